Background: an optimization exercise with open tools, aiming at small area, a short achievable clock period and few clock cycles per item. Do not read the settings as production practice. At most, simulation tests tie the RTL to the original design; equivalence was not proved. Order is by start time. A run may have started before the one above it ended, and the first run may already hold edits. Some runs may be left out. An edit can pass the tests and still lose a function that they never use. For runs 3 to 7, 9, 12 to 14 and 21, only the layout was checked, not whether the RTL still works.

<file path="config.mk">
export PLATFORM = sky130hd
export DESIGN_NAME = samplerz_top
export DESIGN_NICKNAME = samplerz_top
export VERILOG_FILES = /design/flow/design.v
export SDC_FILE = /design/flow/constraint.sdc
export NUM_CORES = 4
export LEC_CHECK = 0
export CAP_MARGIN = 20
export CORE_MARGIN = 2
export CORE_UTILIZATION = 40
export SLEW_MARGIN = 20
</file>
<file path="constraint.sdc">
create_clock -name core_clock -period 11.0 [get_ports {clk}]
set_input_delay 2.2000 -clock core_clock [delete_from_list [all_inputs] [get_ports {clk}]]
set_output_delay 2.2000 -clock core_clock [all_outputs]
set_load 0.01 [all_outputs]
</file>
<file path="design.v">
package samplerz_pkg;
  localparam int MU_W    = 32;   
  localparam int FRAC_W  = 16;   
  localparam int Z_W     = 8;    
  localparam int W_W     = 16;   
  localparam int CDT_W   = 24;   
  localparam int CDT_LEN = 18;
  localparam int CCS_W   = 9;    
  localparam int CCS_SHIFT = 23;   
  localparam int D_W   = Z_W + FRAC_W + 1;       
  localparam int DSQ_W = 2 * D_W - 1 - FRAC_W;   
  localparam logic [CDT_LEN*CDT_W-1:0] BASE_CDT = {
    24'd0,        24'd0,
    24'd0,        24'd0,       24'd0,       24'd0,
    24'd0,        24'd0,       24'd1,       24'd31,
    24'd417,      24'd4132,    24'd30538,   24'd169348,
    24'd708981,   24'd2260429, 24'd5559083, 24'd10745844
  };
  localparam logic [FRAC_W-1:0] INV_SIGMA_MAX_SQR_DIV_2 = 16'h269F;   
  localparam logic [FRAC_W-1:0] SIGMA_MIN_512  = 16'hA390;   
  localparam logic [FRAC_W-1:0] SIGMA_MIN_1024 = 16'hA62E;   
  localparam int EXP_LEN        = 32;
  localparam int EXP_STEP_SHIFT = 13;   
  localparam int EXP_IDX_W      = $clog2(EXP_LEN);
  localparam logic [EXP_LEN*8-1:0] EXP_NEG_TABLE = {
    8'd5,   8'd6,   8'd7,   8'd8,   8'd9,   8'd10,  8'd11,  8'd13,
    8'd14,  8'd16,  8'd19,  8'd21,  8'd24,  8'd27,  8'd31,  8'd35,
    8'd39,  8'd44,  8'd50,  8'd57,  8'd65,  8'd73,  8'd83,  8'd94,
    8'd107, 8'd121, 8'd137, 8'd155, 8'd176, 8'd199, 8'd226, 8'd255
  };
  typedef enum logic {
    FALCON_512,
    FALCON_1024
  } falcon_type_e;
  typedef enum logic {
    ST_IDLE,
    ST_SAMPLING
  } sampler_state_e;
endpackage
module base_sampler (
  input  logic                                   clk,
  input  logic                                   rst_n_i,
  input  logic                                   rand_val_i,
  input  logic                                   busy_i,
  input  logic                                   flush_i,
  input  logic [samplerz_pkg::CDT_W-1:0]         rand_cdt_i,
  input  logic                                   rand_b_i,
  input  logic [7:0]                             rand_8_i,
  output logic                                   val_o,
  output logic signed [samplerz_pkg::Z_W-1:0]    z_o,
  output logic [samplerz_pkg::Z_W-1:0]           z0_o,
  output logic [7:0]                             rand_8_o
);
  logic                           take;     
  logic [samplerz_pkg::Z_W-1:0]   z0_cnt;   
  logic [samplerz_pkg::Z_W-1:0]   z_next;
  assign take = rand_val_i & busy_i & ~flush_i;   
  always_comb begin
    z0_cnt = '0;
    for (int i = 0; i < samplerz_pkg::CDT_LEN; i++) begin
      if (samplerz_pkg::BASE_CDT[i*samplerz_pkg::CDT_W +: samplerz_pkg::CDT_W] > rand_cdt_i) begin
        z0_cnt = z0_cnt + 1'b1;
      end
    end
  end
  assign z_next = rand_b_i ? (z0_cnt + 1'b1) : ('0 - z0_cnt);
  always_ff @(posedge clk) begin
    if (!rst_n_i) begin
      val_o <= 1'b0;
    end else begin
      val_o <= take;
    end
  end
  always_ff @(posedge clk) begin
    if (take) begin
      z_o      <= z_next;
      z0_o     <= z0_cnt;     
      rand_8_o <= rand_8_i;   
    end
  end
endmodule
module gaussian_exponent (
  input  logic                                  clk,
  input  logic                                  rst_n_i,
  input  logic                                  flush_i,
  input  logic                                  val_i,
  input  logic signed [samplerz_pkg::Z_W-1:0]   z_i,
  input  logic [samplerz_pkg::Z_W-1:0]          z0_i,
  input  logic [7:0]                            rand_8_i,
  input  logic [samplerz_pkg::FRAC_W-1:0]       r_i,
  input  logic [samplerz_pkg::FRAC_W-1:0]       inv_sigma_sqr_div_2_i,
  output logic                                  val_o,
  output logic [samplerz_pkg::MU_W-1:0]         x_o,
  output logic signed [samplerz_pkg::Z_W-1:0]   z_o,
  output logic [7:0]                            rand_8_o
);
  logic signed [samplerz_pkg::D_W-1:0]       d;        
  logic signed [2*samplerz_pkg::D_W-1:0]     d_sq;     
  logic                                      val_s1;
  logic signed [samplerz_pkg::Z_W-1:0]       z_s1;
  logic [7:0]                                r8_s1;
  logic [samplerz_pkg::DSQ_W-1:0]            dsq_s1;   
  logic [2*samplerz_pkg::Z_W-1:0]            z0sq_s1;  
  logic [samplerz_pkg::DSQ_W+samplerz_pkg::FRAC_W-1:0] part1_full;
  logic [samplerz_pkg::DSQ_W-1:0]            part1;
  logic [samplerz_pkg::MU_W-1:0]             part2;    
  logic [samplerz_pkg::DSQ_W-1:0]            diff;
  logic [samplerz_pkg::MU_W-1:0]             x_next;
  assign d = {z_i[samplerz_pkg::Z_W-1], z_i, {samplerz_pkg::FRAC_W{1'b0}}}
           - {{(samplerz_pkg::Z_W+1){1'b0}}, r_i};
  assign d_sq = d * d;
  always_ff @(posedge clk) begin
    if (!rst_n_i) begin
      val_s1 <= 1'b0;
    end else begin
      val_s1 <= val_i & ~flush_i;
    end
  end
  always_ff @(posedge clk) begin
    dsq_s1  <= d_sq[2*samplerz_pkg::D_W-2:samplerz_pkg::FRAC_W];   
    z0sq_s1 <= z0_i * z0_i;
    z_s1    <= z_i;
    r8_s1   <= rand_8_i;
  end
  assign part1_full = dsq_s1 * inv_sigma_sqr_div_2_i;
  assign part1      = part1_full[samplerz_pkg::DSQ_W+samplerz_pkg::FRAC_W-1:samplerz_pkg::FRAC_W];
  assign part2      = z0sq_s1 * samplerz_pkg::INV_SIGMA_MAX_SQR_DIV_2;
  always_comb begin
    if (part1 > {1'b0, part2}) begin
      diff = part1 - {1'b0, part2};
    end else begin
      diff = '0;   
    end
  end
  assign x_next = diff[samplerz_pkg::DSQ_W-1] ? '1 : diff[samplerz_pkg::MU_W-1:0];
  always_ff @(posedge clk) begin
    if (!rst_n_i) begin
      val_o <= 1'b0;
    end else begin
      val_o <= val_s1 & ~flush_i;
    end
  end
  always_ff @(posedge clk) begin
    x_o      <= x_next;
    z_o      <= z_s1;
    rand_8_o <= r8_s1;
  end
endmodule
module berexp (
  input  logic                                  clk,
  input  logic                                  rst_n_i,
  input  logic                                  flush_i,
  input  logic                                  val_i,
  input  logic [samplerz_pkg::MU_W-1:0]         x_i,
  input  logic signed [samplerz_pkg::Z_W-1:0]   z_i,
  input  logic [7:0]                            rand_8_i,
  input  logic [samplerz_pkg::CCS_W-1:0]        ccs_i,
  output logic                                  val_o,
  output logic                                  accept_o,
  output logic signed [samplerz_pkg::Z_W-1:0]   z_o
);
  localparam int IDX_LO = samplerz_pkg::EXP_STEP_SHIFT;
  localparam int IDX_HI = samplerz_pkg::EXP_STEP_SHIFT + samplerz_pkg::EXP_IDX_W - 1;
  logic                                     past_table;   
  logic [7:0]                               exp_val;      
  logic [8+samplerz_pkg::CCS_W-1:0]         prod;
  logic [samplerz_pkg::CCS_W-1:0]           threshold;
  assign past_table = |x_i[samplerz_pkg::MU_W-1:IDX_HI+1];
  assign exp_val    = past_table ? 8'd0 : samplerz_pkg::EXP_NEG_TABLE[x_i[IDX_HI:IDX_LO]*8 +: 8];
  assign prod      = exp_val * ccs_i;
  assign threshold = prod[8+samplerz_pkg::CCS_W-1:8];
  always_ff @(posedge clk) begin
    if (!rst_n_i) begin
      val_o <= 1'b0;
    end else begin
      val_o <= val_i & ~flush_i;
    end
  end
  always_ff @(posedge clk) begin
    accept_o <= ({1'b0, rand_8_i} < threshold);   
    z_o      <= z_i;
  end
endmodule
module job_ctrl (
  input  logic                                  clk,
  input  logic                                  rst_n_i,
  input  logic                                  start_i,
  input  logic [samplerz_pkg::MU_W-1:0]         mu_i,
  input  logic [samplerz_pkg::FRAC_W-1:0]       inv_sigma_prime_i,
  input  logic [samplerz_pkg::FRAC_W-1:0]       inv_sigma_sqr_div_2_i,
  input  logic                                  falcon_type_i,
  input  logic                                  attempt_val_i,
  input  logic                                  accept_i,
  input  logic signed [samplerz_pkg::Z_W-1:0]   z_i,
  output logic                                  flush_o,
  output logic                                  busy_o,
  output logic signed [samplerz_pkg::W_W-1:0]   floor_mu_o,
  output logic [samplerz_pkg::FRAC_W-1:0]       r_o,
  output logic [samplerz_pkg::CCS_W-1:0]        ccs_o,
  output logic [samplerz_pkg::FRAC_W-1:0]       inv_sigma_sqr_div_2_o,
  output logic                                  dout_val_o,
  output logic signed [samplerz_pkg::W_W-1:0]   w_o,
  output logic                                  request_rand_o
);
  samplerz_pkg::sampler_state_e           state;
  logic [samplerz_pkg::FRAC_W-1:0]        sigma_min;   
  logic [2*samplerz_pkg::FRAC_W-1:0]      ccs_prod;    
  logic [samplerz_pkg::CCS_W-1:0]         ccs_raw;
  logic [samplerz_pkg::CCS_W-1:0]         ccs_next;
  logic                                   take_job;
  logic                                   hit;         
  logic                                   miss;        
  assign sigma_min = (falcon_type_i == 1'b1) ?
                     samplerz_pkg::SIGMA_MIN_1024 : samplerz_pkg::SIGMA_MIN_512;
  assign ccs_prod  = sigma_min * inv_sigma_prime_i;
  assign ccs_raw   = ccs_prod[samplerz_pkg::CCS_SHIFT+samplerz_pkg::CCS_W-1:samplerz_pkg::CCS_SHIFT];
  assign ccs_next  = (ccs_raw > 9'd256) ? 9'd256 : ccs_raw;   
  assign busy_o   = (state == samplerz_pkg::ST_SAMPLING);
  assign take_job = start_i & (state == samplerz_pkg::ST_IDLE);
  assign hit      = busy_o & attempt_val_i & accept_i;
  assign miss     = busy_o & attempt_val_i & ~accept_i;
  assign flush_o  = hit;   
  always_ff @(posedge clk) begin
    if (!rst_n_i) begin
      state <= samplerz_pkg::ST_IDLE;
    end else begin
      case (state)
        samplerz_pkg::ST_IDLE: begin
          if (start_i) state <= samplerz_pkg::ST_SAMPLING;
        end
        samplerz_pkg::ST_SAMPLING: begin
          if (hit) state <= samplerz_pkg::ST_IDLE;   
        end
        default: state <= samplerz_pkg::ST_IDLE;
      endcase
    end
  end
  always_ff @(posedge clk) begin
    if (take_job) begin
      floor_mu_o            <= mu_i[samplerz_pkg::MU_W-1:samplerz_pkg::FRAC_W];   
      r_o                   <= mu_i[samplerz_pkg::FRAC_W-1:0];
      ccs_o                 <= ccs_next;
      inv_sigma_sqr_div_2_o <= inv_sigma_sqr_div_2_i;
    end
  end
  always_ff @(posedge clk) begin
    if (!rst_n_i) begin
      dout_val_o     <= 1'b0;
      request_rand_o <= 1'b0;
    end else begin
      dout_val_o     <= hit;
      request_rand_o <= miss;   
    end
  end
  always_ff @(posedge clk) begin
    if (hit) begin
      w_o <= floor_mu_o + {{(samplerz_pkg::W_W-samplerz_pkg::Z_W){z_i[samplerz_pkg::Z_W-1]}}, z_i};
    end
  end
endmodule
module samplerz_top (
  input  logic                                  clk,
  input  logic                                  rst_n_i,
  input  logic                                  start_i,
  input  logic [samplerz_pkg::MU_W-1:0]         mu_i,
  input  logic [samplerz_pkg::FRAC_W-1:0]       inv_sigma_prime_i,
  input  logic [samplerz_pkg::FRAC_W-1:0]       inv_sigma_sqr_div_2_i,
  input  logic                                  falcon_type_i,   
  input  logic                                  rand_val_i,
  input  logic [samplerz_pkg::CDT_W-1:0]        rand_cdt_i,
  input  logic                                  rand_b_i,
  input  logic [7:0]                            rand_8_i,
  output logic                                  dout_val_o,
  output logic signed [samplerz_pkg::W_W-1:0]   w_o,
  output logic                                  request_rand_o,
  output logic                                  busy_o
);
  logic [samplerz_pkg::FRAC_W-1:0]        r;
  logic [samplerz_pkg::CCS_W-1:0]         ccs;
  logic [samplerz_pkg::FRAC_W-1:0]        inv_sq;
  logic                                   bs_val;
  logic signed [samplerz_pkg::Z_W-1:0]    bs_z;
  logic [samplerz_pkg::Z_W-1:0]           bs_z0;
  logic [7:0]                             bs_r8;
  logic                                   ge_val;
  logic [samplerz_pkg::MU_W-1:0]          ge_x;
  logic signed [samplerz_pkg::Z_W-1:0]    ge_z;
  logic [7:0]                             ge_r8;
  logic                                   be_val;
  logic                                   be_accept;
  logic signed [samplerz_pkg::Z_W-1:0]    be_z;
  logic                                   flush;
  job_ctrl i_job_ctrl (
    .clk                   (clk),
    .rst_n_i               (rst_n_i),
    .start_i               (start_i),
    .mu_i                  (mu_i),
    .inv_sigma_prime_i     (inv_sigma_prime_i),
    .inv_sigma_sqr_div_2_i (inv_sigma_sqr_div_2_i),
    .falcon_type_i         (falcon_type_i),
    .attempt_val_i         (be_val),
    .accept_i              (be_accept),
    .z_i                   (be_z),
    .flush_o               (flush),
    .busy_o                (busy_o),
    .floor_mu_o            (),         
    .r_o                   (r),
    .ccs_o                 (ccs),
    .inv_sigma_sqr_div_2_o (inv_sq),
    .dout_val_o            (dout_val_o),
    .w_o                   (w_o),
    .request_rand_o        (request_rand_o)
  );
  base_sampler i_base_sampler (
    .clk        (clk),
    .rst_n_i    (rst_n_i),
    .rand_val_i (rand_val_i),
    .busy_i     (busy_o),
    .flush_i    (flush),
    .rand_cdt_i (rand_cdt_i),
    .rand_b_i   (rand_b_i),
    .rand_8_i   (rand_8_i),
    .val_o      (bs_val),
    .z_o        (bs_z),
    .z0_o       (bs_z0),
    .rand_8_o   (bs_r8)
  );
  gaussian_exponent i_gaussian_exponent (
    .clk                   (clk),
    .rst_n_i               (rst_n_i),
    .flush_i               (flush),
    .val_i                 (bs_val),
    .z_i                   (bs_z),
    .z0_i                  (bs_z0),
    .rand_8_i              (bs_r8),
    .r_i                   (r),
    .inv_sigma_sqr_div_2_i (inv_sq),
    .val_o                 (ge_val),
    .x_o                   (ge_x),
    .z_o                   (ge_z),
    .rand_8_o              (ge_r8)
  );
  berexp i_berexp (
    .clk      (clk),
    .rst_n_i  (rst_n_i),
    .flush_i  (flush),
    .val_i    (ge_val),
    .x_i      (ge_x),
    .z_i      (ge_z),
    .rand_8_i (ge_r8),
    .ccs_i    (ccs),
    .val_o    (be_val),
    .accept_o (be_accept),
    .z_o      (be_z)
  );
endmodule
</file>
<file path="run.sh">
#!/bin/bash
# synth_recipe.tcl (not shown) runs the flow's synth.tcl, then flattens the netlist and writes it again
# the make line also repeats each setting of config.mk as NAME=value (left out here)
make -C /OpenROAD-flow-scripts/flow DESIGN_CONFIG=/design/flow/config.mk WORK_HOME=/design/flow/orfs CLKGATE_MAP_FILE= SYNTH_SCRIPT=/design/flow/synth_recipe.tcl finish
</file>
==> reports/results.ini, run 1 <==
[logic_synthesis]
postSynthAreaPerCell_um2=9.700
dominantRegCellSynth=sky130_fd_sc_hd__dfxtp_1
seq_area_frac_synth=0.09226
syn-cell-area_um2=56520
synth-warning-count=4
synth.area.top_cells=sky130_fd_sc_hd__fa_1 46%, sky130_fd_sc_hd__ha_1 14%, sky130_fd_sc_hd__inv_1 9.5%
synth-seq-cells=212
synth_common_cells=1434 x sky130_fd_sc_hd__inv_1, 1297 x sky130_fd_sc_hd__fa_1, 667 x sky130_fd_sc_hd__nand2_1
synthArstFlopShare=0
most_used_standard_cell_by_instance_count_after_synthesis=sky130_fd_sc_hd__inv_1
postSynthCellCount=5827
synth-edff-count=97
ys_types=88
netlist.top_cell.by_area=sky130_fd_sc_hd__fa_1
area_share_of_the_leading_cell_type_in_the_synthesized_netlist=0.4594

[timing]
totalNegativeSetupSlack_ns=0
timing.final.hold_violations=0
worstMarginPinSlew_ns=1.051
grt_setup_unrepaired=no
finClkSkew_ns=0.03306
finalCritPeriodShare=0.9409
max_freq_ghz=0.09662
final.min_clock_period_ns=10.35
setup_viol=0
timing.slew.headroom=0.2962
slew_violations=0

[global_route]
via_count_of_the_first_global_routing_pass=42320
grt_max_degree=58
grt.total_usage=0.1952
globalRouteOverflowTotal=0
initial_antenna_violation_count=2
grt_first_pass_wirelength_mm=225.4

[drt]
first_pass_iters=7
postRouteAntennaNets=0
wirelength_mm=135.1
via_per_inst=4.907
detailroute.via_count=38520
initialDrtViolationCount=2309
mean_routed_wirelength_per_cell_um=17.21
drcViolationCount=0

[placement]
gp_routability_congestion=0.9040
dp_hpwl_mm=113.5
placement.io_buffers=120

[worst_setup_path]
worstSetupStartpointType=register
crit_path_top_delay_cell=sky130_fd_sc_hd__or4b_2
reg2reg_capture_point=i_gaussian_exponent.dsq_s1[31]$_DFF_P_
worstSetupStartpoint=i_job_ctrl.r_o[7]$_DFFE_PP_
worst-setup-path-type=register to register
r2r_slack_ns=0.65
delay_of_the_slowest_critical_path_stage_ns=0.70
rr_worst_depth=36
cp_data_arrival_time_ns=10.88
regToRegStartpoint=i_job_ctrl.r_o[7]$_DFFE_PP_
critPathMostFrequentCell=sky130_fd_sc_hd__fa_1
crit_fanout=7
cp.required_ns=11.53
worst_setup_path_end_kind=register

[clock_network]
clock_latency_at_the_later_pin_of_the_worst_skew_pair_ns=0.65
cts_root_buf=sky130_fd_sc_hd__clkbuf_16
cts-htree-levels=1
cts-root-to-sink-buffers=3
cts_made_buffers=29
cts.hold.buffers_added=0
cts_tree=done
clock_sinks=212
cts.clk_slew.worst_paths_ns=0.06

[layout]
final_nets=7977
final_layout_size_suffix_gt1_frac=0.03817
n_fill_cell=13560
antenna_cells=0
flow.area_growth_from_synthesis_pct=8.825

[floorplan]
row_count=137
ioPinCount=121
fp.dieW_um=379.9
start_util=0.4041
core_area_um2=139900
design.die.area_um2=144300
fp.dieH_um=379.9

[run_status]
outcome=timing/DRC/antenna clean

[hold_path]
whs_endpoint=i_berexp.z_o[3]$_DFF_P_
worst_hold_path.num_cells=0
worst_hold_startpoint=i_gaussian_exponent.z_o[3]$_DFF_P_
hold_crit_class=register to register

[flow_run]
cap_viol_max_count=0

## kinds of logic (layout without fill, tap and decap cells)
| logic type | after synthesis | after routing | share of synthesized area |
|---|---|---|---|
| AO/OA/AOI/OAI | 430 | 430 | 0.04969 |
| other | 2 | 15 | 0.0001329 |
| flip-flops | 212 | 212 | 0.09226 |
| XOR/XNOR | 203 | 203 | 0.03272 |
| buffers and inverters | 1606 | 1739 | 0.1069 |
| AND/OR/NAND/NOR | 1438 | 1438 | 0.1177 |
| multiplexers | 11 | 11 | 0.002258 |
| adder cells (fa/ha/maj) | 1925 | 1925 | 0.5984 |
## registers in the layout (all words and copies together) (netlist names), 8 cells and up
| name | count |
|---|---|
| i_gaussian_exponent.z_o | 8 |
| i_base_sampler.rand_8_o | 8 |
| i_gaussian_exponent.r8_s1 | 8 |
| i_gaussian_exponent.x_o | 19 |
| i_job_ctrl.floor_mu_o | 16 |
| i_gaussian_exponent.z0sq_s1 | 15 |
| i_job_ctrl.r_o | 16 |
| i_berexp.z_o | 8 |
| i_base_sampler.z0_o | 8 |
| i_base_sampler.z_o | 8 |
| i_gaussian_exponent.dsq_s1 | 33 |
| i_job_ctrl.inv_sigma_sqr_div_2_o | 16 |
| i_job_ctrl.ccs_o | 9 |
| i_gaussian_exponent.z_s1 | 8 |
| i_gaussian_exponent.rand_8_o | 8 |
| i_job_ctrl.w_o | 16 |
## worst max-delay path: cells and delay by family, from the launching register on
| kind | cells | cell delay (ns) |
|---|---|---|
| AOI/OAI and AO/OA | 11 | 2.49 |
| xor gates and xnor gates | 2 | 0.42 |
| adders and majority gates | 8 | 3.90 |
| buffers and inverters | 8 | 0.86 |
| DFF | 1 | 0.45 |
| and+or+nand+nor | 7 | 2.13 |
## repair_timing
item / 4_1_cts / 5_1_grt
setup buffers: 0 / 22
hold endpoints to repair: 0 / 0
gates resized for setup: 0 / 15
endpoints found under the setup margin: 0 / 20
## per-stage QoR
| step | worst slack, ns | utilization | hold slack, ns | std cells | area (um2) |
|---|---|---|---|---|---|
| global route | 0.02535 | 0.4398 | 0.3265 | 7849 | 61510 |
| floorplan | 0.7791 | - | 0.3096 | 5840 | 56570 |
| CTS | 0.4620 | 0.4383 | 0.3213 | 7827 | 61310 |
| detailed placement | 0.4944 | 0.4308 | 0.3121 | 7773 | 60260 |
| finish | 0.6502 | 0.4398 | 0.3255 | 7849 | 61510 |
| global placement | 0.5842 | 0.4308 | 0.3125 | 7773 | 60260 |
## cell usage in the layout (no fill, tap or decap), types with 51 or more instances in the layout
cell                              count
sky130_fd_sc_hd__nand2_1            667
sky130_fd_sc_hd__xor2_1              71
sky130_fd_sc_hd__clkdlybuf4s50_1    120
sky130_fd_sc_hd__edfxtp_1            97
sky130_fd_sc_hd__ha_1               628
sky130_fd_sc_hd__a21o_1              51
sky130_fd_sc_hd__dfxtp_1            105
sky130_fd_sc_hd__buf_4              120
sky130_fd_sc_hd__inv_1             1434
sky130_fd_sc_hd__and2_1             223
sky130_fd_sc_hd__a21oi_1            136
sky130_fd_sc_hd__fa_1              1297
sky130_fd_sc_hd__nor2_1             273
sky130_fd_sc_hd__xnor2_1            126
sky130_fd_sc_hd__o21ai_0             68
## cell type report
cell class              instances  area [um2]  share of cell area
well taps                    1876        2347             0.03816
flip-flops and latches        212        5228             0.08498
clock buffers                  36       804.5             0.01308
multi-input cells            4022       45340              0.7372
repair buffers                242        2133             0.03468
inverters                    1443        5416             0.08805
clock inverters                18       239.0            0.003885
## worst max path at each step
| stage | end | slack [ns] |
|---|---|---|
| floorplan | i_gaussian_exponent.dsq_s1[32]$_DFF_P_ | 0.78 |
| global placement | i_gaussian_exponent.dsq_s1[31]$_DFF_P_ | 0.58 |
| detailed placement | i_gaussian_exponent.dsq_s1[31]$_DFF_P_ | 0.49 |
| CTS | i_gaussian_exponent.dsq_s1[32]$_DFF_P_ | 0.46 |
| global route | i_gaussian_exponent.dsq_s1[32]$_DFF_P_ | 0.03 |
| finish | i_gaussian_exponent.dsq_s1[31]$_DFF_P_ | 0.65 |
## layer usage
layer / up-vias / wire [um] / global-route usage
li1: 17780 / - / -
met4: 4 / 3876 / 0.05151
met1: 19580 / 61460 / 0.2748
met5: - / 21 / 0
met3: 188 / 8584 / 0.03246
met2: 962 / 61120 / 0.3123
Testbench counts, summed over its fixed seeds: cycles 16,024, samples 2,400.
Power of run 1 is not shown: default switching activity piles up to over one toggle a cycle in this logic, so the estimate is an artifact.
==> run 2, diff against run 1 <==
==> design.v (replaced) <==
package samplerz_pkg;
  localparam logic [15:0] INV_SIGMA_MAX_SQR_DIV_2 = 16'h269F;
  localparam logic [15:0] SIGMA_MIN_512  = 16'hA390;
  localparam logic [15:0] SIGMA_MIN_1024 = 16'hA62E;
  localparam logic [32*8-1:0] EXP_NEG_TABLE = {
    8'd5,   8'd6,   8'd7,   8'd8,   8'd9,   8'd10,  8'd11,  8'd13,
    8'd14,  8'd16,  8'd19,  8'd21,  8'd24,  8'd27,  8'd31,  8'd35,
    8'd39,  8'd44,  8'd50,  8'd57,  8'd65,  8'd73,  8'd83,  8'd94,
    8'd107, 8'd121, 8'd137, 8'd155, 8'd176, 8'd199, 8'd226, 8'd255
  };
endpackage
module samplerz_top (
  input  logic               clk,
  input  logic               rst_n_i,
  input  logic               start_i,
  input  logic [31:0]        mu_i,
  input  logic [15:0]        inv_sigma_prime_i,
  input  logic [15:0]        inv_sigma_sqr_div_2_i,
  input  logic               falcon_type_i,
  input  logic               rand_val_i,
  input  logic [23:0]        rand_cdt_i,
  input  logic               rand_b_i,
  input  logic [7:0]         rand_8_i,
  output logic               dout_val_o,
  output logic signed [15:0] w_o,
  output logic               request_rand_o,
  output logic               busy_o
);
  logic        busy_q;
  logic        ph1_q, ph2_q;    
  logic        take_job;
  logic        hit, acc;
  logic        v1_q, v2_q, v3_q;
  assign busy_o   = busy_q;
  assign take_job = start_i & ~busy_q;
  always_ff @(posedge clk) begin
    if (!rst_n_i) begin
      busy_q         <= 1'b0;
      ph1_q          <= 1'b0;
      ph2_q          <= 1'b0;
      v1_q           <= 1'b0;
      v2_q           <= 1'b0;
      v3_q           <= 1'b0;
      dout_val_o     <= 1'b0;
      request_rand_o <= 1'b0;
    end else begin
      busy_q         <= busy_q ? ~hit : start_i;
      ph1_q          <= take_job;
      ph2_q          <= ph1_q;
      v1_q           <= rand_val_i & busy_q & ~hit;
      v2_q           <= v1_q & ~hit;
      v3_q           <= v2_q & ~hit;
      dout_val_o     <= hit;
      request_rand_o <= v3_q & ~acc;
    end
  end
  logic [15:0] r_q, fmu_q, isq_q, isp_q, r2_q;
  logic        ft_q;
  logic [8:0]  ccs_q;
  always_ff @(posedge clk) begin
    if (take_job) begin
      r_q   <= mu_i[15:0];
      fmu_q <= mu_i[31:16];
      isq_q <= inv_sigma_sqr_div_2_i;
      isp_q <= inv_sigma_prime_i;
      ft_q  <= falcon_type_i;
    end
  end
  logic [3:0] z0_1;
  logic       b_1;
  logic [7:0] r8_1;
  logic [3:0] z0_cnt;
  always_comb begin
    z0_cnt = 4'd0;
    if (rand_cdt_i < 24'd10745844) z0_cnt = z0_cnt + 4'd1;
    if (rand_cdt_i < 24'd5559083)  z0_cnt = z0_cnt + 4'd1;
    if (rand_cdt_i < 24'd2260429)  z0_cnt = z0_cnt + 4'd1;
    if (rand_cdt_i < 24'd708981)   z0_cnt = z0_cnt + 4'd1;
    if (rand_cdt_i < 24'd169348)   z0_cnt = z0_cnt + 4'd1;
    if (rand_cdt_i < 24'd30538)    z0_cnt = z0_cnt + 4'd1;
    if (rand_cdt_i < 24'd4132)     z0_cnt = z0_cnt + 4'd1;
    if (rand_cdt_i < 24'd417)      z0_cnt = z0_cnt + 4'd1;
    if (rand_cdt_i < 24'd31)       z0_cnt = z0_cnt + 4'd1;
    if (rand_cdt_i < 24'd1)        z0_cnt = z0_cnt + 4'd1;
  end
  always_ff @(posedge clk) begin
    z0_1 <= z0_cnt;
    b_1  <= rand_b_i;
    r8_1 <= rand_8_i;
  end
  logic [3:0]  m;          
  logic [6:0]  zsq;
  logic [19:0] mr;
  logic [22:0] mr2;
  logic [22:0] dsq_next;
  logic [22:0] mb_q;       
  logic [3:0]  z0_2;
  logic        b_2;
  logic [7:0]  r8_2;
  assign m   = z0_1 + {3'd0, b_1};
  assign zsq = m * m;
  assign mr  = m * r_q;
  assign mr2 = {2'd0, mr, 1'b0};
  assign dsq_next = {zsq, r2_q} + (b_1 ? (23'd0 - mr2) : mr2);
  always_ff @(posedge clk) begin
    if (take_job)   mb_q <= {7'd0, mu_i[15:0]};
    else if (ph1_q) mb_q <= {7'd0, ft_q ? samplerz_pkg::SIGMA_MIN_1024 : samplerz_pkg::SIGMA_MIN_512};
    else            mb_q <= dsq_next;
    z0_2 <= z0_1;
    b_2  <= b_1;
    r8_2 <= r8_1;
  end
  logic [15:0] ma;
  logic [19:0] p2;
  logic [38:0] pm;
  logic [40:0] t;
  logic [4:0]  k_3;
  logic        ok_3;
  logic [3:0]  z0_3;
  logic        b_3;
  logic [7:0]  r8_3;
  assign ma = ph1_q ? r_q : (ph2_q ? isp_q : isq_q);
  always_comb begin
    case (z0_2)
      4'd1:    p2 = 20'd9887;
      4'd2:    p2 = 20'd39548;
      4'd3:    p2 = 20'd88983;
      4'd4:    p2 = 20'd158192;
      4'd5:    p2 = 20'd247175;
      4'd6:    p2 = 20'd355932;
      4'd7:    p2 = 20'd484463;
      4'd8:    p2 = 20'd632768;
      4'd9:    p2 = 20'd800847;
      4'd10:   p2 = 20'd988700;
      default: p2 = 20'd0;
    endcase
    if (ph1_q | ph2_q) p2 = 20'd0;
  end
  assign pm = ma * mb_q;
  assign t  = {2'b00, pm} - {5'd0, p2, 16'd0};
  always_ff @(posedge clk) begin
    if (ph1_q) r2_q  <= t[31:16];
    if (ph2_q) ccs_q <= (t[31:23] > 9'd256) ? 9'd256 : t[31:23];
    k_3  <= t[40] ? 5'd0 : t[33:29];
    ok_3 <= t[40] | ~|t[39:34];
    z0_3 <= z0_2;
    b_3  <= b_2;
    r8_3 <= r8_2;
  end
  logic [7:0]  ev;
  logic [16:0] prod;
  logic [4:0]  z_3;
  assign ev   = ok_3 ? samplerz_pkg::EXP_NEG_TABLE[k_3*8 +: 8] : 8'd0;
  assign prod = ev * ccs_q;
  assign acc  = r8_3 < prod[16:8];
  assign hit  = v3_q & acc;
  assign z_3  = b_3 ? {1'b0, z0_3 + 4'd1} : 5'd0 - {1'b0, z0_3};
  always_ff @(posedge clk) begin
    if (v3_q) w_o <= fmu_q + {{11{z_3[4]}}, z_3};
  end
endmodule
==> run 2 against run 1 <==
Die area shrank 53%. Cell count shrank 52%. Critical path depth unchanged. Hold slack worse by 0.0037 ns. Sequential cell count decreased by 11. Core utilization rose by 1.2 points. Wire length fell by 51%. Highest routed layer is now met4. Critical path type is now input pin to register. Clock-buffer cell count grew 1. Non-clock buffer count is 94 lower.
==> reports/results.ini, run 2 <==
[clock_network]
cts_made_buffers=25  ; -14%
post_cts_resized=0  ; unchanged
cts_tree=done
cts-htree-levels=1  ; unchanged
cts_root_buf=sky130_fd_sc_hd__clkbuf_16
cts.clk_slew.worst_paths_ns=0.06  ; about the same
clock_latency_at_the_later_pin_of_the_worst_skew_pair_ns=0.56  ; -0.09 ns
clock_sinks=201  ; -5.2%
post_cts_setup_inserts=0  ; unchanged
cts.hold.buffers_added=0  ; unchanged
cts-root-to-sink-buffers=3  ; unchanged

[worst_setup_path]
cp.required_ns=11.45  ; -0.08 ns
crit_path_top_delay_cell=sky130_fd_sc_hd__clkdlybuf4s50_1
path_buf_inv=5  ; -3
worst-setup-path-type=input pin to register
crit_fanout=7  ; unchanged
critPathMostFrequentCell=sky130_fd_sc_hd__ha_1
worstSetupStartpointType=input pin
cp_data_arrival_time_ns=9.08  ; -1.80 ns
delay_of_the_slowest_critical_path_stage_ns=0.53  ; -0.17 ns
worst_setup_path_end_kind=register
crit_family=compound AO/OA/AOI/OAI gates

[drt]
via_per_inst=5.184  ; +5.6%
mean_routed_wirelength_per_cell_um=17.49  ; +1.6%
drcViolationCount=0  ; unchanged
wirelength_mm=66.29  ; -51%
first_pass_iters=5  ; -2
initialDrtViolationCount=1133  ; -51%
detailroute.via_count=19650  ; -49%
postRouteAntennaNets=0  ; unchanged

[layout]
final_layout_size_suffix_gt1_frac=0.03680  ; -0.001374
flow.area_growth_from_synthesis_pct=11.41
final_cell_mix=525 x sky130_fd_sc_hd__inv_1, 409 x sky130_fd_sc_hd__nand2_1, 393 x sky130_fd_sc_hd__fa_1
antenna_cells=0  ; unchanged
n_fill_cell=6181  ; -54%
final_nets=3641  ; -54%
register_with_the_most_flip_flops=mb_q
layout.cells.most_common=sky130_fd_sc_hd__inv_1
max_reg_flops=23  ; -30%

[logic_synthesis]
area_share_of_the_leading_cell_type_in_the_synthesized_netlist=0.3002  ; -0.1591
dominantRegCellSynth=sky130_fd_sc_hd__edfxtp_1
synthArstFlopShare=0  ; unchanged
postSynthAreaPerCell_um2=9.244  ; -4.7%
ys_types=86  ; -2.3%
netlist.top_cell.by_area=sky130_fd_sc_hd__fa_1
synth-seq-cells=201  ; -5.2%
synth.area.top_cells=sky130_fd_sc_hd__fa_1 30%, sky130_fd_sc_hd__edfxtp_1 12%, sky130_fd_sc_hd__ha_1 11%
synth-warning-count=1  ; -3
postSynthCellCount=2835  ; -51%
syn-cell-area_um2=26210  ; -54%
synth-edff-count=106  ; +9.3%
seq_area_frac_synth=0.1940  ; +0.1018
most_used_standard_cell_by_instance_count_after_synthesis=sky130_fd_sc_hd__inv_1
synth_common_cells=526 x sky130_fd_sc_hd__inv_1, 409 x sky130_fd_sc_hd__nand2_1, 393 x sky130_fd_sc_hd__fa_1

[floorplan]
ioPinCount=121  ; unchanged
fp.dieW_um=260.0  ; -32%
core_area_um2=64580  ; -54%
row_count=93  ; -32%
start_util=0.4058  ; +0.001685
design.die.area_um2=67580  ; -53%
fp.dieH_um=260.0  ; -32%

[timing]
grt_setup_unrepaired=no
finClkSkew_ns=0.02018  ; -0.01289 ns
setup_viol=0  ; unchanged
timing.slew.headroom=0.2912  ; -0.005050
max_freq_ghz=0.1159  ; +20%
totalNegativeSetupSlack_ns=0  ; unchanged
worstMarginPinSlew_ns=1.062  ; +0.01129 ns
timing.final.hold_violations=0  ; unchanged
final.min_clock_period_ns=8.627  ; -1.723 ns
slew_violations=0  ; unchanged
finalCritPeriodShare=0.7843  ; -0.1566

[global_route]
grt.total_usage=0.2020  ; +0.006830
grt_first_pass_wirelength_mm=108.8  ; -52%
initial_antenna_violation_count=0  ; -2
grt_max_degree=53  ; -8.6%
via_count_of_the_first_global_routing_pass=21090  ; -50%
globalRouteOverflowTotal=0  ; unchanged

[placement]
gp_routability_congestion=0.8942  ; -1.1%
dp_hpwl_mm=51.65  ; -54%
placement.io_buffers=120  ; unchanged

[hold_path]
hold_crit_class=register to register

[run_status]
outcome=timing/DRC/antenna clean

[flow_run]
cap_viol_max_count=0  ; unchanged

## run 2: worst paths after layout
| path | startpoint | to | slack (ns) | cells past startpoint |
|---|---|---|---|---|
| hold / removal | z0_2[2]$_DFF_P_ | z0_3[2]$_DFF_P_ | 0.32 | 0 |
| hold reg to reg | z0_2[2]$_DFF_P_ | z0_3[2]$_DFF_P_ | 0.32 | 0 |
| setup / recovery | rand_cdt_i[7] | z0_1[3]$_DFF_P_ | 2.37 | 36 |
| setup reg to reg | ph1_q$_SDFF_PN0_ | ccs_q[0]$_SDFFCE_PN0P_ | 2.45 | 26 |
## run 2: stage by stage
stage / cell area [um2] / hold slack (ns) / setup slack [ns] / cells / util
final: 29200 / 0.3218 / 2.373 / 3790 / 0.4521
after global routing: 29200 / 0.3309 / 1.920 / 3790 / 0.4521
after CTS: 29190 / 0.3221 / 2.421 / 3790 / 0.4521
after detailed placement: 28320 / 0.3132 / 1.836 / 3744 / 0.4385
after global placement: 28320 / 0.3130 / 2.004 / 3744 / 0.4385
after floorplan: 26210 / 0.3096 / 2.999 / 2835 / -
## run 2: cell families after synthesis
logic type	Yosys count	synth area share
adders and majority gates	623	0.4100
and+or+nand+nor	917	0.1704
DFF	201	0.1940
buffers and inverters	620	0.08942
muxes	29	0.01174
AOI/OAI and AO/OA	341	0.08699
xor gates and xnor gates	104	0.03743
## run 2: routing by layer
layer	vias to the layer above	GRT usage	wire length, um
met3	110	0.02680	3530
li1	9164	-	-
met2	520	0.3496	32700
met5	-	0	0
met4	0	0.05939	1917
met1	9853	0.2634	28140
## run 2: area by class of cell
| type | instances | area [um2] | share of cell area |
|---|---|---|---|
| Multi-Input combinational cell | 2014 | 18780 | 0.6432 |
| Sequential cell | 201 | 5086 | 0.1742 |
| Inverter | 526 | 1976 | 0.06767 |
| Timing Repair Buffer | 148 | 1411 | 0.04834 |
| Tap cell | 855 | 1070 | 0.03664 |
| Clock buffer | 37 | 772.0 | 0.02644 |
| Clock inverter | 9 | 101.3 | 0.003471 |
## run 2: worst reg2reg max path, stage by stage (launching register included)
cell and delay [ns]:
sky130_fd_sc_hd__dfxtp_2 0.62, sky130_fd_sc_hd__buf_4 0.53, sky130_fd_sc_hd__nand2_1 0.12, sky130_fd_sc_hd__o21ai_1 0.10, sky130_fd_sc_hd__buf_4 0.36, sky130_fd_sc_hd__nand2_1 0.16
sky130_fd_sc_hd__fa_1 0.57, sky130_fd_sc_hd__inv_1 0.05, sky130_fd_sc_hd__fa_1 0.53, sky130_fd_sc_hd__inv_1 0.05, sky130_fd_sc_hd__fa_1 0.49, sky130_fd_sc_hd__inv_1 0.05
sky130_fd_sc_hd__fa_1 0.48, sky130_fd_sc_hd__inv_1 0.07, sky130_fd_sc_hd__fa_1 0.53, sky130_fd_sc_hd__inv_1 0.06, sky130_fd_sc_hd__fa_1 0.48, sky130_fd_sc_hd__ha_1 0.34
sky130_fd_sc_hd__a21oi_1 0.16, sky130_fd_sc_hd__nand2_1 0.12, sky130_fd_sc_hd__nor4_1 0.40, sky130_fd_sc_hd__a21oi_1 0.18, sky130_fd_sc_hd__a41oi_1 0.57, sky130_fd_sc_hd__o21ai_1 0.37
sky130_fd_sc_hd__xor2_1 0.47, sky130_fd_sc_hd__inv_1 0.25, sky130_fd_sc_hd__and2_1 0.20
Testbench counts for the RTL of run 2, summed over its fixed seeds: cycles 13,624, samples 2,400.
Power of run 2 is left out for the same reason.
==> run 3, diff against run 2 <==
--- a/design.v
+++ b/design.v
@@ -72,15 +72,17 @@
   logic [3:0] z0_cnt;
-  always_comb begin
-    z0_cnt = 4'd0;
-    if (rand_cdt_i < 24'd10745844) z0_cnt = z0_cnt + 4'd1;
-    if (rand_cdt_i < 24'd5559083)  z0_cnt = z0_cnt + 4'd1;
-    if (rand_cdt_i < 24'd2260429)  z0_cnt = z0_cnt + 4'd1;
-    if (rand_cdt_i < 24'd708981)   z0_cnt = z0_cnt + 4'd1;
-    if (rand_cdt_i < 24'd169348)   z0_cnt = z0_cnt + 4'd1;
-    if (rand_cdt_i < 24'd30538)    z0_cnt = z0_cnt + 4'd1;
-    if (rand_cdt_i < 24'd4132)     z0_cnt = z0_cnt + 4'd1;
-    if (rand_cdt_i < 24'd417)      z0_cnt = z0_cnt + 4'd1;
-    if (rand_cdt_i < 24'd31)       z0_cnt = z0_cnt + 4'd1;
-    if (rand_cdt_i < 24'd1)        z0_cnt = z0_cnt + 4'd1;
-  end
+  logic [9:0] th;
+  assign th[0] = rand_cdt_i < 24'd10745844;
+  assign th[1] = rand_cdt_i < 24'd5559083;
+  assign th[2] = rand_cdt_i < 24'd2260429;
+  assign th[3] = rand_cdt_i < 24'd708981;
+  assign th[4] = rand_cdt_i < 24'd169348;
+  assign th[5] = rand_cdt_i < 24'd30538;
+  assign th[6] = rand_cdt_i < 24'd4132;
+  assign th[7] = rand_cdt_i < 24'd417;
+  assign th[8] = rand_cdt_i < 24'd31;
+  assign th[9] = rand_cdt_i < 24'd1;
+  assign z0_cnt[0] = (th[0] & ~th[1]) | (th[2] & ~th[3]) | (th[4] & ~th[5]) | (th[6] & ~th[7]) | (th[8] & ~th[9]);
+  assign z0_cnt[1] = (th[1] & ~th[3]) | (th[5] & ~th[7]) | th[9];
+  assign z0_cnt[2] = th[3] & ~th[7];
+  assign z0_cnt[3] = th[7];
   always_ff @(posedge clk) begin
@@ -150,7 +152,7 @@
   logic [7:0]  ev;
-  logic [16:0] prod;
+  logic [17:0] prod;
   logic [4:0]  z_3;
   assign ev   = ok_3 ? samplerz_pkg::EXP_NEG_TABLE[k_3*8 +: 8] : 8'd0;
-  assign prod = ev * ccs_q;
-  assign acc  = r8_3 < prod[16:8];
+  assign prod = ev * ccs_q - {r8_3, 8'hff} - 18'd1;
+  assign acc  = ~prod[17];
   assign hit  = v3_q & acc;
--- a/config.mk
+++ b/config.mk
@@ -7,2 +7,3 @@
 export LEC_CHECK = 0
+export ABC_CLOCK_PERIOD_IN_PS = 4000
 export CAP_MARGIN = 20
@@ -10,2 +11,3 @@
 export CORE_UTILIZATION = 40
+export SETUP_SLACK_MARGIN = 5
 export SLEW_MARGIN = 20
==> run 3 against run 2 <==
Synthesized area fell by 3.5%. Worst setup slack improved by 1.6 ns. Critical endpoint is now ok_3$_DFF_P_. Hold slack worse by 0.0011 ns. Sequential cell count unchanged. Core utilization grew 4.0 points. Sequential share of layout area decreased by 0.88 points. Register-to-register slack improved by 1.6 ns. Still clean. Design area increased by 5.8%. Critical path depth is 8 lower.
==> reports/results.ini, run 3 <==
[worst_setup_path]
crit_path_top_delay_cell=sky130_fd_sc_hd__fa_2
cp_data_arrival_time_ns=7.47  ; -1.61 ns
worst_setup_path_end_kind=register
worstSetupStartpointType=register
delay_of_the_slowest_critical_path_stage_ns=0.58  ; +0.05 ns
worst-setup-path-type=register to register
rr_worst_depth=28  ; +7.7%
crit_fanout=7  ; unchanged
cp.required_ns=11.48  ; +0.03 ns

[global_route]
grt_max_degree=60  ; +13%
via_count_of_the_first_global_routing_pass=20920  ; -0.79%
grt_first_pass_wirelength_mm=114.1  ; +4.9%
grt.total_usage=0.2208  ; +0.01876
globalRouteOverflowTotal=0  ; unchanged
initial_antenna_violation_count=0  ; unchanged

[logic_synthesis]
synth.area.top_cells=sky130_fd_sc_hd__fa_1 32%, sky130_fd_sc_hd__edfxtp_1 13%, sky130_fd_sc_hd__ha_1 10%
most_used_standard_cell_by_instance_count_after_synthesis=sky130_fd_sc_hd__inv_1
dominantRegCellSynth=sky130_fd_sc_hd__edfxtp_1
synth_common_cells=492 x sky130_fd_sc_hd__inv_1, 407 x sky130_fd_sc_hd__nand2_1, 401 x sky130_fd_sc_hd__fa_1
netlist.top_cell.by_area=sky130_fd_sc_hd__fa_1
postSynthCellCount=2708  ; -4.5%
ys_types=66  ; -23%
synth-seq-cells=201  ; unchanged
syn-cell-area_um2=25290  ; -3.5%
synth-warning-count=1  ; unchanged
synth-edff-count=106  ; unchanged
area_share_of_the_leading_cell_type_in_the_synthesized_netlist=0.3174  ; +0.01719
postSynthAreaPerCell_um2=9.340  ; +1.0%
synthArstFlopShare=0  ; unchanged
seq_area_frac_synth=0.2010  ; +0.007017

[timing]
grt_setup_unrepaired=yes
worstMarginPinSlew_ns=1.161  ; +0.09903 ns
totalNegativeSetupSlack_ns=0  ; unchanged
finalCritPeriodShare=0.6355  ; -0.1488
setup_viol=0  ; unchanged
finClkSkew_ns=0.03112  ; +0.01094 ns
max_freq_ghz=0.1431  ; +23%
timing.final.hold_violations=0  ; unchanged
final.min_clock_period_ns=6.990  ; -1.637 ns
timing.slew.headroom=0.2250  ; -0.06611
worst_slack_ns=4.010  ; +1.637 ns
slew_violations=0  ; unchanged

[hold_path]
hold_crit_class=register to register
worst_hold_path.num_cells=0  ; unchanged

[layout]
final_cell_mix=477 x sky130_fd_sc_hd__inv_1, 387 x sky130_fd_sc_hd__nand2_1, 385 x sky130_fd_sc_hd__fa_1
flow.area_growth_from_synthesis_pct=22.18
register_with_the_most_flip_flops=mb_q
layout.cells.most_common=sky130_fd_sc_hd__inv_1
final_layout_size_suffix_gt1_frac=0.1419  ; +0.1051
final_nets=3619  ; -0.60%
max_reg_flops=23  ; unchanged

[flow_run]
cap_viol_max_count=0  ; unchanged

[floorplan]
start_util=0.4032  ; -0.002642
row_count=92  ; -1.1%
ioPinCount=121  ; unchanged
fp.dieH_um=255.5  ; -1.7%
design.die.area_um2=65260  ; -3.4%
core_area_um2=62740  ; -2.9%
fp.dieW_um=255.5  ; -1.7%

[clock_network]
cts.clk_slew.worst_paths_ns=0.06  ; about the same
cts_root_buf=sky130_fd_sc_hd__clkbuf_16
cts-htree-levels=1  ; unchanged
clock_latency_at_the_later_pin_of_the_worst_skew_pair_ns=0.58  ; +0.02 ns
cts-root-to-sink-buffers=3  ; unchanged
cts.hold.buffers_added=0  ; unchanged
cts_made_buffers=27  ; +8.0%
cts_tree=done
clock_sinks=201  ; unchanged

[drt]
via_per_inst=5.170  ; -0.28%
drcViolationCount=0  ; unchanged
mean_routed_wirelength_per_cell_um=18.80  ; +7.5%
first_pass_iters=5  ; unchanged
initialDrtViolationCount=1108  ; -2.2%
wirelength_mm=70.94  ; +7.0%
postRouteAntennaNets=0  ; unchanged
detailroute.via_count=19510  ; -0.72%

[placement]
dp_hpwl_mm=50.24  ; -2.7%
placement.io_buffers=120  ; unchanged
gp_routability_congestion=0.8832  ; -1.2%
pre_cts_ws_ns=3.499  ; +1.662 ns

[run_status]
outcome=timing/DRC/antenna clean

==> run 3: area by class of cell <==
| class | count | area, um2 |
|---|---|---|
| inverter | 492 | 1848 |
| tap | 846 | 1059 |
| sequential | 201 | 5112 |
| clock buffer | 32 | 705.7 |
| clock inverter | 18 | 178.9 |
| timing repair buffer | 265 | 2716 |
| multi-input combinational | 1917 | 19280 |
| fill | 5690 | 31830 |
| antenna | 2 | 5.005 |
==> run 3: critical path, delay by kind of cell (launching register included) <==
kind / cells / cell delay [ns]
AOI/OAI and AO/OA: 9 / 1.65
adders and majority gates: 7 / 3.33
buffers and inverters: 8 / 0.96
DFF: 1 / 0.39
muxes: 1 / 0.14
and+or+nand+nor: 3 / 0.41
==> run 3: what timing repair did <==
| action | in CTS | in global routing |
|---|---|---|
| gates cloned | 13 | 0 |
| hold endpoints to repair | 0 | 0 |
| pin swaps | 70 | 94 |
| resized for setup | 188 | 93 |
| setup buffers | 79 | 32 |
| endpoints found under the setup margin | 50 | 45 |
==> run 3: stage by stage <==
| step | instance area (um2) | hold slack, ns | util | cells |
|---|---|---|---|---|
| floorplan | 25650 | 0.3096 | - | 2708 |
| global placement | 27580 | 0.3098 | 0.4395 | 3597 |
| detailed placement | 27580 | 0.3121 | 0.4395 | 3597 |
| CTS | 30240 | 0.3215 | 0.4821 | 3739 |
| global route | 30900 | 0.3267 | 0.4925 | 3771 |
| finish | 30900 | 0.3207 | 0.4926 | 3773 |
==> run 3: path summary, 6_finish.rpt <==
path	from	end	slack, ns
setup reg to reg	ph2_q$_SDFF_PN0_	ok_3$_DFF_P_	4.01
setup / recovery	ph2_q$_SDFF_PN0_	ok_3$_DFF_P_	4.01
hold / removal	r8_2[7]$_DFF_P_	r8_3[7]$_DFF_P_	0.32
hold reg to reg	r8_2[7]$_DFF_P_	r8_3[7]$_DFF_P_	0.32
==> run 3: logic make-up after synthesis <==
logic type	after synthesis	synth area share
AO/OA/AOI/OAI	320	0.08138
XOR/XNOR	92	0.03186
adder cells (fa/ha/maj)	613	0.4223
buffers and inverters	591	0.08771
flip-flops	201	0.2010
multiplexers	26	0.01182
AND/OR/NAND/NOR	865	0.1639
==> run 3: per-layer routing <==
metal	up-vias	routed length [um]	track usage
met5	-	0	0
met4	0	2147	0.06644
met3	118	4848	0.03532
met2	610	34140	0.3694
met1	9875	29800	0.2951
li1	8902	-	-
Power of run 3 is left out for the same reason.
==> run 4, diff against run 3 <==
--- a/config.mk
+++ b/config.mk
@@ -7,3 +7,2 @@
 export LEC_CHECK = 0
-export ABC_CLOCK_PERIOD_IN_PS = 4000
 export CAP_MARGIN = 20
==> run 4 against run 3 <==
Global-route usage is the same. Via count stayed put. Clock-buffer cell count stayed put. Core utilization unchanged. Largest cell class unchanged.
==> reports/results.ini, run 4 <==
[layout]
max_reg_flops=23  ; unchanged
final_layout_size_suffix_gt1_frac=0.1419  ; unchanged
final_cell_mix=477 x sky130_fd_sc_hd__inv_1, 387 x sky130_fd_sc_hd__nand2_1, 385 x sky130_fd_sc_hd__fa_1
post_layout_nonfiller_instances=3773  ; unchanged
n_fill_cell=5690  ; unchanged
register_with_the_most_flip_flops=mb_q
seq_area_um2=5112  ; unchanged
flow.area_growth_from_synthesis_pct=22.18  ; unchanged
layout.cells.most_common=sky130_fd_sc_hd__inv_1
final_nets=3619  ; unchanged
multi_input_comb_area_um2=19280  ; unchanged

[logic_synthesis]
ys_types=66  ; unchanged
synth_common_cells=492 x sky130_fd_sc_hd__inv_1, 407 x sky130_fd_sc_hd__nand2_1, 401 x sky130_fd_sc_hd__fa_1
synthArstFlopShare=0  ; unchanged
dominantRegCellSynth=sky130_fd_sc_hd__edfxtp_1
postSynthCellCount=2708  ; unchanged
postSynthAreaPerCell_um2=9.340  ; unchanged
area_share_of_the_leading_cell_type_in_the_synthesized_netlist=0.3174  ; unchanged
netlist.top_cell.by_area=sky130_fd_sc_hd__fa_1
most_used_standard_cell_by_instance_count_after_synthesis=sky130_fd_sc_hd__inv_1
syn-cell-area_um2=25290  ; unchanged
synth-warning-count=1  ; unchanged
synth-seq-cells=201  ; unchanged
synth-edff-count=106  ; unchanged
synth.area.top_cells=sky130_fd_sc_hd__fa_1 32%, sky130_fd_sc_hd__edfxtp_1 13%, sky130_fd_sc_hd__ha_1 10%
seq_area_frac_synth=0.2010  ; unchanged

[hold_path]
worst_hold_path.num_cells=0  ; unchanged
hold_crit_class=register to register
whs_endpoint=r8_3[7]$_DFF_P_
worst_hold_startpoint=r8_2[7]$_DFF_P_

[flow_run]
cap_viol_max_count=0  ; unchanged

[floorplan]
fp.dieH_um=255.5  ; unchanged
fp.dieW_um=255.5  ; unchanged
row_count=92  ; unchanged
start_util=0.4032  ; unchanged
core_area_um2=62740  ; unchanged
ioPinCount=121  ; unchanged
design.die.area_um2=65260  ; unchanged

[placement]
placed_cell_count=3597  ; unchanged
dp_hpwl_mm=50.24  ; unchanged
pre_cts_ws_ns=3.499  ; unchanged
placement.io_buffers=120  ; unchanged
gp_routability_congestion=0.8832  ; unchanged

[worst_setup_path]
regToRegStartpoint=ph2_q$_SDFF_PN0_
worst-setup-path-type=register to register
reg2reg_capture_point=ok_3$_DFF_P_
worst_setup_path_end_kind=register
cp_data_arrival_time_ns=7.47  ; about the same
r2r_slack_ns=4.01  ; about the same
rr_worst_depth=28  ; unchanged
worstSetupStartpointType=register
cp.required_ns=11.48  ; about the same
delay_of_the_slowest_critical_path_stage_ns=0.58  ; about the same
crit_fanout=7  ; unchanged
crit_path_top_delay_cell=sky130_fd_sc_hd__fa_2

[global_route]
grt_first_pass_wirelength_mm=114.1  ; unchanged
globalRouteOverflowTotal=0  ; unchanged
grt.total_usage=0.2208  ; unchanged
initial_antenna_violation_count=0  ; unchanged
grt_max_degree=60  ; unchanged
via_count_of_the_first_global_routing_pass=20920  ; unchanged

[clock_network]
clock_latency_at_the_later_pin_of_the_worst_skew_pair_ns=0.58  ; about the same
cts.clk_slew.worst_paths_ns=0.06  ; about the same
cts.hold.buffers_added=0  ; unchanged
clock_sinks=201  ; unchanged
cts-htree-levels=1  ; unchanged
cts_root_buf=sky130_fd_sc_hd__clkbuf_16
cts_tree=done
cts-root-to-sink-buffers=3  ; unchanged
cts_made_buffers=27  ; unchanged

[timing]
finClkSkew_ns=0.03112  ; unchanged
setup_viol=0  ; unchanged
finalCritPeriodShare=0.6355  ; unchanged
worstMarginPinSlew_ns=1.161  ; unchanged
grt_setup_unrepaired=yes
worst_slack_ns=4.010  ; unchanged
totalNegativeSetupSlack_ns=0  ; unchanged
timing.final.hold_violations=0  ; unchanged
timing.slew.headroom=0.2250  ; unchanged
final.min_clock_period_ns=6.990  ; unchanged
max_freq_ghz=0.1431  ; unchanged
slew_violations=0  ; unchanged

[drt]
initialDrtViolationCount=1108  ; unchanged
via_per_inst=5.170  ; unchanged
postRouteAntennaNets=0  ; unchanged
wirelength_mm=70.94  ; unchanged
detailroute.via_count=19510  ; unchanged
mean_routed_wirelength_per_cell_um=18.80  ; unchanged
first_pass_iters=5  ; unchanged
drcViolationCount=0  ; unchanged

[run_status]
outcome=timing/DRC/antenna clean

==> run 4: cell counts after synthesis <==
Identical to the previous run, type by type.
==> run 4: worst max-delay path by stage <==
| stage | from | end | cells past startpoint |
|---|---|---|---|
| finish | ph2_q$_SDFF_PN0_ | ok_3$_DFF_P_ | 28 |
| global route | ph2_q$_SDFF_PN0_ | ok_3$_DFF_P_ | 27 |
| CTS | ph2_q$_SDFF_PN0_ | ok_3$_DFF_P_ | 30 |
| detailed placement | ph2_q$_SDFF_PN0_ | ccs_q[0]$_SDFFCE_PN0P_ | 22 |
| global placement | ph2_q$_SDFF_PN0_ | ccs_q[3]$_SDFFCE_PN0P_ | 22 |
| floorplan | ph2_q$_SDFF_PN0_ | ok_3$_DFF_P_ | 27 |
==> run 4: layout make-up <==
| cell class | instances | area share |
|---|---|---|
| antenna | 2 | 0.0001620 |
| clock buffer | 32 | 0.02284 |
| clock inverter | 18 | 0.005790 |
| inverter | 492 | 0.05980 |
| multi-input combinational | 1917 | 0.6238 |
| sequential | 201 | 0.1654 |
| tap | 846 | 0.03425 |
| timing repair buffer | 265 | 0.08790 |
==> run 4: timing repair <==
item	4_1_cts	5_1_grt
hold endpoints to repair	0	0
resized for setup	188	93
gates cloned	13	0
pin swaps	70	94
setup endpoints to repair	50	45
setup buffers	79	32
==> run 4: logic make-up after synthesis <==
kind of cell | Yosys count | share of synthesized area
AND/OR/NAND/NOR | 865 | 0.1639
AO/OA/AOI/OAI | 320 | 0.08138
adder cells (fa/ha/maj) | 613 | 0.4223
XOR/XNOR | 92 | 0.03186
flip-flops | 201 | 0.2010
buffers and inverters | 591 | 0.08771
multiplexers | 26 | 0.01182
==> run 4: through the flow <==
stage	hold slack, ns	utilization	cell area [um2]
after floorplan	0.3096	-	25650
after global placement	0.3098	0.4395	27580
after detailed placement	0.3121	0.4395	27580
after CTS	0.3215	0.4821	30240
after global routing	0.3267	0.4925	30900
final	0.3207	0.4926	30900
==> run 4: worst max-delay path, delay by kind of cell, from the launching register on <==
family	cells	cell delay (ns)
adders and majority gates	7	3.33
AOI/OAI and AO/OA	9	1.65
buffers and inverters	8	0.96
and+or+nand+nor	3	0.41
DFF	1	0.39
muxes	1	0.14
==> run 4: metal layers <==
metal	up-vias	track usage	routed length (um)
met4	0	0.06644	2147
met3	118	0.03532	4848
met2	610	0.3694	34140
met5	-	0	0
met1	9875	0.2951	29800
li1	8902	-	-
Power of run 4 is left out for the same reason.
==> run 5, diff against run 4 <==
--- a/design.v
+++ b/design.v
@@ -56,3 +56,3 @@
   end
-  logic [15:0] r_q, fmu_q, isq_q, isp_q, r2_q;
+  logic [15:0] r_q, fmu_q, isq_q, r2_q;   
   logic        ft_q;
@@ -64,3 +64,2 @@
       isq_q <= inv_sigma_sqr_div_2_i;
-      isp_q <= inv_sigma_prime_i;
       ft_q  <= falcon_type_i;
@@ -94,4 +93,2 @@
   logic [6:0]  zsq;
-  logic [19:0] mr;
-  logic [22:0] mr2;
   logic [22:0] dsq_next;
@@ -103,8 +100,15 @@
   assign zsq = m * m;
-  assign mr  = m * r_q;
-  assign mr2 = {2'd0, mr, 1'b0};
-  assign dsq_next = {zsq, r2_q} + (b_1 ? (23'd0 - mr2) : mr2);
+  logic [15:0] rb;
+  logic [15:0] f0, f1, f2, f3;
+  assign rb = r_q ^ {16{b_1}};
+  assign f0 = m[0] ? rb : {16{b_1}};
+  assign f1 = m[1] ? rb : {16{b_1}};
+  assign f2 = m[2] ? rb : {16{b_1}};
+  assign f3 = m[3] ? rb : {16{b_1}};
+  assign dsq_next = {zsq, r2_q}
+                  + {6'd0, f0, 1'b0} + {5'd0, f1, 2'b0} + {4'd0, f2, 3'b0} + {3'd0, f3, 4'b0}
+                  + (b_1 ? 23'd6422558 : 23'd0);
   always_ff @(posedge clk) begin
     if (take_job)   mb_q <= {7'd0, mu_i[15:0]};
-    else if (ph1_q) mb_q <= {7'd0, ft_q ? samplerz_pkg::SIGMA_MIN_1024 : samplerz_pkg::SIGMA_MIN_512};
+    else if (ph1_q) mb_q <= {7'd0, r2_q};   
     else            mb_q <= dsq_next;
@@ -115,4 +119,3 @@
   logic [15:0] ma;
-  logic [19:0] p2;
-  logic [38:0] pm;
+  logic [24:0] np2;
   logic [40:0] t;
@@ -123,23 +126,50 @@
   logic [7:0]  r8_3;
-  assign ma = ph1_q ? r_q : (ph2_q ? isp_q : isq_q);
+  assign ma = ph1_q ? r_q
+            : ph2_q ? (ft_q ? samplerz_pkg::SIGMA_MIN_1024 : samplerz_pkg::SIGMA_MIN_512)
+            : isq_q;
+  logic [17:0] ax;
+  logic [7:0]  one, two, neg;
+  logic [23:0] bx;
+  logic [24:0] row [8];
+  assign ax = {1'b0, ma, 1'b0};
+  assign bx = {mb_q, 1'b0};
+  always_comb begin
+    for (int i = 0; i < 8; i++) begin
+      one[i] = ax[2*i+1] ^ ax[2*i];
+      two[i] = (ax[2*i+2] & ~ax[2*i+1] & ~ax[2*i]) | (~ax[2*i+2] & ax[2*i+1] & ax[2*i]);
+      neg[i] = ax[2*i+2];
+      for (int j = 0; j < 24; j++) begin
+        row[i][j] = ((one[i] & (j < 23 ? mb_q[j < 23 ? j : 0] : 1'b0)) | (two[i] & bx[j])) ^ neg[i];
+      end
+      row[i][24] = ~neg[i];
+    end
+  end
   always_comb begin
     case (z0_2)
-      4'd1:    p2 = 20'd9887;
-      4'd2:    p2 = 20'd39548;
-      4'd3:    p2 = 20'd88983;
-      4'd4:    p2 = 20'd158192;
-      4'd5:    p2 = 20'd247175;
-      4'd6:    p2 = 20'd355932;
-      4'd7:    p2 = 20'd484463;
-      4'd8:    p2 = 20'd632768;
-      4'd9:    p2 = 20'd800847;
-      4'd10:   p2 = 20'd988700;
-      default: p2 = 20'd0;
+      4'd1:    np2 = 25'd33544545;
+      4'd2:    np2 = 25'd33514884;
+      4'd3:    np2 = 25'd33465449;
+      4'd4:    np2 = 25'd33396240;
+      4'd5:    np2 = 25'd33307257;
+      4'd6:    np2 = 25'd33198500;
+      4'd7:    np2 = 25'd33069969;
+      4'd8:    np2 = 25'd32921664;
+      4'd9:    np2 = 25'd32753585;
+      4'd10:   np2 = 25'd32565732;
+      default: np2 = 25'd0;
     endcase
-    if (ph1_q | ph2_q) p2 = 20'd0;
+    if (ph1_q | ph2_q) np2 = 25'd0;
   end
-  assign pm = ma * mb_q;
-  assign t  = {2'b00, pm} - {5'd0, p2, 16'd0};
+  localparam logic [40:0] BOOTH_K = 41'h2_0000_0000_00 - 41'h0_0055_5500_0000;
+  assign t = {16'd0, row[0]}        + {14'd0, row[1], 2'd0}  + {12'd0, row[2], 4'd0}
+           + {10'd0, row[3], 6'd0}  + {8'd0, row[4], 8'd0}   + {6'd0, row[5], 10'd0}
+           + {4'd0, row[6], 12'd0}  + {2'd0, row[7], 14'd0}
+           + {2'd0, ma[15] ? mb_q : 23'd0, 16'd0}
+           + {26'd0, neg[7], 1'b0, neg[6], 1'b0, neg[5], 1'b0, neg[4], 1'b0,
+                     neg[3], 1'b0, neg[2], 1'b0, neg[1], 1'b0, neg[0]}
+           + BOOTH_K
+           + {np2, 16'd0};
   always_ff @(posedge clk) begin
-    if (ph1_q) r2_q  <= t[31:16];
+    if (take_job)   r2_q <= inv_sigma_prime_i;
+    else if (ph1_q) r2_q <= t[31:16];
     if (ph2_q) ccs_q <= (t[31:23] > 9'd256) ? 9'd256 : t[31:23];
==> run 5 against run 4 <==
Still clean on timing, DRC and antenna. Design area is 1.5% higher. Hold slack better by 0.0076 ns. Global-route usage is 6.3 points higher. Synthesized cell count is 10% higher. Die area is 2.2% lower. Worst setup slack worse by 0.22 ns. Non-clock buffer count is 83 higher. Critical path depth stayed put. Wire length is 30% higher. Largest cell class unchanged.
==> reports/results.ini, run 5 <==
[flow_run]
cap_viol_max_count=0  ; unchanged

[layout]
flow.area_growth_from_synthesis_pct=26.89
layout.cells.most_common=sky130_fd_sc_hd__nand2_1
post_layout_nonfiller_instances=3961  ; +5.0%
final_nets=3755  ; +3.8%
antenna_cells=0  ; -2
final_layout_size_suffix_gt1_frac=0.1914  ; +0.04954
final_cell_mix=447 x sky130_fd_sc_hd__nand2_1, 302 x sky130_fd_sc_hd__inv_1, 257 x sky130_fd_sc_hd__fa_1
n_fill_cell=5602  ; -1.5%

[clock_network]
clock_latency_at_the_later_pin_of_the_worst_skew_pair_ns=0.46  ; -0.12 ns
cts.clk_slew.worst_paths_ns=0.08  ; +0.02 ns
cts_tree=done
cts_made_buffers=17  ; -37%
cts.hold.buffers_added=0  ; unchanged
clock_sinks=185  ; -8.0%
cts-htree-levels=4  ; +3
cts_root_buf=sky130_fd_sc_hd__clkbuf_16
cts-root-to-sink-buffers=2  ; -1

[drt]
initialDrtViolationCount=2568  ; +130%
dr_wl_met3_mm=8.870  ; +83%
drcViolationCount=0  ; unchanged
wirelength_met1_mm=35.85  ; +20%
via_per_inst=5.982  ; +16%
wirelength_mm=92.13  ; +30%
routed-wl-met2_mm=41.82  ; +22%
dr_top_layer=met4
postRouteAntennaNets=0  ; unchanged
detailroute.via_count=23690  ; +21%
mean_routed_wirelength_per_cell_um=23.26  ; +24%
first_pass_iters=6  ; +1

[global_route]
via_count_of_the_first_global_routing_pass=23390  ; +12%
grt_first_pass_wirelength_mm=138.7  ; +22%
globalRouteOverflowTotal=0  ; unchanged
initial_antenna_violation_count=0  ; unchanged
grt.total_usage=0.2841  ; +0.06330
grt_max_degree=48  ; -20%

[floorplan]
core_area_um2=61370  ; -2.2%
row_count=91  ; -1.1%
start_util=0.4028  ; about the same
design.die.area_um2=63800  ; -2.2%
fp.dieW_um=252.6  ; -1.1%
fp.dieH_um=252.6  ; -1.1%
ioPinCount=121  ; unchanged

[logic_synthesis]
ys_types=72  ; +9.1%
synth-edff-count=90  ; -15%
synth_common_cells=462 x sky130_fd_sc_hd__nand2_1, 325 x sky130_fd_sc_hd__inv_1, 276 x sky130_fd_sc_hd__fa_1
seq_area_frac_synth=0.1863  ; -0.01479
synth-seq-cells=185  ; -8.0%
synthArstFlopShare=0  ; unchanged
dominantRegCellSynth=sky130_fd_sc_hd__dfxtp_1
synth-warning-count=3  ; +2
postSynthCellCount=2990  ; +10%
most_used_standard_cell_by_instance_count_after_synthesis=sky130_fd_sc_hd__nand2_1
syn-cell-area_um2=24720  ; -2.3%
area_share_of_the_leading_cell_type_in_the_synthesized_netlist=0.2235  ; -0.09389
synth.area.top_cells=sky130_fd_sc_hd__fa_1 22%, sky130_fd_sc_hd__ha_1 11%, sky130_fd_sc_hd__edfxtp_1 11%
postSynthAreaPerCell_um2=8.268  ; -11%
netlist.top_cell.by_area=sky130_fd_sc_hd__fa_1

[timing]
totalNegativeSetupSlack_ns=0  ; unchanged
grt_setup_unrepaired=yes
worstMarginPinSlew_ns=0.9618  ; -0.1991 ns
slew_violations=0  ; unchanged
timing.slew.headroom=0.3588  ; +0.1338
timing.final.hold_violations=0  ; unchanged
final.min_clock_period_ns=7.207  ; +0.2174 ns
max_freq_ghz=0.1387  ; -3.0%
setup_viol=0  ; unchanged
finalCritPeriodShare=0.6552  ; +0.01976
hold-worst-slack_ns=0.3283  ; +0.007595 ns
finClkSkew_ns=0.01202  ; -0.01909 ns

[placement]
placed_cell_count=3730  ; +3.7%
gp_routability_congestion=0.9536  ; +8.0%
placement.io_buffers=120  ; unchanged
dp_hpwl_mm=60.17  ; +20%

[hold_path]
hold_crit_class=register to register

[worst_setup_path]
crit_path_top_delay_cell=sky130_fd_sc_hd__fa_2
cp.required_ns=11.39  ; -0.09 ns
crit_fanout=9  ; +2
worst-setup-path-type=register to register
delay_of_the_slowest_critical_path_stage_ns=0.58  ; about the same
worstSetupStartpointType=register
worst_setup_path_end_kind=register
cp_data_arrival_time_ns=7.60  ; +0.13 ns

[run_status]
outcome=timing/DRC/antenna clean

==> run 5: through the flow <==
| stage | setup slack, ns | area, um2 | util |
|---|---|---|---|
| after floorplan | 4.502 | 25680 | - |
| after detailed placement | 1.794 | 27180 | 0.4428 |
| after global routing | 3.623 | 31370 | 0.5111 |
| final | 3.793 | 31370 | 0.5111 |
| after global placement | 1.818 | 27180 | 0.4428 |
| after CTS | 4.118 | 30410 | 0.4955 |
==> run 5: final timing paths <==
check / startpoint / cells past startpoint / slack (ns) / endpoint
worst max-delay path: ft_q$_DFFE_PP_ / 28 / 3.79 / k_3[2]$_SDFF_PP0_
worst min-delay path: r8_2[6]$_DFF_P_ / 0 / 0.33 / r8_3[6]$_DFF_P_
worst max register to register: ft_q$_DFFE_PP_ / 28 / 3.79 / k_3[2]$_SDFF_PP0_
worst min register to register: r8_2[6]$_DFF_P_ / 0 / 0.33 / r8_3[6]$_DFF_P_
==> run 5: area by class of cell <==
class,count,area (um2),area share
Timing Repair Buffer,348,3760,0.1199
Inverter,328,1304,0.04156
Clock buffer,18,429.2,0.01368
Tap cell,790,988.4,0.03151
Multi-Input combinational cell,2276,20110,0.6410
Timing Repair inverter,2,12.51,0.0003989
Clock inverter,14,132.6,0.004228
Sequential cell,185,4634,0.1477
==> run 5: layer usage <==
layer  GRT usage  vias to the layer above
li1            -                    10450
met1      0.3645                    11560
met2      0.4542                     1358
met3     0.05716                      329
met4      0.1449                        0
met5           0                        -
==> run 5: critical path: cells and delay by family (launching register included) <==
kind | cells | cell delay [ns]
simple gates | 7 | 1.45
fa+ha+maj | 6 | 2.83
flops | 1 | 0.35
buf+inv | 8 | 0.95
compound gates | 7 | 1.53
==> run 5: cell families after synthesis <==
| kind of cell | after synthesis | share of synthesized area |
|---|---|---|
| flops | 185 | 0.1863 |
| buf+inv | 547 | 0.08311 |
| fa+ha+maj | 495 | 0.3344 |
| mux | 22 | 0.009414 |
| xor+xnor | 115 | 0.04075 |
| compound gates | 736 | 0.1929 |
| simple gates | 890 | 0.1532 |
==> run 5: timing repair <==
| action | in CTS | in global routing |
|---|---|---|
| pin swaps | 100 | 81 |
| gates resized for setup | 262 | 132 |
| setup buffers | 119 | 45 |
| cloned | 31 | 4 |
| setup endpoints to repair | 41 | 43 |
Power of run 5 is left out for the same reason.
==> run 6, diff against run 5 <==
--- a/design.v
+++ b/design.v
@@ -68,2 +68,3 @@
   logic [3:0] z0_1;
+  logic [3:0] m_1;    
   logic       b_1;
@@ -88,2 +89,3 @@
     z0_1 <= z0_cnt;
+    m_1  <= z0_cnt + {3'd0, rand_b_i};
     b_1  <= rand_b_i;
@@ -98,3 +100,3 @@
   logic [7:0]  r8_2;
-  assign m   = z0_1 + {3'd0, b_1};
+  assign m   = m_1;
   assign zsq = m * m;
@@ -118,3 +120,3 @@
   end
-  logic [15:0] ma;
+  logic [15:0] ma_next;
   logic [24:0] np2;
@@ -126,10 +128,25 @@
   logic [7:0]  r8_3;
-  assign ma = ph1_q ? r_q
-            : ph2_q ? (ft_q ? samplerz_pkg::SIGMA_MIN_1024 : samplerz_pkg::SIGMA_MIN_512)
-            : isq_q;
+  assign ma_next = take_job ? mu_i[15:0]
+                 : ph1_q ? (ft_q ? samplerz_pkg::SIGMA_MIN_1024 : samplerz_pkg::SIGMA_MIN_512)
+                 : isq_q;
   logic [17:0] ax;
-  logic [7:0]  one, two, neg;
+  logic [7:0]  one_d, two_d, neg_d;
+  logic [7:0]  one_q, two_q, neg_q;
+  logic        top_q;
+  assign ax = {1'b0, ma_next, 1'b0};
+  always_comb begin
+    for (int i = 0; i < 8; i++) begin
+      one_d[i] = ax[2*i+1] ^ ax[2*i];
+      two_d[i] = (ax[2*i+2] & ~ax[2*i+1] & ~ax[2*i]) | (~ax[2*i+2] & ax[2*i+1] & ax[2*i]);
+      neg_d[i] = ax[2*i+2];
+    end
+  end
+  always_ff @(posedge clk) begin
+    one_q <= one_d;
+    two_q <= two_d;
+    neg_q <= neg_d;
+    top_q <= ma_next[15];
+  end
   logic [23:0] bx;
-  logic [24:0] row [8];
-  assign ax = {1'b0, ma, 1'b0};
+  logic [23:0] pp [8];
   assign bx = {mb_q, 1'b0};
@@ -137,9 +154,5 @@
     for (int i = 0; i < 8; i++) begin
-      one[i] = ax[2*i+1] ^ ax[2*i];
-      two[i] = (ax[2*i+2] & ~ax[2*i+1] & ~ax[2*i]) | (~ax[2*i+2] & ax[2*i+1] & ax[2*i]);
-      neg[i] = ax[2*i+2];
       for (int j = 0; j < 24; j++) begin
-        row[i][j] = ((one[i] & (j < 23 ? mb_q[j < 23 ? j : 0] : 1'b0)) | (two[i] & bx[j])) ^ neg[i];
+        pp[i][j] = ((one_q[i] & (j < 23 ? mb_q[j < 23 ? j : 0] : 1'b0)) | (two_q[i] & bx[j])) ^ neg_q[i];
       end
-      row[i][24] = ~neg[i];
     end
@@ -162,10 +175,11 @@
   end
-  localparam logic [40:0] BOOTH_K = 41'h2_0000_0000_00 - 41'h0_0055_5500_0000;
-  assign t = {16'd0, row[0]}        + {14'd0, row[1], 2'd0}  + {12'd0, row[2], 4'd0}
-           + {10'd0, row[3], 6'd0}  + {8'd0, row[4], 8'd0}   + {6'd0, row[5], 10'd0}
-           + {4'd0, row[6], 12'd0}  + {2'd0, row[7], 14'd0}
-           + {2'd0, ma[15] ? mb_q : 23'd0, 16'd0}
-           + {26'd0, neg[7], 1'b0, neg[6], 1'b0, neg[5], 1'b0, neg[4], 1'b0,
-                     neg[3], 1'b0, neg[2], 1'b0, neg[1], 1'b0, neg[0]}
-           + BOOTH_K
+  assign t = {14'd0, ~neg_q[0], neg_q[0], neg_q[0], pp[0]}
+           + {13'd0, 1'b1, ~neg_q[1], pp[1], 1'b0, neg_q[0]}
+           + {11'd0, 1'b1, ~neg_q[2], pp[2], 1'b0, neg_q[1], 2'd0}
+           + {9'd0,  1'b1, ~neg_q[3], pp[3], 1'b0, neg_q[2], 4'd0}
+           + {7'd0,  1'b1, ~neg_q[4], pp[4], 1'b0, neg_q[3], 6'd0}
+           + {5'd0,  1'b1, ~neg_q[5], pp[5], 1'b0, neg_q[4], 8'd0}
+           + {3'd0,  1'b1, ~neg_q[6], pp[6], 1'b0, neg_q[5], 10'd0}
+           + {       2'b11, ~neg_q[7], pp[7], 1'b0, neg_q[6], 12'd0}
+           + {2'd0, top_q ? mb_q : 23'd0, 1'b0, neg_q[7], 14'd0}
            + {np2, 16'd0};
==> run 6 against run 5 <==
Die area fell by 3.5%. Sequential cell count rose by 28. Sequential share of layout area rose by 3.2 points. Clock skew rose by 0.0069 ns. Non-clock buffer count fell by 44. Global-route usage fell by 6.7 points. Wire length fell by 27%. Core utilization fell by 1.1 points. Clock-buffer cell count rose by 16. Via count fell by 19%.
==> reports/results.ini, run 6 <==
[logic_synthesis]
ys_types=74  ; +2.8%
synth-warning-count=2  ; -1
synth_common_cells=342 x sky130_fd_sc_hd__inv_1, 284 x sky130_fd_sc_hd__xnor2_1, 257 x sky130_fd_sc_hd__fa_1
syn-cell-area_um2=23850  ; -3.5%
most_used_standard_cell_by_instance_count_after_synthesis=sky130_fd_sc_hd__inv_1
synth-seq-cells=213  ; +15%
netlist.top_cell.by_area=sky130_fd_sc_hd__fa_1
postSynthAreaPerCell_um2=9.293  ; +12%
dominantRegCellSynth=sky130_fd_sc_hd__dfxtp_1
synth-edff-count=90  ; unchanged
seq_area_frac_synth=0.2166  ; +0.03033
synthArstFlopShare=0  ; unchanged
area_share_of_the_leading_cell_type_in_the_synthesized_netlist=0.2158  ; -0.007765
postSynthCellCount=2566  ; -14%
synth.area.top_cells=sky130_fd_sc_hd__fa_1 22%, sky130_fd_sc_hd__edfxtp_1 11%, sky130_fd_sc_hd__ha_1 11%

[worst_setup_path]
crit_fanout=6  ; -3
r2r_slack_ns=2.68  ; -1.11 ns
rr_worst_depth=36  ; +29%
cp.required_ns=11.41  ; +0.02 ns
critPathMostFrequentCell=sky130_fd_sc_hd__fa_1
regToRegStartpoint=mb_q[7]$_DFF_P_
worst-setup-path-type=register to register
worst_setup_path_end_kind=register
worstSetupStartpointType=register
delay_of_the_slowest_critical_path_stage_ns=0.51  ; -0.07 ns
crit_path_top_delay_cell=sky130_fd_sc_hd__fa_1
reg2reg_capture_point=k_3[3]$_SDFF_PP0_
cp_data_arrival_time_ns=8.73  ; +1.13 ns

[timing]
grt_setup_unrepaired=yes
totalNegativeSetupSlack_ns=0  ; unchanged
finalCritPeriodShare=0.7564  ; +0.1012
max_freq_ghz=0.1202  ; -13%
slew_violations=0  ; unchanged
worstMarginPinSlew_ns=1.037  ; +0.07475 ns
finClkSkew_ns=0.01888  ; +0.006857 ns
timing.slew.headroom=0.3090  ; -0.04983
setup_viol=0  ; unchanged
final.min_clock_period_ns=8.321  ; +1.113 ns
timing.final.hold_violations=0  ; unchanged

[global_route]
grt_max_degree=80  ; +67%
globalRouteOverflowTotal=0  ; unchanged
via_count_of_the_first_global_routing_pass=19460  ; -17%
initial_antenna_violation_count=1  ; +1
grt_first_pass_wirelength_mm=105.3  ; -24%
grt.total_usage=0.2169  ; -0.06721

[drt]
postRouteAntennaNets=0  ; unchanged
wirelength_mm=67.55  ; -27%
wirelength_met1_mm=27.70  ; -23%
routed-wl-met2_mm=33.48  ; -20%
dr_wl_met3_mm=3.993  ; -55%
first_pass_iters=5  ; -1
via_per_inst=5.403  ; -9.7%
mean_routed_wirelength_per_cell_um=19.09  ; -18%
dr_top_layer=met4
initialDrtViolationCount=1343  ; -48%
drcViolationCount=0  ; unchanged
detailroute.via_count=19120  ; -19%

[placement]
gp_routability_congestion=0.8941  ; -6.2%
placement.io_buffers=120  ; unchanged
dp_hpwl_mm=48.33  ; -20%

[clock_network]
clock_latency_at_the_later_pin_of_the_worst_skew_pair_ns=0.55  ; +0.09 ns
cts_root_buf=sky130_fd_sc_hd__clkbuf_16
clock_sinks=213  ; +15%
cts-root-to-sink-buffers=3  ; +1
cts_made_buffers=24  ; +7
cts-htree-levels=1  ; -3
cts.clk_slew.worst_paths_ns=0.06  ; -0.02 ns
cts_tree=done

[floorplan]
fp.dieH_um=248.2  ; -1.8%
design.die.area_um2=61590  ; -3.5%
core_area_um2=59020  ; -3.8%
start_util=0.4040  ; +0.001248
row_count=89  ; -2.2%
ioPinCount=121  ; unchanged
fp.dieW_um=248.2  ; -1.8%

[layout]
n_fill_cell=5323  ; -5.0%
final_layout_size_suffix_gt1_frac=0.1765  ; -0.01493
layout.cells.most_common=sky130_fd_sc_hd__inv_1
max_reg_flops=23
final_nets=3315  ; -12%
final_cell_mix=326 x sky130_fd_sc_hd__inv_1, 263 x sky130_fd_sc_hd__xnor2_1, 255 x sky130_fd_sc_hd__fa_1
register_with_the_most_flip_flops=mb_q
flow.area_growth_from_synthesis_pct=23.69

[run_status]
outcome=timing/DRC/antenna clean

[hold_path]
worst_hold_path.num_cells=0  ; unchanged
worst_hold_startpoint=z0_2[0]$_DFF_P_
hold_crit_class=register to register
whs_endpoint=z0_3[0]$_DFF_P_

[flow_run]
cap_viol_max_count=0  ; unchanged

run 6: cell types whose count changed after synthesis, moves of 69 or more:
cell	previous run	this run
sky130_fd_sc_hd__nor2_1	232	117
sky130_fd_sc_hd__o21ai_0	154	77
sky130_fd_sc_hd__a221oi_1	87	3
sky130_fd_sc_hd__clkbuf_1	202	133
sky130_fd_sc_hd__nand2_1	462	239
sky130_fd_sc_hd__a22oi_1	74	175
sky130_fd_sc_hd__xnor2_1	95	284
sky130_fd_sc_hd__a21oi_1	242	96
run 6: worst max path at each step:
stage | startpoint | endpoint | slack, ns
after global routing | two_q[0]$_DFF_P_ | ccs_q[6]$_SDFFCE_PN0P_ | 2.41
after floorplan | mb_q[7]$_DFF_P_ | k_3[2]$_SDFF_PP0_ | 3.27
final | mb_q[7]$_DFF_P_ | k_3[3]$_SDFF_PP0_ | 2.68
after global placement | one_q[2]$_DFF_P_ | ccs_q[4]$_SDFFCE_PN0P_ | 1.87
after detailed placement | one_q[2]$_DFF_P_ | ccs_q[3]$_SDFFCE_PN0P_ | 1.70
after CTS | one_q[0]$_DFF_P_ | k_3[2]$_SDFF_PP0_ | 2.70
run 6: worst max-delay path, delay by kind of cell (launching register included):
family	cells	cell delay, ns
AOI/OAI and AO/OA	15	3.01
xor gates and xnor gates	2	0.22
adders and majority gates	8	3.42
buffers and inverters	7	0.67
DFF	1	0.37
and+or+nand+nor	4	0.47
run 6: kinds of logic after synthesis:
logic type	Yosys count	synth area share
buffers and inverters	493	0.07813
XOR/XNOR	335	0.1236
multiplexers	17	0.008447
AO/OA/AOI/OAI	500	0.1443
adder cells (fa/ha/maj)	466	0.3254
AND/OR/NAND/NOR	542	0.1035
flip-flops	213	0.2166
run 6: area by class of cell:
class,instances,area (um2),area share
multi-input cells,1860,18110,0.6140
flip-flops and latches,213,5311,0.1801
repair buffers,304,3023,0.1025
inverters,344,1295,0.04390
well taps,773,967.2,0.03279
clock buffers,34,673.1,0.02282
clock inverters,10,112.6,0.003818
diodes,1,2.502,0.00008484
run 6: layer usage:
metal | vias up | global-route usage
li1 | 8857 | -
met2 | 618 | 0.3738
met4 | 0 | 0.07353
met1 | 9503 | 0.2844
met3 | 143 | 0.02209
met5 | - | 0
run 6: timing repair:
item                                    4_1_cts  5_1_grt
pin swaps                                    65      128
hold buffers                                  0        0
cloned                                        2        2
endpoints found under the setup margin       43       45
endpoints found under the hold margin         0        0
setup buffers                                85       62
gates resized for setup                     188      133
run 6: per-stage QoR:
step	instances	util	setup slack (ns)	area, um2	hold WS (ns)
global route	3539	0.4998	2.413	29500	0.3280
detailed placement	3343	0.4414	1.700	26050	0.3121
finish	3539	0.4998	2.679	29500	0.3248
global placement	3343	0.4413	1.874	26040	0.3119
CTS	3474	0.4794	2.696	28290	0.3229
floorplan	2566	-	3.269	24530	0.3096
Power of run 6 is left out for the same reason.
==> run 7, diff against run 6 <==
--- a/config.mk
+++ b/config.mk
@@ -10,3 +10,3 @@
 export CORE_UTILIZATION = 40
-export SETUP_SLACK_MARGIN = 5
+export SETUP_SLACK_MARGIN = 3
 export SLEW_MARGIN = 20
==> run 7 against run 6 <==
Synthesized cell count is the same. Clock-buffer cell count is the same. Highest routed layer unchanged. First-iteration DRC count grew 2.5%. Still clean on timing, DRC and antenna. Synthesized area is the same. Design area shrank 2.8%. Largest cell class unchanged. Sequential cell count is the same. Core utilization shrank 1.4 points. Cell count shrank 0.59%.
==> reports/results.ini, run 7 <==
[run_status]
outcome=timing/DRC/antenna clean

[layout]
final_layout_size_suffix_gt1_frac=0.1397  ; -0.03681
final_nets=3292  ; -0.69%
seq_area_um2=5304  ; -0.14%
n_fill_cell=5387  ; +1.2%
final_cell_mix=337 x sky130_fd_sc_hd__inv_1, 274 x sky130_fd_sc_hd__xnor2_1, 252 x sky130_fd_sc_hd__fa_1
max_reg_flops=23  ; unchanged
postLayoutCellArea_um2=28670  ; -2.8%
final_util=0.4857  ; -0.01408
register_with_the_most_flip_flops=mb_q
multi_input_comb_area_um2=17610  ; -2.8%
layout.cells.most_common=sky130_fd_sc_hd__inv_1
flow.area_growth_from_synthesis_pct=20.21

[timing]
totalNegativeSetupSlack_ns=0  ; unchanged
final.min_clock_period_ns=8.366  ; +0.04520 ns
finClkSkew_ns=0.03657  ; +0.01769 ns
timing.slew.headroom=0.3404  ; +0.03146
setup_viol=0  ; unchanged
finalCritPeriodShare=0.7605  ; +0.004109
grt_setup_unrepaired=yes
worstMarginPinSlew_ns=0.9893  ; -0.04719 ns
timing.final.hold_violations=0  ; unchanged
slew_violations=0  ; unchanged
max_freq_ghz=0.1195  ; -0.54%

[floorplan]
row_count=89  ; unchanged
start_util=0.4040  ; unchanged
fp.dieH_um=248.2  ; unchanged
fp.dieW_um=248.2  ; unchanged
ioPinCount=121  ; unchanged
core_area_um2=59020  ; unchanged
design.die.area_um2=61590  ; unchanged

[clock_network]
clock_sinks=213  ; unchanged
cts.clk_slew.worst_paths_ns=0.06  ; about the same
cts-htree-levels=1  ; unchanged
cts_tree=done
cts_made_buffers=25  ; +4.2%
cts_root_buf=sky130_fd_sc_hd__clkbuf_16
cts.hold.buffers_added=0  ; unchanged
cts-root-to-sink-buffers=3  ; unchanged
clock_latency_at_the_later_pin_of_the_worst_skew_pair_ns=0.56  ; about the same

[worst_setup_path]
crit_path_top_delay_cell=sky130_fd_sc_hd__fa_1
cp.required_ns=11.28  ; -0.13 ns
rr_worst_depth=36  ; unchanged
crit_fanout=11  ; +5
worstSetupStartpointType=register
cp_data_arrival_time_ns=8.64  ; -0.09 ns
crit_family=adder cells
worst_setup_path_end_kind=register
delay_of_the_slowest_critical_path_stage_ns=0.57  ; +0.06 ns
worst-path-stages=36  ; unchanged
path_buf_inv=7  ; unchanged
worst-setup-path-type=register to register
setup.worst_path.end=r2_q[15]$_DFFE_PP_
reg2reg_capture_point=r2_q[15]$_DFFE_PP_
regToRegStartpoint=mb_q[4]$_DFF_P_
critPathMostFrequentCell=sky130_fd_sc_hd__fa_1
r2r_slack_ns=2.63  ; -0.05 ns
worstSetupStartpoint=mb_q[4]$_DFF_P_

[logic_synthesis]
synth-warning-count=2  ; unchanged
most_used_standard_cell_by_instance_count_after_synthesis=sky130_fd_sc_hd__inv_1
syn-cell-area_um2=23850  ; unchanged
dominantRegCellSynth=sky130_fd_sc_hd__dfxtp_1
synth-edff-count=90  ; unchanged
ys_types=74  ; unchanged
synth_common_cells=342 x sky130_fd_sc_hd__inv_1, 284 x sky130_fd_sc_hd__xnor2_1, 257 x sky130_fd_sc_hd__fa_1
postSynthCellCount=2566  ; unchanged
synthArstFlopShare=0  ; unchanged
seq_area_frac_synth=0.2166  ; unchanged
netlist.top_cell.by_area=sky130_fd_sc_hd__fa_1
postSynthAreaPerCell_um2=9.293  ; unchanged
area_share_of_the_leading_cell_type_in_the_synthesized_netlist=0.2158  ; unchanged
synth.area.top_cells=sky130_fd_sc_hd__fa_1 22%, sky130_fd_sc_hd__edfxtp_1 11%, sky130_fd_sc_hd__ha_1 11%
synth-seq-cells=213  ; unchanged

[global_route]
grt_first_pass_wirelength_mm=105.3  ; about the same
globalRouteOverflowTotal=0  ; unchanged
grt_max_degree=80  ; unchanged
initial_antenna_violation_count=3  ; +2
grt.total_usage=0.2174  ; +0.0004939
via_count_of_the_first_global_routing_pass=19280  ; -0.92%

[drt]
via_per_inst=5.360  ; -0.79%
initialDrtViolationCount=1376  ; +2.5%
mean_routed_wirelength_per_cell_um=19.01  ; -0.42%
first_pass_iters=6  ; +1
detailroute.via_count=18860  ; -1.4%
postRouteAntennaNets=0  ; unchanged
wirelength_mm=66.86  ; -1.0%
drcViolationCount=0  ; unchanged

[placement]
detailed_place.area_um2=25820  ; -0.87%
gp_routability_congestion=0.8680  ; -2.9%
dp_hpwl_mm=48.96  ; +1.3%
placement.io_buffers=120  ; unchanged

[hold_path]
hold_crit_class=register to register

[flow_run]
cap_viol_max_count=0  ; unchanged

run 7: how the worst min path moves through the flow:
stage / endpoint / start / cells after the start / slack, ns
after detailed placement: z0_3[1]$_DFF_P_ / z0_2[1]$_DFF_P_ / 0 / 0.31
after CTS: r8_3[4]$_DFF_P_ / r8_2[4]$_DFF_P_ / 0 / 0.32
after global placement: z0_3[2]$_DFF_P_ / z0_2[2]$_DFF_P_ / 0 / 0.31
after global routing: r8_3[3]$_DFF_P_ / r8_2[3]$_DFF_P_ / 0 / 0.33
final: r8_3[4]$_DFF_P_ / r8_2[4]$_DFF_P_ / 0 / 0.32
after floorplan: b_3$_DFF_P_ / b_2$_DFF_P_ / 0 / 0.31
run 7: metrics by stage:
stage	instances	setup slack, ns	hold WS (ns)
3_3_place_gp	3350	1.749	0.3108
2_1_floorplan	2566	3.022	0.3096
3_5_place_dp	3350	1.503	0.3121
4_1_cts	3481	2.588	0.3209
5_1_grt	3517	2.304	0.3258
6_report	3518	2.634	0.3222
run 7: final cells by class:
class / count / share of cell area
multi-input combinational: 1860 / 0.6144
sequential: 213 / 0.1850
inverter: 344 / 0.04513
tap: 773 / 0.03374
clock inverter: 11 / 0.003143
clock buffer: 34 / 0.02584
antenna: 3 / 0.0002619
timing repair buffer: 280 / 0.09244
run 7: per-layer routing:
metal,part of all wire,global-route usage,vias to the layer above
met5,0,0,-
met4,0.037,0.08018,0
met3,0.060,0.03178,142
met2,0.48,0.3654,592
met1,0.42,0.2839,9316
li1,-,-,8808
run 7: logic make-up after synthesis:
kind of cell	Yosys count	synth area share
AND/OR/NAND/NOR	542	0.1035
XOR/XNOR	335	0.1236
multiplexers	17	0.008447
buffers and inverters	493	0.07813
AO/OA/AOI/OAI	500	0.1443
flip-flops	213	0.2166
adder cells (fa/ha/maj)	466	0.3254
run 7: what timing repair did:
item | 4_1_cts | 5_1_grt
gates resized for setup | 155 | 77
gates cloned | 0 | 1
setup buffers | 86 | 33
hold endpoints to repair | 0 | 0
pin swaps | 75 | 80
endpoints found under the setup margin | 27 | 25
run 7: worst register-to-register path, delay by kind of cell (launching register included):
family / cells / cell delay [ns]
AOI/OAI and AO/OA: 12 / 2.28
xor gates and xnor gates: 3 / 0.55
adders and majority gates: 8 / 3.64
buffers and inverters: 7 / 0.82
DFF: 1 / 0.39
and+or+nand+nor: 6 / 0.38
Power of run 7 is left out for the same reason.
==> run 8, diff against run 7 <==
--- a/design.v
+++ b/design.v
@@ -109,5 +109,216 @@
   assign f3 = m[3] ? rb : {16{b_1}};
-  assign dsq_next = {zsq, r2_q}
-                  + {6'd0, f0, 1'b0} + {5'd0, f1, 2'b0} + {4'd0, f2, 3'b0} + {3'd0, f3, 4'b0}
-                  + (b_1 ? 23'd6422558 : 23'd0);
+  logic s2_s0, s2_c0;
+  assign s2_s0 = r2_q[3] ^ b_1;
+  assign s2_c0 = r2_q[3] & b_1;
+  logic s2_s1, s2_c1;
+  assign s2_s1 = r2_q[4] ^ b_1 ^ f0[3];
+  assign s2_c1 = (r2_q[4] & b_1) | (r2_q[4] & f0[3]) | (b_1 & f0[3]);
+  logic s2_s2, s2_c2;
+  assign s2_s2 = f1[2] ^ f2[1];
+  assign s2_c2 = f1[2] & f2[1];
+  logic s2_s3, s2_c3;
+  assign s2_s3 = r2_q[5] ^ f0[4] ^ f1[3];
+  assign s2_c3 = (r2_q[5] & f0[4]) | (r2_q[5] & f1[3]) | (f0[4] & f1[3]);
+  logic s2_s4, s2_c4;
+  assign s2_s4 = f2[2] ^ f3[1];
+  assign s2_c4 = f2[2] & f3[1];
+  logic s2_s5, s2_c5;
+  assign s2_s5 = r2_q[6] ^ f0[5] ^ f1[4];
+  assign s2_c5 = (r2_q[6] & f0[5]) | (r2_q[6] & f1[4]) | (f0[5] & f1[4]);
+  logic s2_s6, s2_c6;
+  assign s2_s6 = f2[3] ^ f3[2];
+  assign s2_c6 = f2[3] & f3[2];
+  logic s2_s7, s2_c7;
+  assign s2_s7 = r2_q[7] ^ f0[6] ^ f1[5];
+  assign s2_c7 = (r2_q[7] & f0[6]) | (r2_q[7] & f1[5]) | (f0[6] & f1[5]);
+  logic s2_s8, s2_c8;
+  assign s2_s8 = f2[4] ^ f3[3];
+  assign s2_c8 = f2[4] & f3[3];
+  logic s2_s9, s2_c9;
+  assign s2_s9 = r2_q[8] ^ f0[7] ^ f1[6];
+  assign s2_c9 = (r2_q[8] & f0[7]) | (r2_q[8] & f1[6]) | (f0[7] & f1[6]);
+  logic s2_s10, s2_c10;
+  assign s2_s10 = f2[5] ^ f3[4];
+  assign s2_c10 = f2[5] & f3[4];
+  logic s2_s11, s2_c11;
+  assign s2_s11 = r2_q[9] ^ f0[8] ^ f1[7];
+  assign s2_c11 = (r2_q[9] & f0[8]) | (r2_q[9] & f1[7]) | (f0[8] & f1[7]);
+  logic s2_s12, s2_c12;
+  assign s2_s12 = f2[6] ^ f3[5];
+  assign s2_c12 = f2[6] & f3[5];
+  logic s2_s13, s2_c13;
+  assign s2_s13 = r2_q[10] ^ f0[9] ^ f1[8];
+  assign s2_c13 = (r2_q[10] & f0[9]) | (r2_q[10] & f1[8]) | (f0[9] & f1[8]);
+  logic s2_s14, s2_c14;
+  assign s2_s14 = f2[7] ^ f3[6];
+  assign s2_c14 = f2[7] & f3[6];
+  logic s2_s15, s2_c15;
+  assign s2_s15 = r2_q[11] ^ f0[10] ^ f1[9];
+  assign s2_c15 = (r2_q[11] & f0[10]) | (r2_q[11] & f1[9]) | (f0[10] & f1[9]);
+  logic s2_s16, s2_c16;
+  assign s2_s16 = f2[8] ^ f3[7];
+  assign s2_c16 = f2[8] & f3[7];
+  logic s2_s17, s2_c17;
+  assign s2_s17 = r2_q[12] ^ f0[11] ^ f1[10];
+  assign s2_c17 = (r2_q[12] & f0[11]) | (r2_q[12] & f1[10]) | (f0[11] & f1[10]);
+  logic s2_s18, s2_c18;
+  assign s2_s18 = f2[9] ^ f3[8];
+  assign s2_c18 = f2[9] & f3[8];
+  logic s2_s19, s2_c19;
+  assign s2_s19 = r2_q[13] ^ f0[12] ^ f1[11];
+  assign s2_c19 = (r2_q[13] & f0[12]) | (r2_q[13] & f1[11]) | (f0[12] & f1[11]);
+  logic s2_s20, s2_c20;
+  assign s2_s20 = f2[10] ^ f3[9];
+  assign s2_c20 = f2[10] & f3[9];
+  logic s2_s21, s2_c21;
+  assign s2_s21 = r2_q[14] ^ f0[13] ^ f1[12];
+  assign s2_c21 = (r2_q[14] & f0[13]) | (r2_q[14] & f1[12]) | (f0[13] & f1[12]);
+  logic s2_s22, s2_c22;
+  assign s2_s22 = f2[11] ^ f3[10];
+  assign s2_c22 = f2[11] & f3[10];
+  logic s2_s23, s2_c23;
+  assign s2_s23 = r2_q[15] ^ f0[14] ^ f1[13];
+  assign s2_c23 = (r2_q[15] & f0[14]) | (r2_q[15] & f1[13]) | (f0[14] & f1[13]);
+  logic s2_s24, s2_c24;
+  assign s2_s24 = f2[12] ^ f3[11];
+  assign s2_c24 = f2[12] & f3[11];
+  logic s2_s25, s2_c25;
+  assign s2_s25 = zsq[0] ^ f0[15] ^ f1[14];
+  assign s2_c25 = (zsq[0] & f0[15]) | (zsq[0] & f1[14]) | (f0[15] & f1[14]);
+  logic s2_s26, s2_c26;
+  assign s2_s26 = f2[13] ^ f3[12];
+  assign s2_c26 = f2[13] & f3[12];
+  logic s2_s27, s2_c27;
+  assign s2_s27 = b_1 ^ zsq[1] ^ f1[15];
+  assign s2_c27 = (b_1 & zsq[1]) | (b_1 & f1[15]) | (zsq[1] & f1[15]);
+  logic s2_s28, s2_c28;
+  assign s2_s28 = f2[14] ^ f3[13];
+  assign s2_c28 = f2[14] & f3[13];
+  logic s2_s29, s2_c29;
+  assign s2_s29 = zsq[2] ^ f2[15];
+  assign s2_c29 = zsq[2] & f2[15];
+  logic s2_s30, s2_c30;
+  assign s2_s30 = r2_q[2] ^ b_1;
+  assign s2_c30 = r2_q[2] & b_1;
+  logic s2_s31, s2_c31;
+  assign s2_s31 = s2_s0 ^ f0[2] ^ f1[1];
+  assign s2_c31 = (s2_s0 & f0[2]) | (s2_s0 & f1[1]) | (f0[2] & f1[1]);
+  logic s2_s32, s2_c32;
+  assign s2_s32 = s2_c0 ^ f3[0] ^ s2_s1;
+  assign s2_c32 = (s2_c0 & f3[0]) | (s2_c0 & s2_s1) | (f3[0] & s2_s1);
+  logic s2_s33, s2_c33;
+  assign s2_s33 = s2_c1 ^ s2_c2 ^ s2_s3;
+  assign s2_c33 = (s2_c1 & s2_c2) | (s2_c1 & s2_s3) | (s2_c2 & s2_s3);
+  logic s2_s34, s2_c34;
+  assign s2_s34 = s2_c3 ^ s2_c4 ^ s2_s5;
+  assign s2_c34 = (s2_c3 & s2_c4) | (s2_c3 & s2_s5) | (s2_c4 & s2_s5);
+  logic s2_s35, s2_c35;
+  assign s2_s35 = s2_c5 ^ s2_c6 ^ s2_s7;
+  assign s2_c35 = (s2_c5 & s2_c6) | (s2_c5 & s2_s7) | (s2_c6 & s2_s7);
+  logic s2_s36, s2_c36;
+  assign s2_s36 = s2_c7 ^ s2_c8 ^ s2_s9;
+  assign s2_c36 = (s2_c7 & s2_c8) | (s2_c7 & s2_s9) | (s2_c8 & s2_s9);
+  logic s2_s37, s2_c37;
+  assign s2_s37 = s2_c9 ^ s2_c10 ^ s2_s11;
+  assign s2_c37 = (s2_c9 & s2_c10) | (s2_c9 & s2_s11) | (s2_c10 & s2_s11);
+  logic s2_s38, s2_c38;
+  assign s2_s38 = s2_c11 ^ s2_c12 ^ s2_s13;
+  assign s2_c38 = (s2_c11 & s2_c12) | (s2_c11 & s2_s13) | (s2_c12 & s2_s13);
+  logic s2_s39, s2_c39;
+  assign s2_s39 = s2_c13 ^ s2_c14 ^ s2_s15;
+  assign s2_c39 = (s2_c13 & s2_c14) | (s2_c13 & s2_s15) | (s2_c14 & s2_s15);
+  logic s2_s40, s2_c40;
+  assign s2_s40 = s2_c15 ^ s2_c16 ^ s2_s17;
+  assign s2_c40 = (s2_c15 & s2_c16) | (s2_c15 & s2_s17) | (s2_c16 & s2_s17);
+  logic s2_s41, s2_c41;
+  assign s2_s41 = s2_c17 ^ s2_c18 ^ s2_s19;
+  assign s2_c41 = (s2_c17 & s2_c18) | (s2_c17 & s2_s19) | (s2_c18 & s2_s19);
+  logic s2_s42, s2_c42;
+  assign s2_s42 = s2_c19 ^ s2_c20 ^ s2_s21;
+  assign s2_c42 = (s2_c19 & s2_c20) | (s2_c19 & s2_s21) | (s2_c20 & s2_s21);
+  logic s2_s43, s2_c43;
+  assign s2_s43 = s2_c21 ^ s2_c22 ^ s2_s23;
+  assign s2_c43 = (s2_c21 & s2_c22) | (s2_c21 & s2_s23) | (s2_c22 & s2_s23);
+  logic s2_s44, s2_c44;
+  assign s2_s44 = s2_c23 ^ s2_c24 ^ s2_s25;
+  assign s2_c44 = (s2_c23 & s2_c24) | (s2_c23 & s2_s25) | (s2_c24 & s2_s25);
+  logic s2_s45, s2_c45;
+  assign s2_s45 = s2_c25 ^ s2_c26 ^ s2_s27;
+  assign s2_c45 = (s2_c25 & s2_c26) | (s2_c25 & s2_s27) | (s2_c26 & s2_s27);
+  logic s2_s46, s2_c46;
+  assign s2_s46 = f3[14] ^ s2_c27 ^ s2_c28;
+  assign s2_c46 = (f3[14] & s2_c27) | (f3[14] & s2_c28) | (s2_c27 & s2_c28);
+  logic s2_s47, s2_c47;
+  assign s2_s47 = zsq[3] ^ f3[15];
+  assign s2_c47 = zsq[3] & f3[15];
+  logic s2_s48, s2_c48;
+  assign s2_s48 = r2_q[1] ^ b_1;
+  assign s2_c48 = r2_q[1] & b_1;
+  logic s2_s49, s2_c49;
+  assign s2_s49 = s2_s30 ^ f0[1] ^ f1[0];
+  assign s2_c49 = (s2_s30 & f0[1]) | (s2_s30 & f1[0]) | (f0[1] & f1[0]);
+  logic s2_s50, s2_c50;
+  assign s2_s50 = s2_c30 ^ f2[0] ^ s2_s31;
+  assign s2_c50 = (s2_c30 & f2[0]) | (s2_c30 & s2_s31) | (f2[0] & s2_s31);
+  logic s2_s51, s2_c51;
+  assign s2_s51 = s2_c31 ^ s2_s2 ^ s2_s32;
+  assign s2_c51 = (s2_c31 & s2_s2) | (s2_c31 & s2_s32) | (s2_s2 & s2_s32);
+  logic s2_s52, s2_c52;
+  assign s2_s52 = s2_s4 ^ s2_c32 ^ s2_s33;
+  assign s2_c52 = (s2_s4 & s2_c32) | (s2_s4 & s2_s33) | (s2_c32 & s2_s33);
+  logic s2_s53, s2_c53;
+  assign s2_s53 = s2_s6 ^ s2_c33 ^ s2_s34;
+  assign s2_c53 = (s2_s6 & s2_c33) | (s2_s6 & s2_s34) | (s2_c33 & s2_s34);
+  logic s2_s54, s2_c54;
+  assign s2_s54 = s2_s8 ^ s2_c34 ^ s2_s35;
+  assign s2_c54 = (s2_s8 & s2_c34) | (s2_s8 & s2_s35) | (s2_c34 & s2_s35);
+  logic s2_s55, s2_c55;
+  assign s2_s55 = s2_s10 ^ s2_c35 ^ s2_s36;
+  assign s2_c55 = (s2_s10 & s2_c35) | (s2_s10 & s2_s36) | (s2_c35 & s2_s36);
+  logic s2_s56, s2_c56;
+  assign s2_s56 = s2_s12 ^ s2_c36 ^ s2_s37;
+  assign s2_c56 = (s2_s12 & s2_c36) | (s2_s12 & s2_s37) | (s2_c36 & s2_s37);
+  logic s2_s57, s2_c57;
+  assign s2_s57 = s2_s14 ^ s2_c37 ^ s2_s38;
+  assign s2_c57 = (s2_s14 & s2_c37) | (s2_s14 & s2_s38) | (s2_c37 & s2_s38);
+  logic s2_s58, s2_c58;
+  assign s2_s58 = s2_s16 ^ s2_c38 ^ s2_s39;
+  assign s2_c58 = (s2_s16 & s2_c38) | (s2_s16 & s2_s39) | (s2_c38 & s2_s39);
+  logic s2_s59, s2_c59;
+  assign s2_s59 = s2_s18 ^ s2_c39 ^ s2_s40;
+  assign s2_c59 = (s2_s18 & s2_c39) | (s2_s18 & s2_s40) | (s2_c39 & s2_s40);
+  logic s2_s60, s2_c60;
+  assign s2_s60 = s2_s20 ^ s2_c40 ^ s2_s41;
+  assign s2_c60 = (s2_s20 & s2_c40) | (s2_s20 & s2_s41) | (s2_c40 & s2_s41);
+  logic s2_s61, s2_c61;
+  assign s2_s61 = s2_s22 ^ s2_c41 ^ s2_s42;
+  assign s2_c61 = (s2_s22 & s2_c41) | (s2_s22 & s2_s42) | (s2_c41 & s2_s42);
+  logic s2_s62, s2_c62;
+  assign s2_s62 = s2_s24 ^ s2_c42 ^ s2_s43;
+  assign s2_c62 = (s2_s24 & s2_c42) | (s2_s24 & s2_s43) | (s2_c42 & s2_s43);
+  logic s2_s63, s2_c63;
+  assign s2_s63 = s2_s26 ^ s2_c43 ^ s2_s44;
+  assign s2_c63 = (s2_s26 & s2_c43) | (s2_s26 & s2_s44) | (s2_c43 & s2_s44);
+  logic s2_s64, s2_c64;
+  assign s2_s64 = s2_s28 ^ s2_c44 ^ s2_s45;
+  assign s2_c64 = (s2_s28 & s2_c44) | (s2_s28 & s2_s45) | (s2_c44 & s2_s45);
+  logic s2_s65, s2_c65;
+  assign s2_s65 = s2_s29 ^ s2_c45 ^ s2_s46;
+  assign s2_c65 = (s2_s29 & s2_c45) | (s2_s29 & s2_s46) | (s2_c45 & s2_s46);
+  logic s2_s66, s2_c66;
+  assign s2_s66 = s2_s47 ^ s2_c29 ^ s2_c46;
+  assign s2_c66 = (s2_s47 & s2_c29) | (s2_s47 & s2_c46) | (s2_c29 & s2_c46);
+  logic s2_s67, s2_c67;
+  assign s2_s67 = zsq[4] ^ s2_c47;
+  assign s2_c67 = zsq[4] & s2_c47;
+  logic s2_s68, s2_c68;
+  assign s2_s68 = b_1 ^ zsq[5];
+  assign s2_c68 = b_1 & zsq[5];
+  logic s2_s69, s2_c69;
+  assign s2_s69 = b_1 ^ zsq[6];
+  assign s2_c69 = b_1 & zsq[6];
+  logic [22:0] s2_a, s2_b;
+  assign s2_a = {s2_c68, s2_c67, s2_c66, s2_c65, s2_c64, s2_c63, s2_c62, s2_c61, s2_c60, s2_c59, s2_c58, s2_c57, s2_c56, s2_c55, s2_c54, s2_c53, s2_c52, s2_c51, s2_c50, s2_c49, s2_c48, s2_s48, r2_q[0]};
+  assign s2_b = {s2_s69, s2_s68, s2_s67, s2_s66, s2_s65, s2_s64, s2_s63, s2_s62, s2_s61, s2_s60, s2_s59, s2_s58, s2_s57, s2_s56, s2_s55, s2_s54, s2_s53, s2_s52, s2_s51, s2_s50, s2_s49, f0[0], 1'b0};
+  assign dsq_next = s2_a + s2_b;
   always_ff @(posedge clk) begin
@@ -149,2 +360,4 @@
   end
+  logic [22:0] mb_top;
+  assign mb_top = top_q ? mb_q : 23'd0;
   logic [23:0] bx;
@@ -175,12 +388,624 @@
   end
-  assign t = {14'd0, ~neg_q[0], neg_q[0], neg_q[0], pp[0]}
-           + {13'd0, 1'b1, ~neg_q[1], pp[1], 1'b0, neg_q[0]}
-           + {11'd0, 1'b1, ~neg_q[2], pp[2], 1'b0, neg_q[1], 2'd0}
-           + {9'd0,  1'b1, ~neg_q[3], pp[3], 1'b0, neg_q[2], 4'd0}
-           + {7'd0,  1'b1, ~neg_q[4], pp[4], 1'b0, neg_q[3], 6'd0}
-           + {5'd0,  1'b1, ~neg_q[5], pp[5], 1'b0, neg_q[4], 8'd0}
-           + {3'd0,  1'b1, ~neg_q[6], pp[6], 1'b0, neg_q[5], 10'd0}
-           + {       2'b11, ~neg_q[7], pp[7], 1'b0, neg_q[6], 12'd0}
-           + {2'd0, top_q ? mb_q : 23'd0, 1'b0, neg_q[7], 14'd0}
-           + {np2, 16'd0};
+  logic s3_s0, s3_c0;
+  assign s3_s0 = mb_top[0] ^ np2[0];
+  assign s3_c0 = mb_top[0] & np2[0];
+  logic s3_s1, s3_c1;
+  assign s3_s1 = mb_top[1] ^ np2[1] ^ pp[0][17];
+  assign s3_c1 = (mb_top[1] & np2[1]) | (mb_top[1] & pp[0][17]) | (np2[1] & pp[0][17]);
+  logic s3_s2, s3_c2;
+  assign s3_s2 = mb_top[2] ^ np2[2] ^ pp[0][18];
+  assign s3_c2 = (mb_top[2] & np2[2]) | (mb_top[2] & pp[0][18]) | (np2[2] & pp[0][18]);
+  logic s3_s3, s3_c3;
+  assign s3_s3 = mb_top[3] ^ np2[3] ^ pp[0][19];
+  assign s3_c3 = (mb_top[3] & np2[3]) | (mb_top[3] & pp[0][19]) | (np2[3] & pp[0][19]);
+  logic s3_s4, s3_c4;
+  assign s3_s4 = mb_top[4] ^ np2[4] ^ pp[0][20];
+  assign s3_c4 = (mb_top[4] & np2[4]) | (mb_top[4] & pp[0][20]) | (np2[4] & pp[0][20]);
+  logic s3_s5, s3_c5;
+  assign s3_s5 = mb_top[5] ^ np2[5] ^ pp[0][21];
+  assign s3_c5 = (mb_top[5] & np2[5]) | (mb_top[5] & pp[0][21]) | (np2[5] & pp[0][21]);
+  logic s3_s6, s3_c6;
+  assign s3_s6 = mb_top[6] ^ np2[6] ^ pp[0][22];
+  assign s3_c6 = (mb_top[6] & np2[6]) | (mb_top[6] & pp[0][22]) | (np2[6] & pp[0][22]);
+  logic s3_s7, s3_c7;
+  assign s3_s7 = mb_top[7] ^ np2[7] ^ pp[0][23];
+  assign s3_c7 = (mb_top[7] & np2[7]) | (mb_top[7] & pp[0][23]) | (np2[7] & pp[0][23]);
+  logic s3_s8, s3_c8;
+  assign s3_s8 = neg_q[0] ^ mb_top[8] ^ np2[8];
+  assign s3_c8 = (neg_q[0] & mb_top[8]) | (neg_q[0] & np2[8]) | (mb_top[8] & np2[8]);
+  logic s3_s9, s3_c9;
+  assign s3_s9 = neg_q[0] ^ mb_top[9] ^ np2[9];
+  assign s3_c9 = (neg_q[0] & mb_top[9]) | (neg_q[0] & np2[9]) | (mb_top[9] & np2[9]);
+  logic s3_s10, s3_c10;
+  assign s3_s10 = ~neg_q[0] ^ ~neg_q[1] ^ mb_top[10];
+  assign s3_c10 = (~neg_q[0] & ~neg_q[1]) | (~neg_q[0] & mb_top[10]) | (~neg_q[1] & mb_top[10]);
+  logic s3_s11, s3_c11;
+  assign s3_s11 = 1'b1 ^ mb_top[11];
+  assign s3_c11 = 1'b1 & mb_top[11];
+  logic s3_s12, s3_c12;
+  assign s3_s12 = neg_q[5] ^ pp[0][10];
+  assign s3_c12 = neg_q[5] & pp[0][10];
+  logic s3_s13, s3_c13;
+  assign s3_s13 = pp[0][11] ^ pp[1][9];
+  assign s3_c13 = pp[0][11] & pp[1][9];
+  logic s3_s14, s3_c14;
+  assign s3_s14 = neg_q[6] ^ pp[0][12] ^ pp[1][10];
+  assign s3_c14 = (neg_q[6] & pp[0][12]) | (neg_q[6] & pp[1][10]) | (pp[0][12] & pp[1][10]);
+  logic s3_s15, s3_c15;
+  assign s3_s15 = pp[2][8] ^ pp[3][6];
+  assign s3_c15 = pp[2][8] & pp[3][6];
+  logic s3_s16, s3_c16;
+  assign s3_s16 = pp[0][13] ^ pp[1][11] ^ pp[2][9];
+  assign s3_c16 = (pp[0][13] & pp[1][11]) | (pp[0][13] & pp[2][9]) | (pp[1][11] & pp[2][9]);
+  logic s3_s17, s3_c17;
+  assign s3_s17 = pp[3][7] ^ pp[4][5];
+  assign s3_c17 = pp[3][7] & pp[4][5];
+  logic s3_s18, s3_c18;
+  assign s3_s18 = neg_q[7] ^ pp[0][14] ^ pp[1][12];
+  assign s3_c18 = (neg_q[7] & pp[0][14]) | (neg_q[7] & pp[1][12]) | (pp[0][14] & pp[1][12]);
+  logic s3_s19, s3_c19;
+  assign s3_s19 = pp[2][10] ^ pp[3][8] ^ pp[4][6];
+  assign s3_c19 = (pp[2][10] & pp[3][8]) | (pp[2][10] & pp[4][6]) | (pp[3][8] & pp[4][6]);
+  logic s3_s20, s3_c20;
+  assign s3_s20 = pp[5][4] ^ pp[6][2];
+  assign s3_c20 = pp[5][4] & pp[6][2];
+  logic s3_s21, s3_c21;
+  assign s3_s21 = pp[0][15] ^ pp[1][13] ^ pp[2][11];
+  assign s3_c21 = (pp[0][15] & pp[1][13]) | (pp[0][15] & pp[2][11]) | (pp[1][13] & pp[2][11]);
+  logic s3_s22, s3_c22;
+  assign s3_s22 = pp[3][9] ^ pp[4][7] ^ pp[5][5];
+  assign s3_c22 = (pp[3][9] & pp[4][7]) | (pp[3][9] & pp[5][5]) | (pp[4][7] & pp[5][5]);
+  logic s3_s23, s3_c23;
+  assign s3_s23 = pp[6][3] ^ pp[7][1];
+  assign s3_c23 = pp[6][3] & pp[7][1];
+  logic s3_s24, s3_c24;
+  assign s3_s24 = pp[0][16] ^ pp[1][14] ^ pp[2][12];
+  assign s3_c24 = (pp[0][16] & pp[1][14]) | (pp[0][16] & pp[2][12]) | (pp[1][14] & pp[2][12]);
+  logic s3_s25, s3_c25;
+  assign s3_s25 = pp[3][10] ^ pp[4][8] ^ pp[5][6];
+  assign s3_c25 = (pp[3][10] & pp[4][8]) | (pp[3][10] & pp[5][6]) | (pp[4][8] & pp[5][6]);
+  logic s3_s26, s3_c26;
+  assign s3_s26 = pp[6][4] ^ pp[7][2] ^ s3_s0;
+  assign s3_c26 = (pp[6][4] & pp[7][2]) | (pp[6][4] & s3_s0) | (pp[7][2] & s3_s0);
+  logic s3_s27, s3_c27;
+  assign s3_s27 = pp[1][15] ^ pp[2][13] ^ pp[3][11];
+  assign s3_c27 = (pp[1][15] & pp[2][13]) | (pp[1][15] & pp[3][11]) | (pp[2][13] & pp[3][11]);
+  logic s3_s28, s3_c28;
+  assign s3_s28 = pp[4][9] ^ pp[5][7] ^ pp[6][5];
+  assign s3_c28 = (pp[4][9] & pp[5][7]) | (pp[4][9] & pp[6][5]) | (pp[5][7] & pp[6][5]);
+  logic s3_s29, s3_c29;
+  assign s3_s29 = pp[7][3] ^ s3_c0 ^ s3_s1;
+  assign s3_c29 = (pp[7][3] & s3_c0) | (pp[7][3] & s3_s1) | (s3_c0 & s3_s1);
+  logic s3_s30, s3_c30;
+  assign s3_s30 = pp[1][16] ^ pp[2][14] ^ pp[3][12];
+  assign s3_c30 = (pp[1][16] & pp[2][14]) | (pp[1][16] & pp[3][12]) | (pp[2][14] & pp[3][12]);
+  logic s3_s31, s3_c31;
+  assign s3_s31 = pp[4][10] ^ pp[5][8] ^ pp[6][6];
+  assign s3_c31 = (pp[4][10] & pp[5][8]) | (pp[4][10] & pp[6][6]) | (pp[5][8] & pp[6][6]);
+  logic s3_s32, s3_c32;
+  assign s3_s32 = pp[7][4] ^ s3_c1 ^ s3_s2;
+  assign s3_c32 = (pp[7][4] & s3_c1) | (pp[7][4] & s3_s2) | (s3_c1 & s3_s2);
+  logic s3_s33, s3_c33;
+  assign s3_s33 = pp[1][17] ^ pp[2][15] ^ pp[3][13];
+  assign s3_c33 = (pp[1][17] & pp[2][15]) | (pp[1][17] & pp[3][13]) | (pp[2][15] & pp[3][13]);
+  logic s3_s34, s3_c34;
+  assign s3_s34 = pp[4][11] ^ pp[5][9] ^ pp[6][7];
+  assign s3_c34 = (pp[4][11] & pp[5][9]) | (pp[4][11] & pp[6][7]) | (pp[5][9] & pp[6][7]);
+  logic s3_s35, s3_c35;
+  assign s3_s35 = pp[7][5] ^ s3_c2 ^ s3_s3;
+  assign s3_c35 = (pp[7][5] & s3_c2) | (pp[7][5] & s3_s3) | (s3_c2 & s3_s3);
+  logic s3_s36, s3_c36;
+  assign s3_s36 = pp[1][18] ^ pp[2][16] ^ pp[3][14];
+  assign s3_c36 = (pp[1][18] & pp[2][16]) | (pp[1][18] & pp[3][14]) | (pp[2][16] & pp[3][14]);
+  logic s3_s37, s3_c37;
+  assign s3_s37 = pp[4][12] ^ pp[5][10] ^ pp[6][8];
+  assign s3_c37 = (pp[4][12] & pp[5][10]) | (pp[4][12] & pp[6][8]) | (pp[5][10] & pp[6][8]);
+  logic s3_s38, s3_c38;
+  assign s3_s38 = pp[7][6] ^ s3_c3 ^ s3_s4;
+  assign s3_c38 = (pp[7][6] & s3_c3) | (pp[7][6] & s3_s4) | (s3_c3 & s3_s4);
+  logic s3_s39, s3_c39;
+  assign s3_s39 = pp[1][19] ^ pp[2][17] ^ pp[3][15];
+  assign s3_c39 = (pp[1][19] & pp[2][17]) | (pp[1][19] & pp[3][15]) | (pp[2][17] & pp[3][15]);
+  logic s3_s40, s3_c40;
+  assign s3_s40 = pp[4][13] ^ pp[5][11] ^ pp[6][9];
+  assign s3_c40 = (pp[4][13] & pp[5][11]) | (pp[4][13] & pp[6][9]) | (pp[5][11] & pp[6][9]);
+  logic s3_s41, s3_c41;
+  assign s3_s41 = pp[7][7] ^ s3_c4 ^ s3_s5;
+  assign s3_c41 = (pp[7][7] & s3_c4) | (pp[7][7] & s3_s5) | (s3_c4 & s3_s5);
+  logic s3_s42, s3_c42;
+  assign s3_s42 = pp[1][20] ^ pp[2][18] ^ pp[3][16];
+  assign s3_c42 = (pp[1][20] & pp[2][18]) | (pp[1][20] & pp[3][16]) | (pp[2][18] & pp[3][16]);
+  logic s3_s43, s3_c43;
+  assign s3_s43 = pp[4][14] ^ pp[5][12] ^ pp[6][10];
+  assign s3_c43 = (pp[4][14] & pp[5][12]) | (pp[4][14] & pp[6][10]) | (pp[5][12] & pp[6][10]);
+  logic s3_s44, s3_c44;
+  assign s3_s44 = pp[7][8] ^ s3_c5 ^ s3_s6;
+  assign s3_c44 = (pp[7][8] & s3_c5) | (pp[7][8] & s3_s6) | (s3_c5 & s3_s6);
+  logic s3_s45, s3_c45;
+  assign s3_s45 = pp[1][21] ^ pp[2][19] ^ pp[3][17];
+  assign s3_c45 = (pp[1][21] & pp[2][19]) | (pp[1][21] & pp[3][17]) | (pp[2][19] & pp[3][17]);
+  logic s3_s46, s3_c46;
+  assign s3_s46 = pp[4][15] ^ pp[5][13] ^ pp[6][11];
+  assign s3_c46 = (pp[4][15] & pp[5][13]) | (pp[4][15] & pp[6][11]) | (pp[5][13] & pp[6][11]);
+  logic s3_s47, s3_c47;
+  assign s3_s47 = pp[7][9] ^ s3_c6 ^ s3_s7;
+  assign s3_c47 = (pp[7][9] & s3_c6) | (pp[7][9] & s3_s7) | (s3_c6 & s3_s7);
+  logic s3_s48, s3_c48;
+  assign s3_s48 = pp[1][22] ^ pp[2][20] ^ pp[3][18];
+  assign s3_c48 = (pp[1][22] & pp[2][20]) | (pp[1][22] & pp[3][18]) | (pp[2][20] & pp[3][18]);
+  logic s3_s49, s3_c49;
+  assign s3_s49 = pp[4][16] ^ pp[5][14] ^ pp[6][12];
+  assign s3_c49 = (pp[4][16] & pp[5][14]) | (pp[4][16] & pp[6][12]) | (pp[5][14] & pp[6][12]);
+  logic s3_s50, s3_c50;
+  assign s3_s50 = pp[7][10] ^ s3_s8 ^ s3_c7;
+  assign s3_c50 = (pp[7][10] & s3_s8) | (pp[7][10] & s3_c7) | (s3_s8 & s3_c7);
+  logic s3_s51, s3_c51;
+  assign s3_s51 = pp[1][23] ^ pp[2][21] ^ pp[3][19];
+  assign s3_c51 = (pp[1][23] & pp[2][21]) | (pp[1][23] & pp[3][19]) | (pp[2][21] & pp[3][19]);
+  logic s3_s52, s3_c52;
+  assign s3_s52 = pp[4][17] ^ pp[5][15] ^ pp[6][13];
+  assign s3_c52 = (pp[4][17] & pp[5][15]) | (pp[4][17] & pp[6][13]) | (pp[5][15] & pp[6][13]);
+  logic s3_s53, s3_c53;
+  assign s3_s53 = pp[7][11] ^ s3_c8 ^ s3_s9;
+  assign s3_c53 = (pp[7][11] & s3_c8) | (pp[7][11] & s3_s9) | (s3_c8 & s3_s9);
+  logic s3_s54, s3_c54;
+  assign s3_s54 = np2[10] ^ pp[2][22] ^ pp[3][20];
+  assign s3_c54 = (np2[10] & pp[2][22]) | (np2[10] & pp[3][20]) | (pp[2][22] & pp[3][20]);
+  logic s3_s55, s3_c55;
+  assign s3_s55 = pp[4][18] ^ pp[5][16] ^ pp[6][14];
+  assign s3_c55 = (pp[4][18] & pp[5][16]) | (pp[4][18] & pp[6][14]) | (pp[5][16] & pp[6][14]);
+  logic s3_s56, s3_c56;
+  assign s3_s56 = pp[7][12] ^ s3_c9 ^ s3_s10;
+  assign s3_c56 = (pp[7][12] & s3_c9) | (pp[7][12] & s3_s10) | (s3_c9 & s3_s10);
+  logic s3_s57, s3_c57;
+  assign s3_s57 = np2[11] ^ pp[2][23] ^ pp[3][21];
+  assign s3_c57 = (np2[11] & pp[2][23]) | (np2[11] & pp[3][21]) | (pp[2][23] & pp[3][21]);
+  logic s3_s58, s3_c58;
+  assign s3_s58 = pp[4][19] ^ pp[5][17] ^ pp[6][15];
+  assign s3_c58 = (pp[4][19] & pp[5][17]) | (pp[4][19] & pp[6][15]) | (pp[5][17] & pp[6][15]);
+  logic s3_s59, s3_c59;
+  assign s3_s59 = pp[7][13] ^ s3_c10 ^ s3_s11;
+  assign s3_c59 = (pp[7][13] & s3_c10) | (pp[7][13] & s3_s11) | (s3_c10 & s3_s11);
+  logic s3_s60, s3_c60;
+  assign s3_s60 = ~neg_q[2] ^ mb_top[12] ^ np2[12];
+  assign s3_c60 = (~neg_q[2] & mb_top[12]) | (~neg_q[2] & np2[12]) | (mb_top[12] & np2[12]);
+  logic s3_s61, s3_c61;
+  assign s3_s61 = pp[3][22] ^ pp[4][20] ^ pp[5][18];
+  assign s3_c61 = (pp[3][22] & pp[4][20]) | (pp[3][22] & pp[5][18]) | (pp[4][20] & pp[5][18]);
+  logic s3_s62, s3_c62;
+  assign s3_s62 = pp[6][16] ^ pp[7][14] ^ s3_c11;
+  assign s3_c62 = (pp[6][16] & pp[7][14]) | (pp[6][16] & s3_c11) | (pp[7][14] & s3_c11);
+  logic s3_s63, s3_c63;
+  assign s3_s63 = 1'b1 ^ mb_top[13] ^ np2[13];
+  assign s3_c63 = (1'b1 & mb_top[13]) | (1'b1 & np2[13]) | (mb_top[13] & np2[13]);
+  logic s3_s64, s3_c64;
+  assign s3_s64 = pp[3][23] ^ pp[4][21] ^ pp[5][19];
+  assign s3_c64 = (pp[3][23] & pp[4][21]) | (pp[3][23] & pp[5][19]) | (pp[4][21] & pp[5][19]);
+  logic s3_s65, s3_c65;
+  assign s3_s65 = pp[6][17] ^ pp[7][15];
+  assign s3_c65 = pp[6][17] & pp[7][15];
+  logic s3_s66, s3_c66;
+  assign s3_s66 = ~neg_q[3] ^ mb_top[14] ^ np2[14];
+  assign s3_c66 = (~neg_q[3] & mb_top[14]) | (~neg_q[3] & np2[14]) | (mb_top[14] & np2[14]);
+  logic s3_s67, s3_c67;
+  assign s3_s67 = pp[4][22] ^ pp[5][20] ^ pp[6][18];
+  assign s3_c67 = (pp[4][22] & pp[5][20]) | (pp[4][22] & pp[6][18]) | (pp[5][20] & pp[6][18]);
+  logic s3_s68, s3_c68;
+  assign s3_s68 = 1'b1 ^ mb_top[15] ^ np2[15];
+  assign s3_c68 = (1'b1 & mb_top[15]) | (1'b1 & np2[15]) | (mb_top[15] & np2[15]);
+  logic s3_s69, s3_c69;
+  assign s3_s69 = pp[4][23] ^ pp[5][21];
+  assign s3_c69 = pp[4][23] & pp[5][21];
+  logic s3_s70, s3_c70;
+  assign s3_s70 = ~neg_q[4] ^ mb_top[16] ^ np2[16];
+  assign s3_c70 = (~neg_q[4] & mb_top[16]) | (~neg_q[4] & np2[16]) | (mb_top[16] & np2[16]);
+  logic s3_s71, s3_c71;
+  assign s3_s71 = 1'b1 ^ mb_top[17];
+  assign s3_c71 = 1'b1 & mb_top[17];
+  logic s3_s72, s3_c72;
+  assign s3_s72 = neg_q[3] ^ pp[0][6];
+  assign s3_c72 = neg_q[3] & pp[0][6];
+  logic s3_s73, s3_c73;
+  assign s3_s73 = pp[0][7] ^ pp[1][5];
+  assign s3_c73 = pp[0][7] & pp[1][5];
+  logic s3_s74, s3_c74;
+  assign s3_s74 = neg_q[4] ^ pp[0][8] ^ pp[1][6];
+  assign s3_c74 = (neg_q[4] & pp[0][8]) | (neg_q[4] & pp[1][6]) | (pp[0][8] & pp[1][6]);
+  logic s3_s75, s3_c75;
+  assign s3_s75 = pp[2][4] ^ pp[3][2];
+  assign s3_c75 = pp[2][4] & pp[3][2];
+  logic s3_s76, s3_c76;
+  assign s3_s76 = pp[0][9] ^ pp[1][7] ^ pp[2][5];
+  assign s3_c76 = (pp[0][9] & pp[1][7]) | (pp[0][9] & pp[2][5]) | (pp[1][7] & pp[2][5]);
+  logic s3_s77, s3_c77;
+  assign s3_s77 = pp[3][3] ^ pp[4][1];
+  assign s3_c77 = pp[3][3] & pp[4][1];
+  logic s3_s78, s3_c78;
+  assign s3_s78 = pp[1][8] ^ pp[2][6] ^ pp[3][4];
+  assign s3_c78 = (pp[1][8] & pp[2][6]) | (pp[1][8] & pp[3][4]) | (pp[2][6] & pp[3][4]);
+  logic s3_s79, s3_c79;
+  assign s3_s79 = pp[4][2] ^ pp[5][0] ^ s3_s12;
+  assign s3_c79 = (pp[4][2] & pp[5][0]) | (pp[4][2] & s3_s12) | (pp[5][0] & s3_s12);
+  logic s3_s80, s3_c80;
+  assign s3_s80 = pp[2][7] ^ pp[3][5] ^ pp[4][3];
+  assign s3_c80 = (pp[2][7] & pp[3][5]) | (pp[2][7] & pp[4][3]) | (pp[3][5] & pp[4][3]);
+  logic s3_s81, s3_c81;
+  assign s3_s81 = pp[5][1] ^ s3_c12 ^ s3_s13;
+  assign s3_c81 = (pp[5][1] & s3_c12) | (pp[5][1] & s3_s13) | (s3_c12 & s3_s13);
+  logic s3_s82, s3_c82;
+  assign s3_s82 = pp[4][4] ^ pp[5][2] ^ pp[6][0];
+  assign s3_c82 = (pp[4][4] & pp[5][2]) | (pp[4][4] & pp[6][0]) | (pp[5][2] & pp[6][0]);
+  logic s3_s83, s3_c83;
+  assign s3_s83 = s3_c13 ^ s3_s14 ^ s3_s15;
+  assign s3_c83 = (s3_c13 & s3_s14) | (s3_c13 & s3_s15) | (s3_s14 & s3_s15);
+  logic s3_s84, s3_c84;
+  assign s3_s84 = pp[5][3] ^ pp[6][1] ^ s3_c14;
+  assign s3_c84 = (pp[5][3] & pp[6][1]) | (pp[5][3] & s3_c14) | (pp[6][1] & s3_c14);
+  logic s3_s85, s3_c85;
+  assign s3_s85 = s3_c15 ^ s3_s16 ^ s3_s17;
+  assign s3_c85 = (s3_c15 & s3_s16) | (s3_c15 & s3_s17) | (s3_s16 & s3_s17);
+  logic s3_s86, s3_c86;
+  assign s3_s86 = pp[7][0] ^ s3_c16 ^ s3_c17;
+  assign s3_c86 = (pp[7][0] & s3_c16) | (pp[7][0] & s3_c17) | (s3_c16 & s3_c17);
+  logic s3_s87, s3_c87;
+  assign s3_s87 = s3_s18 ^ s3_s19 ^ s3_s20;
+  assign s3_c87 = (s3_s18 & s3_s19) | (s3_s18 & s3_s20) | (s3_s19 & s3_s20);
+  logic s3_s88, s3_c88;
+  assign s3_s88 = s3_c18 ^ s3_c19 ^ s3_c20;
+  assign s3_c88 = (s3_c18 & s3_c19) | (s3_c18 & s3_c20) | (s3_c19 & s3_c20);
+  logic s3_s89, s3_c89;
+  assign s3_s89 = s3_s21 ^ s3_s22 ^ s3_s23;
+  assign s3_c89 = (s3_s21 & s3_s22) | (s3_s21 & s3_s23) | (s3_s22 & s3_s23);
+  logic s3_s90, s3_c90;
+  assign s3_s90 = s3_c21 ^ s3_c22 ^ s3_c23;
+  assign s3_c90 = (s3_c21 & s3_c22) | (s3_c21 & s3_c23) | (s3_c22 & s3_c23);
+  logic s3_s91, s3_c91;
+  assign s3_s91 = s3_s24 ^ s3_s25 ^ s3_s26;
+  assign s3_c91 = (s3_s24 & s3_s25) | (s3_s24 & s3_s26) | (s3_s25 & s3_s26);
+  logic s3_s92, s3_c92;
+  assign s3_s92 = s3_c24 ^ s3_c25 ^ s3_s27;
+  assign s3_c92 = (s3_c24 & s3_c25) | (s3_c24 & s3_s27) | (s3_c25 & s3_s27);
+  logic s3_s93, s3_c93;
+  assign s3_s93 = s3_s28 ^ s3_c26 ^ s3_s29;
+  assign s3_c93 = (s3_s28 & s3_c26) | (s3_s28 & s3_s29) | (s3_c26 & s3_s29);
+  logic s3_s94, s3_c94;
+  assign s3_s94 = s3_c27 ^ s3_c28 ^ s3_s30;
+  assign s3_c94 = (s3_c27 & s3_c28) | (s3_c27 & s3_s30) | (s3_c28 & s3_s30);
+  logic s3_s95, s3_c95;
+  assign s3_s95 = s3_s31 ^ s3_c29 ^ s3_s32;
+  assign s3_c95 = (s3_s31 & s3_c29) | (s3_s31 & s3_s32) | (s3_c29 & s3_s32);
+  logic s3_s96, s3_c96;
+  assign s3_s96 = s3_c30 ^ s3_c31 ^ s3_s33;
+  assign s3_c96 = (s3_c30 & s3_c31) | (s3_c30 & s3_s33) | (s3_c31 & s3_s33);
+  logic s3_s97, s3_c97;
+  assign s3_s97 = s3_s34 ^ s3_c32 ^ s3_s35;
+  assign s3_c97 = (s3_s34 & s3_c32) | (s3_s34 & s3_s35) | (s3_c32 & s3_s35);
+  logic s3_s98, s3_c98;
+  assign s3_s98 = s3_c33 ^ s3_c34 ^ s3_s36;
+  assign s3_c98 = (s3_c33 & s3_c34) | (s3_c33 & s3_s36) | (s3_c34 & s3_s36);
+  logic s3_s99, s3_c99;
+  assign s3_s99 = s3_s37 ^ s3_c35 ^ s3_s38;
+  assign s3_c99 = (s3_s37 & s3_c35) | (s3_s37 & s3_s38) | (s3_c35 & s3_s38);
+  logic s3_s100, s3_c100;
+  assign s3_s100 = s3_c36 ^ s3_c37 ^ s3_s39;
+  assign s3_c100 = (s3_c36 & s3_c37) | (s3_c36 & s3_s39) | (s3_c37 & s3_s39);
+  logic s3_s101, s3_c101;
+  assign s3_s101 = s3_s40 ^ s3_c38 ^ s3_s41;
+  assign s3_c101 = (s3_s40 & s3_c38) | (s3_s40 & s3_s41) | (s3_c38 & s3_s41);
+  logic s3_s102, s3_c102;
+  assign s3_s102 = s3_c39 ^ s3_c40 ^ s3_s42;
+  assign s3_c102 = (s3_c39 & s3_c40) | (s3_c39 & s3_s42) | (s3_c40 & s3_s42);
+  logic s3_s103, s3_c103;
+  assign s3_s103 = s3_s43 ^ s3_c41 ^ s3_s44;
+  assign s3_c103 = (s3_s43 & s3_c41) | (s3_s43 & s3_s44) | (s3_c41 & s3_s44);
+  logic s3_s104, s3_c104;
+  assign s3_s104 = s3_c42 ^ s3_c43 ^ s3_s45;
+  assign s3_c104 = (s3_c42 & s3_c43) | (s3_c42 & s3_s45) | (s3_c43 & s3_s45);
+  logic s3_s105, s3_c105;
+  assign s3_s105 = s3_s46 ^ s3_c44 ^ s3_s47;
+  assign s3_c105 = (s3_s46 & s3_c44) | (s3_s46 & s3_s47) | (s3_c44 & s3_s47);
+  logic s3_s106, s3_c106;
+  assign s3_s106 = s3_c45 ^ s3_c46 ^ s3_s48;
+  assign s3_c106 = (s3_c45 & s3_c46) | (s3_c45 & s3_s48) | (s3_c46 & s3_s48);
+  logic s3_s107, s3_c107;
+  assign s3_s107 = s3_s49 ^ s3_c47 ^ s3_s50;
+  assign s3_c107 = (s3_s49 & s3_c47) | (s3_s49 & s3_s50) | (s3_c47 & s3_s50);
+  logic s3_s108, s3_c108;
+  assign s3_s108 = s3_c48 ^ s3_c49 ^ s3_s51;
+  assign s3_c108 = (s3_c48 & s3_c49) | (s3_c48 & s3_s51) | (s3_c49 & s3_s51);
+  logic s3_s109, s3_c109;
+  assign s3_s109 = s3_s52 ^ s3_s53 ^ s3_c50;
+  assign s3_c109 = (s3_s52 & s3_s53) | (s3_s52 & s3_c50) | (s3_s53 & s3_c50);
+  logic s3_s110, s3_c110;
+  assign s3_s110 = s3_c51 ^ s3_c52 ^ s3_s54;
+  assign s3_c110 = (s3_c51 & s3_c52) | (s3_c51 & s3_s54) | (s3_c52 & s3_s54);
+  logic s3_s111, s3_c111;
+  assign s3_s111 = s3_s55 ^ s3_c53 ^ s3_s56;
+  assign s3_c111 = (s3_s55 & s3_c53) | (s3_s55 & s3_s56) | (s3_c53 & s3_s56);
+  logic s3_s112, s3_c112;
+  assign s3_s112 = s3_c54 ^ s3_c55 ^ s3_s57;
+  assign s3_c112 = (s3_c54 & s3_c55) | (s3_c54 & s3_s57) | (s3_c55 & s3_s57);
+  logic s3_s113, s3_c113;
+  assign s3_s113 = s3_s58 ^ s3_c56 ^ s3_s59;
+  assign s3_c113 = (s3_s58 & s3_c56) | (s3_s58 & s3_s59) | (s3_c56 & s3_s59);
+  logic s3_s114, s3_c114;
+  assign s3_s114 = s3_s60 ^ s3_c57 ^ s3_c58;
+  assign s3_c114 = (s3_s60 & s3_c57) | (s3_s60 & s3_c58) | (s3_c57 & s3_c58);
+  logic s3_s115, s3_c115;
+  assign s3_s115 = s3_s61 ^ s3_c59 ^ s3_s62;
+  assign s3_c115 = (s3_s61 & s3_c59) | (s3_s61 & s3_s62) | (s3_c59 & s3_s62);
+  logic s3_s116, s3_c116;
+  assign s3_s116 = s3_c60 ^ s3_s63 ^ s3_c61;
+  assign s3_c116 = (s3_c60 & s3_s63) | (s3_c60 & s3_c61) | (s3_s63 & s3_c61);
+  logic s3_s117, s3_c117;
+  assign s3_s117 = s3_s64 ^ s3_s65 ^ s3_c62;
+  assign s3_c117 = (s3_s64 & s3_s65) | (s3_s64 & s3_c62) | (s3_s65 & s3_c62);
+  logic s3_s118, s3_c118;
+  assign s3_s118 = pp[7][16] ^ s3_c63 ^ s3_s66;
+  assign s3_c118 = (pp[7][16] & s3_c63) | (pp[7][16] & s3_s66) | (s3_c63 & s3_s66);
+  logic s3_s119, s3_c119;
+  assign s3_s119 = s3_c64 ^ s3_c65 ^ s3_s67;
+  assign s3_c119 = (s3_c64 & s3_c65) | (s3_c64 & s3_s67) | (s3_c65 & s3_s67);
+  logic s3_s120, s3_c120;
+  assign s3_s120 = pp[6][19] ^ pp[7][17] ^ s3_c66;
+  assign s3_c120 = (pp[6][19] & pp[7][17]) | (pp[6][19] & s3_c66) | (pp[7][17] & s3_c66);
+  logic s3_s121, s3_c121;
+  assign s3_s121 = s3_s68 ^ s3_c67 ^ s3_s69;
+  assign s3_c121 = (s3_s68 & s3_c67) | (s3_s68 & s3_s69) | (s3_c67 & s3_s69);
+  logic s3_s122, s3_c122;
+  assign s3_s122 = pp[5][22] ^ pp[6][20] ^ pp[7][18];
+  assign s3_c122 = (pp[5][22] & pp[6][20]) | (pp[5][22] & pp[7][18]) | (pp[6][20] & pp[7][18]);
+  logic s3_s123, s3_c123;
+  assign s3_s123 = s3_c68 ^ s3_s70 ^ s3_c69;
+  assign s3_c123 = (s3_c68 & s3_s70) | (s3_c68 & s3_c69) | (s3_s70 & s3_c69);
+  logic s3_s124, s3_c124;
+  assign s3_s124 = np2[17] ^ pp[5][23] ^ pp[6][21];
+  assign s3_c124 = (np2[17] & pp[5][23]) | (np2[17] & pp[6][21]) | (pp[5][23] & pp[6][21]);
+  logic s3_s125, s3_c125;
+  assign s3_s125 = pp[7][19] ^ s3_c70 ^ s3_s71;
+  assign s3_c125 = (pp[7][19] & s3_c70) | (pp[7][19] & s3_s71) | (s3_c70 & s3_s71);
+  logic s3_s126, s3_c126;
+  assign s3_s126 = ~neg_q[5] ^ mb_top[18] ^ np2[18];
+  assign s3_c126 = (~neg_q[5] & mb_top[18]) | (~neg_q[5] & np2[18]) | (mb_top[18] & np2[18]);
+  logic s3_s127, s3_c127;
+  assign s3_s127 = pp[6][22] ^ pp[7][20] ^ s3_c71;
+  assign s3_c127 = (pp[6][22] & pp[7][20]) | (pp[6][22] & s3_c71) | (pp[7][20] & s3_c71);
+  logic s3_s128, s3_c128;
+  assign s3_s128 = 1'b1 ^ mb_top[19] ^ np2[19];
+  assign s3_c128 = (1'b1 & mb_top[19]) | (1'b1 & np2[19]) | (mb_top[19] & np2[19]);
+  logic s3_s129, s3_c129;
+  assign s3_s129 = pp[6][23] ^ pp[7][21];
+  assign s3_c129 = pp[6][23] & pp[7][21];
+  logic s3_s130, s3_c130;
+  assign s3_s130 = ~neg_q[6] ^ mb_top[20] ^ np2[20];
+  assign s3_c130 = (~neg_q[6] & mb_top[20]) | (~neg_q[6] & np2[20]) | (mb_top[20] & np2[20]);
+  logic s3_s131, s3_c131;
+  assign s3_s131 = 1'b1 ^ mb_top[21];
+  assign s3_c131 = 1'b1 & mb_top[21];
+  logic s3_s132, s3_c132;
+  assign s3_s132 = neg_q[2] ^ pp[0][4];
+  assign s3_c132 = neg_q[2] & pp[0][4];
+  logic s3_s133, s3_c133;
+  assign s3_s133 = pp[0][5] ^ pp[1][3];
+  assign s3_c133 = pp[0][5] & pp[1][3];
+  logic s3_s134, s3_c134;
+  assign s3_s134 = pp[1][4] ^ pp[2][2] ^ pp[3][0];
+  assign s3_c134 = (pp[1][4] & pp[2][2]) | (pp[1][4] & pp[3][0]) | (pp[2][2] & pp[3][0]);
+  logic s3_s135, s3_c135;
+  assign s3_s135 = pp[2][3] ^ pp[3][1] ^ s3_c72;
+  assign s3_c135 = (pp[2][3] & pp[3][1]) | (pp[2][3] & s3_c72) | (pp[3][1] & s3_c72);
+  logic s3_s136, s3_c136;
+  assign s3_s136 = pp[4][0] ^ s3_c73 ^ s3_s74;
+  assign s3_c136 = (pp[4][0] & s3_c73) | (pp[4][0] & s3_s74) | (s3_c73 & s3_s74);
+  logic s3_s137, s3_c137;
+  assign s3_s137 = s3_c74 ^ s3_c75 ^ s3_s76;
+  assign s3_c137 = (s3_c74 & s3_c75) | (s3_c74 & s3_s76) | (s3_c75 & s3_s76);
+  logic s3_s138, s3_c138;
+  assign s3_s138 = s3_c76 ^ s3_c77 ^ s3_s78;
+  assign s3_c138 = (s3_c76 & s3_c77) | (s3_c76 & s3_s78) | (s3_c77 & s3_s78);
+  logic s3_s139, s3_c139;
+  assign s3_s139 = s3_c78 ^ s3_s80 ^ s3_c79;
+  assign s3_c139 = (s3_c78 & s3_s80) | (s3_c78 & s3_c79) | (s3_s80 & s3_c79);
+  logic s3_s140, s3_c140;
+  assign s3_s140 = s3_c80 ^ s3_s82 ^ s3_c81;
+  assign s3_c140 = (s3_c80 & s3_s82) | (s3_c80 & s3_c81) | (s3_s82 & s3_c81);
+  logic s3_s141, s3_c141;
+  assign s3_s141 = s3_c82 ^ s3_c83 ^ s3_s84;
+  assign s3_c141 = (s3_c82 & s3_c83) | (s3_c82 & s3_s84) | (s3_c83 & s3_s84);
+  logic s3_s142, s3_c142;
+  assign s3_s142 = s3_c84 ^ s3_c85 ^ s3_s86;
+  assign s3_c142 = (s3_c84 & s3_c85) | (s3_c84 & s3_s86) | (s3_c85 & s3_s86);
+  logic s3_s143, s3_c143;
+  assign s3_s143 = s3_c86 ^ s3_c87 ^ s3_s88;
+  assign s3_c143 = (s3_c86 & s3_c87) | (s3_c86 & s3_s88) | (s3_c87 & s3_s88);
+  logic s3_s144, s3_c144;
+  assign s3_s144 = s3_c88 ^ s3_c89 ^ s3_s90;
+  assign s3_c144 = (s3_c88 & s3_c89) | (s3_c88 & s3_s90) | (s3_c89 & s3_s90);
+  logic s3_s145, s3_c145;
+  assign s3_s145 = s3_c90 ^ s3_s92 ^ s3_c91;
+  assign s3_c145 = (s3_c90 & s3_s92) | (s3_c90 & s3_c91) | (s3_s92 & s3_c91);
+  logic s3_s146, s3_c146;
+  assign s3_s146 = s3_c92 ^ s3_s94 ^ s3_c93;
+  assign s3_c146 = (s3_c92 & s3_s94) | (s3_c92 & s3_c93) | (s3_s94 & s3_c93);
+  logic s3_s147, s3_c147;
+  assign s3_s147 = s3_c94 ^ s3_s96 ^ s3_c95;
+  assign s3_c147 = (s3_c94 & s3_s96) | (s3_c94 & s3_c95) | (s3_s96 & s3_c95);
+  logic s3_s148, s3_c148;
+  assign s3_s148 = s3_c96 ^ s3_s98 ^ s3_c97;
+  assign s3_c148 = (s3_c96 & s3_s98) | (s3_c96 & s3_c97) | (s3_s98 & s3_c97);
+  logic s3_s149, s3_c149;
+  assign s3_s149 = s3_c98 ^ s3_s100 ^ s3_c99;
+  assign s3_c149 = (s3_c98 & s3_s100) | (s3_c98 & s3_c99) | (s3_s100 & s3_c99);
+  logic s3_s150, s3_c150;
+  assign s3_s150 = s3_c100 ^ s3_s102 ^ s3_c101;
+  assign s3_c150 = (s3_c100 & s3_s102) | (s3_c100 & s3_c101) | (s3_s102 & s3_c101);
+  logic s3_s151, s3_c151;
+  assign s3_s151 = s3_c102 ^ s3_s104 ^ s3_c103;
+  assign s3_c151 = (s3_c102 & s3_s104) | (s3_c102 & s3_c103) | (s3_s104 & s3_c103);
+  logic s3_s152, s3_c152;
+  assign s3_s152 = s3_c104 ^ s3_s106 ^ s3_c105;
+  assign s3_c152 = (s3_c104 & s3_s106) | (s3_c104 & s3_c105) | (s3_s106 & s3_c105);
+  logic s3_s153, s3_c153;
+  assign s3_s153 = s3_c106 ^ s3_s108 ^ s3_c107;
+  assign s3_c153 = (s3_c106 & s3_s108) | (s3_c106 & s3_c107) | (s3_s108 & s3_c107);
+  logic s3_s154, s3_c154;
+  assign s3_s154 = s3_c108 ^ s3_s110 ^ s3_s111;
+  assign s3_c154 = (s3_c108 & s3_s110) | (s3_c108 & s3_s111) | (s3_s110 & s3_s111);
+  logic s3_s155, s3_c155;
+  assign s3_s155 = s3_c110 ^ s3_s112 ^ s3_c111;
+  assign s3_c155 = (s3_c110 & s3_s112) | (s3_c110 & s3_c111) | (s3_s112 & s3_c111);
+  logic s3_s156, s3_c156;
+  assign s3_s156 = s3_c112 ^ s3_s114 ^ s3_c113;
+  assign s3_c156 = (s3_c112 & s3_s114) | (s3_c112 & s3_c113) | (s3_s114 & s3_c113);
+  logic s3_s157, s3_c157;
+  assign s3_s157 = s3_c114 ^ s3_s116 ^ s3_c115;
+  assign s3_c157 = (s3_c114 & s3_s116) | (s3_c114 & s3_c115) | (s3_s116 & s3_c115);
+  logic s3_s158, s3_c158;
+  assign s3_s158 = s3_s118 ^ s3_c116 ^ s3_s119;
+  assign s3_c158 = (s3_s118 & s3_c116) | (s3_s118 & s3_s119) | (s3_c116 & s3_s119);
+  logic s3_s159, s3_c159;
+  assign s3_s159 = s3_c118 ^ s3_s120 ^ s3_c119;
+  assign s3_c159 = (s3_c118 & s3_s120) | (s3_c118 & s3_c119) | (s3_s120 & s3_c119);
+  logic s3_s160, s3_c160;
+  assign s3_s160 = s3_s122 ^ s3_c120 ^ s3_c121;
+  assign s3_c160 = (s3_s122 & s3_c120) | (s3_s122 & s3_c121) | (s3_c120 & s3_c121);
+  logic s3_s161, s3_c161;
+  assign s3_s161 = s3_c122 ^ s3_s124 ^ s3_s125;
+  assign s3_c161 = (s3_c122 & s3_s124) | (s3_c122 & s3_s125) | (s3_s124 & s3_s125);
+  logic s3_s162, s3_c162;
+  assign s3_s162 = s3_s126 ^ s3_c124 ^ s3_c125;
+  assign s3_c162 = (s3_s126 & s3_c124) | (s3_s126 & s3_c125) | (s3_c124 & s3_c125);
+  logic s3_s163, s3_c163;
+  assign s3_s163 = s3_c126 ^ s3_s128 ^ s3_s129;
+  assign s3_c163 = (s3_c126 & s3_s128) | (s3_c126 & s3_s129) | (s3_s128 & s3_s129);
+  logic s3_s164, s3_c164;
+  assign s3_s164 = pp[7][22] ^ s3_c128 ^ s3_s130;
+  assign s3_c164 = (pp[7][22] & s3_c128) | (pp[7][22] & s3_s130) | (s3_c128 & s3_s130);
+  logic s3_s165, s3_c165;
+  assign s3_s165 = np2[21] ^ pp[7][23] ^ s3_c130;
+  assign s3_c165 = (np2[21] & pp[7][23]) | (np2[21] & s3_c130) | (pp[7][23] & s3_c130);
+  logic s3_s166, s3_c166;
+  assign s3_s166 = ~neg_q[7] ^ mb_top[22] ^ np2[22];
+  assign s3_c166 = (~neg_q[7] & mb_top[22]) | (~neg_q[7] & np2[22]) | (mb_top[22] & np2[22]);
+  logic s3_s167, s3_c167;
+  assign s3_s167 = neg_q[1] ^ pp[0][2];
+  assign s3_c167 = neg_q[1] & pp[0][2];
+  logic s3_s168, s3_c168;
+  assign s3_s168 = pp[0][3] ^ pp[1][1];
+  assign s3_c168 = pp[0][3] & pp[1][1];
+  logic s3_s169, s3_c169;
+  assign s3_s169 = pp[1][2] ^ pp[2][0] ^ s3_s132;
+  assign s3_c169 = (pp[1][2] & pp[2][0]) | (pp[1][2] & s3_s132) | (pp[2][0] & s3_s132);
+  logic s3_s170, s3_c170;
+  assign s3_s170 = pp[2][1] ^ s3_c132 ^ s3_s133;
+  assign s3_c170 = (pp[2][1] & s3_c132) | (pp[2][1] & s3_s133) | (s3_c132 & s3_s133);
+  logic s3_s171, s3_c171;
+  assign s3_s171 = s3_c133 ^ s3_s134 ^ s3_s72;
+  assign s3_c171 = (s3_c133 & s3_s134) | (s3_c133 & s3_s72) | (s3_s134 & s3_s72);
+  logic s3_s172, s3_c172;
+  assign s3_s172 = s3_c134 ^ s3_s73 ^ s3_s135;
+  assign s3_c172 = (s3_c134 & s3_s73) | (s3_c134 & s3_s135) | (s3_s73 & s3_s135);
+  logic s3_s173, s3_c173;
+  assign s3_s173 = s3_s75 ^ s3_c135 ^ s3_s136;
+  assign s3_c173 = (s3_s75 & s3_c135) | (s3_s75 & s3_s136) | (s3_c135 & s3_s136);
+  logic s3_s174, s3_c174;
+  assign s3_s174 = s3_s77 ^ s3_c136 ^ s3_s137;
+  assign s3_c174 = (s3_s77 & s3_c136) | (s3_s77 & s3_s137) | (s3_c136 & s3_s137);
+  logic s3_s175, s3_c175;
+  assign s3_s175 = s3_c137 ^ s3_s138 ^ s3_s79;
+  assign s3_c175 = (s3_c137 & s3_s138) | (s3_c137 & s3_s79) | (s3_s138 & s3_s79);
+  logic s3_s176, s3_c176;
+  assign s3_s176 = s3_c138 ^ s3_s81 ^ s3_s139;
+  assign s3_c176 = (s3_c138 & s3_s81) | (s3_c138 & s3_s139) | (s3_s81 & s3_s139);
+  logic s3_s177, s3_c177;
+  assign s3_s177 = s3_s83 ^ s3_c139 ^ s3_s140;
+  assign s3_c177 = (s3_s83 & s3_c139) | (s3_s83 & s3_s140) | (s3_c139 & s3_s140);
+  logic s3_s178, s3_c178;
+  assign s3_s178 = s3_s85 ^ s3_c140 ^ s3_s141;
+  assign s3_c178 = (s3_s85 & s3_c140) | (s3_s85 & s3_s141) | (s3_c140 & s3_s141);
+  logic s3_s179, s3_c179;
+  assign s3_s179 = s3_s87 ^ s3_c141 ^ s3_s142;
+  assign s3_c179 = (s3_s87 & s3_c141) | (s3_s87 & s3_s142) | (s3_c141 & s3_s142);
+  logic s3_s180, s3_c180;
+  assign s3_s180 = s3_s89 ^ s3_c142 ^ s3_s143;
+  assign s3_c180 = (s3_s89 & s3_c142) | (s3_s89 & s3_s143) | (s3_c142 & s3_s143);
+  logic s3_s181, s3_c181;
+  assign s3_s181 = s3_s91 ^ s3_c143 ^ s3_s144;
+  assign s3_c181 = (s3_s91 & s3_c143) | (s3_s91 & s3_s144) | (s3_c143 & s3_s144);
+  logic s3_s182, s3_c182;
+  assign s3_s182 = s3_c144 ^ s3_s93 ^ s3_s145;
+  assign s3_c182 = (s3_c144 & s3_s93) | (s3_c144 & s3_s145) | (s3_s93 & s3_s145);
+  logic s3_s183, s3_c183;
+  assign s3_s183 = s3_s95 ^ s3_c145 ^ s3_s146;
+  assign s3_c183 = (s3_s95 & s3_c145) | (s3_s95 & s3_s146) | (s3_c145 & s3_s146);
+  logic s3_s184, s3_c184;
+  assign s3_s184 = s3_s97 ^ s3_c146 ^ s3_s147;
+  assign s3_c184 = (s3_s97 & s3_c146) | (s3_s97 & s3_s147) | (s3_c146 & s3_s147);
+  logic s3_s185, s3_c185;
+  assign s3_s185 = s3_s99 ^ s3_c147 ^ s3_s148;
+  assign s3_c185 = (s3_s99 & s3_c147) | (s3_s99 & s3_s148) | (s3_c147 & s3_s148);
+  logic s3_s186, s3_c186;
+  assign s3_s186 = s3_s101 ^ s3_c148 ^ s3_s149;
+  assign s3_c186 = (s3_s101 & s3_c148) | (s3_s101 & s3_s149) | (s3_c148 & s3_s149);
+  logic s3_s187, s3_c187;
+  assign s3_s187 = s3_s103 ^ s3_c149 ^ s3_s150;
+  assign s3_c187 = (s3_s103 & s3_c149) | (s3_s103 & s3_s150) | (s3_c149 & s3_s150);
+  logic s3_s188, s3_c188;
+  assign s3_s188 = s3_s105 ^ s3_c150 ^ s3_s151;
+  assign s3_c188 = (s3_s105 & s3_c150) | (s3_s105 & s3_s151) | (s3_c150 & s3_s151);
+  logic s3_s189, s3_c189;
+  assign s3_s189 = s3_s107 ^ s3_c151 ^ s3_s152;
+  assign s3_c189 = (s3_s107 & s3_c151) | (s3_s107 & s3_s152) | (s3_c151 & s3_s152);
+  logic s3_s190, s3_c190;
+  assign s3_s190 = s3_s109 ^ s3_c152 ^ s3_s153;
+  assign s3_c190 = (s3_s109 & s3_c152) | (s3_s109 & s3_s153) | (s3_c152 & s3_s153);
+  logic s3_s191, s3_c191;
+  assign s3_s191 = s3_c109 ^ s3_s154 ^ s3_c153;
+  assign s3_c191 = (s3_c109 & s3_s154) | (s3_c109 & s3_c153) | (s3_s154 & s3_c153);
+  logic s3_s192, s3_c192;
+  assign s3_s192 = s3_s113 ^ s3_c154 ^ s3_s155;
+  assign s3_c192 = (s3_s113 & s3_c154) | (s3_s113 & s3_s155) | (s3_c154 & s3_s155);
+  logic s3_s193, s3_c193;
+  assign s3_s193 = s3_s115 ^ s3_c155 ^ s3_s156;
+  assign s3_c193 = (s3_s115 & s3_c155) | (s3_s115 & s3_s156) | (s3_c155 & s3_s156);
+  logic s3_s194, s3_c194;
+  assign s3_s194 = s3_s117 ^ s3_c156 ^ s3_s157;
+  assign s3_c194 = (s3_s117 & s3_c156) | (s3_s117 & s3_s157) | (s3_c156 & s3_s157);
+  logic s3_s195, s3_c195;
+  assign s3_s195 = s3_c117 ^ s3_s158 ^ s3_c157;
+  assign s3_c195 = (s3_c117 & s3_s158) | (s3_c117 & s3_c157) | (s3_s158 & s3_c157);
+  logic s3_s196, s3_c196;
+  assign s3_s196 = s3_s121 ^ s3_c158 ^ s3_s159;
+  assign s3_c196 = (s3_s121 & s3_c158) | (s3_s121 & s3_s159) | (s3_c158 & s3_s159);
+  logic s3_s197, s3_c197;
+  assign s3_s197 = s3_s123 ^ s3_c159 ^ s3_s160;
+  assign s3_c197 = (s3_s123 & s3_c159) | (s3_s123 & s3_s160) | (s3_c159 & s3_s160);
+  logic s3_s198, s3_c198;
+  assign s3_s198 = s3_c123 ^ s3_s161 ^ s3_c160;
+  assign s3_c198 = (s3_c123 & s3_s161) | (s3_c123 & s3_c160) | (s3_s161 & s3_c160);
+  logic s3_s199, s3_c199;
+  assign s3_s199 = s3_s127 ^ s3_c161 ^ s3_s162;
+  assign s3_c199 = (s3_s127 & s3_c161) | (s3_s127 & s3_s162) | (s3_c161 & s3_s162);
+  logic s3_s200, s3_c200;
+  assign s3_s200 = s3_c127 ^ s3_s163 ^ s3_c162;
+  assign s3_c200 = (s3_c127 & s3_s163) | (s3_c127 & s3_c162) | (s3_s163 & s3_c162);
+  logic s3_s201, s3_c201;
+  assign s3_s201 = s3_c129 ^ s3_s164 ^ s3_c163;
+  assign s3_c201 = (s3_c129 & s3_s164) | (s3_c129 & s3_c163) | (s3_s164 & s3_c163);
+  logic s3_s202, s3_c202;
+  assign s3_s202 = s3_s131 ^ s3_c164 ^ s3_s165;
+  assign s3_c202 = (s3_s131 & s3_c164) | (s3_s131 & s3_s165) | (s3_c164 & s3_s165);
+  logic s3_s203, s3_c203;
+  assign s3_s203 = s3_s166 ^ s3_c131 ^ s3_c165;
+  assign s3_c203 = (s3_s166 & s3_c131) | (s3_s166 & s3_c165) | (s3_c131 & s3_c165);
+  logic s3_s204, s3_c204;
+  assign s3_s204 = 1'b1 ^ np2[23] ^ s3_c166;
+  assign s3_c204 = (1'b1 & np2[23]) | (1'b1 & s3_c166) | (np2[23] & s3_c166);
+  logic s3_s205, s3_c205;
+  assign s3_s205 = 1'b1 ^ np2[24];
+  assign s3_c205 = 1'b1 & np2[24];
+  logic [40:0] s3_a, s3_b;
+  assign s3_a = {s3_c204, s3_c203, s3_c202, s3_c201, s3_c200, s3_c199, s3_c198, s3_c197, s3_c196, s3_c195, s3_c194, s3_c193, s3_c192, s3_c191, s3_c190, s3_c189, s3_c188, s3_c187, s3_c186, s3_c185, s3_c184, s3_c183, s3_c182, s3_c181, s3_c180, s3_c179, s3_c178, s3_c177, s3_c176, s3_c175, s3_c174, s3_c173, s3_c172, s3_c171, s3_c170, s3_c169, s3_c168, s3_c167, s3_s167, pp[0][1], neg_q[0]};
+  assign s3_b = {s3_s205, s3_s204, s3_s203, s3_s202, s3_s201, s3_s200, s3_s199, s3_s198, s3_s197, s3_s196, s3_s195, s3_s194, s3_s193, s3_s192, s3_s191, s3_s190, s3_s189, s3_s188, s3_s187, s3_s186, s3_s185, s3_s184, s3_s183, s3_s182, s3_s181, s3_s180, s3_s179, s3_s178, s3_s177, s3_s176, s3_s175, s3_s174, s3_s173, s3_s172, s3_s171, s3_s170, s3_s169, s3_s168, pp[1][0], 1'b0, pp[0][0]};
+  assign t = s3_a + s3_b;
   always_ff @(posedge clk) begin
@@ -196,7 +1021,180 @@
   logic [7:0]  ev;
-  logic [17:0] prod;
+  logic [16:0] prod;
   logic [4:0]  z_3;
   assign ev   = ok_3 ? samplerz_pkg::EXP_NEG_TABLE[k_3*8 +: 8] : 8'd0;
-  assign prod = ev * ccs_q - {r8_3, 8'hff} - 18'd1;
-  assign acc  = ~prod[17];
+  logic [8:0] evp [8];
+  always_comb for (int j = 0; j < 8; j++) evp[j] = ev[j] ? ccs_q : 9'd0;
+  logic s4_s0, s4_c0;
+  assign s4_s0 = evp[0][6] ^ evp[1][5];
+  assign s4_c0 = evp[0][6] & evp[1][5];
+  logic s4_s1, s4_c1;
+  assign s4_s1 = evp[0][7] ^ evp[1][6] ^ evp[2][5];
+  assign s4_c1 = (evp[0][7] & evp[1][6]) | (evp[0][7] & evp[2][5]) | (evp[1][6] & evp[2][5]);
+  logic s4_s2, s4_c2;
+  assign s4_s2 = evp[3][4] ^ evp[4][3];
+  assign s4_c2 = evp[3][4] & evp[4][3];
+  logic s4_s3, s4_c3;
+  assign s4_s3 = ~r8_3[0] ^ evp[0][8] ^ evp[1][7];
+  assign s4_c3 = (~r8_3[0] & evp[0][8]) | (~r8_3[0] & evp[1][7]) | (evp[0][8] & evp[1][7]);
+  logic s4_s4, s4_c4;
+  assign s4_s4 = evp[2][6] ^ evp[3][5] ^ evp[4][4];
+  assign s4_c4 = (evp[2][6] & evp[3][5]) | (evp[2][6] & evp[4][4]) | (evp[3][5] & evp[4][4]);
+  logic s4_s5, s4_c5;
+  assign s4_s5 = evp[5][3] ^ evp[6][2];
+  assign s4_c5 = evp[5][3] & evp[6][2];
+  logic s4_s6, s4_c6;
+  assign s4_s6 = ~r8_3[1] ^ evp[1][8] ^ evp[2][7];
+  assign s4_c6 = (~r8_3[1] & evp[1][8]) | (~r8_3[1] & evp[2][7]) | (evp[1][8] & evp[2][7]);
+  logic s4_s7, s4_c7;
+  assign s4_s7 = evp[3][6] ^ evp[4][5] ^ evp[5][4];
+  assign s4_c7 = (evp[3][6] & evp[4][5]) | (evp[3][6] & evp[5][4]) | (evp[4][5] & evp[5][4]);
+  logic s4_s8, s4_c8;
+  assign s4_s8 = evp[6][3] ^ evp[7][2];
+  assign s4_c8 = evp[6][3] & evp[7][2];
+  logic s4_s9, s4_c9;
+  assign s4_s9 = ~r8_3[2] ^ evp[2][8] ^ evp[3][7];
+  assign s4_c9 = (~r8_3[2] & evp[2][8]) | (~r8_3[2] & evp[3][7]) | (evp[2][8] & evp[3][7]);
+  logic s4_s10, s4_c10;
+  assign s4_s10 = evp[4][6] ^ evp[5][5] ^ evp[6][4];
+  assign s4_c10 = (evp[4][6] & evp[5][5]) | (evp[4][6] & evp[6][4]) | (evp[5][5] & evp[6][4]);
+  logic s4_s11, s4_c11;
+  assign s4_s11 = ~r8_3[3] ^ evp[3][8] ^ evp[4][7];
+  assign s4_c11 = (~r8_3[3] & evp[3][8]) | (~r8_3[3] & evp[4][7]) | (evp[3][8] & evp[4][7]);
+  logic s4_s12, s4_c12;
+  assign s4_s12 = evp[0][4] ^ evp[1][3];
+  assign s4_c12 = evp[0][4] & evp[1][3];
+  logic s4_s13, s4_c13;
+  assign s4_s13 = evp[0][5] ^ evp[1][4] ^ evp[2][3];
+  assign s4_c13 = (evp[0][5] & evp[1][4]) | (evp[0][5] & evp[2][3]) | (evp[1][4] & evp[2][3]);
+  logic s4_s14, s4_c14;
+  assign s4_s14 = evp[3][2] ^ evp[4][1];
+  assign s4_c14 = evp[3][2] & evp[4][1];
+  logic s4_s15, s4_c15;
+  assign s4_s15 = evp[2][4] ^ evp[3][3] ^ evp[4][2];
+  assign s4_c15 = (evp[2][4] & evp[3][3]) | (evp[2][4] & evp[4][2]) | (evp[3][3] & evp[4][2]);
+  logic s4_s16, s4_c16;
+  assign s4_s16 = evp[5][1] ^ evp[6][0] ^ s4_s0;
+  assign s4_c16 = (evp[5][1] & evp[6][0]) | (evp[5][1] & s4_s0) | (evp[6][0] & s4_s0);
+  logic s4_s17, s4_c17;
+  assign s4_s17 = evp[5][2] ^ evp[6][1] ^ evp[7][0];
+  assign s4_c17 = (evp[5][2] & evp[6][1]) | (evp[5][2] & evp[7][0]) | (evp[6][1] & evp[7][0]);
+  logic s4_s18, s4_c18;
+  assign s4_s18 = s4_c0 ^ s4_s1 ^ s4_s2;
+  assign s4_c18 = (s4_c0 & s4_s1) | (s4_c0 & s4_s2) | (s4_s1 & s4_s2);
+  logic s4_s19, s4_c19;
+  assign s4_s19 = evp[7][1] ^ s4_c1 ^ s4_c2;
+  assign s4_c19 = (evp[7][1] & s4_c1) | (evp[7][1] & s4_c2) | (s4_c1 & s4_c2);
+  logic s4_s20, s4_c20;
+  assign s4_s20 = s4_s3 ^ s4_s4 ^ s4_s5;
+  assign s4_c20 = (s4_s3 & s4_s4) | (s4_s3 & s4_s5) | (s4_s4 & s4_s5);
+  logic s4_s21, s4_c21;
+  assign s4_s21 = s4_c3 ^ s4_c4 ^ s4_c5;
+  assign s4_c21 = (s4_c3 & s4_c4) | (s4_c3 & s4_c5) | (s4_c4 & s4_c5);
+  logic s4_s22, s4_c22;
+  assign s4_s22 = s4_s6 ^ s4_s7 ^ s4_s8;
+  assign s4_c22 = (s4_s6 & s4_s7) | (s4_s6 & s4_s8) | (s4_s7 & s4_s8);
+  logic s4_s23, s4_c23;
+  assign s4_s23 = evp[7][3] ^ s4_c6 ^ s4_c7;
+  assign s4_c23 = (evp[7][3] & s4_c6) | (evp[7][3] & s4_c7) | (s4_c6 & s4_c7);
+  logic s4_s24, s4_c24;
+  assign s4_s24 = s4_c8 ^ s4_s9 ^ s4_s10;
+  assign s4_c24 = (s4_c8 & s4_s9) | (s4_c8 & s4_s10) | (s4_s9 & s4_s10);
+  logic s4_s25, s4_c25;
+  assign s4_s25 = evp[5][6] ^ evp[6][5] ^ evp[7][4];
+  assign s4_c25 = (evp[5][6] & evp[6][5]) | (evp[5][6] & evp[7][4]) | (evp[6][5] & evp[7][4]);
+  logic s4_s26, s4_c26;
+  assign s4_s26 = s4_c9 ^ s4_c10 ^ s4_s11;
+  assign s4_c26 = (s4_c9 & s4_c10) | (s4_c9 & s4_s11) | (s4_c10 & s4_s11);
+  logic s4_s27, s4_c27;
+  assign s4_s27 = ~r8_3[4] ^ evp[4][8] ^ evp[5][7];
+  assign s4_c27 = (~r8_3[4] & evp[4][8]) | (~r8_3[4] & evp[5][7]) | (evp[4][8] & evp[5][7]);
+  logic s4_s28, s4_c28;
+  assign s4_s28 = evp[6][6] ^ evp[7][5] ^ s4_c11;
+  assign s4_c28 = (evp[6][6] & evp[7][5]) | (evp[6][6] & s4_c11) | (evp[7][5] & s4_c11);
+  logic s4_s29, s4_c29;
+  assign s4_s29 = ~r8_3[5] ^ evp[5][8] ^ evp[6][7];
+  assign s4_c29 = (~r8_3[5] & evp[5][8]) | (~r8_3[5] & evp[6][7]) | (evp[5][8] & evp[6][7]);
+  logic s4_s30, s4_c30;
+  assign s4_s30 = evp[0][3] ^ evp[1][2];
+  assign s4_c30 = evp[0][3] & evp[1][2];
+  logic s4_s31, s4_c31;
+  assign s4_s31 = evp[2][2] ^ evp[3][1] ^ evp[4][0];
+  assign s4_c31 = (evp[2][2] & evp[3][1]) | (evp[2][2] & evp[4][0]) | (evp[3][1] & evp[4][0]);
+  logic s4_s32, s4_c32;
+  assign s4_s32 = evp[5][0] ^ s4_c12 ^ s4_s13;
+  assign s4_c32 = (evp[5][0] & s4_c12) | (evp[5][0] & s4_s13) | (s4_c12 & s4_s13);
+  logic s4_s33, s4_c33;
+  assign s4_s33 = s4_c13 ^ s4_c14 ^ s4_s15;
+  assign s4_c33 = (s4_c13 & s4_c14) | (s4_c13 & s4_s15) | (s4_c14 & s4_s15);
+  logic s4_s34, s4_c34;
+  assign s4_s34 = s4_c15 ^ s4_s17 ^ s4_c16;
+  assign s4_c34 = (s4_c15 & s4_s17) | (s4_c15 & s4_c16) | (s4_s17 & s4_c16);
+  logic s4_s35, s4_c35;
+  assign s4_s35 = s4_c17 ^ s4_c18 ^ s4_s19;
+  assign s4_c35 = (s4_c17 & s4_c18) | (s4_c17 & s4_s19) | (s4_c18 & s4_s19);
+  logic s4_s36, s4_c36;
+  assign s4_s36 = s4_c19 ^ s4_c20 ^ s4_s21;
+  assign s4_c36 = (s4_c19 & s4_c20) | (s4_c19 & s4_s21) | (s4_c20 & s4_s21);
+  logic s4_s37, s4_c37;
+  assign s4_s37 = s4_c21 ^ s4_c22 ^ s4_s23;
+  assign s4_c37 = (s4_c21 & s4_c22) | (s4_c21 & s4_s23) | (s4_c22 & s4_s23);
+  logic s4_s38, s4_c38;
+  assign s4_s38 = s4_s25 ^ s4_c23 ^ s4_c24;
+  assign s4_c38 = (s4_s25 & s4_c23) | (s4_s25 & s4_c24) | (s4_c23 & s4_c24);
+  logic s4_s39, s4_c39;
+  assign s4_s39 = s4_c25 ^ s4_s27 ^ s4_c26;
+  assign s4_c39 = (s4_c25 & s4_s27) | (s4_c25 & s4_c26) | (s4_s27 & s4_c26);
+  logic s4_s40, s4_c40;
+  assign s4_s40 = evp[7][6] ^ s4_c27 ^ s4_s29;
+  assign s4_c40 = (evp[7][6] & s4_c27) | (evp[7][6] & s4_s29) | (s4_c27 & s4_s29);
+  logic s4_s41, s4_c41;
+  assign s4_s41 = ~r8_3[6] ^ evp[6][8] ^ evp[7][7];
+  assign s4_c41 = (~r8_3[6] & evp[6][8]) | (~r8_3[6] & evp[7][7]) | (evp[6][8] & evp[7][7]);
+  logic s4_s42, s4_c42;
+  assign s4_s42 = evp[0][2] ^ evp[1][1];
+  assign s4_c42 = evp[0][2] & evp[1][1];
+  logic s4_s43, s4_c43;
+  assign s4_s43 = evp[2][1] ^ evp[3][0] ^ s4_s30;
+  assign s4_c43 = (evp[2][1] & evp[3][0]) | (evp[2][1] & s4_s30) | (evp[3][0] & s4_s30);
+  logic s4_s44, s4_c44;
+  assign s4_s44 = s4_c30 ^ s4_s31 ^ s4_s12;
+  assign s4_c44 = (s4_c30 & s4_s31) | (s4_c30 & s4_s12) | (s4_s31 & s4_s12);
+  logic s4_s45, s4_c45;
+  assign s4_s45 = s4_c31 ^ s4_s14 ^ s4_s32;
+  assign s4_c45 = (s4_c31 & s4_s14) | (s4_c31 & s4_s32) | (s4_s14 & s4_s32);
+  logic s4_s46, s4_c46;
+  assign s4_s46 = s4_c32 ^ s4_s33 ^ s4_s16;
+  assign s4_c46 = (s4_c32 & s4_s33) | (s4_c32 & s4_s16) | (s4_s33 & s4_s16);
+  logic s4_s47, s4_c47;
+  assign s4_s47 = s4_c33 ^ s4_s18 ^ s4_s34;
+  assign s4_c47 = (s4_c33 & s4_s18) | (s4_c33 & s4_s34) | (s4_s18 & s4_s34);
+  logic s4_s48, s4_c48;
+  assign s4_s48 = s4_s20 ^ s4_c34 ^ s4_s35;
+  assign s4_c48 = (s4_s20 & s4_c34) | (s4_s20 & s4_s35) | (s4_c34 & s4_s35);
+  logic s4_s49, s4_c49;
+  assign s4_s49 = s4_s22 ^ s4_c35 ^ s4_s36;
+  assign s4_c49 = (s4_s22 & s4_c35) | (s4_s22 & s4_s36) | (s4_c35 & s4_s36);
+  logic s4_s50, s4_c50;
+  assign s4_s50 = s4_s24 ^ s4_c36 ^ s4_s37;
+  assign s4_c50 = (s4_s24 & s4_c36) | (s4_s24 & s4_s37) | (s4_c36 & s4_s37);
+  logic s4_s51, s4_c51;
+  assign s4_s51 = s4_s26 ^ s4_c37 ^ s4_s38;
+  assign s4_c51 = (s4_s26 & s4_c37) | (s4_s26 & s4_s38) | (s4_c37 & s4_s38);
+  logic s4_s52, s4_c52;
+  assign s4_s52 = s4_s28 ^ s4_c38 ^ s4_s39;
+  assign s4_c52 = (s4_s28 & s4_c38) | (s4_s28 & s4_s39) | (s4_c38 & s4_s39);
+  logic s4_s53, s4_c53;
+  assign s4_s53 = s4_s40 ^ s4_c28 ^ s4_c39;
+  assign s4_c53 = (s4_s40 & s4_c28) | (s4_s40 & s4_c39) | (s4_c28 & s4_c39);
+  logic s4_s54, s4_c54;
+  assign s4_s54 = s4_s41 ^ s4_c29 ^ s4_c40;
+  assign s4_c54 = (s4_s41 & s4_c29) | (s4_s41 & s4_c40) | (s4_c29 & s4_c40);
+  logic s4_s55, s4_c55;
+  assign s4_s55 = ~r8_3[7] ^ evp[7][8] ^ s4_c41;
+  assign s4_c55 = (~r8_3[7] & evp[7][8]) | (~r8_3[7] & s4_c41) | (evp[7][8] & s4_c41);
+  logic [16:0] s4_a, s4_b;
+  assign s4_a = {s4_c55, s4_c54, s4_c53, s4_c52, s4_c51, s4_c50, s4_c49, s4_c48, s4_c47, s4_c46, s4_c45, s4_c44, s4_c43, s4_c42, s4_s42, evp[0][1], evp[0][0]};
+  assign s4_b = {1'b0, s4_s55, s4_s54, s4_s53, s4_s52, s4_s51, s4_s50, s4_s49, s4_s48, s4_s47, s4_s46, s4_s45, s4_s44, s4_s43, evp[2][0], evp[1][0], 1'b0};
+  assign prod = s4_a + s4_b;
+  assign acc  = prod[16];
   assign hit  = v3_q & acc;
==> run 8 against run 7 <==
Core utilization shrank 3.2 points. Synthesized cell count shrank 1.2%. Via count shrank 5.1%. Maximum frequency grew 25%. Clock-buffer cell count grew 7. Cell count shrank 4.3%. Critical path type unchanged.
==> reports/results.ini, run 8 <==
[worst_setup_path]
crit_path_top_delay_cell=sky130_fd_sc_hd__dfxtp_1
worst-setup-path-type=register to register
crit_fanout=23  ; +12
worst_setup_path_end_kind=register
cp_data_arrival_time_ns=7.18  ; -1.46 ns
r2r_slack_ns=4.30  ; +1.66 ns
cp.required_ns=11.48  ; +0.20 ns
path_buf_inv=3  ; -4
crit_family=compound AO/OA/AOI/OAI gates
delay_of_the_slowest_critical_path_stage_ns=1.08  ; +0.51 ns
critPathMostFrequentCell=sky130_fd_sc_hd__fa_1
path_cells=a22oi_1 -> xor2_1 -> fa_1 -> inv_1 -> fa_1 -> fa_1 -> inv_1 -> fa_1 -> inv_1 -> ha_1 -> a21oi_1 -> o21ai_0 -> nor4_1 -> o2111ai_1 -> a311o_1 -> a31oi_4 -> o21ai_2 -> a221o_1 -> xnor2_2 -> a41o_1
worstSetupStartpointType=register

[hold_path]
hold_crit_class=register to register

[logic_synthesis]
netlist.top_cell.by_area=sky130_fd_sc_hd__fa_1
synth.area.top_cells=sky130_fd_sc_hd__fa_1 24%, sky130_fd_sc_hd__edfxtp_1 12%, sky130_fd_sc_hd__dfxtp_1 11%
ys_types=68  ; -8.1%
area_share_of_the_leading_cell_type_in_the_synthesized_netlist=0.2350  ; +0.01928
syn-cell-area_um2=23340  ; -2.1%
most_used_standard_cell_by_instance_count_after_synthesis=sky130_fd_sc_hd__inv_1
synth-seq-cells=213  ; unchanged
dominantRegCellSynth=sky130_fd_sc_hd__dfxtp_1
postSynthAreaPerCell_um2=9.203  ; -0.97%
synth-warning-count=3  ; +1
synthArstFlopShare=0  ; unchanged
postSynthCellCount=2536  ; -1.2%
synth-edff-count=90  ; unchanged
synth_common_cells=414 x sky130_fd_sc_hd__inv_1, 274 x sky130_fd_sc_hd__fa_1, 251 x sky130_fd_sc_hd__xnor2_1
seq_area_frac_synth=0.2213  ; +0.004714

[floorplan]
design.die.area_um2=60290  ; -2.1%
fp.dieH_um=245.6  ; -1.1%
start_util=0.4045  ; +0.0004659
fp.dieW_um=245.6  ; -1.1%
core_area_um2=57700  ; -2.2%
ioPinCount=121  ; unchanged
row_count=88  ; -1.1%

[drt]
detailroute.via_count=17900  ; -5.1%
via_per_inst=5.319  ; -0.77%
drcViolationCount=0  ; unchanged
first_pass_iters=5  ; -1
initialDrtViolationCount=1294  ; -6.0%
wirelength_mm=65.81  ; -1.6%
postRouteAntennaNets=0  ; unchanged
mean_routed_wirelength_per_cell_um=19.56  ; +2.9%

[timing]
slew_violations=0  ; unchanged
finalCritPeriodShare=0.6095  ; -0.1510
totalNegativeSetupSlack_ns=0  ; unchanged
grt_setup_unrepaired=no
timing.final.hold_violations=0  ; unchanged
final.min_clock_period_ns=6.704  ; -1.662 ns
max_freq_ghz=0.1492  ; +25%
worstMarginPinSlew_ns=1.185  ; +0.1954 ns
timing.slew.headroom=0.2091  ; -0.1313
setup_viol=0  ; unchanged
finClkSkew_ns=0.02124  ; -0.01533 ns

[layout]
multi_input_comb_area_um2=16080  ; -8.7%
final_cell_mix=413 x sky130_fd_sc_hd__inv_1, 274 x sky130_fd_sc_hd__fa_1, 251 x sky130_fd_sc_hd__xnor2_1
layout.cells.most_common=sky130_fd_sc_hd__inv_1
flow.area_growth_from_synthesis_pct=12.05
post_layout_nonfiller_instances=3365  ; -4.3%
n_fill_cell=5601  ; +4.0%
max_reg_flops=23  ; unchanged
final_layout_size_suffix_gt1_frac=0.03732  ; -0.1024
seq_area_um2=5170  ; -2.5%
postLayoutCellArea_um2=26150  ; -8.8%
register_with_the_most_flip_flops=mb_q
final_nets=3115  ; -5.4%

[placement]
gp_routability_congestion=0.9069  ; +4.5%
detailed_place.area_um2=25230  ; -2.3%
placement.io_buffers=120  ; unchanged
placed_cell_count=3314  ; -1.1%
dp_hpwl_mm=50.31  ; +2.7%

[global_route]
grt_first_pass_wirelength_mm=104.5  ; -0.77%
globalRouteOverflowTotal=0  ; unchanged
grt_max_degree=50  ; -38%
via_count_of_the_first_global_routing_pass=18860  ; -2.2%
initial_antenna_violation_count=1  ; -2
grt.total_usage=0.2202  ; +0.002790

[clock_network]
clock_sinks=213  ; unchanged
cts-root-to-sink-buffers=3  ; unchanged
clock_latency_at_the_later_pin_of_the_worst_skew_pair_ns=0.58  ; +0.02 ns
cts-htree-levels=1  ; unchanged
post_cts_setup_inserts=0  ; -100%
cts_made_buffers=27  ; +8.0%
cts.clk_slew.worst_paths_ns=0.07  ; about the same
post_cts_resized=0  ; -100%
cts_tree=done
cts.hold.buffers_added=0  ; unchanged
cts_root_buf=sky130_fd_sc_hd__clkbuf_16

[flow_run]
cap_viol_max_count=0  ; unchanged

[run_status]
outcome=timing/DRC/antenna clean

run 8: changes by cell type in the layout (fill, tap and decap cells not counted), moves of 33 or more:
cell,delta
sky130_fd_sc_hd__buf_4,-92
sky130_fd_sc_hd__inv_1,+76
sky130_fd_sc_hd__dfxtp_1,+41
sky130_fd_sc_hd__dfxtp_4,-33
sky130_fd_sc_hd__xor2_1,+33
run 8: path summary, 6_finish.rpt:
path                     endpoint             start  cells after the start
setup reg to reg     ok_3$_DFF_P_  one_q[7]$_DFF_P_                     20
hold reg to reg   z0_3[0]$_DFF_P_   z0_2[0]$_DFF_P_                      0
hold / removal    z0_3[0]$_DFF_P_   z0_2[0]$_DFF_P_                      0
setup / recovery     ok_3$_DFF_P_  one_q[7]$_DFF_P_                     20
run 8: area by class of cell:
type / instances / area share
timing repair buffer: 155 / 0.05598
clock buffer: 41 / 0.03139
sequential: 213 / 0.1977
antenna: 1 / 0.00009569
inverter: 417 / 0.05986
multi-input combinational: 1764 / 0.6149
tap: 765 / 0.03660
clock inverter: 9 / 0.003493
run 8: through the flow:
| stage | hold WS [ns] | setup slack [ns] | util |
|---|---|---|---|
| 6_report | 0.3247 | 4.296 | 0.4532 |
| 5_1_grt | 0.3294 | 3.908 | 0.4532 |
| 4_1_cts | 0.3262 | 4.271 | 0.4531 |
| 3_3_place_gp | 0.3117 | 4.392 | 0.4373 |
| 3_5_place_dp | 0.3132 | 4.276 | 0.4373 |
| 2_1_floorplan | 0.3096 | 4.928 | - |
run 8: kinds of logic after synthesis:
group                    share of synthesized area
AND/OR/NAND/NOR                             0.1016
AO/OA/AOI/OAI                               0.1380
XOR/XNOR                                    0.1242
buffers and inverters                      0.09001
flip-flops                                  0.2213
adder cells (fa/ha/maj)                     0.3213
multiplexers                              0.003485
run 8: routing by layer:
| metal | up-vias | routed length (um) | track usage |
|---|---|---|---|
| met5 | - | 0 | 0 |
| met2 | 635 | 31190 | 0.3699 |
| met3 | 133 | 4466 | 0.03460 |
| met4 | 0 | 2083 | 0.07433 |
| li1 | 8293 | - | - |
| met1 | 8838 | 28080 | 0.2883 |
Testbench counts for the RTL of run 8, summed over its fixed seeds: cycles 13,624, samples 2,400.
Power of run 8 is left out for the same reason.
## Run 9: large edit since run 8, in outline
design.v: 1205 -> 1199 lines; modules unchanged: 0
  samplerz_top: edited, 1194 -> 1188 lines, not shown
--- a/config.mk
+++ b/config.mk
@@ -10,3 +10,3 @@
 export CORE_UTILIZATION = 40
-export SETUP_SLACK_MARGIN = 3
+export SETUP_SLACK_MARGIN = 5
 export SLEW_MARGIN = 20
==> run 9 against run 8 <==
Still clean. Global-route usage up 0.38 points. Wire length up 7.5%. Hold slack better by 0.0016 ns. Clock-buffer cell count down 9. Register-to-register slack better by 0.83 ns. Worst setup slack better by 0.83 ns. Critical path depth unchanged. Clock skew down 0.0087 ns. Design area up 3.5%. Cell count up 2.1%.
==> reports/results.ini, run 9 <==
[worst_setup_path]
regToRegStartpoint=mb_q[11]$_DFF_P_
r2r_slack_ns=5.12  ; +0.83 ns
worstSetupStartpointType=register
cp_data_arrival_time_ns=6.17  ; -1.01 ns
worst_setup_path_end_kind=register
cp.required_ns=11.29  ; -0.19 ns
worst-setup-path-type=register to register
reg2reg_capture_point=c_one[4]$_DFFE_PP_
crit_fanout=17  ; -26%
rr_worst_depth=20  ; unchanged

[clock_network]
cts-root-to-sink-buffers=3  ; unchanged
cts_made_buffers=25  ; -7.4%
cts_root_buf=sky130_fd_sc_hd__clkbuf_16
cts-htree-levels=1  ; unchanged
cts.clk_slew.worst_paths_ns=0.06  ; about the same
clock_latency_at_the_later_pin_of_the_worst_skew_pair_ns=0.55  ; -0.03 ns
clock_sinks=214  ; +0.47%
cts_tree=done

[floorplan]
fp.dieH_um=248.8  ; +1.3%
fp.dieW_um=248.8  ; +1.3%
row_count=89  ; +1.1%
ioPinCount=121  ; unchanged
core_area_um2=59130  ; +2.5%
start_util=0.4054  ; +0.0008468
design.die.area_um2=61900  ; +2.7%

[layout]
final_cell_mix=351 x sky130_fd_sc_hd__inv_1, 267 x sky130_fd_sc_hd__xnor2_1, 254 x sky130_fd_sc_hd__fa_1
final_nets=3164  ; +1.6%
flow.area_growth_from_synthesis_pct=12.95
layout.cells.most_common=sky130_fd_sc_hd__inv_1
register_with_the_most_flip_flops=mb_q
n_fill_cell=5616  ; +0.27%
max_reg_flops=23  ; unchanged
antenna_cells=0  ; -1
final_layout_size_suffix_gt1_frac=0.06649  ; +0.02917

[global_route]
initial_antenna_violation_count=0  ; -1
grt_max_degree=72  ; +44%
via_count_of_the_first_global_routing_pass=19290  ; +2.2%
globalRouteOverflowTotal=0  ; unchanged
grt_first_pass_wirelength_mm=109.7  ; +5.0%
grt.total_usage=0.2240  ; +0.003833

[logic_synthesis]
dominantRegCellSynth=sky130_fd_sc_hd__dfxtp_1
most_used_standard_cell_by_instance_count_after_synthesis=sky130_fd_sc_hd__inv_1
synth-seq-cells=214  ; +0.47%
syn-cell-area_um2=23970  ; +2.7%
seq_area_frac_synth=0.2184  ; -0.002899
synth-warning-count=3  ; unchanged
ys_types=81  ; +19%
postSynthAreaPerCell_um2=9.149  ; -0.59%
netlist.top_cell.by_area=sky130_fd_sc_hd__fa_1
synth-edff-count=95  ; +5.6%
postSynthCellCount=2620  ; +3.3%
area_share_of_the_leading_cell_type_in_the_synthesized_netlist=0.2121  ; -0.02289
synthArstFlopShare=0  ; unchanged
synth_common_cells=353 x sky130_fd_sc_hd__inv_1, 271 x sky130_fd_sc_hd__xnor2_1, 254 x sky130_fd_sc_hd__fa_1
synth.area.top_cells=sky130_fd_sc_hd__fa_1 21%, sky130_fd_sc_hd__edfxtp_1 12%, sky130_fd_sc_hd__dfxtp_1 9.9%

[timing]
finClkSkew_ns=0.01257  ; -0.008666 ns
worstMarginPinSlew_ns=0.9949  ; -0.1898 ns
timing.slew.headroom=0.3368  ; +0.1276
setup_viol=0  ; unchanged
totalNegativeSetupSlack_ns=0  ; unchanged
hold-worst-slack_ns=0.3263  ; +0.001618 ns
slew_violations=0  ; unchanged
grt_setup_unrepaired=yes
timing.final.hold_violations=0  ; unchanged
finalCritPeriodShare=0.5342  ; -0.07533
max_freq_ghz=0.1702  ; +14%
final.min_clock_period_ns=5.876  ; -0.8286 ns

[drt]
mean_routed_wirelength_per_cell_um=20.59  ; +5.3%
wirelength_mm=70.73  ; +7.5%
detailroute.via_count=19160  ; +7.0%
initialDrtViolationCount=1639  ; +27%
drcViolationCount=0  ; unchanged
first_pass_iters=6  ; +1
postRouteAntennaNets=0  ; unchanged
via_per_inst=5.577  ; +4.8%

[hold_path]
whs_endpoint=r8_2[3]$_DFF_P_
hold_crit_class=register to register
worst_hold_startpoint=r8_1[3]$_DFF_P_
worst_hold_path.num_cells=0  ; unchanged

[placement]
gp_routability_congestion=0.9076  ; about the same
dp_hpwl_mm=52.67  ; +4.7%
placement.io_buffers=120  ; unchanged

[flow_run]
cap_viol_max_count=0  ; unchanged

[run_status]
outcome=timing/DRC/antenna clean

## run 9: cell types whose count changed in the layout (fill, tap and decap cells not counted), sizes merged, moves of 10 or more
| cell | delta |
|---|---|
| fa | -20 |
| and2 | -43 |
| xnor2 | +19 |
| xor2 | +10 |
| a22oi | +30 |
| a21o | +10 |
| inv | -61 |
| a21oi | +25 |
| buf | +18 |
## run 9: stage by stage
| stage | worst slack (ns) | utilization | instances | instance area, um2 |
|---|---|---|---|---|
| final | 5.124 | 0.4578 | 3435 | 27070 |
| after global placement | 3.865 | 0.4350 | 3372 | 25720 |
| after global routing | 4.936 | 0.4578 | 3435 | 27070 |
| after detailed placement | 3.585 | 0.4350 | 3372 | 25720 |
| after floorplan | 5.015 | - | 2620 | 23980 |
| after CTS | 4.883 | 0.4513 | 3422 | 26690 |
## run 9: cell type report
type / instances / area, um2 / share of cell area
flip-flops and latches: 214 / 5311 / 0.1962
clock inverters: 12 / 116.4 / 0.004298
well taps: 773 / 967.2 / 0.03573
clock buffers: 32 / 728.2 / 0.02690
multi-input cells: 1873 / 16870 / 0.6232
repair buffers: 173 / 1720 / 0.06355
inverters: 358 / 1356 / 0.05010
## run 9: worst max-delay path by stage
stage,startpoint,endpoint,cells after the start
global route,mb_q[15]$_DFF_P_,c_one[4]$_DFFE_PP_,20
floorplan,mb_q[22]$_SDFF_PP0_,c_one[4]$_DFFE_PP_,23
CTS,mb_q[1]$_DFF_P_,c_one[4]$_DFFE_PP_,19
detailed placement,neg_q[1]$_DFF_P_,c_one[4]$_DFFE_PP_,18
finish,mb_q[11]$_DFF_P_,c_one[4]$_DFFE_PP_,20
global placement,neg_q[1]$_DFF_P_,c_one[4]$_DFFE_PP_,18
## run 9: metal layers
layer | GRT usage | routed length, um | vias to the layer above
met2 | 0.3586 | 32190 | 770
li1 | - | - | 8778
met4 | 0.07861 | 2571 | 0
met1 | 0.3023 | 30730 | 9465
met5 | 0 | 0 | -
met3 | 0.04326 | 5242 | 143
## run 9: worst max-delay path: stages, from the launching register on
cell and delay [ns]:
sky130_fd_sc_hd__dfxtp_1 0.30, sky130_fd_sc_hd__buf_4 0.29, sky130_fd_sc_hd__a22oi_1 0.15, sky130_fd_sc_hd__xnor2_1 0.16, sky130_fd_sc_hd__fa_1 0.50, sky130_fd_sc_hd__inv_1 0.06
sky130_fd_sc_hd__fa_1 0.44, sky130_fd_sc_hd__fa_1 0.53, sky130_fd_sc_hd__fa_1 0.53, sky130_fd_sc_hd__inv_1 0.05, sky130_fd_sc_hd__ha_1 0.34, sky130_fd_sc_hd__a21oi_1 0.14
sky130_fd_sc_hd__o21ai_0 0.14, sky130_fd_sc_hd__a211o_1 0.30, sky130_fd_sc_hd__a311oi_4 0.29, sky130_fd_sc_hd__and4bb_4 0.31, sky130_fd_sc_hd__o21ai_4 0.21, sky130_fd_sc_hd__a21oi_1 0.12
sky130_fd_sc_hd__or2_2 0.34, sky130_fd_sc_hd__nor2_1 0.14, sky130_fd_sc_hd__ha_1 0.25
## run 9: logic make-up (layout without fill, tap and decap cells)
family,Yosys count,after routing,synth area share
and+or+nand+nor,504,504,0.09746
AOI/OAI and AO/OA,580,580,0.1651
xor gates and xnor gates,359,359,0.1312
muxes,13,13,0.006055
DFF,214,214,0.2184
adders and majority gates,417,417,0.2972
buffers and inverters,533,575,0.08456
## run 9: timing repair
action                                  in CTS  in global routing
pin swaps                                    1                  5
resized for setup                           35                 67
hold buffers                                 0                  0
setup buffers                                6                 13
endpoints found under the setup margin      38                 37
Power of run 9 is left out for the same reason.
==> run 10, diff against run 9 <==
==> design.v: back to that of run 8 <==
==> flow/run.sh (new file) <==
#!/bin/bash
set -euo pipefail
MARGIN=8
bash standard.sh synth > synth.log 2>&1
MK=$(grep '^make ' standard.sh | sed 's/ "\${@:-finish}"$//' | sed "s/SETUP_SLACK_MARGIN=[-0-9.]*/SETUP_SLACK_MARGIN=$MARGIN/")
eval "$MK finish" > layout.log 2>&1
bash standard.sh finish > write_def.log 2>&1
==> standard.sh (new file) <==
#!/bin/bash
# synth_recipe.tcl (not shown) runs the flow's synth.tcl, then flattens the netlist and writes it again
# the make line also repeats each setting of config.mk as NAME=value (left out here)
make -C /OpenROAD-flow-scripts/flow DESIGN_CONFIG=/design/flow/config.mk WORK_HOME=/design/flow/orfs CLKGATE_MAP_FILE= SYNTH_SCRIPT=/design/flow/synth_recipe.tcl "${@:-finish}"
removed: run.sh
==> run 10 against run 9 <==
Synthesized cell count fell by 3.2%. Clock-buffer cell count shrank 5. Synthesized area shrank 2.6%. Largest cell class unchanged. Still clean. Wire length is 0.78% higher. Design area is 10% higher. Cell count grew 2.4%.
==> reports/results.ini, run 10 <==
[clock_network]
cts_tree=done
cts.clk_slew.worst_paths_ns=0.07  ; about the same
cts-root-to-sink-buffers=3  ; unchanged
cts.hold.buffers_added=0  ; unchanged
cts_made_buffers=24  ; -4.0%
clock_latency_at_the_later_pin_of_the_worst_skew_pair_ns=0.56  ; about the same
cts-htree-levels=1  ; unchanged
cts_root_buf=sky130_fd_sc_hd__clkbuf_16
clock_sinks=213  ; -0.47%

[worst_setup_path]
crit_path_top_delay_cell=sky130_fd_sc_hd__fa_1
worstSetupStartpointType=register
cp.required_ns=11.44  ; +0.15 ns
path_buf_inv=3  ; unchanged
cp_data_arrival_time_ns=6.13  ; -0.04 ns
critPathMostFrequentCell=sky130_fd_sc_hd__fa_1
delay_of_the_slowest_critical_path_stage_ns=0.55  ; +0.02 ns
worst-setup-path-type=register to register
crit_family=adder cells
worst_setup_path_end_kind=register
crit_fanout=6  ; -11
path_cells=buf_12 -> nor2_4 -> and2_4 -> ha_1 -> fa_1 -> fa_1 -> fa_1 -> inv_1 -> fa_1 -> inv_1 -> ha_1 -> a211oi_4 -> o21bai_2 -> a221oi_2 -> nor2_1 -> a311o_1 -> a31oi_4 -> o21ai_2 -> a221o_1 -> xnor2_2 -> a41o_1

[layout]
antenna_cells=0  ; unchanged
register_with_the_most_flip_flops=mb_q
flow.area_growth_from_synthesis_pct=28.10
final_nets=3273  ; +3.4%
layout.cells.most_common=sky130_fd_sc_hd__inv_1
multi_input_comb_area_um2=18060  ; +7.1%
final_layout_size_suffix_gt1_frac=0.2364  ; +0.1699
final_cell_mix=379 x sky130_fd_sc_hd__inv_1, 252 x sky130_fd_sc_hd__fa_1, 223 x sky130_fd_sc_hd__xnor2_1
post_layout_nonfiller_instances=3519  ; +2.4%
max_reg_flops=23  ; unchanged
n_fill_cell=5159  ; -8.1%
seq_area_um2=5325  ; +0.26%
final_util=0.5182  ; +0.06033
postLayoutCellArea_um2=29900  ; +10%

[floorplan]
design.die.area_um2=60290  ; -2.6%
ioPinCount=121  ; unchanged
start_util=0.4045  ; -0.0008468
row_count=88  ; -1.1%
fp.dieH_um=245.6  ; -1.3%
fp.dieW_um=245.6  ; -1.3%
core_area_um2=57700  ; -2.4%

[logic_synthesis]
netlist.top_cell.by_area=sky130_fd_sc_hd__fa_1
most_used_standard_cell_by_instance_count_after_synthesis=sky130_fd_sc_hd__inv_1
area_share_of_the_leading_cell_type_in_the_synthesized_netlist=0.2350  ; +0.02289
ys_types=68  ; -16%
seq_area_frac_synth=0.2213  ; +0.002899
syn-cell-area_um2=23340  ; -2.6%
synth-warning-count=3  ; unchanged
synth-edff-count=90  ; -5.3%
synth.area.top_cells=sky130_fd_sc_hd__fa_1 24%, sky130_fd_sc_hd__edfxtp_1 12%, sky130_fd_sc_hd__dfxtp_1 11%
postSynthCellCount=2536  ; -3.2%
synth-seq-cells=213  ; -0.47%
dominantRegCellSynth=sky130_fd_sc_hd__dfxtp_1
synth_common_cells=414 x sky130_fd_sc_hd__inv_1, 274 x sky130_fd_sc_hd__fa_1, 251 x sky130_fd_sc_hd__xnor2_1
postSynthAreaPerCell_um2=9.203  ; +0.59%
synthArstFlopShare=0  ; unchanged

[global_route]
globalRouteOverflowTotal=0  ; unchanged
grt.total_usage=0.2346  ; +0.01061
initial_antenna_violation_count=2  ; +2
via_count_of_the_first_global_routing_pass=19690  ; +2.1%
grt_max_degree=32  ; -56%
grt_first_pass_wirelength_mm=110.3  ; +0.57%

[drt]
first_pass_iters=6  ; unchanged
initialDrtViolationCount=1558  ; -4.9%
postRouteAntennaNets=0  ; unchanged
detailroute.via_count=18950  ; -1.1%
drcViolationCount=0  ; unchanged
wirelength_mm=71.28  ; +0.78%
via_per_inst=5.384  ; -3.5%
mean_routed_wirelength_per_cell_um=20.26  ; -1.6%

[timing]
worstMarginPinSlew_ns=1.089  ; +0.09434 ns
timing.final.hold_violations=0  ; unchanged
final.min_clock_period_ns=5.685  ; -0.1905 ns
max_freq_ghz=0.1759  ; +3.3%
finalCritPeriodShare=0.5169  ; -0.01731
setup_viol=0  ; unchanged
totalNegativeSetupSlack_ns=0  ; unchanged
timing.slew.headroom=0.2729  ; -0.06389
finClkSkew_ns=0.03092  ; +0.01835 ns
slew_violations=0  ; unchanged
grt_setup_unrepaired=yes

[placement]
detailed_place.area_um2=25860  ; +0.52%
placement.io_buffers=120  ; unchanged
placed_cell_count=3301  ; -2.1%
gp_routability_congestion=0.8953  ; -1.4%
dp_hpwl_mm=48.76  ; -7.4%

[flow_run]
cap_viol_max_count=0  ; unchanged

[run_status]
outcome=timing/DRC/antenna clean

[hold_path]
hold_crit_class=register to register

-- run 10: worst register-to-register path, delay by kind of cell, from the launching register on --
| kind | cells | cell delay (ns) |
|---|---|---|
| compound gates | 8 | 1.94 |
| xor+xnor | 1 | 0.19 |
| fa+ha+maj | 6 | 2.38 |
| buf+inv | 3 | 0.26 |
| flops | 1 | 0.33 |
| simple gates | 3 | 0.47 |
-- run 10: stage by stage --
step	hold WS [ns]	setup slack [ns]
after global placement	0.3117	4.555
after CTS	0.3219	5.332
final	0.3181	5.315
after floorplan	0.3096	5.471
after global routing	0.3320	5.161
after detailed placement	0.3121	4.536
-- run 10: cells by family (layout without fill, tap and decap cells) --
family                     Yosys count  after routing  synth area share
AOI/OAI and AO/OA                  474            474            0.1380
muxes                                8              8          0.003485
and+or+nand+nor                    517            520            0.1016
DFF                                213            213            0.2213
xor gates and xnor gates           330            330            0.1242
adders and majority gates          435            435            0.3213
buffers and inverters              559            774           0.09001
-- run 10: final cells by class --
| cell class | count | share of cell area |
|---|---|---|
| tap | 765 | 0.03202 |
| clock inverter | 17 | 0.005315 |
| sequential | 213 | 0.1781 |
| timing repair inverter | 2 | 0.0005022 |
| clock buffer | 27 | 0.02118 |
| multi-input combinational | 1767 | 0.6042 |
| timing repair buffer | 311 | 0.1048 |
| inverter | 417 | 0.05382 |
-- run 10: worst paths after layout --
check,from,to,slack (ns),depth (start not counted)
hold reg to reg,r8_1[0]$_DFF_P_,r8_2[0]$_DFF_P_,0.32,0
setup reg to reg,ph1_q$_SDFF_PN0_,ok_3$_DFF_P_,5.31,21
setup / recovery,ph1_q$_SDFF_PN0_,ok_3$_DFF_P_,5.31,21
hold / removal,r8_1[0]$_DFF_P_,r8_2[0]$_DFF_P_,0.32,0
-- run 10: what timing repair did --
item                                    CTS  global route
hold endpoints to repair                  0             0
endpoints found under the setup margin  180           113
pin swaps                               115            95
resized for setup                       435           146
gates cloned                             15             0
setup buffers                           117            42
-- run 10: layer usage --
layer / up-vias / track usage / routed length (um)
li1: 8630 / - / -
met1: 9357 / 0.2912 / 28580
met2: 753 / 0.3970 / 33710
met3: 204 / 0.04573 / 5642
met4: 2 / 0.1000 / 3330
met5: - / 0 / 13
Testbench counts for the RTL of run 10, summed over its fixed seeds: cycles 13,624, samples 2,400.
Power of run 10 is left out for the same reason.
==> run 11, diff against run 10 <==
==> run.sh (new file) <==
#!/bin/bash
# synth_recipe.tcl (not shown) runs the flow's synth.tcl, then flattens the netlist and writes it again
# the make line also repeats each setting of config.mk as NAME=value (left out here)
make -C /OpenROAD-flow-scripts/flow DESIGN_CONFIG=/design/flow/config.mk WORK_HOME=/design/flow/orfs CLKGATE_MAP_FILE= SYNTH_SCRIPT=/design/flow/synth_recipe.tcl finish
removed: flow/run.sh
removed: standard.sh
==> run 11 against run 10 <==
Global-route usage down 0.92 points. Critical path depth decreased by 3. Core utilization shrank 4.9 points. Hold slack better by 0.0060 ns. Highest routed layer unchanged. First-iteration DRC count is 16% lower. Wire length shrank 4.8%. Cell count shrank 3.6%. Die area stayed put. Synthesized cell count did not move. Worst setup slack worse by 0.18 ns. Largest cell class unchanged. Maximum frequency down 3.0%. Clock skew is 0.0097 ns lower.
==> reports/results.ini, run 11 <==
[floorplan]
ioPinCount=121  ; unchanged
fp.dieH_um=245.6  ; unchanged
start_util=0.4045  ; unchanged
row_count=88  ; unchanged
core_area_um2=57700  ; unchanged
fp.dieW_um=245.6  ; unchanged
design.die.area_um2=60290  ; unchanged

[drt]
mean_routed_wirelength_per_cell_um=20.00  ; -1.3%
first_pass_iters=6  ; unchanged
initialDrtViolationCount=1314  ; -16%
postRouteAntennaNets=0  ; unchanged
wirelength_mm=67.84  ; -4.8%
via_per_inst=5.358  ; -0.47%
drcViolationCount=0  ; unchanged
detailroute.via_count=18180  ; -4.1%

[run_status]
outcome=timing/DRC/antenna clean

[logic_synthesis]
synth-warning-count=3  ; unchanged
seq_area_frac_synth=0.2213  ; unchanged
synth.area.top_cells=sky130_fd_sc_hd__fa_1 24%, sky130_fd_sc_hd__edfxtp_1 12%, sky130_fd_sc_hd__dfxtp_1 11%
synth-edff-count=90  ; unchanged
synth-seq-cells=213  ; unchanged
dominantRegCellSynth=sky130_fd_sc_hd__dfxtp_1
postSynthCellCount=2536  ; unchanged
area_share_of_the_leading_cell_type_in_the_synthesized_netlist=0.2350  ; unchanged
postSynthAreaPerCell_um2=9.203  ; unchanged
ys_types=68  ; unchanged
synthArstFlopShare=0  ; unchanged
netlist.top_cell.by_area=sky130_fd_sc_hd__fa_1
syn-cell-area_um2=23340  ; unchanged
synth_common_cells=414 x sky130_fd_sc_hd__inv_1, 274 x sky130_fd_sc_hd__fa_1, 251 x sky130_fd_sc_hd__xnor2_1
most_used_standard_cell_by_instance_count_after_synthesis=sky130_fd_sc_hd__inv_1

[clock_network]
cts_made_buffers=26  ; +8.3%
clock_latency_at_the_later_pin_of_the_worst_skew_pair_ns=0.58  ; +0.02 ns
cts-htree-levels=1  ; unchanged
cts.clk_slew.worst_paths_ns=0.06  ; about the same
cts_root_buf=sky130_fd_sc_hd__clkbuf_16
cts.hold.buffers_added=0  ; unchanged
clock_sinks=213  ; unchanged
cts_tree=done
cts-root-to-sink-buffers=3  ; unchanged

[global_route]
initial_antenna_violation_count=1  ; -1
grt.total_usage=0.2254  ; -0.009190
grt_first_pass_wirelength_mm=107.1  ; -2.9%
globalRouteOverflowTotal=0  ; unchanged
grt_max_degree=72  ; +130%
via_count_of_the_first_global_routing_pass=19190  ; -2.5%

[layout]
final_cell_mix=408 x sky130_fd_sc_hd__inv_1, 272 x sky130_fd_sc_hd__fa_1, 248 x sky130_fd_sc_hd__xnor2_1
n_fill_cell=5459  ; +5.8%
final_layout_size_suffix_gt1_frac=0.07804  ; -0.1583
antenna_cells=0  ; unchanged
seq_area_um2=5265  ; -1.1%
max_reg_flops=23  ; unchanged
register_with_the_most_flip_flops=mb_q
multi_input_comb_area_um2=16350  ; -9.5%
final_nets=3144  ; -3.9%
layout.cells.most_common=sky130_fd_sc_hd__inv_1
flow.area_growth_from_synthesis_pct=15.90

[worst_setup_path]
worst-path-stages=18  ; -14%
critPathMostFrequentCell=sky130_fd_sc_hd__fa_1
cp.required_ns=11.45  ; about the same
cp_data_arrival_time_ns=6.31  ; +0.18 ns
worst-setup-path-type=register to register
rr_worst_depth=18  ; -14%
path_buf_inv=3  ; unchanged
crit_family=adder cells
crit_path_top_delay_cell=sky130_fd_sc_hd__fa_1
worst_setup_path_end_kind=register
crit_fanout=7  ; +1
path_cells=buf_12 -> buf_4 -> fa_1 -> inv_1 -> fa_1 -> fa_1 -> fa_1 -> fa_1 -> ha_1 -> o21a_1 -> a221oi_2 -> nor2_1 -> a311o_1 -> a31oi_4 -> o21ai_2 -> a221o_1 -> xnor2_2 -> a41o_1
worstSetupStartpointType=register
delay_of_the_slowest_critical_path_stage_ns=0.59  ; +0.04 ns

[timing]
grt_setup_unrepaired=yes
finalCritPeriodShare=0.5330  ; +0.01618
timing.final.hold_violations=0  ; unchanged
slew_violations=0  ; unchanged
totalNegativeSetupSlack_ns=0  ; unchanged
worstMarginPinSlew_ns=0.9226  ; -0.1666 ns
timing.slew.headroom=0.3841  ; +0.1112
setup_viol=0  ; unchanged
max_freq_ghz=0.1705  ; -3.0%
final.min_clock_period_ns=5.863  ; +0.1780 ns
finClkSkew_ns=0.02122  ; -0.009701 ns

[placement]
gp_routability_congestion=0.8956  ; about the same
placement.io_buffers=120  ; unchanged
dp_hpwl_mm=50.83  ; +4.2%

[hold_path]
hold_crit_class=register to register
worst_hold_path.num_cells=0  ; unchanged

[flow_run]
cap_viol_max_count=0  ; unchanged

run 11: final timing paths:
path	from	end	slack, ns
worst max-delay path	neg_q[0]$_DFF_P_	ok_3$_DFF_P_	5.14
worst min-delay path	r8_2[1]$_DFF_P_	r8_3[1]$_DFF_P_	0.32
worst max register to register	neg_q[0]$_DFF_P_	ok_3$_DFF_P_	5.14
worst min register to register	r8_2[1]$_DFF_P_	r8_3[1]$_DFF_P_	0.32
run 11: cell type report:
class,instances,area share
multi-input cells,1764,0.6043
flip-flops and latches,213,0.1946
repair buffers,185,0.07091
inverters,417,0.05824
well taps,765,0.03539
clock buffers,31,0.02706
clock inverters,17,0.009482
run 11: kinds of logic after synthesis:
logic type / after synthesis / synth area share
simple gates: 517 / 0.1016
flops: 213 / 0.2213
fa+ha+maj: 435 / 0.3213
mux: 8 / 0.003485
xor+xnor: 330 / 0.1242
buf+inv: 559 / 0.09001
compound gates: 474 / 0.1380
run 11: repair_timing:
item                                    4_1_cts  5_1_grt
endpoints found under the setup margin       33       33
pin swaps                                     5       35
resized for setup                            62       90
setup buffers                                 6       15
gates cloned                                  0        6
hold endpoints to repair                      0        0
run 11: per-layer routing:
metal  routed length [um]  track usage  vias up
li1                     -            -     8364
met1                28370       0.2964     8970
met2                31800       0.3771      687
met3                 5003      0.03438      153
met4                 2660      0.07807        2
met5                   11            0        -
run 11: stage by stage:
stage / setup WS, ns / util / hold WS, ns / instance area, um2 / cells
2_1_floorplan: 5.020 / - / 0.3096 / 23340 / 2536
3_3_place_gp: 4.427 / 0.4377 / 0.3119 / 25260 / 3317
3_5_place_dp: 4.303 / 0.4377 / 0.3121 / 25260 / 3317
4_1_cts: 5.001 / 0.4583 / 0.3264 / 26440 / 3371
5_1_grt: 4.927 / 0.4688 / 0.3321 / 27050 / 3392
6_report: 5.137 / 0.4688 / 0.3241 / 27050 / 3392
run 11: worst reg2reg max path: stages (launching register included):
cell,delay (ns)
sky130_fd_sc_hd__dfxtp_2,0.36
sky130_fd_sc_hd__buf_12,0.16
sky130_fd_sc_hd__buf_4,0.18
sky130_fd_sc_hd__fa_1,0.53
sky130_fd_sc_hd__inv_1,0.05
sky130_fd_sc_hd__fa_1,0.49
sky130_fd_sc_hd__fa_1,0.43
sky130_fd_sc_hd__fa_1,0.59
sky130_fd_sc_hd__fa_1,0.46
sky130_fd_sc_hd__ha_1,0.39
sky130_fd_sc_hd__o21a_1,0.23
sky130_fd_sc_hd__a221oi_2,0.31
sky130_fd_sc_hd__nor2_1,0.09
sky130_fd_sc_hd__a311o_1,0.38
sky130_fd_sc_hd__a31oi_4,0.22
sky130_fd_sc_hd__o21ai_2,0.10
sky130_fd_sc_hd__a221o_1,0.37
sky130_fd_sc_hd__xnor2_2,0.19
sky130_fd_sc_hd__a41o_1,0.22
Power of run 11 is left out for the same reason.
## Run 12: large edit since run 11, in outline
design.v: 1205 -> 1195 lines; modules unchanged: 0
  samplerz_top: edited, 1194 -> 1184 lines, shown in part
==> module samplerz_top, changes in run 12, first 37 of 1542 lines <==
@@ -47,3 +47,2 @@
   logic        ft_q;
-  logic [8:0]  ccs_q;
   always_ff @(posedge clk) begin
@@ -56,3 +55,4 @@
   end
-  logic [3:0] z0_1;
+  logic [9:0] th;
+  logic [3:0] z0_cnt;
   logic [3:0] m_1;    
@@ -60,4 +60,2 @@
   logic [7:0] r8_1;
-  logic [3:0] z0_cnt;
-  logic [9:0] th;
   assign th[0] = rand_cdt_i < 24'd10745844;
@@ -77,3 +75,2 @@
   always_ff @(posedge clk) begin
-    z0_1 <= z0_cnt;
     m_1  <= z0_cnt + {3'd0, rand_b_i};
@@ -82,18 +79,16 @@
   end
-  logic [3:0]  m;          
   logic [6:0]  zsq;
+  logic [15:0] rb;
+  logic [15:0] f0, f1, f2, f3;
   logic [22:0] dsq_next;
   logic [22:0] mb_q;       
-  logic [3:0]  z0_2;
+  logic [3:0]  m_2;
   logic        b_2;
   logic [7:0]  r8_2;
-  assign m   = m_1;
-  assign zsq = m * m;
-  logic [15:0] rb;
-  logic [15:0] f0, f1, f2, f3;
-  assign rb = r_q ^ {16{b_1}};
-  assign f0 = m[0] ? rb : {16{b_1}};
==> run 12 against run 11 <==
Core utilization down 1.3 points. Wire length is 3.5% higher. Clock-buffer cell count is 14 lower.
==> reports/results.ini, run 12 <==
[clock_network]
cts_tree=done
cts-htree-levels=4  ; +3
clock_sinks=196  ; -8.0%
cts.clk_slew.worst_paths_ns=0.09  ; +0.03 ns
cts-root-to-sink-buffers=2  ; -1
clock_latency_at_the_later_pin_of_the_worst_skew_pair_ns=0.50  ; -0.08 ns
cts_made_buffers=17  ; -35%
cts_root_buf=sky130_fd_sc_hd__clkbuf_16

[timing]
worstMarginPinSlew_ns=1.053  ; +0.1305 ns
grt_setup_unrepaired=yes
finalCritPeriodShare=0.5351  ; +0.002047
setup_viol=0  ; unchanged
final.min_clock_period_ns=5.886  ; +0.02252 ns
timing.final.hold_violations=0  ; unchanged
timing.slew.headroom=0.2979  ; -0.08618
worst_slack_ns=5.114  ; -0.02252 ns
slew_violations=0  ; unchanged
finClkSkew_ns=0.02014  ; -0.001078 ns
max_freq_ghz=0.1699  ; -0.38%
totalNegativeSetupSlack_ns=0  ; unchanged

[placement]
dp_hpwl_mm=52.98  ; +4.2%
placement.io_buffers=120  ; unchanged
pre_cts_ws_ns=3.519  ; -0.7842 ns
gp_routability_congestion=0.9129  ; +1.9%

[floorplan]
design.die.area_um2=60270  ; about the same
ioPinCount=121  ; unchanged
fp.dieW_um=245.5  ; about the same
row_count=88  ; unchanged
core_area_um2=57700  ; unchanged
fp.dieH_um=245.5  ; about the same
start_util=0.4043  ; about the same

[worst_setup_path]
worstSetupStartpoint=one_q[5]$_DFF_P_
critPathMostFrequentCell=sky130_fd_sc_hd__fa_1
cp.required_ns=11.25  ; -0.20 ns
worstSetupStartpointType=register
delay_of_the_slowest_critical_path_stage_ns=0.52  ; -0.07 ns
crit_fanout=17  ; +10
worst-setup-path-type=register to register
regToRegStartpoint=one_q[5]$_DFF_P_
crit_path_top_delay_cell=sky130_fd_sc_hd__fa_1
cp_data_arrival_time_ns=6.14  ; -0.17 ns
worst_setup_path_end_kind=register
path_cells=buf_6 -> a22oi_1 -> xor2_1 -> fa_1 -> fa_1 -> inv_1 -> fa_1 -> fa_1 -> ha_1 -> a21o_1 -> a21o_1 -> a2bb2oi_2 -> nand2_1 -> o211ai_1 -> buf_4 -> a2111oi_4 -> buf_4 -> o41a_1 -> buf_4 -> a21oi_4 -> and3b_1

[hold_path]
worst_hold_startpoint=r8_2[0]$_DFF_P_
hold_crit_class=register to register

[flow_run]
cap_viol_max_count=0  ; unchanged

[layout]
final_cell_mix=336 x sky130_fd_sc_hd__inv_1, 259 x sky130_fd_sc_hd__xnor2_1, 255 x sky130_fd_sc_hd__fa_1
register_with_the_most_flip_flops=mb_q
final_layout_size_suffix_gt1_frac=0.06510  ; -0.01294
layout.cells.most_common=sky130_fd_sc_hd__inv_1
max_reg_flops=23  ; unchanged
flow.area_growth_from_synthesis_pct=12.78
final_nets=3177  ; +1.0%

[global_route]
grt_max_degree=64  ; -11%
grt.total_usage=0.2369  ; +0.01150
grt_first_pass_wirelength_mm=109.8  ; +2.5%
globalRouteOverflowTotal=0  ; unchanged
via_count_of_the_first_global_routing_pass=19320  ; +0.68%
initial_antenna_violation_count=1  ; unchanged

[drt]
detailroute.via_count=19160  ; +5.4%
initialDrtViolationCount=1593  ; +21%
via_per_inst=5.571  ; +4.0%
first_pass_iters=6  ; unchanged
postRouteAntennaNets=0  ; unchanged
drcViolationCount=0  ; unchanged
wirelength_mm=70.19  ; +3.5%
mean_routed_wirelength_per_cell_um=20.41  ; +2.0%

[logic_synthesis]
synth.area.top_cells=sky130_fd_sc_hd__fa_1 22%, sky130_fd_sc_hd__dfxtp_1 10%, sky130_fd_sc_hd__xnor2_1 9.7%
ys_types=67  ; -1.5%
most_used_standard_cell_by_instance_count_after_synthesis=sky130_fd_sc_hd__inv_1
postSynthCellCount=2645  ; +4.3%
seq_area_frac_synth=0.2000  ; -0.02135
synth-seq-cells=196  ; -8.0%
synth_common_cells=338 x sky130_fd_sc_hd__inv_1, 259 x sky130_fd_sc_hd__xnor2_1, 255 x sky130_fd_sc_hd__fa_1
dominantRegCellSynth=sky130_fd_sc_hd__dfxtp_1
postSynthAreaPerCell_um2=8.819  ; -4.2%
netlist.top_cell.by_area=sky130_fd_sc_hd__fa_1
synthArstFlopShare=0  ; unchanged
area_share_of_the_leading_cell_type_in_the_synthesized_netlist=0.2188  ; -0.01619
synth-edff-count=74  ; -18%
syn-cell-area_um2=23330  ; about the same
synth-warning-count=3  ; unchanged

[run_status]
outcome=timing/DRC/antenna clean

run 12: cell families (layout without fill, tap and decap cells):
logic type / after synthesis / after routing / share of synthesized area
other: 0 / 1 / 0
AO/OA/AOI/OAI: 625 / 626 / 0.1753
XOR/XNOR: 323 / 323 / 0.1213
adder cells (fa/ha/maj): 419 / 419 / 0.3064
AND/OR/NAND/NOR: 539 / 539 / 0.1038
buffers and inverters: 528 / 555 / 0.08496
flip-flops: 196 / 196 / 0.2000
multiplexers: 15 / 15 / 0.008260
run 12: metal layers:
layer,track usage,up-vias,share of wire
met2,0.3688,711,0.45
met1,0.3107,9416,0.42
met5,0,-,0
met4,0.1043,0,0.039
li1,-,8914,-
met3,0.05948,119,0.083
run 12: worst max-delay path, delay by kind of cell, from the launching register on:
family / cells / cell delay [ns]
adders and majority gates: 5 / 2.24
AOI/OAI and AO/OA: 8 / 1.66
buffers and inverters: 5 / 0.83
DFF: 1 / 0.42
and+or+nand+nor: 2 / 0.29
xor gates and xnor gates: 1 / 0.18
run 12: path summary, 6_finish.rpt:
| check | cells past startpoint | end | slack (ns) |
|---|---|---|---|
| setup / recovery | 21 | ccs_q[2]$_SDFFCE_PN0P_ | 5.11 |
| hold / removal | 0 | r8_3[0]$_DFF_P_ | 0.33 |
| setup reg to reg | 21 | ccs_q[2]$_SDFFCE_PN0P_ | 5.11 |
| hold reg to reg | 0 | r8_3[0]$_DFF_P_ | 0.33 |
run 12: cell type report:
cell class,count,area (um2)
inverters,346,1318
fillers,5653,31390
well taps,765,957.2
diodes,1,2.502
clock inverters,15,209.0
multi-input cells,1922,16890
clock buffers,17,425.4
flip-flops and latches,196,4765
repair buffers,177,1743
run 12: timing repair:
| action | 4_1_cts | 5_1_grt |
|---|---|---|
| gates cloned | 1 | 0 |
| hold buffers | 0 | 0 |
| pin swaps | 4 | 8 |
| setup buffers | 4 | 16 |
| endpoints found under the setup margin | 38 | 39 |
| resized for setup | 72 | 53 |
run 12: through the flow:
stage | std cells | area [um2] | hold slack, ns | util
2_1_floorplan | 2645 | 23330 | 0.3096 | -
4_1_cts | 3421 | 25970 | 0.3246 | 0.4502
6_report | 3439 | 26310 | 0.3264 | 0.4560
3_3_place_gp | 3384 | 25080 | 0.3128 | 0.4347
3_5_place_dp | 3384 | 25080 | 0.3128 | 0.4347
5_1_grt | 3438 | 26310 | 0.3348 | 0.4559
Power of run 12 is left out for the same reason.
==> run 13, diff against run 12 <==
--- a/config.mk
+++ b/config.mk
@@ -9,3 +9,3 @@
 export CORE_MARGIN = 2
-export CORE_UTILIZATION = 40
+export CORE_UTILIZATION = 65
 export SETUP_SLACK_MARGIN = 5
==> run 13 against run 12 <==
Design area shrank 2.3%. First-iteration DRC count shrank 0.31%. Clock-buffer cell count increased by 1. Critical endpoint is now r2_q[15]$_DFFE_PP_. Still clean on timing, DRC and antenna. Sequential cell count is the same. Register-to-register slack lost 0.06 ns. Global-route usage is 12 points higher. Highest routed layer unchanged. Synthesized cell count stayed put. Maximum frequency shrank 1.0%. Sequential share of layout area increased by 0.53 points. Worst setup slack worse by 0.060 ns. Critical path depth grew 1. Hold slack gained 0.0062 ns.
==> reports/results.ini, run 13 <==
[run_status]
outcome=timing/DRC/antenna clean

[logic_synthesis]
ys_types=67  ; unchanged
netlist.top_cell.by_area=sky130_fd_sc_hd__fa_1
most_used_standard_cell_by_instance_count_after_synthesis=sky130_fd_sc_hd__inv_1
postSynthAreaPerCell_um2=8.819  ; unchanged
area_share_of_the_leading_cell_type_in_the_synthesized_netlist=0.2188  ; unchanged
syn-cell-area_um2=23330  ; unchanged
synthArstFlopShare=0  ; unchanged
synth-warning-count=3  ; unchanged
seq_area_frac_synth=0.2000  ; unchanged
dominantRegCellSynth=sky130_fd_sc_hd__dfxtp_1
synth_common_cells=338 x sky130_fd_sc_hd__inv_1, 259 x sky130_fd_sc_hd__xnor2_1, 255 x sky130_fd_sc_hd__fa_1
synth.area.top_cells=sky130_fd_sc_hd__fa_1 22%, sky130_fd_sc_hd__dfxtp_1 10%, sky130_fd_sc_hd__xnor2_1 9.7%
synth-seq-cells=196  ; unchanged
postSynthCellCount=2645  ; unchanged
synth-edff-count=74  ; unchanged

[timing]
grt_setup_unrepaired=yes
timing.final.hold_violations=0  ; unchanged
final.min_clock_period_ns=5.946  ; +0.06011 ns
max_freq_ghz=0.1682  ; -1.0%
timing.slew.headroom=0.2652  ; -0.03272
setup_viol=0  ; unchanged
finClkSkew_ns=0.01986  ; -0.0002816 ns
slew_violations=0  ; unchanged
totalNegativeSetupSlack_ns=0  ; unchanged
worstMarginPinSlew_ns=1.102  ; +0.04908 ns
finalCritPeriodShare=0.5406  ; +0.005465

[clock_network]
cts-htree-levels=4  ; unchanged
cts_made_buffers=17  ; unchanged
cts.clk_slew.worst_paths_ns=0.09  ; about the same
cts_root_buf=sky130_fd_sc_hd__clkbuf_16
clock_sinks=196  ; unchanged
cts_tree=done
clock_latency_at_the_later_pin_of_the_worst_skew_pair_ns=0.47  ; -0.03 ns
cts-root-to-sink-buffers=2  ; unchanged

[worst_setup_path]
worst-setup-path-type=register to register
regToRegStartpoint=m_2[3]$_SDFF_PP0_
worst_setup_path_end_kind=register
cp_data_arrival_time_ns=6.17  ; +0.03 ns
worstSetupStartpointType=register
crit_fanout=23  ; +6
cp.required_ns=11.22  ; -0.03 ns
worstSetupStartpoint=m_2[3]$_SDFF_PP0_

[drt]
initialDrtViolationCount=1588  ; -0.31%
detailroute.via_count=19450  ; +1.5%
via_per_inst=6.241  ; +12%
first_pass_iters=6  ; unchanged
mean_routed_wirelength_per_cell_um=21.12  ; +3.5%
postRouteAntennaNets=0  ; unchanged
drcViolationCount=0  ; unchanged
wirelength_mm=65.81  ; -6.2%

[global_route]
grt_use_met1=0.4527  ; +0.1421
initial_antenna_violation_count=2  ; +1
met2_usage_grt=0.5927  ; +0.2239
grt_busiest_layer=met2
globalRouteOverflowTotal=0  ; unchanged
grt_max_degree=76  ; +19%
grt.total_usage=0.3550  ; +0.1180
grt_first_pass_wirelength_mm=105.3  ; -4.1%
via_count_of_the_first_global_routing_pass=19610  ; +1.5%
global_route.usage.met3=0.07061  ; +0.01113

[floorplan]
ioPinCount=121  ; unchanged
start_util=0.6574  ; +0.2531
fp.dieH_um=193.4  ; -21%
design.die.area_um2=37420  ; -38%
row_count=69  ; -22%
fp.dieW_um=193.4  ; -21%
core_area_um2=35480  ; -38%

[layout]
layout.cells.most_common=sky130_fd_sc_hd__inv_1
max_reg_flops=23  ; unchanged
register_with_the_most_flip_flops=mb_q
n_fill_cell=2746  ; -51%
flow.area_growth_from_synthesis_pct=10.13
final_layout_size_suffix_gt1_frac=0.06142  ; -0.003679
final_nets=3158  ; -0.60%
final_cell_mix=337 x sky130_fd_sc_hd__inv_1, 259 x sky130_fd_sc_hd__xnor2_1, 255 x sky130_fd_sc_hd__fa_1

[hold_path]
hold_crit_class=register to register
worst_hold_startpoint=r8_2[3]$_DFF_P_

[placement]
dp_hpwl_mm=48.91  ; -7.7%
gp_routability_congestion=0.9506  ; +4.1%
placement.io_buffers=120  ; unchanged

[flow_run]
cap_viol_max_count=0  ; unchanged

==> run 13: critical path: stages (launching register included) <==
cell                        delay [ns]
sky130_fd_sc_hd__dfxtp_1          0.39
sky130_fd_sc_hd__buf_4            0.28
sky130_fd_sc_hd__nand2_1          0.15
sky130_fd_sc_hd__nand2_1          0.09
sky130_fd_sc_hd__o21ai_0          0.10
sky130_fd_sc_hd__nand2_1          0.20
sky130_fd_sc_hd__fa_1             0.48
sky130_fd_sc_hd__fa_1             0.37
sky130_fd_sc_hd__inv_1            0.08
sky130_fd_sc_hd__fa_1             0.43
sky130_fd_sc_hd__fa_1             0.46
sky130_fd_sc_hd__ha_1             0.37
sky130_fd_sc_hd__and3_1           0.30
sky130_fd_sc_hd__nand2_1          0.13
sky130_fd_sc_hd__a2bb2oi_2        0.18
sky130_fd_sc_hd__a31oi_1          0.19
sky130_fd_sc_hd__o211ai_1         0.13
sky130_fd_sc_hd__buf_4            0.18
sky130_fd_sc_hd__a2111oi_4        0.37
sky130_fd_sc_hd__o41a_1           0.29
sky130_fd_sc_hd__a21oi_2          0.07
sky130_fd_sc_hd__buf_4            0.18
sky130_fd_sc_hd__mux2_2           0.26
==> run 13: logic make-up (layout without fill, tap and decap cells) <==
group	after synthesis	in the layout	synth area share
buffers and inverters	528	537	0.08496
other	0	1	0
AOI/OAI and AO/OA	625	625	0.1753
and+or+nand+nor	539	539	0.1038
DFF	196	196	0.2000
muxes	15	15	0.008260
xor gates and xnor gates	323	323	0.1213
adders and majority gates	419	419	0.3064
==> run 13: area by class of cell <==
cell class	instances	area, um2	share of cell area
Tap cell	461	576.8	0.02245
Antenna cell	1	2.502	0.00009740
Clock buffer	18	450.4	0.01753
Clock inverter	14	180.2	0.007013
Sequential cell	196	4790	0.1864
Multi-Input combinational cell	1921	16840	0.6555
Inverter	346	1311	0.05104
Timing Repair Buffer	159	1540	0.05995
==> run 13: final timing paths <==
kind	to	slack, ns	depth (start not counted)
max reg2reg	r2_q[15]$_DFFE_PP_	5.05	22
min	r8_3[3]$_DFF_P_	0.33	0
min reg2reg	r8_3[3]$_DFF_P_	0.33	0
max	r2_q[15]$_DFFE_PP_	5.05	22
==> run 13: per-stage QoR <==
step                instances  utilization  setup WS, ns  hold slack, ns  instance area (um2)
detailed placement       3069       0.6938         4.135          0.3146                24620
floorplan                2645            -         5.023          0.3096                23330
global placement         3069       0.6938         4.225          0.3138                24620
CTS                      3103       0.7165         5.017          0.3332                25420
global route             3116       0.7240         4.933          0.3349                25690
finish                   3116       0.7240         5.054          0.3326                25690
==> run 13: repair_timing <==
action | CTS | global route
resized for setup | 70 | 48
hold buffers | 0 | 0
setup buffers | 2 | 12
pin swaps | 2 | 3
endpoints found under the setup margin | 32 | 30
==> run 13: per-layer routing <==
| metal | share of wire | wire, um |
|---|---|---|
| met5 | 0 | 0 |
| met4 | 0.044 | 2905 |
| met3 | 0.083 | 5468 |
| met2 | 0.48 | 31540 |
| met1 | 0.39 | 25890 |
Power of run 13 is left out for the same reason.
==> run 14, diff against run 13 <==
==> flow/run.sh (new file) <==
#!/bin/bash
# standard synthesis and layout, with the port buffers inserted as buf_1 cells
# (every input and output port still gets its own buffer)
set -euo pipefail
MARGIN=5
bash standard.sh synth > synth.log 2>&1
MK=$(grep '^make ' standard.sh | sed 's/ "\${@:-finish}"$//' | sed "s/SETUP_SLACK_MARGIN=[-0-9.]*/SETUP_SLACK_MARGIN=$MARGIN/")
eval "$MK \"BUFFER_PORTS_ARGS=-buffer_cell sky130_fd_sc_hd__buf_1\" finish" > layout.log 2>&1
bash standard.sh finish > write_def.log 2>&1
==> standard.sh (new file) <==
#!/bin/bash
# synth_recipe.tcl (not shown) runs the flow's synth.tcl, then flattens the netlist and writes it again
# the make line also repeats each setting of config.mk as NAME=value (left out here)
make -C /OpenROAD-flow-scripts/flow DESIGN_CONFIG=/design/flow/config.mk WORK_HOME=/design/flow/orfs CLKGATE_MAP_FILE= SYNTH_SCRIPT=/design/flow/synth_recipe.tcl "${@:-finish}"
--- a/config.mk
+++ b/config.mk
@@ -9,3 +9,3 @@
 export CORE_MARGIN = 2
-export CORE_UTILIZATION = 65
+export CORE_UTILIZATION = 40
 export SETUP_SLACK_MARGIN = 5
removed: run.sh
==> run 14 against run 13 <==
Clock skew increased by 0.0015 ns. Sequential share of layout area decreased by 0.077 points. Synthesized area unchanged. Wire length up 4.2%. Synthesized cell count did not move. Core utilization is 28 points lower. Sequential cell count is the same. Non-clock buffer count rose by 23. Global-route usage down 12 points. Via count down 1.1%. Worst setup slack gained 0.15 ns. First-iteration DRC count increased by 24%. Critical path type unchanged.
==> reports/results.ini, run 14 <==
[logic_synthesis]
synth-edff-count=74  ; unchanged
netlist.top_cell.by_area=sky130_fd_sc_hd__fa_1
ys_types=67  ; unchanged
syn-cell-area_um2=23330  ; unchanged
area_share_of_the_leading_cell_type_in_the_synthesized_netlist=0.2188  ; unchanged
postSynthCellCount=2645  ; unchanged
synthArstFlopShare=0  ; unchanged
most_used_standard_cell_by_instance_count_after_synthesis=sky130_fd_sc_hd__inv_1
synth_common_cells=338 x sky130_fd_sc_hd__inv_1, 259 x sky130_fd_sc_hd__xnor2_1, 255 x sky130_fd_sc_hd__fa_1
synth-seq-cells=196  ; unchanged
seq_area_frac_synth=0.2000  ; unchanged
synth.area.top_cells=sky130_fd_sc_hd__fa_1 22%, sky130_fd_sc_hd__dfxtp_1 10%, sky130_fd_sc_hd__xnor2_1 9.7%
postSynthAreaPerCell_um2=8.819  ; unchanged
dominantRegCellSynth=sky130_fd_sc_hd__dfxtp_1
synth-warning-count=3  ; unchanged

[clock_network]
clock_sinks=196  ; unchanged
cts_root_buf=sky130_fd_sc_hd__clkbuf_16
cts-htree-levels=4  ; unchanged
cts.clk_slew.worst_paths_ns=0.09  ; about the same
cts_tree=done
clock_latency_at_the_later_pin_of_the_worst_skew_pair_ns=0.51  ; +0.04 ns
cts-root-to-sink-buffers=2  ; unchanged
cts_made_buffers=17  ; unchanged

[floorplan]
fp.dieH_um=245.5  ; +27%
start_util=0.4043  ; -0.2531
row_count=88  ; +28%
fp.dieW_um=245.5  ; +27%
core_area_um2=57700  ; +63%
ioPinCount=121  ; unchanged
design.die.area_um2=60270  ; +61%

[global_route]
grt.total_usage=0.2300  ; -0.1250
grt_first_pass_wirelength_mm=106.5  ; +1.2%
via_count_of_the_first_global_routing_pass=18840  ; -3.9%
grt_max_degree=64  ; -16%
initial_antenna_violation_count=3  ; +1
globalRouteOverflowTotal=0  ; unchanged

[timing]
grt_setup_unrepaired=yes
setup_viol=0  ; unchanged
max_freq_ghz=0.1726  ; +2.6%
worst_slack_ns=5.206  ; +0.1523 ns
totalNegativeSetupSlack_ns=0  ; unchanged
timing.slew.headroom=0.2793  ; +0.01410
worstMarginPinSlew_ns=1.080  ; -0.02262 ns
finalCritPeriodShare=0.5267  ; -0.01385
final.min_clock_period_ns=5.794  ; -0.1523 ns
slew_violations=0  ; unchanged
timing.final.hold_violations=0  ; unchanged
finClkSkew_ns=0.02133  ; +0.001469 ns

[drt]
postRouteAntennaNets=0  ; unchanged
wirelength_mm=68.57  ; +4.2%
initialDrtViolationCount=1966  ; +24%
mean_routed_wirelength_per_cell_um=19.91  ; -5.7%
detailroute.via_count=19240  ; -1.1%
via_per_inst=5.587  ; -10%
first_pass_iters=6  ; unchanged
drcViolationCount=0  ; unchanged

[worst_setup_path]
cp_data_arrival_time_ns=6.18  ; about the same
worst-setup-path-type=register to register
crit_fanout=18  ; -22%
r2r_slack_ns=5.21  ; +0.15 ns
critPathMostFrequentCell=sky130_fd_sc_hd__fa_1
rr_worst_depth=19  ; -14%
worstSetupStartpoint=mb_q[22]$_SDFF_PP0_
delay_of_the_slowest_critical_path_stage_ns=0.56  ; +0.08 ns
path_cells=a22oi_1 -> xnor2_1 -> fa_1 -> fa_1 -> inv_1 -> fa_1 -> inv_1 -> fa_1 -> fa_1 -> ha_1 -> nand4_1 -> nor4_4 -> nand3_1 -> a31oi_1 -> nor3_1 -> o31ai_2 -> o21a_1 -> nor2_1 -> xnor2_1
regToRegStartpoint=mb_q[22]$_SDFF_PP0_
worstSetupStartpointType=register
worst_setup_path_end_kind=register
reg2reg_capture_point=t_3[10]$_DFF_P_
crit_path_top_delay_cell=sky130_fd_sc_hd__dfxtp_2
cp.required_ns=11.39  ; +0.17 ns

[hold_path]
whs_endpoint=r8_3[6]$_DFF_P_
hold_crit_class=register to register
worst_hold_path.num_cells=0  ; unchanged
worst_hold_startpoint=r8_2[6]$_DFF_P_

[layout]
n_fill_cell=5687  ; +110%
register_with_the_most_flip_flops=mb_q
flow.area_growth_from_synthesis_pct=10.04  ; about the same
final_nets=3181  ; +0.73%
postLayoutCellArea_um2=25670  ; about the same
final_cell_mix=337 x sky130_fd_sc_hd__inv_1, 259 x sky130_fd_sc_hd__xnor2_1, 255 x sky130_fd_sc_hd__fa_1
max_reg_flops=23  ; unchanged
layout.cells.most_common=sky130_fd_sc_hd__inv_1
final_layout_size_suffix_gt1_frac=0.06836  ; +0.006943

[placement]
gp_routability_congestion=0.8909  ; -6.3%
pre_cts_ws_ns=3.669  ; -0.4664 ns
detailed_place.area_um2=24310  ; -1.2%
placement.io_buffers=120  ; unchanged
dp_hpwl_mm=51.83  ; +6.0%

[run_status]
outcome=timing/DRC/antenna clean

[flow_run]
cap_viol_max_count=0  ; unchanged

-- run 14: cell types whose count changed in the layout (fill, tap and decap cells not counted), sizes merged --
cell	change
inv	-1
clkinv	+2
diode	+1
buf	+142
clkdlybuf4s50	-120
-- run 14: per-layer routing --
| layer | vias up | wire length [um] | track usage |
|---|---|---|---|
| met4 | 2 | 2708 | 0.1007 |
| met5 | - | 13 | 0 |
| met1 | 9422 | 28880 | 0.3022 |
| li1 | 8899 | - | - |
| met2 | 771 | 31240 | 0.3624 |
| met3 | 146 | 5739 | 0.05118 |
-- run 14: how the worst max path moves through the flow --
stage,endpoint,slack (ns),depth (start not counted)
2_1_floorplan,ccs_q[2]$_SDFFCE_PN0P_,5.02,19
3_3_place_gp,ccs_q[2]$_SDFFCE_PN0P_,3.59,19
3_5_place_dp,ccs_q[2]$_SDFFCE_PN0P_,3.67,19
4_1_cts,ccs_q[2]$_SDFFCE_PN0P_,4.99,21
5_1_grt,t_3[10]$_DFF_P_,4.97,22
6_report,t_3[10]$_DFF_P_,5.21,19
-- run 14: repair_timing --
| action | in CTS | in global routing |
|---|---|---|
| setup buffers | 5 | 22 |
| gates cloned | 0 | 1 |
| hold buffers | 0 | 0 |
| endpoints found under the hold margin | 0 | 0 |
| setup endpoints to repair | 38 | 33 |
| pin swaps | 2 | 7 |
| resized for setup | 68 | 71 |
-- run 14: kinds of logic (layout without fill, tap and decap cells) --
group / Yosys count / after routing / synth area share
multiplexers: 15 / 15 / 0.008260
other: 0 / 2 / 0
buffers and inverters: 528 / 560 / 0.08496
AND/OR/NAND/NOR: 539 / 539 / 0.1038
XOR/XNOR: 323 / 323 / 0.1213
flip-flops: 196 / 196 / 0.2000
adder cells (fa/ha/maj): 419 / 419 / 0.3064
AO/OA/AOI/OAI: 625 / 625 / 0.1753
-- run 14: critical path: cells and delay by family, from the launching register on --
family	cells	cell delay, ns
AOI/OAI and AO/OA	4	1.05
xor gates and xnor gates	2	0.36
adders and majority gates	6	2.64
buffers and inverters	2	0.13
DFF	1	0.56
and+or+nand+nor	5	0.95
-- run 14: cell type report --
cell class / count / area (um2) / area share
repair buffers: 182 / 1070 / 0.04167
clock inverters: 15 / 210.2 / 0.008189
inverters: 346 / 1316 / 0.05128
clock buffers: 17 / 425.4 / 0.01657
flip-flops and latches: 196 / 4766 / 0.1857
multi-input cells: 1921 / 16920 / 0.6591
well taps: 765 / 957.2 / 0.03729
diodes: 2 / 5.005 / 0.0001950
-- run 14: through the flow --
| stage | util | cells | hold slack (ns) |
|---|---|---|---|
| after CTS | 0.4365 | 3419 | 0.3352 |
| after global routing | 0.4448 | 3442 | 0.3387 |
| after detailed placement | 0.4214 | 3382 | 0.3143 |
| after floorplan | - | 2645 | 0.3096 |
| after global placement | 0.4214 | 3382 | 0.3132 |
| final | 0.4449 | 3444 | 0.3326 |
Power of run 14 is left out for the same reason.
==> run 15, diff against run 14 <==
==> design.v (replaced) <==
package samplerz_pkg;
  localparam logic [15:0] INV_SIGMA_MAX_SQR_DIV_2 = 16'h269F;
  localparam logic [15:0] SIGMA_MIN_512  = 16'hA390;
  localparam logic [15:0] SIGMA_MIN_1024 = 16'hA62E;
  localparam logic [32*8-1:0] EXP_NEG_TABLE = {
    8'd5,   8'd6,   8'd7,   8'd8,   8'd9,   8'd10,  8'd11,  8'd13,
    8'd14,  8'd16,  8'd19,  8'd21,  8'd24,  8'd27,  8'd31,  8'd35,
    8'd39,  8'd44,  8'd50,  8'd57,  8'd65,  8'd73,  8'd83,  8'd94,
    8'd107, 8'd121, 8'd137, 8'd155, 8'd176, 8'd199, 8'd226, 8'd255
  };
endpackage
module samplerz_top (
  input  logic               clk,
  input  logic               rst_n_i,
  input  logic               start_i,
  input  logic [31:0]        mu_i,
  input  logic [15:0]        inv_sigma_prime_i,
  input  logic [15:0]        inv_sigma_sqr_div_2_i,
  input  logic               falcon_type_i,
  input  logic               rand_val_i,
  input  logic [23:0]        rand_cdt_i,
  input  logic               rand_b_i,
  input  logic [7:0]         rand_8_i,
  output logic               dout_val_o,
  output logic signed [15:0] w_o,
  output logic               request_rand_o,
  output logic               busy_o
);
  logic        busy_q;
  logic        ph1_q, ph2_q;    
  logic        take_job;
  logic        hit, acc;
  logic        v1_q, v2_q, v3_q;
  assign busy_o   = busy_q;
  assign take_job = start_i & ~busy_q;
  always_ff @(posedge clk) begin
    if (!rst_n_i) begin
      busy_q         <= 1'b0;
      ph1_q          <= 1'b0;
      ph2_q          <= 1'b0;
      v1_q           <= 1'b0;
      v2_q           <= 1'b0;
      v3_q           <= 1'b0;
      dout_val_o     <= 1'b0;
      request_rand_o <= 1'b0;
    end else begin
      busy_q         <= busy_q ? ~hit : start_i;
      ph1_q          <= take_job;
      ph2_q          <= ph1_q;
      v1_q           <= rand_val_i & busy_q & ~hit;
      v2_q           <= v1_q & ~hit;
      v3_q           <= v2_q & ~hit;
      dout_val_o     <= hit;
      request_rand_o <= v3_q & ~acc;
    end
  end
  logic [15:0] r_q, fmu_q, isq_q, r2_q;   
  logic        ft_q;
  always_ff @(posedge clk) begin
    if (take_job) begin
      r_q   <= mu_i[15:0];
      fmu_q <= mu_i[31:16];
      isq_q <= inv_sigma_sqr_div_2_i;
      ft_q  <= falcon_type_i;
    end
  end
  logic [9:0] th;
  logic [3:0] z0_cnt;
  logic [3:0] m_1;    
  logic       b_1;
  logic [7:0] r8_1;
  assign th[0] = rand_cdt_i < 24'd10745844;
  assign th[1] = rand_cdt_i < 24'd5559083;
  assign th[2] = rand_cdt_i < 24'd2260429;
  assign th[3] = rand_cdt_i < 24'd708981;
  assign th[4] = rand_cdt_i < 24'd169348;
  assign th[5] = rand_cdt_i < 24'd30538;
  assign th[6] = rand_cdt_i < 24'd4132;
  assign th[7] = rand_cdt_i < 24'd417;
  assign th[8] = rand_cdt_i < 24'd31;
  assign th[9] = rand_cdt_i < 24'd1;
  assign z0_cnt[0] = (th[0] & ~th[1]) | (th[2] & ~th[3]) | (th[4] & ~th[5]) | (th[6] & ~th[7]) | (th[8] & ~th[9]);
  assign z0_cnt[1] = (th[1] & ~th[3]) | (th[5] & ~th[7]) | th[9];
  assign z0_cnt[2] = th[3] & ~th[7];
  assign z0_cnt[3] = th[7];
  always_ff @(posedge clk) begin
    m_1  <= z0_cnt + {3'd0, rand_b_i};
    b_1  <= rand_b_i;
    r8_1 <= rand_8_i;
  end
  logic [6:0]  zsq;
  logic [15:0] rb;
  logic [15:0] f0, f1, f2, f3;
  logic [22:0] dsq_next;
  logic [22:0] mb_q;       
  logic [3:0]  m_2;
  logic        b_2;
  logic [7:0]  r8_2;
  assign zsq = m_1 * m_1;
  assign rb  = r_q ^ {16{b_1}};
  assign f0  = m_1[0] ? rb : {16{b_1}};
  assign f1  = m_1[1] ? rb : {16{b_1}};
  assign f2  = m_1[2] ? rb : {16{b_1}};
  assign f3  = m_1[3] ? rb : {16{b_1}};
  logic s2_s0, s2_c0;
  csa_ha u_s2_s0 (.a(r2_q[3]), .b(b_1), .s(s2_s0), .co(s2_c0));
  logic s2_s1, s2_c1;
  csa_fa u_s2_s1 (.a(r2_q[4]), .b(b_1), .c(f0[3]), .s(s2_s1), .co(s2_c1));
  logic s2_s2, s2_c2;
  csa_ha u_s2_s2 (.a(f1[2]), .b(f2[1]), .s(s2_s2), .co(s2_c2));
  logic s2_s3, s2_c3;
  csa_fa u_s2_s3 (.a(r2_q[5]), .b(f0[4]), .c(f1[3]), .s(s2_s3), .co(s2_c3));
  logic s2_s4, s2_c4;
  csa_ha u_s2_s4 (.a(f2[2]), .b(f3[1]), .s(s2_s4), .co(s2_c4));
  logic s2_s5, s2_c5;
  csa_fa u_s2_s5 (.a(r2_q[6]), .b(f0[5]), .c(f1[4]), .s(s2_s5), .co(s2_c5));
  logic s2_s6, s2_c6;
  csa_ha u_s2_s6 (.a(f2[3]), .b(f3[2]), .s(s2_s6), .co(s2_c6));
  logic s2_s7, s2_c7;
  csa_fa u_s2_s7 (.a(r2_q[7]), .b(f0[6]), .c(f1[5]), .s(s2_s7), .co(s2_c7));
  logic s2_s8, s2_c8;
  csa_ha u_s2_s8 (.a(f2[4]), .b(f3[3]), .s(s2_s8), .co(s2_c8));
  logic s2_s9, s2_c9;
  csa_fa u_s2_s9 (.a(r2_q[8]), .b(f0[7]), .c(f1[6]), .s(s2_s9), .co(s2_c9));
  logic s2_s10, s2_c10;
  csa_ha u_s2_s10 (.a(f2[5]), .b(f3[4]), .s(s2_s10), .co(s2_c10));
  logic s2_s11, s2_c11;
  csa_fa u_s2_s11 (.a(r2_q[9]), .b(f0[8]), .c(f1[7]), .s(s2_s11), .co(s2_c11));
  logic s2_s12, s2_c12;
  csa_ha u_s2_s12 (.a(f2[6]), .b(f3[5]), .s(s2_s12), .co(s2_c12));
  logic s2_s13, s2_c13;
  csa_fa u_s2_s13 (.a(r2_q[10]), .b(f0[9]), .c(f1[8]), .s(s2_s13), .co(s2_c13));
  logic s2_s14, s2_c14;
  csa_ha u_s2_s14 (.a(f2[7]), .b(f3[6]), .s(s2_s14), .co(s2_c14));
  logic s2_s15, s2_c15;
  csa_fa u_s2_s15 (.a(r2_q[11]), .b(f0[10]), .c(f1[9]), .s(s2_s15), .co(s2_c15));
  logic s2_s16, s2_c16;
  csa_ha u_s2_s16 (.a(f2[8]), .b(f3[7]), .s(s2_s16), .co(s2_c16));
  logic s2_s17, s2_c17;
  csa_fa u_s2_s17 (.a(r2_q[12]), .b(f0[11]), .c(f1[10]), .s(s2_s17), .co(s2_c17));
  logic s2_s18, s2_c18;
  csa_ha u_s2_s18 (.a(f2[9]), .b(f3[8]), .s(s2_s18), .co(s2_c18));
  logic s2_s19, s2_c19;
  csa_fa u_s2_s19 (.a(r2_q[13]), .b(f0[12]), .c(f1[11]), .s(s2_s19), .co(s2_c19));
  logic s2_s20, s2_c20;
  csa_ha u_s2_s20 (.a(f2[10]), .b(f3[9]), .s(s2_s20), .co(s2_c20));
  logic s2_s21, s2_c21;
  csa_fa u_s2_s21 (.a(r2_q[14]), .b(f0[13]), .c(f1[12]), .s(s2_s21), .co(s2_c21));
  logic s2_s22, s2_c22;
  csa_ha u_s2_s22 (.a(f2[11]), .b(f3[10]), .s(s2_s22), .co(s2_c22));
  logic s2_s23, s2_c23;
  csa_fa u_s2_s23 (.a(r2_q[15]), .b(f0[14]), .c(f1[13]), .s(s2_s23), .co(s2_c23));
  logic s2_s24, s2_c24;
  csa_ha u_s2_s24 (.a(f2[12]), .b(f3[11]), .s(s2_s24), .co(s2_c24));
  logic s2_s25, s2_c25;
  csa_fa u_s2_s25 (.a(f0[15]), .b(f1[14]), .c(f2[13]), .s(s2_s25), .co(s2_c25));
  logic s2_s26, s2_c26;
  csa_ha u_s2_s26 (.a(f3[12]), .b(zsq[0]), .s(s2_s26), .co(s2_c26));
  logic s2_s27, s2_c27;
  csa_fa u_s2_s27 (.a(b_1), .b(f1[15]), .c(f2[14]), .s(s2_s27), .co(s2_c27));
  logic s2_s28, s2_c28;
  csa_ha u_s2_s28 (.a(f3[13]), .b(zsq[1]), .s(s2_s28), .co(s2_c28));
  logic s2_s29, s2_c29;
  csa_ha u_s2_s29 (.a(f2[15]), .b(f3[14]), .s(s2_s29), .co(s2_c29));
  logic s2_s30, s2_c30;
  csa_ha u_s2_s30 (.a(r2_q[2]), .b(b_1), .s(s2_s30), .co(s2_c30));
  logic s2_s31, s2_c31;
  csa_fa u_s2_s31 (.a(f0[2]), .b(f1[1]), .c(f2[0]), .s(s2_s31), .co(s2_c31));
  logic s2_s32, s2_c32;
  csa_fa u_s2_s32 (.a(f3[0]), .b(s2_c0), .c(s2_s1), .s(s2_s32), .co(s2_c32));
  logic s2_s33, s2_c33;
  csa_fa u_s2_s33 (.a(s2_c1), .b(s2_c2), .c(s2_s3), .s(s2_s33), .co(s2_c33));
  logic s2_s34, s2_c34;
  csa_fa u_s2_s34 (.a(s2_c3), .b(s2_c4), .c(s2_s5), .s(s2_s34), .co(s2_c34));
  logic s2_s35, s2_c35;
  csa_fa u_s2_s35 (.a(s2_c5), .b(s2_c6), .c(s2_s7), .s(s2_s35), .co(s2_c35));
  logic s2_s36, s2_c36;
  csa_fa u_s2_s36 (.a(s2_c7), .b(s2_c8), .c(s2_s9), .s(s2_s36), .co(s2_c36));
  logic s2_s37, s2_c37;
  csa_fa u_s2_s37 (.a(s2_c9), .b(s2_c10), .c(s2_s11), .s(s2_s37), .co(s2_c37));
  logic s2_s38, s2_c38;
  csa_fa u_s2_s38 (.a(s2_c11), .b(s2_c12), .c(s2_s13), .s(s2_s38), .co(s2_c38));
  logic s2_s39, s2_c39;
  csa_fa u_s2_s39 (.a(s2_c13), .b(s2_c14), .c(s2_s15), .s(s2_s39), .co(s2_c39));
  logic s2_s40, s2_c40;
  csa_fa u_s2_s40 (.a(s2_c15), .b(s2_c16), .c(s2_s17), .s(s2_s40), .co(s2_c40));
  logic s2_s41, s2_c41;
  csa_fa u_s2_s41 (.a(s2_c17), .b(s2_c18), .c(s2_s19), .s(s2_s41), .co(s2_c41));
  logic s2_s42, s2_c42;
  csa_fa u_s2_s42 (.a(s2_c19), .b(s2_c20), .c(s2_s21), .s(s2_s42), .co(s2_c42));
  logic s2_s43, s2_c43;
  csa_fa u_s2_s43 (.a(s2_c21), .b(s2_c22), .c(s2_s23), .s(s2_s43), .co(s2_c43));
  logic s2_s44, s2_c44;
  csa_fa u_s2_s44 (.a(s2_c23), .b(s2_c24), .c(s2_s25), .s(s2_s44), .co(s2_c44));
  logic s2_s45, s2_c45;
  csa_fa u_s2_s45 (.a(s2_c25), .b(s2_s27), .c(s2_c26), .s(s2_s45), .co(s2_c45));
  logic s2_s46, s2_c46;
  csa_fa u_s2_s46 (.a(zsq[2]), .b(s2_c27), .c(s2_s29), .s(s2_s46), .co(s2_c46));
  logic s2_s47, s2_c47;
  csa_ha u_s2_s47 (.a(f3[15]), .b(zsq[3]), .s(s2_s47), .co(s2_c47));
  logic s2_s48, s2_c48;
  csa_ha u_s2_s48 (.a(r2_q[1]), .b(b_1), .s(s2_s48), .co(s2_c48));
  logic s2_s49, s2_c49;
  csa_fa u_s2_s49 (.a(f0[1]), .b(f1[0]), .c(s2_s30), .s(s2_s49), .co(s2_c49));
  logic s2_s50, s2_c50;
  csa_fa u_s2_s50 (.a(s2_c30), .b(s2_s0), .c(s2_s31), .s(s2_s50), .co(s2_c50));
  logic s2_s51, s2_c51;
  csa_fa u_s2_s51 (.a(s2_c31), .b(s2_s2), .c(s2_s32), .s(s2_s51), .co(s2_c51));
  logic s2_s52, s2_c52;
  csa_fa u_s2_s52 (.a(s2_s4), .b(s2_c32), .c(s2_s33), .s(s2_s52), .co(s2_c52));
  logic s2_s53, s2_c53;
  csa_fa u_s2_s53 (.a(s2_s6), .b(s2_c33), .c(s2_s34), .s(s2_s53), .co(s2_c53));
  logic s2_s54, s2_c54;
  csa_fa u_s2_s54 (.a(s2_s8), .b(s2_c34), .c(s2_s35), .s(s2_s54), .co(s2_c54));
  logic s2_s55, s2_c55;
  csa_fa u_s2_s55 (.a(s2_s10), .b(s2_c35), .c(s2_s36), .s(s2_s55), .co(s2_c55));
  logic s2_s56, s2_c56;
  csa_fa u_s2_s56 (.a(s2_s12), .b(s2_c36), .c(s2_s37), .s(s2_s56), .co(s2_c56));
  logic s2_s57, s2_c57;
  csa_fa u_s2_s57 (.a(s2_s14), .b(s2_c37), .c(s2_s38), .s(s2_s57), .co(s2_c57));
  logic s2_s58, s2_c58;
  csa_fa u_s2_s58 (.a(s2_s16), .b(s2_c38), .c(s2_s39), .s(s2_s58), .co(s2_c58));
  logic s2_s59, s2_c59;
  csa_fa u_s2_s59 (.a(s2_s18), .b(s2_c39), .c(s2_s40), .s(s2_s59), .co(s2_c59));
  logic s2_s60, s2_c60;
  csa_fa u_s2_s60 (.a(s2_s20), .b(s2_c40), .c(s2_s41), .s(s2_s60), .co(s2_c60));
  logic s2_s61, s2_c61;
  csa_fa u_s2_s61 (.a(s2_s22), .b(s2_c41), .c(s2_s42), .s(s2_s61), .co(s2_c61));
  logic s2_s62, s2_c62;
  csa_fa u_s2_s62 (.a(s2_s24), .b(s2_c42), .c(s2_s43), .s(s2_s62), .co(s2_c62));
  logic s2_s63, s2_c63;
  csa_fa u_s2_s63 (.a(s2_s26), .b(s2_c43), .c(s2_s44), .s(s2_s63), .co(s2_c63));
  logic s2_s64, s2_c64;
  csa_fa u_s2_s64 (.a(s2_s28), .b(s2_c44), .c(s2_s45), .s(s2_s64), .co(s2_c64));
  logic s2_s65, s2_c65;
  csa_fa u_s2_s65 (.a(s2_c28), .b(s2_s46), .c(s2_c45), .s(s2_s65), .co(s2_c65));
  logic s2_s66, s2_c66;
  csa_fa u_s2_s66 (.a(s2_c29), .b(s2_s47), .c(s2_c46), .s(s2_s66), .co(s2_c66));
  logic s2_s67, s2_c67;
  csa_ha u_s2_s67 (.a(zsq[4]), .b(s2_c47), .s(s2_s67), .co(s2_c67));
  logic s2_s68, s2_c68;
  csa_ha u_s2_s68 (.a(b_1), .b(zsq[5]), .s(s2_s68), .co(s2_c68));
  logic s2_s69, s2_c69;
  csa_ha u_s2_s69 (.a(b_1), .b(zsq[6]), .s(s2_s69), .co(s2_c69));
  logic [22:0] s2_a, s2_b;
  assign s2_a = {s2_c68, s2_c67, s2_c66, s2_c65, s2_c64, s2_c63, s2_c62, s2_c61, s2_c60, s2_c59, s2_c58, s2_c57, s2_c56, s2_c55, s2_c54, s2_c53, s2_c52, s2_c51, s2_c50, s2_c49, s2_c48, s2_s48, r2_q[0]};
  assign s2_b = {s2_s69, s2_s68, s2_s67, s2_s66, s2_s65, s2_s64, s2_s63, s2_s62, s2_s61, s2_s60, s2_s59, s2_s58, s2_s57, s2_s56, s2_s55, s2_s54, s2_s53, s2_s52, s2_s51, s2_s50, s2_s49, f0[0], 1'b0};
  assign dsq_next = s2_a + s2_b;
  always_ff @(posedge clk) begin
    if (take_job)   mb_q <= {7'd0, mu_i[15:0]};
    else if (ph1_q) mb_q <= {7'd0, r2_q};   
    else            mb_q <= dsq_next;
    m_2  <= (take_job | ph1_q) ? 4'd0 : m_1;
    b_2  <= (take_job | ph1_q) ? 1'b0 : b_1;
    r8_2 <= r8_1;
  end
  logic [15:0] ma_next;
  assign ma_next = take_job ? mu_i[15:0]
                 : ph1_q ? (ft_q ? samplerz_pkg::SIGMA_MIN_1024 : samplerz_pkg::SIGMA_MIN_512)
                 : isq_q;
  logic [17:0] ax;
  logic [7:0]  one_d, two_d, neg_d;
  logic [7:0]  one_q, two_q, neg_q;
  logic        top_q;
  assign ax = {1'b0, ma_next, 1'b0};
  always_comb begin
    for (int i = 0; i < 8; i++) begin
      one_d[i] = ax[2*i+1] ^ ax[2*i];
      two_d[i] = (ax[2*i+2] & ~ax[2*i+1] & ~ax[2*i]) | (~ax[2*i+2] & ax[2*i+1] & ax[2*i]);
      neg_d[i] = ax[2*i+2];
    end
  end
  always_ff @(posedge clk) begin
    one_q <= one_d;
    two_q <= two_d;
    neg_q <= neg_d;
    top_q <= ma_next[15];
  end
  logic [23:0] bx;
  logic [23:0] pp [8];
  logic [22:0] mb_top;
  assign bx     = {mb_q, 1'b0};
  assign mb_top = top_q ? mb_q : 23'd0;
  always_comb begin
    for (int i = 0; i < 8; i++) begin
      for (int j = 0; j < 24; j++) begin
        pp[i][j] = ((one_q[i] & (j < 23 ? mb_q[j < 23 ? j : 0] : 1'b0)) | (two_q[i] & bx[j])) ^ neg_q[i];
      end
    end
  end
  logic [24:0] np2;
  assign np2 =
    ({m_2, b_2} == 5'b00010) ? 25'd33544545 :
    ({m_2, b_2} == 5'b00100) ? 25'd33514884 :
    ({m_2, b_2} == 5'b00101) ? 25'd33544545 :
    ({m_2, b_2} == 5'b00110) ? 25'd33465449 :
    ({m_2, b_2} == 5'b00111) ? 25'd33514884 :
    ({m_2, b_2} == 5'b01000) ? 25'd33396240 :
    ({m_2, b_2} == 5'b01001) ? 25'd33465449 :
    ({m_2, b_2} == 5'b01010) ? 25'd33307257 :
    ({m_2, b_2} == 5'b01011) ? 25'd33396240 :
    ({m_2, b_2} == 5'b01100) ? 25'd33198500 :
    ({m_2, b_2} == 5'b01101) ? 25'd33307257 :
    ({m_2, b_2} == 5'b01110) ? 25'd33069969 :
    ({m_2, b_2} == 5'b01111) ? 25'd33198500 :
    ({m_2, b_2} == 5'b10000) ? 25'd32921664 :
    ({m_2, b_2} == 5'b10001) ? 25'd33069969 :
    ({m_2, b_2} == 5'b10010) ? 25'd32753585 :
    ({m_2, b_2} == 5'b10011) ? 25'd32921664 :
    ({m_2, b_2} == 5'b10100) ? 25'd32565732 :
    ({m_2, b_2} == 5'b10101) ? 25'd32753585 :
    ({m_2, b_2} == 5'b10111) ? 25'd32565732 :
    25'd0;
  logic [40:0] t;
  logic [11:0] t_3;    
  logic [3:0]  m_3;
  logic        b_3;
  logic [7:0]  r8_3;
  logic s3_s0, s3_c0;
  csa_ha u_s3_s0 (.a(mb_top[0]), .b(pp[0][16]), .s(s3_s0), .co(s3_c0));
  logic s3_s1, s3_c1;
  csa_fa u_s3_s1 (.a(mb_top[1]), .b(pp[0][17]), .c(pp[1][15]), .s(s3_s1), .co(s3_c1));
  logic s3_s2, s3_c2;
  csa_fa u_s3_s2 (.a(mb_top[2]), .b(pp[0][18]), .c(pp[1][16]), .s(s3_s2), .co(s3_c2));
  logic s3_s3, s3_c3;
  csa_fa u_s3_s3 (.a(mb_top[3]), .b(pp[0][19]), .c(pp[1][17]), .s(s3_s3), .co(s3_c3));
  logic s3_s4, s3_c4;
  csa_fa u_s3_s4 (.a(mb_top[4]), .b(pp[0][20]), .c(pp[1][18]), .s(s3_s4), .co(s3_c4));
  logic s3_s5, s3_c5;
  csa_fa u_s3_s5 (.a(mb_top[5]), .b(pp[0][21]), .c(pp[1][19]), .s(s3_s5), .co(s3_c5));
  logic s3_s6, s3_c6;
  csa_fa u_s3_s6 (.a(mb_top[6]), .b(pp[0][22]), .c(pp[1][20]), .s(s3_s6), .co(s3_c6));
  logic s3_s7, s3_c7;
  csa_fa u_s3_s7 (.a(mb_top[7]), .b(pp[0][23]), .c(pp[1][21]), .s(s3_s7), .co(s3_c7));
  logic s3_s8, s3_c8;
  csa_fa u_s3_s8 (.a(1'b1), .b(~neg_q[0]), .c(mb_top[8]), .s(s3_s8), .co(s3_c8));
  logic s3_s9, s3_c9;
  csa_ha u_s3_s9 (.a(pp[1][22]), .b(pp[2][20]), .s(s3_s9), .co(s3_c9));
  logic s3_s10, s3_c10;
  csa_fa u_s3_s10 (.a(1'b1), .b(mb_top[9]), .c(pp[1][23]), .s(s3_s10), .co(s3_c10));
  logic s3_s11, s3_c11;
  csa_ha u_s3_s11 (.a(pp[2][21]), .b(pp[3][19]), .s(s3_s11), .co(s3_c11));
  logic s3_s12, s3_c12;
  csa_fa u_s3_s12 (.a(~neg_q[1]), .b(mb_top[10]), .c(pp[2][22]), .s(s3_s12), .co(s3_c12));
  logic s3_s13, s3_c13;
  csa_ha u_s3_s13 (.a(1'b1), .b(mb_top[11]), .s(s3_s13), .co(s3_c13));
  logic s3_s14, s3_c14;
  csa_ha u_s3_s14 (.a(neg_q[5]), .b(pp[0][10]), .s(s3_s14), .co(s3_c14));
  logic s3_s15, s3_c15;
  csa_ha u_s3_s15 (.a(pp[0][11]), .b(pp[1][9]), .s(s3_s15), .co(s3_c15));
  logic s3_s16, s3_c16;
  csa_fa u_s3_s16 (.a(neg_q[6]), .b(pp[0][12]), .c(pp[1][10]), .s(s3_s16), .co(s3_c16));
  logic s3_s17, s3_c17;
  csa_ha u_s3_s17 (.a(pp[2][8]), .b(pp[3][6]), .s(s3_s17), .co(s3_c17));
  logic s3_s18, s3_c18;
  csa_fa u_s3_s18 (.a(pp[0][13]), .b(pp[1][11]), .c(pp[2][9]), .s(s3_s18), .co(s3_c18));
  logic s3_s19, s3_c19;
  csa_ha u_s3_s19 (.a(pp[3][7]), .b(pp[4][5]), .s(s3_s19), .co(s3_c19));
  logic s3_s20, s3_c20;
  csa_fa u_s3_s20 (.a(neg_q[7]), .b(pp[0][14]), .c(pp[1][12]), .s(s3_s20), .co(s3_c20));
  logic s3_s21, s3_c21;
  csa_fa u_s3_s21 (.a(pp[2][10]), .b(pp[3][8]), .c(pp[4][6]), .s(s3_s21), .co(s3_c21));
  logic s3_s22, s3_c22;
  csa_ha u_s3_s22 (.a(pp[5][4]), .b(pp[6][2]), .s(s3_s22), .co(s3_c22));
  logic s3_s23, s3_c23;
  csa_fa u_s3_s23 (.a(pp[0][15]), .b(pp[1][13]), .c(pp[2][11]), .s(s3_s23), .co(s3_c23));
  logic s3_s24, s3_c24;
  csa_fa u_s3_s24 (.a(pp[3][9]), .b(pp[4][7]), .c(pp[5][5]), .s(s3_s24), .co(s3_c24));
  logic s3_s25, s3_c25;
  csa_ha u_s3_s25 (.a(pp[6][3]), .b(pp[7][1]), .s(s3_s25), .co(s3_c25));
  logic s3_s26, s3_c26;
  csa_fa u_s3_s26 (.a(pp[1][14]), .b(pp[2][12]), .c(pp[3][10]), .s(s3_s26), .co(s3_c26));
  logic s3_s27, s3_c27;
  csa_fa u_s3_s27 (.a(pp[4][8]), .b(pp[5][6]), .c(pp[6][4]), .s(s3_s27), .co(s3_c27));
  logic s3_s28, s3_c28;
  csa_fa u_s3_s28 (.a(pp[7][2]), .b(s3_s0), .c(np2[0]), .s(s3_s28), .co(s3_c28));
  logic s3_s29, s3_c29;
  csa_fa u_s3_s29 (.a(pp[2][13]), .b(pp[3][11]), .c(pp[4][9]), .s(s3_s29), .co(s3_c29));
  logic s3_s30, s3_c30;
  csa_fa u_s3_s30 (.a(pp[5][7]), .b(pp[6][5]), .c(pp[7][3]), .s(s3_s30), .co(s3_c30));
  logic s3_s31, s3_c31;
  csa_fa u_s3_s31 (.a(s3_c0), .b(s3_s1), .c(np2[1]), .s(s3_s31), .co(s3_c31));
  logic s3_s32, s3_c32;
  csa_fa u_s3_s32 (.a(pp[2][14]), .b(pp[3][12]), .c(pp[4][10]), .s(s3_s32), .co(s3_c32));
  logic s3_s33, s3_c33;
  csa_fa u_s3_s33 (.a(pp[5][8]), .b(pp[6][6]), .c(pp[7][4]), .s(s3_s33), .co(s3_c33));
  logic s3_s34, s3_c34;
  csa_fa u_s3_s34 (.a(s3_c1), .b(s3_s2), .c(np2[2]), .s(s3_s34), .co(s3_c34));
  logic s3_s35, s3_c35;
  csa_fa u_s3_s35 (.a(pp[2][15]), .b(pp[3][13]), .c(pp[4][11]), .s(s3_s35), .co(s3_c35));
  logic s3_s36, s3_c36;
  csa_fa u_s3_s36 (.a(pp[5][9]), .b(pp[6][7]), .c(pp[7][5]), .s(s3_s36), .co(s3_c36));
  logic s3_s37, s3_c37;
  csa_fa u_s3_s37 (.a(s3_c2), .b(s3_s3), .c(np2[3]), .s(s3_s37), .co(s3_c37));
  logic s3_s38, s3_c38;
  csa_fa u_s3_s38 (.a(pp[2][16]), .b(pp[3][14]), .c(pp[4][12]), .s(s3_s38), .co(s3_c38));
  logic s3_s39, s3_c39;
  csa_fa u_s3_s39 (.a(pp[5][10]), .b(pp[6][8]), .c(pp[7][6]), .s(s3_s39), .co(s3_c39));
  logic s3_s40, s3_c40;
  csa_fa u_s3_s40 (.a(s3_c3), .b(s3_s4), .c(np2[4]), .s(s3_s40), .co(s3_c40));
  logic s3_s41, s3_c41;
  csa_fa u_s3_s41 (.a(pp[2][17]), .b(pp[3][15]), .c(pp[4][13]), .s(s3_s41), .co(s3_c41));
  logic s3_s42, s3_c42;
  csa_fa u_s3_s42 (.a(pp[5][11]), .b(pp[6][9]), .c(pp[7][7]), .s(s3_s42), .co(s3_c42));
  logic s3_s43, s3_c43;
  csa_fa u_s3_s43 (.a(s3_c4), .b(s3_s5), .c(np2[5]), .s(s3_s43), .co(s3_c43));
  logic s3_s44, s3_c44;
  csa_fa u_s3_s44 (.a(pp[2][18]), .b(pp[3][16]), .c(pp[4][14]), .s(s3_s44), .co(s3_c44));
  logic s3_s45, s3_c45;
  csa_fa u_s3_s45 (.a(pp[5][12]), .b(pp[6][10]), .c(pp[7][8]), .s(s3_s45), .co(s3_c45));
  logic s3_s46, s3_c46;
  csa_fa u_s3_s46 (.a(s3_c5), .b(s3_s6), .c(np2[6]), .s(s3_s46), .co(s3_c46));
  logic s3_s47, s3_c47;
  csa_fa u_s3_s47 (.a(pp[2][19]), .b(pp[3][17]), .c(pp[4][15]), .s(s3_s47), .co(s3_c47));
  logic s3_s48, s3_c48;
  csa_fa u_s3_s48 (.a(pp[5][13]), .b(pp[6][11]), .c(pp[7][9]), .s(s3_s48), .co(s3_c48));
  logic s3_s49, s3_c49;
  csa_fa u_s3_s49 (.a(s3_c6), .b(s3_s7), .c(np2[7]), .s(s3_s49), .co(s3_c49));
  logic s3_s50, s3_c50;
  csa_fa u_s3_s50 (.a(pp[3][18]), .b(pp[4][16]), .c(pp[5][14]), .s(s3_s50), .co(s3_c50));
  logic s3_s51, s3_c51;
  csa_fa u_s3_s51 (.a(pp[6][12]), .b(pp[7][10]), .c(s3_s8), .s(s3_s51), .co(s3_c51));
  logic s3_s52, s3_c52;
  csa_fa u_s3_s52 (.a(s3_c7), .b(s3_s9), .c(np2[8]), .s(s3_s52), .co(s3_c52));
  logic s3_s53, s3_c53;
  csa_fa u_s3_s53 (.a(pp[4][17]), .b(pp[5][15]), .c(pp[6][13]), .s(s3_s53), .co(s3_c53));
  logic s3_s54, s3_c54;
  csa_fa u_s3_s54 (.a(pp[7][11]), .b(s3_c8), .c(s3_c9), .s(s3_s54), .co(s3_c54));
  logic s3_s55, s3_c55;
  csa_fa u_s3_s55 (.a(s3_s10), .b(s3_s11), .c(np2[9]), .s(s3_s55), .co(s3_c55));
  logic s3_s56, s3_c56;
  csa_fa u_s3_s56 (.a(pp[3][20]), .b(pp[4][18]), .c(pp[5][16]), .s(s3_s56), .co(s3_c56));
  logic s3_s57, s3_c57;
  csa_fa u_s3_s57 (.a(pp[6][14]), .b(pp[7][12]), .c(s3_c10), .s(s3_s57), .co(s3_c57));
  logic s3_s58, s3_c58;
  csa_fa u_s3_s58 (.a(s3_c11), .b(s3_s12), .c(np2[10]), .s(s3_s58), .co(s3_c58));
  logic s3_s59, s3_c59;
  csa_fa u_s3_s59 (.a(pp[2][23]), .b(pp[3][21]), .c(pp[4][19]), .s(s3_s59), .co(s3_c59));
  logic s3_s60, s3_c60;
  csa_fa u_s3_s60 (.a(pp[5][17]), .b(pp[6][15]), .c(pp[7][13]), .s(s3_s60), .co(s3_c60));
  logic s3_s61, s3_c61;
  csa_fa u_s3_s61 (.a(s3_s13), .b(s3_c12), .c(np2[11]), .s(s3_s61), .co(s3_c61));
  logic s3_s62, s3_c62;
  csa_fa u_s3_s62 (.a(~neg_q[2]), .b(mb_top[12]), .c(pp[3][22]), .s(s3_s62), .co(s3_c62));
  logic s3_s63, s3_c63;
  csa_fa u_s3_s63 (.a(pp[4][20]), .b(pp[5][18]), .c(pp[6][16]), .s(s3_s63), .co(s3_c63));
  logic s3_s64, s3_c64;
  csa_fa u_s3_s64 (.a(pp[7][14]), .b(s3_c13), .c(np2[12]), .s(s3_s64), .co(s3_c64));
  logic s3_s65, s3_c65;
  csa_fa u_s3_s65 (.a(1'b1), .b(mb_top[13]), .c(pp[3][23]), .s(s3_s65), .co(s3_c65));
  logic s3_s66, s3_c66;
  csa_fa u_s3_s66 (.a(pp[4][21]), .b(pp[5][19]), .c(pp[6][17]), .s(s3_s66), .co(s3_c66));
  logic s3_s67, s3_c67;
  csa_ha u_s3_s67 (.a(pp[7][15]), .b(np2[13]), .s(s3_s67), .co(s3_c67));
  logic s3_s68, s3_c68;
  csa_fa u_s3_s68 (.a(~neg_q[3]), .b(mb_top[14]), .c(pp[4][22]), .s(s3_s68), .co(s3_c68));
  logic s3_s69, s3_c69;
  csa_fa u_s3_s69 (.a(pp[5][20]), .b(pp[6][18]), .c(pp[7][16]), .s(s3_s69), .co(s3_c69));
  logic s3_s70, s3_c70;
  csa_fa u_s3_s70 (.a(1'b1), .b(mb_top[15]), .c(pp[4][23]), .s(s3_s70), .co(s3_c70));
  logic s3_s71, s3_c71;
  csa_ha u_s3_s71 (.a(pp[5][21]), .b(pp[6][19]), .s(s3_s71), .co(s3_c71));
  logic s3_s72, s3_c72;
  csa_fa u_s3_s72 (.a(~neg_q[4]), .b(mb_top[16]), .c(pp[5][22]), .s(s3_s72), .co(s3_c72));
  logic s3_s73, s3_c73;
  csa_ha u_s3_s73 (.a(1'b1), .b(mb_top[17]), .s(s3_s73), .co(s3_c73));
  logic s3_s74, s3_c74;
  csa_ha u_s3_s74 (.a(neg_q[3]), .b(pp[0][6]), .s(s3_s74), .co(s3_c74));
  logic s3_s75, s3_c75;
  csa_ha u_s3_s75 (.a(pp[0][7]), .b(pp[1][5]), .s(s3_s75), .co(s3_c75));
  logic s3_s76, s3_c76;
  csa_fa u_s3_s76 (.a(neg_q[4]), .b(pp[0][8]), .c(pp[1][6]), .s(s3_s76), .co(s3_c76));
  logic s3_s77, s3_c77;
  csa_ha u_s3_s77 (.a(pp[2][4]), .b(pp[3][2]), .s(s3_s77), .co(s3_c77));
  logic s3_s78, s3_c78;
  csa_fa u_s3_s78 (.a(pp[0][9]), .b(pp[1][7]), .c(pp[2][5]), .s(s3_s78), .co(s3_c78));
  logic s3_s79, s3_c79;
  csa_ha u_s3_s79 (.a(pp[3][3]), .b(pp[4][1]), .s(s3_s79), .co(s3_c79));
  logic s3_s80, s3_c80;
  csa_fa u_s3_s80 (.a(pp[1][8]), .b(pp[2][6]), .c(pp[3][4]), .s(s3_s80), .co(s3_c80));
  logic s3_s81, s3_c81;
  csa_fa u_s3_s81 (.a(pp[4][2]), .b(pp[5][0]), .c(s3_s14), .s(s3_s81), .co(s3_c81));
  logic s3_s82, s3_c82;
  csa_fa u_s3_s82 (.a(pp[2][7]), .b(pp[3][5]), .c(pp[4][3]), .s(s3_s82), .co(s3_c82));
  logic s3_s83, s3_c83;
  csa_fa u_s3_s83 (.a(pp[5][1]), .b(s3_c14), .c(s3_s15), .s(s3_s83), .co(s3_c83));
  logic s3_s84, s3_c84;
  csa_fa u_s3_s84 (.a(pp[4][4]), .b(pp[5][2]), .c(pp[6][0]), .s(s3_s84), .co(s3_c84));
  logic s3_s85, s3_c85;
  csa_fa u_s3_s85 (.a(s3_c15), .b(s3_s16), .c(s3_s17), .s(s3_s85), .co(s3_c85));
  logic s3_s86, s3_c86;
  csa_fa u_s3_s86 (.a(pp[5][3]), .b(pp[6][1]), .c(s3_c16), .s(s3_s86), .co(s3_c86));
  logic s3_s87, s3_c87;
  csa_fa u_s3_s87 (.a(s3_c17), .b(s3_s18), .c(s3_s19), .s(s3_s87), .co(s3_c87));
  logic s3_s88, s3_c88;
  csa_fa u_s3_s88 (.a(pp[7][0]), .b(s3_c18), .c(s3_c19), .s(s3_s88), .co(s3_c88));
  logic s3_s89, s3_c89;
  csa_fa u_s3_s89 (.a(s3_s20), .b(s3_s21), .c(s3_s22), .s(s3_s89), .co(s3_c89));
  logic s3_s90, s3_c90;
  csa_fa u_s3_s90 (.a(s3_c20), .b(s3_c21), .c(s3_c22), .s(s3_s90), .co(s3_c90));
  logic s3_s91, s3_c91;
  csa_fa u_s3_s91 (.a(s3_s23), .b(s3_s24), .c(s3_s25), .s(s3_s91), .co(s3_c91));
  logic s3_s92, s3_c92;
  csa_fa u_s3_s92 (.a(s3_c23), .b(s3_c24), .c(s3_c25), .s(s3_s92), .co(s3_c92));
  logic s3_s93, s3_c93;
  csa_fa u_s3_s93 (.a(s3_s26), .b(s3_s27), .c(s3_s28), .s(s3_s93), .co(s3_c93));
  logic s3_s94, s3_c94;
  csa_fa u_s3_s94 (.a(s3_c26), .b(s3_c27), .c(s3_s29), .s(s3_s94), .co(s3_c94));
  logic s3_s95, s3_c95;
  csa_fa u_s3_s95 (.a(s3_s30), .b(s3_c28), .c(s3_s31), .s(s3_s95), .co(s3_c95));
  logic s3_s96, s3_c96;
  csa_fa u_s3_s96 (.a(s3_c29), .b(s3_c30), .c(s3_s32), .s(s3_s96), .co(s3_c96));
  logic s3_s97, s3_c97;
  csa_fa u_s3_s97 (.a(s3_s33), .b(s3_c31), .c(s3_s34), .s(s3_s97), .co(s3_c97));
  logic s3_s98, s3_c98;
  csa_fa u_s3_s98 (.a(s3_c32), .b(s3_c33), .c(s3_s35), .s(s3_s98), .co(s3_c98));
  logic s3_s99, s3_c99;
  csa_fa u_s3_s99 (.a(s3_s36), .b(s3_c34), .c(s3_s37), .s(s3_s99), .co(s3_c99));
  logic s3_s100, s3_c100;
  csa_fa u_s3_s100 (.a(s3_c35), .b(s3_c36), .c(s3_s38), .s(s3_s100), .co(s3_c100));
  logic s3_s101, s3_c101;
  csa_fa u_s3_s101 (.a(s3_s39), .b(s3_c37), .c(s3_s40), .s(s3_s101), .co(s3_c101));
  logic s3_s102, s3_c102;
  csa_fa u_s3_s102 (.a(s3_c38), .b(s3_c39), .c(s3_s41), .s(s3_s102), .co(s3_c102));
  logic s3_s103, s3_c103;
  csa_fa u_s3_s103 (.a(s3_s42), .b(s3_c40), .c(s3_s43), .s(s3_s103), .co(s3_c103));
  logic s3_s104, s3_c104;
  csa_fa u_s3_s104 (.a(s3_c41), .b(s3_c42), .c(s3_s44), .s(s3_s104), .co(s3_c104));
  logic s3_s105, s3_c105;
  csa_fa u_s3_s105 (.a(s3_s45), .b(s3_c43), .c(s3_s46), .s(s3_s105), .co(s3_c105));
  logic s3_s106, s3_c106;
  csa_fa u_s3_s106 (.a(s3_c44), .b(s3_c45), .c(s3_s47), .s(s3_s106), .co(s3_c106));
  logic s3_s107, s3_c107;
  csa_fa u_s3_s107 (.a(s3_s48), .b(s3_c46), .c(s3_s49), .s(s3_s107), .co(s3_c107));
  logic s3_s108, s3_c108;
  csa_fa u_s3_s108 (.a(s3_c47), .b(s3_c48), .c(s3_s50), .s(s3_s108), .co(s3_c108));
  logic s3_s109, s3_c109;
  csa_fa u_s3_s109 (.a(s3_s51), .b(s3_c49), .c(s3_s52), .s(s3_s109), .co(s3_c109));
  logic s3_s110, s3_c110;
  csa_fa u_s3_s110 (.a(s3_c50), .b(s3_s53), .c(s3_c51), .s(s3_s110), .co(s3_c110));
  logic s3_s111, s3_c111;
  csa_fa u_s3_s111 (.a(s3_s54), .b(s3_c52), .c(s3_s55), .s(s3_s111), .co(s3_c111));
  logic s3_s112, s3_c112;
  csa_fa u_s3_s112 (.a(s3_c53), .b(s3_s56), .c(s3_c54), .s(s3_s112), .co(s3_c112));
  logic s3_s113, s3_c113;
  csa_fa u_s3_s113 (.a(s3_s57), .b(s3_c55), .c(s3_s58), .s(s3_s113), .co(s3_c113));
  logic s3_s114, s3_c114;
  csa_fa u_s3_s114 (.a(s3_c56), .b(s3_s59), .c(s3_s60), .s(s3_s114), .co(s3_c114));
  logic s3_s115, s3_c115;
  csa_fa u_s3_s115 (.a(s3_c57), .b(s3_c58), .c(s3_s61), .s(s3_s115), .co(s3_c115));
  logic s3_s116, s3_c116;
  csa_fa u_s3_s116 (.a(s3_c59), .b(s3_c60), .c(s3_s62), .s(s3_s116), .co(s3_c116));
  logic s3_s117, s3_c117;
  csa_fa u_s3_s117 (.a(s3_s63), .b(s3_c61), .c(s3_s64), .s(s3_s117), .co(s3_c117));
  logic s3_s118, s3_c118;
  csa_fa u_s3_s118 (.a(s3_c62), .b(s3_c63), .c(s3_s65), .s(s3_s118), .co(s3_c118));
  logic s3_s119, s3_c119;
  csa_fa u_s3_s119 (.a(s3_s66), .b(s3_c64), .c(s3_s67), .s(s3_s119), .co(s3_c119));
  logic s3_s120, s3_c120;
  csa_fa u_s3_s120 (.a(s3_c65), .b(s3_c66), .c(s3_s68), .s(s3_s120), .co(s3_c120));
  logic s3_s121, s3_c121;
  csa_fa u_s3_s121 (.a(s3_s69), .b(np2[14]), .c(s3_c67), .s(s3_s121), .co(s3_c121));
  logic s3_s122, s3_c122;
  csa_fa u_s3_s122 (.a(pp[7][17]), .b(s3_c68), .c(s3_c69), .s(s3_s122), .co(s3_c122));
  logic s3_s123, s3_c123;
  csa_fa u_s3_s123 (.a(s3_s70), .b(s3_s71), .c(np2[15]), .s(s3_s123), .co(s3_c123));
  logic s3_s124, s3_c124;
  csa_fa u_s3_s124 (.a(pp[6][20]), .b(pp[7][18]), .c(s3_c70), .s(s3_s124), .co(s3_c124));
  logic s3_s125, s3_c125;
  csa_fa u_s3_s125 (.a(s3_c71), .b(s3_s72), .c(np2[16]), .s(s3_s125), .co(s3_c125));
  logic s3_s126, s3_c126;
  csa_fa u_s3_s126 (.a(pp[5][23]), .b(pp[6][21]), .c(pp[7][19]), .s(s3_s126), .co(s3_c126));
  logic s3_s127, s3_c127;
  csa_fa u_s3_s127 (.a(s3_s73), .b(s3_c72), .c(np2[17]), .s(s3_s127), .co(s3_c127));
  logic s3_s128, s3_c128;
  csa_fa u_s3_s128 (.a(~neg_q[5]), .b(mb_top[18]), .c(pp[6][22]), .s(s3_s128), .co(s3_c128));
  logic s3_s129, s3_c129;
  csa_fa u_s3_s129 (.a(pp[7][20]), .b(s3_c73), .c(np2[18]), .s(s3_s129), .co(s3_c129));
  logic s3_s130, s3_c130;
  csa_fa u_s3_s130 (.a(1'b1), .b(mb_top[19]), .c(pp[6][23]), .s(s3_s130), .co(s3_c130));
  logic s3_s131, s3_c131;
  csa_ha u_s3_s131 (.a(pp[7][21]), .b(np2[19]), .s(s3_s131), .co(s3_c131));
  logic s3_s132, s3_c132;
  csa_fa u_s3_s132 (.a(~neg_q[6]), .b(mb_top[20]), .c(pp[7][22]), .s(s3_s132), .co(s3_c132));
  logic s3_s133, s3_c133;
  csa_ha u_s3_s133 (.a(1'b1), .b(mb_top[21]), .s(s3_s133), .co(s3_c133));
  logic s3_s134, s3_c134;
  csa_ha u_s3_s134 (.a(neg_q[2]), .b(pp[0][4]), .s(s3_s134), .co(s3_c134));
  logic s3_s135, s3_c135;
  csa_ha u_s3_s135 (.a(pp[0][5]), .b(pp[1][3]), .s(s3_s135), .co(s3_c135));
  logic s3_s136, s3_c136;
  csa_fa u_s3_s136 (.a(pp[1][4]), .b(pp[2][2]), .c(pp[3][0]), .s(s3_s136), .co(s3_c136));
  logic s3_s137, s3_c137;
  csa_fa u_s3_s137 (.a(pp[2][3]), .b(pp[3][1]), .c(s3_c74), .s(s3_s137), .co(s3_c137));
  logic s3_s138, s3_c138;
  csa_fa u_s3_s138 (.a(pp[4][0]), .b(s3_c75), .c(s3_s76), .s(s3_s138), .co(s3_c138));
  logic s3_s139, s3_c139;
  csa_fa u_s3_s139 (.a(s3_c76), .b(s3_c77), .c(s3_s78), .s(s3_s139), .co(s3_c139));
  logic s3_s140, s3_c140;
  csa_fa u_s3_s140 (.a(s3_c78), .b(s3_c79), .c(s3_s80), .s(s3_s140), .co(s3_c140));
  logic s3_s141, s3_c141;
  csa_fa u_s3_s141 (.a(s3_c80), .b(s3_s82), .c(s3_c81), .s(s3_s141), .co(s3_c141));
  logic s3_s142, s3_c142;
  csa_fa u_s3_s142 (.a(s3_c82), .b(s3_s84), .c(s3_c83), .s(s3_s142), .co(s3_c142));
  logic s3_s143, s3_c143;
  csa_fa u_s3_s143 (.a(s3_c84), .b(s3_c85), .c(s3_s86), .s(s3_s143), .co(s3_c143));
  logic s3_s144, s3_c144;
  csa_fa u_s3_s144 (.a(s3_c86), .b(s3_c87), .c(s3_s88), .s(s3_s144), .co(s3_c144));
  logic s3_s145, s3_c145;
  csa_fa u_s3_s145 (.a(s3_c88), .b(s3_c89), .c(s3_s90), .s(s3_s145), .co(s3_c145));
  logic s3_s146, s3_c146;
  csa_fa u_s3_s146 (.a(s3_c90), .b(s3_c91), .c(s3_s92), .s(s3_s146), .co(s3_c146));
  logic s3_s147, s3_c147;
  csa_fa u_s3_s147 (.a(s3_c92), .b(s3_s94), .c(s3_c93), .s(s3_s147), .co(s3_c147));
  logic s3_s148, s3_c148;
  csa_fa u_s3_s148 (.a(s3_c94), .b(s3_s96), .c(s3_c95), .s(s3_s148), .co(s3_c148));
  logic s3_s149, s3_c149;
  csa_fa u_s3_s149 (.a(s3_c96), .b(s3_s98), .c(s3_c97), .s(s3_s149), .co(s3_c149));
  logic s3_s150, s3_c150;
  csa_fa u_s3_s150 (.a(s3_c98), .b(s3_s100), .c(s3_c99), .s(s3_s150), .co(s3_c150));
  logic s3_s151, s3_c151;
  csa_fa u_s3_s151 (.a(s3_c100), .b(s3_s102), .c(s3_c101), .s(s3_s151), .co(s3_c151));
  logic s3_s152, s3_c152;
  csa_fa u_s3_s152 (.a(s3_c102), .b(s3_s104), .c(s3_c103), .s(s3_s152), .co(s3_c152));
  logic s3_s153, s3_c153;
  csa_fa u_s3_s153 (.a(s3_c104), .b(s3_s106), .c(s3_c105), .s(s3_s153), .co(s3_c153));
  logic s3_s154, s3_c154;
  csa_fa u_s3_s154 (.a(s3_c106), .b(s3_s108), .c(s3_c107), .s(s3_s154), .co(s3_c154));
  logic s3_s155, s3_c155;
  csa_fa u_s3_s155 (.a(s3_c108), .b(s3_s110), .c(s3_c109), .s(s3_s155), .co(s3_c155));
  logic s3_s156, s3_c156;
  csa_fa u_s3_s156 (.a(s3_c110), .b(s3_s112), .c(s3_c111), .s(s3_s156), .co(s3_c156));
  logic s3_s157, s3_c157;
  csa_fa u_s3_s157 (.a(s3_s114), .b(s3_c112), .c(s3_c113), .s(s3_s157), .co(s3_c157));
  logic s3_s158, s3_c158;
  csa_fa u_s3_s158 (.a(s3_c114), .b(s3_s116), .c(s3_c115), .s(s3_s158), .co(s3_c158));
  logic s3_s159, s3_c159;
  csa_fa u_s3_s159 (.a(s3_c116), .b(s3_s118), .c(s3_c117), .s(s3_s159), .co(s3_c159));
  logic s3_s160, s3_c160;
  csa_fa u_s3_s160 (.a(s3_c118), .b(s3_s120), .c(s3_c119), .s(s3_s160), .co(s3_c160));
  logic s3_s161, s3_c161;
  csa_fa u_s3_s161 (.a(s3_c120), .b(s3_s122), .c(s3_s123), .s(s3_s161), .co(s3_c161));
  logic s3_s162, s3_c162;
  csa_fa u_s3_s162 (.a(s3_c122), .b(s3_s124), .c(s3_c123), .s(s3_s162), .co(s3_c162));
  logic s3_s163, s3_c163;
  csa_fa u_s3_s163 (.a(s3_s126), .b(s3_c124), .c(s3_c125), .s(s3_s163), .co(s3_c163));
  logic s3_s164, s3_c164;
  csa_fa u_s3_s164 (.a(s3_c126), .b(s3_s128), .c(s3_c127), .s(s3_s164), .co(s3_c164));
  logic s3_s165, s3_c165;
  csa_fa u_s3_s165 (.a(s3_c128), .b(s3_s130), .c(s3_c129), .s(s3_s165), .co(s3_c165));
  logic s3_s166, s3_c166;
  csa_fa u_s3_s166 (.a(s3_c130), .b(s3_s132), .c(np2[20]), .s(s3_s166), .co(s3_c166));
  logic s3_s167, s3_c167;
  csa_fa u_s3_s167 (.a(pp[7][23]), .b(s3_s133), .c(s3_c132), .s(s3_s167), .co(s3_c167));
  logic s3_s168, s3_c168;
  csa_fa u_s3_s168 (.a(~neg_q[7]), .b(mb_top[22]), .c(s3_c133), .s(s3_s168), .co(s3_c168));
  logic s3_s169, s3_c169;
  csa_ha u_s3_s169 (.a(neg_q[1]), .b(pp[0][2]), .s(s3_s169), .co(s3_c169));
  logic s3_s170, s3_c170;
  csa_ha u_s3_s170 (.a(pp[0][3]), .b(pp[1][1]), .s(s3_s170), .co(s3_c170));
  logic s3_s171, s3_c171;
  csa_fa u_s3_s171 (.a(pp[1][2]), .b(pp[2][0]), .c(s3_s134), .s(s3_s171), .co(s3_c171));
  logic s3_s172, s3_c172;
  csa_fa u_s3_s172 (.a(pp[2][1]), .b(s3_c134), .c(s3_s135), .s(s3_s172), .co(s3_c172));
  logic s3_s173, s3_c173;
  csa_fa u_s3_s173 (.a(s3_c135), .b(s3_s136), .c(s3_s74), .s(s3_s173), .co(s3_c173));
  logic s3_s174, s3_c174;
  csa_fa u_s3_s174 (.a(s3_c136), .b(s3_s75), .c(s3_s137), .s(s3_s174), .co(s3_c174));
  logic s3_s175, s3_c175;
  csa_fa u_s3_s175 (.a(s3_s77), .b(s3_c137), .c(s3_s138), .s(s3_s175), .co(s3_c175));
  logic s3_s176, s3_c176;
  csa_fa u_s3_s176 (.a(s3_s79), .b(s3_c138), .c(s3_s139), .s(s3_s176), .co(s3_c176));
  logic s3_s177, s3_c177;
  csa_fa u_s3_s177 (.a(s3_c139), .b(s3_s140), .c(s3_s81), .s(s3_s177), .co(s3_c177));
  logic s3_s178, s3_c178;
  csa_fa u_s3_s178 (.a(s3_c140), .b(s3_s83), .c(s3_s141), .s(s3_s178), .co(s3_c178));
  logic s3_s179, s3_c179;
  csa_fa u_s3_s179 (.a(s3_s85), .b(s3_c141), .c(s3_s142), .s(s3_s179), .co(s3_c179));
  logic s3_s180, s3_c180;
  csa_fa u_s3_s180 (.a(s3_s87), .b(s3_c142), .c(s3_s143), .s(s3_s180), .co(s3_c180));
  logic s3_s181, s3_c181;
  csa_fa u_s3_s181 (.a(s3_s89), .b(s3_c143), .c(s3_s144), .s(s3_s181), .co(s3_c181));
  logic s3_s182, s3_c182;
  csa_fa u_s3_s182 (.a(s3_s91), .b(s3_c144), .c(s3_s145), .s(s3_s182), .co(s3_c182));
  logic s3_s183, s3_c183;
  csa_fa u_s3_s183 (.a(s3_c145), .b(s3_s146), .c(s3_s93), .s(s3_s183), .co(s3_c183));
  logic s3_s184, s3_c184;
  csa_fa u_s3_s184 (.a(s3_c146), .b(s3_s95), .c(s3_s147), .s(s3_s184), .co(s3_c184));
  logic s3_s185, s3_c185;
  csa_fa u_s3_s185 (.a(s3_s97), .b(s3_c147), .c(s3_s148), .s(s3_s185), .co(s3_c185));
  logic s3_s186, s3_c186;
  csa_fa u_s3_s186 (.a(s3_s99), .b(s3_c148), .c(s3_s149), .s(s3_s186), .co(s3_c186));
  logic s3_s187, s3_c187;
  csa_fa u_s3_s187 (.a(s3_s101), .b(s3_c149), .c(s3_s150), .s(s3_s187), .co(s3_c187));
  logic s3_s188, s3_c188;
  csa_fa u_s3_s188 (.a(s3_s103), .b(s3_c150), .c(s3_s151), .s(s3_s188), .co(s3_c188));
  logic s3_s189, s3_c189;
  csa_fa u_s3_s189 (.a(s3_s105), .b(s3_c151), .c(s3_s152), .s(s3_s189), .co(s3_c189));
  logic s3_s190, s3_c190;
  csa_fa u_s3_s190 (.a(s3_s107), .b(s3_c152), .c(s3_s153), .s(s3_s190), .co(s3_c190));
  logic s3_s191, s3_c191;
  csa_fa u_s3_s191 (.a(s3_s109), .b(s3_c153), .c(s3_s154), .s(s3_s191), .co(s3_c191));
  logic s3_s192, s3_c192;
  csa_fa u_s3_s192 (.a(s3_s111), .b(s3_c154), .c(s3_s155), .s(s3_s192), .co(s3_c192));
  logic s3_s193, s3_c193;
  csa_fa u_s3_s193 (.a(s3_s113), .b(s3_c155), .c(s3_s156), .s(s3_s193), .co(s3_c193));
  logic s3_s194, s3_c194;
  csa_fa u_s3_s194 (.a(s3_s115), .b(s3_c156), .c(s3_s157), .s(s3_s194), .co(s3_c194));
  logic s3_s195, s3_c195;
  csa_fa u_s3_s195 (.a(s3_s117), .b(s3_c157), .c(s3_s158), .s(s3_s195), .co(s3_c195));
  logic s3_s196, s3_c196;
  csa_fa u_s3_s196 (.a(s3_s119), .b(s3_c158), .c(s3_s159), .s(s3_s196), .co(s3_c196));
  logic s3_s197, s3_c197;
  csa_fa u_s3_s197 (.a(s3_s121), .b(s3_c159), .c(s3_s160), .s(s3_s197), .co(s3_c197));
  logic s3_s198, s3_c198;
  csa_fa u_s3_s198 (.a(s3_s161), .b(s3_c121), .c(s3_c160), .s(s3_s198), .co(s3_c198));
  logic s3_s199, s3_c199;
  csa_fa u_s3_s199 (.a(s3_s125), .b(s3_c161), .c(s3_s162), .s(s3_s199), .co(s3_c199));
  logic s3_s200, s3_c200;
  csa_fa u_s3_s200 (.a(s3_s127), .b(s3_c162), .c(s3_s163), .s(s3_s200), .co(s3_c200));
  logic s3_s201, s3_c201;
  csa_fa u_s3_s201 (.a(s3_s129), .b(s3_c163), .c(s3_s164), .s(s3_s201), .co(s3_c201));
  logic s3_s202, s3_c202;
  csa_fa u_s3_s202 (.a(s3_s131), .b(s3_c164), .c(s3_s165), .s(s3_s202), .co(s3_c202));
  logic s3_s203, s3_c203;
  csa_fa u_s3_s203 (.a(s3_s166), .b(s3_c131), .c(s3_c165), .s(s3_s203), .co(s3_c203));
  logic s3_s204, s3_c204;
  csa_fa u_s3_s204 (.a(np2[21]), .b(s3_s167), .c(s3_c166), .s(s3_s204), .co(s3_c204));
  logic s3_s205, s3_c205;
  csa_fa u_s3_s205 (.a(np2[22]), .b(s3_s168), .c(s3_c167), .s(s3_s205), .co(s3_c205));
  logic s3_s206, s3_c206;
  csa_fa u_s3_s206 (.a(1'b1), .b(np2[23]), .c(s3_c168), .s(s3_s206), .co(s3_c206));
  logic s3_s207, s3_c207;
  csa_ha u_s3_s207 (.a(1'b1), .b(np2[24]), .s(s3_s207), .co(s3_c207));
  logic [40:0] s3_a, s3_b;
  assign s3_a = {s3_c206, s3_c205, s3_c204, s3_c203, s3_c202, s3_c201, s3_c200, s3_c199, s3_c198, s3_c197, s3_c196, s3_c195, s3_c194, s3_c193, s3_c192, s3_c191, s3_c190, s3_c189, s3_c188, s3_c187, s3_c186, s3_c185, s3_c184, s3_c183, s3_c182, s3_c181, s3_c180, s3_c179, s3_c178, s3_c177, s3_c176, s3_c175, s3_c174, s3_c173, s3_c172, s3_c171, s3_c170, s3_c169, s3_s169, pp[0][1], neg_q[0]};
  assign s3_b = {s3_s207, s3_s206, s3_s205, s3_s204, s3_s203, s3_s202, s3_s201, s3_s200, s3_s199, s3_s198, s3_s197, s3_s196, s3_s195, s3_s194, s3_s193, s3_s192, s3_s191, s3_s190, s3_s189, s3_s188, s3_s187, s3_s186, s3_s185, s3_s184, s3_s183, s3_s182, s3_s181, s3_s180, s3_s179, s3_s178, s3_s177, s3_s176, s3_s175, s3_s174, s3_s173, s3_s172, s3_s171, s3_s170, pp[1][0], 1'b0, pp[0][0]};
  assign t = s3_a + s3_b;
  logic [8:0]  ccs_q;
  always_ff @(posedge clk) begin
    if (take_job)   r2_q <= inv_sigma_prime_i;
    else if (ph1_q) r2_q <= t[31:16];
    if (ph2_q) ccs_q <= (t[31:23] > 9'd256) ? 9'd256 : t[31:23];
    t_3  <= t[40:29];
    m_3  <= m_2;
    b_3  <= b_2;
    r8_3 <= r8_2;
  end
  logic [7:0]  ev;
  logic [8:0]  evx;
  logic [8:0]  cp [5];
  logic [16:0] prod;
  logic [4:0]  z_3;
  logic [10:0] cx;
  logic [4:0]  c_one, c_two, c_neg;
  assign cx = {1'b0, ccs_q, 1'b0};
  always_comb begin
    for (int i = 0; i < 5; i++) begin
      c_one[i] = cx[2*i+1] ^ cx[2*i];
      c_two[i] = (cx[2*i+2] & ~cx[2*i+1] & ~cx[2*i]) | (~cx[2*i+2] & cx[2*i+1] & cx[2*i]);
      c_neg[i] = cx[2*i+2];
    end
  end
  assign ev  = t_3[11] ? 8'd255
             : (|t_3[10:5]) ? 8'd0
             : samplerz_pkg::EXP_NEG_TABLE[t_3[4:0]*8 +: 8];
  assign evx = {ev, 1'b0};
  always_comb begin
    for (int i = 0; i < 5; i++) begin
      for (int j = 0; j < 9; j++) begin
        cp[i][j] = ((c_one[i] & (j < 8 ? ev[j < 8 ? j : 0] : 1'b0)) | (c_two[i] & evx[j])) ^ c_neg[i];
      end
    end
  end
  logic s4_s0, s4_c0;
  csa_ha u_s4_s0 (.a(c_neg[4]), .b(~r8_3[0]), .s(s4_s0), .co(s4_c0));
  logic s4_s1, s4_c1;
  csa_fa u_s4_s1 (.a(1'b1), .b(~c_neg[0]), .c(~r8_3[1]), .s(s4_s1), .co(s4_c1));
  logic s4_s2, s4_c2;
  csa_ha u_s4_s2 (.a(1'b1), .b(~r8_3[2]), .s(s4_s2), .co(s4_c2));
  logic s4_s3, s4_c3;
  csa_ha u_s4_s3 (.a(c_neg[3]), .b(cp[0][6]), .s(s4_s3), .co(s4_c3));
  logic s4_s4, s4_c4;
  csa_ha u_s4_s4 (.a(cp[0][7]), .b(cp[1][5]), .s(s4_s4), .co(s4_c4));
  logic s4_s5, s4_c5;
  csa_fa u_s4_s5 (.a(s4_s0), .b(cp[0][8]), .c(cp[1][6]), .s(s4_s5), .co(s4_c5));
  logic s4_s6, s4_c6;
  csa_ha u_s4_s6 (.a(cp[2][4]), .b(cp[3][2]), .s(s4_s6), .co(s4_c6));
  logic s4_s7, s4_c7;
  csa_fa u_s4_s7 (.a(s4_c0), .b(s4_s1), .c(cp[1][7]), .s(s4_s7), .co(s4_c7));
  logic s4_s8, s4_c8;
  csa_fa u_s4_s8 (.a(cp[2][5]), .b(cp[3][3]), .c(cp[4][1]), .s(s4_s8), .co(s4_c8));
  logic s4_s9, s4_c9;
  csa_fa u_s4_s9 (.a(s4_c1), .b(s4_s2), .c(cp[1][8]), .s(s4_s9), .co(s4_c9));
  logic s4_s10, s4_c10;
  csa_fa u_s4_s10 (.a(cp[2][6]), .b(cp[3][4]), .c(cp[4][2]), .s(s4_s10), .co(s4_c10));
  logic s4_s11, s4_c11;
  csa_fa u_s4_s11 (.a(~c_neg[1]), .b(~r8_3[3]), .c(s4_c2), .s(s4_s11), .co(s4_c11));
  logic s4_s12, s4_c12;
  csa_fa u_s4_s12 (.a(cp[2][7]), .b(cp[3][5]), .c(cp[4][3]), .s(s4_s12), .co(s4_c12));
  logic s4_s13, s4_c13;
  csa_fa u_s4_s13 (.a(1'b1), .b(~r8_3[4]), .c(cp[2][8]), .s(s4_s13), .co(s4_c13));
  logic s4_s14, s4_c14;
  csa_ha u_s4_s14 (.a(cp[3][6]), .b(cp[4][4]), .s(s4_s14), .co(s4_c14));
  logic s4_s15, s4_c15;
  csa_fa u_s4_s15 (.a(~c_neg[2]), .b(~r8_3[5]), .c(cp[3][7]), .s(s4_s15), .co(s4_c15));
  logic s4_s16, s4_c16;
  csa_ha u_s4_s16 (.a(1'b1), .b(~r8_3[6]), .s(s4_s16), .co(s4_c16));
  logic s4_s17, s4_c17;
  csa_ha u_s4_s17 (.a(c_neg[2]), .b(cp[0][4]), .s(s4_s17), .co(s4_c17));
  logic s4_s18, s4_c18;
  csa_ha u_s4_s18 (.a(cp[0][5]), .b(cp[1][3]), .s(s4_s18), .co(s4_c18));
  logic s4_s19, s4_c19;
  csa_fa u_s4_s19 (.a(cp[1][4]), .b(cp[2][2]), .c(cp[3][0]), .s(s4_s19), .co(s4_c19));
  logic s4_s20, s4_c20;
  csa_fa u_s4_s20 (.a(cp[2][3]), .b(cp[3][1]), .c(s4_c3), .s(s4_s20), .co(s4_c20));
  logic s4_s21, s4_c21;
  csa_fa u_s4_s21 (.a(cp[4][0]), .b(s4_c4), .c(s4_s5), .s(s4_s21), .co(s4_c21));
  logic s4_s22, s4_c22;
  csa_fa u_s4_s22 (.a(s4_c5), .b(s4_c6), .c(s4_s7), .s(s4_s22), .co(s4_c22));
  logic s4_s23, s4_c23;
  csa_fa u_s4_s23 (.a(s4_c7), .b(s4_c8), .c(s4_s9), .s(s4_s23), .co(s4_c23));
  logic s4_s24, s4_c24;
  csa_fa u_s4_s24 (.a(s4_s11), .b(s4_c9), .c(s4_c10), .s(s4_s24), .co(s4_c24));
  logic s4_s25, s4_c25;
  csa_fa u_s4_s25 (.a(s4_c11), .b(s4_c12), .c(s4_s13), .s(s4_s25), .co(s4_c25));
  logic s4_s26, s4_c26;
  csa_fa u_s4_s26 (.a(cp[4][5]), .b(s4_c13), .c(s4_c14), .s(s4_s26), .co(s4_c26));
  logic s4_s27, s4_c27;
  csa_fa u_s4_s27 (.a(s4_s16), .b(cp[3][8]), .c(cp[4][6]), .s(s4_s27), .co(s4_c27));
  logic s4_s28, s4_c28;
  csa_fa u_s4_s28 (.a(~c_neg[3]), .b(~r8_3[7]), .c(s4_c16), .s(s4_s28), .co(s4_c28));
  logic s4_s29, s4_c29;
  csa_ha u_s4_s29 (.a(c_neg[1]), .b(cp[0][2]), .s(s4_s29), .co(s4_c29));
  logic s4_s30, s4_c30;
  csa_ha u_s4_s30 (.a(cp[0][3]), .b(cp[1][1]), .s(s4_s30), .co(s4_c30));
  logic s4_s31, s4_c31;
  csa_fa u_s4_s31 (.a(cp[1][2]), .b(cp[2][0]), .c(s4_s17), .s(s4_s31), .co(s4_c31));
  logic s4_s32, s4_c32;
  csa_fa u_s4_s32 (.a(cp[2][1]), .b(s4_c17), .c(s4_s18), .s(s4_s32), .co(s4_c32));
  logic s4_s33, s4_c33;
  csa_fa u_s4_s33 (.a(s4_c18), .b(s4_s19), .c(s4_s3), .s(s4_s33), .co(s4_c33));
  logic s4_s34, s4_c34;
  csa_fa u_s4_s34 (.a(s4_c19), .b(s4_s4), .c(s4_s20), .s(s4_s34), .co(s4_c34));
  logic s4_s35, s4_c35;
  csa_fa u_s4_s35 (.a(s4_s6), .b(s4_c20), .c(s4_s21), .s(s4_s35), .co(s4_c35));
  logic s4_s36, s4_c36;
  csa_fa u_s4_s36 (.a(s4_s8), .b(s4_c21), .c(s4_s22), .s(s4_s36), .co(s4_c36));
  logic s4_s37, s4_c37;
  csa_fa u_s4_s37 (.a(s4_s10), .b(s4_c22), .c(s4_s23), .s(s4_s37), .co(s4_c37));
  logic s4_s38, s4_c38;
  csa_fa u_s4_s38 (.a(s4_s12), .b(s4_c23), .c(s4_s24), .s(s4_s38), .co(s4_c38));
  logic s4_s39, s4_c39;
  csa_fa u_s4_s39 (.a(s4_s14), .b(s4_c24), .c(s4_s25), .s(s4_s39), .co(s4_c39));
  logic s4_s40, s4_c40;
  csa_fa u_s4_s40 (.a(s4_s15), .b(s4_c25), .c(s4_s26), .s(s4_s40), .co(s4_c40));
  logic s4_s41, s4_c41;
  csa_fa u_s4_s41 (.a(s4_s27), .b(s4_c15), .c(s4_c26), .s(s4_s41), .co(s4_c41));
  logic s4_s42, s4_c42;
  csa_fa u_s4_s42 (.a(cp[4][7]), .b(s4_s28), .c(s4_c27), .s(s4_s42), .co(s4_c42));
  logic s4_s43, s4_c43;
  csa_fa u_s4_s43 (.a(1'b1), .b(cp[4][8]), .c(s4_c28), .s(s4_s43), .co(s4_c43));
  logic [16:0] s4_a, s4_b;
  assign s4_a = {s4_c42, s4_c41, s4_c40, s4_c39, s4_c38, s4_c37, s4_c36, s4_c35, s4_c34, s4_c33, s4_c32, s4_c31, s4_c30, s4_c29, s4_s29, cp[0][1], c_neg[0]};
  assign s4_b = {s4_s43, s4_s42, s4_s41, s4_s40, s4_s39, s4_s38, s4_s37, s4_s36, s4_s35, s4_s34, s4_s33, s4_s32, s4_s31, s4_s30, cp[1][0], 1'b0, cp[0][0]};
  assign prod = s4_a + s4_b;
  assign acc  = prod[16];
  assign hit  = v3_q & acc;
  assign z_3  = b_3 ? {1'b0, m_3} : 5'd0 - {1'b0, m_3};
  always_ff @(posedge clk) begin
    w_o <= fmu_q + {{11{z_3[4]}}, z_3};
  end
endmodule
module csa_fa (
  input  logic a,
  input  logic b,
  input  logic c,
  output logic s,
  output logic co
);
  assign s  = a ^ b ^ c;
  assign co = (a & b) | (a & c) | (b & c);
endmodule
module csa_ha (
  input  logic a,
  input  logic b,
  output logic s,
  output logic co
);
  assign s  = a ^ b;
  assign co = a & b;
endmodule
==> run.sh (new file) <==
#!/bin/bash
# synth_recipe.tcl (not shown) runs the flow's synth.tcl, then flattens the netlist and writes it again
# the make line also repeats each setting of config.mk as NAME=value (left out here)
make -C /OpenROAD-flow-scripts/flow DESIGN_CONFIG=/design/flow/config.mk WORK_HOME=/design/flow/orfs CLKGATE_MAP_FILE= SYNTH_SCRIPT=/design/flow/synth_recipe.tcl finish
--- a/config.mk
+++ b/config.mk
@@ -12 +12,3 @@
 export SLEW_MARGIN = 20
+export SYNTH_HIERARCHICAL = 1
+export SYNTH_MINIMUM_KEEP_SIZE = 0
removed: flow/run.sh
removed: standard.sh
==> run 15 against run 14 <==
Still clean on timing, DRC and antenna. Hold slack improved by 0.0015 ns. First-iteration DRC count is 19% lower. Critical path depth shrank 3. Design area shrank 1.9%. Worst setup slack got worse by 0.033 ns. Synthesized cell count decreased by 11%. Wire length fell by 5.1%. Core utilization increased by 0.35 points. Critical path type unchanged.
==> reports/results.ini, run 15 <==
[run_status]
outcome=timing/DRC/antenna clean

[logic_synthesis]
synth.area.top_cells=sky130_fd_sc_hd__fa_1 24%, sky130_fd_sc_hd__xnor2_1 11%, sky130_fd_sc_hd__dfxtp_1 11%
postSynthAreaPerCell_um2=9.597  ; +8.8%
synth-warning-count=11  ; +8
synthArstFlopShare=0  ; unchanged
area_share_of_the_leading_cell_type_in_the_synthesized_netlist=0.2371  ; +0.01825
post_synthesis_share_of_cell_area_spent_on_full_adders_half_adders_and_majority_gates=0.3253  ; +0.01896
synth-seq-cells=196  ; unchanged
postSynthCellCount=2358  ; -11%
ys_types=83  ; +24%
seq_area_frac_synth=0.2061  ; +0.006169
most_used_standard_cell_by_instance_count_after_synthesis=sky130_fd_sc_hd__xnor2_1
synthXorXnorAreaFrac=0.1270  ; +0.005732
dominant_combinational_cell_family_by_area_after_synthesis=adder cells
syn-cell-area_um2=22630  ; -3.0%
synth_compound_gate_area_share=0.1914  ; +0.01603
synth_simple_gate_area_share=0.1033  ; -0.0005561
synthMuxAreaShare=0.004810  ; -0.003450
synth-edff-count=74  ; unchanged
netlist.top_cell.by_area=sky130_fd_sc_hd__fa_1
synth_common_cells=295 x sky130_fd_sc_hd__xnor2_1, 268 x sky130_fd_sc_hd__fa_1, 185 x sky130_fd_sc_hd__nand2_1
dominantRegCellSynth=sky130_fd_sc_hd__dfxtp_1

[worst_setup_path]
r2r_slack_ns=5.17  ; -0.03 ns
critPathMostFrequentCell=sky130_fd_sc_hd__fa_1
cp.required_ns=11.42  ; +0.03 ns
crit_fanout=17  ; -1
reg2reg_capture_point=t_3[11]$_DFF_P_
path_cells=and2_1 -> fa_1 -> fa_1 -> fa_1 -> fa_1 -> fa_1 -> ha_1 -> a211oi_1 -> o21ai_0 -> a221oi_1 -> o21ai_1 -> a31oi_1 -> o21ai_2 -> a31o_2 -> a221oi_2 -> xnor2_1
cp_data_arrival_time_ns=6.25  ; +0.07 ns
worst_setup_path_end_kind=register
rr_worst_depth=16  ; -3
delay_of_the_slowest_critical_path_stage_ns=0.86  ; +0.30 ns
worstSetupStartpointType=register
regToRegStartpoint=mb_q[4]$_DFF_P_
worst-setup-path-type=register to register
crit_path_top_delay_cell=sky130_fd_sc_hd__dfxtp_1

[timing]
max_freq_ghz=0.1716  ; -0.57%
worstMarginPinSlew_ns=1.086  ; +0.006833 ns
timing.final.hold_violations=0  ; unchanged
setup_viol=0  ; unchanged
totalNegativeSetupSlack_ns=0  ; unchanged
hold-worst-slack_ns=0.3341  ; +0.001505 ns
finalCritPeriodShare=0.5297  ; +0.003023
final.min_clock_period_ns=5.827  ; +0.03325 ns
grt_setup_unrepaired=yes
finClkSkew_ns=0.01751  ; -0.003823 ns
timing.slew.headroom=0.2757  ; -0.003571
slew_violations=0  ; unchanged

[drt]
mean_routed_wirelength_per_cell_um=20.80  ; +4.4%
wirelength_mm=65.07  ; -5.1%
initialDrtViolationCount=1598  ; -19%
drcViolationCount=0  ; unchanged
detailroute.via_count=17880  ; -7.0%
first_pass_iters=5  ; -1
via_per_inst=5.716  ; +2.3%
postRouteAntennaNets=0  ; unchanged

[clock_network]
cts.clk_slew.worst_paths_ns=0.09  ; about the same
cts.hold.buffers_added=0  ; unchanged
cts-htree-levels=4  ; unchanged
cts_tree=done
cts-root-to-sink-buffers=2  ; unchanged
clock_latency_at_the_later_pin_of_the_worst_skew_pair_ns=0.50  ; about the same
cts_root_buf=sky130_fd_sc_hd__clkbuf_16
cts_made_buffers=17  ; unchanged
clock_sinks=196  ; unchanged

[global_route]
via_count_of_the_first_global_routing_pass=18070  ; -4.1%
grt_max_degree=84  ; +31%
grt_first_pass_wirelength_mm=101.7  ; -4.6%
grt.total_usage=0.2211  ; -0.008882
globalRouteOverflowTotal=0  ; unchanged
initial_antenna_violation_count=1  ; -2

[placement]
placement.io_buffers=120  ; unchanged
gp_routability_congestion=0.9452  ; +6.1%
dp_hpwl_mm=48.29  ; -6.8%

[layout]
final_layout_size_suffix_gt1_frac=0.05944  ; -0.008917
max_reg_flops=23  ; unchanged
final_nets=2887  ; -9.2%
n_fill_cell=5391  ; -5.2%
final_cell_mix=295 x sky130_fd_sc_hd__xnor2_1, 268 x sky130_fd_sc_hd__fa_1, 185 x sky130_fd_sc_hd__nand2_1
layout.cells.most_common=sky130_fd_sc_hd__xnor2_1
register_with_the_most_flip_flops=mb_q
flow.area_growth_from_synthesis_pct=11.30

[floorplan]
row_count=87  ; -1.1%
ioPinCount=121  ; unchanged
start_util=0.4029  ; -0.001442
fp.dieH_um=241.9  ; -1.5%
fp.dieW_um=241.9  ; -1.5%
core_area_um2=56170  ; -2.6%
design.die.area_um2=58490  ; -2.9%

[hold_path]
whs_endpoint=r8_2[1]$_DFF_P_
worst_hold_path.num_cells=0  ; unchanged
hold_crit_class=register to register
worst_hold_startpoint=r8_1[1]$_DFF_P_

[flow_run]
cap_viol_max_count=0  ; unchanged

run 15: per-stage QoR:
stage / std cells / setup slack, ns / utilization / area (um2)
after floorplan: 2374 / 5.316 / - / 22690
after detailed placement: 3093 / 4.644 / 0.4335 / 24350
after global routing: 3128 / 4.951 / 0.4483 / 25180
final: 3129 / 5.173 / 0.4484 / 25190
after global placement: 3093 / 4.803 / 0.4335 / 24350
after CTS: 3125 / 4.985 / 0.4458 / 25040
run 15: logic make-up after synthesis:
logic type      after synthesis
flops                       196
buf+inv                     247
xor+xnor                    326
compound gates              643
simple gates                506
fa+ha+maj                   428
mux                          10
other cells                   2
run 15: per-layer routing:
metal | track usage | up-vias | share of wire
met3 | 0.03452 | 129 | 0.055
li1 | - | 8268 | -
met2 | 0.3579 | 653 | 0.47
met1 | 0.2921 | 8834 | 0.44
met4 | 0.09913 | 0 | 0.040
met5 | 0 | - | 0
run 15: final cells by class:
type / instances / area (um2) / share of cell area
inverters: 60 / 230.2 / 0.009141
clock inverters: 15 / 226.5 / 0.008992
well taps: 756 / 945.9 / 0.03756
repair buffers: 153 / 1453 / 0.05768
clock buffers: 17 / 425.4 / 0.01689
flip-flops and latches: 196 / 4718 / 0.1873
multi-input cells: 1931 / 17180 / 0.6823
diodes: 1 / 2.502 / 0.00009936
run 15: worst max-delay path by stage:
stage / to / cells past startpoint / start
final: t_3[11]$_DFF_P_ / 16 / mb_q[4]$_DFF_P_
after global routing: t_3[11]$_DFF_P_ / 16 / mb_q[4]$_DFF_P_
after CTS: t_3[11]$_DFF_P_ / 18 / m_2[0]$_SDFF_PP0_
after detailed placement: t_3[11]$_DFF_P_ / 18 / m_2[2]$_SDFF_PP0_
after global placement: r2_q[15]$_DFFE_PP_ / 18 / m_2[2]$_SDFF_PP0_
after floorplan: r2_q[8]$_DFFE_PP_ / 16 / neg_q[7]$_DFF_P_
run 15: per-module statistics from Yosys (local to each module, per instance):
module        flops+latches  area [um2]  cells inside  times used
samplerz_top            196       16610          2036           1
csa_fa                    0       20.02             1         265
csa_ha                    0       12.51             1          57
run 15: worst max-delay path: cells and delay by family, from the launching register on:
kind,cells,cell delay (ns)
AOI/OAI and AO/OA,8,1.86
xor gates and xnor gates,1,0.14
DFF,1,0.86
adders and majority gates,6,2.61
and+or+nand+nor,1,0.27
run 15: what timing repair did:
action,CTS,global route
setup endpoints to repair,29,32
pin swaps,0,1
resized for setup,22,37
gates cloned,0,0
hold endpoints to repair,0,0
setup buffers,0,2
Testbench counts for the RTL of run 15, summed over its fixed seeds: cycles 13,624, samples 2,400.
Power of run 15 is left out for the same reason.
==> run 16, diff against run 15 <==
==> flow/run.sh (new file) <==
#!/bin/bash
# standard synthesis and layout, with the port buffers inserted as buf_1 cells
# (every input and output port still gets its own buffer)
set -euo pipefail
MARGIN=7
bash standard.sh synth > synth.log 2>&1
MK=$(grep '^make ' standard.sh | sed 's/ "\${@:-finish}"$//' | sed "s/SETUP_SLACK_MARGIN=[-0-9.]*/SETUP_SLACK_MARGIN=$MARGIN/")
eval "$MK \"BUFFER_PORTS_ARGS=-buffer_cell sky130_fd_sc_hd__buf_1\" finish" > layout.log 2>&1
bash standard.sh finish > write_def.log 2>&1
==> standard.sh (new file) <==
#!/bin/bash
# synth_recipe.tcl (not shown) runs the flow's synth.tcl, then flattens the netlist and writes it again
# the make line also repeats each setting of config.mk as NAME=value (left out here)
make -C /OpenROAD-flow-scripts/flow DESIGN_CONFIG=/design/flow/config.mk WORK_HOME=/design/flow/orfs CLKGATE_MAP_FILE= SYNTH_SCRIPT=/design/flow/synth_recipe.tcl "${@:-finish}"
--- a/config.mk
+++ b/config.mk
@@ -9,3 +9,3 @@
 export CORE_MARGIN = 2
-export CORE_UTILIZATION = 40
+export CORE_UTILIZATION = 60
 export SETUP_SLACK_MARGIN = 5
removed: run.sh
==> run 16 against run 15 <==
Register-to-register slack better by 0.27 ns. Clock skew increased by 0.0013 ns. Still clean on timing, DRC and antenna. Critical endpoint is now r2_q[12]$_DFFE_PP_. Wire length grew 7.2%. First-iteration DRC count is 16% higher.
==> reports/results.ini, run 16 <==
[run_status]
outcome=timing/DRC/antenna clean

[clock_network]
clock_latency_at_the_later_pin_of_the_worst_skew_pair_ns=0.47  ; -0.03 ns
cts-root-to-sink-buffers=2  ; unchanged
cts-htree-levels=4  ; unchanged
clock_sinks=196  ; unchanged
cts.hold.buffers_added=0  ; unchanged
cts.clk_slew.worst_paths_ns=0.08  ; about the same
cts_made_buffers=17  ; unchanged
cts_root_buf=sky130_fd_sc_hd__clkbuf_16
cts_tree=done

[logic_synthesis]
synthArstFlopShare=0  ; unchanged
most_used_standard_cell_by_instance_count_after_synthesis=sky130_fd_sc_hd__xnor2_1
area_share_of_the_leading_cell_type_in_the_synthesized_netlist=0.2371  ; unchanged
ys_types=83  ; unchanged
synth_common_cells=295 x sky130_fd_sc_hd__xnor2_1, 268 x sky130_fd_sc_hd__fa_1, 185 x sky130_fd_sc_hd__nand2_1
syn-cell-area_um2=22630  ; unchanged
synth-seq-cells=196  ; unchanged
netlist.top_cell.by_area=sky130_fd_sc_hd__fa_1
postSynthAreaPerCell_um2=9.597  ; unchanged
synth-edff-count=74  ; unchanged
dominantRegCellSynth=sky130_fd_sc_hd__dfxtp_1
synth-warning-count=11  ; unchanged
seq_area_frac_synth=0.2061  ; unchanged
postSynthCellCount=2358  ; unchanged
synth.area.top_cells=sky130_fd_sc_hd__fa_1 24%, sky130_fd_sc_hd__xnor2_1 11%, sky130_fd_sc_hd__dfxtp_1 11%

[layout]
final_layout_size_suffix_gt1_frac=0.2235  ; +0.1641
final_cell_mix=267 x sky130_fd_sc_hd__xnor2_1, 236 x sky130_fd_sc_hd__fa_1, 169 x sky130_fd_sc_hd__nand2_1
flow.area_growth_from_synthesis_pct=22.07
final_nets=3034  ; +5.1%
final_util=0.7386  ; +0.2902
max_reg_flops=23  ; unchanged
register_with_the_most_flip_flops=mb_q
layout.cells.most_common=sky130_fd_sc_hd__xnor2_1
post_layout_nonfiller_instances=3032  ; -3.1%

[placement]
placement.io_buffers=120  ; unchanged
pre_cts_ws_ns=4.944  ; +0.2998 ns
dp_hpwl_mm=46.33  ; -4.1%
placed_cell_count=2854  ; -7.7%
gp_routability_congestion=0.9577  ; +1.3%

[timing]
timing.final.hold_violations=0  ; unchanged
slew_violations=0  ; unchanged
final.min_clock_period_ns=5.554  ; -0.2730 ns
finalCritPeriodShare=0.5049  ; -0.02482
totalNegativeSetupSlack_ns=0  ; unchanged
timing.slew.headroom=0.3429  ; +0.06725
grt_setup_unrepaired=yes
worst_slack_ns=5.446  ; +0.2730 ns
worstMarginPinSlew_ns=0.9856  ; -0.1009 ns
max_freq_ghz=0.1801  ; +4.9%
finClkSkew_ns=0.01880  ; +0.001291 ns
setup_viol=0  ; unchanged

[worst_setup_path]
r2r_slack_ns=5.45  ; +0.27 ns
cp_data_arrival_time_ns=5.74  ; -0.51 ns
cp.required_ns=11.19  ; -0.23 ns
delay_of_the_slowest_critical_path_stage_ns=0.61  ; -0.25 ns
worst-setup-path-type=register to register
path_cells=buf_12 -> buf_8 -> a22oi_2 -> xnor2_1 -> fa_2 -> fa_2 -> fa_1 -> fa_1 -> ha_1 -> o21ai_0 -> o21ai_4 -> o2111a_2 -> o21ai_4 -> a31oi_4 -> o211a_1 -> buf_4 -> nor3_4 -> o31ai_2
crit_fanout=6  ; -11
crit_family=adder cells
worstSetupStartpointType=register
path_buf_inv=3  ; +3
crit_path_top_delay_cell=sky130_fd_sc_hd__o21ai_0
worst_setup_path_end_kind=register

[drt]
dr_top_layer=met5
mean_routed_wirelength_per_cell_um=23.00  ; +11%
detailroute.via_count=19490  ; +9.0%
dr_wl_met3_mm=6.134  ; +70%
first_pass_iters=8  ; +3
wirelength_mm=69.75  ; +7.2%
via_per_inst=6.426  ; +12%
initialDrtViolationCount=1856  ; +16%
postRouteAntennaNets=0  ; unchanged
drcViolationCount=0  ; unchanged
wirelength_met1_mm=27.20  ; -4.3%
routed-wl-met2_mm=33.52  ; +10%

[floorplan]
fp.dieW_um=198.2  ; -18%
row_count=71  ; -18%
core_area_um2=37400  ; -33%
fp.dieH_um=198.2  ; -18%
start_util=0.6051  ; +0.2022
ioPinCount=121  ; unchanged
design.die.area_um2=39290  ; -33%

[global_route]
initial_antenna_violation_count=2  ; +1
grt_max_degree=68  ; -19%
via_count_of_the_first_global_routing_pass=19550  ; +8.2%
globalRouteOverflowTotal=0  ; unchanged
grt.total_usage=0.3574  ; +0.1363
grt_first_pass_wirelength_mm=107.8  ; +6.0%

[flow_run]
cap_viol_max_count=0  ; unchanged

[hold_path]
hold_crit_class=register to register

==> run 16: cell counts after synthesis <==
Identical to the previous run, type by type.
==> run 16: metrics by stage <==
stage | cell area [um2] | hold WS [ns]
3_3_place_gp | 23790 | 0.3106
2_1_floorplan | 23500 | 0.3096
5_1_grt | 27620 | 0.3365
3_5_place_dp | 23790 | 0.3121
6_report | 27620 | 0.3263
4_1_cts | 26360 | 0.3271
==> run 16: worst reg2reg max path, delay by kind of cell, from the launching register on <==
kind / cells / cell delay [ns]
adders and majority gates: 5 / 2.19
AOI/OAI and AO/OA: 8 / 1.86
DFF: 1 / 0.36
and+or+nand+nor: 1 / 0.20
buffers and inverters: 3 / 0.42
xor gates and xnor gates: 1 / 0.26
==> run 16: per-module statistics from Yosys, one instance, submodules excluded <==
module / flops+latches / times used / area [um2]
csa_ha: 0 / 57 / 12.51
csa_fa: 0 / 265 / 20.02
samplerz_top: 196 / 1 / 16610
==> run 16: cell type report <==
class,count,area [um2]
Multi-Input combinational cell,1931,18960
Antenna cell,2,5.005
Tap cell,511,639.4
Sequential cell,196,4771
Clock inverter,15,163.9
Timing Repair inverter,1,7.507
Clock buffer,17,425.4
Inverter,60,237.7
Timing Repair Buffer,299,2412
Fill cell,2646,9777
==> run 16: what timing repair did <==
item | 4_1_cts | 5_1_grt
gates cloned | 9 | 1
resized for setup | 253 | 189
setup buffers | 93 | 41
pin swaps | 107 | 132
endpoints found under the setup margin | 70 | 78
==> run 16: metal layers <==
| metal | vias to the layer above | track usage |
|---|---|---|
| met5 | - | 0 |
| met4 | 2 | 0.1504 |
| met3 | 233 | 0.07103 |
| met2 | 1079 | 0.5817 |
| met1 | 9602 | 0.4662 |
| li1 | 8569 | - |
==> run 16: worst paths after layout <==
| kind | from | endpoint | depth (start not counted) |
|---|---|---|---|
| worst max-delay path | two_q[0]$_DFF_P_ | r2_q[12]$_DFFE_PP_ | 18 |
| worst min-delay path | r8_1[6]$_DFF_P_ | r8_2[6]$_DFF_P_ | 0 |
| worst min register to register | r8_1[6]$_DFF_P_ | r8_2[6]$_DFF_P_ | 0 |
| worst max register to register | two_q[0]$_DFF_P_ | r2_q[12]$_DFFE_PP_ | 18 |
==> run 16: kinds of logic after synthesis <==
logic type / after synthesis / share of synthesized area
compound gates: 643 / 0.1914
simple gates: 506 / 0.1033
fa+ha+maj: 428 / 0.3253
xor+xnor: 326 / 0.1270
buf+inv: 247 / 0.04175
flops: 196 / 0.2061
mux: 10 / 0.004810
other cells: 2 / 0.0003319
Power of run 16 is left out for the same reason.
==> run 17, diff against run 16 <==
--- a/flow/run.sh
+++ b/flow/run.sh
@@ -4,3 +4,3 @@
 set -euo pipefail
-MARGIN=7
+MARGIN=6
 bash standard.sh synth > synth.log 2>&1
==> run 17 against run 16 <==
Critical path depth is 1 lower. Design area is 4.1% lower. First-iteration DRC count is 0.70% lower. Via count is 2.3% lower. Clock-buffer cell count is 1 higher. Clock skew is 0.0045 ns lower. Core utilization is 3.1 points lower. Register-to-register slack better by 0.09 ns. Die area stayed put. Cell count is 1.4% lower. Synthesized cell count stayed put. Critical path type unchanged. Highest routed layer is now met4.
==> reports/results.ini, run 17 <==
[layout]
final_layout_size_suffix_gt1_frac=0.1788  ; -0.04473
flow.area_growth_from_synthesis_pct=17.02
final_util=0.7081  ; -0.03051
layout.cells.most_common=sky130_fd_sc_hd__xnor2_1
final_nets=2993  ; -1.4%
antenna_cells=0  ; -2
max_reg_flops=23  ; unchanged
final_cell_mix=271 x sky130_fd_sc_hd__xnor2_1, 232 x sky130_fd_sc_hd__fa_1, 180 x sky130_fd_sc_hd__nand2_1
n_fill_cell=2830  ; +7.0%
postLayoutCellArea_um2=26480  ; -4.1%
register_with_the_most_flip_flops=mb_q

[logic_synthesis]
most_used_standard_cell_by_instance_count_after_synthesis=sky130_fd_sc_hd__xnor2_1
synth.area.top_cells=sky130_fd_sc_hd__fa_1 24%, sky130_fd_sc_hd__xnor2_1 11%, sky130_fd_sc_hd__dfxtp_1 11%
area_share_of_the_leading_cell_type_in_the_synthesized_netlist=0.2371  ; unchanged
ys_types=83  ; unchanged
synth-edff-count=74  ; unchanged
seq_area_frac_synth=0.2061  ; unchanged
netlist.top_cell.by_area=sky130_fd_sc_hd__fa_1
synthArstFlopShare=0  ; unchanged
dominantRegCellSynth=sky130_fd_sc_hd__dfxtp_1
synth_common_cells=295 x sky130_fd_sc_hd__xnor2_1, 268 x sky130_fd_sc_hd__fa_1, 185 x sky130_fd_sc_hd__nand2_1
postSynthCellCount=2358  ; unchanged
postSynthAreaPerCell_um2=9.597  ; unchanged
synth-seq-cells=196  ; unchanged
synth-warning-count=11  ; unchanged
syn-cell-area_um2=22630  ; unchanged

[global_route]
grt.total_usage=0.3470  ; -0.01040
globalRouteOverflowTotal=0  ; unchanged
grt_first_pass_wirelength_mm=104.2  ; -3.3%
initial_antenna_violation_count=0  ; -2
grt_max_degree=61  ; -10%
via_count_of_the_first_global_routing_pass=18510  ; -5.3%

[placement]
placement.io_buffers=120  ; unchanged
detailed_place.area_um2=23490  ; -1.3%
pre_cts_ws_ns=5.019  ; +0.07507 ns
dp_hpwl_mm=47.37  ; +2.2%
gp_routability_congestion=0.9191  ; -4.0%

[worst_setup_path]
worst_setup_path_end_kind=register
crit_fanout=16  ; +10
worstSetupStartpointType=register
cp.required_ns=11.21  ; +0.02 ns
cp_data_arrival_time_ns=5.68  ; -0.06 ns
worst-setup-path-type=register to register

[timing]
finalCritPeriodShare=0.4971  ; -0.007805
final.min_clock_period_ns=5.468  ; -0.08585 ns
worstMarginPinSlew_ns=0.9966  ; +0.01100 ns
max_freq_ghz=0.1829  ; +1.6%
totalNegativeSetupSlack_ns=0  ; unchanged
timing.final.hold_violations=0  ; unchanged
timing.slew.headroom=0.3356  ; -0.007334
finClkSkew_ns=0.01433  ; -0.004467 ns
grt_setup_unrepaired=yes
setup_viol=0  ; unchanged
worst_slack_ns=5.532  ; +0.08585 ns
slew_violations=0  ; unchanged

[floorplan]
fp.dieH_um=198.2  ; unchanged
design.die.area_um2=39290  ; unchanged
start_util=0.6051  ; unchanged
row_count=71  ; unchanged
fp.dieW_um=198.2  ; unchanged
ioPinCount=121  ; unchanged
core_area_um2=37400  ; unchanged

[clock_network]
cts_root_buf=sky130_fd_sc_hd__clkbuf_16
clock_latency_at_the_later_pin_of_the_worst_skew_pair_ns=0.47  ; about the same
clock_sinks=196  ; unchanged
cts.clk_slew.worst_paths_ns=0.08  ; about the same
cts_made_buffers=17  ; unchanged
cts_tree=done
cts-htree-levels=4  ; unchanged
cts-root-to-sink-buffers=2  ; unchanged

[drt]
first_pass_iters=7  ; -1
postRouteAntennaNets=0  ; unchanged
routed-wl-met2_mm=32.55  ; -2.9%
dr_wl_met3_mm=5.735  ; -6.5%
via_per_inst=6.366  ; -0.94%
drcViolationCount=0  ; unchanged
dr_top_layer=met4
wirelength_met1_mm=28.06  ; +3.2%
initialDrtViolationCount=1843  ; -0.70%
mean_routed_wirelength_per_cell_um=23.11  ; +0.48%
wirelength_mm=69.09  ; -0.94%
detailroute.via_count=19030  ; -2.3%

[run_status]
outcome=timing/DRC/antenna clean

[flow_run]
cap_viol_max_count=0  ; unchanged

[hold_path]
hold_crit_class=register to register

==> run 17: changes by cell type in the layout (fill, tap and decap cells not counted), sizes merged <==
cell and delta:
buf -38, inv -4, clkinvlp +3, clkbuf -2, diode -2, bufbuf -1
bufinv -1, clkinv +1, xnor2 +1
==> run 17: through the flow <==
step	hold WS, ns	instances
after floorplan	0.3096	2374
after global placement	0.3117	2853
after detailed placement	0.3139	2853
after CTS	0.3316	2947
after global routing	0.3358	2989
final	0.3283	2989
==> run 17: cell type report <==
class                      instances  area, um2  share of cell area
multi-input combinational       1932      18360              0.6935
timing repair inverter             1      5.005           0.0001890
clock inverter                    14      125.1            0.004725
clock buffer                      18      429.2             0.01621
sequential                       196       4783              0.1806
inverter                          60      239.0            0.009024
tap                              511      639.4             0.02414
timing repair buffer             257       1897             0.07163
==> run 17: worst paths after layout <==
path              startpoint            endpoint  slack [ns]  cells past startpoint
max          mb_q[0]$_DFF_P_  r2_q[13]$_DFFE_PP_        5.53                     17
min reg2reg  r8_1[1]$_DFF_P_     r8_2[1]$_DFF_P_        0.33                      0
max reg2reg  mb_q[0]$_DFF_P_  r2_q[13]$_DFFE_PP_        5.53                     17
min          r8_1[1]$_DFF_P_     r8_2[1]$_DFF_P_        0.33                      0
==> run 17: logic make-up (layout without fill, tap and decap cells) <==
kind of cell             after synthesis  after routing  share of synthesized area
XOR/XNOR                             326            327                     0.1270
multiplexers                          10             10                   0.004810
other                                  2             18                  0.0003319
flip-flops                           196            196                     0.2061
buffers and inverters                247            350                    0.04175
AND/OR/NAND/NOR                      506            506                     0.1033
AO/OA/AOI/OAI                        643            643                     0.1914
adder cells (fa/ha/maj)              428            428                     0.3253
==> run 17: Yosys stat by module, one instance, submodules excluded <==
module | flops+latches | area [um2] | copies in the design
csa_fa | 0 | 20.02 | 265
csa_ha | 0 | 12.51 | 57
samplerz_top | 196 | 16610 | 1
==> run 17: critical path: stages, from the launching register on <==
cell and delay [ns]:
sky130_fd_sc_hd__dfxtp_1 0.82, sky130_fd_sc_hd__nand2_1 0.16, sky130_fd_sc_hd__xnor2_1 0.23, sky130_fd_sc_hd__fa_1 0.48
sky130_fd_sc_hd__fa_1 0.56, sky130_fd_sc_hd__fa_1 0.46, sky130_fd_sc_hd__ha_1 0.35, sky130_fd_sc_hd__nand2_4 0.10
sky130_fd_sc_hd__buf_4 0.13, sky130_fd_sc_hd__o2111ai_4 0.14, sky130_fd_sc_hd__a31o_1 0.26, sky130_fd_sc_hd__o2111a_2 0.31
sky130_fd_sc_hd__o21ai_4 0.21, sky130_fd_sc_hd__a31oi_4 0.20, sky130_fd_sc_hd__o211a_1 0.30, sky130_fd_sc_hd__a211oi_2 0.26
sky130_fd_sc_hd__buf_4 0.16, sky130_fd_sc_hd__o21ai_2 0.07
==> run 17: what timing repair did <==
| item | in CTS | in global routing |
|---|---|---|
| hold buffers | 0 | 0 |
| pin swaps | 71 | 68 |
| setup buffers | 55 | 40 |
| endpoints found under the setup margin | 45 | 44 |
| cloned | 7 | 2 |
| gates resized for setup | 234 | 123 |
==> run 17: metal layers <==
| metal | vias up | track usage |
|---|---|---|
| li1 | 8492 | - |
| met1 | 9359 | 0.4685 |
| met2 | 980 | 0.5517 |
| met3 | 198 | 0.06047 |
| met4 | 0 | 0.1484 |
| met5 | - | 0 |
Power of run 17 is left out for the same reason.
==> run 18, diff against run 17 <==
--- a/flow/run.sh
+++ b/flow/run.sh
@@ -4,3 +4,3 @@
 set -euo pipefail
-MARGIN=6
+MARGIN=5
 bash standard.sh synth > synth.log 2>&1
--- a/config.mk
+++ b/config.mk
@@ -14 +14,2 @@
 export SYNTH_MINIMUM_KEEP_SIZE = 0
+export TNS_END_PERCENT = 10
==> run 18 against run 17 <==
Sequential share of layout area up 1.6 points. Largest cell class unchanged. Non-clock buffer count fell by 110. Critical path depth decreased by 1. Critical path type unchanged. Clock-buffer cell count unchanged. Design area is 9.1% lower. Register-to-register slack got worse by 0.36 ns. Clock skew is 0.0012 ns higher. Maximum frequency down 6.2%.
==> reports/results.ini, run 18 <==
[worst_setup_path]
regToRegStartpoint=mb_q[14]$_DFF_P_
cp.required_ns=11.21  ; about the same
worst-setup-path-type=register to register
worstSetupStartpointType=register
cp_data_arrival_time_ns=6.04  ; +0.36 ns
worst_setup_path_end_kind=register
crit_fanout=17  ; +1
worstSetupStartpoint=mb_q[14]$_DFF_P_

[timing]
finClkSkew_ns=0.01557  ; +0.001241 ns
totalNegativeSetupSlack_ns=0  ; unchanged
setup_viol=0  ; unchanged
worstMarginPinSlew_ns=1.109  ; +0.1122 ns
slew_violations=0  ; unchanged
grt_setup_unrepaired=yes
max_freq_ghz=0.1716  ; -6.2%
finalCritPeriodShare=0.5298  ; +0.03270
final.min_clock_period_ns=5.828  ; +0.3597 ns
timing.final.hold_violations=0  ; unchanged
timing.slew.headroom=0.2608  ; -0.07480

[global_route]
initial_antenna_violation_count=0  ; unchanged
grt_max_degree=73  ; +20%
globalRouteOverflowTotal=0  ; unchanged
grt_first_pass_wirelength_mm=98.28  ; -5.7%
via_count_of_the_first_global_routing_pass=17890  ; -3.4%
grt.total_usage=0.3265  ; -0.02051

[clock_network]
cts_root_buf=sky130_fd_sc_hd__clkbuf_16
cts_tree=done
cts.clk_slew.worst_paths_ns=0.08  ; about the same
cts-htree-levels=4  ; unchanged
cts.hold.buffers_added=0  ; unchanged
clock_sinks=196  ; unchanged
cts_made_buffers=17  ; unchanged
cts-root-to-sink-buffers=2  ; unchanged
post_cts_setup_inserts=0  ; -100%
clock_latency_at_the_later_pin_of_the_worst_skew_pair_ns=0.48  ; about the same

[drt]
wirelength_mm=62.56  ; -9.5%
initialDrtViolationCount=1740  ; -5.6%
detailroute.via_count=18020  ; -5.3%
via_per_inst=6.262  ; -1.6%
postRouteAntennaNets=0  ; unchanged
first_pass_iters=8  ; +1
mean_routed_wirelength_per_cell_um=21.74  ; -5.9%
drcViolationCount=0  ; unchanged

[logic_synthesis]
synth_compound_gate_area_share=0.1914  ; unchanged
dominant_combinational_cell_family_by_area_after_synthesis=adder cells
synth-warning-count=11  ; unchanged
ys_types=83  ; unchanged
netlist.top_cell.by_area=sky130_fd_sc_hd__fa_1
synth.area.top_cells=sky130_fd_sc_hd__fa_1 24%, sky130_fd_sc_hd__xnor2_1 11%, sky130_fd_sc_hd__dfxtp_1 11%
dominantRegCellSynth=sky130_fd_sc_hd__dfxtp_1
synth_simple_gate_area_share=0.1033  ; unchanged
synth_common_cells=295 x sky130_fd_sc_hd__xnor2_1, 268 x sky130_fd_sc_hd__fa_1, 185 x sky130_fd_sc_hd__nand2_1
post_synthesis_share_of_cell_area_spent_on_full_adders_half_adders_and_majority_gates=0.3253  ; unchanged
most_used_standard_cell_by_instance_count_after_synthesis=sky130_fd_sc_hd__xnor2_1
synth-edff-count=74  ; unchanged
area_share_of_the_leading_cell_type_in_the_synthesized_netlist=0.2371  ; unchanged
synthArstFlopShare=0  ; unchanged
synth-seq-cells=196  ; unchanged
syn-cell-area_um2=22630  ; unchanged
postSynthAreaPerCell_um2=9.597  ; unchanged
postSynthCellCount=2358  ; unchanged
seq_area_frac_synth=0.2061  ; unchanged
synthXorXnorAreaFrac=0.1270  ; unchanged
synthMuxAreaShare=0.004810  ; unchanged

[placement]
gp_routability_congestion=0.9853  ; +7.2%
placed_cell_count=2845  ; -0.28%
dp_hpwl_mm=46.25  ; -2.4%
placement.io_buffers=120  ; unchanged

[run_status]
outcome=timing/DRC/antenna clean

[hold_path]
hold_crit_class=register to register
worst_hold_startpoint=r8_1[4]$_DFF_P_

[floorplan]
ioPinCount=121  ; unchanged
row_count=71  ; unchanged
core_area_um2=37400  ; unchanged
fp.dieH_um=198.2  ; unchanged
start_util=0.6051  ; unchanged
fp.dieW_um=198.2  ; unchanged
design.die.area_um2=39290  ; unchanged

[layout]
n_fill_cell=3197  ; +13%
final_cell_mix=294 x sky130_fd_sc_hd__xnor2_1, 268 x sky130_fd_sc_hd__fa_1, 185 x sky130_fd_sc_hd__nand2_1
register_with_the_most_flip_flops=mb_q
final_layout_size_suffix_gt1_frac=0.06086  ; -0.1179
flow.area_growth_from_synthesis_pct=6.359
final_nets=2881  ; -3.7%
max_reg_flops=23  ; unchanged
post_layout_nonfiller_instances=2877  ; -3.7%
antenna_cells=0  ; unchanged
layout.cells.most_common=sky130_fd_sc_hd__xnor2_1

[flow_run]
cap_viol_max_count=0  ; unchanged

[run 18: through the flow]
stage               hold slack, ns  setup slack [ns]  area (um2)    util
floorplan                   0.3096             5.316       22690       -
global placement            0.3121             4.566       23270  0.6222
detailed placement          0.3132             4.517       23270  0.6222
CTS                         0.3319             4.925       23920  0.6396
global route                0.3349             4.987       24070  0.6435
finish                      0.3303             5.172       24070  0.6435
[run 18: final cells by class]
class / count / area [um2] / area share
tap: 511 / 639.4 / 0.02656
multi-input combinational: 1931 / 17220 / 0.7153
sequential: 196 / 4727 / 0.1964
clock inverter: 14 / 158.9 / 0.006602
clock buffer: 18 / 439.2 / 0.01825
timing repair buffer: 147 / 656.9 / 0.02729
inverter: 60 / 230.2 / 0.009565
[run 18: per-layer routing]
layer | track usage | share of wire | vias to the layer above | wire, um
li1 | - | - | 8251 | -
met1 | 0.4308 | 0.42 | 8933 | 26000
met2 | 0.5458 | 0.49 | 712 | 30520
met3 | 0.04326 | 0.064 | 119 | 3983
met4 | 0.1295 | 0.033 | 0 | 2047
met5 | 0 | 0 | - | 0
[run 18: per-module statistics from Yosys, one instance, submodules excluded]
module | cell area (um2) | copies in the design | cells inside
csa_fa | 20.02 | 265 | 1
csa_ha | 12.51 | 57 | 1
samplerz_top | 16610 | 1 | 2036
[run 18: kinds of logic after synthesis]
kind of cell,count (synthesis)
buffers and inverters,247
AO/OA/AOI/OAI,643
XOR/XNOR,326
other,2
adder cells (fa/ha/maj),428
AND/OR/NAND/NOR,506
multiplexers,10
flip-flops,196
[run 18: critical path, stage by stage, from the launching register on]
cell and delay (ns):
sky130_fd_sc_hd__dfxtp_2 0.65, sky130_fd_sc_hd__a22oi_1 0.19, sky130_fd_sc_hd__xnor2_1 0.23, sky130_fd_sc_hd__fa_1 0.49
sky130_fd_sc_hd__fa_1 0.46, sky130_fd_sc_hd__fa_1 0.56, sky130_fd_sc_hd__fa_1 0.47, sky130_fd_sc_hd__ha_1 0.31
sky130_fd_sc_hd__a22oi_1 0.15, sky130_fd_sc_hd__o2111ai_1 0.16, sky130_fd_sc_hd__a31o_1 0.25, sky130_fd_sc_hd__o2111ai_1 0.63
sky130_fd_sc_hd__a21oi_1 0.21, sky130_fd_sc_hd__a21o_1 0.25, sky130_fd_sc_hd__a21oi_1 0.19, sky130_fd_sc_hd__xor2_1 0.22
sky130_fd_sc_hd__o21ai_0 0.11
[run 18: final timing paths]
check | endpoint | cells past startpoint | slack (ns)
max | r2_q[8]$_DFFE_PP_ | 16 | 5.17
min reg2reg | r8_2[4]$_DFF_P_ | 0 | 0.33
max reg2reg | r2_q[8]$_DFFE_PP_ | 16 | 5.17
min | r8_2[4]$_DFF_P_ | 0 | 0.33
[run 18: timing repair]
| action | 4_1_cts | 5_1_grt |
|---|---|---|
| endpoints found under the hold margin | 0 | 0 |
| resized for setup | 26 | 38 |
| setup endpoints to repair | 33 | 29 |
Power of run 18 is left out for the same reason.
==> run 19, diff against run 18 <==
--- a/config.mk
+++ b/config.mk
@@ -7,3 +7,3 @@
 export LEC_CHECK = 0
-export CAP_MARGIN = 20
+export CAP_MARGIN = 0
 export CORE_MARGIN = 2
@@ -11,5 +11,4 @@
 export SETUP_SLACK_MARGIN = 5
-export SLEW_MARGIN = 20
+export SLEW_MARGIN = 0
 export SYNTH_HIERARCHICAL = 1
 export SYNTH_MINIMUM_KEEP_SIZE = 0
-export TNS_END_PERCENT = 10
==> run 19 against run 18 <==
Clock skew grew 0.0011 ns. Clock-buffer cell count is the same. Maximum frequency grew 0.48%. Critical path depth is the same. Design area is essentially flat. Largest cell class unchanged.
==> reports/results.ini, run 19 <==
[run_status]
outcome=timing/DRC/antenna clean

[layout]
register_with_the_most_flip_flops=mb_q
antenna_cells=0  ; unchanged
flow.area_growth_from_synthesis_pct=6.342  ; about the same
layout.cells.most_common=sky130_fd_sc_hd__xnor2_1
final_layout_size_suffix_gt1_frac=0.06044  ; -0.0004227
final_nets=2881  ; unchanged
seq_area_um2=4727  ; unchanged
max_reg_flops=23  ; unchanged
n_fill_cell=3197  ; unchanged
multi_input_comb_area_um2=17210  ; about the same
final_cell_mix=294 x sky130_fd_sc_hd__xnor2_1, 268 x sky130_fd_sc_hd__fa_1, 185 x sky130_fd_sc_hd__nand2_1

[floorplan]
start_util=0.6051  ; unchanged
ioPinCount=121  ; unchanged
design.die.area_um2=39290  ; unchanged
core_area_um2=37400  ; unchanged
row_count=71  ; unchanged
fp.dieH_um=198.2  ; unchanged
fp.dieW_um=198.2  ; unchanged

[timing]
finClkSkew_ns=0.01664  ; +0.001069 ns
slew_violations=0  ; unchanged
setup_viol=0  ; unchanged
timing.slew.headroom=0.2370  ; -0.02381
totalNegativeSetupSlack_ns=0  ; unchanged
final.min_clock_period_ns=5.800  ; -0.02770 ns
max_freq_ghz=0.1724  ; +0.48%
finalCritPeriodShare=0.5273  ; -0.002518
timing.final.hold_violations=0  ; unchanged
worstMarginPinSlew_ns=1.144  ; +0.03572 ns
grt_setup_unrepaired=yes

[logic_synthesis]
postSynthCellCount=2358  ; unchanged
netlist.top_cell.by_area=sky130_fd_sc_hd__fa_1
synth_common_cells=295 x sky130_fd_sc_hd__xnor2_1, 268 x sky130_fd_sc_hd__fa_1, 185 x sky130_fd_sc_hd__nand2_1
postSynthAreaPerCell_um2=9.597  ; unchanged
synthArstFlopShare=0  ; unchanged
synth.area.top_cells=sky130_fd_sc_hd__fa_1 24%, sky130_fd_sc_hd__xnor2_1 11%, sky130_fd_sc_hd__dfxtp_1 11%
synth-edff-count=74  ; unchanged
most_used_standard_cell_by_instance_count_after_synthesis=sky130_fd_sc_hd__xnor2_1
synth-seq-cells=196  ; unchanged
syn-cell-area_um2=22630  ; unchanged
synth-warning-count=11  ; unchanged
ys_types=83  ; unchanged
dominantRegCellSynth=sky130_fd_sc_hd__dfxtp_1
area_share_of_the_leading_cell_type_in_the_synthesized_netlist=0.2371  ; unchanged
seq_area_frac_synth=0.2061  ; unchanged

[worst_setup_path]
cp.required_ns=11.21  ; about the same
path_cells=a22oi_1 -> xnor2_1 -> fa_1 -> fa_1 -> fa_1 -> fa_1 -> ha_1 -> a22oi_1 -> o2111ai_1 -> a31o_1 -> o2111ai_1 -> a21oi_1 -> a21o_1 -> a21oi_1 -> xor2_1 -> o21ai_0
path_buf_inv=0  ; unchanged
worstSetupStartpointType=register
worst_setup_path_end_kind=register
crit_fanout=17  ; unchanged
cp_data_arrival_time_ns=6.01  ; -0.03 ns
crit_path_top_delay_cell=sky130_fd_sc_hd__dfxtp_2
delay_of_the_slowest_critical_path_stage_ns=0.65  ; about the same
crit_family=adder cells
worst-setup-path-type=register to register
critPathMostFrequentCell=sky130_fd_sc_hd__fa_1

[hold_path]
hold_crit_class=register to register

[clock_network]
cts-htree-levels=4  ; unchanged
cts.clk_slew.worst_paths_ns=0.08  ; about the same
clock_sinks=196  ; unchanged
clock_latency_at_the_later_pin_of_the_worst_skew_pair_ns=0.48  ; about the same
cts.hold.buffers_added=0  ; unchanged
cts-root-to-sink-buffers=2  ; unchanged
cts_tree=done
cts_made_buffers=17  ; unchanged
cts_root_buf=sky130_fd_sc_hd__clkbuf_16

[flow_run]
cap_viol_max_count=0  ; unchanged

[placement]
dp_hpwl_mm=46.25  ; unchanged
gp_routability_congestion=0.9853  ; unchanged
placement.io_buffers=120  ; unchanged

[drt]
detailroute.via_count=18000  ; -0.11%
initialDrtViolationCount=1722  ; -1.0%
postRouteAntennaNets=0  ; unchanged
drcViolationCount=0  ; unchanged
wirelength_mm=62.52  ; about the same
mean_routed_wirelength_per_cell_um=21.73  ; about the same
first_pass_iters=6  ; -2
via_per_inst=6.255  ; -0.11%

[global_route]
grt_first_pass_wirelength_mm=98.29  ; about the same
grt_max_degree=73  ; unchanged
initial_antenna_violation_count=0  ; unchanged
via_count_of_the_first_global_routing_pass=17900  ; +0.022%
globalRouteOverflowTotal=0  ; unchanged
grt.total_usage=0.3265  ; unchanged

[run 19: changes by cell type in the layout (fill, tap and decap cells not counted)]
cell / change
sky130_fd_sc_hd__a21oi_1: +1
sky130_fd_sc_hd__a21oi_2: -1
[run 19: path summary, 6_finish.rpt]
check | start | cells after the start | end | slack [ns]
worst max-delay path | mb_q[14]$_DFF_P_ | 16 | r2_q[8]$_DFFE_PP_ | 5.20
worst min-delay path | r8_1[4]$_DFF_P_ | 0 | r8_2[4]$_DFF_P_ | 0.33
worst max register to register | mb_q[14]$_DFF_P_ | 16 | r2_q[8]$_DFFE_PP_ | 5.20
worst min register to register | r8_1[4]$_DFF_P_ | 0 | r8_2[4]$_DFF_P_ | 0.33
[run 19: layout make-up]
cell class	instances	share of cell area
multi-input combinational	1931	0.7153
sequential	196	0.1964
timing repair buffer	147	0.02730
tap	511	0.02657
clock buffer	18	0.01825
inverter	60	0.009567
clock inverter	14	0.006603
[run 19: repair_timing]
action,in CTS,in global routing
setup endpoints to repair,33,29
resized for setup,29,39
endpoints found under the hold margin,0,0
setup buffers,0,0
[run 19: through the flow]
step	cell area (um2)	setup slack (ns)	util	hold slack, ns	cells
finish	24060	5.200	0.6434	0.3301	2877
global route	24060	4.987	0.6434	0.3349	2877
CTS	23930	4.925	0.6398	0.3319	2877
detailed placement	23270	4.517	0.6222	0.3132	2845
global placement	23270	4.566	0.6222	0.3121	2845
floorplan	22690	5.316	-	0.3096	2374
[run 19: per-module statistics from Yosys (local to each module, per instance)]
module / area [um2] / cells / flip-flops and latches
samplerz_top: 16610 / 2036 / 196
csa_fa: 20.02 / 1 / 0
csa_ha: 12.51 / 1 / 0
[run 19: logic make-up after synthesis]
group,Yosys count,share of synthesized area
other,2,0.0003319
buffers and inverters,247,0.04175
AND/OR/NAND/NOR,506,0.1033
AO/OA/AOI/OAI,643,0.1914
XOR/XNOR,326,0.1270
adder cells (fa/ha/maj),428,0.3253
flip-flops,196,0.2061
multiplexers,10,0.004810
[run 19: worst reg2reg max path, stage by stage (launching register included)]
cell                        delay, ns
sky130_fd_sc_hd__dfxtp_2         0.65
sky130_fd_sc_hd__a22oi_1         0.19
sky130_fd_sc_hd__xnor2_1         0.23
sky130_fd_sc_hd__fa_1            0.49
sky130_fd_sc_hd__fa_1            0.46
sky130_fd_sc_hd__fa_1            0.56
sky130_fd_sc_hd__fa_1            0.47
sky130_fd_sc_hd__ha_1            0.31
sky130_fd_sc_hd__a22oi_1         0.15
sky130_fd_sc_hd__o2111ai_1       0.16
sky130_fd_sc_hd__a31o_1          0.25
sky130_fd_sc_hd__o2111ai_1       0.63
sky130_fd_sc_hd__a21oi_1         0.21
sky130_fd_sc_hd__a21o_1          0.25
sky130_fd_sc_hd__a21oi_1         0.18
sky130_fd_sc_hd__xor2_1          0.21
sky130_fd_sc_hd__o21ai_0         0.10
[run 19: metal layers]
layer  share of wire  global-route usage
met5               0                   0
met4           0.034              0.1295
met3           0.064             0.04326
met2            0.49              0.5461
met1            0.42              0.4306
Power of run 19 is left out for the same reason.
==> run 20, diff against run 19 <==
--- a/config.mk
+++ b/config.mk
@@ -7,3 +7,3 @@
 export LEC_CHECK = 0
-export CAP_MARGIN = 0
+export CAP_MARGIN = 20
 export CORE_MARGIN = 2
@@ -11,3 +11,3 @@
 export SETUP_SLACK_MARGIN = 5
-export SLEW_MARGIN = 0
+export SLEW_MARGIN = 20
 export SYNTH_HIERARCHICAL = 1
==> run 20 against run 19 <==
Still clean on timing, DRC and antenna. Register-to-register slack barely moved. First-iteration DRC count fell by 4.1%. Clock skew fell by 0.0022 ns. Cell count did not move. Largest cell class unchanged.
==> reports/results.ini, run 20 <==
[run_status]
outcome=timing/DRC/antenna clean

[logic_synthesis]
syn-cell-area_um2=22630  ; unchanged
area_share_of_the_leading_cell_type_in_the_synthesized_netlist=0.2371  ; unchanged
synthXorXnorAreaFrac=0.1270  ; unchanged
synth_common_cells=295 x sky130_fd_sc_hd__xnor2_1, 268 x sky130_fd_sc_hd__fa_1, 185 x sky130_fd_sc_hd__nand2_1
postSynthCellCount=2358  ; unchanged
ys_types=83  ; unchanged
post_synthesis_share_of_cell_area_spent_on_full_adders_half_adders_and_majority_gates=0.3253  ; unchanged
dominantRegCellSynth=sky130_fd_sc_hd__dfxtp_1
dominant_combinational_cell_family_by_area_after_synthesis=adder cells
synthMuxAreaShare=0.004810  ; unchanged
most_used_standard_cell_by_instance_count_after_synthesis=sky130_fd_sc_hd__xnor2_1
postSynthAreaPerCell_um2=9.597  ; unchanged
synth-edff-count=74  ; unchanged
synth-seq-cells=196  ; unchanged
synth-warning-count=11  ; unchanged
netlist.top_cell.by_area=sky130_fd_sc_hd__fa_1
synth.area.top_cells=sky130_fd_sc_hd__fa_1 24%, sky130_fd_sc_hd__xnor2_1 11%, sky130_fd_sc_hd__dfxtp_1 11%
synth_simple_gate_area_share=0.1033  ; unchanged
synthArstFlopShare=0  ; unchanged
seq_area_frac_synth=0.2061  ; unchanged
synth_compound_gate_area_share=0.1914  ; unchanged

[global_route]
grt_first_pass_wirelength_mm=98.29  ; unchanged
grt_max_degree=73  ; unchanged
grt.total_usage=0.3265  ; unchanged
via_count_of_the_first_global_routing_pass=17900  ; unchanged
globalRouteOverflowTotal=0  ; unchanged
initial_antenna_violation_count=0  ; unchanged

[floorplan]
row_count=71  ; unchanged
design.die.area_um2=39290  ; unchanged
core_area_um2=37400  ; unchanged
start_util=0.6051  ; unchanged
fp.dieH_um=198.2  ; unchanged
fp.dieW_um=198.2  ; unchanged
ioPinCount=121  ; unchanged

[worst_setup_path]
worstSetupStartpointType=register
cp.required_ns=11.21  ; about the same
crit_fanout=17  ; unchanged
rr_worst_depth=16  ; unchanged
cp_data_arrival_time_ns=5.99  ; -0.02 ns
worst-setup-path-type=register to register
regToRegStartpoint=mb_q[14]$_DFF_P_
worst_setup_path_end_kind=register
worstSetupStartpoint=mb_q[14]$_DFF_P_

[layout]
layout.cells.most_common=sky130_fd_sc_hd__xnor2_1
final_nets=2881  ; unchanged
final_cell_mix=294 x sky130_fd_sc_hd__xnor2_1, 268 x sky130_fd_sc_hd__fa_1, 185 x sky130_fd_sc_hd__nand2_1
register_with_the_most_flip_flops=mb_q
flow.area_growth_from_synthesis_pct=6.359  ; about the same
final_layout_size_suffix_gt1_frac=0.06086  ; +0.0004227
max_reg_flops=23  ; unchanged
antenna_cells=0  ; unchanged

[timing]
slew_violations=0  ; unchanged
worstMarginPinSlew_ns=1.106  ; -0.03894 ns
final.min_clock_period_ns=5.788  ; -0.01198 ns
setup_viol=0  ; unchanged
totalNegativeSetupSlack_ns=0  ; unchanged
timing.slew.headroom=0.2630  ; +0.02596
grt_setup_unrepaired=yes
timing.final.hold_violations=0  ; unchanged
finClkSkew_ns=0.01447  ; -0.002169 ns
finalCritPeriodShare=0.5262  ; -0.001089
max_freq_ghz=0.1728  ; +0.21%

[drt]
via_per_inst=6.256  ; about the same
initialDrtViolationCount=1651  ; -4.1%
drcViolationCount=0  ; unchanged
wirelength_mm=62.55  ; about the same
mean_routed_wirelength_per_cell_um=21.74  ; about the same
detailroute.via_count=18000  ; +0.022%
postRouteAntennaNets=0  ; unchanged
first_pass_iters=6  ; unchanged

[clock_network]
cts_made_buffers=17  ; unchanged
cts.clk_slew.worst_paths_ns=0.08  ; about the same
clock_sinks=196  ; unchanged
cts_tree=done
post_cts_setup_inserts=0  ; unchanged
cts-htree-levels=4  ; unchanged
cts_root_buf=sky130_fd_sc_hd__clkbuf_16
cts-root-to-sink-buffers=2  ; unchanged
clock_latency_at_the_later_pin_of_the_worst_skew_pair_ns=0.48  ; about the same
cts.hold.buffers_added=0  ; unchanged

[placement]
placement.io_buffers=120  ; unchanged
dp_hpwl_mm=46.25  ; unchanged
gp_routability_congestion=0.9853  ; unchanged

[hold_path]
worst_hold_path.num_cells=0  ; unchanged
worst_hold_startpoint=r8_1[4]$_DFF_P_
hold_crit_class=register to register

[flow_run]
cap_viol_max_count=0  ; unchanged

## run 20: metal layers
metal / vias to the layer above / routed length [um] / global-route usage
li1: 8248 / - / -
met1: 8900 / 26080 / 0.4306
met2: 728 / 30450 / 0.5461
met3: 123 / 3963 / 0.04326
met4: 0 / 2067 / 0.1295
met5: - / 0 / 0
## run 20: through the flow
stage	hold WS (ns)	util	worst slack [ns]	instance area, um2	instances
2_1_floorplan	0.3096	-	5.316	22690	2374
3_3_place_gp	0.3121	0.6222	4.566	23270	2845
3_5_place_dp	0.3132	0.6222	4.517	23270	2845
4_1_cts	0.3319	0.6398	4.925	23930	2877
5_1_grt	0.3349	0.6435	4.987	24070	2877
6_report	0.3302	0.6435	5.212	24070	2877
## run 20: worst max-delay path: stages, from the launching register on
cell	delay [ns]
sky130_fd_sc_hd__dfxtp_2	0.65
sky130_fd_sc_hd__a22oi_1	0.19
sky130_fd_sc_hd__xnor2_1	0.23
sky130_fd_sc_hd__fa_1	0.49
sky130_fd_sc_hd__fa_1	0.46
sky130_fd_sc_hd__fa_1	0.56
sky130_fd_sc_hd__fa_1	0.47
sky130_fd_sc_hd__ha_1	0.31
sky130_fd_sc_hd__a22oi_1	0.15
sky130_fd_sc_hd__o2111ai_1	0.16
sky130_fd_sc_hd__a31o_1	0.25
sky130_fd_sc_hd__o2111ai_1	0.62
sky130_fd_sc_hd__a21oi_1	0.21
sky130_fd_sc_hd__a21o_1	0.25
sky130_fd_sc_hd__a21oi_1	0.19
sky130_fd_sc_hd__xor2_1	0.22
sky130_fd_sc_hd__o21ai_0	0.11
## run 20: final timing paths
| kind | end | slack (ns) |
|---|---|---|
| setup / recovery | r2_q[8]$_DFFE_PP_ | 5.21 |
| hold / removal | r8_2[4]$_DFF_P_ | 0.33 |
| setup reg to reg | r2_q[8]$_DFFE_PP_ | 5.21 |
| hold reg to reg | r8_2[4]$_DFF_P_ | 0.33 |
## run 20: timing repair
| item | in CTS | in global routing |
|---|---|---|
| endpoints found under the setup margin | 33 | 29 |
| cloned | 0 | 0 |
| endpoints found under the hold margin | 0 | 0 |
| gates resized for setup | 29 | 35 |
## run 20: kinds of logic after synthesis
kind of cell	after synthesis
XOR/XNOR	326
adder cells (fa/ha/maj)	428
AO/OA/AOI/OAI	643
buffers and inverters	247
flip-flops	196
AND/OR/NAND/NOR	506
other	2
multiplexers	10
## run 20: cell type report
type / count / area (um2)
clock buffer: 18 / 439.2
clock inverter: 14 / 158.9
fill: 3197 / 13330
inverter: 60 / 230.2
multi-input combinational: 1931 / 17220
sequential: 196 / 4727
tap: 511 / 639.4
timing repair buffer: 147 / 656.9
## run 20: Yosys stat by module, one instance, submodules excluded
| module | cells | copies in the design | cell area, um2 | flip-flops and latches |
|---|---|---|---|---|
| csa_ha | 1 | 57 | 12.51 | 0 |
| csa_fa | 1 | 265 | 20.02 | 0 |
| samplerz_top | 2036 | 1 | 16610 | 196 |
Power of run 20 is left out for the same reason.
==> run 21, diff against run 20 <==
--- a/design.v
+++ b/design.v
@@ -335,3 +335,4 @@
   logic s3_s8, s3_c8;
-  csa_fa u_s3_s8 (.a(1'b1), .b(~neg_q[0]), .c(mb_top[8]), .s(s3_s8), .co(s3_c8));
+  assign s3_s8 = ~(~neg_q[0] ^ mb_top[8]);
+  assign s3_c8 = ~neg_q[0] | mb_top[8];
   logic s3_s9, s3_c9;
@@ -339,3 +340,4 @@
   logic s3_s10, s3_c10;
-  csa_fa u_s3_s10 (.a(1'b1), .b(mb_top[9]), .c(pp[1][23]), .s(s3_s10), .co(s3_c10));
+  assign s3_s10 = ~(mb_top[9] ^ pp[1][23]);
+  assign s3_c10 = mb_top[9] | pp[1][23];
   logic s3_s11, s3_c11;
@@ -345,3 +347,4 @@
   logic s3_s13, s3_c13;
-  csa_ha u_s3_s13 (.a(1'b1), .b(mb_top[11]), .s(s3_s13), .co(s3_c13));
+  assign s3_s13 = ~mb_top[11];
+  assign s3_c13 = mb_top[11];
   logic s3_s14, s3_c14;
@@ -449,3 +452,4 @@
   logic s3_s65, s3_c65;
-  csa_fa u_s3_s65 (.a(1'b1), .b(mb_top[13]), .c(pp[3][23]), .s(s3_s65), .co(s3_c65));
+  assign s3_s65 = ~(mb_top[13] ^ pp[3][23]);
+  assign s3_c65 = mb_top[13] | pp[3][23];
   logic s3_s66, s3_c66;
@@ -459,3 +463,4 @@
   logic s3_s70, s3_c70;
-  csa_fa u_s3_s70 (.a(1'b1), .b(mb_top[15]), .c(pp[4][23]), .s(s3_s70), .co(s3_c70));
+  assign s3_s70 = ~(mb_top[15] ^ pp[4][23]);
+  assign s3_c70 = mb_top[15] | pp[4][23];
   logic s3_s71, s3_c71;
@@ -465,3 +470,4 @@
   logic s3_s73, s3_c73;
-  csa_ha u_s3_s73 (.a(1'b1), .b(mb_top[17]), .s(s3_s73), .co(s3_c73));
+  assign s3_s73 = ~mb_top[17];
+  assign s3_c73 = mb_top[17];
   logic s3_s74, s3_c74;
@@ -579,3 +585,4 @@
   logic s3_s130, s3_c130;
-  csa_fa u_s3_s130 (.a(1'b1), .b(mb_top[19]), .c(pp[6][23]), .s(s3_s130), .co(s3_c130));
+  assign s3_s130 = ~(mb_top[19] ^ pp[6][23]);
+  assign s3_c130 = mb_top[19] | pp[6][23];
   logic s3_s131, s3_c131;
@@ -585,3 +592,4 @@
   logic s3_s133, s3_c133;
-  csa_ha u_s3_s133 (.a(1'b1), .b(mb_top[21]), .s(s3_s133), .co(s3_c133));
+  assign s3_s133 = ~mb_top[21];
+  assign s3_c133 = mb_top[21];
   logic s3_s134, s3_c134;
@@ -731,5 +739,7 @@
   logic s3_s206, s3_c206;
-  csa_fa u_s3_s206 (.a(1'b1), .b(np2[23]), .c(s3_c168), .s(s3_s206), .co(s3_c206));
+  assign s3_s206 = ~(np2[23] ^ s3_c168);
+  assign s3_c206 = np2[23] | s3_c168;
   logic s3_s207, s3_c207;
-  csa_ha u_s3_s207 (.a(1'b1), .b(np2[24]), .s(s3_s207), .co(s3_c207));
+  assign s3_s207 = ~np2[24];
+  assign s3_c207 = np2[24];
   logic [40:0] s3_a, s3_b;
@@ -777,5 +787,7 @@
   logic s4_s1, s4_c1;
-  csa_fa u_s4_s1 (.a(1'b1), .b(~c_neg[0]), .c(~r8_3[1]), .s(s4_s1), .co(s4_c1));
+  assign s4_s1 = ~(~c_neg[0] ^ ~r8_3[1]);
+  assign s4_c1 = ~c_neg[0] | ~r8_3[1];
   logic s4_s2, s4_c2;
-  csa_ha u_s4_s2 (.a(1'b1), .b(~r8_3[2]), .s(s4_s2), .co(s4_c2));
+  assign s4_s2 = ~~r8_3[2];
+  assign s4_c2 = ~r8_3[2];
   logic s4_s3, s4_c3;
@@ -801,3 +813,4 @@
   logic s4_s13, s4_c13;
-  csa_fa u_s4_s13 (.a(1'b1), .b(~r8_3[4]), .c(cp[2][8]), .s(s4_s13), .co(s4_c13));
+  assign s4_s13 = ~(~r8_3[4] ^ cp[2][8]);
+  assign s4_c13 = ~r8_3[4] | cp[2][8];
   logic s4_s14, s4_c14;
@@ -807,3 +820,4 @@
   logic s4_s16, s4_c16;
-  csa_ha u_s4_s16 (.a(1'b1), .b(~r8_3[6]), .s(s4_s16), .co(s4_c16));
+  assign s4_s16 = ~~r8_3[6];
+  assign s4_c16 = ~r8_3[6];
   logic s4_s17, s4_c17;
@@ -861,3 +875,4 @@
   logic s4_s43, s4_c43;
-  csa_fa u_s4_s43 (.a(1'b1), .b(cp[4][8]), .c(s4_c28), .s(s4_s43), .co(s4_c43));
+  assign s4_s43 = ~(cp[4][8] ^ s4_c28);
+  assign s4_c43 = cp[4][8] | s4_c28;
   logic [16:0] s4_a, s4_b;
==> run 21 against run 20 <==
Cell count increased by 1.8%. Critical path depth decreased by 1. Still clean on timing, DRC and antenna. Register-to-register slack hardly changed. Core utilization grew 0.72 points.
==> reports/results.ini, run 21 <==
[drt]
mean_routed_wirelength_per_cell_um=22.38  ; +2.9%
initialDrtViolationCount=1369  ; -17%
wirelength_mm=65.58  ; +4.8%
via_per_inst=6.267  ; +0.18%
first_pass_iters=6  ; unchanged
drcViolationCount=0  ; unchanged
detailroute.via_count=18360  ; +2.0%
postRouteAntennaNets=0  ; unchanged

[logic_synthesis]
postSynthCellCount=2396  ; +1.6%
postSynthAreaPerCell_um2=9.432  ; -1.7%
synthArstFlopShare=0  ; unchanged
synth-seq-cells=196  ; unchanged
most_used_standard_cell_by_instance_count_after_synthesis=sky130_fd_sc_hd__xnor2_1
synth-edff-count=74  ; unchanged
ys_types=76  ; -8.4%
synth_common_cells=298 x sky130_fd_sc_hd__xnor2_1, 259 x sky130_fd_sc_hd__fa_1, 203 x sky130_fd_sc_hd__nand2_1
area_share_of_the_leading_cell_type_in_the_synthesized_netlist=0.2294  ; -0.007658
syn-cell-area_um2=22600  ; -0.13%
synth.area.top_cells=sky130_fd_sc_hd__fa_1 23%, sky130_fd_sc_hd__xnor2_1 12%, sky130_fd_sc_hd__dfxtp_1 11%
seq_area_frac_synth=0.2064  ; +0.0002739
synth-warning-count=11  ; unchanged
dominantRegCellSynth=sky130_fd_sc_hd__dfxtp_1
netlist.top_cell.by_area=sky130_fd_sc_hd__fa_1

[run_status]
outcome=timing/DRC/antenna clean

[worst_setup_path]
path_cells=a22oi_1 -> xnor2_1 -> fa_1 -> fa_1 -> fa_1 -> ha_1 -> a21oi_1 -> nand2_1 -> o21ai_0 -> nand2_1 -> a41oi_1 -> o21ai_0 -> o31ai_1 -> xnor2_2 -> mux2_2
crit_path_top_delay_cell=sky130_fd_sc_hd__dfxtp_2
worstSetupStartpointType=register
crit_fanout=17  ; unchanged
cp.required_ns=11.22  ; about the same
critPathMostFrequentCell=sky130_fd_sc_hd__fa_1
worst-setup-path-type=register to register
worst_setup_path_end_kind=register
delay_of_the_slowest_critical_path_stage_ns=0.67  ; +0.02 ns
cp_data_arrival_time_ns=6.02  ; +0.03 ns

[floorplan]
fp.dieH_um=198.1  ; about the same
ioPinCount=121  ; unchanged
core_area_um2=37400  ; unchanged
start_util=0.6043  ; -0.0008029
fp.dieW_um=198.1  ; about the same
design.die.area_um2=39230  ; -0.13%
row_count=71  ; unchanged

[clock_network]
cts_root_buf=sky130_fd_sc_hd__clkbuf_16
clock_sinks=196  ; unchanged
cts.clk_slew.worst_paths_ns=0.08  ; about the same
cts-htree-levels=4  ; unchanged
cts_tree=done
clock_latency_at_the_later_pin_of_the_worst_skew_pair_ns=0.48  ; about the same
cts_made_buffers=17  ; unchanged
cts.hold.buffers_added=0  ; unchanged
cts-root-to-sink-buffers=2  ; unchanged

[timing]
finalCritPeriodShare=0.5273  ; +0.001062
slew_violations=0  ; unchanged
final.min_clock_period_ns=5.800  ; +0.01168 ns
grt_setup_unrepaired=no
worstMarginPinSlew_ns=1.110  ; +0.004578 ns
setup_viol=0  ; unchanged
finClkSkew_ns=0.02613  ; +0.01165 ns
worst_slack_ns=5.200  ; -0.01168 ns
timing.final.hold_violations=0  ; unchanged
totalNegativeSetupSlack_ns=0  ; unchanged
max_freq_ghz=0.1724  ; -0.20%
timing.slew.headroom=0.2599  ; -0.003052
hold-worst-slack_ns=0.3291  ; -0.001112 ns

[placement]
placement.io_buffers=120  ; unchanged
dp_hpwl_mm=47.16  ; +2.0%
gp_routability_congestion=0.9390  ; -4.7%
detailed_place.area_um2=23220  ; -0.22%
pre_cts_ws_ns=4.309  ; -0.2081 ns

[global_route]
via_count_of_the_first_global_routing_pass=17970  ; +0.38%
grt_max_degree=78  ; +6.8%
globalRouteOverflowTotal=0  ; unchanged
grt.total_usage=0.3402  ; +0.01372
initial_antenna_violation_count=0  ; unchanged
grt_first_pass_wirelength_mm=101.3  ; +3.1%

[layout]
register_with_the_most_flip_flops=mb_q
n_fill_cell=3114  ; -2.6%
max_reg_flops=23  ; unchanged
antenna_cells=0  ; unchanged
final_nets=2927  ; +1.6%
layout.cells.most_common=sky130_fd_sc_hd__xnor2_1
flow.area_growth_from_synthesis_pct=7.690
final_cell_mix=297 x sky130_fd_sc_hd__xnor2_1, 259 x sky130_fd_sc_hd__fa_1, 202 x sky130_fd_sc_hd__nand2_1
final_layout_size_suffix_gt1_frac=0.07317  ; +0.01231
postLayoutCellArea_um2=24340  ; +1.1%

[flow_run]
cap_viol_max_count=0  ; unchanged

[hold_path]
hold_crit_class=register to register

[run 21: cell types whose count changed in the layout (fill, tap and decap cells not counted), moves of 9 or more]
cell / delta
sky130_fd_sc_hd__o21ai_0: +37
sky130_fd_sc_hd__buf_4: +29
sky130_fd_sc_hd__inv_1: +22
sky130_fd_sc_hd__nand2_1: +17
sky130_fd_sc_hd__conb_1: -15
sky130_fd_sc_hd__nand3_1: +10
sky130_fd_sc_hd__fa_1: -9
sky130_fd_sc_hd__o22ai_1: -9
[run 21: cell type report]
cell class	count	area [um2]	share of cell area
tap	511	639.4	0.02627
inverter	82	315.3	0.01296
timing repair buffer	179	943.4	0.03876
clock inverter	15	215.2	0.008843
sequential	196	4751	0.1952
multi-input combinational	1930	17050	0.7005
clock buffer	17	425.4	0.01748
[run 21: worst paths after layout]
check                           cells past startpoint                 end  slack, ns             from
worst max register to register                     15  r2_q[13]$_DFFE_PP_       5.20  mb_q[7]$_DFF_P_
worst min register to register                      0     r8_2[1]$_DFF_P_       0.33  r8_1[1]$_DFF_P_
worst max-delay path                               15  r2_q[13]$_DFFE_PP_       5.20  mb_q[7]$_DFF_P_
worst min-delay path                                0     r8_2[1]$_DFF_P_       0.33  r8_1[1]$_DFF_P_
[run 21: modules after synthesis (local to each module, per instance)]
| module | copies in the design | flops+latches | area, um2 | cells |
|---|---|---|---|---|
| csa_fa | 256 | 0 | 20.02 | 1 |
| csa_ha | 51 | 0 | 12.51 | 1 |
| samplerz_top | 1 | 196 | 16840 | 2089 |
[run 21: kinds of logic after synthesis]
family,share of synthesized area
AO/OA/AOI/OAI,0.1901
adder cells (fa/ha/maj),0.3198
XOR/XNOR,0.1268
multiplexers,0.008581
other,0.0001659
buffers and inverters,0.04534
flip-flops,0.2064
AND/OR/NAND/NOR,0.1029
[run 21: critical path: cells and delay by family, from the launching register on]
kind | cells | cell delay [ns]
xor+xnor | 2 | 0.47
flops | 1 | 0.67
simple gates | 2 | 0.26
fa+ha+maj | 4 | 1.74
compound gates | 6 | 2.07
mux | 1 | 0.31
[run 21: stage by stage]
step | utilization | cells
6_report | 0.6507 | 2930
4_1_cts | 0.6400 | 2902
2_1_floorplan | - | 2398
3_5_place_dp | 0.6209 | 2870
5_1_grt | 0.6507 | 2930
3_3_place_gp | 0.6209 | 2870
[run 21: timing repair]
action | in CTS | in global routing
resized for setup | 37 | 51
endpoints found under the setup margin | 31 | 35
setup buffers | 0 | 27
cloned | 0 | 1
hold endpoints to repair | 0 | 0
pin swaps | 0 | 4
[run 21: metal layers]
metal	track usage	vias up	share of wire
met3	0.05093	182	0.069
li1	-	8400	-
met2	0.5716	818	0.48
met5	0	-	0
met4	0.1618	0	0.050
met1	0.4327	8963	0.40
Power of run 21 is left out for the same reason.
==> run 22, diff against run 21 <==
==> design.v: back to that of run 15 <==
--- a/flow/run.sh
+++ b/flow/run.sh
@@ -4,3 +4,3 @@
 set -euo pipefail
-MARGIN=5
+MARGIN=5.5
 bash standard.sh synth > synth.log 2>&1
==> run 22 against run 21 <==
Still clean on timing, DRC and antenna. Critical path depth increased by 3. Via count increased by 0.90%. Design area increased by 5.3%. Non-clock buffer count increased by 41. Die area increased by 0.13%. Global-route usage decreased by 1.3 points. Highest routed layer unchanged.
==> reports/results.ini, run 22 <==
[timing]
grt_setup_unrepaired=yes
worstMarginPinSlew_ns=0.9969  ; -0.1132 ns
max_freq_ghz=0.1833  ; +6.3%
setup_viol=0  ; unchanged
finalCritPeriodShare=0.4960  ; -0.03121
totalNegativeSetupSlack_ns=0  ; unchanged
finClkSkew_ns=0.01895  ; -0.007176 ns
timing.slew.headroom=0.3354  ; +0.07549
timing.final.hold_violations=0  ; unchanged
slew_violations=0  ; unchanged
final.min_clock_period_ns=5.457  ; -0.3433 ns

[worst_setup_path]
cp.required_ns=11.22  ; about the same
critPathMostFrequentCell=sky130_fd_sc_hd__a21o_1
crit_family=adder cells
worstSetupStartpointType=register
delay_of_the_slowest_critical_path_stage_ns=0.51  ; -0.16 ns
path_cells=buf_4 -> a22oi_1 -> xnor2_1 -> fa_2 -> fa_2 -> fa_1 -> fa_1 -> fa_1 -> ha_2 -> a21o_1 -> a21o_1 -> a21o_1 -> a21o_1 -> a21oi_2 -> o21ai_1 -> a21oi_4 -> xnor2_4 -> mux2_4
crit_path_top_delay_cell=sky130_fd_sc_hd__fa_2
crit_fanout=6  ; -11
worst_setup_path_end_kind=register
worst-setup-path-type=register to register
path_buf_inv=1  ; +1
cp_data_arrival_time_ns=5.68  ; -0.34 ns

[flow_run]
cap_viol_max_count=0  ; unchanged

[logic_synthesis]
synth_common_cells=295 x sky130_fd_sc_hd__xnor2_1, 268 x sky130_fd_sc_hd__fa_1, 185 x sky130_fd_sc_hd__nand2_1
synth-edff-count=74  ; unchanged
dominantRegCellSynth=sky130_fd_sc_hd__dfxtp_1
postSynthCellCount=2358  ; -1.6%
most_used_standard_cell_by_instance_count_after_synthesis=sky130_fd_sc_hd__xnor2_1
synth-seq-cells=196  ; unchanged
area_share_of_the_leading_cell_type_in_the_synthesized_netlist=0.2371  ; +0.007658
seq_area_frac_synth=0.2061  ; -0.0002739
synth.area.top_cells=sky130_fd_sc_hd__fa_1 24%, sky130_fd_sc_hd__xnor2_1 11%, sky130_fd_sc_hd__dfxtp_1 11%
postSynthAreaPerCell_um2=9.597  ; +1.7%
netlist.top_cell.by_area=sky130_fd_sc_hd__fa_1
synthArstFlopShare=0  ; unchanged
ys_types=83  ; +9.2%
syn-cell-area_um2=22630  ; +0.13%
synth-warning-count=11  ; unchanged

[drt]
mean_routed_wirelength_per_cell_um=22.10  ; -1.3%
first_pass_iters=6  ; unchanged
drcViolationCount=0  ; unchanged
wirelength_mm=65.22  ; -0.55%
postRouteAntennaNets=0  ; unchanged
via_per_inst=6.279  ; +0.18%
detailroute.via_count=18530  ; +0.90%
initialDrtViolationCount=1668  ; +22%

[layout]
final_layout_size_suffix_gt1_frac=0.1357  ; +0.06249
final_cell_mix=285 x sky130_fd_sc_hd__xnor2_1, 249 x sky130_fd_sc_hd__fa_1, 185 x sky130_fd_sc_hd__nand2_1
flow.area_growth_from_synthesis_pct=13.26
layout.cells.most_common=sky130_fd_sc_hd__xnor2_1
max_reg_flops=23  ; unchanged
antenna_cells=0  ; unchanged
final_nets=2955  ; +0.96%
register_with_the_most_flip_flops=mb_q

[clock_network]
cts.hold.buffers_added=0  ; unchanged
cts.clk_slew.worst_paths_ns=0.09  ; about the same
cts_tree=done
cts-htree-levels=4  ; unchanged
clock_sinks=196  ; unchanged
cts_root_buf=sky130_fd_sc_hd__clkbuf_16
cts-root-to-sink-buffers=2  ; unchanged
clock_latency_at_the_later_pin_of_the_worst_skew_pair_ns=0.47  ; about the same
cts_made_buffers=17  ; unchanged

[placement]
placement.io_buffers=120  ; unchanged
dp_hpwl_mm=46.25  ; -1.9%
gp_routability_congestion=0.9721  ; +3.5%

[floorplan]
fp.dieH_um=198.2  ; about the same
design.die.area_um2=39290  ; +0.13%
core_area_um2=37400  ; unchanged
fp.dieW_um=198.2  ; about the same
row_count=71  ; unchanged
start_util=0.6051  ; +0.0008029
ioPinCount=121  ; unchanged

[global_route]
grt_first_pass_wirelength_mm=98.39  ; -2.9%
via_count_of_the_first_global_routing_pass=17940  ; -0.16%
globalRouteOverflowTotal=0  ; unchanged
initial_antenna_violation_count=0  ; unchanged
grt.total_usage=0.3271  ; -0.01307
grt_max_degree=84  ; +7.7%

[hold_path]
hold_crit_class=register to register

[run_status]
outcome=timing/DRC/antenna clean

run 22: cells by family (layout without fill, tap and decap cells):
family	after synthesis	in the layout	share of synthesized area
compound gates	643	643	0.1914
simple gates	506	506	0.1033
fa+ha+maj	428	428	0.3253
xor+xnor	326	327	0.1270
buf+inv	247	312	0.04175
flops	196	196	0.2061
mux	10	10	0.004810
other cells	2	18	0.0003319
run 22: worst paths after layout:
| kind | slack [ns] | endpoint | cells after the start | startpoint |
|---|---|---|---|---|
| hold reg to reg | 0.33 | r8_2[0]$_DFF_P_ | 0 | r8_1[0]$_DFF_P_ |
| setup reg to reg | 5.54 | r2_q[15]$_DFFE_PP_ | 18 | two_q[1]$_DFF_P_ |
| hold / removal | 0.33 | r8_2[0]$_DFF_P_ | 0 | r8_1[0]$_DFF_P_ |
| setup / recovery | 5.54 | r2_q[15]$_DFFE_PP_ | 18 | two_q[1]$_DFF_P_ |
run 22: metal layers:
metal  up-vias  part of all wire  global-route usage
li1       8415                 -                   -
met1      9095              0.41              0.4270
met2       849              0.49              0.5436
met3       169             0.066             0.04650
met4         0             0.040              0.1431
met5         -                 0                   0
run 22: per-stage QoR:
stage	instance area (um2)	std cells	util	hold slack [ns]	setup WS, ns
finish	25630	2951	0.6853	0.3295	5.544
global route	25630	2951	0.6853	0.3341	5.273
CTS	24370	2900	0.6516	0.3319	5.481
detailed placement	23290	2847	0.6226	0.3121	4.555
global placement	23290	2847	0.6226	0.3132	4.608
floorplan	22690	2374	-	0.3096	5.535
run 22: area by class of cell:
type / instances / area [um2]
clock buffer: 19 / 454.2
clock inverter: 13 / 155.1
fill: 3007 / 11770
inverter: 60 / 232.7
multi-input combinational: 1932 / 17840
sequential: 196 / 4795
tap: 511 / 639.4
timing repair buffer: 220 / 1511
run 22: timing repair:
action,4_1_cts,5_1_grt
cloned,0,6
setup buffers,21,45
pin swaps,4,66
setup endpoints to repair,40,38
resized for setup,106,175
run 22: modules after synthesis, one instance, submodules excluded:
module,flip-flops and latches,times used,cells inside
samplerz_top,196,1,2036
csa_fa,0,265,1
csa_ha,0,57,1
Testbench counts for the RTL of run 22, summed over its fixed seeds: cycles 13,624, samples 2,400.
Power of run 22 is left out for the same reason.
==> run 23, diff against run 22 <==
--- a/flow/run.sh
+++ b/flow/run.sh
@@ -4,3 +4,3 @@
 set -euo pipefail
-MARGIN=5.5
+MARGIN=5
 bash standard.sh synth > synth.log 2>&1
--- a/config.mk
+++ b/config.mk
@@ -9,3 +9,3 @@
 export CORE_MARGIN = 2
-export CORE_UTILIZATION = 60
+export CORE_UTILIZATION = 70
 export SETUP_SLACK_MARGIN = 5
==> run 23 against run 22 <==
Critical path depth is 1 lower. Synthesized area did not move. Global-route usage rose by 4.5 points. Register-to-register slack worse by 0.35 ns. Hold slack worse by 0.0042 ns. Wire length down 5.8%. Worst setup slack worse by 0.35 ns. Largest cell class unchanged.
==> reports/results.ini, run 23 <==
[floorplan]
core_area_um2=31720  ; -15%
fp.dieW_um=183.8  ; -7.3%
ioPinCount=121  ; unchanged
fp.dieH_um=183.8  ; -7.3%
design.die.area_um2=33780  ; -14%
start_util=0.7135  ; +0.1084
row_count=65  ; -8.5%

[worst_setup_path]
worst-setup-path-type=register to register
worstSetupStartpointType=register
rr_worst_depth=17  ; -1
regToRegStartpoint=mb_q[19]$_SDFF_PP0_
cp.required_ns=11.38  ; +0.16 ns
crit_fanout=17  ; +11
worst_setup_path_end_kind=register
cp_data_arrival_time_ns=6.19  ; +0.51 ns
r2r_slack_ns=5.19  ; -0.35 ns
reg2reg_capture_point=t_3[11]$_DFF_P_

[hold_path]
worst_hold_path.num_cells=0  ; unchanged
hold_crit_class=register to register
worst_hold_startpoint=r8_1[3]$_DFF_P_
whs_endpoint=r8_2[3]$_DFF_P_

[clock_network]
cts.hold.buffers_added=0  ; unchanged
cts_root_buf=sky130_fd_sc_hd__clkbuf_16
cts_made_buffers=17  ; unchanged
cts.clk_slew.worst_paths_ns=0.08  ; about the same
clock_latency_at_the_later_pin_of_the_worst_skew_pair_ns=0.45  ; -0.02 ns
cts-root-to-sink-buffers=2  ; unchanged
cts_tree=done
cts-htree-levels=4  ; unchanged
clock_sinks=196  ; unchanged

[logic_synthesis]
synth-seq-cells=196  ; unchanged
synth_simple_gate_area_share=0.1033  ; unchanged
post_synthesis_share_of_cell_area_spent_on_full_adders_half_adders_and_majority_gates=0.3253  ; unchanged
synth_common_cells=295 x sky130_fd_sc_hd__xnor2_1, 268 x sky130_fd_sc_hd__fa_1, 185 x sky130_fd_sc_hd__nand2_1
most_used_standard_cell_by_instance_count_after_synthesis=sky130_fd_sc_hd__xnor2_1
postSynthCellCount=2358  ; unchanged
synthMuxAreaShare=0.004810  ; unchanged
synth-warning-count=11  ; unchanged
synth_compound_gate_area_share=0.1914  ; unchanged
synthXorXnorAreaFrac=0.1270  ; unchanged
netlist.top_cell.by_area=sky130_fd_sc_hd__fa_1
postSynthAreaPerCell_um2=9.597  ; unchanged
ys_types=83  ; unchanged
synth.area.top_cells=sky130_fd_sc_hd__fa_1 24%, sky130_fd_sc_hd__xnor2_1 11%, sky130_fd_sc_hd__dfxtp_1 11%
area_share_of_the_leading_cell_type_in_the_synthesized_netlist=0.2371  ; unchanged
dominant_combinational_cell_family_by_area_after_synthesis=adder cells
syn-cell-area_um2=22630  ; unchanged
dominantRegCellSynth=sky130_fd_sc_hd__dfxtp_1
synthArstFlopShare=0  ; unchanged
seq_area_frac_synth=0.2061  ; unchanged
synth-edff-count=74  ; unchanged

[timing]
finalCritPeriodShare=0.5283  ; +0.03221
max_freq_ghz=0.1721  ; -6.1%
slew_violations=0  ; unchanged
totalNegativeSetupSlack_ns=0  ; unchanged
final.min_clock_period_ns=5.811  ; +0.3544 ns
worstMarginPinSlew_ns=1.080  ; +0.08340 ns
setup_viol=0  ; unchanged
finClkSkew_ns=0.01370  ; -0.005254 ns
timing.final.hold_violations=0  ; unchanged
grt_setup_unrepaired=yes
timing.slew.headroom=0.2790  ; -0.05639

[global_route]
grt_busiest_layer=met2
global_route.usage.met3=0.06379  ; +0.01729
grt.total_usage=0.3721  ; +0.04499
globalRouteOverflowTotal=0  ; unchanged
met2_usage_grt=0.6050  ; +0.06138
grt_max_degree=73  ; -13%
via_count_of_the_first_global_routing_pass=18510  ; +3.2%
grt_use_met1=0.4866  ; +0.05958
grt_first_pass_wirelength_mm=97.34  ; -1.1%
initial_antenna_violation_count=1  ; +1

[layout]
post_layout_nonfiller_instances=2768  ; -6.2%
final_layout_size_suffix_gt1_frac=0.05917  ; -0.07648
register_with_the_most_flip_flops=mb_q
antenna_cells=0  ; unchanged
final_util=0.7528  ; +0.06749
layout.cells.most_common=sky130_fd_sc_hd__xnor2_1
final_cell_mix=295 x sky130_fd_sc_hd__xnor2_1, 268 x sky130_fd_sc_hd__fa_1, 185 x sky130_fd_sc_hd__nand2_1
max_reg_flops=23  ; unchanged
final_nets=2881  ; -2.5%
flow.area_growth_from_synthesis_pct=5.512

[drt]
first_pass_iters=6  ; unchanged
mean_routed_wirelength_per_cell_um=22.20  ; +0.47%
drcViolationCount=0  ; unchanged
postRouteAntennaNets=0  ; unchanged
via_per_inst=6.679  ; +6.4%
initialDrtViolationCount=2143  ; +28%
wirelength_mm=61.46  ; -5.8%
detailroute.via_count=18490  ; -0.22%

[placement]
gp_routability_congestion=1.003  ; +3.2%
placed_cell_count=2735  ; -3.9%
placement.io_buffers=120  ; unchanged
dp_hpwl_mm=44.86  ; -3.0%

[run_status]
outcome=timing/DRC/antenna clean

[flow_run]
cap_viol_max_count=0  ; unchanged

[run 23: cell counts after synthesis]
Identical to the previous run, type by type.
[run 23: critical path, cell delays in order, from the launching register on]
cell and delay [ns]:
sky130_fd_sc_hd__dfxtp_2 0.62, sky130_fd_sc_hd__a22oi_1 0.17, sky130_fd_sc_hd__xnor2_1 0.25, sky130_fd_sc_hd__fa_1 0.47
sky130_fd_sc_hd__fa_1 0.49, sky130_fd_sc_hd__fa_1 0.40, sky130_fd_sc_hd__fa_1 0.52, sky130_fd_sc_hd__fa_1 0.42
sky130_fd_sc_hd__ha_1 0.37, sky130_fd_sc_hd__a211oi_1 0.26, sky130_fd_sc_hd__o21ai_0 0.14, sky130_fd_sc_hd__a221oi_1 0.37
sky130_fd_sc_hd__o21ai_1 0.16, sky130_fd_sc_hd__a31oi_1 0.18, sky130_fd_sc_hd__o21ai_1 0.19, sky130_fd_sc_hd__a31o_2 0.33
sky130_fd_sc_hd__a221oi_2 0.26, sky130_fd_sc_hd__xnor2_1 0.14
[run 23: stage by stage]
stage / setup slack (ns) / area [um2] / hold slack, ns
2_1_floorplan: 5.316 / 22690 / 0.3096
3_3_place_gp: 4.749 / 23130 / 0.3124
3_5_place_dp: 4.630 / 23130 / 0.3121
4_1_cts: 5.000 / 23730 / 0.3260
5_1_grt: 4.960 / 23880 / 0.3314
6_report: 5.189 / 23880 / 0.3253
[run 23: how the worst max path moves through the flow]
stage	start	depth (start not counted)	end	slack [ns]
2_1_floorplan	neg_q[7]$_DFF_P_	16	r2_q[8]$_DFFE_PP_	5.32
3_3_place_gp	m_2[2]$_SDFF_PP0_	17	r2_q[13]$_DFFE_PP_	4.75
3_5_place_dp	m_2[2]$_SDFF_PP0_	18	r2_q[15]$_DFFE_PP_	4.63
4_1_cts	two_q[2]$_DFF_P_	16	r2_q[13]$_DFFE_PP_	5.00
5_1_grt	m_2[0]$_SDFF_PP0_	18	t_3[11]$_DFF_P_	4.96
6_report	mb_q[19]$_SDFF_PP0_	17	t_3[11]$_DFF_P_	5.19
[run 23: what timing repair did]
action | 4_1_cts | 5_1_grt
setup buffers | 0 | 1
setup endpoints to repair | 27 | 31
gates resized for setup | 16 | 52
pin swaps | 0 | 1
[run 23: kinds of logic (layout without fill, tap and decap cells)]
kind of cell	Yosys count	after routing
XOR/XNOR	326	326
AND/OR/NAND/NOR	506	506
multiplexers	10	10
flip-flops	196	196
AO/OA/AOI/OAI	643	643
adder cells (fa/ha/maj)	428	428
buffers and inverters	247	239
other	2	18
[run 23: Yosys stat by module, one instance, submodules excluded]
module	copies in the design	cells inside	flip-flops and latches
csa_fa	265	1	0
samplerz_top	1	2036	196
csa_ha	57	1	0
[run 23: layer usage]
layer | vias to the layer above | part of all wire
li1 | 8255 | -
met1 | 8972 | 0.39
met2 | 1033 | 0.47
met3 | 228 | 0.084
met4 | 0 | 0.049
met5 | - | 0
[run 23: area by class of cell]
class / instances / area (um2)
Clock buffer: 19 / 432.9
Clock inverter: 13 / 138.9
Fill cell: 2313 / 7841
Inverter: 60 / 230.2
Multi-Input combinational cell: 1931 / 17180
Sequential cell: 196 / 4740
Tap cell: 402 / 503.0
Timing Repair Buffer: 147 / 656.9
Power of run 23 is left out for the same reason.
==> run 24, diff against run 23 <==
--- a/design.v
+++ b/design.v
@@ -335,3 +335,4 @@
   logic s3_s8, s3_c8;
-  csa_fa u_s3_s8 (.a(1'b1), .b(~neg_q[0]), .c(mb_top[8]), .s(s3_s8), .co(s3_c8));
+  assign s3_s8 = ~(~neg_q[0] ^ mb_top[8]);
+  assign s3_c8 = ~neg_q[0] | mb_top[8];
   logic s3_s9, s3_c9;
@@ -339,3 +340,4 @@
   logic s3_s10, s3_c10;
-  csa_fa u_s3_s10 (.a(1'b1), .b(mb_top[9]), .c(pp[1][23]), .s(s3_s10), .co(s3_c10));
+  assign s3_s10 = ~(mb_top[9] ^ pp[1][23]);
+  assign s3_c10 = mb_top[9] | pp[1][23];
   logic s3_s11, s3_c11;
@@ -345,3 +347,4 @@
   logic s3_s13, s3_c13;
-  csa_ha u_s3_s13 (.a(1'b1), .b(mb_top[11]), .s(s3_s13), .co(s3_c13));
+  assign s3_s13 = ~mb_top[11];
+  assign s3_c13 = mb_top[11];
   logic s3_s14, s3_c14;
@@ -449,3 +452,4 @@
   logic s3_s65, s3_c65;
-  csa_fa u_s3_s65 (.a(1'b1), .b(mb_top[13]), .c(pp[3][23]), .s(s3_s65), .co(s3_c65));
+  assign s3_s65 = ~(mb_top[13] ^ pp[3][23]);
+  assign s3_c65 = mb_top[13] | pp[3][23];
   logic s3_s66, s3_c66;
@@ -459,3 +463,4 @@
   logic s3_s70, s3_c70;
-  csa_fa u_s3_s70 (.a(1'b1), .b(mb_top[15]), .c(pp[4][23]), .s(s3_s70), .co(s3_c70));
+  assign s3_s70 = ~(mb_top[15] ^ pp[4][23]);
+  assign s3_c70 = mb_top[15] | pp[4][23];
   logic s3_s71, s3_c71;
@@ -465,3 +470,4 @@
   logic s3_s73, s3_c73;
-  csa_ha u_s3_s73 (.a(1'b1), .b(mb_top[17]), .s(s3_s73), .co(s3_c73));
+  assign s3_s73 = ~mb_top[17];
+  assign s3_c73 = mb_top[17];
   logic s3_s74, s3_c74;
@@ -579,3 +585,4 @@
   logic s3_s130, s3_c130;
-  csa_fa u_s3_s130 (.a(1'b1), .b(mb_top[19]), .c(pp[6][23]), .s(s3_s130), .co(s3_c130));
+  assign s3_s130 = ~(mb_top[19] ^ pp[6][23]);
+  assign s3_c130 = mb_top[19] | pp[6][23];
   logic s3_s131, s3_c131;
@@ -585,3 +592,4 @@
   logic s3_s133, s3_c133;
-  csa_ha u_s3_s133 (.a(1'b1), .b(mb_top[21]), .s(s3_s133), .co(s3_c133));
+  assign s3_s133 = ~mb_top[21];
+  assign s3_c133 = mb_top[21];
   logic s3_s134, s3_c134;
@@ -731,5 +739,7 @@
   logic s3_s206, s3_c206;
-  csa_fa u_s3_s206 (.a(1'b1), .b(np2[23]), .c(s3_c168), .s(s3_s206), .co(s3_c206));
+  assign s3_s206 = ~(np2[23] ^ s3_c168);
+  assign s3_c206 = np2[23] | s3_c168;
   logic s3_s207, s3_c207;
-  csa_ha u_s3_s207 (.a(1'b1), .b(np2[24]), .s(s3_s207), .co(s3_c207));
+  assign s3_s207 = ~np2[24];
+  assign s3_c207 = np2[24];
   logic [40:0] s3_a, s3_b;
@@ -750,15 +760,4 @@
   logic [8:0]  evx;
-  logic [8:0]  cp [5];
   logic [16:0] prod;
   logic [4:0]  z_3;
-  logic [10:0] cx;
-  logic [4:0]  c_one, c_two, c_neg;
-  assign cx = {1'b0, ccs_q, 1'b0};
-  always_comb begin
-    for (int i = 0; i < 5; i++) begin
-      c_one[i] = cx[2*i+1] ^ cx[2*i];
-      c_two[i] = (cx[2*i+2] & ~cx[2*i+1] & ~cx[2*i]) | (~cx[2*i+2] & cx[2*i+1] & cx[2*i]);
-      c_neg[i] = cx[2*i+2];
-    end
-  end
   assign ev  = t_3[11] ? 8'd255
@@ -767,100 +766,119 @@
   assign evx = {ev, 1'b0};
-  always_comb begin
-    for (int i = 0; i < 5; i++) begin
-      for (int j = 0; j < 9; j++) begin
-        cp[i][j] = ((c_one[i] & (j < 8 ? ev[j < 8 ? j : 0] : 1'b0)) | (c_two[i] & evx[j])) ^ c_neg[i];
-      end
-    end
-  end
+  logic [8:0] evp [8];
+  always_comb for (int j = 0; j < 8; j++) evp[j] = ev[j] ? ccs_q : 9'd0;
   logic s4_s0, s4_c0;
-  csa_ha u_s4_s0 (.a(c_neg[4]), .b(~r8_3[0]), .s(s4_s0), .co(s4_c0));
+  csa_ha u_s4_s0 (.a(evp[0][6]), .b(evp[1][5]), .s(s4_s0), .co(s4_c0));
   logic s4_s1, s4_c1;
-  csa_fa u_s4_s1 (.a(1'b1), .b(~c_neg[0]), .c(~r8_3[1]), .s(s4_s1), .co(s4_c1));
+  csa_fa u_s4_s1 (.a(evp[0][7]), .b(evp[1][6]), .c(evp[2][5]), .s(s4_s1), .co(s4_c1));
   logic s4_s2, s4_c2;
-  csa_ha u_s4_s2 (.a(1'b1), .b(~r8_3[2]), .s(s4_s2), .co(s4_c2));
+  csa_ha u_s4_s2 (.a(evp[3][4]), .b(evp[4][3]), .s(s4_s2), .co(s4_c2));
   logic s4_s3, s4_c3;
-  csa_ha u_s4_s3 (.a(c_neg[3]), .b(cp[0][6]), .s(s4_s3), .co(s4_c3));
+  csa_fa u_s4_s3 (.a(~r8_3[0]), .b(evp[0][8]), .c(evp[1][7]), .s(s4_s3), .co(s4_c3));
   logic s4_s4, s4_c4;
-  csa_ha u_s4_s4 (.a(cp[0][7]), .b(cp[1][5]), .s(s4_s4), .co(s4_c4));
+  csa_fa u_s4_s4 (.a(evp[2][6]), .b(evp[3][5]), .c(evp[4][4]), .s(s4_s4), .co(s4_c4));
   logic s4_s5, s4_c5;
-  csa_fa u_s4_s5 (.a(s4_s0), .b(cp[0][8]), .c(cp[1][6]), .s(s4_s5), .co(s4_c5));
+  csa_ha u_s4_s5 (.a(evp[5][3]), .b(evp[6][2]), .s(s4_s5), .co(s4_c5));
   logic s4_s6, s4_c6;
-  csa_ha u_s4_s6 (.a(cp[2][4]), .b(cp[3][2]), .s(s4_s6), .co(s4_c6));
+  csa_fa u_s4_s6 (.a(~r8_3[1]), .b(evp[1][8]), .c(evp[2][7]), .s(s4_s6), .co(s4_c6));
   logic s4_s7, s4_c7;
-  csa_fa u_s4_s7 (.a(s4_c0), .b(s4_s1), .c(cp[1][7]), .s(s4_s7), .co(s4_c7));
+  csa_fa u_s4_s7 (.a(evp[3][6]), .b(evp[4][5]), .c(evp[5][4]), .s(s4_s7), .co(s4_c7));
   logic s4_s8, s4_c8;
-  csa_fa u_s4_s8 (.a(cp[2][5]), .b(cp[3][3]), .c(cp[4][1]), .s(s4_s8), .co(s4_c8));
+  csa_ha u_s4_s8 (.a(evp[6][3]), .b(evp[7][2]), .s(s4_s8), .co(s4_c8));
   logic s4_s9, s4_c9;
-  csa_fa u_s4_s9 (.a(s4_c1), .b(s4_s2), .c(cp[1][8]), .s(s4_s9), .co(s4_c9));
+  csa_fa u_s4_s9 (.a(~r8_3[2]), .b(evp[2][8]), .c(evp[3][7]), .s(s4_s9), .co(s4_c9));
   logic s4_s10, s4_c10;
-  csa_fa u_s4_s10 (.a(cp[2][6]), .b(cp[3][4]), .c(cp[4][2]), .s(s4_s10), .co(s4_c10));
+  csa_fa u_s4_s10 (.a(evp[4][6]), .b(evp[5][5]), .c(evp[6][4]), .s(s4_s10), .co(s4_c10));
   logic s4_s11, s4_c11;
-  csa_fa u_s4_s11 (.a(~c_neg[1]), .b(~r8_3[3]), .c(s4_c2), .s(s4_s11), .co(s4_c11));
+  csa_fa u_s4_s11 (.a(~r8_3[3]), .b(evp[3][8]), .c(evp[4][7]), .s(s4_s11), .co(s4_c11));
   logic s4_s12, s4_c12;
-  csa_fa u_s4_s12 (.a(cp[2][7]), .b(cp[3][5]), .c(cp[4][3]), .s(s4_s12), .co(s4_c12));
+  csa_ha u_s4_s12 (.a(evp[0][4]), .b(evp[1][3]), .s(s4_s12), .co(s4_c12));
   logic s4_s13, s4_c13;
-  csa_fa u_s4_s13 (.a(1'b1), .b(~r8_3[4]), .c(cp[2][8]), .s(s4_s13), .co(s4_c13));
+  csa_fa u_s4_s13 (.a(evp[0][5]), .b(evp[1][4]), .c(evp[2][3]), .s(s4_s13), .co(s4_c13));
   logic s4_s14, s4_c14;
-  csa_ha u_s4_s14 (.a(cp[3][6]), .b(cp[4][4]), .s(s4_s14), .co(s4_c14));
+  csa_ha u_s4_s14 (.a(evp[3][2]), .b(evp[4][1]), .s(s4_s14), .co(s4_c14));
   logic s4_s15, s4_c15;
-  csa_fa u_s4_s15 (.a(~c_neg[2]), .b(~r8_3[5]), .c(cp[3][7]), .s(s4_s15), .co(s4_c15));
+  csa_fa u_s4_s15 (.a(evp[2][4]), .b(evp[3][3]), .c(evp[4][2]), .s(s4_s15), .co(s4_c15));
   logic s4_s16, s4_c16;
-  csa_ha u_s4_s16 (.a(1'b1), .b(~r8_3[6]), .s(s4_s16), .co(s4_c16));
+  csa_fa u_s4_s16 (.a(evp[5][1]), .b(evp[6][0]), .c(s4_s0), .s(s4_s16), .co(s4_c16));
   logic s4_s17, s4_c17;
-  csa_ha u_s4_s17 (.a(c_neg[2]), .b(cp[0][4]), .s(s4_s17), .co(s4_c17));
+  csa_fa u_s4_s17 (.a(evp[5][2]), .b(evp[6][1]), .c(evp[7][0]), .s(s4_s17), .co(s4_c17));
   logic s4_s18, s4_c18;
-  csa_ha u_s4_s18 (.a(cp[0][5]), .b(cp[1][3]), .s(s4_s18), .co(s4_c18));
+  csa_fa u_s4_s18 (.a(s4_c0), .b(s4_s1), .c(s4_s2), .s(s4_s18), .co(s4_c18));
   logic s4_s19, s4_c19;
-  csa_fa u_s4_s19 (.a(cp[1][4]), .b(cp[2][2]), .c(cp[3][0]), .s(s4_s19), .co(s4_c19));
+  csa_fa u_s4_s19 (.a(evp[7][1]), .b(s4_c1), .c(s4_c2), .s(s4_s19), .co(s4_c19));
   logic s4_s20, s4_c20;
-  csa_fa u_s4_s20 (.a(cp[2][3]), .b(cp[3][1]), .c(s4_c3), .s(s4_s20), .co(s4_c20));
+  csa_fa u_s4_s20 (.a(s4_s3), .b(s4_s4), .c(s4_s5), .s(s4_s20), .co(s4_c20));
   logic s4_s21, s4_c21;
-  csa_fa u_s4_s21 (.a(cp[4][0]), .b(s4_c4), .c(s4_s5), .s(s4_s21), .co(s4_c21));
+  csa_fa u_s4_s21 (.a(s4_c3), .b(s4_c4), .c(s4_c5), .s(s4_s21), .co(s4_c21));
   logic s4_s22, s4_c22;
-  csa_fa u_s4_s22 (.a(s4_c5), .b(s4_c6), .c(s4_s7), .s(s4_s22), .co(s4_c22));
+  csa_fa u_s4_s22 (.a(s4_s6), .b(s4_s7), .c(s4_s8), .s(s4_s22), .co(s4_c22));
   logic s4_s23, s4_c23;
-  csa_fa u_s4_s23 (.a(s4_c7), .b(s4_c8), .c(s4_s9), .s(s4_s23), .co(s4_c23));
+  csa_fa u_s4_s23 (.a(evp[7][3]), .b(s4_c6), .c(s4_c7), .s(s4_s23), .co(s4_c23));
   logic s4_s24, s4_c24;
-  csa_fa u_s4_s24 (.a(s4_s11), .b(s4_c9), .c(s4_c10), .s(s4_s24), .co(s4_c24));
+  csa_fa u_s4_s24 (.a(s4_c8), .b(s4_s9), .c(s4_s10), .s(s4_s24), .co(s4_c24));
   logic s4_s25, s4_c25;
-  csa_fa u_s4_s25 (.a(s4_c11), .b(s4_c12), .c(s4_s13), .s(s4_s25), .co(s4_c25));
+  csa_fa u_s4_s25 (.a(evp[5][6]), .b(evp[6][5]), .c(evp[7][4]), .s(s4_s25), .co(s4_c25));
   logic s4_s26, s4_c26;
-  csa_fa u_s4_s26 (.a(cp[4][5]), .b(s4_c13), .c(s4_c14), .s(s4_s26), .co(s4_c26));
+  csa_fa u_s4_s26 (.a(s4_c9), .b(s4_c10), .c(s4_s11), .s(s4_s26), .co(s4_c26));
   logic s4_s27, s4_c27;
-  csa_fa u_s4_s27 (.a(s4_s16), .b(cp[3][8]), .c(cp[4][6]), .s(s4_s27), .co(s4_c27));
+  csa_fa u_s4_s27 (.a(~r8_3[4]), .b(evp[4][8]), .c(evp[5][7]), .s(s4_s27), .co(s4_c27));
   logic s4_s28, s4_c28;
-  csa_fa u_s4_s28 (.a(~c_neg[3]), .b(~r8_3[7]), .c(s4_c16), .s(s4_s28), .co(s4_c28));
+  csa_fa u_s4_s28 (.a(evp[6][6]), .b(evp[7][5]), .c(s4_c11), .s(s4_s28), .co(s4_c28));
   logic s4_s29, s4_c29;
-  csa_ha u_s4_s29 (.a(c_neg[1]), .b(cp[0][2]), .s(s4_s29), .co(s4_c29));
+  csa_fa u_s4_s29 (.a(~r8_3[5]), .b(evp[5][8]), .c(evp[6][7]), .s(s4_s29), .co(s4_c29));
   logic s4_s30, s4_c30;
-  csa_ha u_s4_s30 (.a(cp[0][3]), .b(cp[1][1]), .s(s4_s30), .co(s4_c30));
+  csa_ha u_s4_s30 (.a(evp[0][3]), .b(evp[1][2]), .s(s4_s30), .co(s4_c30));
   logic s4_s31, s4_c31;
-  csa_fa u_s4_s31 (.a(cp[1][2]), .b(cp[2][0]), .c(s4_s17), .s(s4_s31), .co(s4_c31));
+  csa_fa u_s4_s31 (.a(evp[2][2]), .b(evp[3][1]), .c(evp[4][0]), .s(s4_s31), .co(s4_c31));
   logic s4_s32, s4_c32;
-  csa_fa u_s4_s32 (.a(cp[2][1]), .b(s4_c17), .c(s4_s18), .s(s4_s32), .co(s4_c32));
+  csa_fa u_s4_s32 (.a(evp[5][0]), .b(s4_c12), .c(s4_s13), .s(s4_s32), .co(s4_c32));
   logic s4_s33, s4_c33;
-  csa_fa u_s4_s33 (.a(s4_c18), .b(s4_s19), .c(s4_s3), .s(s4_s33), .co(s4_c33));
+  csa_fa u_s4_s33 (.a(s4_c13), .b(s4_c14), .c(s4_s15), .s(s4_s33), .co(s4_c33));
   logic s4_s34, s4_c34;
-  csa_fa u_s4_s34 (.a(s4_c19), .b(s4_s4), .c(s4_s20), .s(s4_s34), .co(s4_c34));
+  csa_fa u_s4_s34 (.a(s4_c15), .b(s4_s17), .c(s4_c16), .s(s4_s34), .co(s4_c34));
   logic s4_s35, s4_c35;
-  csa_fa u_s4_s35 (.a(s4_s6), .b(s4_c20), .c(s4_s21), .s(s4_s35), .co(s4_c35));
+  csa_fa u_s4_s35 (.a(s4_c17), .b(s4_c18), .c(s4_s19), .s(s4_s35), .co(s4_c35));
   logic s4_s36, s4_c36;
-  csa_fa u_s4_s36 (.a(s4_s8), .b(s4_c21), .c(s4_s22), .s(s4_s36), .co(s4_c36));
+  csa_fa u_s4_s36 (.a(s4_c19), .b(s4_c20), .c(s4_s21), .s(s4_s36), .co(s4_c36));
   logic s4_s37, s4_c37;
-  csa_fa u_s4_s37 (.a(s4_s10), .b(s4_c22), .c(s4_s23), .s(s4_s37), .co(s4_c37));
+  csa_fa u_s4_s37 (.a(s4_c21), .b(s4_c22), .c(s4_s23), .s(s4_s37), .co(s4_c37));
   logic s4_s38, s4_c38;
-  csa_fa u_s4_s38 (.a(s4_s12), .b(s4_c23), .c(s4_s24), .s(s4_s38), .co(s4_c38));
+  csa_fa u_s4_s38 (.a(s4_s25), .b(s4_c23), .c(s4_c24), .s(s4_s38), .co(s4_c38));
   logic s4_s39, s4_c39;
-  csa_fa u_s4_s39 (.a(s4_s14), .b(s4_c24), .c(s4_s25), .s(s4_s39), .co(s4_c39));
+  csa_fa u_s4_s39 (.a(s4_c25), .b(s4_s27), .c(s4_c26), .s(s4_s39), .co(s4_c39));
   logic s4_s40, s4_c40;
-  csa_fa u_s4_s40 (.a(s4_s15), .b(s4_c25), .c(s4_s26), .s(s4_s40), .co(s4_c40));
+  csa_fa u_s4_s40 (.a(evp[7][6]), .b(s4_c27), .c(s4_s29), .s(s4_s40), .co(s4_c40));
   logic s4_s41, s4_c41;
-  csa_fa u_s4_s41 (.a(s4_s27), .b(s4_c15), .c(s4_c26), .s(s4_s41), .co(s4_c41));
+  csa_fa u_s4_s41 (.a(~r8_3[6]), .b(evp[6][8]), .c(evp[7][7]), .s(s4_s41), .co(s4_c41));
   logic s4_s42, s4_c42;
-  csa_fa u_s4_s42 (.a(cp[4][7]), .b(s4_s28), .c(s4_c27), .s(s4_s42), .co(s4_c42));
+  csa_ha u_s4_s42 (.a(evp[0][2]), .b(evp[1][1]), .s(s4_s42), .co(s4_c42));
   logic s4_s43, s4_c43;
-  csa_fa u_s4_s43 (.a(1'b1), .b(cp[4][8]), .c(s4_c28), .s(s4_s43), .co(s4_c43));
+  csa_fa u_s4_s43 (.a(evp[2][1]), .b(evp[3][0]), .c(s4_s30), .s(s4_s43), .co(s4_c43));
+  logic s4_s44, s4_c44;
+  csa_fa u_s4_s44 (.a(s4_c30), .b(s4_s31), .c(s4_s12), .s(s4_s44), .co(s4_c44));
+  logic s4_s45, s4_c45;
+  csa_fa u_s4_s45 (.a(s4_c31), .b(s4_s14), .c(s4_s32), .s(s4_s45), .co(s4_c45));
+  logic s4_s46, s4_c46;
+  csa_fa u_s4_s46 (.a(s4_c32), .b(s4_s33), .c(s4_s16), .s(s4_s46), .co(s4_c46));
+  logic s4_s47, s4_c47;
+  csa_fa u_s4_s47 (.a(s4_c33), .b(s4_s18), .c(s4_s34), .s(s4_s47), .co(s4_c47));
+  logic s4_s48, s4_c48;
+  csa_fa u_s4_s48 (.a(s4_s20), .b(s4_c34), .c(s4_s35), .s(s4_s48), .co(s4_c48));
+  logic s4_s49, s4_c49;
+  csa_fa u_s4_s49 (.a(s4_s22), .b(s4_c35), .c(s4_s36), .s(s4_s49), .co(s4_c49));
+  logic s4_s50, s4_c50;
+  csa_fa u_s4_s50 (.a(s4_s24), .b(s4_c36), .c(s4_s37), .s(s4_s50), .co(s4_c50));
+  logic s4_s51, s4_c51;
+  csa_fa u_s4_s51 (.a(s4_s26), .b(s4_c37), .c(s4_s38), .s(s4_s51), .co(s4_c51));
+  logic s4_s52, s4_c52;
+  csa_fa u_s4_s52 (.a(s4_s28), .b(s4_c38), .c(s4_s39), .s(s4_s52), .co(s4_c52));
+  logic s4_s53, s4_c53;
+  csa_fa u_s4_s53 (.a(s4_s40), .b(s4_c28), .c(s4_c39), .s(s4_s53), .co(s4_c53));
+  logic s4_s54, s4_c54;
+  csa_fa u_s4_s54 (.a(s4_s41), .b(s4_c29), .c(s4_c40), .s(s4_s54), .co(s4_c54));
+  logic s4_s55, s4_c55;
+  csa_fa u_s4_s55 (.a(~r8_3[7]), .b(evp[7][8]), .c(s4_c41), .s(s4_s55), .co(s4_c55));
   logic [16:0] s4_a, s4_b;
-  assign s4_a = {s4_c42, s4_c41, s4_c40, s4_c39, s4_c38, s4_c37, s4_c36, s4_c35, s4_c34, s4_c33, s4_c32, s4_c31, s4_c30, s4_c29, s4_s29, cp[0][1], c_neg[0]};
-  assign s4_b = {s4_s43, s4_s42, s4_s41, s4_s40, s4_s39, s4_s38, s4_s37, s4_s36, s4_s35, s4_s34, s4_s33, s4_s32, s4_s31, s4_s30, cp[1][0], 1'b0, cp[0][0]};
+  assign s4_a = {s4_c55, s4_c54, s4_c53, s4_c52, s4_c51, s4_c50, s4_c49, s4_c48, s4_c47, s4_c46, s4_c45, s4_c44, s4_c43, s4_c42, s4_s42, evp[0][1], evp[0][0]};
+  assign s4_b = {1'b0, s4_s55, s4_s54, s4_s53, s4_s52, s4_s51, s4_s50, s4_s49, s4_s48, s4_s47, s4_s46, s4_s45, s4_s44, s4_s43, evp[2][0], evp[1][0], 1'b0};
   assign prod = s4_a + s4_b;
--- a/config.mk
+++ b/config.mk
@@ -9,3 +9,3 @@
 export CORE_MARGIN = 2
-export CORE_UTILIZATION = 70
+export CORE_UTILIZATION = 60
 export SETUP_SLACK_MARGIN = 5
==> run 24 against run 23 <==
Still clean on timing, DRC and antenna. Register-to-register slack worse by 0.03 ns. First-iteration DRC count is 43% lower. Core utilization is 10 points lower. Wire length is 3.5% lower. Sequential cell count stayed put. Non-clock buffer count is 9 higher. Design area is 0.84% lower. Sequential share of layout area is 0.32 points higher. Global-route usage is 5.3 points lower. Largest cell class unchanged.
==> reports/results.ini, run 24 <==
[run_status]
outcome=timing/DRC/antenna clean

[worst_setup_path]
path_cells=a22oi_1 -> xnor2_1 -> fa_1 -> fa_1 -> fa_1 -> fa_1 -> ha_2 -> a21o_1 -> a21oi_1 -> nor2_1 -> or4_1 -> o31ai_4 -> o31ai_4 -> xor2_2 -> mux2_2
crit_fanout=23  ; +6
crit_family=adder cells
worstSetupStartpointType=register
cp_data_arrival_time_ns=6.06  ; -0.13 ns
critPathMostFrequentCell=sky130_fd_sc_hd__fa_1
delay_of_the_slowest_critical_path_stage_ns=0.73  ; +0.11 ns
cp.required_ns=11.22  ; -0.16 ns
crit_path_top_delay_cell=sky130_fd_sc_hd__dfxtp_2
worst-setup-path-type=register to register
path_buf_inv=0  ; unchanged
worst_setup_path_end_kind=register

[global_route]
grt_max_degree=73  ; unchanged
via_count_of_the_first_global_routing_pass=17350  ; -6.2%
initial_antenna_violation_count=0  ; -1
grt_first_pass_wirelength_mm=95.01  ; -2.4%
globalRouteOverflowTotal=0  ; unchanged
grt.total_usage=0.3189  ; -0.05325

[logic_synthesis]
synth-warning-count=11  ; unchanged
synth_common_cells=298 x sky130_fd_sc_hd__xnor2_1, 277 x sky130_fd_sc_hd__fa_1, 176 x sky130_fd_sc_hd__a22oi_1
ys_types=64  ; -23%
synth.area.top_cells=sky130_fd_sc_hd__fa_1 25%, sky130_fd_sc_hd__xnor2_1 12%, sky130_fd_sc_hd__dfxtp_1 11%
dominantRegCellSynth=sky130_fd_sc_hd__dfxtp_1
synthArstFlopShare=0  ; unchanged
postSynthCellCount=2219  ; -5.9%
postSynthAreaPerCell_um2=9.879  ; +2.9%
area_share_of_the_leading_cell_type_in_the_synthesized_netlist=0.2530  ; +0.01588
seq_area_frac_synth=0.2128  ; +0.006659
most_used_standard_cell_by_instance_count_after_synthesis=sky130_fd_sc_hd__xnor2_1
synth-seq-cells=196  ; unchanged
synth-edff-count=74  ; unchanged
syn-cell-area_um2=21920  ; -3.1%
netlist.top_cell.by_area=sky130_fd_sc_hd__fa_1

[timing]
hold-worst-slack_ns=0.3311  ; +0.005859 ns
grt_setup_unrepaired=no
finClkSkew_ns=0.01607  ; +0.002372 ns
timing.slew.headroom=0.2700  ; -0.009051
timing.final.hold_violations=0  ; unchanged
final.min_clock_period_ns=5.844  ; +0.03291 ns
finalCritPeriodShare=0.5313  ; +0.002992
setup_viol=0  ; unchanged
max_freq_ghz=0.1711  ; -0.56%
worst_slack_ns=5.156  ; -0.03291 ns
worstMarginPinSlew_ns=1.095  ; +0.01477 ns
totalNegativeSetupSlack_ns=0  ; unchanged
slew_violations=0  ; unchanged

[floorplan]
fp.dieW_um=195.1  ; +6.2%
design.die.area_um2=38080  ; +13%
ioPinCount=121  ; unchanged
fp.dieH_um=195.1  ; +6.2%
start_util=0.6046  ; -0.1089
row_count=70  ; +7.7%
core_area_um2=36260  ; +14%

[drt]
postRouteAntennaNets=0  ; unchanged
initialDrtViolationCount=1217  ; -43%
first_pass_iters=6  ; unchanged
via_per_inst=6.192  ; -7.3%
wirelength_mm=59.31  ; -3.5%
detailroute.via_count=16890  ; -8.6%
mean_routed_wirelength_per_cell_um=21.74  ; -2.1%
drcViolationCount=0  ; unchanged

[clock_network]
cts-root-to-sink-buffers=2  ; unchanged
cts_root_buf=sky130_fd_sc_hd__clkbuf_16
cts_tree=done
cts-htree-levels=4  ; unchanged
cts_made_buffers=17  ; unchanged
cts.clk_slew.worst_paths_ns=0.08  ; about the same
clock_latency_at_the_later_pin_of_the_worst_skew_pair_ns=0.47  ; +0.02 ns
clock_sinks=196  ; unchanged

[flow_run]
cap_viol_max_count=0  ; unchanged

[layout]
final_nets=2782  ; -3.4%
register_with_the_most_flip_flops=mb_q
multi_input_comb_area_um2=16610  ; -3.3%
postLayoutCellArea_um2=23680  ; -0.84%
max_reg_flops=23  ; unchanged
seq_area_um2=4775  ; +0.74%
n_fill_cell=3029  ; +31%
layout.cells.most_common=sky130_fd_sc_hd__xnor2_1
flow.area_growth_from_synthesis_pct=8.008
antenna_cells=0  ; unchanged
final_layout_size_suffix_gt1_frac=0.07080  ; +0.01162
final_cell_mix=298 x sky130_fd_sc_hd__xnor2_1, 277 x sky130_fd_sc_hd__fa_1, 175 x sky130_fd_sc_hd__a22oi_1

[placement]
gp_routability_congestion=0.8805  ; -12%
pre_cts_ws_ns=4.018  ; -0.6117 ns
detailed_place.area_um2=22530  ; -2.6%
placement.io_buffers=120  ; unchanged
dp_hpwl_mm=43.70  ; -2.6%

[hold_path]
hold_crit_class=register to register

-- run 24: worst register-to-register path: stages, from the launching register on --
cell and delay, ns:
sky130_fd_sc_hd__dfxtp_2 0.73, sky130_fd_sc_hd__a22oi_1 0.19, sky130_fd_sc_hd__xnor2_1 0.29, sky130_fd_sc_hd__fa_1 0.48
sky130_fd_sc_hd__fa_1 0.53, sky130_fd_sc_hd__fa_1 0.45, sky130_fd_sc_hd__fa_1 0.51, sky130_fd_sc_hd__ha_2 0.31
sky130_fd_sc_hd__a21o_1 0.23, sky130_fd_sc_hd__a21oi_1 0.18, sky130_fd_sc_hd__nor2_1 0.06, sky130_fd_sc_hd__or4_1 0.57
sky130_fd_sc_hd__o31ai_4 0.40, sky130_fd_sc_hd__o31ai_4 0.14, sky130_fd_sc_hd__xor2_2 0.24, sky130_fd_sc_hd__mux2_2 0.30
-- run 24: layer usage --
layer  vias up  wire (um)  part of all wire  track usage
met2       700      28520              0.48       0.5276
li1       7750          -                 -            -
met1      8322      25300              0.43       0.4296
met5         -          0                 0            0
met3       121       3834             0.065      0.04663
met4         0       1662             0.028       0.1148
-- run 24: cell type report --
| class | instances | area share |
|---|---|---|
| clock buffer | 17 | 0.01797 |
| clock inverter | 15 | 0.009512 |
| inverter | 73 | 0.01189 |
| multi-input combinational | 1803 | 0.7016 |
| sequential | 196 | 0.2017 |
| tap | 468 | 0.02473 |
| timing repair buffer | 156 | 0.03266 |
-- run 24: timing repair --
item / in CTS / in global routing
gates resized for setup: 45 / 69
setup endpoints to repair: 37 / 33
pin swaps: 1 / 2
setup buffers: 0 / 19
cloned: 1 / 1
hold buffers: 0 / 0
endpoints found under the hold margin: 0 / 0
-- run 24: per-module statistics from Yosys (local to each module, per instance) --
module	times used	area, um2	flops+latches	cells inside
samplerz_top	1	15810	196	1895
csa_fa	274	20.02	0	1
csa_ha	50	12.51	0	1
-- run 24: worst paths after layout --
kind	cells after the start	endpoint	slack (ns)	startpoint
setup / recovery	15	r2_q[15]$_DFFE_PP_	5.16	one_q[4]$_DFF_P_
hold / removal	0	r8_2[0]$_DFF_P_	0.33	r8_1[0]$_DFF_P_
setup reg to reg	15	r2_q[15]$_DFFE_PP_	5.16	one_q[4]$_DFF_P_
hold reg to reg	0	r8_2[0]$_DFF_P_	0.33	r8_1[0]$_DFF_P_
-- run 24: logic make-up (layout without fill, tap and decap cells) --
family | Yosys count | count (layout) | synth area share
adders and majority gates | 433 | 433 | 0.3420
muxes | 11 | 11 | 0.006507
and+or+nand+nor | 504 | 504 | 0.1102
xor gates and xnor gates | 319 | 320 | 0.1275
AOI/OAI and AO/OA | 533 | 533 | 0.1629
DFF | 196 | 196 | 0.2128
other | 1 | 2 | 0.0001711
buffers and inverters | 222 | 261 | 0.03801
-- run 24: stage by stage --
step / instances / util
floorplan: 2220 / -
global placement: 2675 / 0.6213
detailed placement: 2675 / 0.6213
CTS: 2708 / 0.6425
global route: 2728 / 0.6530
finish: 2728 / 0.6530
Testbench counts for the RTL of run 24, summed over its fixed seeds: cycles 13,624, samples 2,400.
Power of run 24 is left out for the same reason.
==> run 25, diff against run 24 <==
--- a/flow/run.sh
+++ b/flow/run.sh
@@ -4,3 +4,3 @@
 set -euo pipefail
-MARGIN=5
+MARGIN=5.25
 bash standard.sh synth > synth.log 2>&1
==> run 25 against run 24 <==
Still clean. Register-to-register slack gained 0.19 ns. Worst setup slack gained 0.19 ns. Largest cell class unchanged. Critical path depth grew 2. Critical endpoint unchanged. Core utilization grew 0.65 points. First-iteration DRC count grew 18%.
==> reports/results.ini, run 25 <==
[run_status]
outcome=timing/DRC/antenna clean

[logic_synthesis]
postSynthAreaPerCell_um2=9.879  ; unchanged
netlist.top_cell.by_area=sky130_fd_sc_hd__fa_1
most_used_standard_cell_by_instance_count_after_synthesis=sky130_fd_sc_hd__xnor2_1
syn-cell-area_um2=21920  ; unchanged
synth-seq-cells=196  ; unchanged
synth_common_cells=298 x sky130_fd_sc_hd__xnor2_1, 277 x sky130_fd_sc_hd__fa_1, 176 x sky130_fd_sc_hd__a22oi_1
ys_types=64  ; unchanged
area_share_of_the_leading_cell_type_in_the_synthesized_netlist=0.2530  ; unchanged
seq_area_frac_synth=0.2128  ; unchanged
synthArstFlopShare=0  ; unchanged
synth.area.top_cells=sky130_fd_sc_hd__fa_1 25%, sky130_fd_sc_hd__xnor2_1 12%, sky130_fd_sc_hd__dfxtp_1 11%
synth-warning-count=11  ; unchanged
dominantRegCellSynth=sky130_fd_sc_hd__dfxtp_1
synth-edff-count=74  ; unchanged
postSynthCellCount=2219  ; unchanged

[floorplan]
row_count=70  ; unchanged
ioPinCount=121  ; unchanged
fp.dieH_um=195.1  ; unchanged
core_area_um2=36260  ; unchanged
start_util=0.6046  ; unchanged
fp.dieW_um=195.1  ; unchanged
design.die.area_um2=38080  ; unchanged

[layout]
final_cell_mix=297 x sky130_fd_sc_hd__xnor2_1, 272 x sky130_fd_sc_hd__fa_1, 173 x sky130_fd_sc_hd__nand2_1, 173 x sky130_fd_sc_hd__a22oi_1, 151 x sky130_fd_sc_hd__ha_1
flow.area_growth_from_synthesis_pct=9.087
final_layout_size_suffix_gt1_frac=0.08506  ; +0.01426
max_reg_flops=23  ; unchanged
final_nets=2791  ; +0.32%
register_with_the_most_flip_flops=mb_q
antenna_cells=0  ; unchanged
post_layout_nonfiller_instances=2737  ; +0.33%
layout.cells.most_common=sky130_fd_sc_hd__xnor2_1

[global_route]
grt.total_usage=0.3218  ; +0.002926
via_count_of_the_first_global_routing_pass=17450  ; +0.58%
grt_first_pass_wirelength_mm=95.30  ; +0.30%
grt_max_degree=73  ; unchanged
initial_antenna_violation_count=1  ; +1
globalRouteOverflowTotal=0  ; unchanged

[drt]
detailroute.via_count=16960  ; +0.38%
postRouteAntennaNets=0  ; unchanged
mean_routed_wirelength_per_cell_um=21.99  ; +1.1%
wirelength_mm=60.18  ; +1.5%
first_pass_iters=5  ; -1
initialDrtViolationCount=1430  ; +18%
via_per_inst=6.196  ; about the same
drcViolationCount=0  ; unchanged

[timing]
worst_slack_ns=5.346  ; +0.1897 ns
slew_violations=0  ; unchanged
setup_viol=0  ; unchanged
totalNegativeSetupSlack_ns=0  ; unchanged
timing.final.hold_violations=0  ; unchanged
hold-worst-slack_ns=0.3321  ; +0.0009430 ns
grt_setup_unrepaired=yes
final.min_clock_period_ns=5.654  ; -0.1897 ns
finalCritPeriodShare=0.5140  ; -0.01725
timing.slew.headroom=0.2592  ; -0.01079
worstMarginPinSlew_ns=1.111  ; +0.01618 ns
max_freq_ghz=0.1769  ; +3.4%
finClkSkew_ns=0.01554  ; -0.0005289 ns

[clock_network]
cts_tree=done
cts.clk_slew.worst_paths_ns=0.09  ; about the same
cts_root_buf=sky130_fd_sc_hd__clkbuf_16
cts-htree-levels=4  ; unchanged
cts-root-to-sink-buffers=2  ; unchanged
cts_made_buffers=17  ; unchanged
clock_sinks=196  ; unchanged
clock_latency_at_the_later_pin_of_the_worst_skew_pair_ns=0.47  ; about the same

[placement]
gp_routability_congestion=0.8882  ; +0.87%
placement.io_buffers=120  ; unchanged
pre_cts_ws_ns=4.296  ; +0.2781 ns
placed_cell_count=2677  ; +0.075%
dp_hpwl_mm=43.87  ; +0.38%

[worst_setup_path]
cp_data_arrival_time_ns=5.88  ; -0.18 ns
critPathMostFrequentCell=sky130_fd_sc_hd__fa_1
worst-setup-path-type=register to register
crit_fanout=12  ; -48%
worst_setup_path_end_kind=register
delay_of_the_slowest_critical_path_stage_ns=0.53  ; -0.20 ns
worstSetupStartpointType=register
crit_path_top_delay_cell=sky130_fd_sc_hd__fa_1
path_cells=nand2b_1 -> nor2_2 -> nor2_1 -> o31ai_2 -> fa_1 -> fa_1 -> fa_1 -> fa_1 -> ha_1 -> a21o_1 -> a21oi_1 -> nor2_1 -> or4_4 -> o31ai_4 -> o31ai_4 -> xor2_4 -> mux2_2
cp.required_ns=11.23  ; about the same

[hold_path]
hold_crit_class=register to register

[flow_run]
cap_viol_max_count=0  ; unchanged

-- run 25: cell counts after synthesis --
Identical to the previous run, type by type.
-- run 25: per-module statistics from Yosys (local to each module, per instance) --
| module | times used | cells |
|---|---|---|
| csa_fa | 274 | 1 |
| csa_ha | 50 | 1 |
| samplerz_top | 1 | 1895 |
-- run 25: kinds of logic (layout without fill, tap and decap cells) --
kind of cell / after synthesis / count (layout) / share of synthesized area
muxes: 11 / 11 / 0.006507
and+or+nand+nor: 504 / 504 / 0.1102
adders and majority gates: 433 / 433 / 0.3420
AOI/OAI and AO/OA: 533 / 533 / 0.1629
DFF: 196 / 196 / 0.2128
buffers and inverters: 222 / 271 / 0.03801
xor gates and xnor gates: 319 / 319 / 0.1275
other: 1 / 2 / 0.0001711
-- run 25: final cells by class --
type / count / area (um2)
Fill cell: 2961 / 12350
Clock buffer: 17 / 425.4
Clock inverter: 15 / 217.7
Tap cell: 468 / 585.6
Timing Repair Buffer: 166 / 878.3
Multi-Input combinational cell: 1802 / 16740
Inverter: 73 / 285.3
Sequential cell: 196 / 4781
-- run 25: timing repair --
item,4_1_cts,5_1_grt
resized for setup,75,73
endpoints found under the hold margin,0,0
setup buffers,3,24
setup endpoints to repair,38,37
pin swaps,1,13
cloned,0,1
hold buffers,0,0
-- run 25: final timing paths --
kind	to	cells past startpoint	from	slack [ns]
max	r2_q[15]$_DFFE_PP_	17	b_2$_SDFF_PP0_	5.35
min	r8_3[0]$_DFF_P_	0	r8_2[0]$_DFF_P_	0.33
max reg2reg	r2_q[15]$_DFFE_PP_	17	b_2$_SDFF_PP0_	5.35
min reg2reg	r8_3[0]$_DFF_P_	0	r8_2[0]$_DFF_P_	0.33
-- run 25: worst max-delay path: cells and delay by family, from the launching register on --
family                   cells  cell delay, ns
AND/OR/NAND/NOR              5            1.22
flip-flops                   1            0.41
AO/OA/AOI/OAI                5            1.22
multiplexers                 1            0.29
adder cells (fa/ha/maj)      5            2.07
XOR/XNOR                     1            0.21
-- run 25: metal layers --
metal / vias to the layer above / GRT usage / wire (um)
met2: 709 / 0.5422 / 29170
met5: - / 0 / 0
met4: 0 / 0.1057 / 1368
li1: 7767 / - / -
met3: 103 / 0.04819 / 4201
met1: 8379 / 0.4286 / 25440
-- run 25: per-stage QoR --
step | area [um2] | utilization
floorplan | 21930 | -
global route | 23910 | 0.6595
detailed placement | 22550 | 0.6218
finish | 23910 | 0.6595
global placement | 22550 | 0.6218
CTS | 23390 | 0.6451
Power of run 25 is left out for the same reason.
==> run 26, diff against run 25 <==
--- a/flow/run.sh
+++ b/flow/run.sh
@@ -4,3 +4,3 @@
 set -euo pipefail
-MARGIN=5.25
+MARGIN=5
 bash standard.sh synth > synth.log 2>&1
--- a/config.mk
+++ b/config.mk
@@ -9,3 +9,3 @@
 export CORE_MARGIN = 2
-export CORE_UTILIZATION = 60
+export CORE_UTILIZATION = 80
 export SETUP_SLACK_MARGIN = 5
==> run 26 against run 25 <==
Still clean on timing, DRC and antenna. Sequential share of layout area is 0.47 points higher. Global-route usage rose by 11 points. Critical path depth fell by 1. Design area down 2.5%. Critical endpoint is now r2_q[14]$_DFFE_PP_. Highest routed layer is now met5.
==> reports/results.ini, run 26 <==
[logic_synthesis]
postSynthAreaPerCell_um2=9.879  ; unchanged
synthArstFlopShare=0  ; unchanged
synth-edff-count=74  ; unchanged
synth.area.top_cells=sky130_fd_sc_hd__fa_1 25%, sky130_fd_sc_hd__xnor2_1 12%, sky130_fd_sc_hd__dfxtp_1 11%
postSynthCellCount=2219  ; unchanged
netlist.top_cell.by_area=sky130_fd_sc_hd__fa_1
synth-seq-cells=196  ; unchanged
area_share_of_the_leading_cell_type_in_the_synthesized_netlist=0.2530  ; unchanged
most_used_standard_cell_by_instance_count_after_synthesis=sky130_fd_sc_hd__xnor2_1
dominantRegCellSynth=sky130_fd_sc_hd__dfxtp_1
ys_types=64  ; unchanged
synth-warning-count=11  ; unchanged
syn-cell-area_um2=21920  ; unchanged
synth_common_cells=298 x sky130_fd_sc_hd__xnor2_1, 277 x sky130_fd_sc_hd__fa_1, 176 x sky130_fd_sc_hd__a22oi_1
seq_area_frac_synth=0.2128  ; unchanged

[drt]
via_per_inst=7.013  ; +13%
first_pass_iters=9  ; +4
postRouteAntennaNets=0  ; unchanged
detailroute.via_count=18120  ; +6.9%
drcViolationCount=0  ; unchanged
initialDrtViolationCount=2661  ; +86%
mean_routed_wirelength_per_cell_um=23.92  ; +8.8%
wirelength_mm=61.80  ; +2.7%

[timing]
final.min_clock_period_ns=6.027  ; +0.3730 ns
setup_viol=0  ; unchanged
totalNegativeSetupSlack_ns=0  ; unchanged
timing.final.hold_violations=0  ; unchanged
finalCritPeriodShare=0.5479  ; +0.03391
finClkSkew_ns=0.01602  ; +0.0004834 ns
slew_violations=0  ; unchanged
grt_setup_unrepaired=yes
timing.slew.headroom=0.2532  ; -0.005954
worstMarginPinSlew_ns=1.120  ; +0.008932 ns
worst_slack_ns=4.973  ; -0.3730 ns
hold-worst-slack_ns=0.3308  ; -0.001266 ns
max_freq_ghz=0.1659  ; -6.2%

[hold_path]
worst_hold_startpoint=r8_2[5]$_DFF_P_
worst_hold_path.num_cells=0  ; unchanged
whs_endpoint=r8_3[5]$_DFF_P_
hold_crit_class=register to register

[worst_setup_path]
crit_fanout=23  ; +11
cp_data_arrival_time_ns=6.25  ; +0.37 ns
worst-setup-path-type=register to register
cp.required_ns=11.22  ; about the same
worstSetupStartpointType=register
regToRegStartpoint=two_q[4]$_DFF_P_
rr_worst_depth=16  ; -1
reg2reg_capture_point=r2_q[14]$_DFFE_PP_
r2r_slack_ns=4.97  ; -0.37 ns
worst_setup_path_end_kind=register

[floorplan]
row_count=60  ; -14%
fp.dieW_um=169.5  ; -13%
ioPinCount=121  ; unchanged
core_area_um2=26950  ; -26%
fp.dieH_um=169.5  ; -13%
start_util=0.8134  ; +0.2088
design.die.area_um2=28740  ; -25%

[placement]
placement.io_buffers=120  ; unchanged
gp_routability_congestion=0.9737  ; +9.6%
pre_cts_ws_ns=4.187  ; -0.1092 ns
dp_hpwl_mm=43.25  ; -1.4%

[layout]
layout.cells.most_common=sky130_fd_sc_hd__xnor2_1
final_cell_mix=298 x sky130_fd_sc_hd__xnor2_1, 277 x sky130_fd_sc_hd__fa_1, 176 x sky130_fd_sc_hd__a22oi_1
register_with_the_most_flip_flops=mb_q
max_reg_flops=23  ; unchanged
final_nets=2763  ; -1.0%
final_util=0.8650  ; +0.2056
n_fill_cell=1438  ; -51%
flow.area_growth_from_synthesis_pct=6.353
final_layout_size_suffix_gt1_frac=0.06158  ; -0.02348

[clock_network]
cts-htree-levels=4  ; unchanged
cts.hold.buffers_added=0  ; unchanged
cts-root-to-sink-buffers=2  ; unchanged
cts_made_buffers=17  ; unchanged
clock_latency_at_the_later_pin_of_the_worst_skew_pair_ns=0.47  ; about the same
cts.clk_slew.worst_paths_ns=0.09  ; about the same
cts_root_buf=sky130_fd_sc_hd__clkbuf_16
cts_tree=done
clock_sinks=196  ; unchanged

[global_route]
grt.total_usage=0.4322  ; +0.1103
initial_antenna_violation_count=3  ; +2
grt_max_degree=77  ; +5.5%
globalRouteOverflowTotal=0  ; unchanged
grt_first_pass_wirelength_mm=96.06  ; +0.80%
via_count_of_the_first_global_routing_pass=18720  ; +7.3%

[run_status]
outcome=timing/DRC/antenna clean

[flow_run]
cap_viol_max_count=0  ; unchanged

## run 26: how the worst max path moves through the flow
stage,startpoint,endpoint,slack [ns],cells past startpoint
final,two_q[4]$_DFF_P_,r2_q[14]$_DFFE_PP_,4.97,16
after global routing,mb_q[22]$_SDFF_PP0_,r2_q[15]$_DFFE_PP_,4.94,16
after CTS,m_2[0]$_SDFF_PP0_,r2_q[15]$_DFFE_PP_,5.00,17
after detailed placement,m_2[2]$_SDFF_PP0_,ccs_q[5]$_SDFFCE_PN0P_,4.19,17
after global placement,m_2[2]$_SDFF_PP0_,r2_q[15]$_DFFE_PP_,4.36,17
after floorplan,neg_q[0]$_DFF_P_,r2_q[15]$_DFFE_PP_,5.19,17
## run 26: cell families (layout without fill, tap and decap cells)
| family | count (synthesis) | count (layout) | share of synthesized area |
|---|---|---|---|
| AO/OA/AOI/OAI | 533 | 533 | 0.1629 |
| XOR/XNOR | 319 | 320 | 0.1275 |
| adder cells (fa/ha/maj) | 433 | 433 | 0.3420 |
| buffers and inverters | 222 | 242 | 0.03801 |
| flip-flops | 196 | 196 | 0.2128 |
| multiplexers | 11 | 11 | 0.006507 |
| other | 1 | 4 | 0.0001711 |
| AND/OR/NAND/NOR | 504 | 504 | 0.1102 |
## run 26: final cells by class
class / instances / area [um2] / area share
Multi-Input combinational cell: 1803 / 16580 / 0.7110
Sequential cell: 196 / 4771 / 0.2046
Timing Repair Buffer: 137 / 604.3 / 0.02592
Tap cell: 341 / 426.7 / 0.01830
Clock buffer: 17 / 425.4 / 0.01825
Inverter: 73 / 281.5 / 0.01208
Clock inverter: 15 / 222.7 / 0.009553
Antenna cell: 2 / 5.005 / 0.0002147
## run 26: per-module statistics from Yosys, one instance, submodules excluded
| module | cells | copies in the design | area (um2) |
|---|---|---|---|
| csa_fa | 1 | 274 | 20.02 |
| csa_ha | 1 | 50 | 12.51 |
| samplerz_top | 1895 | 1 | 15810 |
## run 26: repair_timing
item / 4_1_cts / 5_1_grt
pin swaps: 2 / 2
gates resized for setup: 48 / 50
setup buffers: 1 / 6
setup endpoints to repair: 36 / 36
cloned: 0 / 1
## run 26: per-stage QoR
stage | std cells | area, um2
floorplan | 2220 | 21920
global placement | 2542 | 22330
detailed placement | 2542 | 22330
CTS | 2575 | 23090
global route | 2582 | 23310
finish | 2584 | 23310
## run 26: worst max-delay path: stages (launching register included)
cell and delay (ns):
sky130_fd_sc_hd__dfxtp_2 0.78, sky130_fd_sc_hd__a22oi_1 0.24, sky130_fd_sc_hd__xnor2_1 0.34, sky130_fd_sc_hd__fa_1 0.51, sky130_fd_sc_hd__fa_1 0.44, sky130_fd_sc_hd__fa_1 0.63, sky130_fd_sc_hd__fa_1 0.45, sky130_fd_sc_hd__ha_1 0.39
sky130_fd_sc_hd__a21o_1 0.23, sky130_fd_sc_hd__a21o_1 0.25, sky130_fd_sc_hd__a21oi_1 0.18, sky130_fd_sc_hd__o22ai_1 0.09, sky130_fd_sc_hd__a211oi_1 0.29, sky130_fd_sc_hd__o31ai_1 0.14, sky130_fd_sc_hd__nor2_1 0.33, sky130_fd_sc_hd__a311oi_4 0.18
sky130_fd_sc_hd__mux2_2 0.29
## run 26: layer usage
metal / part of all wire / up-vias / track usage
met5: 0.00061 / - / 0.01043
met2: 0.47 / 1323 / 0.7052
met1: 0.36 / 8746 / 0.5216
met4: 0.066 / 2 / 0.2661
li1: - / 7701 / -
met3: 0.11 / 350 / 0.1026
Power of run 26 is left out for the same reason.
==> run 27, diff against run 26 <==
--- a/design.v
+++ b/design.v
@@ -290,25 +290,25 @@
   end
-  logic [24:0] np2;
-  assign np2 =
-    ({m_2, b_2} == 5'b00010) ? 25'd33544545 :
-    ({m_2, b_2} == 5'b00100) ? 25'd33514884 :
-    ({m_2, b_2} == 5'b00101) ? 25'd33544545 :
-    ({m_2, b_2} == 5'b00110) ? 25'd33465449 :
-    ({m_2, b_2} == 5'b00111) ? 25'd33514884 :
-    ({m_2, b_2} == 5'b01000) ? 25'd33396240 :
-    ({m_2, b_2} == 5'b01001) ? 25'd33465449 :
-    ({m_2, b_2} == 5'b01010) ? 25'd33307257 :
-    ({m_2, b_2} == 5'b01011) ? 25'd33396240 :
-    ({m_2, b_2} == 5'b01100) ? 25'd33198500 :
-    ({m_2, b_2} == 5'b01101) ? 25'd33307257 :
-    ({m_2, b_2} == 5'b01110) ? 25'd33069969 :
-    ({m_2, b_2} == 5'b01111) ? 25'd33198500 :
-    ({m_2, b_2} == 5'b10000) ? 25'd32921664 :
-    ({m_2, b_2} == 5'b10001) ? 25'd33069969 :
-    ({m_2, b_2} == 5'b10010) ? 25'd32753585 :
-    ({m_2, b_2} == 5'b10011) ? 25'd32921664 :
-    ({m_2, b_2} == 5'b10100) ? 25'd32565732 :
-    ({m_2, b_2} == 5'b10101) ? 25'd32753585 :
-    ({m_2, b_2} == 5'b10111) ? 25'd32565732 :
-    25'd0;
+  logic [19:0] p2;
+  assign p2 =
+    ({m_2, b_2} == 5'b00010) ? 20'd9887 :
+    ({m_2, b_2} == 5'b00100) ? 20'd39548 :
+    ({m_2, b_2} == 5'b00101) ? 20'd9887 :
+    ({m_2, b_2} == 5'b00110) ? 20'd88983 :
+    ({m_2, b_2} == 5'b00111) ? 20'd39548 :
+    ({m_2, b_2} == 5'b01000) ? 20'd158192 :
+    ({m_2, b_2} == 5'b01001) ? 20'd88983 :
+    ({m_2, b_2} == 5'b01010) ? 20'd247175 :
+    ({m_2, b_2} == 5'b01011) ? 20'd158192 :
+    ({m_2, b_2} == 5'b01100) ? 20'd355932 :
+    ({m_2, b_2} == 5'b01101) ? 20'd247175 :
+    ({m_2, b_2} == 5'b01110) ? 20'd484463 :
+    ({m_2, b_2} == 5'b01111) ? 20'd355932 :
+    ({m_2, b_2} == 5'b10000) ? 20'd632768 :
+    ({m_2, b_2} == 5'b10001) ? 20'd484463 :
+    ({m_2, b_2} == 5'b10010) ? 20'd800847 :
+    ({m_2, b_2} == 5'b10011) ? 20'd632768 :
+    ({m_2, b_2} == 5'b10100) ? 20'd988700 :
+    ({m_2, b_2} == 5'b10101) ? 20'd800847 :
+    ({m_2, b_2} == 5'b10111) ? 20'd988700 :
+    20'd0;
   logic [40:0] t;
@@ -319,3 +319,4 @@
   logic s3_s0, s3_c0;
-  csa_ha u_s3_s0 (.a(mb_top[0]), .b(pp[0][16]), .s(s3_s0), .co(s3_c0));
+  assign s3_s0 = ~(mb_top[0] ^ pp[0][16]);
+  assign s3_c0 = mb_top[0] | pp[0][16];
   logic s3_s1, s3_c1;
@@ -378,3 +379,3 @@
   logic s3_s28, s3_c28;
-  csa_fa u_s3_s28 (.a(pp[7][2]), .b(s3_s0), .c(np2[0]), .s(s3_s28), .co(s3_c28));
+  csa_fa u_s3_s28 (.a(pp[7][2]), .b(s3_s0), .c(~p2[0]), .s(s3_s28), .co(s3_c28));
   logic s3_s29, s3_c29;
@@ -384,3 +385,3 @@
   logic s3_s31, s3_c31;
-  csa_fa u_s3_s31 (.a(s3_c0), .b(s3_s1), .c(np2[1]), .s(s3_s31), .co(s3_c31));
+  csa_fa u_s3_s31 (.a(s3_c0), .b(s3_s1), .c(~p2[1]), .s(s3_s31), .co(s3_c31));
   logic s3_s32, s3_c32;
@@ -390,3 +391,3 @@
   logic s3_s34, s3_c34;
-  csa_fa u_s3_s34 (.a(s3_c1), .b(s3_s2), .c(np2[2]), .s(s3_s34), .co(s3_c34));
+  csa_fa u_s3_s34 (.a(s3_c1), .b(s3_s2), .c(~p2[2]), .s(s3_s34), .co(s3_c34));
   logic s3_s35, s3_c35;
@@ -396,3 +397,3 @@
   logic s3_s37, s3_c37;
-  csa_fa u_s3_s37 (.a(s3_c2), .b(s3_s3), .c(np2[3]), .s(s3_s37), .co(s3_c37));
+  csa_fa u_s3_s37 (.a(s3_c2), .b(s3_s3), .c(~p2[3]), .s(s3_s37), .co(s3_c37));
   logic s3_s38, s3_c38;
@@ -402,3 +403,3 @@
   logic s3_s40, s3_c40;
-  csa_fa u_s3_s40 (.a(s3_c3), .b(s3_s4), .c(np2[4]), .s(s3_s40), .co(s3_c40));
+  csa_fa u_s3_s40 (.a(s3_c3), .b(s3_s4), .c(~p2[4]), .s(s3_s40), .co(s3_c40));
   logic s3_s41, s3_c41;
@@ -408,3 +409,3 @@
   logic s3_s43, s3_c43;
-  csa_fa u_s3_s43 (.a(s3_c4), .b(s3_s5), .c(np2[5]), .s(s3_s43), .co(s3_c43));
+  csa_fa u_s3_s43 (.a(s3_c4), .b(s3_s5), .c(~p2[5]), .s(s3_s43), .co(s3_c43));
   logic s3_s44, s3_c44;
@@ -414,3 +415,3 @@
   logic s3_s46, s3_c46;
-  csa_fa u_s3_s46 (.a(s3_c5), .b(s3_s6), .c(np2[6]), .s(s3_s46), .co(s3_c46));
+  csa_fa u_s3_s46 (.a(s3_c5), .b(s3_s6), .c(~p2[6]), .s(s3_s46), .co(s3_c46));
   logic s3_s47, s3_c47;
@@ -420,3 +421,3 @@
   logic s3_s49, s3_c49;
-  csa_fa u_s3_s49 (.a(s3_c6), .b(s3_s7), .c(np2[7]), .s(s3_s49), .co(s3_c49));
+  csa_fa u_s3_s49 (.a(s3_c6), .b(s3_s7), .c(~p2[7]), .s(s3_s49), .co(s3_c49));
   logic s3_s50, s3_c50;
@@ -426,3 +427,3 @@
   logic s3_s52, s3_c52;
-  csa_fa u_s3_s52 (.a(s3_c7), .b(s3_s9), .c(np2[8]), .s(s3_s52), .co(s3_c52));
+  csa_fa u_s3_s52 (.a(s3_c7), .b(s3_s9), .c(~p2[8]), .s(s3_s52), .co(s3_c52));
   logic s3_s53, s3_c53;
@@ -432,3 +433,3 @@
   logic s3_s55, s3_c55;
-  csa_fa u_s3_s55 (.a(s3_s10), .b(s3_s11), .c(np2[9]), .s(s3_s55), .co(s3_c55));
+  csa_fa u_s3_s55 (.a(s3_s10), .b(s3_s11), .c(~p2[9]), .s(s3_s55), .co(s3_c55));
   logic s3_s56, s3_c56;
@@ -438,3 +439,3 @@
   logic s3_s58, s3_c58;
-  csa_fa u_s3_s58 (.a(s3_c11), .b(s3_s12), .c(np2[10]), .s(s3_s58), .co(s3_c58));
+  csa_fa u_s3_s58 (.a(s3_c11), .b(s3_s12), .c(~p2[10]), .s(s3_s58), .co(s3_c58));
   logic s3_s59, s3_c59;
@@ -444,3 +445,3 @@
   logic s3_s61, s3_c61;
-  csa_fa u_s3_s61 (.a(s3_s13), .b(s3_c12), .c(np2[11]), .s(s3_s61), .co(s3_c61));
+  csa_fa u_s3_s61 (.a(s3_s13), .b(s3_c12), .c(~p2[11]), .s(s3_s61), .co(s3_c61));
   logic s3_s62, s3_c62;
@@ -450,3 +451,3 @@
   logic s3_s64, s3_c64;
-  csa_fa u_s3_s64 (.a(pp[7][14]), .b(s3_c13), .c(np2[12]), .s(s3_s64), .co(s3_c64));
+  csa_fa u_s3_s64 (.a(pp[7][14]), .b(s3_c13), .c(~p2[12]), .s(s3_s64), .co(s3_c64));
   logic s3_s65, s3_c65;
@@ -457,3 +458,3 @@
   logic s3_s67, s3_c67;
-  csa_ha u_s3_s67 (.a(pp[7][15]), .b(np2[13]), .s(s3_s67), .co(s3_c67));
+  csa_ha u_s3_s67 (.a(pp[7][15]), .b(~p2[13]), .s(s3_s67), .co(s3_c67));
   logic s3_s68, s3_c68;
@@ -567,3 +568,3 @@
   logic s3_s121, s3_c121;
-  csa_fa u_s3_s121 (.a(s3_s69), .b(np2[14]), .c(s3_c67), .s(s3_s121), .co(s3_c121));
+  csa_fa u_s3_s121 (.a(s3_s69), .b(~p2[14]), .c(s3_c67), .s(s3_s121), .co(s3_c121));
   logic s3_s122, s3_c122;
@@ -571,3 +572,3 @@
   logic s3_s123, s3_c123;
-  csa_fa u_s3_s123 (.a(s3_s70), .b(s3_s71), .c(np2[15]), .s(s3_s123), .co(s3_c123));
+  csa_fa u_s3_s123 (.a(s3_s70), .b(s3_s71), .c(~p2[15]), .s(s3_s123), .co(s3_c123));
   logic s3_s124, s3_c124;
@@ -575,3 +576,3 @@
   logic s3_s125, s3_c125;
-  csa_fa u_s3_s125 (.a(s3_c71), .b(s3_s72), .c(np2[16]), .s(s3_s125), .co(s3_c125));
+  csa_fa u_s3_s125 (.a(s3_c71), .b(s3_s72), .c(~p2[16]), .s(s3_s125), .co(s3_c125));
   logic s3_s126, s3_c126;
@@ -579,3 +580,3 @@
   logic s3_s127, s3_c127;
-  csa_fa u_s3_s127 (.a(s3_s73), .b(s3_c72), .c(np2[17]), .s(s3_s127), .co(s3_c127));
+  csa_fa u_s3_s127 (.a(s3_s73), .b(s3_c72), .c(~p2[17]), .s(s3_s127), .co(s3_c127));
   logic s3_s128, s3_c128;
@@ -583,3 +584,3 @@
   logic s3_s129, s3_c129;
-  csa_fa u_s3_s129 (.a(pp[7][20]), .b(s3_c73), .c(np2[18]), .s(s3_s129), .co(s3_c129));
+  csa_fa u_s3_s129 (.a(pp[7][20]), .b(s3_c73), .c(~p2[18]), .s(s3_s129), .co(s3_c129));
   logic s3_s130, s3_c130;
@@ -588,161 +589,151 @@
   logic s3_s131, s3_c131;
-  csa_ha u_s3_s131 (.a(pp[7][21]), .b(np2[19]), .s(s3_s131), .co(s3_c131));
+  csa_ha u_s3_s131 (.a(pp[7][21]), .b(~p2[19]), .s(s3_s131), .co(s3_c131));
   logic s3_s132, s3_c132;
-  csa_fa u_s3_s132 (.a(~neg_q[6]), .b(mb_top[20]), .c(pp[7][22]), .s(s3_s132), .co(s3_c132));
+  assign s3_s132 = ~(~neg_q[6] ^ mb_top[20]);
+  assign s3_c132 = ~neg_q[6] | mb_top[20];
   logic s3_s133, s3_c133;
-  assign s3_s133 = ~mb_top[21];
-  assign s3_c133 = mb_top[21];
+  csa_ha u_s3_s133 (.a(neg_q[2]), .b(pp[0][4]), .s(s3_s133), .co(s3_c133));
   logic s3_s134, s3_c134;
-  csa_ha u_s3_s134 (.a(neg_q[2]), .b(pp[0][4]), .s(s3_s134), .co(s3_c134));
+  csa_ha u_s3_s134 (.a(pp[0][5]), .b(pp[1][3]), .s(s3_s134), .co(s3_c134));
   logic s3_s135, s3_c135;
-  csa_ha u_s3_s135 (.a(pp[0][5]), .b(pp[1][3]), .s(s3_s135), .co(s3_c135));
+  csa_fa u_s3_s135 (.a(pp[1][4]), .b(pp[2][2]), .c(pp[3][0]), .s(s3_s135), .co(s3_c135));
   logic s3_s136, s3_c136;
-  csa_fa u_s3_s136 (.a(pp[1][4]), .b(pp[2][2]), .c(pp[3][0]), .s(s3_s136), .co(s3_c136));
+  csa_fa u_s3_s136 (.a(pp[2][3]), .b(pp[3][1]), .c(s3_c74), .s(s3_s136), .co(s3_c136));
   logic s3_s137, s3_c137;
-  csa_fa u_s3_s137 (.a(pp[2][3]), .b(pp[3][1]), .c(s3_c74), .s(s3_s137), .co(s3_c137));
+  csa_fa u_s3_s137 (.a(pp[4][0]), .b(s3_c75), .c(s3_s76), .s(s3_s137), .co(s3_c137));
   logic s3_s138, s3_c138;
-  csa_fa u_s3_s138 (.a(pp[4][0]), .b(s3_c75), .c(s3_s76), .s(s3_s138), .co(s3_c138));
+  csa_fa u_s3_s138 (.a(s3_c76), .b(s3_c77), .c(s3_s78), .s(s3_s138), .co(s3_c138));
   logic s3_s139, s3_c139;
-  csa_fa u_s3_s139 (.a(s3_c76), .b(s3_c77), .c(s3_s78), .s(s3_s139), .co(s3_c139));
+  csa_fa u_s3_s139 (.a(s3_c78), .b(s3_c79), .c(s3_s80), .s(s3_s139), .co(s3_c139));
   logic s3_s140, s3_c140;
-  csa_fa u_s3_s140 (.a(s3_c78), .b(s3_c79), .c(s3_s80), .s(s3_s140), .co(s3_c140));
+  csa_fa u_s3_s140 (.a(s3_c80), .b(s3_s82), .c(s3_c81), .s(s3_s140), .co(s3_c140));
   logic s3_s141, s3_c141;
-  csa_fa u_s3_s141 (.a(s3_c80), .b(s3_s82), .c(s3_c81), .s(s3_s141), .co(s3_c141));
+  csa_fa u_s3_s141 (.a(s3_c82), .b(s3_s84), .c(s3_c83), .s(s3_s141), .co(s3_c141));
   logic s3_s142, s3_c142;
-  csa_fa u_s3_s142 (.a(s3_c82), .b(s3_s84), .c(s3_c83), .s(s3_s142), .co(s3_c142));
+  csa_fa u_s3_s142 (.a(s3_c84), .b(s3_c85), .c(s3_s86), .s(s3_s142), .co(s3_c142));
   logic s3_s143, s3_c143;
-  csa_fa u_s3_s143 (.a(s3_c84), .b(s3_c85), .c(s3_s86), .s(s3_s143), .co(s3_c143));
+  csa_fa u_s3_s143 (.a(s3_c86), .b(s3_c87), .c(s3_s88), .s(s3_s143), .co(s3_c143));
   logic s3_s144, s3_c144;
-  csa_fa u_s3_s144 (.a(s3_c86), .b(s3_c87), .c(s3_s88), .s(s3_s144), .co(s3_c144));
+  csa_fa u_s3_s144 (.a(s3_c88), .b(s3_c89), .c(s3_s90), .s(s3_s144), .co(s3_c144));
   logic s3_s145, s3_c145;
-  csa_fa u_s3_s145 (.a(s3_c88), .b(s3_c89), .c(s3_s90), .s(s3_s145), .co(s3_c145));
+  csa_fa u_s3_s145 (.a(s3_c90), .b(s3_c91), .c(s3_s92), .s(s3_s145), .co(s3_c145));
   logic s3_s146, s3_c146;
-  csa_fa u_s3_s146 (.a(s3_c90), .b(s3_c91), .c(s3_s92), .s(s3_s146), .co(s3_c146));
+  csa_fa u_s3_s146 (.a(s3_c92), .b(s3_s94), .c(s3_c93), .s(s3_s146), .co(s3_c146));
   logic s3_s147, s3_c147;
-  csa_fa u_s3_s147 (.a(s3_c92), .b(s3_s94), .c(s3_c93), .s(s3_s147), .co(s3_c147));
+  csa_fa u_s3_s147 (.a(s3_c94), .b(s3_s96), .c(s3_c95), .s(s3_s147), .co(s3_c147));
   logic s3_s148, s3_c148;
-  csa_fa u_s3_s148 (.a(s3_c94), .b(s3_s96), .c(s3_c95), .s(s3_s148), .co(s3_c148));
+  csa_fa u_s3_s148 (.a(s3_c96), .b(s3_s98), .c(s3_c97), .s(s3_s148), .co(s3_c148));
   logic s3_s149, s3_c149;
-  csa_fa u_s3_s149 (.a(s3_c96), .b(s3_s98), .c(s3_c97), .s(s3_s149), .co(s3_c149));
+  csa_fa u_s3_s149 (.a(s3_c98), .b(s3_s100), .c(s3_c99), .s(s3_s149), .co(s3_c149));
   logic s3_s150, s3_c150;
-  csa_fa u_s3_s150 (.a(s3_c98), .b(s3_s100), .c(s3_c99), .s(s3_s150), .co(s3_c150));
+  csa_fa u_s3_s150 (.a(s3_c100), .b(s3_s102), .c(s3_c101), .s(s3_s150), .co(s3_c150));
   logic s3_s151, s3_c151;
-  csa_fa u_s3_s151 (.a(s3_c100), .b(s3_s102), .c(s3_c101), .s(s3_s151), .co(s3_c151));
+  csa_fa u_s3_s151 (.a(s3_c102), .b(s3_s104), .c(s3_c103), .s(s3_s151), .co(s3_c151));
   logic s3_s152, s3_c152;
-  csa_fa u_s3_s152 (.a(s3_c102), .b(s3_s104), .c(s3_c103), .s(s3_s152), .co(s3_c152));
+  csa_fa u_s3_s152 (.a(s3_c104), .b(s3_s106), .c(s3_c105), .s(s3_s152), .co(s3_c152));
   logic s3_s153, s3_c153;
-  csa_fa u_s3_s153 (.a(s3_c104), .b(s3_s106), .c(s3_c105), .s(s3_s153), .co(s3_c153));
+  csa_fa u_s3_s153 (.a(s3_c106), .b(s3_s108), .c(s3_c107), .s(s3_s153), .co(s3_c153));
   logic s3_s154, s3_c154;
-  csa_fa u_s3_s154 (.a(s3_c106), .b(s3_s108), .c(s3_c107), .s(s3_s154), .co(s3_c154));
+  csa_fa u_s3_s154 (.a(s3_c108), .b(s3_s110), .c(s3_c109), .s(s3_s154), .co(s3_c154));
   logic s3_s155, s3_c155;
-  csa_fa u_s3_s155 (.a(s3_c108), .b(s3_s110), .c(s3_c109), .s(s3_s155), .co(s3_c155));
+  csa_fa u_s3_s155 (.a(s3_c110), .b(s3_s112), .c(s3_c111), .s(s3_s155), .co(s3_c155));
   logic s3_s156, s3_c156;
-  csa_fa u_s3_s156 (.a(s3_c110), .b(s3_s112), .c(s3_c111), .s(s3_s156), .co(s3_c156));
+  csa_fa u_s3_s156 (.a(s3_s114), .b(s3_c112), .c(s3_c113), .s(s3_s156), .co(s3_c156));
   logic s3_s157, s3_c157;
-  csa_fa u_s3_s157 (.a(s3_s114), .b(s3_c112), .c(s3_c113), .s(s3_s157), .co(s3_c157));
+  csa_fa u_s3_s157 (.a(s3_c114), .b(s3_s116), .c(s3_c115), .s(s3_s157), .co(s3_c157));
   logic s3_s158, s3_c158;
-  csa_fa u_s3_s158 (.a(s3_c114), .b(s3_s116), .c(s3_c115), .s(s3_s158), .co(s3_c158));
+  csa_fa u_s3_s158 (.a(s3_c116), .b(s3_s118), .c(s3_c117), .s(s3_s158), .co(s3_c158));
   logic s3_s159, s3_c159;
-  csa_fa u_s3_s159 (.a(s3_c116), .b(s3_s118), .c(s3_c117), .s(s3_s159), .co(s3_c159));
+  csa_fa u_s3_s159 (.a(s3_c118), .b(s3_s120), .c(s3_c119), .s(s3_s159), .co(s3_c159));
   logic s3_s160, s3_c160;
-  csa_fa u_s3_s160 (.a(s3_c118), .b(s3_s120), .c(s3_c119), .s(s3_s160), .co(s3_c160));
+  csa_fa u_s3_s160 (.a(s3_c120), .b(s3_s122), .c(s3_s123), .s(s3_s160), .co(s3_c160));
   logic s3_s161, s3_c161;
-  csa_fa u_s3_s161 (.a(s3_c120), .b(s3_s122), .c(s3_s123), .s(s3_s161), .co(s3_c161));
+  csa_fa u_s3_s161 (.a(s3_c122), .b(s3_s124), .c(s3_c123), .s(s3_s161), .co(s3_c161));
   logic s3_s162, s3_c162;
-  csa_fa u_s3_s162 (.a(s3_c122), .b(s3_s124), .c(s3_c123), .s(s3_s162), .co(s3_c162));
+  csa_fa u_s3_s162 (.a(s3_s126), .b(s3_c124), .c(s3_c125), .s(s3_s162), .co(s3_c162));
   logic s3_s163, s3_c163;
-  csa_fa u_s3_s163 (.a(s3_s126), .b(s3_c124), .c(s3_c125), .s(s3_s163), .co(s3_c163));
+  csa_fa u_s3_s163 (.a(s3_c126), .b(s3_s128), .c(s3_c127), .s(s3_s163), .co(s3_c163));
   logic s3_s164, s3_c164;
-  csa_fa u_s3_s164 (.a(s3_c126), .b(s3_s128), .c(s3_c127), .s(s3_s164), .co(s3_c164));
+  csa_fa u_s3_s164 (.a(s3_c128), .b(s3_s130), .c(s3_c129), .s(s3_s164), .co(s3_c164));
   logic s3_s165, s3_c165;
-  csa_fa u_s3_s165 (.a(s3_c128), .b(s3_s130), .c(s3_c129), .s(s3_s165), .co(s3_c165));
+  csa_fa u_s3_s165 (.a(pp[7][22]), .b(s3_s132), .c(s3_c130), .s(s3_s165), .co(s3_c165));
   logic s3_s166, s3_c166;
-  csa_fa u_s3_s166 (.a(s3_c130), .b(s3_s132), .c(np2[20]), .s(s3_s166), .co(s3_c166));
+  csa_ha u_s3_s166 (.a(mb_top[21]), .b(pp[7][23]), .s(s3_s166), .co(s3_c166));
   logic s3_s167, s3_c167;
-  csa_fa u_s3_s167 (.a(pp[7][23]), .b(s3_s133), .c(s3_c132), .s(s3_s167), .co(s3_c167));
+  csa_ha u_s3_s167 (.a(neg_q[1]), .b(pp[0][2]), .s(s3_s167), .co(s3_c167));
   logic s3_s168, s3_c168;
-  csa_fa u_s3_s168 (.a(~neg_q[7]), .b(mb_top[22]), .c(s3_c133), .s(s3_s168), .co(s3_c168));
+  csa_ha u_s3_s168 (.a(pp[0][3]), .b(pp[1][1]), .s(s3_s168), .co(s3_c168));
   logic s3_s169, s3_c169;
-  csa_ha u_s3_s169 (.a(neg_q[1]), .b(pp[0][2]), .s(s3_s169), .co(s3_c169));
+  csa_fa u_s3_s169 (.a(pp[1][2]), .b(pp[2][0]), .c(s3_s133), .s(s3_s169), .co(s3_c169));
   logic s3_s170, s3_c170;
-  csa_ha u_s3_s170 (.a(pp[0][3]), .b(pp[1][1]), .s(s3_s170), .co(s3_c170));
+  csa_fa u_s3_s170 (.a(pp[2][1]), .b(s3_c133), .c(s3_s134), .s(s3_s170), .co(s3_c170));
   logic s3_s171, s3_c171;
-  csa_fa u_s3_s171 (.a(pp[1][2]), .b(pp[2][0]), .c(s3_s134), .s(s3_s171), .co(s3_c171));
+  csa_fa u_s3_s171 (.a(s3_c134), .b(s3_s135), .c(s3_s74), .s(s3_s171), .co(s3_c171));
   logic s3_s172, s3_c172;
-  csa_fa u_s3_s172 (.a(pp[2][1]), .b(s3_c134), .c(s3_s135), .s(s3_s172), .co(s3_c172));
+  csa_fa u_s3_s172 (.a(s3_c135), .b(s3_s75), .c(s3_s136), .s(s3_s172), .co(s3_c172));
   logic s3_s173, s3_c173;
-  csa_fa u_s3_s173 (.a(s3_c135), .b(s3_s136), .c(s3_s74), .s(s3_s173), .co(s3_c173));
+  csa_fa u_s3_s173 (.a(s3_s77), .b(s3_c136), .c(s3_s137), .s(s3_s173), .co(s3_c173));
   logic s3_s174, s3_c174;
-  csa_fa u_s3_s174 (.a(s3_c136), .b(s3_s75), .c(s3_s137), .s(s3_s174), .co(s3_c174));
+  csa_fa u_s3_s174 (.a(s3_s79), .b(s3_c137), .c(s3_s138), .s(s3_s174), .co(s3_c174));
   logic s3_s175, s3_c175;
-  csa_fa u_s3_s175 (.a(s3_s77), .b(s3_c137), .c(s3_s138), .s(s3_s175), .co(s3_c175));
+  csa_fa u_s3_s175 (.a(s3_c138), .b(s3_s139), .c(s3_s81), .s(s3_s175), .co(s3_c175));
   logic s3_s176, s3_c176;
-  csa_fa u_s3_s176 (.a(s3_s79), .b(s3_c138), .c(s3_s139), .s(s3_s176), .co(s3_c176));
+  csa_fa u_s3_s176 (.a(s3_c139), .b(s3_s83), .c(s3_s140), .s(s3_s176), .co(s3_c176));
   logic s3_s177, s3_c177;
-  csa_fa u_s3_s177 (.a(s3_c139), .b(s3_s140), .c(s3_s81), .s(s3_s177), .co(s3_c177));
+  csa_fa u_s3_s177 (.a(s3_s85), .b(s3_c140), .c(s3_s141), .s(s3_s177), .co(s3_c177));
   logic s3_s178, s3_c178;
-  csa_fa u_s3_s178 (.a(s3_c140), .b(s3_s83), .c(s3_s141), .s(s3_s178), .co(s3_c178));
+  csa_fa u_s3_s178 (.a(s3_s87), .b(s3_c141), .c(s3_s142), .s(s3_s178), .co(s3_c178));
   logic s3_s179, s3_c179;
-  csa_fa u_s3_s179 (.a(s3_s85), .b(s3_c141), .c(s3_s142), .s(s3_s179), .co(s3_c179));
+  csa_fa u_s3_s179 (.a(s3_s89), .b(s3_c142), .c(s3_s143), .s(s3_s179), .co(s3_c179));
   logic s3_s180, s3_c180;
-  csa_fa u_s3_s180 (.a(s3_s87), .b(s3_c142), .c(s3_s143), .s(s3_s180), .co(s3_c180));
+  csa_fa u_s3_s180 (.a(s3_s91), .b(s3_c143), .c(s3_s144), .s(s3_s180), .co(s3_c180));
   logic s3_s181, s3_c181;
-  csa_fa u_s3_s181 (.a(s3_s89), .b(s3_c143), .c(s3_s144), .s(s3_s181), .co(s3_c181));
+  csa_fa u_s3_s181 (.a(s3_c144), .b(s3_s145), .c(s3_s93), .s(s3_s181), .co(s3_c181));
   logic s3_s182, s3_c182;
-  csa_fa u_s3_s182 (.a(s3_s91), .b(s3_c144), .c(s3_s145), .s(s3_s182), .co(s3_c182));
+  csa_fa u_s3_s182 (.a(s3_c145), .b(s3_s95), .c(s3_s146), .s(s3_s182), .co(s3_c182));
   logic s3_s183, s3_c183;
-  csa_fa u_s3_s183 (.a(s3_c145), .b(s3_s146), .c(s3_s93), .s(s3_s183), .co(s3_c183));
+  csa_fa u_s3_s183 (.a(s3_s97), .b(s3_c146), .c(s3_s147), .s(s3_s183), .co(s3_c183));
   logic s3_s184, s3_c184;
-  csa_fa u_s3_s184 (.a(s3_c146), .b(s3_s95), .c(s3_s147), .s(s3_s184), .co(s3_c184));
+  csa_fa u_s3_s184 (.a(s3_s99), .b(s3_c147), .c(s3_s148), .s(s3_s184), .co(s3_c184));
   logic s3_s185, s3_c185;
-  csa_fa u_s3_s185 (.a(s3_s97), .b(s3_c147), .c(s3_s148), .s(s3_s185), .co(s3_c185));
+  csa_fa u_s3_s185 (.a(s3_s101), .b(s3_c148), .c(s3_s149), .s(s3_s185), .co(s3_c185));
   logic s3_s186, s3_c186;
-  csa_fa u_s3_s186 (.a(s3_s99), .b(s3_c148), .c(s3_s149), .s(s3_s186), .co(s3_c186));
+  csa_fa u_s3_s186 (.a(s3_s103), .b(s3_c149), .c(s3_s150), .s(s3_s186), .co(s3_c186));
   logic s3_s187, s3_c187;
-  csa_fa u_s3_s187 (.a(s3_s101), .b(s3_c149), .c(s3_s150), .s(s3_s187), .co(s3_c187));
+  csa_fa u_s3_s187 (.a(s3_s105), .b(s3_c150), .c(s3_s151), .s(s3_s187), .co(s3_c187));
   logic s3_s188, s3_c188;
-  csa_fa u_s3_s188 (.a(s3_s103), .b(s3_c150), .c(s3_s151), .s(s3_s188), .co(s3_c188));
+  csa_fa u_s3_s188 (.a(s3_s107), .b(s3_c151), .c(s3_s152), .s(s3_s188), .co(s3_c188));
   logic s3_s189, s3_c189;
-  csa_fa u_s3_s189 (.a(s3_s105), .b(s3_c151), .c(s3_s152), .s(s3_s189), .co(s3_c189));
+  csa_fa u_s3_s189 (.a(s3_s109), .b(s3_c152), .c(s3_s153), .s(s3_s189), .co(s3_c189));
   logic s3_s190, s3_c190;
-  csa_fa u_s3_s190 (.a(s3_s107), .b(s3_c152), .c(s3_s153), .s(s3_s190), .co(s3_c190));
+  csa_fa u_s3_s190 (.a(s3_s111), .b(s3_c153), .c(s3_s154), .s(s3_s190), .co(s3_c190));
   logic s3_s191, s3_c191;
-  csa_fa u_s3_s191 (.a(s3_s109), .b(s3_c153), .c(s3_s154), .s(s3_s191), .co(s3_c191));
+  csa_fa u_s3_s191 (.a(s3_s113), .b(s3_c154), .c(s3_s155), .s(s3_s191), .co(s3_c191));
   logic s3_s192, s3_c192;
-  csa_fa u_s3_s192 (.a(s3_s111), .b(s3_c154), .c(s3_s155), .s(s3_s192), .co(s3_c192));
+  csa_fa u_s3_s192 (.a(s3_s115), .b(s3_c155), .c(s3_s156), .s(s3_s192), .co(s3_c192));
   logic s3_s193, s3_c193;
-  csa_fa u_s3_s193 (.a(s3_s113), .b(s3_c155), .c(s3_s156), .s(s3_s193), .co(s3_c193));
+  csa_fa u_s3_s193 (.a(s3_s117), .b(s3_c156), .c(s3_s157), .s(s3_s193), .co(s3_c193));
   logic s3_s194, s3_c194;
-  csa_fa u_s3_s194 (.a(s3_s115), .b(s3_c156), .c(s3_s157), .s(s3_s194), .co(s3_c194));
+  csa_fa u_s3_s194 (.a(s3_s119), .b(s3_c157), .c(s3_s158), .s(s3_s194), .co(s3_c194));
   logic s3_s195, s3_c195;
-  csa_fa u_s3_s195 (.a(s3_s117), .b(s3_c157), .c(s3_s158), .s(s3_s195), .co(s3_c195));
+  csa_fa u_s3_s195 (.a(s3_s121), .b(s3_c158), .c(s3_s159), .s(s3_s195), .co(s3_c195));
   logic s3_s196, s3_c196;
-  csa_fa u_s3_s196 (.a(s3_s119), .b(s3_c158), .c(s3_s159), .s(s3_s196), .co(s3_c196));
+  csa_fa u_s3_s196 (.a(s3_s160), .b(s3_c121), .c(s3_c159), .s(s3_s196), .co(s3_c196));
   logic s3_s197, s3_c197;
-  csa_fa u_s3_s197 (.a(s3_s121), .b(s3_c159), .c(s3_s160), .s(s3_s197), .co(s3_c197));
+  csa_fa u_s3_s197 (.a(s3_s125), .b(s3_c160), .c(s3_s161), .s(s3_s197), .co(s3_c197));
   logic s3_s198, s3_c198;
-  csa_fa u_s3_s198 (.a(s3_s161), .b(s3_c121), .c(s3_c160), .s(s3_s198), .co(s3_c198));
+  csa_fa u_s3_s198 (.a(s3_s127), .b(s3_c161), .c(s3_s162), .s(s3_s198), .co(s3_c198));
   logic s3_s199, s3_c199;
-  csa_fa u_s3_s199 (.a(s3_s125), .b(s3_c161), .c(s3_s162), .s(s3_s199), .co(s3_c199));
+  csa_fa u_s3_s199 (.a(s3_s129), .b(s3_c162), .c(s3_s163), .s(s3_s199), .co(s3_c199));
   logic s3_s200, s3_c200;
-  csa_fa u_s3_s200 (.a(s3_s127), .b(s3_c162), .c(s3_s163), .s(s3_s200), .co(s3_c200));
+  csa_fa u_s3_s200 (.a(s3_s131), .b(s3_c163), .c(s3_s164), .s(s3_s200), .co(s3_c200));
   logic s3_s201, s3_c201;
-  csa_fa u_s3_s201 (.a(s3_s129), .b(s3_c163), .c(s3_s164), .s(s3_s201), .co(s3_c201));
+  csa_fa u_s3_s201 (.a(s3_s165), .b(s3_c131), .c(s3_c164), .s(s3_s201), .co(s3_c201));
   logic s3_s202, s3_c202;
-  csa_fa u_s3_s202 (.a(s3_s131), .b(s3_c164), .c(s3_s165), .s(s3_s202), .co(s3_c202));
+  csa_fa u_s3_s202 (.a(s3_c132), .b(s3_s166), .c(s3_c165), .s(s3_s202), .co(s3_c202));
   logic s3_s203, s3_c203;
-  csa_fa u_s3_s203 (.a(s3_s166), .b(s3_c131), .c(s3_c165), .s(s3_s203), .co(s3_c203));
-  logic s3_s204, s3_c204;
-  csa_fa u_s3_s204 (.a(np2[21]), .b(s3_s167), .c(s3_c166), .s(s3_s204), .co(s3_c204));
-  logic s3_s205, s3_c205;
-  csa_fa u_s3_s205 (.a(np2[22]), .b(s3_s168), .c(s3_c167), .s(s3_s205), .co(s3_c205));
-  logic s3_s206, s3_c206;
-  assign s3_s206 = ~(np2[23] ^ s3_c168);
-  assign s3_c206 = np2[23] | s3_c168;
-  logic s3_s207, s3_c207;
-  assign s3_s207 = ~np2[24];
-  assign s3_c207 = np2[24];
+  csa_fa u_s3_s203 (.a(~neg_q[7]), .b(mb_top[22]), .c(s3_c166), .s(s3_s203), .co(s3_c203));
   logic [40:0] s3_a, s3_b;
-  assign s3_a = {s3_c206, s3_c205, s3_c204, s3_c203, s3_c202, s3_c201, s3_c200, s3_c199, s3_c198, s3_c197, s3_c196, s3_c195, s3_c194, s3_c193, s3_c192, s3_c191, s3_c190, s3_c189, s3_c188, s3_c187, s3_c186, s3_c185, s3_c184, s3_c183, s3_c182, s3_c181, s3_c180, s3_c179, s3_c178, s3_c177, s3_c176, s3_c175, s3_c174, s3_c173, s3_c172, s3_c171, s3_c170, s3_c169, s3_s169, pp[0][1], neg_q[0]};
-  assign s3_b = {s3_s207, s3_s206, s3_s205, s3_s204, s3_s203, s3_s202, s3_s201, s3_s200, s3_s199, s3_s198, s3_s197, s3_s196, s3_s195, s3_s194, s3_s193, s3_s192, s3_s191, s3_s190, s3_s189, s3_s188, s3_s187, s3_s186, s3_s185, s3_s184, s3_s183, s3_s182, s3_s181, s3_s180, s3_s179, s3_s178, s3_s177, s3_s176, s3_s175, s3_s174, s3_s173, s3_s172, s3_s171, s3_s170, pp[1][0], 1'b0, pp[0][0]};
+  assign s3_a = {1'b1, s3_c203, s3_c202, s3_c201, s3_c200, s3_c199, s3_c198, s3_c197, s3_c196, s3_c195, s3_c194, s3_c193, s3_c192, s3_c191, s3_c190, s3_c189, s3_c188, s3_c187, s3_c186, s3_c185, s3_c184, s3_c183, s3_c182, s3_c181, s3_c180, s3_c179, s3_c178, s3_c177, s3_c176, s3_c175, s3_c174, s3_c173, s3_c172, s3_c171, s3_c170, s3_c169, s3_c168, s3_c167, s3_s167, pp[0][1], neg_q[0]};
+  assign s3_b = {1'b0, 1'b1, s3_s203, s3_s202, s3_s201, s3_s200, s3_s199, s3_s198, s3_s197, s3_s196, s3_s195, s3_s194, s3_s193, s3_s192, s3_s191, s3_s190, s3_s189, s3_s188, s3_s187, s3_s186, s3_s185, s3_s184, s3_s183, s3_s182, s3_s181, s3_s180, s3_s179, s3_s178, s3_s177, s3_s176, s3_s175, s3_s174, s3_s173, s3_s172, s3_s171, s3_s170, s3_s169, s3_s168, pp[1][0], 1'b0, pp[0][0]};
   assign t = s3_a + s3_b;
--- a/config.mk
+++ b/config.mk
@@ -9,3 +9,3 @@
 export CORE_MARGIN = 2
-export CORE_UTILIZATION = 80
+export CORE_UTILIZATION = 60
 export SETUP_SLACK_MARGIN = 5
==> run 27 against run 26 <==
Critical endpoint is now v1_q$_SDFF_PN0_. Synthesized cell count shrank 1.9%. Sequential share of layout area about the same. Non-clock buffer count grew 6. Global-route usage is 13 points lower. Sequential cell count did not move. Maximum frequency is 4.7% higher. Critical path depth is 4 higher. Core utilization decreased by 21 points. Clock-buffer cell count unchanged. Die area rose by 31%. Design area decreased by 0.41%. Largest cell class unchanged.
==> reports/results.ini, run 27 <==
[timing]
slew_violations=0  ; unchanged
setup_viol=0  ; unchanged
totalNegativeSetupSlack_ns=0  ; unchanged
worst_slack_ns=5.246  ; +0.2730 ns
grt_setup_unrepaired=yes
max_freq_ghz=0.1738  ; +4.7%
final.min_clock_period_ns=5.754  ; -0.2730 ns
finClkSkew_ns=0.01641  ; +0.0003828 ns
timing.final.hold_violations=0  ; unchanged
worstMarginPinSlew_ns=1.135  ; +0.01486 ns
finalCritPeriodShare=0.5231  ; -0.02482
timing.slew.headroom=0.2398  ; -0.01344

[worst_setup_path]
critPathMostFrequentCell=sky130_fd_sc_hd__fa_1
cp_data_arrival_time_ns=6.16  ; -0.09 ns
crit_fanout=6  ; -74%
worst-setup-path-type=register to register
worst_setup_path_end_kind=register
delay_of_the_slowest_critical_path_stage_ns=0.57  ; -0.21 ns
path_cells=inv_1 -> ha_2 -> nor3_2 -> a21oi_1 -> mux4_2 -> a21oi_4 -> and2b_1 -> fa_1 -> fa_2 -> fa_1 -> fa_1 -> ha_1 -> a21o_1 -> a21o_1 -> a21oi_2 -> o21ai_1 -> a31oi_2 -> or4b_4 -> nand4_2 -> and4_1
cp.required_ns=11.40  ; +0.18 ns
crit_path_top_delay_cell=sky130_fd_sc_hd__fa_2
worstSetupStartpointType=register

[logic_synthesis]
synth_simple_gate_area_share=0.1137  ; +0.003508
seq_area_frac_synth=0.2145  ; +0.001665
synth_common_cells=291 x sky130_fd_sc_hd__xnor2_1, 274 x sky130_fd_sc_hd__fa_1, 179 x sky130_fd_sc_hd__a22oi_1
synth-seq-cells=196  ; unchanged
synthXorXnorAreaFrac=0.1296  ; +0.002148
synth-edff-count=74  ; unchanged
area_share_of_the_leading_cell_type_in_the_synthesized_netlist=0.2522  ; -0.0007821
postSynthAreaPerCell_um2=9.991  ; +1.1%
ys_types=74  ; +16%
syn-cell-area_um2=21750  ; -0.78%
dominantRegCellSynth=sky130_fd_sc_hd__dfxtp_1
synth_compound_gate_area_share=0.1536  ; -0.009253
most_used_standard_cell_by_instance_count_after_synthesis=sky130_fd_sc_hd__xnor2_1
netlist.top_cell.by_area=sky130_fd_sc_hd__fa_1
synth.area.top_cells=sky130_fd_sc_hd__fa_1 25%, sky130_fd_sc_hd__xnor2_1 12%, sky130_fd_sc_hd__dfxtp_1 11%
synthArstFlopShare=0  ; unchanged
dominant_combinational_cell_family_by_area_after_synthesis=adder cells
synthMuxAreaShare=0.008974  ; +0.002467
synth-warning-count=11  ; unchanged
postSynthCellCount=2177  ; -1.9%
post_synthesis_share_of_cell_area_spent_on_full_adders_half_adders_and_majority_gates=0.3419  ; about the same

[placement]
placed_cell_count=2624  ; +3.2%
pre_cts_ws_ns=4.680  ; +0.4926 ns
gp_routability_congestion=0.8929  ; -8.3%
dp_hpwl_mm=42.53  ; -1.6%
placement.io_buffers=120  ; unchanged

[clock_network]
clock_latency_at_the_later_pin_of_the_worst_skew_pair_ns=0.47  ; about the same
cts_root_buf=sky130_fd_sc_hd__clkbuf_16
cts.clk_slew.worst_paths_ns=0.08  ; about the same
cts-htree-levels=4  ; unchanged
cts_tree=done
cts.hold.buffers_added=0  ; unchanged
cts-root-to-sink-buffers=2  ; unchanged
cts_made_buffers=17  ; unchanged
clock_sinks=196  ; unchanged

[layout]
final_cell_mix=291 x sky130_fd_sc_hd__xnor2_1, 270 x sky130_fd_sc_hd__fa_1, 179 x sky130_fd_sc_hd__a22oi_1
layout.cells.most_common=sky130_fd_sc_hd__xnor2_1
register_with_the_most_flip_flops=mb_q
flow.area_growth_from_synthesis_pct=6.742
max_reg_flops=23  ; unchanged
final_layout_size_suffix_gt1_frac=0.06994  ; +0.008357
post_layout_nonfiller_instances=2664  ; +3.1%
final_util=0.6512  ; -0.2139
final_nets=2721  ; -1.5%

[global_route]
initial_antenna_violation_count=0  ; -3
grt_first_pass_wirelength_mm=90.46  ; -5.8%
globalRouteOverflowTotal=0  ; unchanged
grt_max_degree=55  ; -29%
via_count_of_the_first_global_routing_pass=16660  ; -11%
grt.total_usage=0.3060  ; -0.1262

[run_status]
outcome=timing/DRC/antenna clean

[floorplan]
fp.dieW_um=194.4  ; +15%
start_util=0.6100  ; -0.2033
core_area_um2=35660  ; +32%
design.die.area_um2=37790  ; +31%
fp.dieH_um=194.4  ; +15%
row_count=69  ; +15%
ioPinCount=121  ; unchanged

[flow_run]
cap_viol_max_count=0  ; unchanged

[drt]
via_per_inst=6.104  ; -13%
wirelength_mm=56.14  ; -9.2%
drcViolationCount=0  ; unchanged
mean_routed_wirelength_per_cell_um=21.08  ; -12%
initialDrtViolationCount=1400  ; -47%
postRouteAntennaNets=0  ; unchanged
detailroute.via_count=16260  ; -10%
first_pass_iters=22  ; +13

[hold_path]
hold_crit_class=register to register

-- run 27: changes by cell type after synthesis, moves of 7 or more --
| cell | previous run | this run |
|---|---|---|
| sky130_fd_sc_hd__and2_1 | 54 | 24 |
| sky130_fd_sc_hd__o21ai_0 | 85 | 52 |
| sky130_fd_sc_hd__nor2b_1 | 63 | 77 |
| sky130_fd_sc_hd__xnor2_1 | 298 | 291 |
| sky130_fd_sc_hd__xor2_1 | 21 | 29 |
| sky130_fd_sc_hd__or3_1 | 15 | 8 |
| sky130_fd_sc_hd__and2b_1 | 0 | 7 |
| sky130_fd_sc_hd__nor2_1 | 103 | 112 |
-- run 27: kinds of logic after synthesis --
kind of cell               Yosys count
buffers and inverters              215
other                                1
AOI/OAI and AO/OA                  493
DFF                                196
xor gates and xnor gates           321
muxes                               15
adders and majority gates          430
and+or+nand+nor                    506
-- run 27: metrics by stage --
| stage | hold slack, ns | cell area [um2] |
|---|---|---|
| 2_1_floorplan | 0.3096 | 21750 |
| 5_1_grt | 0.3428 | 23210 |
| 6_report | 0.3316 | 23220 |
| 3_3_place_gp | 0.3167 | 22330 |
| 3_5_place_dp | 0.3132 | 22330 |
| 4_1_cts | 0.3351 | 23030 |
-- run 27: final cells by class --
cell class | count | area [um2]
antenna | 1 | 2.502
clock buffer | 17 | 425.4
clock inverter | 15 | 212.7
fill | 2908 | 12440
inverter | 65 | 245.2
multi-input combinational | 1766 | 16380
sequential | 196 | 4743
tap | 461 | 576.8
timing repair buffer | 143 | 634.4
-- run 27: worst paths after layout --
check | from | endpoint | slack, ns | cells after the start
setup / recovery | t_3[0]$_DFF_P_ | v1_q$_SDFF_PN0_ | 5.25 | 20
hold / removal | r8_1[7]$_DFF_P_ | r8_2[7]$_DFF_P_ | 0.33 | 0
setup reg to reg | t_3[0]$_DFF_P_ | v1_q$_SDFF_PN0_ | 5.25 | 20
hold reg to reg | r8_1[7]$_DFF_P_ | r8_2[7]$_DFF_P_ | 0.33 | 0
-- run 27: critical path: cells and delay by family (launching register included) --
family / cells / cell delay, ns
AO/OA/AOI/OAI: 7 / 1.08
adder cells (fa/ha/maj): 6 / 2.39
buffers and inverters: 1 / 0.11
flip-flops: 1 / 0.38
multiplexers: 1 / 0.50
AND/OR/NAND/NOR: 5 / 1.25
-- run 27: routing by layer --
layer,global-route usage,part of all wire,vias to the layer above
met3,0.04442,0.068,106
met2,0.5176,0.48,663
met4,0.1011,0.028,0
met1,0.4066,0.42,7944
met5,0,0,-
li1,-,-,7547
-- run 27: Yosys stat by module (local to each module, per instance) --
module / cell area [um2] / cells inside / times used
samplerz_top: 15700 / 1856 / 1
csa_fa: 20.02 / 1 / 271
csa_ha: 12.51 / 1 / 50
-- run 27: what timing repair did --
item / 4_1_cts / 5_1_grt
setup buffers: 1 / 6
endpoints found under the setup margin: 12 / 30
resized for setup: 29 / 50
pin swaps: 1 / 6
Testbench counts for the RTL of run 27, summed over its fixed seeds: cycles 13,624, samples 2,400.
Power of run 27 is left out for the same reason.
==> run 28, diff against run 27 <==
--- a/flow/run.sh
+++ b/flow/run.sh
@@ -4,3 +4,3 @@
 set -euo pipefail
-MARGIN=5
+MARGIN=5.4
 bash standard.sh synth > synth.log 2>&1
==> run 28 against run 27 <==
Sequential cell count unchanged. Critical path type unchanged. Still clean on timing, DRC and antenna. Wire length increased by 3.8%. Via count up 2.5%. Cell count is 1.5% higher. Highest routed layer unchanged. Critical path depth grew 1. Critical endpoint is now busy_q$_SDFF_PN0_.
==> reports/results.ini, run 28 <==
[run_status]
outcome=timing/DRC/antenna clean

[floorplan]
design.die.area_um2=37790  ; unchanged
fp.dieH_um=194.4  ; unchanged
start_util=0.6100  ; unchanged
ioPinCount=121  ; unchanged
fp.dieW_um=194.4  ; unchanged
row_count=69  ; unchanged
core_area_um2=35660  ; unchanged

[worst_setup_path]
rr_worst_depth=21  ; +5.0%
cp.required_ns=11.41  ; about the same
cp_data_arrival_time_ns=5.94  ; -0.22 ns
worstSetupStartpointType=register
worst_setup_path_end_kind=register
crit_fanout=5  ; -1
worst-setup-path-type=register to register

[global_route]
grt_max_degree=81  ; +47%
grt.total_usage=0.3078  ; +0.001800
via_count_of_the_first_global_routing_pass=16750  ; +0.50%
globalRouteOverflowTotal=0  ; unchanged
initial_antenna_violation_count=0  ; unchanged
grt_first_pass_wirelength_mm=91.09  ; +0.70%

[layout]
max_reg_flops=23  ; unchanged
flow.area_growth_from_synthesis_pct=9.641
antenna_cells=0  ; -1
layout.cells.most_common=sky130_fd_sc_hd__xnor2_1
multi_input_comb_area_um2=16560  ; +1.1%
final_cell_mix=290 x sky130_fd_sc_hd__xnor2_1, 268 x sky130_fd_sc_hd__fa_1, 177 x sky130_fd_sc_hd__a22oi_1
register_with_the_most_flip_flops=mb_q
final_util=0.6688  ; +0.01769
n_fill_cell=2870  ; -1.3%
final_nets=2762  ; +1.5%
seq_area_um2=4818  ; +1.6%
post_layout_nonfiller_instances=2704  ; +1.5%
final_layout_size_suffix_gt1_frac=0.1003  ; +0.03038

[clock_network]
cts-htree-levels=4  ; unchanged
clock_latency_at_the_later_pin_of_the_worst_skew_pair_ns=0.48  ; about the same
clock_sinks=196  ; unchanged
cts_tree=done
cts-root-to-sink-buffers=2  ; unchanged
cts_root_buf=sky130_fd_sc_hd__clkbuf_16
cts.clk_slew.worst_paths_ns=0.09  ; about the same
cts.hold.buffers_added=0  ; unchanged
cts_made_buffers=17  ; unchanged

[logic_synthesis]
synth-seq-cells=196  ; unchanged
synth-edff-count=74  ; unchanged
netlist.top_cell.by_area=sky130_fd_sc_hd__fa_1
synth.area.top_cells=sky130_fd_sc_hd__fa_1 25%, sky130_fd_sc_hd__xnor2_1 12%, sky130_fd_sc_hd__dfxtp_1 11%
synth-warning-count=11  ; unchanged
synth_common_cells=291 x sky130_fd_sc_hd__xnor2_1, 274 x sky130_fd_sc_hd__fa_1, 179 x sky130_fd_sc_hd__a22oi_1
postSynthCellCount=2177  ; unchanged
syn-cell-area_um2=21750  ; unchanged
synthArstFlopShare=0  ; unchanged
seq_area_frac_synth=0.2145  ; unchanged
dominantRegCellSynth=sky130_fd_sc_hd__dfxtp_1
postSynthAreaPerCell_um2=9.991  ; unchanged
area_share_of_the_leading_cell_type_in_the_synthesized_netlist=0.2522  ; unchanged
most_used_standard_cell_by_instance_count_after_synthesis=sky130_fd_sc_hd__xnor2_1
ys_types=74  ; unchanged

[placement]
placed_cell_count=2624  ; unchanged
placement.io_buffers=120  ; unchanged
dp_hpwl_mm=42.52  ; about the same
gp_routability_congestion=0.9259  ; +3.7%

[timing]
hold-worst-slack_ns=0.3374  ; +0.005868 ns
max_freq_ghz=0.1808  ; +4.0%
slew_violations=0  ; unchanged
grt_setup_unrepaired=yes
timing.final.hold_violations=0  ; unchanged
final.min_clock_period_ns=5.531  ; -0.2226 ns
setup_viol=0  ; unchanged
totalNegativeSetupSlack_ns=0  ; unchanged
timing.slew.headroom=0.3142  ; +0.07438
finClkSkew_ns=0.02314  ; +0.006735 ns
worstMarginPinSlew_ns=1.029  ; -0.1063 ns
finalCritPeriodShare=0.5029  ; -0.02024

[drt]
first_pass_iters=23  ; +4.5%
postRouteAntennaNets=0  ; unchanged
routed-wl-met2_mm=27.73  ; +2.2%
dr_top_layer=met4
initialDrtViolationCount=1513  ; +8.1%
drcViolationCount=0  ; unchanged
dr_wl_met3_mm=4.495  ; +17%
mean_routed_wirelength_per_cell_um=21.56  ; +2.3%
detailroute.via_count=16670  ; +2.5%
wirelength_mm=58.29  ; +3.8%
via_per_inst=6.163  ; +0.98%
wirelength_met1_mm=23.92  ; +1.2%

[hold_path]
hold_crit_class=register to register
worst_hold_path.num_cells=0  ; unchanged

[flow_run]
cap_viol_max_count=0  ; unchanged

## run 28: cell count changes in the layout (fill, tap and decap cells not counted), sizes merged
cell	change
clkbuf	+1
diode	-1
inv	+4
buf	+40
clkinv	-4
## run 28: area by class of cell
cell class	instances	share of cell area
clock buffers	17	0.01784
clock inverters	15	0.008499
inverters	65	0.01049
multi-input cells	1766	0.6944
flip-flops and latches	196	0.2020
well taps	461	0.02419
repair buffers	184	0.04255
## run 28: worst max-delay path, stage by stage, from the launching register on
cell	delay, ns
sky130_fd_sc_hd__dfxtp_4	0.38
sky130_fd_sc_hd__inv_6	0.05
sky130_fd_sc_hd__ha_4	0.17
sky130_fd_sc_hd__nor3_2	0.16
sky130_fd_sc_hd__a21oi_1	0.06
sky130_fd_sc_hd__mux4_2	0.50
sky130_fd_sc_hd__a21oi_4	0.21
sky130_fd_sc_hd__and2b_1	0.22
sky130_fd_sc_hd__fa_2	0.39
sky130_fd_sc_hd__fa_1	0.54
sky130_fd_sc_hd__fa_1	0.46
sky130_fd_sc_hd__fa_1	0.47
sky130_fd_sc_hd__ha_1	0.30
sky130_fd_sc_hd__a21o_1	0.16
sky130_fd_sc_hd__a21o_1	0.16
sky130_fd_sc_hd__a21oi_2	0.12
sky130_fd_sc_hd__o21ai_2	0.08
sky130_fd_sc_hd__a31oi_4	0.24
sky130_fd_sc_hd__or4b_4	0.51
sky130_fd_sc_hd__nand4_4	0.11
sky130_fd_sc_hd__a21oi_2	0.07
sky130_fd_sc_hd__nor2_1	0.12
## run 28: metal layers
| metal | GRT usage | vias to the layer above |
|---|---|---|
| li1 | - | 7632 |
| met1 | 0.4070 | 8194 |
| met2 | 0.5120 | 695 |
| met3 | 0.05431 | 145 |
| met4 | 0.1097 | 0 |
| met5 | 0 | - |
## run 28: path summary, 6_finish.rpt
check | from | end | slack, ns
setup / recovery | t_3[0]$_DFF_P_ | busy_q$_SDFF_PN0_ | 5.47
hold / removal | r8_2[5]$_DFF_P_ | r8_3[5]$_DFF_P_ | 0.34
setup reg to reg | t_3[0]$_DFF_P_ | busy_q$_SDFF_PN0_ | 5.47
hold reg to reg | r8_2[5]$_DFF_P_ | r8_3[5]$_DFF_P_ | 0.34
## run 28: modules after synthesis, one instance, submodules excluded
| module | cells | flops+latches | cell area, um2 |
|---|---|---|---|
| samplerz_top | 1856 | 196 | 15700 |
| csa_fa | 1 | 0 | 20.02 |
| csa_ha | 1 | 0 | 12.51 |
## run 28: logic make-up (layout without fill, tap and decap cells)
| logic type | Yosys count | after routing | synth area share |
|---|---|---|---|
| flip-flops | 196 | 196 | 0.2144 |
| multiplexers | 15 | 15 | 0.008973 |
| other | 1 | 1 | 0.0001724 |
| XOR/XNOR | 321 | 321 | 0.1296 |
| adder cells (fa/ha/maj) | 430 | 430 | 0.3419 |
| AND/OR/NAND/NOR | 506 | 506 | 0.1137 |
| AO/OA/AOI/OAI | 493 | 493 | 0.1536 |
| buffers and inverters | 215 | 281 | 0.03756 |
## run 28: repair_timing
| item | 4_1_cts | 5_1_grt |
|---|---|---|
| setup buffers | 14 | 34 |
| gates resized for setup | 102 | 63 |
| setup endpoints to repair | 38 | 33 |
| pin swaps | 12 | 26 |
## run 28: stage by stage
step                      setup WS, ns  instance area [um2]
after global routing             5.214                23850
after floorplan                  5.403                21760
after detailed placement         4.639                22340
after global placement           4.697                22340
after CTS                        5.376                23340
final                            5.469                23850
Power of run 28 is left out for the same reason.
==> run 29, diff against run 28 <==
--- a/flow/run.sh
+++ b/flow/run.sh
@@ -4,3 +4,3 @@
 set -euo pipefail
-MARGIN=5.4
+MARGIN=5.25
 bash standard.sh synth > synth.log 2>&1
==> run 29 against run 28 <==
Core utilization decreased by 0.88 points. Clock skew decreased by 0.0073 ns. Via count decreased by 1.5%.
==> reports/results.ini, run 29 <==
[timing]
timing.slew.headroom=0.2163  ; -0.09782
max_freq_ghz=0.1789  ; -1.0%
totalNegativeSetupSlack_ns=0  ; unchanged
worstMarginPinSlew_ns=1.170  ; +0.1413 ns
timing.final.hold_violations=0  ; unchanged
setup_viol=0  ; unchanged
finClkSkew_ns=0.01585  ; -0.007288 ns
grt_setup_unrepaired=yes
slew_violations=0  ; unchanged
finalCritPeriodShare=0.5081  ; +0.005290
final.min_clock_period_ns=5.590  ; +0.05819 ns

[hold_path]
worst_hold_path.num_cells=0  ; unchanged
hold_crit_class=register to register
worst_hold_startpoint=r8_1[5]$_DFF_P_
whs_endpoint=r8_2[5]$_DFF_P_

[placement]
placement.io_buffers=120  ; unchanged
detailed_place.area_um2=22330  ; about the same
gp_routability_congestion=0.8929  ; -3.6%
dp_hpwl_mm=42.53  ; about the same
placed_cell_count=2624  ; unchanged

[logic_synthesis]
most_used_standard_cell_by_instance_count_after_synthesis=sky130_fd_sc_hd__xnor2_1
dominantRegCellSynth=sky130_fd_sc_hd__dfxtp_1
seq_area_frac_synth=0.2145  ; unchanged
synth-seq-cells=196  ; unchanged
synth-warning-count=11  ; unchanged
postSynthAreaPerCell_um2=9.991  ; unchanged
synthArstFlopShare=0  ; unchanged
ys_types=74  ; unchanged
postSynthCellCount=2177  ; unchanged
synth.area.top_cells=sky130_fd_sc_hd__fa_1 25%, sky130_fd_sc_hd__xnor2_1 12%, sky130_fd_sc_hd__dfxtp_1 11%
netlist.top_cell.by_area=sky130_fd_sc_hd__fa_1
area_share_of_the_leading_cell_type_in_the_synthesized_netlist=0.2522  ; unchanged
synth-edff-count=74  ; unchanged
synth_common_cells=291 x sky130_fd_sc_hd__xnor2_1, 274 x sky130_fd_sc_hd__fa_1, 179 x sky130_fd_sc_hd__a22oi_1
syn-cell-area_um2=21750  ; unchanged

[worst_setup_path]
r2r_slack_ns=5.41  ; -0.06 ns
worstSetupStartpointType=register
rr_worst_depth=19  ; -9.5%
cp_data_arrival_time_ns=6.00  ; +0.06 ns
worst_setup_path_end_kind=register
crit_fanout=8  ; +3
regToRegStartpoint=t_3[1]$_DFF_P_
worst-setup-path-type=register to register
reg2reg_capture_point=v1_q$_SDFF_PN0_
cp.required_ns=11.41  ; about the same

[clock_network]
cts.clk_slew.worst_paths_ns=0.09  ; about the same
cts-root-to-sink-buffers=2  ; unchanged
cts_root_buf=sky130_fd_sc_hd__clkbuf_16
cts-htree-levels=4  ; unchanged
cts_tree=done
clock_sinks=196  ; unchanged
cts.hold.buffers_added=0  ; unchanged
cts_made_buffers=17  ; unchanged
clock_latency_at_the_later_pin_of_the_worst_skew_pair_ns=0.47  ; about the same

[floorplan]
row_count=69  ; unchanged
start_util=0.6100  ; unchanged
fp.dieH_um=194.4  ; unchanged
ioPinCount=121  ; unchanged
design.die.area_um2=37790  ; unchanged
fp.dieW_um=194.4  ; unchanged
core_area_um2=35660  ; unchanged

[layout]
seq_area_um2=4797  ; -0.44%
final_cell_mix=291 x sky130_fd_sc_hd__xnor2_1, 269 x sky130_fd_sc_hd__fa_1, 179 x sky130_fd_sc_hd__a22oi_1
flow.area_growth_from_synthesis_pct=8.197
n_fill_cell=2870  ; unchanged
post_layout_nonfiller_instances=2683  ; -0.78%
multi_input_comb_area_um2=16480  ; -0.51%
max_reg_flops=23  ; unchanged
layout.cells.most_common=sky130_fd_sc_hd__xnor2_1
final_layout_size_suffix_gt1_frac=0.08562  ; -0.01469
postLayoutCellArea_um2=23530  ; -1.3%
register_with_the_most_flip_flops=mb_q
final_nets=2738  ; -0.87%

[drt]
first_pass_iters=21  ; -8.7%
via_per_inst=6.119  ; -0.73%
wirelength_mm=56.74  ; -2.7%
detailroute.via_count=16420  ; -1.5%
postRouteAntennaNets=0  ; unchanged
drcViolationCount=0  ; unchanged
mean_routed_wirelength_per_cell_um=21.15  ; -1.9%
initialDrtViolationCount=1533  ; +1.3%

[run_status]
outcome=timing/DRC/antenna clean

[global_route]
grt_max_degree=55  ; -32%
initial_antenna_violation_count=0  ; unchanged
via_count_of_the_first_global_routing_pass=16740  ; -0.072%
globalRouteOverflowTotal=0  ; unchanged
grt.total_usage=0.3079  ; about the same
grt_first_pass_wirelength_mm=90.89  ; -0.22%

[flow_run]
cap_viol_max_count=0  ; unchanged

## run 29: how the worst max path moves through the flow
stage | slack, ns | cells after the start | start | end
after floorplan | 5.26 | 21 | t_3[1]$_DFF_P_ | v1_q$_SDFF_PN0_
after global placement | 4.86 | 16 | one_q[5]$_DFF_P_ | r2_q[13]$_DFFE_PP_
after detailed placement | 4.68 | 20 | t_3[1]$_DFF_P_ | v1_q$_SDFF_PN0_
after CTS | 5.25 | 20 | t_3[0]$_DFF_P_ | v1_q$_SDFF_PN0_
after global routing | 5.18 | 21 | t_3[0]$_DFF_P_ | busy_q$_SDFF_PN0_
final | 5.41 | 19 | t_3[1]$_DFF_P_ | v1_q$_SDFF_PN0_
## run 29: layout make-up
class                           instances  area share
Sequential cell                       196      0.2038
Timing Repair Buffer                  160     0.03371
Antenna cell                            3   0.0003190
Tap cell                              461     0.02451
Clock inverter                         15    0.009038
Inverter                               65     0.01042
Multi-Input combinational cell       1766      0.7001
Clock buffer                           17     0.01808
## run 29: repair_timing
| item | 4_1_cts | 5_1_grt |
|---|---|---|
| pin swaps | 4 | 19 |
| setup buffers | 6 | 18 |
| gates resized for setup | 63 | 71 |
| setup endpoints to repair | 32 | 34 |
| endpoints found under the hold margin | 0 | 0 |
## run 29: worst max-delay path, cell delays in order (launching register included)
cell and delay (ns):
sky130_fd_sc_hd__dfxtp_4 0.37, sky130_fd_sc_hd__buf_12 0.13, sky130_fd_sc_hd__ha_1 0.23, sky130_fd_sc_hd__mux4_2 0.49, sky130_fd_sc_hd__mux2i_2 0.28, sky130_fd_sc_hd__a21oi_4 0.15
sky130_fd_sc_hd__nor2b_2 0.17, sky130_fd_sc_hd__fa_2 0.47, sky130_fd_sc_hd__fa_2 0.40, sky130_fd_sc_hd__fa_1 0.52, sky130_fd_sc_hd__fa_1 0.43, sky130_fd_sc_hd__ha_1 0.32
sky130_fd_sc_hd__a21o_1 0.16, sky130_fd_sc_hd__a21o_1 0.18, sky130_fd_sc_hd__a21oi_2 0.14, sky130_fd_sc_hd__o21ai_2 0.08, sky130_fd_sc_hd__a31oi_4 0.22, sky130_fd_sc_hd__or4b_4 0.52
sky130_fd_sc_hd__nand4_4 0.10, sky130_fd_sc_hd__and4_1 0.20
## run 29: layer usage
| layer | part of all wire | GRT usage |
|---|---|---|
| met5 | 0 | 0 |
| met4 | 0.029 | 0.1060 |
| met3 | 0.068 | 0.04442 |
| met2 | 0.48 | 0.5195 |
| met1 | 0.42 | 0.4088 |
## run 29: cells by family (layout without fill, tap and decap cells)
kind of cell | count (synthesis) | count (layout) | share of synthesized area
buffers and inverters | 215 | 257 | 0.03756
AND/OR/NAND/NOR | 506 | 506 | 0.1137
multiplexers | 15 | 15 | 0.008973
flip-flops | 196 | 196 | 0.2144
AO/OA/AOI/OAI | 493 | 493 | 0.1536
adder cells (fa/ha/maj) | 430 | 430 | 0.3419
XOR/XNOR | 321 | 321 | 0.1296
other | 1 | 4 | 0.0001724
## run 29: per-module statistics from Yosys (local to each module, per instance)
module | cell area [um2] | flops+latches | times used | cells
csa_fa | 20.02 | 0 | 271 | 1
csa_ha | 12.51 | 0 | 50 | 1
samplerz_top | 15700 | 196 | 1 | 1856
## run 29: per-stage QoR
step	hold slack (ns)	setup WS, ns	utilization
floorplan	0.3096	5.255	-
global placement	0.3167	4.864	0.6264
detailed placement	0.3132	4.680	0.6264
CTS	0.3351	5.249	0.6495
global route	0.3428	5.184	0.6598
finish	0.3312	5.410	0.6600
Power of run 29 is left out for the same reason.
==> run 30, diff against run 29 <==
--- a/flow/run.sh
+++ b/flow/run.sh
@@ -2,2 +2,3 @@
 # standard synthesis and layout, with the port buffers inserted as buf_1 cells
+# and the timing repair aiming at a 5.25 ns setup margin (clock and constraints unchanged)
 # (every input and output port still gets its own buffer)
--- a/config.mk
+++ b/config.mk
@@ -9,3 +9,3 @@
 export CORE_MARGIN = 2
-export CORE_UTILIZATION = 60
+export CORE_UTILIZATION = 55
 export SETUP_SLACK_MARGIN = 5
==> run 30 against run 29 <==
Clock skew shrank 0.0016 ns. Global-route usage fell by 1.6 points. Core utilization down 4.9 points. Highest routed layer is now met5. Die area grew 8.9%. Wire length increased by 4.1%. Critical path depth is 3 lower. Synthesized area unchanged. Critical endpoint is now t_3[10]$_DFF_P_. Still clean on timing, DRC and antenna. Worst setup slack better by 0.020 ns. Sequential share of layout area decreased by 0.066 points.
==> reports/results.ini, run 30 <==
[placement]
gp_routability_congestion=0.9007  ; +0.87%
placement.io_buffers=120  ; unchanged
pre_cts_ws_ns=4.474  ; -0.2063 ns
dp_hpwl_mm=43.27  ; +1.7%

[floorplan]
core_area_um2=38830  ; +8.9%
design.die.area_um2=41150  ; +8.9%
start_util=0.5602  ; -0.04983
fp.dieH_um=202.9  ; +4.4%
fp.dieW_um=202.9  ; +4.4%
ioPinCount=121  ; unchanged
row_count=72  ; +4.3%

[timing]
worst_slack_ns=5.430  ; +0.01975 ns
grt_setup_unrepaired=no
timing.slew.headroom=0.4058  ; +0.1895
setup_viol=0  ; unchanged
final.min_clock_period_ns=5.570  ; -0.01975 ns
max_freq_ghz=0.1795  ; +0.35%
finalCritPeriodShare=0.5064  ; -0.001795
worstMarginPinSlew_ns=0.8901  ; -0.2799 ns
hold-worst-slack_ns=0.3261  ; -0.005119 ns
timing.final.hold_violations=0  ; unchanged
totalNegativeSetupSlack_ns=0  ; unchanged
slew_violations=0  ; unchanged
finClkSkew_ns=0.01424  ; -0.001608 ns

[worst_setup_path]
rr_worst_depth=16  ; -3
worstSetupStartpointType=register
cp.required_ns=11.38  ; -0.03 ns
cp_data_arrival_time_ns=5.95  ; -0.05 ns
critPathMostFrequentCell=sky130_fd_sc_hd__fa_1
worst-setup-path-type=register to register
r2r_slack_ns=5.43  ; +0.02 ns
regToRegStartpoint=neg_q[0]$_DFF_P_
crit_path_top_delay_cell=sky130_fd_sc_hd__fa_1
crit_fanout=24  ; +16
delay_of_the_slowest_critical_path_stage_ns=0.51  ; about the same
reg2reg_capture_point=t_3[10]$_DFF_P_
worst_setup_path_end_kind=register
path_cells=buf_6 -> xnor2_1 -> fa_1 -> fa_1 -> fa_1 -> fa_1 -> fa_1 -> ha_1 -> a21o_1 -> a21oi_1 -> nand2b_1 -> o211ai_1 -> a31oi_2 -> a31oi_1 -> o21ai_0 -> a21o_1
path_buf_inv=1  ; unchanged
crit_family=adder cells

[logic_synthesis]
area_share_of_the_leading_cell_type_in_the_synthesized_netlist=0.2522  ; unchanged
dominant_combinational_cell_family_by_area_after_synthesis=adder cells
syn-cell-area_um2=21750  ; unchanged
synth.area.top_cells=sky130_fd_sc_hd__fa_1 25%, sky130_fd_sc_hd__xnor2_1 12%, sky130_fd_sc_hd__dfxtp_1 11%
synthArstFlopShare=0  ; unchanged
synth_common_cells=291 x sky130_fd_sc_hd__xnor2_1, 274 x sky130_fd_sc_hd__fa_1, 179 x sky130_fd_sc_hd__a22oi_1
seq_area_frac_synth=0.2145  ; unchanged
netlist.top_cell.by_area=sky130_fd_sc_hd__fa_1
synth-warning-count=11  ; unchanged
synthXorXnorAreaFrac=0.1296  ; unchanged
synth_compound_gate_area_share=0.1536  ; unchanged
synth_simple_gate_area_share=0.1137  ; unchanged
ys_types=74  ; unchanged
postSynthCellCount=2177  ; unchanged
synthMuxAreaShare=0.008974  ; unchanged
most_used_standard_cell_by_instance_count_after_synthesis=sky130_fd_sc_hd__xnor2_1
synth-edff-count=74  ; unchanged
post_synthesis_share_of_cell_area_spent_on_full_adders_half_adders_and_majority_gates=0.3419  ; unchanged
synth-seq-cells=196  ; unchanged
dominantRegCellSynth=sky130_fd_sc_hd__dfxtp_1
postSynthAreaPerCell_um2=9.991  ; unchanged

[hold_path]
whs_endpoint=r8_3[0]$_DFF_P_
hold_crit_class=register to register
worst_hold_startpoint=r8_2[0]$_DFF_P_
worst_hold_path.num_cells=0  ; unchanged

[run_status]
outcome=timing/DRC/antenna clean

[drt]
mean_routed_wirelength_per_cell_um=21.54  ; +1.8%
initialDrtViolationCount=1443  ; -5.9%
first_pass_iters=5  ; -76%
via_per_inst=5.999  ; -2.0%
postRouteAntennaNets=0  ; unchanged
drcViolationCount=0  ; unchanged
wirelength_mm=59.08  ; +4.1%
detailroute.via_count=16450  ; +0.23%

[layout]
final_nets=2744  ; +0.22%
max_reg_flops=23  ; unchanged
register_with_the_most_flip_flops=mb_q
final_cell_mix=291 x sky130_fd_sc_hd__xnor2_1, 268 x sky130_fd_sc_hd__fa_1, 179 x sky130_fd_sc_hd__a22oi_1
antenna_cells=0  ; -3
flow.area_growth_from_synthesis_pct=9.089
layout.cells.most_common=sky130_fd_sc_hd__xnor2_1
final_layout_size_suffix_gt1_frac=0.08719  ; +0.001567

[global_route]
grt_first_pass_wirelength_mm=92.34  ; +1.6%
globalRouteOverflowTotal=0  ; unchanged
via_count_of_the_first_global_routing_pass=16560  ; -1.1%
grt_max_degree=73  ; +33%
initial_antenna_violation_count=1  ; +1
grt.total_usage=0.2916  ; -0.01633

[clock_network]
cts_made_buffers=17  ; unchanged
cts.hold.buffers_added=0  ; unchanged
cts_tree=done
clock_latency_at_the_later_pin_of_the_worst_skew_pair_ns=0.49  ; +0.02 ns
clock_sinks=196  ; unchanged
cts_root_buf=sky130_fd_sc_hd__clkbuf_16
cts-root-to-sink-buffers=2  ; unchanged
cts.clk_slew.worst_paths_ns=0.09  ; about the same
cts-htree-levels=4  ; unchanged

[flow_run]
cap_viol_max_count=0  ; unchanged

[run 30: changes by cell type in the layout (fill, tap and decap cells not counted), sizes merged]
cell | previous run | this run
buf | 159 | 162
clkbuf | 18 | 21
clkinv | 9 | 6
diode | 3 | 0
inv | 71 | 74
[run 30: stage by stage]
| step | instance area, um2 | utilization | std cells |
|---|---|---|---|
| 6_report | 23730 | 0.6111 | 2743 |
| 5_1_grt | 23730 | 0.6111 | 2743 |
| 4_1_cts | 23220 | 0.5981 | 2715 |
| 3_5_place_dp | 22400 | 0.5769 | 2680 |
| 3_3_place_gp | 22400 | 0.5769 | 2680 |
| 2_1_floorplan | 21750 | - | 2177 |
[run 30: cell type report]
class	count	area [um2]
Sequential cell	196	4821
Multi-Input combinational cell	1766	16460
Inverter	65	245.2
Fill cell	3301	15100
Clock buffer	17	425.4
Tap cell	518	648.1
Clock inverter	15	244.0
Timing Repair Buffer	166	885.9
[run 30: worst max path at each step]
stage                     slack, ns              from                  to  cells after the start
final                          5.43  neg_q[0]$_DFF_P_     t_3[10]$_DFF_P_                     16
after global routing           5.24    t_3[1]$_DFF_P_   busy_q$_SDFF_PN0_                     21
after CTS                      5.20    t_3[0]$_DFF_P_     v1_q$_SDFF_PN0_                     20
after detailed placement       4.47  two_q[4]$_DFF_P_  r2_q[13]$_DFFE_PP_                     16
after global placement         4.68  two_q[4]$_DFF_P_  r2_q[13]$_DFFE_PP_                     16
after floorplan                5.26    t_3[1]$_DFF_P_     v1_q$_SDFF_PN0_                     21
[run 30: cell families (layout without fill, tap and decap cells)]
family,Yosys count,in the layout
mux,15,15
fa+ha+maj,430,430
simple gates,506,506
buf+inv,215,263
flops,196,196
other cells,1,1
xor+xnor,321,321
compound gates,493,493
[run 30: worst register-to-register path: stages, from the launching register on]
cell and delay (ns):
sky130_fd_sc_hd__dfxtp_1 0.34, sky130_fd_sc_hd__buf_6 0.29, sky130_fd_sc_hd__xnor2_1 0.20, sky130_fd_sc_hd__fa_1 0.48
sky130_fd_sc_hd__fa_1 0.49, sky130_fd_sc_hd__fa_1 0.40, sky130_fd_sc_hd__fa_1 0.51, sky130_fd_sc_hd__fa_1 0.43
sky130_fd_sc_hd__ha_1 0.36, sky130_fd_sc_hd__a21o_1 0.20, sky130_fd_sc_hd__a21oi_1 0.28, sky130_fd_sc_hd__nand2b_1 0.24
sky130_fd_sc_hd__o211ai_1 0.42, sky130_fd_sc_hd__a31oi_2 0.21, sky130_fd_sc_hd__a31oi_1 0.28, sky130_fd_sc_hd__o21ai_0 0.15
sky130_fd_sc_hd__a21o_1 0.20
[run 30: metal layers]
metal | track usage | routed length, um | up-vias
met5 | 0 | 9 | -
met4 | 0.1100 | 1854 | 2
met3 | 0.04173 | 3615 | 129
met2 | 0.4781 | 27810 | 621
met1 | 0.3940 | 25790 | 8105
li1 | - | - | 7597
[run 30: timing repair]
action / CTS / global route
setup buffers: 3 / 28
setup endpoints to repair: 37 / 28
pin swaps: 3 / 17
gates resized for setup: 65 / 76
[run 30: modules after synthesis, one instance, submodules excluded]
module | cells | flops+latches | cell area (um2)
csa_fa | 1 | 0 | 20.02
csa_ha | 1 | 0 | 12.51
samplerz_top | 1856 | 196 | 15700
Power of run 30 is left out for the same reason.
==> run 31, diff against run 30 <==
--- a/config.mk
+++ b/config.mk
@@ -9,3 +9,3 @@
 export CORE_MARGIN = 2
-export CORE_UTILIZATION = 55
+export CORE_UTILIZATION = 65
 export SETUP_SLACK_MARGIN = 5
==> run 31 against run 30 <==
Still clean on timing, DRC and antenna. Synthesized area unchanged. Maximum frequency fell by 0.59%. Hold slack lost 0.0016 ns. Worst setup slack worse by 0.033 ns. Core utilization is 10 points higher. Critical endpoint unchanged. Largest cell class unchanged. Highest routed layer is now met4.
==> reports/results.ini, run 31 <==
[run_status]
outcome=timing/DRC/antenna clean

[timing]
final.min_clock_period_ns=5.603  ; +0.03287 ns
slew_violations=0  ; unchanged
finalCritPeriodShare=0.5093  ; +0.002988
finClkSkew_ns=0.01624  ; +0.001998 ns
timing.final.hold_violations=0  ; unchanged
grt_setup_unrepaired=yes
setup_viol=0  ; unchanged
totalNegativeSetupSlack_ns=0  ; unchanged
max_freq_ghz=0.1785  ; -0.59%
timing.slew.headroom=0.2699  ; -0.1359
worstMarginPinSlew_ns=1.090  ; +0.1999 ns

[logic_synthesis]
synth_common_cells=291 x sky130_fd_sc_hd__xnor2_1, 274 x sky130_fd_sc_hd__fa_1, 179 x sky130_fd_sc_hd__a22oi_1
syn-cell-area_um2=21750  ; unchanged
ys_types=74  ; unchanged
postSynthCellCount=2177  ; unchanged
most_used_standard_cell_by_instance_count_after_synthesis=sky130_fd_sc_hd__xnor2_1
synth-warning-count=11  ; unchanged
dominantRegCellSynth=sky130_fd_sc_hd__dfxtp_1
netlist.top_cell.by_area=sky130_fd_sc_hd__fa_1
postSynthAreaPerCell_um2=9.991  ; unchanged
synthArstFlopShare=0  ; unchanged
seq_area_frac_synth=0.2145  ; unchanged
synth-seq-cells=196  ; unchanged
synth-edff-count=74  ; unchanged
area_share_of_the_leading_cell_type_in_the_synthesized_netlist=0.2522  ; unchanged
synth.area.top_cells=sky130_fd_sc_hd__fa_1 25%, sky130_fd_sc_hd__xnor2_1 12%, sky130_fd_sc_hd__dfxtp_1 11%

[worst_setup_path]
worstSetupStartpointType=register
rr_worst_depth=16  ; unchanged
r2r_slack_ns=5.40  ; -0.03 ns
worst_setup_path_end_kind=register
cp_data_arrival_time_ns=5.96  ; about the same
regToRegStartpoint=neg_q[7]$_DFF_P_
cp.required_ns=11.36  ; -0.02 ns
reg2reg_capture_point=t_3[10]$_DFF_P_
worst-setup-path-type=register to register
crit_fanout=49  ; +100%

[drt]
initialDrtViolationCount=1328  ; -8.0%
drcViolationCount=0  ; unchanged
first_pass_iters=6  ; +1
via_per_inst=6.275  ; +4.6%
wirelength_mm=56.77  ; -3.9%
detailroute.via_count=16690  ; +1.4%
postRouteAntennaNets=0  ; unchanged
mean_routed_wirelength_per_cell_um=21.35  ; -0.87%

[floorplan]
core_area_um2=32780  ; -16%
start_util=0.6635  ; +0.1033
row_count=66  ; -8.3%
ioPinCount=121  ; unchanged
fp.dieH_um=186.9  ; -7.9%
design.die.area_um2=34940  ; -15%
fp.dieW_um=186.9  ; -7.9%

[global_route]
met2_usage_grt=0.5475  ; +0.06936
via_count_of_the_first_global_routing_pass=17000  ; +2.7%
grt_max_degree=73  ; unchanged
grt.total_usage=0.3286  ; +0.03701
initial_antenna_violation_count=0  ; -1
grt_busiest_layer=met2
global_route.usage.met3=0.05385  ; +0.01211
grt_use_met1=0.4339  ; +0.03990
globalRouteOverflowTotal=0  ; unchanged
grt_first_pass_wirelength_mm=90.29  ; -2.2%

[clock_network]
cts_made_buffers=17  ; unchanged
cts-htree-levels=4  ; unchanged
cts_root_buf=sky130_fd_sc_hd__clkbuf_16
clock_latency_at_the_later_pin_of_the_worst_skew_pair_ns=0.46  ; -0.03 ns
cts.clk_slew.worst_paths_ns=0.09  ; about the same
cts-root-to-sink-buffers=2  ; unchanged
cts_tree=done
clock_sinks=196  ; unchanged

[flow_run]
cap_viol_max_count=0  ; unchanged

[placement]
gp_routability_congestion=0.9428  ; +4.7%
dp_hpwl_mm=41.32  ; -4.5%
placement.io_buffers=120  ; unchanged

[hold_path]
worst_hold_startpoint=r8_2[4]$_DFF_P_
whs_endpoint=r8_3[4]$_DFF_P_
worst_hold_path.num_cells=0  ; unchanged
hold_crit_class=register to register

[layout]
final_cell_mix=291 x sky130_fd_sc_hd__xnor2_1, 267 x sky130_fd_sc_hd__fa_1, 179 x sky130_fd_sc_hd__a22oi_1
final_layout_size_suffix_gt1_frac=0.07848  ; -0.008707
antenna_cells=0  ; unchanged
max_reg_flops=23  ; unchanged
layout.cells.most_common=sky130_fd_sc_hd__xnor2_1
final_nets=2736  ; -0.29%
flow.area_growth_from_synthesis_pct=7.731
register_with_the_most_flip_flops=mb_q

## run 31: cell counts after synthesis
No cell type changed its count.
## run 31: worst max-delay path, cell delays in order, from the launching register on
cell,delay [ns]
sky130_fd_sc_hd__dfxtp_2,0.33
sky130_fd_sc_hd__clkbuf_8,0.28
sky130_fd_sc_hd__and2_1,0.27
sky130_fd_sc_hd__fa_1,0.57
sky130_fd_sc_hd__fa_1,0.45
sky130_fd_sc_hd__fa_1,0.40
sky130_fd_sc_hd__fa_1,0.51
sky130_fd_sc_hd__fa_1,0.42
sky130_fd_sc_hd__ha_1,0.39
sky130_fd_sc_hd__a21o_1,0.16
sky130_fd_sc_hd__a21oi_2,0.07
sky130_fd_sc_hd__a21oi_1,0.45
sky130_fd_sc_hd__o211ai_1,0.29
sky130_fd_sc_hd__a31oi_4,0.33
sky130_fd_sc_hd__a41oi_1,0.21
sky130_fd_sc_hd__o21a_1,0.22
sky130_fd_sc_hd__a21o_1,0.15
## run 31: Yosys stat by module (local to each module, per instance)
module	flops+latches	area, um2	cells
samplerz_top	196	15700	1856
csa_ha	0	12.51	1
csa_fa	0	20.02	1
## run 31: layout make-up
cell class / count / area [um2]
Clock inverter: 15 / 200.2
Fill cell: 2496 / 9351
Tap cell: 442 / 553.0
Clock buffer: 17 / 425.4
Inverter: 65 / 249.0
Timing Repair Buffer: 158 / 774.5
Sequential cell: 196 / 4752
Multi-Input combinational cell: 1766 / 16480
## run 31: worst max-delay path by stage
stage | start | to
floorplan | t_3[1]$_DFF_P_ | v1_q$_SDFF_PN0_
global placement | t_3[1]$_DFF_P_ | busy_q$_SDFF_PN0_
detailed placement | t_3[1]$_DFF_P_ | v1_q$_SDFF_PN0_
CTS | t_3[1]$_DFF_P_ | v1_q$_SDFF_PN0_
global route | t_3[4]$_DFF_P_ | busy_q$_SDFF_PN0_
finish | neg_q[7]$_DFF_P_ | t_3[10]$_DFF_P_
## run 31: timing repair
action                     in CTS  in global routing
setup buffers                   3                 11
pin swaps                       4                 14
hold buffers                    0                  0
gates resized for setup        46                 53
setup endpoints to repair      33                 31
## run 31: cell families after synthesis
logic type,after synthesis,synth area share
multiplexers,15,0.008973
flip-flops,196,0.2144
AND/OR/NAND/NOR,506,0.1137
AO/OA/AOI/OAI,493,0.1536
other,1,0.0001724
XOR/XNOR,321,0.1296
adder cells (fa/ha/maj),430,0.3419
buffers and inverters,215,0.03756
## run 31: routing by layer
metal  wire [um]  vias to the layer above
met4        1897                        0
met5           0                        -
met1       23410                     8176
li1            -                     7586
met2       27430                      781
met3        4036                      143
## run 31: through the flow
stage	hold WS, ns	std cells	util	cell area, um2	setup slack, ns
after floorplan	0.3096	2177	-	21750	5.255
after global placement	0.3149	2613	0.6824	22370	4.951
after detailed placement	0.3132	2613	0.6824	22370	4.698
after CTS	0.3253	2648	0.7049	23110	5.253
after global routing	0.3451	2659	0.7148	23430	5.189
final	0.3245	2659	0.7148	23430	5.397
Power of run 31 is left out for the same reason.

==> re-timing with driven ports <==
Ports are ideal in the flow. The routed layouts listed here were re-timed in OpenROAD. Step 1 (the two cells are an assumption about what drives the block):
set clk [get_ports {clk}]
set_driving_cell -lib_cell sky130_fd_sc_hd__clkbuf_16 $clk
set_driving_cell -lib_cell sky130_fd_sc_hd__buf_2 [delete_from_list [all_inputs] $clk]
Step 2 also shifts input and output timing later by t, the mid clock arrival at the registers, as if the neighbouring blocks saw the same clock. a / b / c = ideal / step 1 / step 2; a / b = the first two.
| run | shift t [ns] | slack for setup (ns) | slew at the worst register clock pin (ns) |
|---|---|---|---|
| run 1 | 0.694 | 0.650 / 0.650 / 0.650 | 0.07 / 0.07 |
| run 2 | 0.611 | 2.373 / 2.410 / 1.799 | 0.06 / 0.06 |
| run 3 | 0.624 | 4.010 / 4.010 / 4.010 | 0.06 / 0.06 |
| run 4 | 0.624 | 4.010 / 4.010 / 4.010 | 0.06 / 0.06 |
| run 5 | 0.499 | 3.793 / 3.793 / 3.793 | 0.08 / 0.08 |
| run 6 | 0.597 | 2.679 / 2.679 / 2.679 | 0.07 / 0.07 |
| run 7 | 0.599 | 2.634 / 2.634 / 2.634 | 0.07 / 0.07 |
| run 8 | 0.623 | 4.296 / 4.296 / 4.296 | 0.07 / 0.07 |
| run 9 | 0.598 | 5.124 / 5.124 / 4.922 | 0.08 / 0.08 |
| run 10 | 0.599 | 5.315 / 5.315 / 5.315 | 0.07 / 0.07 |
| run 11 | 0.618 | 5.137 / 5.137 / 5.137 | 0.07 / 0.07 |
| run 12 | 0.550 | 5.114 / 5.114 / 4.769 | 0.09 / 0.09 |
| run 13 | 0.518 | 5.054 / 5.054 / 4.771 | 0.09 / 0.09 |
| run 14 | 0.552 | 5.206 / 5.206 / 5.206 | 0.09 / 0.09 |
| run 15 | 0.541 | 5.173 / 5.173 / 5.173 | 0.10 / 0.10 |
| run 16 | 0.520 | 5.446 / 5.446 / 5.446 | 0.08 / 0.08 |
| run 17 | 0.520 | 5.532 / 5.532 / 5.532 | 0.08 / 0.08 |
| run 18 | 0.530 | 5.172 / 5.172 / 5.172 | 0.08 / 0.08 |
| run 19 | 0.530 | 5.200 / 5.200 / 5.200 | 0.09 / 0.09 |
| run 20 | 0.527 | 5.212 / 5.212 / 5.212 | 0.08 / 0.08 |
| run 21 | 0.526 | 5.200 / 5.200 / 5.200 | 0.10 / 0.10 |
| run 22 | 0.524 | 5.544 / 5.544 / 5.544 | 0.09 / 0.09 |
| run 23 | 0.504 | 5.189 / 5.189 / 5.189 | 0.08 / 0.08 |
| run 24 | 0.523 | 5.156 / 5.156 / 5.156 | 0.09 / 0.09 |
| run 25 | 0.520 | 5.346 / 5.346 / 5.346 | 0.09 / 0.09 |
| run 26 | 0.512 | 4.973 / 4.973 / 4.973 | 0.09 / 0.09 |
| run 27 | 0.516 | 5.246 / 5.246 / 5.246 | 0.09 / 0.09 |
| run 28 | 0.522 | 5.469 / 5.469 / 5.469 | 0.10 / 0.10 |
| run 29 | 0.518 | 5.410 / 5.410 / 5.410 | 0.09 / 0.09 |
| run 30 | 0.544 | 5.430 / 5.430 / 5.430 | 0.10 / 0.10 |
| run 31 | 0.512 | 5.397 / 5.397 / 5.397 | 0.09 / 0.09 |
After both steps every run listed still meets setup and hold. The setup slack of run 2, which loses most, moves by +0.037 ns with the drivers and by -0.574 ns with both steps.
